Background: an optimization exercise with open tools, aiming at small area, a short achievable clock period and few clock cycles per item. Do not read the settings as production practice.
In this exercise RTL edits were held to simulation tests only and were not proved equivalent to the original.
The runs stand in the order in which they began. Some may have run side by side, so a run need not build on the results above it, and the first need not be the original design.
Not every run is shown, and edits may drop behaviour that the tests do not exercise.

===== design/flow/design.v =====
`default_nettype none
package issbc_pkg;
  localparam int RESULT_FRAC_BITS = 16;
  localparam int SCALE_FRAC_BITS  = 32;
  localparam int TABLE_FRAC_BITS  = 40;
  localparam int BIAS_FRAC_BITS   = 16;
  localparam int SCALE_SHIFT      = TABLE_FRAC_BITS - SCALE_FRAC_BITS;
  localparam int RAW_W   = 16;
  localparam int SUM_W   = 33;
  localparam int DIFF_W  = SUM_W + 1;
  localparam int MAG_W   = 33;
  localparam int SCALE_W = 25;
  localparam int PROD_W  = MAG_W + SCALE_W;
  localparam int OUT_W   = 25;
  localparam int CNT_W   = 16;
  localparam int NUM_W   = 32 + BIAS_FRAC_BITS;
  localparam int DIV_STEPS = NUM_W;
  localparam int DIV_CNT_W = $clog2(DIV_STEPS);
  localparam int ACCEL_SHIFT = SCALE_FRAC_BITS - RESULT_FRAC_BITS;
  localparam int GYRO_SHIFT  = BIAS_FRAC_BITS + SCALE_FRAC_BITS - RESULT_FRAC_BITS;
  localparam logic [PROD_W:0] ACCEL_RND = (PROD_W + 1)'(64'd1 << (ACCEL_SHIFT - 1));
  localparam logic [PROD_W:0] GYRO_RND  = (PROD_W + 1)'(64'd1 << (GYRO_SHIFT - 1));
  localparam logic [PROD_W:0] OUT_MAX_POS = (PROD_W + 1)'((64'd1 << (OUT_W - 1)) - 64'd1);
  localparam logic [PROD_W:0] OUT_MAX_NEG = (PROD_W + 1)'(64'd1 << (OUT_W - 1));
  localparam logic [1:0] REG_ACCEL_RANGE = 2'd0;
  localparam logic [1:0] REG_GYRO_RANGE  = 2'd1;
  localparam logic [1:0] REG_CALIB_COUNT = 2'd2;
  localparam logic MODE_ACCEL = 1'b0;
  localparam logic MODE_GYRO  = 1'b1;
  localparam logic [1:0]       ACCEL_RANGE_RST = 2'd3;
  localparam logic [2:0]       GYRO_RANGE_RST  = 3'd4;
  localparam logic [2:0]       GYRO_RANGE_MAX  = 3'd4;
  localparam logic [CNT_W-1:0] CALIB_COUNT_RST = '0;
  localparam logic [TABLE_FRAC_BITS-1:0] ACCEL_TBL_0 = 40'd987169712;
  localparam logic [TABLE_FRAC_BITS-1:0] ACCEL_TBL_1 = 40'd1974339423;
  localparam logic [TABLE_FRAC_BITS-1:0] ACCEL_TBL_2 = 40'd3948678847;
  localparam logic [TABLE_FRAC_BITS-1:0] ACCEL_TBL_3 = 40'd7897357694;
  localparam logic [TABLE_FRAC_BITS-1:0] GYRO_TBL_0 = 40'd73204415;
  localparam logic [TABLE_FRAC_BITS-1:0] GYRO_TBL_1 = 40'd146408829;
  localparam logic [TABLE_FRAC_BITS-1:0] GYRO_TBL_2 = 40'd292817659;
  localparam logic [TABLE_FRAC_BITS-1:0] GYRO_TBL_3 = 40'd585635317;
  localparam logic [TABLE_FRAC_BITS-1:0] GYRO_TBL_4 = 40'd1171270634;
  localparam logic [TABLE_FRAC_BITS:0] SCALE_RND = (TABLE_FRAC_BITS + 1)'(64'd1 << (SCALE_SHIFT - 1));
  typedef struct packed {
    logic       latch;
    logic       acc;
    logic       div_load;
    logic       div_step;
    logic       div_store;
    logic       mag;
    logic       mul;
    logic       fin;
    logic       out_load;
    logic [1:0] axis;
  } issbc_cmd_t;
  typedef struct packed {
    logic gyro;
    logic calib_active;
    logic calib_last;
  } issbc_sts_t;
endpackage
`default_nettype wire
`default_nettype none
import issbc_pkg::*;
module issbc_ctrl
(
  input  wire logic       clk,
  input  wire logic       rst_n,
  input  wire logic       in_valid,
  output logic            in_ready,
  output logic            out_valid,
  input  wire logic       out_ready,
  input  issbc_pkg::issbc_sts_t sts,
  output issbc_pkg::issbc_cmd_t cmd
);
  typedef enum logic [9:0] {
    S_IDLE      = 10'b0000000001,
    S_SORT      = 10'b0000000010,
    S_ACC       = 10'b0000000100,
    S_DIV_LOAD  = 10'b0000001000,
    S_DIV_STEP  = 10'b0000010000,
    S_DIV_STORE = 10'b0000100000,
    S_MAG       = 10'b0001000000,
    S_MUL       = 10'b0010000000,
    S_FIN       = 10'b0100000000,
    S_OUT       = 10'b1000000000
  } state_t;
  localparam logic [1:0]           AXIS_LAST = 2'd2;
  localparam logic [DIV_CNT_W-1:0] DIV_LAST  = DIV_STEPS - 1;
  state_t               state_r, state_nxt;
  logic [1:0]           axis_r, axis_nxt;
  logic [DIV_CNT_W-1:0] div_cnt_r, div_cnt_nxt;
  logic                 out_valid_r, out_valid_nxt;
  logic                 out_free;
  assign in_ready  = (state_r == S_IDLE);
  assign out_valid = out_valid_r;
  assign out_free  = !out_valid_r || out_ready;
  always_comb begin
    state_nxt   = state_r;
    axis_nxt    = axis_r;
    div_cnt_nxt = div_cnt_r;
    cmd         = '0;
    cmd.axis    = axis_r;
    case (state_r)
      S_IDLE: begin
        if (in_valid) begin
          cmd.latch = 1'b1;
          state_nxt = S_SORT;
        end
      end
      S_SORT: begin
        axis_nxt = '0;
        if (sts.gyro && sts.calib_active) begin
          state_nxt = S_ACC;
        end else begin
          state_nxt = S_MAG;
        end
      end
      S_ACC: begin
        cmd.acc = 1'b1;
        if (sts.calib_last) begin
          state_nxt = S_DIV_LOAD;
        end else begin
          state_nxt = S_IDLE;
        end
      end
      S_DIV_LOAD: begin
        cmd.div_load = 1'b1;
        div_cnt_nxt  = '0;
        state_nxt    = S_DIV_STEP;
      end
      S_DIV_STEP: begin
        cmd.div_step = 1'b1;
        div_cnt_nxt  = div_cnt_r + 1'b1;
        if (div_cnt_r == DIV_LAST) begin
          state_nxt = S_DIV_STORE;
        end
      end
      S_DIV_STORE: begin
        cmd.div_store = 1'b1;
        if (axis_r == AXIS_LAST) begin
          state_nxt = S_IDLE;
        end else begin
          axis_nxt  = axis_r + 1'b1;
          state_nxt = S_DIV_LOAD;
        end
      end
      S_MAG: begin
        cmd.mag   = 1'b1;
        state_nxt = S_MUL;
      end
      S_MUL: begin
        cmd.mul   = 1'b1;
        state_nxt = S_FIN;
      end
      S_FIN: begin
        cmd.fin = 1'b1;
        if (axis_r == AXIS_LAST) begin
          state_nxt = S_OUT;
        end else begin
          axis_nxt  = axis_r + 1'b1;
          state_nxt = S_MAG;
        end
      end
      S_OUT: begin
        if (out_free) begin
          cmd.out_load = 1'b1;
          state_nxt    = S_IDLE;
        end
      end
      default: begin
        state_nxt = S_IDLE;
      end
    endcase
  end
  always_comb begin
    out_valid_nxt = out_valid_r;
    if (out_valid_r && out_ready) begin
      out_valid_nxt = 1'b0;
    end
    if (cmd.out_load) begin
      out_valid_nxt = 1'b1;
    end
  end
  always_ff @(posedge clk) begin
    if (!rst_n) begin
      state_r     <= S_IDLE;
      axis_r      <= '0;
      div_cnt_r   <= '0;
      out_valid_r <= 1'b0;
    end else begin
      state_r     <= state_nxt;
      axis_r      <= axis_nxt;
      div_cnt_r   <= div_cnt_nxt;
      out_valid_r <= out_valid_nxt;
    end
  end
endmodule
`default_nettype wire
`default_nettype none
import issbc_pkg::*;
module issbc_dp
(
  input  wire logic                clk,
  input  wire logic                rst_n,
  input  wire logic                cfg_we,
  input  wire logic [1:0]          cfg_index,
  input  wire logic [CNT_W-1:0]    cfg_data,
  input  wire logic                in_mode,
  input  wire logic [7:0]          in_x_low_byte,
  input  wire logic [7:0]          in_x_high_byte,
  input  wire logic [7:0]          in_y_low_byte,
  input  wire logic [7:0]          in_y_high_byte,
  input  wire logic [7:0]          in_z_low_byte,
  input  wire logic [7:0]          in_z_high_byte,
  input  issbc_pkg::issbc_cmd_t    cmd,
  output issbc_pkg::issbc_sts_t    sts,
  output logic                     out_source_kind,
  output logic signed [OUT_W-1:0]  out_x_value,
  output logic signed [OUT_W-1:0]  out_y_value,
  output logic signed [OUT_W-1:0]  out_z_value
);
  logic [1:0]       accel_sel_r;
  logic [2:0]       gyro_sel_r;
  logic [CNT_W-1:0] calib_cnt_r;
  logic [CNT_W-1:0]        fc_r;
  logic signed [SUM_W-1:0] sum_r  [3];
  logic signed [SUM_W-1:0] bias_r [3];
  logic                    mode_r;
  logic signed [RAW_W-1:0] raw_r [3];
  logic [NUM_W-1:0]        div_q_r;
  logic [CNT_W-1:0]        div_rem_r;
  logic                    div_neg_r;
  logic [MAG_W-1:0]        mag_r;
  logic                    neg_r;
  logic [PROD_W-1:0]       prod_r;
  logic signed [OUT_W-1:0] res_r [3];
  logic                    out_kind_r;
  logic signed [OUT_W-1:0] out_x_r, out_y_r, out_z_r;
  logic signed [SUM_W-1:0]  sum_sel;
  logic [SUM_W-1:0]         sum_abs;
  logic [NUM_W-1:0]         div_num;
  logic [CNT_W:0]           div_trial;
  logic                     div_ge;
  logic [CNT_W:0]           div_diff;
  logic [SUM_W-1:0]         quo;
  logic signed [DIFF_W-1:0] diff;
  logic [DIFF_W-1:0]        diff_abs;
  logic [2:0]               gyro_sel;
  logic [SCALE_W-1:0]       scale;
  logic [PROD_W:0]          rnd_sum;
  logic [PROD_W:0]          rnd_q;
  logic [OUT_W-1:0]         sat_mag;
  logic signed [OUT_W-1:0]  res_nxt;
  assign sts.gyro         = (mode_r == MODE_GYRO);
  assign sts.calib_active = (fc_r < calib_cnt_r);
  assign sts.calib_last   = ({1'b0, fc_r} + 1'b1) == {1'b0, calib_cnt_r};
  always_ff @(posedge clk) begin
    if (!rst_n) begin
      accel_sel_r <= ACCEL_RANGE_RST;
      gyro_sel_r  <= GYRO_RANGE_RST;
      calib_cnt_r <= CALIB_COUNT_RST;
    end else if (cfg_we) begin
      case (cfg_index)
        REG_ACCEL_RANGE: accel_sel_r <= cfg_data[1:0];
        REG_GYRO_RANGE:  gyro_sel_r  <= cfg_data[2:0];
        REG_CALIB_COUNT: calib_cnt_r <= cfg_data;
        default: ;
      endcase
    end
  end
  always_ff @(posedge clk) begin
    if (cmd.latch) begin
      mode_r   <= in_mode;
      raw_r[0] <= {in_x_high_byte, in_x_low_byte};
      raw_r[1] <= {in_y_high_byte, in_y_low_byte};
      raw_r[2] <= {in_z_high_byte, in_z_low_byte};
    end
  end
  assign sum_sel = sum_r[cmd.axis];
  assign sum_abs = sum_sel[SUM_W-1] ? SUM_W'(-sum_sel) : SUM_W'(sum_sel);
  assign div_num = {sum_abs[31:0], {BIAS_FRAC_BITS{1'b0}}} + NUM_W'(fc_r >> 1);
  assign div_trial = {div_rem_r, div_q_r[NUM_W-1]};
  assign div_ge    = (div_trial >= {1'b0, fc_r});
  assign div_diff  = div_trial - {1'b0, fc_r};
  assign quo       = div_q_r[SUM_W-1:0];
  always_ff @(posedge clk) begin
    if (!rst_n) begin
      fc_r <= '0;
      for (int i = 0; i < 3; i++) begin
        sum_r[i]  <= '0;
        bias_r[i] <= '0;
      end
    end else begin
      if (cmd.acc) begin
        fc_r <= fc_r + 1'b1;
        for (int i = 0; i < 3; i++) begin
          sum_r[i] <= sum_r[i] + SUM_W'(raw_r[i]);
        end
      end
      if (cmd.div_store) begin
        bias_r[cmd.axis] <= div_neg_r ? SUM_W'(-quo) : quo;
      end
    end
  end
  always_ff @(posedge clk) begin
    if (cmd.div_load) begin
      div_q_r   <= div_num;
      div_rem_r <= '0;
      div_neg_r <= sum_sel[SUM_W-1];
    end else if (cmd.div_step) begin
      div_q_r   <= {div_q_r[NUM_W-2:0], div_ge};
      div_rem_r <= div_ge ? div_diff[CNT_W-1:0] : div_trial[CNT_W-1:0];
    end
  end
  always_comb begin
    if (mode_r == MODE_GYRO) begin
      diff = DIFF_W'($signed({raw_r[cmd.axis], {BIAS_FRAC_BITS{1'b0}}}))
             - DIFF_W'(bias_r[cmd.axis]);
    end else begin
      diff = DIFF_W'(raw_r[cmd.axis]);
    end
    diff_abs = diff[DIFF_W-1] ? DIFF_W'(-diff) : DIFF_W'(diff);
  end
  logic [TABLE_FRAC_BITS-1:0] gyro_t, accel_t;
  logic [TABLE_FRAC_BITS:0]   gyro_s, accel_s;
  logic [SCALE_W-1:0]         gyro_scale, accel_scale;
  always_comb begin
    case (gyro_sel)
      3'd0:    gyro_t = GYRO_TBL_0;
      3'd1:    gyro_t = GYRO_TBL_1;
      3'd2:    gyro_t = GYRO_TBL_2;
      3'd3:    gyro_t = GYRO_TBL_3;
      default: gyro_t = GYRO_TBL_4;
    endcase
    case (accel_sel_r)
      2'd0:    accel_t = ACCEL_TBL_0;
      2'd1:    accel_t = ACCEL_TBL_1;
      2'd2:    accel_t = ACCEL_TBL_2;
      default: accel_t = ACCEL_TBL_3;
    endcase
  end
  assign gyro_s      = {1'b0, gyro_t} + SCALE_RND;
  assign accel_s     = {1'b0, accel_t} + SCALE_RND;
  assign gyro_scale  = gyro_s[SCALE_SHIFT +: SCALE_W];
  assign accel_scale = accel_s[SCALE_SHIFT +: SCALE_W];
  assign gyro_sel = (gyro_sel_r > GYRO_RANGE_MAX) ? GYRO_RANGE_MAX : gyro_sel_r;
  assign scale    = (mode_r == MODE_GYRO) ? gyro_scale : accel_scale;
  always_comb begin
    if (mode_r == MODE_GYRO) begin
      rnd_sum = {1'b0, prod_r} + GYRO_RND;
      rnd_q   = rnd_sum >> GYRO_SHIFT;
    end else begin
      rnd_sum = {1'b0, prod_r} + ACCEL_RND;
      rnd_q   = rnd_sum >> ACCEL_SHIFT;
    end
    if (neg_r) begin
      sat_mag = (rnd_q > OUT_MAX_NEG) ? OUT_W'(OUT_MAX_NEG) : rnd_q[OUT_W-1:0];
      res_nxt = OUT_W'(-sat_mag);
    end else begin
      sat_mag = (rnd_q > OUT_MAX_POS) ? OUT_W'(OUT_MAX_POS) : rnd_q[OUT_W-1:0];
      res_nxt = sat_mag;
    end
  end
  always_ff @(posedge clk) begin
    if (cmd.mag) begin
      mag_r <= diff_abs[MAG_W-1:0];
      neg_r <= diff[DIFF_W-1];
    end
    if (cmd.mul) begin
      prod_r <= mag_r * scale;
    end
    if (cmd.fin) begin
      res_r[cmd.axis] <= res_nxt;
    end
  end
  always_ff @(posedge clk) begin
    if (cmd.out_load) begin
      out_kind_r <= mode_r;
      out_x_r    <= res_r[0];
      out_y_r    <= res_r[1];
      out_z_r    <= res_r[2];
    end
  end
  assign out_source_kind = out_kind_r;
  assign out_x_value     = out_x_r;
  assign out_y_value     = out_y_r;
  assign out_z_value     = out_z_r;
endmodule
`default_nettype wire
`default_nettype none
import issbc_pkg::*;
module imu_sample_scale_bias_calibrate
(
  input  wire logic             clk,
  input  wire logic             rst_n,
  input  wire logic             cfg_we,
  input  wire logic [1:0]       cfg_index,
  input  wire logic [CNT_W-1:0] cfg_data,
  input  wire logic             in_valid,
  output logic                  in_ready,
  input  wire logic             in_mode,
  input  wire logic [7:0]       in_x_low_byte,
  input  wire logic [7:0]       in_x_high_byte,
  input  wire logic [7:0]       in_y_low_byte,
  input  wire logic [7:0]       in_y_high_byte,
  input  wire logic [7:0]       in_z_low_byte,
  input  wire logic [7:0]       in_z_high_byte,
  output logic                  out_valid,
  input  wire logic             out_ready,
  output logic                  out_source_kind,
  output logic signed [24:0]    out_x_value,
  output logic signed [24:0]    out_y_value,
  output logic signed [24:0]    out_z_value
);
  issbc_pkg::issbc_cmd_t cmd;
  issbc_pkg::issbc_sts_t sts;
  issbc_ctrl u_ctrl (
    .clk       (clk),
    .rst_n     (rst_n),
    .in_valid  (in_valid),
    .in_ready  (in_ready),
    .out_valid (out_valid),
    .out_ready (out_ready),
    .sts       (sts),
    .cmd       (cmd)
  );
  issbc_dp u_dp (
    .clk             (clk),
    .rst_n           (rst_n),
    .cfg_we          (cfg_we),
    .cfg_index       (cfg_index),
    .cfg_data        (cfg_data),
    .in_mode         (in_mode),
    .in_x_low_byte   (in_x_low_byte),
    .in_x_high_byte  (in_x_high_byte),
    .in_y_low_byte   (in_y_low_byte),
    .in_y_high_byte  (in_y_high_byte),
    .in_z_low_byte   (in_z_low_byte),
    .in_z_high_byte  (in_z_high_byte),
    .cmd             (cmd),
    .sts             (sts),
    .out_source_kind (out_source_kind),
    .out_x_value     (out_x_value),
    .out_y_value     (out_y_value),
    .out_z_value     (out_z_value)
  );
endmodule
`default_nettype wire

===== design/flow/run.sh =====
#!/bin/bash
# synth_recipe.tcl (not shown) runs the flow's synth.tcl, then flattens the netlist and writes it again
# the make line also repeats each setting of config.mk as NAME=value (left out here)
make -C /OpenROAD-flow-scripts/flow DESIGN_CONFIG=/design/flow/config.mk WORK_HOME=/design/flow/orfs CLKGATE_MAP_FILE= SYNTH_SCRIPT=/design/flow/synth_recipe.tcl finish

===== design/flow/config.mk =====
export PLATFORM = sky130hd
export DESIGN_NAME = imu_sample_scale_bias_calibrate
export DESIGN_NICKNAME = imu_sample_scale_bias_calibrate
export VERILOG_FILES = /design/flow/design.v
export SDC_FILE = /design/flow/constraint.sdc
export NUM_CORES = 4
export LEC_CHECK = 0
export CAP_MARGIN = 20
export CORE_MARGIN = 2
export CORE_UTILIZATION = 40
export SLEW_MARGIN = 20

===== design/flow/constraint.sdc =====
create_clock -name core_clock -period 9.0 [get_ports {clk}]
set_input_delay 1.8000 -clock core_clock [delete_from_list [all_inputs] [get_ports {clk}]]
set_output_delay 1.8000 -clock core_clock [all_outputs]
set_load 0.01 [all_outputs]

==> reports/metrics.yaml, run 1 <==
wl_um: 161000
drc: 0
worstMarginPinSlew_ns: 1.24
drt-initial-drc-count: 3048
setup.worst_path.end_class: "flip-flop"
synth_comb_area_leader: "adder cells"
wire_per_inst_um: 18.8
drive_gt1_frac: 0.0631
seq_area_frac_synth: 0.286
synth_mux_area_frac: 0.0242
setup_ws_ns: 0.394
design_area_sq_mm: 0.0673
antenna_found_initial: 3
die_y_um: 392
core-area_sq_mm: 0.150
via_per_inst: 5.23
cts_hold_repair.buffers: 0
synthAdderAreaFrac: 0.306
status: "complete, no violations"
die_x_um: 392
ios: 150
ys_async_sr_fraction: 0
finClkSkew_ns: 0.0665
synth-simple-area-share: 0.164
grt.overflow.total: 0
dp_worst_setup_slack_ns: -0.0595
ant_nets: 0
cap_violations: 0
synth_xor_area_frac: 0.0498
cts_buffer_depth: 3
critPathKind: "flip-flop to flip-flop"
rsz0062_at_grt: "no"
clock-root-buffer: "clkbuf_16"
gp_congestion: 0.894
vias: 44700
port_buffers: 149
synth_area_sq_mm: 0.0602
synth_ff_type: "edfxtp_1"
dp.cells: 8405
dpl.hpwl_um: 124000
hold_class: "flip-flop to flip-flop"
slowest_stage: "fa_1"
synth-compound-area-share: 0.0927
synth-warning-count: 4
cts_buffers: 75
grt_pass1_wl_um: 258000
cpMostUsedCell: "fa_1"
finalCritPeriodShare: 0.956
synth_enable_flop_cells: 458
period_minus_slack_ns: 8.61
ys_ff_latch: 631
syn_to_final_growth_pct: 11.8
slew_headroom: 0.171
first_pass_iters: 6
syn_avg_cell_area_sq_um: 9.50
fin_nets: 7606
row_count: 142
fmax_mhz: 116
htreeDepth: 3
maxSlewViolCount: 0
worst_setup_path_start_kind: "flip-flop"
critPathMaxStageDelay_ns: 0.55
clock-sinks: 631
grt_pass1_vias: 46300
cts.clk_slew.worst_paths_ns: 0.06
clk_latency_ns: 0.70
dieArea_sq_mm: 0.154
worst_ep_required_time_ns: 9.38
grt_start_max_net_pins: 96
n_fill_cell: 14400
final_cells: 8546
placed_area_sq_mm: 0.0646
setup-violations-final: 0
hold_violations: 0
crit_fanout: 33
synth_cell_types: 98
critPathArrivalTime_ns: 8.98
grt_util_all_layers: 0.214
cts_tree: "built"
start_util: 0.402
final_util: 0.450
synthCells: 6339
[cells by family after synthesis]
kind of cell               Yosys count
AOI/OAI and AO/OA                  903
xor gates and xnor gates           342
adders and majority gates         1066
buffers and inverters             1224
DFF                                631
muxes                              103
other                                2
and+or+nand+nor                   2068
[sequential cells by signal, summed over array words and instances, names as in the netlist, 2 cells and up, named ones only]
register,cells
u_dp.res_r,75
u_dp.div_q_r,48
u_ctrl.axis_r,2
u_dp.mag_r,33
out_z_value,25
u_dp.sum_r,99
out_x_value,25
u_ctrl.div_cnt_r,6
u_dp.gyro_sel_r,3
u_dp.bias_r,132
out_y_value,25
u_dp.accel_sel_r,2
u_dp.div_rem_r,16
u_dp.fc_r,16
u_dp.calib_cnt_r,16
u_dp.raw_r,48
u_dp.prod_r,43
u_ctrl.state_r,10
[cell type report]
cell class / instances / area (sq um) / share of cell area
tap: 2016 / 2520 / 0.0375
clock inverter: 50 / 662 / 0.00984
clock buffer: 88 / 1940 / 0.0288
timing repair buffer: 310 / 2810 / 0.0417
antenna: 1 / 2.50 / 0.0000372
multi-input combinational: 4515 / 38600 / 0.574
inverter: 935 / 3510 / 0.0522
sequential: 631 / 17200 / 0.256
[routing by layer]
layer,wire length [um],track usage,vias to the layer above
li1,-,-,20900
met1,70500,0.285,22400
met2,78200,0.366,1202
met3,7980,0.0225,241
met4,4290,0.0623,0
met5,0,0,-
[worst paths after layout]
path | slack (ns) | endpoint | depth (start not counted) | start
hold / removal | 0.37 | out_z_value[4] | 0 | u_dp.res_r[2][4]
hold reg to reg | 0.37 | out_z_value[4] | 0 | u_dp.res_r[2][4]
setup reg to reg | 0.39 | u_dp.prod_r[57] | 33 | u_dp.accel_sel_r[1]
setup / recovery | 0.39 | u_dp.prod_r[57] | 33 | u_dp.accel_sel_r[1]
[synth_stat cells (48+ instances only)]
library cell	instances	area share
a22oi_1	48	0.0060
fa_1	680	0.23
clkbuf_1	267	0.017
a21oi_1	297	0.025
a21o_1	65	0.0081
mux2i_1	59	0.0098
nand3_1	99	0.0082
edfxtp_1	458	0.23
xnor2_1	207	0.030
nor2b_1	71	0.0074
o21ai_0	222	0.018
inv_1	932	0.058
nand2_1	851	0.053
xor2_1	135	0.020
ha_1	386	0.080
dfxtp_1	173	0.058
and2_1	340	0.035
nor2_1	367	0.023
nor3_1	73	0.0061
[layout by cell type (no fill, tap or decap), types with 21 or more instances in the layout]
cell type        instances
and2_1                 339
edfxtp_1               458
buf_4                  151
a22oi_1                 48
nand2_1                850
clkbuf_16               75
a211oi_1                23
a31oi_1                 32
nand4_1                 44
a21oi_1                293
fa_1                   680
nor3_1                  73
or2_2                   21
clkdlybuf4s50_1        149
conb_1                  33
o21a_1                  31
xor2_1                 135
nor2b_1                 69
o21ai_0                218
nor4_1                  30
o31ai_1                 30
nand3_1                 99
inv_1                  930
and3_1                  28
nand2b_1                35
mux2i_1                 59
or3_1                   28
nor2_1                 365
dfxtp_1                172
a21o_1                  65
ha_1                   382
xnor2_1                207
mux4_2                  33
[repair_timing]
item | CTS | global route
setup endpoints to repair | 1 | 5
resized for setup | 3 | 10
pin swaps | 0 | 1
setup buffers | 0 | 1
[worst max-delay path: cells and delay by family, from the launching register on]
family          cells  cell delay [ns]
fa+ha+maj           9             4.27
compound gates     10             1.61
simple gates        5             1.00
buf+inv             8             0.87
flops               1             0.40
xor+xnor            1             0.18
[stage by stage]
step / hold slack, ns / setup TNS [ns]
floorplan: 0.400 / 0
detailed placement: 0.405 / -0.0595
global route: 0.381 / 0
CTS: 0.372 / 0
global placement: 0.402 / 0
finish: 0.369 / 0
Testbench counts, summed over its fixed seeds: cycles 29,234, items 2,400.
Power of run 1 is not shown: the default activity estimate is doubtful for this run.
==> run 2: changes to the inputs <==
==> design/flow/design.v (replaced) <==
`default_nettype none
package issbc_pkg;
  localparam int RAW_W  = 16;
  localparam int A_W    = 17;    
  localparam int AP_W   = 21;    
  localparam int SUM_W  = 32;    
  localparam int Q_W    = 32;    
  localparam int T_W    = 41;    
  localparam int OUT_W  = 25;
  localparam int CNT_W  = 16;
  localparam int DIV_R    = 2;
  localparam int DIV_CYC  = 32 / DIV_R;
endpackage
`default_nettype wire
`default_nettype none
import issbc_pkg::*;
module issbc_ctrl
(
  input  wire logic             clk,
  input  wire logic             rst_n,
  input  wire logic             cfg_we,
  input  wire logic [1:0]       cfg_index,
  input  wire logic [CNT_W-1:0] cfg_data,
  input  wire logic             in_valid,
  output logic                  in_ready,
  input  wire logic             in_mode,
  output logic                  out_valid,
  input  wire logic             out_ready,
  output logic                  out_source_kind,
  output logic                  cap,
  output logic                  cap_sk,
  output logic                  cap_pass,
  output logic                  cap_hi,
  output logic [2:0]            cap_k,
  output logic                  sk_ld,
  output logic                  acc,
  output logic                  div_load,
  output logic                  div_step,
  output logic [CNT_W-1:0]      div_n,
  output logic                  g0,
  output logic [2:0]            k0,
  output logic                  y_rnd,
  output logic                  ld1,
  output logic                  g1,
  output logic                  w_p1,
  output logic                  w_p2,
  output logic                  ld_out
);
  typedef enum logic [2:0] {
    S_RUN  = 3'd0,
    S_LOAD = 3'd1,
    S_DIV  = 3'd2,
    S_P1   = 3'd3,
    S_PW1  = 3'd4,
    S_P2   = 3'd5,
    S_PW2  = 3'd6
  } state_t;
  state_t           state_r;
  logic [1:0]       accel_sel_r;
  logic [2:0]       gyro_sel_r;
  logic [CNT_W-1:0] cnt_r;
  logic [CNT_W-1:0] fc_r;
  logic [$clog2(DIV_CYC)-1:0] dc_r;
  logic             skv, sk_mode;
  logic             v0, a0, v1, ov, ok;
  logic [1:0]       ps0, ps1;
  logic             g0_r, g1_r;
  logic [2:0]       k0_r;
  logic [2:0] kg, ka;
  assign kg = (gyro_sel_r > 3'd4) ? 3'd4 : gyro_sel_r;
  assign ka = {1'b0, accel_sel_r};
  logic calib_active, calib_last, adv, s1_free, s0_free, in_fire, take, src_mode, cal, pcap;
  assign calib_active = (fc_r < cnt_r);
  assign calib_last   = ({1'b0, fc_r} + 17'd1) == {1'b0, cnt_r};
  assign adv      = !ov || out_ready;
  assign s1_free  = !v1 || adv;
  assign s0_free  = !v0 || s1_free;
  assign in_ready = (state_r == S_RUN) && !skv;
  assign in_fire  = in_valid && in_ready;
  assign take     = s0_free && (skv || in_fire);
  assign src_mode = skv ? sk_mode : in_mode;
  assign cal      = src_mode && calib_active;
  assign pcap     = ((state_r == S_P1) && !v0 && !v1) || (state_r == S_P2);
  assign cap      = take || pcap;
  assign cap_sk   = skv;
  assign cap_pass = pcap;
  assign cap_hi   = (state_r == S_P2);
  assign cap_k    = (pcap || src_mode) ? kg : ka;
  assign sk_ld    = in_fire && !s0_free;
  assign acc      = a0;
  assign div_load = (state_r == S_LOAD);
  assign div_step = (state_r == S_DIV);
  assign div_n    = fc_r;
  assign g0       = g0_r;
  assign k0       = k0_r;
  assign y_rnd    = (ps0 == 2'd1);
  assign ld1      = (v0 && s1_free) || (ps0 != 2'd0);
  assign g1       = g1_r;
  assign w_p1     = (ps1 == 2'd1);
  assign w_p2     = (ps1 == 2'd2);
  assign ld_out   = v1 && adv;
  assign out_valid       = ov;
  assign out_source_kind = ok;
  always_ff @(posedge clk) begin
    if (!rst_n) begin
      state_r     <= S_RUN;
      accel_sel_r <= 2'd3;
      gyro_sel_r  <= 3'd4;
      cnt_r       <= '0;
      fc_r        <= '0;
      dc_r        <= '0;
      skv         <= 1'b0;
      v0          <= 1'b0;
      a0          <= 1'b0;
      ps0         <= 2'd0;
      v1          <= 1'b0;
      ps1         <= 2'd0;
      ov          <= 1'b0;
    end else begin
      if (cfg_we) begin
        case (cfg_index)
          2'd0: accel_sel_r <= cfg_data[1:0];
          2'd1: begin
            gyro_sel_r <= cfg_data[2:0];
            state_r    <= S_P1;
          end
          2'd2: cnt_r <= cfg_data;
          default: ;
        endcase
      end
      case (state_r)
        S_LOAD: begin
          dc_r    <= '0;
          state_r <= S_DIV;
        end
        S_DIV: begin
          dc_r <= dc_r + 1'b1;
          if (dc_r == DIV_CYC - 1) state_r <= S_P1;
        end
        S_P1:  if (pcap) state_r <= S_PW1;
        S_PW1: state_r <= S_P2;
        S_P2:  state_r <= S_PW2;
        S_PW2: state_r <= S_RUN;
        default: ;
      endcase
      if (sk_ld)     skv <= 1'b1;
      else if (take) skv <= 1'b0;
      if (take) begin
        v0  <= !cal;
        a0  <= cal;
        ps0 <= 2'd0;
        if (cal) begin
          fc_r <= fc_r + 1'b1;
          if (calib_last) state_r <= S_LOAD;
        end
      end else if (pcap) begin
        v0  <= 1'b0;
        a0  <= 1'b0;
        ps0 <= cap_hi ? 2'd2 : 2'd1;
      end else begin
        if (s1_free) v0 <= 1'b0;
        a0  <= 1'b0;
        ps0 <= 2'd0;
      end
      if (s1_free) v1 <= v0;
      ps1 <= ps0;
      if (adv) ov <= v1;
    end
  end
  always_ff @(posedge clk) begin
    if (sk_ld) sk_mode <= in_mode;
    if (cap) begin
      g0_r <= pcap || src_mode;
      k0_r <= cap_k;
    end
    if (ld1)    g1_r <= g0_r;
    if (ld_out) ok   <= g1_r;
  end
endmodule
`default_nettype wire
`default_nettype none
import issbc_pkg::*;
module issbc_dp
(
  input  wire logic                    clk,
  input  wire logic                    rst_n,
  input  wire logic [RAW_W-1:0]        in_raw,
  input  wire logic                    cap,        
  input  wire logic                    cap_sk,     
  input  wire logic                    cap_pass,   
  input  wire logic                    cap_hi,     
  input  wire logic [2:0]              cap_k,      
  input  wire logic                    sk_ld,      
  input  wire logic                    acc,        
  input  wire logic                    div_load,   
  input  wire logic                    div_step,
  input  wire logic [CNT_W-1:0]        div_n,
  input  wire logic                    g0,         
  input  wire logic [2:0]              k0,         
  input  wire logic                    y_rnd,      
  input  wire logic                    ld1,
  input  wire logic                    g1,         
  input  wire logic                    w_p1,       
  input  wire logic                    w_p2,       
  input  wire logic                    ld_out,
  output logic signed [OUT_W-1:0]      out_value
);
  logic [RAW_W-1:0]        sk_raw;
  logic signed [A_W-1:0]   a0;
  logic [AP_W-1:0]         ap0;
  logic signed [SUM_W-1:0] sum_r;
  logic [Q_W-1:0]          q_r;
  logic                    qneg_r;
  logic signed [T_W-1:0]   k_r;
  logic                    z_r;
  logic [T_W-1:0]          s1s, s1c;
  logic signed [OUT_W-1:0] out_r;
  always_ff @(posedge clk) begin
    if (sk_ld) sk_raw <= in_raw;
  end
  logic [16:0]           qpart;
  logic signed [A_W-1:0] a_src;
  always_comb begin
    qpart = cap_hi ? {1'b0, q_r[31:16]} : {1'b0, q_r[15:0]};
    if (cap_pass)    a_src = qneg_r ? $signed(qpart) : -$signed(qpart);
    else if (cap_sk) a_src = {sk_raw[RAW_W-1], sk_raw};
    else             a_src = {in_raw[RAW_W-1], in_raw};
  end
  always_ff @(posedge clk) begin
    if (cap) begin
      a0  <= a_src;
      ap0 <= {{(AP_W-A_W){a_src[A_W-1]}}, a_src} << cap_k;
    end
  end
  logic signed [SUM_W-1:0] sum_nx;
  assign sum_nx = sum_r + SUM_W'(a0);
  always_ff @(posedge clk) begin
    if (!rst_n) sum_r <= '0;
    else if (acc) sum_r <= sum_nx;
  end
  logic [SUM_W-1:0] sabs;
  assign sabs = sum_nx[SUM_W-1] ? SUM_W'(-sum_nx) : SUM_W'(sum_nx);
  logic [CNT_W-1:0] rem   [DIV_R+1];
  logic [Q_W-1:0]   nq    [DIV_R+1];
  logic [CNT_W:0]   trial [DIV_R];
  logic [CNT_W:0]   tdiff [DIV_R];
  always_comb begin
    rem[0] = k_r[CNT_W-1:0];
    nq[0]  = q_r;
    for (int i = 0; i < DIV_R; i++) begin
      trial[i] = {rem[i], nq[i][Q_W-1]};
      tdiff[i] = trial[i] - {1'b0, div_n};
      if (!tdiff[i][CNT_W]) begin
        rem[i+1] = tdiff[i][CNT_W-1:0];
        nq[i+1]  = {nq[i][Q_W-2:0], 1'b1};
      end else begin
        rem[i+1] = trial[i][CNT_W-1:0];
        nq[i+1]  = {nq[i][Q_W-2:0], 1'b0};
      end
    end
  end
  logic [T_W-1:0] y_op, cs_s, cs_c;
  assign y_op = y_rnd ? T_W'(64'd1 << 31) : (g0 ? k_r : '0);
  issbc_csa u_csa (
    .a  (a0),
    .ap (ap0),
    .g  (g0),
    .k  (k0),
    .y  (y_op),
    .s  (cs_s),
    .c  (cs_c)
  );
  always_ff @(posedge clk) begin
    if (ld1) begin
      s1s <= cs_s;
      s1c <= cs_c;
    end
  end
  logic signed [T_W-1:0]   t;
  logic                    tie, ct;
  logic signed [OUT_W-1:0] m, res;
  assign t   = s1s + s1c;
  assign m   = t[T_W-1:16];
  assign tie = (t[15:0] == 16'd0);
  assign ct  = tie && (g1 ? z_r : 1'b1);
  assign res = m - OUT_W'(ct && (m[OUT_W-1] || (m == '0)));
  always_ff @(posedge clk) begin
    if (ld_out) out_r <= res;
  end
  assign out_value = out_r;
  always_ff @(posedge clk) begin
    if (!rst_n) begin
      q_r    <= '0;
      qneg_r <= 1'b0;
      k_r    <= T_W'(64'sd1 << 15);
      z_r    <= 1'b1;
    end else if (div_load) begin
      k_r[CNT_W-1:0] <= sabs[SUM_W-1:16];
      q_r            <= {sabs[15:0], 1'b0, div_n[CNT_W-1:1]};
      qneg_r         <= sum_nx[SUM_W-1];
    end else if (div_step) begin
      k_r[CNT_W-1:0] <= rem[DIV_R];
      q_r            <= nq[DIV_R];
    end else if (w_p1) begin
      k_r <= t >>> 16;
      z_r <= tie;
    end else if (w_p2) begin
      k_r <= t;
    end
  end
endmodule
module issbc_csa (
  input  wire logic [16:0] a,     
  input  wire logic [20:0] ap,    
  input  wire logic        g,     
  input  wire logic [2:0]  k,     
  input  wire logic [40:0] y,
  output logic [40:0]      s,
  output logic [40:0]      c
);
  logic e1, e2, q2;
  logic [40:0] x;
  always_comb begin
    case ({g, k})
      4'd0: begin {e1, e2, q2} = 3'b000; x = 41'h1ad6fc5a900; end
      4'd1: begin {e1, e2, q2} = 3'b100; x = 41'h1ad6fc4a901; end
      4'd2: begin {e1, e2, q2} = 3'b100; x = 41'h1ad6fc4a901; end
      4'd3: begin {e1, e2, q2} = 3'b110; x = 41'h1ad6fc2a903; end
      4'd4: begin {e1, e2, q2} = 3'b110; x = 41'h1ad6fc2a903; end
      4'd5: begin {e1, e2, q2} = 3'b110; x = 41'h1ad6fc2a903; end
      4'd6: begin {e1, e2, q2} = 3'b110; x = 41'h1ad6fc2a903; end
      4'd7: begin {e1, e2, q2} = 3'b110; x = 41'h1ad6fc2a903; end
      4'd8: begin {e1, e2, q2} = 3'b000; x = 41'h1b5cfb02301; end
      4'd9: begin {e1, e2, q2} = 3'b100; x = 41'h1b5cfaf2302; end
      4'd10: begin {e1, e2, q2} = 3'b100; x = 41'h1b5cfaf2302; end
      4'd11: begin {e1, e2, q2} = 3'b010; x = 41'h1b5cfae2303; end
      4'd12: begin {e1, e2, q2} = 3'b011; x = 41'h1b5cfac2305; end
      4'd13: begin {e1, e2, q2} = 3'b011; x = 41'h1b5cfac2305; end
      4'd14: begin {e1, e2, q2} = 3'b011; x = 41'h1b5cfac2305; end
      4'd15: begin {e1, e2, q2} = 3'b011; x = 41'h1b5cfac2305; end
    endcase
  end
  wire w1 = ap[13] ^ ~ap[7];
  wire w2 = ap[13] & ~ap[7];
  wire w3 = ~ap[14] ^ ap[8] ^ ap[3];
  wire w4 = (~ap[14] & ap[8]) | (ap[3] & (~ap[14] ^ ap[8]));
  wire w5 = ap[15] ^ ~ap[9];
  wire w6 = ap[15] & ~ap[9];
  wire w7 = ~ap[16] ^ ap[10] ^ ap[5];
  wire w8 = (~ap[16] & ap[10]) | (ap[5] & (~ap[16] ^ ap[10]));
  wire w9 = ap[17] ^ ~ap[11];
  wire w10 = ap[17] & ~ap[11];
  wire w11 = ap[18] ^ ~ap[12];
  wire w12 = ap[18] & ~ap[12];
  wire w13 = ap[6] ^ ~ap[0];
  wire w14 = ap[6] & ~ap[0];
  wire w15 = ap[7] ^ ~ap[1] ^ (g & ~ap[0]);
  wire w16 = (ap[7] & ~ap[1]) | ((g & ~ap[0]) & (ap[7] ^ ~ap[1]));
  wire w17 = (g & ~ap[9]) ^ (e1 & ~a[9]);
  wire w18 = (g & ~ap[9]) & (e1 & ~a[9]);
  wire w19 = ap[8] ^ ~ap[2] ^ (g & ~ap[1]);
  wire w20 = (ap[8] & ~ap[2]) | ((g & ~ap[1]) & (ap[8] ^ ~ap[2]));
  wire w21 = (g & ~ap[10]) ^ (e1 & ~a[10]);
  wire w22 = (g & ~ap[10]) & (e1 & ~a[10]);
  wire w23 = ap[9] ^ ~ap[3] ^ (g ? ~ap[2] : ~ap[0]);
  wire w24 = (ap[9] & ~ap[3]) | ((g ? ~ap[2] : ~ap[0]) & (ap[9] ^ ~ap[3]));
  wire w25 = (g & ~ap[11]) ^ (e1 & ~a[11]) ^ (e2 & (q2 ? ~a[9] : ~a[10]));
  wire w26 = ((g & ~ap[11]) & (e1 & ~a[11])) | ((e2 & (q2 ? ~a[9] : ~a[10])) & ((g & ~ap[11]) ^ (e1 & ~a[11])));
  wire w27 = ap[10] ^ ~ap[4] ^ (g ? ~ap[3] : ~ap[1]);
  wire w28 = (ap[10] & ~ap[4]) | ((g ? ~ap[3] : ~ap[1]) & (ap[10] ^ ~ap[4]));
  wire w29 = (g & ~ap[12]) ^ (e1 & ~a[12]);
  wire w30 = (g & ~ap[12]) & (e1 & ~a[12]);
  wire w31 = ~ap[11] ^ ap[5] ^ ap[0];
  wire w32 = (~ap[11] & ap[5]) | (ap[0] & (~ap[11] ^ ap[5]));
  wire w33 = (g ? ~ap[4] : ~ap[2]) ^ (g & ~ap[13]) ^ (e1 & ~a[13]);
  wire w34 = ((g ? ~ap[4] : ~ap[2]) & (g & ~ap[13])) | ((e1 & ~a[13]) & ((g ? ~ap[4] : ~ap[2]) ^ (g & ~ap[13])));
  wire w35 = (e2 & (q2 ? ~a[11] : ~a[12])) ^ y[13];
  wire w36 = (e2 & (q2 ? ~a[11] : ~a[12])) & y[13];
  wire w37 = ~ap[12] ^ ap[6] ^ ap[1];
  wire w38 = (~ap[12] & ap[6]) | (ap[1] & (~ap[12] ^ ap[6]));
  wire w39 = (g ? ~ap[5] : ~ap[3]) ^ (g & ~ap[14]) ^ (e1 & ~a[14]);
  wire w40 = ((g ? ~ap[5] : ~ap[3]) & (g & ~ap[14])) | ((e1 & ~a[14]) & ((g ? ~ap[5] : ~ap[3]) ^ (g & ~ap[14])));
  wire w41 = (e2 & (q2 ? ~a[12] : ~a[13])) ^ y[14];
  wire w42 = (e2 & (q2 ? ~a[12] : ~a[13])) & y[14];
  wire w43 = w1 ^ ~ap[2] ^ (g ? ~ap[6] : ~ap[4]);
  wire w44 = (w1 & ~ap[2]) | ((g ? ~ap[6] : ~ap[4]) & (w1 ^ ~ap[2]));
  wire w45 = (g & ap[0]) ^ (g & ~ap[15]) ^ (e1 & ~a[15]);
  wire w46 = ((g & ap[0]) & (g & ~ap[15])) | ((e1 & ~a[15]) & ((g & ap[0]) ^ (g & ~ap[15])));
  wire w47 = (e2 & (q2 ? ~a[13] : ~a[14])) ^ x[15] ^ y[15];
  wire w48 = ((e2 & (q2 ? ~a[13] : ~a[14])) & x[15]) | (y[15] & ((e2 & (q2 ? ~a[13] : ~a[14])) ^ x[15]));
  wire w49 = ~w3 ^ (g ? ~ap[7] : ~ap[5]) ^ (g ? ap[1] : ~ap[0]);
  wire w50 = (~w3 & (g ? ~ap[7] : ~ap[5])) | ((g ? ap[1] : ~ap[0]) & (~w3 ^ (g ? ~ap[7] : ~ap[5])));
  wire w51 = (g & ~ap[16]) ^ (e1 & a[16]) ^ (e2 & (q2 ? ~a[14] : ~a[15]));
  wire w52 = ((g & ~ap[16]) & (e1 & a[16])) | ((e2 & (q2 ? ~a[14] : ~a[15])) & ((g & ~ap[16]) ^ (e1 & a[16])));
  wire w53 = x[16] ^ y[16] ^ w2;
  wire w54 = (x[16] & y[16]) | (w2 & (x[16] ^ y[16]));
  wire w55 = w5 ^ ~ap[4] ^ (g ? ~ap[8] : ~ap[6]);
  wire w56 = (w5 & ~ap[4]) | ((g ? ~ap[8] : ~ap[6]) & (w5 ^ ~ap[4]));
  wire w57 = (g ? ap[2] : ~ap[1]) ^ (g & ~ap[17]) ^ (e2 & (q2 ? ~a[15] : a[16]));
  wire w58 = ((g ? ap[2] : ~ap[1]) & (g & ~ap[17])) | ((e2 & (q2 ? ~a[15] : a[16])) & ((g ? ap[2] : ~ap[1]) ^ (g & ~ap[17])));
  wire w59 = x[17] ^ y[17] ^ ~w4;
  wire w60 = (x[17] & y[17]) | (~w4 & (x[17] ^ y[17]));
  wire w61 = ~w7 ^ (g ? ap[0] : ~ap[0]) ^ (g ? ~ap[9] : ~ap[7]);
  wire w62 = (~w7 & (g ? ap[0] : ~ap[0])) | ((g ? ~ap[9] : ~ap[7]) & (~w7 ^ (g ? ap[0] : ~ap[0])));
  wire w63 = (g ? ap[3] : ~ap[2]) ^ (g & ~ap[18]) ^ (e2 & q2 & a[16]);
  wire w64 = ((g ? ap[3] : ~ap[2]) & (g & ~ap[18])) | ((e2 & q2 & a[16]) & ((g ? ap[3] : ~ap[2]) ^ (g & ~ap[18])));
  wire w65 = x[18] ^ y[18] ^ w6;
  wire w66 = (x[18] & y[18]) | (w6 & (x[18] ^ y[18]));
  wire w67 = w9 ^ ~ap[6] ^ (g ? ap[1] : ~ap[1]);
  wire w68 = (w9 & ~ap[6]) | ((g ? ap[1] : ~ap[1]) & (w9 ^ ~ap[6]));
  wire w69 = (g ? ~ap[10] : ~ap[8]) ^ (g ? ap[4] : ~ap[3]) ^ (g & ~ap[19]);
  wire w70 = ((g ? ~ap[10] : ~ap[8]) & (g ? ap[4] : ~ap[3])) | ((g & ~ap[19]) & ((g ? ~ap[10] : ~ap[8]) ^ (g ? ap[4] : ~ap[3])));
  wire w71 = x[19] ^ y[19] ^ ~w8;
  wire w72 = (x[19] & y[19]) | (~w8 & (x[19] ^ y[19]));
  wire w73 = w11 ^ ~ap[7] ^ (g ? ap[2] : ~ap[2]);
  wire w74 = (w11 & ~ap[7]) | ((g ? ap[2] : ~ap[2]) & (w11 ^ ~ap[7]));
  wire w75 = (g ? ~ap[11] : ~ap[9]) ^ (g ? ap[5] : ~ap[4]) ^ (g & ap[20]);
  wire w76 = ((g ? ~ap[11] : ~ap[9]) & (g ? ap[5] : ~ap[4])) | ((g & ap[20]) & ((g ? ~ap[11] : ~ap[9]) ^ (g ? ap[5] : ~ap[4])));
  wire w77 = x[20] ^ y[20] ^ w10;
  wire w78 = (x[20] & y[20]) | (w10 & (x[20] ^ y[20]));
  wire w79 = ~ap[19] ^ ap[13] ^ ap[8];
  wire w80 = (~ap[19] & ap[13]) | (ap[8] & (~ap[19] ^ ap[13]));
  wire w81 = (g ? ap[3] : ~ap[3]) ^ (g ? ~ap[12] : ~ap[10]) ^ (g ? ap[6] : ~ap[5]);
  wire w82 = ((g ? ap[3] : ~ap[3]) & (g ? ~ap[12] : ~ap[10])) | ((g ? ap[6] : ~ap[5]) & ((g ? ap[3] : ~ap[3]) ^ (g ? ~ap[12] : ~ap[10])));
  wire w83 = x[21] ^ y[21] ^ w12;
  wire w84 = (x[21] & y[21]) | (w12 & (x[21] ^ y[21]));
  wire w85 = ap[20] ^ ap[14] ^ ap[9];
  wire w86 = (ap[20] & ap[14]) | (ap[9] & (ap[20] ^ ap[14]));
  wire w87 = (g ? ap[4] : ~ap[4]) ^ (g ? ~ap[13] : ~ap[11]) ^ (g ? ap[7] : ~ap[6]);
  wire w88 = ((g ? ap[4] : ~ap[4]) & (g ? ~ap[13] : ~ap[11])) | ((g ? ap[7] : ~ap[6]) & ((g ? ap[4] : ~ap[4]) ^ (g ? ~ap[13] : ~ap[11])));
  wire w89 = (~g & ap[0]) ^ x[22] ^ y[22];
  wire w90 = ((~g & ap[0]) & x[22]) | (y[22] & ((~g & ap[0]) ^ x[22]));
  wire w91 = ap[15] ^ ap[10] ^ ~(g ? ap[5] : ~ap[5]);
  wire w92 = (ap[15] & ap[10]) | (~(g ? ap[5] : ~ap[5]) & (ap[15] ^ ap[10]));
  wire w93 = (g ? ~ap[14] : ~ap[12]) ^ (g ? ap[8] : ~ap[7]) ^ (~g & ap[1]);
  wire w94 = ((g ? ~ap[14] : ~ap[12]) & (g ? ap[8] : ~ap[7])) | ((~g & ap[1]) & ((g ? ~ap[14] : ~ap[12]) ^ (g ? ap[8] : ~ap[7])));
  wire w95 = y[23] ^ 1'b1;
  wire w96 = y[23] & 1'b1;
  wire w97 = ap[16] ^ ap[11] ^ ~(g ? ap[6] : ~ap[6]);
  wire w98 = (ap[16] & ap[11]) | (~(g ? ap[6] : ~ap[6]) & (ap[16] ^ ap[11]));
  wire w99 = (g ? ~ap[15] : ~ap[13]) ^ (g ? ap[9] : ~ap[8]) ^ (~g & ap[2]);
  wire w100 = ((g ? ~ap[15] : ~ap[13]) & (g ? ap[9] : ~ap[8])) | ((~g & ap[2]) & ((g ? ~ap[15] : ~ap[13]) ^ (g ? ap[9] : ~ap[8])));
  wire w101 = y[24] ^ 1'b1;
  wire w102 = y[24] & 1'b1;
  wire w103 = ap[17] ^ ap[12] ^ ~(g ? ap[7] : ~ap[7]);
  wire w104 = (ap[17] & ap[12]) | (~(g ? ap[7] : ~ap[7]) & (ap[17] ^ ap[12]));
  wire w105 = (g ? ~ap[16] : ~ap[14]) ^ (g ? ap[10] : ~ap[9]) ^ (~g & ap[3]);
  wire w106 = ((g ? ~ap[16] : ~ap[14]) & (g ? ap[10] : ~ap[9])) | ((~g & ap[3]) & ((g ? ~ap[16] : ~ap[14]) ^ (g ? ap[10] : ~ap[9])));
  wire w107 = y[25] ^ 1'b1;
  wire w108 = y[25] & 1'b1;
  wire w109 = ap[18] ^ ap[13] ^ ~(g ? ap[8] : ~ap[8]);
  wire w110 = (ap[18] & ap[13]) | (~(g ? ap[8] : ~ap[8]) & (ap[18] ^ ap[13]));
  wire w111 = (g ? ~ap[17] : ~ap[15]) ^ (g ? ap[11] : ~ap[10]) ^ (~g & ap[4]);
  wire w112 = ((g ? ~ap[17] : ~ap[15]) & (g ? ap[11] : ~ap[10])) | ((~g & ap[4]) & ((g ? ~ap[17] : ~ap[15]) ^ (g ? ap[11] : ~ap[10])));
  wire w113 = y[26] ^ 1'b1;
  wire w114 = y[26] & 1'b1;
  wire w115 = ap[19] ^ ap[14] ^ ~(g ? ap[9] : ~ap[9]);
  wire w116 = (ap[19] & ap[14]) | (~(g ? ap[9] : ~ap[9]) & (ap[19] ^ ap[14]));
  wire w117 = (g ? ~ap[18] : ~ap[16]) ^ (g ? ap[12] : ~ap[11]) ^ (~g & ap[5]);
  wire w118 = ((g ? ~ap[18] : ~ap[16]) & (g ? ap[12] : ~ap[11])) | ((~g & ap[5]) & ((g ? ~ap[18] : ~ap[16]) ^ (g ? ap[12] : ~ap[11])));
  wire w119 = y[27] ^ 1'b1;
  wire w120 = y[27] & 1'b1;
  wire w121 = ap[20] ^ ~ap[15] ^ (g ? ap[10] : ~ap[10]);
  wire w122 = (ap[20] & ~ap[15]) | ((g ? ap[10] : ~ap[10]) & (ap[20] ^ ~ap[15]));
  wire w123 = (g ? ~ap[19] : ~ap[17]) ^ (g ? ap[13] : ~ap[12]) ^ (~g & ap[6]);
  wire w124 = ((g ? ~ap[19] : ~ap[17]) & (g ? ap[13] : ~ap[12])) | ((~g & ap[6]) & ((g ? ~ap[19] : ~ap[17]) ^ (g ? ap[13] : ~ap[12])));
  wire w125 = ~ap[16] ^ (g ? ap[11] : ~ap[11]) ^ (g ? ap[20] : ~ap[18]);
  wire w126 = (~ap[16] & (g ? ap[11] : ~ap[11])) | ((g ? ap[20] : ~ap[18]) & (~ap[16] ^ (g ? ap[11] : ~ap[11])));
  wire w127 = (g ? ap[14] : ~ap[13]) ^ (~g & ap[7]);
  wire w128 = (g ? ap[14] : ~ap[13]) & (~g & ap[7]);
  wire w129 = ~ap[17] ^ (g ? ap[12] : ~ap[12]) ^ (~g & ~ap[19]);
  wire w130 = (~ap[17] & (g ? ap[12] : ~ap[12])) | ((~g & ~ap[19]) & (~ap[17] ^ (g ? ap[12] : ~ap[12])));
  wire w131 = (g ? ap[15] : ~ap[14]) ^ (~g & ap[8]);
  wire w132 = (g ? ap[15] : ~ap[14]) & (~g & ap[8]);
  wire w133 = ~ap[18] ^ (g ? ap[13] : ~ap[13]) ^ (~g & ap[20]);
  wire w134 = (~ap[18] & (g ? ap[13] : ~ap[13])) | ((~g & ap[20]) & (~ap[18] ^ (g ? ap[13] : ~ap[13])));
  wire w135 = (g ? ap[16] : ~ap[15]) ^ (~g & ap[9]);
  wire w136 = (g ? ap[16] : ~ap[15]) & (~g & ap[9]);
  wire w137 = ~ap[19] ^ (g ? ap[14] : ~ap[14]) ^ (g ? ap[17] : ~ap[16]);
  wire w138 = (~ap[19] & (g ? ap[14] : ~ap[14])) | ((g ? ap[17] : ~ap[16]) & (~ap[19] ^ (g ? ap[14] : ~ap[14])));
  wire w139 = (g & ~ap[1]) ^ (e1 & ~a[1]);
  wire w140 = (g & ~ap[1]) & (e1 & ~a[1]);
  wire w141 = ap[0] ^ (g & ~ap[2]) ^ (e1 & ~a[2]);
  wire w142 = (ap[0] & (g & ~ap[2])) | ((e1 & ~a[2]) & (ap[0] ^ (g & ~ap[2])));
  wire w143 = (e2 & (q2 ? ~a[0] : ~a[1])) ^ x[2];
  wire w144 = (e2 & (q2 ? ~a[0] : ~a[1])) & x[2];
  wire w145 = ap[1] ^ (g & ~ap[3]) ^ (e1 & ~a[3]);
  wire w146 = (ap[1] & (g & ~ap[3])) | ((e1 & ~a[3]) & (ap[1] ^ (g & ~ap[3])));
  wire w147 = (e2 & (q2 ? ~a[1] : ~a[2])) ^ y[3];
  wire w148 = (e2 & (q2 ? ~a[1] : ~a[2])) & y[3];
  wire w149 = ap[2] ^ (g & ~ap[4]) ^ (e1 & ~a[4]);
  wire w150 = (ap[2] & (g & ~ap[4])) | ((e1 & ~a[4]) & (ap[2] ^ (g & ~ap[4])));
  wire w151 = (e2 & (q2 ? ~a[2] : ~a[3])) ^ y[4];
  wire w152 = (e2 & (q2 ? ~a[2] : ~a[3])) & y[4];
  wire w153 = ap[3] ^ (g & ~ap[5]) ^ (e1 & ~a[5]);
  wire w154 = (ap[3] & (g & ~ap[5])) | ((e1 & ~a[5]) & (ap[3] ^ (g & ~ap[5])));
  wire w155 = (e2 & (q2 ? ~a[3] : ~a[4])) ^ y[5];
  wire w156 = (e2 & (q2 ? ~a[3] : ~a[4])) & y[5];
  wire w157 = ap[4] ^ (g & ~ap[6]) ^ (e1 & ~a[6]);
  wire w158 = (ap[4] & (g & ~ap[6])) | ((e1 & ~a[6]) & (ap[4] ^ (g & ~ap[6])));
  wire w159 = (e2 & (q2 ? ~a[4] : ~a[5])) ^ y[6];
  wire w160 = (e2 & (q2 ? ~a[4] : ~a[5])) & y[6];
  wire w161 = ap[5] ^ (g & ~ap[7]) ^ (e1 & ~a[7]);
  wire w162 = (ap[5] & (g & ~ap[7])) | ((e1 & ~a[7]) & (ap[5] ^ (g & ~ap[7])));
  wire w163 = (e2 & (q2 ? ~a[5] : ~a[6])) ^ y[7];
  wire w164 = (e2 & (q2 ? ~a[5] : ~a[6])) & y[7];
  wire w165 = w13 ^ (g & ~ap[8]) ^ (e1 & ~a[8]);
  wire w166 = (w13 & (g & ~ap[8])) | ((e1 & ~a[8]) & (w13 ^ (g & ~ap[8])));
  wire w167 = (e2 & (q2 ? ~a[6] : ~a[7])) ^ y[8] ^ 1'b1;
  wire w168 = ((e2 & (q2 ? ~a[6] : ~a[7])) & y[8]) | (1'b1 & ((e2 & (q2 ? ~a[6] : ~a[7])) ^ y[8]));
  wire w169 = w15 ^ w17 ^ (e2 & (q2 ? ~a[7] : ~a[8]));
  wire w170 = (w15 & w17) | ((e2 & (q2 ? ~a[7] : ~a[8])) & (w15 ^ w17));
  wire w171 = x[9] ^ y[9] ^ w14;
  wire w172 = (x[9] & y[9]) | (w14 & (x[9] ^ y[9]));
  wire w173 = w19 ^ w21 ^ (e2 & (q2 ? ~a[8] : ~a[9]));
  wire w174 = (w19 & w21) | ((e2 & (q2 ? ~a[8] : ~a[9])) & (w19 ^ w21));
  wire w175 = y[10] ^ w16 ^ w18;
  wire w176 = (y[10] & w16) | (w18 & (y[10] ^ w16));
  wire w177 = w23 ^ w25 ^ x[11];
  wire w178 = (w23 & w25) | (x[11] & (w23 ^ w25));
  wire w179 = y[11] ^ w20 ^ w22;
  wire w180 = (y[11] & w20) | (w22 & (y[11] ^ w20));
  wire w181 = w27 ^ w29 ^ (e2 & (q2 ? ~a[10] : ~a[11]));
  wire w182 = (w27 & w29) | ((e2 & (q2 ? ~a[10] : ~a[11])) & (w27 ^ w29));
  wire w183 = y[12] ^ w24 ^ w26;
  wire w184 = (y[12] & w24) | (w26 & (y[12] ^ w24));
  wire w185 = ~w31 ^ w33 ^ w35;
  wire w186 = (~w31 & w33) | (w35 & (~w31 ^ w33));
  wire w187 = 1'b1 ^ w28 ^ w30;
  wire w188 = (1'b1 & w28) | (w30 & (1'b1 ^ w28));
  wire w189 = ~w37 ^ w39 ^ w41;
  wire w190 = (~w37 & w39) | (w41 & (~w37 ^ w39));
  wire w191 = ~w32 ^ w34 ^ w36;
  wire w192 = (~w32 & w34) | (w36 & (~w32 ^ w34));
  wire w193 = w43 ^ w45 ^ w47;
  wire w194 = (w43 & w45) | (w47 & (w43 ^ w45));
  wire w195 = ~w38 ^ w40 ^ w42;
  wire w196 = (~w38 & w40) | (w42 & (~w38 ^ w40));
  wire w197 = w49 ^ w51 ^ w53;
  wire w198 = (w49 & w51) | (w53 & (w49 ^ w51));
  wire w199 = w44 ^ w46 ^ w48;
  wire w200 = (w44 & w46) | (w48 & (w44 ^ w46));
  wire w201 = w55 ^ w57 ^ w59;
  wire w202 = (w55 & w57) | (w59 & (w55 ^ w57));
  wire w203 = w50 ^ w52 ^ w54;
  wire w204 = (w50 & w52) | (w54 & (w50 ^ w52));
  wire w205 = w61 ^ w63 ^ w65;
  wire w206 = (w61 & w63) | (w65 & (w61 ^ w63));
  wire w207 = w56 ^ w58 ^ w60;
  wire w208 = (w56 & w58) | (w60 & (w56 ^ w58));
  wire w209 = w67 ^ w69 ^ w71;
  wire w210 = (w67 & w69) | (w71 & (w67 ^ w69));
  wire w211 = w62 ^ w64 ^ w66;
  wire w212 = (w62 & w64) | (w66 & (w62 ^ w64));
  wire w213 = w73 ^ w75 ^ w77;
  wire w214 = (w73 & w75) | (w77 & (w73 ^ w75));
  wire w215 = w68 ^ w70 ^ w72;
  wire w216 = (w68 & w70) | (w72 & (w68 ^ w70));
  wire w217 = ~w79 ^ w81 ^ w83;
  wire w218 = (~w79 & w81) | (w83 & (~w79 ^ w81));
  wire w219 = w74 ^ w76 ^ w78;
  wire w220 = (w74 & w76) | (w78 & (w74 ^ w76));
  wire w221 = ~w85 ^ w87 ^ w89;
  wire w222 = (~w85 & w87) | (w89 & (~w85 ^ w87));
  wire w223 = ~w80 ^ w82 ^ w84;
  wire w224 = (~w80 & w82) | (w84 & (~w80 ^ w82));
  wire w225 = ~w91 ^ w93 ^ w95;
  wire w226 = (~w91 & w93) | (w95 & (~w91 ^ w93));
  wire w227 = ~w86 ^ w88 ^ w90;
  wire w228 = (~w86 & w88) | (w90 & (~w86 ^ w88));
  wire w229 = ~w97 ^ w99 ^ w101;
  wire w230 = (~w97 & w99) | (w101 & (~w97 ^ w99));
  wire w231 = ~w92 ^ w94 ^ w96;
  wire w232 = (~w92 & w94) | (w96 & (~w92 ^ w94));
  wire w233 = ~w103 ^ w105 ^ w107;
  wire w234 = (~w103 & w105) | (w107 & (~w103 ^ w105));
  wire w235 = ~w98 ^ w100 ^ w102;
  wire w236 = (~w98 & w100) | (w102 & (~w98 ^ w100));
  wire w237 = ~w109 ^ w111 ^ w113;
  wire w238 = (~w109 & w111) | (w113 & (~w109 ^ w111));
  wire w239 = ~w104 ^ w106 ^ w108;
  wire w240 = (~w104 & w106) | (w108 & (~w104 ^ w106));
  wire w241 = ~w115 ^ w117 ^ w119;
  wire w242 = (~w115 & w117) | (w119 & (~w115 ^ w117));
  wire w243 = ~w110 ^ w112 ^ w114;
  wire w244 = (~w110 & w112) | (w114 & (~w110 ^ w112));
  wire w245 = w121 ^ w123 ^ y[28];
  wire w246 = (w121 & w123) | (y[28] & (w121 ^ w123));
  wire w247 = ~w116 ^ w118 ^ w120;
  wire w248 = (~w116 & w118) | (w120 & (~w116 ^ w118));
  wire w249 = w125 ^ w127 ^ x[29];
  wire w250 = (w125 & w127) | (x[29] & (w125 ^ w127));
  wire w251 = y[29] ^ w122 ^ w124;
  wire w252 = (y[29] & w122) | (w124 & (y[29] ^ w122));
  wire w253 = w129 ^ w131 ^ y[30];
  wire w254 = (w129 & w131) | (y[30] & (w129 ^ w131));
  wire w255 = 1'b1 ^ w126 ^ w128;
  wire w256 = (1'b1 & w126) | (w128 & (1'b1 ^ w126));
  wire w257 = w133 ^ w135 ^ x[31];
  wire w258 = (w133 & w135) | (x[31] & (w133 ^ w135));
  wire w259 = y[31] ^ w130 ^ w132;
  wire w260 = (y[31] & w130) | (w132 & (y[31] ^ w130));
  wire w261 = w137 ^ (~g & ap[10]) ^ y[32];
  wire w262 = (w137 & (~g & ap[10])) | (y[32] & (w137 ^ (~g & ap[10])));
  wire w263 = 1'b1 ^ w134 ^ w136;
  wire w264 = (1'b1 & w134) | (w136 & (1'b1 ^ w134));
  wire w265 = ap[20] ^ (g ? ap[15] : ~ap[15]) ^ (g ? ap[18] : ~ap[17]);
  wire w266 = (ap[20] & (g ? ap[15] : ~ap[15])) | ((g ? ap[18] : ~ap[17]) & (ap[20] ^ (g ? ap[15] : ~ap[15])));
  wire w267 = (~g & ap[11]) ^ y[33] ^ w138;
  wire w268 = ((~g & ap[11]) & y[33]) | (w138 & ((~g & ap[11]) ^ y[33]));
  wire w269 = (g ? ap[16] : ~ap[16]) ^ (g ? ap[19] : ~ap[18]) ^ (~g & ap[12]);
  wire w270 = ((g ? ap[16] : ~ap[16]) & (g ? ap[19] : ~ap[18])) | ((~g & ap[12]) & ((g ? ap[16] : ~ap[16]) ^ (g ? ap[19] : ~ap[18])));
  wire w271 = y[34] ^ 1'b1;
  wire w272 = y[34] & 1'b1;
  wire w273 = (g ? ap[17] : ~ap[17]) ^ (g ? ~ap[20] : ~ap[19]) ^ (~g & ap[13]);
  wire w274 = ((g ? ap[17] : ~ap[17]) & (g ? ~ap[20] : ~ap[19])) | ((~g & ap[13]) & ((g ? ap[17] : ~ap[17]) ^ (g ? ~ap[20] : ~ap[19])));
  wire w275 = x[35] ^ y[35];
  wire w276 = x[35] & y[35];
  wire w277 = (g ? ap[18] : ~ap[18]) ^ (~g & ap[20]) ^ (~g & ap[14]);
  wire w278 = ((g ? ap[18] : ~ap[18]) & (~g & ap[20])) | ((~g & ap[14]) & ((g ? ap[18] : ~ap[18]) ^ (~g & ap[20])));
  wire w279 = x[36] ^ y[36];
  wire w280 = x[36] & y[36];
  wire w281 = (g ? ap[19] : ~ap[19]) ^ (~g & ap[15]) ^ y[37];
  wire w282 = ((g ? ap[19] : ~ap[19]) & (~g & ap[15])) | (y[37] & ((g ? ap[19] : ~ap[19]) ^ (~g & ap[15])));
  wire w283 = (g & ~ap[0]) ^ (e1 & ~a[0]);
  wire w284 = (g & ~ap[0]) & (e1 & ~a[0]);
  wire w285 = w139 ^ (e2 & ~q2 & ~a[0]) ^ x[1];
  wire w286 = (w139 & (e2 & ~q2 & ~a[0])) | (x[1] & (w139 ^ (e2 & ~q2 & ~a[0])));
  wire w287 = w141 ^ w143 ^ y[2];
  wire w288 = (w141 & w143) | (y[2] & (w141 ^ w143));
  wire w289 = w145 ^ w147 ^ w142;
  wire w290 = (w145 & w147) | (w142 & (w145 ^ w147));
  wire w291 = w149 ^ w151 ^ w146;
  wire w292 = (w149 & w151) | (w146 & (w149 ^ w151));
  wire w293 = w153 ^ w155 ^ w150;
  wire w294 = (w153 & w155) | (w150 & (w153 ^ w155));
  wire w295 = w157 ^ w159 ^ w154;
  wire w296 = (w157 & w159) | (w154 & (w157 ^ w159));
  wire w297 = w161 ^ w163 ^ w158;
  wire w298 = (w161 & w163) | (w158 & (w161 ^ w163));
  wire w299 = w165 ^ w167 ^ w162;
  wire w300 = (w165 & w167) | (w162 & (w165 ^ w167));
  wire w301 = w169 ^ w171 ^ w166;
  wire w302 = (w169 & w171) | (w166 & (w169 ^ w171));
  wire w303 = w173 ^ w175 ^ w170;
  wire w304 = (w173 & w175) | (w170 & (w173 ^ w175));
  wire w305 = w177 ^ w179 ^ w174;
  wire w306 = (w177 & w179) | (w174 & (w177 ^ w179));
  wire w307 = w181 ^ w183 ^ w178;
  wire w308 = (w181 & w183) | (w178 & (w181 ^ w183));
  wire w309 = w185 ^ w187 ^ w182;
  wire w310 = (w185 & w187) | (w182 & (w185 ^ w187));
  wire w311 = w189 ^ w191 ^ w186;
  wire w312 = (w189 & w191) | (w186 & (w189 ^ w191));
  wire w313 = w193 ^ w195 ^ w190;
  wire w314 = (w193 & w195) | (w190 & (w193 ^ w195));
  wire w315 = w197 ^ w199 ^ w194;
  wire w316 = (w197 & w199) | (w194 & (w197 ^ w199));
  wire w317 = w201 ^ w203 ^ w198;
  wire w318 = (w201 & w203) | (w198 & (w201 ^ w203));
  wire w319 = w205 ^ w207 ^ w202;
  wire w320 = (w205 & w207) | (w202 & (w205 ^ w207));
  wire w321 = w209 ^ w211 ^ w206;
  wire w322 = (w209 & w211) | (w206 & (w209 ^ w211));
  wire w323 = w213 ^ w215 ^ w210;
  wire w324 = (w213 & w215) | (w210 & (w213 ^ w215));
  wire w325 = w217 ^ w219 ^ w214;
  wire w326 = (w217 & w219) | (w214 & (w217 ^ w219));
  wire w327 = w221 ^ w223 ^ w218;
  wire w328 = (w221 & w223) | (w218 & (w221 ^ w223));
  wire w329 = w225 ^ w227 ^ w222;
  wire w330 = (w225 & w227) | (w222 & (w225 ^ w227));
  wire w331 = w229 ^ w231 ^ w226;
  wire w332 = (w229 & w231) | (w226 & (w229 ^ w231));
  wire w333 = w233 ^ w235 ^ w230;
  wire w334 = (w233 & w235) | (w230 & (w233 ^ w235));
  wire w335 = w237 ^ w239 ^ w234;
  wire w336 = (w237 & w239) | (w234 & (w237 ^ w239));
  wire w337 = w241 ^ w243 ^ w238;
  wire w338 = (w241 & w243) | (w238 & (w241 ^ w243));
  wire w339 = w245 ^ w247 ^ w242;
  wire w340 = (w245 & w247) | (w242 & (w245 ^ w247));
  wire w341 = w249 ^ w251 ^ w246;
  wire w342 = (w249 & w251) | (w246 & (w249 ^ w251));
  wire w343 = w253 ^ w255 ^ w250;
  wire w344 = (w253 & w255) | (w250 & (w253 ^ w255));
  wire w345 = w257 ^ w259 ^ w254;
  wire w346 = (w257 & w259) | (w254 & (w257 ^ w259));
  wire w347 = w261 ^ w263 ^ w258;
  wire w348 = (w261 & w263) | (w258 & (w261 ^ w263));
  wire w349 = w265 ^ w267 ^ w262;
  wire w350 = (w265 & w267) | (w262 & (w265 ^ w267));
  wire w351 = w269 ^ w271 ^ w266;
  wire w352 = (w269 & w271) | (w266 & (w269 ^ w271));
  wire w353 = w273 ^ w275 ^ w270;
  wire w354 = (w273 & w275) | (w270 & (w273 ^ w275));
  wire w355 = w277 ^ w279 ^ w274;
  wire w356 = (w277 & w279) | (w274 & (w277 ^ w279));
  wire w357 = w281 ^ 1'b1 ^ w278;
  wire w358 = (w281 & 1'b1) | (w278 & (w281 ^ 1'b1));
  wire w359 = (g ? ~ap[20] : ap[20]) ^ (~g & ap[16]) ^ y[38];
  wire w360 = ((g ? ~ap[20] : ap[20]) & (~g & ap[16])) | (y[38] & ((g ? ~ap[20] : ap[20]) ^ (~g & ap[16])));
  wire w361 = (~g & ap[17]) ^ y[39];
  wire w362 = (~g & ap[17]) & y[39];
  wire w363 = (~g & ap[18]) ^ y[40];
  wire w364 = (~g & ap[18]) & y[40];
  wire w365 = w283 ^ x[0];
  wire w366 = w283 & x[0];
  wire w367 = w285 ^ y[1] ^ w284;
  wire w368 = (w285 & y[1]) | (w284 & (w285 ^ y[1]));
  wire w369 = w287 ^ w140 ^ w286;
  wire w370 = (w287 & w140) | (w286 & (w287 ^ w140));
  wire w371 = w289 ^ w144 ^ w288;
  wire w372 = (w289 & w144) | (w288 & (w289 ^ w144));
  wire w373 = w291 ^ w148 ^ w290;
  wire w374 = (w291 & w148) | (w290 & (w291 ^ w148));
  wire w375 = w293 ^ w152 ^ w292;
  wire w376 = (w293 & w152) | (w292 & (w293 ^ w152));
  wire w377 = w295 ^ w156 ^ w294;
  wire w378 = (w295 & w156) | (w294 & (w295 ^ w156));
  wire w379 = w297 ^ w160 ^ w296;
  wire w380 = (w297 & w160) | (w296 & (w297 ^ w160));
  wire w381 = w299 ^ w164 ^ w298;
  wire w382 = (w299 & w164) | (w298 & (w299 ^ w164));
  wire w383 = w301 ^ w168 ^ w300;
  wire w384 = (w301 & w168) | (w300 & (w301 ^ w168));
  wire w385 = w303 ^ w172 ^ w302;
  wire w386 = (w303 & w172) | (w302 & (w303 ^ w172));
  wire w387 = w305 ^ w176 ^ w304;
  wire w388 = (w305 & w176) | (w304 & (w305 ^ w176));
  wire w389 = w307 ^ w180 ^ w306;
  wire w390 = (w307 & w180) | (w306 & (w307 ^ w180));
  wire w391 = w309 ^ w184 ^ w308;
  wire w392 = (w309 & w184) | (w308 & (w309 ^ w184));
  wire w393 = w311 ^ w188 ^ w310;
  wire w394 = (w311 & w188) | (w310 & (w311 ^ w188));
  wire w395 = w313 ^ w192 ^ w312;
  wire w396 = (w313 & w192) | (w312 & (w313 ^ w192));
  wire w397 = w315 ^ w196 ^ w314;
  wire w398 = (w315 & w196) | (w314 & (w315 ^ w196));
  wire w399 = w317 ^ w200 ^ w316;
  wire w400 = (w317 & w200) | (w316 & (w317 ^ w200));
  wire w401 = w319 ^ w204 ^ w318;
  wire w402 = (w319 & w204) | (w318 & (w319 ^ w204));
  wire w403 = w321 ^ w208 ^ w320;
  wire w404 = (w321 & w208) | (w320 & (w321 ^ w208));
  wire w405 = w323 ^ w212 ^ w322;
  wire w406 = (w323 & w212) | (w322 & (w323 ^ w212));
  wire w407 = w325 ^ w216 ^ w324;
  wire w408 = (w325 & w216) | (w324 & (w325 ^ w216));
  wire w409 = w327 ^ w220 ^ w326;
  wire w410 = (w327 & w220) | (w326 & (w327 ^ w220));
  wire w411 = w329 ^ w224 ^ w328;
  wire w412 = (w329 & w224) | (w328 & (w329 ^ w224));
  wire w413 = w331 ^ w228 ^ w330;
  wire w414 = (w331 & w228) | (w330 & (w331 ^ w228));
  wire w415 = w333 ^ w232 ^ w332;
  wire w416 = (w333 & w232) | (w332 & (w333 ^ w232));
  wire w417 = w335 ^ w236 ^ w334;
  wire w418 = (w335 & w236) | (w334 & (w335 ^ w236));
  wire w419 = w337 ^ w240 ^ w336;
  wire w420 = (w337 & w240) | (w336 & (w337 ^ w240));
  wire w421 = w339 ^ w244 ^ w338;
  wire w422 = (w339 & w244) | (w338 & (w339 ^ w244));
  wire w423 = w341 ^ w248 ^ w340;
  wire w424 = (w341 & w248) | (w340 & (w341 ^ w248));
  wire w425 = w343 ^ w252 ^ w342;
  wire w426 = (w343 & w252) | (w342 & (w343 ^ w252));
  wire w427 = w345 ^ w256 ^ w344;
  wire w428 = (w345 & w256) | (w344 & (w345 ^ w256));
  wire w429 = w347 ^ w260 ^ w346;
  wire w430 = (w347 & w260) | (w346 & (w347 ^ w260));
  wire w431 = w349 ^ w264 ^ w348;
  wire w432 = (w349 & w264) | (w348 & (w349 ^ w264));
  wire w433 = w351 ^ w268 ^ w350;
  wire w434 = (w351 & w268) | (w350 & (w351 ^ w268));
  wire w435 = w353 ^ w272 ^ w352;
  wire w436 = (w353 & w272) | (w352 & (w353 ^ w272));
  wire w437 = w355 ^ w276 ^ w354;
  wire w438 = (w355 & w276) | (w354 & (w355 ^ w276));
  wire w439 = w357 ^ w280 ^ w356;
  wire w440 = (w357 & w280) | (w356 & (w357 ^ w280));
  wire w441 = w359 ^ w282 ^ w358;
  wire w442 = (w359 & w282) | (w358 & (w359 ^ w282));
  wire w443 = w361 ^ 1'b1 ^ w360;
  wire w444 = (w361 & 1'b1) | (w360 & (w361 ^ 1'b1));
  wire w445 = w363 ^ 1'b1 ^ w362;
  wire w446 = (w363 & 1'b1) | (w362 & (w363 ^ 1'b1));
  assign s[0] = w365;
  assign c[0] = y[0];
  assign s[1] = w367;
  assign c[1] = w366;
  assign s[2] = w369;
  assign c[2] = w368;
  assign s[3] = w371;
  assign c[3] = w370;
  assign s[4] = w373;
  assign c[4] = w372;
  assign s[5] = w375;
  assign c[5] = w374;
  assign s[6] = w377;
  assign c[6] = w376;
  assign s[7] = w379;
  assign c[7] = w378;
  assign s[8] = w381;
  assign c[8] = w380;
  assign s[9] = w383;
  assign c[9] = w382;
  assign s[10] = w385;
  assign c[10] = w384;
  assign s[11] = w387;
  assign c[11] = w386;
  assign s[12] = w389;
  assign c[12] = w388;
  assign s[13] = w391;
  assign c[13] = w390;
  assign s[14] = w393;
  assign c[14] = w392;
  assign s[15] = w395;
  assign c[15] = w394;
  assign s[16] = w397;
  assign c[16] = w396;
  assign s[17] = w399;
  assign c[17] = w398;
  assign s[18] = w401;
  assign c[18] = w400;
  assign s[19] = w403;
  assign c[19] = w402;
  assign s[20] = w405;
  assign c[20] = w404;
  assign s[21] = w407;
  assign c[21] = w406;
  assign s[22] = w409;
  assign c[22] = w408;
  assign s[23] = w411;
  assign c[23] = w410;
  assign s[24] = w413;
  assign c[24] = w412;
  assign s[25] = w415;
  assign c[25] = w414;
  assign s[26] = w417;
  assign c[26] = w416;
  assign s[27] = w419;
  assign c[27] = w418;
  assign s[28] = w421;
  assign c[28] = w420;
  assign s[29] = w423;
  assign c[29] = w422;
  assign s[30] = w425;
  assign c[30] = w424;
  assign s[31] = w427;
  assign c[31] = w426;
  assign s[32] = w429;
  assign c[32] = w428;
  assign s[33] = w431;
  assign c[33] = w430;
  assign s[34] = w433;
  assign c[34] = w432;
  assign s[35] = w435;
  assign c[35] = w434;
  assign s[36] = w437;
  assign c[36] = w436;
  assign s[37] = w439;
  assign c[37] = w438;
  assign s[38] = w441;
  assign c[38] = w440;
  assign s[39] = w443;
  assign c[39] = w442;
  assign s[40] = w445;
  assign c[40] = w444;
endmodule
`default_nettype wire
`default_nettype none
import issbc_pkg::*;
module imu_sample_scale_bias_calibrate
(
  input  wire logic             clk,
  input  wire logic             rst_n,
  input  wire logic             cfg_we,
  input  wire logic [1:0]       cfg_index,
  input  wire logic [CNT_W-1:0] cfg_data,
  input  wire logic             in_valid,
  output logic                  in_ready,
  input  wire logic             in_mode,
  input  wire logic [7:0]       in_x_low_byte,
  input  wire logic [7:0]       in_x_high_byte,
  input  wire logic [7:0]       in_y_low_byte,
  input  wire logic [7:0]       in_y_high_byte,
  input  wire logic [7:0]       in_z_low_byte,
  input  wire logic [7:0]       in_z_high_byte,
  output logic                  out_valid,
  input  wire logic             out_ready,
  output logic                  out_source_kind,
  output logic signed [24:0]    out_x_value,
  output logic signed [24:0]    out_y_value,
  output logic signed [24:0]    out_z_value
);
  logic             cap, cap_sk, cap_pass, cap_hi, sk_ld, acc, div_load, div_step;
  logic             g0, y_rnd, ld1, g1, w_p1, w_p2, ld_out;
  logic [2:0]       cap_k, k0;
  logic [CNT_W-1:0] div_n;
  issbc_ctrl u_ctrl (
    .clk             (clk),
    .rst_n           (rst_n),
    .cfg_we          (cfg_we),
    .cfg_index       (cfg_index),
    .cfg_data        (cfg_data),
    .in_valid        (in_valid),
    .in_ready        (in_ready),
    .in_mode         (in_mode),
    .out_valid       (out_valid),
    .out_ready       (out_ready),
    .out_source_kind (out_source_kind),
    .cap             (cap),
    .cap_sk          (cap_sk),
    .cap_pass        (cap_pass),
    .cap_hi          (cap_hi),
    .cap_k           (cap_k),
    .sk_ld           (sk_ld),
    .acc             (acc),
    .div_load        (div_load),
    .div_step        (div_step),
    .div_n           (div_n),
    .g0              (g0),
    .k0              (k0),
    .y_rnd           (y_rnd),
    .ld1             (ld1),
    .g1              (g1),
    .w_p1            (w_p1),
    .w_p2            (w_p2),
    .ld_out          (ld_out)
  );
  issbc_dp u_x (
    .clk (clk), .rst_n (rst_n), .in_raw ({in_x_high_byte, in_x_low_byte}),
    .cap (cap), .cap_sk (cap_sk), .cap_pass (cap_pass), .cap_hi (cap_hi), .cap_k (cap_k),
    .sk_ld (sk_ld), .acc (acc), .div_load (div_load), .div_step (div_step), .div_n (div_n),
    .g0 (g0), .k0 (k0), .y_rnd (y_rnd), .ld1 (ld1), .g1 (g1), .w_p1 (w_p1), .w_p2 (w_p2),
    .ld_out (ld_out), .out_value (out_x_value)
  );
  issbc_dp u_y (
    .clk (clk), .rst_n (rst_n), .in_raw ({in_y_high_byte, in_y_low_byte}),
    .cap (cap), .cap_sk (cap_sk), .cap_pass (cap_pass), .cap_hi (cap_hi), .cap_k (cap_k),
    .sk_ld (sk_ld), .acc (acc), .div_load (div_load), .div_step (div_step), .div_n (div_n),
    .g0 (g0), .k0 (k0), .y_rnd (y_rnd), .ld1 (ld1), .g1 (g1), .w_p1 (w_p1), .w_p2 (w_p2),
    .ld_out (ld_out), .out_value (out_y_value)
  );
  issbc_dp u_z (
    .clk (clk), .rst_n (rst_n), .in_raw ({in_z_high_byte, in_z_low_byte}),
    .cap (cap), .cap_sk (cap_sk), .cap_pass (cap_pass), .cap_hi (cap_hi), .cap_k (cap_k),
    .sk_ld (sk_ld), .acc (acc), .div_load (div_load), .div_step (div_step), .div_n (div_n),
    .g0 (g0), .k0 (k0), .y_rnd (y_rnd), .ld1 (ld1), .g1 (g1), .w_p1 (w_p1), .w_p2 (w_p2),
    .ld_out (ld_out), .out_value (out_z_value)
  );
endmodule
`default_nettype wire
==> reports/metrics.yaml, run 2 <==
status: "complete, no violations"
row_count: 160  # +13%
drive_gt1_frac: 0.0570  # -0.00613
clock-sinks: 875  # +39%
hold_class: "flip-flop to flip-flop"
vias: 64200  # +43%
setup.worst_path.end_class: "flip-flop"
ios: 150  # unchanged
cap_violations: 0  # unchanged
start_util: 0.404  # +0.00124
cts_hold_repair.buffers: 0  # unchanged
layout_common_cells: "inv_1, nor2_1, nand2_1"
cts.clk_slew.worst_paths_ns: 0.07  # about the same
worstMarginPinSlew_ns: 1.18  # -0.0665 ns
slew_headroom: 0.207  # +0.0360
fin_nets: 9530  # +25%
cts-resized-gates: 0  # -3
grt_pass1_vias: 62400  # +35%
synth_ff_type: "edfxtp_1"
die_y_um: 443  # +13%
synthTopCellsByArea: "edfxtp_1, fa_1, dfxtp_1, ha_1, inv_1"
n_fill_cell: 18500  # +28%
critPathArrivalTime_ns: 8.18  # -0.80 ns
grt_util_all_layers: 0.281  # +0.0670
wire_per_inst_um: 25.7  # +36%
final_common_cell: "inv_1"
synth-warning-count: 7  # +3
worst_ep_required_time_ns: 9.67  # +0.29 ns
synth_top_area_share: 0.191  # -0.0372
synthCells: 8327  # +31%
antenna_found_initial: 13  # +10
finClkSkew_ns: 0.0313  # -0.0351 ns
synthTopCellsByCount: "inv_1, nor2_1, nand2_1"
first_pass_iters: 6  # unchanged
synth_area_sq_mm: 0.0769  # +28%
ys_async_sr_fraction: 0  # unchanged
hold_violations: 0  # unchanged
finalCritPeriodShare: 0.835  # -0.121
multi_input_area_sq_mm: 0.0502  # +30%
setup_tns_ns: 0  # unchanged
fmax_mhz: 133  # +15%
synth_enable_flop_cells: 490  # +7.0%
setup-violations-final: 0  # unchanged
period_minus_slack_ns: 7.51  # -1.09 ns
drt-initial-drc-count: 6334  # +110%
via_per_inst: 5.86  # +12%
grt_pass1_wl_um: 414000  # +61%
syn_to_final_growth_pct: 10.7
synth.most_common_cell: "inv_1"
gp_congestion: 0.993  # +11%
yosys.area.top_type: "edfxtp_1"
post_cts_buffers: 0  # unchanged
die_x_um: 443  # +13%
htreeDepth: 3  # unchanged
ys_ff_latch: 875  # +39%
grt_start_max_net_pins: 187  # +95%
cts_tree: "built"
worst_setup_path_start_kind: "flip-flop"
seqCellArea_sq_mm: 0.0224  # +30%
syn_avg_cell_area_sq_um: 9.24  # -2.7%
drc: 0  # unchanged
cts_buffers: 109  # +45%
dieArea_sq_mm: 0.196  # +27%
clock-root-buffer: "clkbuf_16"
clk_latency_ns: 0.79  # +0.09 ns
synth_cell_types: 112  # +14%
grt.overflow.total: 0  # unchanged
wl_um: 281000  # +74%
seq_area_frac_synth: 0.291  # +0.00547
critPathKind: "flip-flop to flip-flop"
crit_fanout: 19  # -42%
ant_nets: 0  # unchanged
core-area_sq_mm: 0.191  # +27%
dpl.hpwl_um: 218000  # +75%
rsz0062_at_grt: "no"
cts_buffer_depth: 3  # unchanged
port_buffers: 149  # unchanged
maxSlewViolCount: 0  # unchanged
## run 2: final timing paths
check	slack (ns)	endpoint	depth (start not counted)	start
hold / removal	0.46	u_z.k_r[26]	2	u_z.k_r[26]
setup / recovery	1.49	u_y.k_r[3]	22	u_ctrl.fc_r[7]
hold reg to reg	0.46	u_z.k_r[26]	2	u_z.k_r[26]
setup reg to reg	1.49	u_y.k_r[3]	22	u_ctrl.fc_r[7]
## run 2: final cells by class
type | instances | share of cell area
Antenna cell | 5 | 0.000147
Clock buffer | 151 | 0.0380
Clock inverter | 56 | 0.00723
Inverter | 827 | 0.0366
Multi-Input combinational cell | 6248 | 0.589
Sequential cell | 875 | 0.263
Tap cell | 2511 | 0.0369
Timing Repair Buffer | 268 | 0.0286
## run 2: logic make-up (layout without fill, tap and decap cells)
logic type / after synthesis / in the layout / synth area share
and+or+nand+nor: 2317 / 2317 / 0.146
buffers and inverters: 1204 / 1302 / 0.0590
other: 0 / 5 / 0
muxes: 355 / 355 / 0.0470
xor gates and xnor gates: 453 / 453 / 0.0517
DFF: 875 / 875 / 0.291
adders and majority gates: 1129 / 1129 / 0.239
AOI/OAI and AO/OA: 1994 / 1994 / 0.166
## run 2: stage by stage
| stage | instances | setup WS [ns] | hold WS [ns] | cell area (sq um) | utilization |
|---|---|---|---|---|---|
| after floorplan | 8327 | 1.45 | 0.417 | 76900 | - |
| after global placement | 10700 | 1.70 | 0.432 | 81300 | 0.426 |
| after detailed placement | 10700 | 1.59 | 0.446 | 81300 | 0.426 |
| after CTS | 10900 | 1.54 | 0.464 | 85100 | 0.447 |
| after global routing | 10900 | 1.12 | 0.493 | 85100 | 0.447 |
| final | 10900 | 1.49 | 0.464 | 85200 | 0.447 |
## run 2: worst max-delay path, stage by stage (launching register included)
cell	delay (ns)
dfxtp_1	0.42
inv_1	0.36
ha_1	0.36
or3_1	0.38
a311o_1	0.36
a21o_1	0.21
a31o_2	0.23
a21oi_1	0.22
xnor2_2	0.28
buf_4	0.36
mux2_2	0.40
ha_1	0.22
or3_1	0.31
o221a_2	0.25
o21ai_1	0.27
a211oi_1	0.13
or3b_2	0.51
a31oi_1	0.45
xor2_2	0.84
buf_4	0.29
mux2i_1	0.19
o221ai_1	0.15
o211a_1	0.19
## run 2: routing by layer
| layer | vias up | wire length (um) | part of all wire | track usage |
|---|---|---|---|---|
| met5 | - | 34 | 0.00012 | 0 |
| met4 | 4 | 11100 | 0.039 | 0.103 |
| met3 | 478 | 20900 | 0.074 | 0.0472 |
| met2 | 2487 | 125000 | 0.44 | 0.438 |
| met1 | 31900 | 124000 | 0.44 | 0.390 |
| li1 | 29300 | - | - | - |
Testbench counts for the RTL of run 2, summed over its fixed seeds: cycles 2,592, items 2,400.
Power of run 2 is not shown: the default activity estimate is doubtful for this run.
==> run 3: changes to the inputs <==
--- a/design/flow/design.v
+++ b/design/flow/design.v
@@ -10,3 +10,3 @@
   localparam int CNT_W  = 16;
-  localparam int DIV_R    = 2;
+  localparam int DIV_R    = 1;
   localparam int DIV_CYC  = 32 / DIV_R;
@@ -41,2 +41,6 @@
   output logic [2:0]            k0,
+  output logic                  e1_0,
+  output logic                  e2_0,
+  output logic                  q2_0,
+  output logic [16:0]           xv0,
   output logic                  y_rnd,
@@ -46,2 +50,3 @@
   output logic                  w_p2,
+  output logic                  ld2,
   output logic                  ld_out
@@ -50,2 +55,3 @@
     S_RUN  = 3'd0,
+    S_SUMW = 3'd7,
     S_LOAD = 3'd1,
@@ -57,3 +63,3 @@
   } state_t;
-  state_t           state_r;
+  state_t           state_r, state_nx;
   logic [1:0]       accel_sel_r;
@@ -63,7 +69,11 @@
   logic [$clog2(DIV_CYC)-1:0] dc_r;
-  logic             skv, sk_mode;
-  logic             v0, a0, v1, ov, ok;
+  logic             rdy_r;
+  logic             skv, skv_nx, sk_mode;
+  logic             v0, a0, v1, v2, ov, ok;
   logic [1:0]       ps0, ps1;
-  logic             g0_r, g1_r;
+  logic             g0_r, g1_r, g2_r;
   logic [2:0]       k0_r;
+  logic             active_r, last_r;
+  logic             e1_r, e2_r, q2_r;
+  logic [16:0]      xv_r;
   logic [2:0] kg, ka;
@@ -71,10 +81,12 @@
   assign ka = {1'b0, accel_sel_r};
-  logic calib_active, calib_last, adv, s1_free, s0_free, in_fire, take, src_mode, cal, pcap;
-  assign calib_active = (fc_r < cnt_r);
-  assign calib_last   = ({1'b0, fc_r} + 17'd1) == {1'b0, cnt_r};
+  logic calib_active, calib_last, adv, s2_free, s1_free, s0_free, in_fire, take;
+  logic src_mode, cal, pcap;
+  assign calib_active = active_r;
+  assign calib_last   = last_r;
   assign adv      = !ov || out_ready;
-  assign s1_free  = !v1 || adv;
+  assign s2_free  = !v2 || adv;
+  assign s1_free  = !v1 || s2_free;
   assign s0_free  = !v0 || s1_free;
-  assign in_ready = (state_r == S_RUN) && !skv;
-  assign in_fire  = in_valid && in_ready;
+  assign in_ready = rdy_r;
+  assign in_fire  = in_valid && rdy_r;
   assign take     = s0_free && (skv || in_fire);
@@ -100,5 +112,39 @@
   assign w_p2     = (ps1 == 2'd2);
-  assign ld_out   = v1 && adv;
+  assign ld2      = v1 && s2_free;
+  assign ld_out   = v2 && adv;
   assign out_valid       = ov;
   assign out_source_kind = ok;
+  always_comb begin
+    state_nx = state_r;
+    case (state_r)
+      S_SUMW:  state_nx = S_LOAD;
+      S_LOAD:  state_nx = S_DIV;
+      S_DIV:   if (dc_r == DIV_CYC - 1) state_nx = S_P1;
+      S_P1:    if (pcap) state_nx = S_PW1;
+      S_PW1:   state_nx = S_P2;
+      S_P2:    state_nx = S_PW2;
+      S_PW2:   state_nx = S_RUN;
+      default: ;
+    endcase
+    if (take && cal && calib_last) state_nx = S_SUMW;
+    if (cfg_we && (cfg_index == 2'd1)) state_nx = S_P1;
+  end
+  assign skv_nx = sk_ld ? 1'b1 : (take ? 1'b0 : skv);
+  logic [CNT_W-1:0] fc_nx, cnt_nx;
+  assign fc_nx  = (take && cal) ? fc_r + 1'b1 : fc_r;
+  assign cnt_nx = (cfg_we && (cfg_index == 2'd2)) ? cfg_data : cnt_r;
+  logic             e1_c, e2_c, q2_c;
+  logic [16:0]      xv_c;
+  issbc_rowcfg u_rowcfg (
+    .g  (pcap || src_mode),
+    .k  (cap_k),
+    .e1 (e1_c),
+    .e2 (e2_c),
+    .q2 (q2_c),
+    .xv (xv_c)
+  );
+  assign e1_0 = e1_r;
+  assign e2_0 = e2_r;
+  assign q2_0 = q2_r;
+  assign xv0  = xv_r;
   always_ff @(posedge clk) begin
@@ -106,2 +152,3 @@
       state_r     <= S_RUN;
+      rdy_r       <= 1'b0;
       accel_sel_r <= 2'd3;
@@ -115,14 +162,19 @@
       ps0         <= 2'd0;
+      active_r    <= 1'b0;
+      last_r      <= 1'b0;
       v1          <= 1'b0;
       ps1         <= 2'd0;
+      v2          <= 1'b0;
       ov          <= 1'b0;
     end else begin
+      state_r  <= state_nx;
+      active_r <= (fc_nx < cnt_nx);
+      last_r   <= ({1'b0, fc_nx} + 17'd1) == {1'b0, cnt_nx};
+      rdy_r   <= (state_nx == S_RUN) && !skv_nx;
+      skv     <= skv_nx;
       if (cfg_we) begin
         case (cfg_index)
-          2'd0: accel_sel_r <= cfg_data[1:0];
-          2'd1: begin
-            gyro_sel_r <= cfg_data[2:0];
-            state_r    <= S_P1;
-          end
-          2'd2: cnt_r <= cfg_data;
+          2'd0:    accel_sel_r <= cfg_data[1:0];
+          2'd1:    gyro_sel_r  <= cfg_data[2:0];
+          2'd2:    cnt_r       <= cfg_data;
           default: ;
@@ -130,19 +182,4 @@
       end
-      case (state_r)
-        S_LOAD: begin
-          dc_r    <= '0;
-          state_r <= S_DIV;
-        end
-        S_DIV: begin
-          dc_r <= dc_r + 1'b1;
-          if (dc_r == DIV_CYC - 1) state_r <= S_P1;
-        end
-        S_P1:  if (pcap) state_r <= S_PW1;
-        S_PW1: state_r <= S_P2;
-        S_P2:  state_r <= S_PW2;
-        S_PW2: state_r <= S_RUN;
-        default: ;
-      endcase
-      if (sk_ld)     skv <= 1'b1;
-      else if (take) skv <= 1'b0;
+      if (state_r == S_LOAD)     dc_r <= '0;
+      else if (state_r == S_DIV) dc_r <= dc_r + 1'b1;
       if (take) begin
@@ -151,6 +188,3 @@
         ps0 <= 2'd0;
-        if (cal) begin
-          fc_r <= fc_r + 1'b1;
-          if (calib_last) state_r <= S_LOAD;
-        end
+        if (cal) fc_r <= fc_r + 1'b1;
       end else if (pcap) begin
@@ -166,3 +200,4 @@
       ps1 <= ps0;
-      if (adv) ov <= v1;
+      if (s2_free) v2 <= v1;
+      if (adv) ov <= v2;
     end
@@ -174,5 +209,10 @@
       k0_r <= cap_k;
+      e1_r <= e1_c;
+      e2_r <= e2_c;
+      q2_r <= q2_c;
+      xv_r <= xv_c;
     end
     if (ld1)    g1_r <= g0_r;
-    if (ld_out) ok   <= g1_r;
+    if (ld2)    g2_r <= g1_r;
+    if (ld_out) ok   <= g2_r;
   end
@@ -199,2 +239,6 @@
   input  wire logic [2:0]              k0,         
+  input  wire logic                    e1_0,       
+  input  wire logic                    e2_0,
+  input  wire logic                    q2_0,
+  input  wire logic [16:0]             xv0,
   input  wire logic                    y_rnd,      
@@ -204,2 +248,3 @@
   input  wire logic                    w_p2,       
+  input  wire logic                    ld2,
   input  wire logic                    ld_out,
@@ -224,3 +269,3 @@
     qpart = cap_hi ? {1'b0, q_r[31:16]} : {1'b0, q_r[15:0]};
-    if (cap_pass)    a_src = qneg_r ? $signed(qpart) : -$signed(qpart);
+    if (cap_pass)    a_src = qneg_r ? $signed(qpart) : $signed(~qpart);
     else if (cap_sk) a_src = {sk_raw[RAW_W-1], sk_raw};
@@ -241,3 +286,3 @@
   logic [SUM_W-1:0] sabs;
-  assign sabs = sum_nx[SUM_W-1] ? SUM_W'(-sum_nx) : SUM_W'(sum_nx);
+  assign sabs = sum_r[SUM_W-1] ? SUM_W'(-sum_r) : SUM_W'(sum_r);
   logic [CNT_W-1:0] rem   [DIV_R+1];
@@ -262,3 +307,16 @@
   logic [T_W-1:0] y_op, cs_s, cs_c;
-  assign y_op = y_rnd ? T_W'(64'd1 << 31) : (g0 ? k_r : '0);
+  logic [T_W-1:0] y_p1;
+  always_comb begin
+    if (qneg_r) y_p1 = T_W'(64'h80000000);
+    else begin
+      case (k0)
+        3'd0:    y_p1 = T_W'(64'h4dd075d03);
+        3'd1:    y_p1 = T_W'(64'h93a0dba05);
+        3'd2:    y_p1 = T_W'(64'h11f41c740b);
+        3'd3:    y_p1 = T_W'(64'h236838e816);
+        default: y_p1 = T_W'(64'h465071d02c);
+      endcase
+    end
+  end
+  assign y_op = y_rnd ? y_p1 : (g0 ? k_r : '0);
   issbc_csa u_csa (
@@ -267,3 +325,6 @@
     .g  (g0),
-    .k  (k0),
+    .e1 (e1_0),
+    .e2 (e2_0),
+    .q2 (q2_0),
+    .xv (xv0),
     .y  (y_op),
@@ -279,9 +340,22 @@
   logic signed [T_W-1:0]   t;
-  logic                    tie, ct;
-  logic signed [OUT_W-1:0] m, res;
+  logic                    tie;
+  logic signed [OUT_W-1:0] m2;
+  logic                    ct2;
   assign t   = s1s + s1c;
-  assign m   = t[T_W-1:16];
-  assign tie = (t[15:0] == 16'd0);
-  assign ct  = tie && (g1 ? z_r : 1'b1);
-  assign res = m - OUT_W'(ct && (m[OUT_W-1] || (m == '0)));
+  assign tie = ((s1s[15:0] ^ s1c[15:0]) == {s1s[14:0] | s1c[14:0], 1'b0});
+  always_ff @(posedge clk) begin
+    if (ld2) begin
+      m2  <= t[T_W-1:16];
+      ct2 <= tie && (g1 ? z_r : 1'b1);
+    end
+  end
+  logic                    dec;
+  logic [OUT_W-1:0]        low_zero;
+  logic signed [OUT_W-1:0] res;
+  assign dec = ct2 && (m2[OUT_W-1] || (m2 == '0));
+  always_comb begin
+    low_zero[0] = 1'b1;
+    for (int i = 1; i < OUT_W; i++) low_zero[i] = low_zero[i-1] && !m2[i-1];
+  end
+  assign res = m2 ^ (low_zero & {OUT_W{dec}});
   always_ff @(posedge clk) begin
@@ -299,3 +373,3 @@
       q_r            <= {sabs[15:0], 1'b0, div_n[CNT_W-1:1]};
-      qneg_r         <= sum_nx[SUM_W-1];
+      qneg_r         <= sum_r[SUM_W-1];
     end else if (div_step) begin
@@ -315,3 +389,6 @@
   input  wire logic        g,     
-  input  wire logic [2:0]  k,     
+  input  wire logic        e1,    
+  input  wire logic        e2,    
+  input  wire logic        q2,
+  input  wire logic [16:0] xv,    
   input  wire logic [40:0] y,
@@ -320,24 +397,2 @@
 );
-  logic e1, e2, q2;
-  logic [40:0] x;
-  always_comb begin
-    case ({g, k})
-      4'd0: begin {e1, e2, q2} = 3'b000; x = 41'h1ad6fc5a900; end
-      4'd1: begin {e1, e2, q2} = 3'b100; x = 41'h1ad6fc4a901; end
-      4'd2: begin {e1, e2, q2} = 3'b100; x = 41'h1ad6fc4a901; end
-      4'd3: begin {e1, e2, q2} = 3'b110; x = 41'h1ad6fc2a903; end
-      4'd4: begin {e1, e2, q2} = 3'b110; x = 41'h1ad6fc2a903; end
-      4'd5: begin {e1, e2, q2} = 3'b110; x = 41'h1ad6fc2a903; end
-      4'd6: begin {e1, e2, q2} = 3'b110; x = 41'h1ad6fc2a903; end
-      4'd7: begin {e1, e2, q2} = 3'b110; x = 41'h1ad6fc2a903; end
-      4'd8: begin {e1, e2, q2} = 3'b000; x = 41'h1b5cfb02301; end
-      4'd9: begin {e1, e2, q2} = 3'b100; x = 41'h1b5cfaf2302; end
-      4'd10: begin {e1, e2, q2} = 3'b100; x = 41'h1b5cfaf2302; end
-      4'd11: begin {e1, e2, q2} = 3'b010; x = 41'h1b5cfae2303; end
-      4'd12: begin {e1, e2, q2} = 3'b011; x = 41'h1b5cfac2305; end
-      4'd13: begin {e1, e2, q2} = 3'b011; x = 41'h1b5cfac2305; end
-      4'd14: begin {e1, e2, q2} = 3'b011; x = 41'h1b5cfac2305; end
-      4'd15: begin {e1, e2, q2} = 3'b011; x = 41'h1b5cfac2305; end
-    endcase
-  end
   wire w1 = ap[13] ^ ~ap[7];
@@ -388,4 +443,4 @@
   wire w46 = ((g & ap[0]) & (g & ~ap[15])) | ((e1 & ~a[15]) & ((g & ap[0]) ^ (g & ~ap[15])));
-  wire w47 = (e2 & (q2 ? ~a[13] : ~a[14])) ^ x[15] ^ y[15];
-  wire w48 = ((e2 & (q2 ? ~a[13] : ~a[14])) & x[15]) | (y[15] & ((e2 & (q2 ? ~a[13] : ~a[14])) ^ x[15]));
+  wire w47 = (e2 & (q2 ? ~a[13] : ~a[14])) ^ xv[5] ^ y[15];
+  wire w48 = ((e2 & (q2 ? ~a[13] : ~a[14])) & xv[5]) | (y[15] & ((e2 & (q2 ? ~a[13] : ~a[14])) ^ xv[5]));
   wire w49 = ~w3 ^ (g ? ~ap[7] : ~ap[5]) ^ (g ? ap[1] : ~ap[0]);
@@ -394,4 +449,4 @@
   wire w52 = ((g & ~ap[16]) & (e1 & a[16])) | ((e2 & (q2 ? ~a[14] : ~a[15])) & ((g & ~ap[16]) ^ (e1 & a[16])));
-  wire w53 = x[16] ^ y[16] ^ w2;
-  wire w54 = (x[16] & y[16]) | (w2 & (x[16] ^ y[16]));
+  wire w53 = xv[6] ^ y[16] ^ w2;
+  wire w54 = (xv[6] & y[16]) | (w2 & (xv[6] ^ y[16]));
   wire w55 = w5 ^ ~ap[4] ^ (g ? ~ap[8] : ~ap[6]);
@@ -400,4 +455,4 @@
   wire w58 = ((g ? ap[2] : ~ap[1]) & (g & ~ap[17])) | ((e2 & (q2 ? ~a[15] : a[16])) & ((g ? ap[2] : ~ap[1]) ^ (g & ~ap[17])));
-  wire w59 = x[17] ^ y[17] ^ ~w4;
-  wire w60 = (x[17] & y[17]) | (~w4 & (x[17] ^ y[17]));
+  wire w59 = xv[7] ^ y[17] ^ ~w4;
+  wire w60 = (xv[7] & y[17]) | (~w4 & (xv[7] ^ y[17]));
   wire w61 = ~w7 ^ (g ? ap[0] : ~ap[0]) ^ (g ? ~ap[9] : ~ap[7]);
@@ -406,4 +461,4 @@
   wire w64 = ((g ? ap[3] : ~ap[2]) & (g & ~ap[18])) | ((e2 & q2 & a[16]) & ((g ? ap[3] : ~ap[2]) ^ (g & ~ap[18])));
-  wire w65 = x[18] ^ y[18] ^ w6;
-  wire w66 = (x[18] & y[18]) | (w6 & (x[18] ^ y[18]));
+  wire w65 = xv[8] ^ y[18] ^ w6;
+  wire w66 = (xv[8] & y[18]) | (w6 & (xv[8] ^ y[18]));
   wire w67 = w9 ^ ~ap[6] ^ (g ? ap[1] : ~ap[1]);
@@ -412,4 +467,4 @@
   wire w70 = ((g ? ~ap[10] : ~ap[8]) & (g ? ap[4] : ~ap[3])) | ((g & ~ap[19]) & ((g ? ~ap[10] : ~ap[8]) ^ (g ? ap[4] : ~ap[3])));
-  wire w71 = x[19] ^ y[19] ^ ~w8;
-  wire w72 = (x[19] & y[19]) | (~w8 & (x[19] ^ y[19]));
+  wire w71 = xv[9] ^ y[19] ^ ~w8;
+  wire w72 = (xv[9] & y[19]) | (~w8 & (xv[9] ^ y[19]));
   wire w73 = w11 ^ ~ap[7] ^ (g ? ap[2] : ~ap[2]);
@@ -418,4 +473,4 @@
   wire w76 = ((g ? ~ap[11] : ~ap[9]) & (g ? ap[5] : ~ap[4])) | ((g & ap[20]) & ((g ? ~ap[11] : ~ap[9]) ^ (g ? ap[5] : ~ap[4])));
-  wire w77 = x[20] ^ y[20] ^ w10;
-  wire w78 = (x[20] & y[20]) | (w10 & (x[20] ^ y[20]));
+  wire w77 = xv[10] ^ y[20] ^ w10;
+  wire w78 = (xv[10] & y[20]) | (w10 & (xv[10] ^ y[20]));
   wire w79 = ~ap[19] ^ ap[13] ^ ap[8];
@@ -424,4 +479,4 @@
   wire w82 = ((g ? ap[3] : ~ap[3]) & (g ? ~ap[12] : ~ap[10])) | ((g ? ap[6] : ~ap[5]) & ((g ? ap[3] : ~ap[3]) ^ (g ? ~ap[12] : ~ap[10])));
-  wire w83 = x[21] ^ y[21] ^ w12;
-  wire w84 = (x[21] & y[21]) | (w12 & (x[21] ^ y[21]));
+  wire w83 = xv[11] ^ y[21] ^ w12;
+  wire w84 = (xv[11] & y[21]) | (w12 & (xv[11] ^ y[21]));
   wire w85 = ap[20] ^ ap[14] ^ ap[9];
@@ -430,4 +485,4 @@
   wire w88 = ((g ? ap[4] : ~ap[4]) & (g ? ~ap[13] : ~ap[11])) | ((g ? ap[7] : ~ap[6]) & ((g ? ap[4] : ~ap[4]) ^ (g ? ~ap[13] : ~ap[11])));
-  wire w89 = (~g & ap[0]) ^ x[22] ^ y[22];
-  wire w90 = ((~g & ap[0]) & x[22]) | (y[22] & ((~g & ap[0]) ^ x[22]));
+  wire w89 = (~g & ap[0]) ^ xv[12] ^ y[22];
+  wire w90 = ((~g & ap[0]) & xv[12]) | (y[22] & ((~g & ap[0]) ^ xv[12]));
   wire w91 = ap[15] ^ ap[10] ^ ~(g ? ap[5] : ~ap[5]);
@@ -484,4 +539,4 @@
   wire w142 = (ap[0] & (g & ~ap[2])) | ((e1 & ~a[2]) & (ap[0] ^ (g & ~ap[2])));
-  wire w143 = (e2 & (q2 ? ~a[0] : ~a[1])) ^ x[2];
-  wire w144 = (e2 & (q2 ? ~a[0] : ~a[1])) & x[2];
+  wire w143 = (e2 & (q2 ? ~a[0] : ~a[1])) ^ xv[2];
+  wire w144 = (e2 & (q2 ? ~a[0] : ~a[1])) & xv[2];
   wire w145 = ap[1] ^ (g & ~ap[3]) ^ (e1 & ~a[3]);
@@ -512,4 +567,4 @@
   wire w170 = (w15 & w17) | ((e2 & (q2 ? ~a[7] : ~a[8])) & (w15 ^ w17));
-  wire w171 = x[9] ^ y[9] ^ w14;
-  wire w172 = (x[9] & y[9]) | (w14 & (x[9] ^ y[9]));
+  wire w171 = xv[3] ^ y[9] ^ w14;
+  wire w172 = (xv[3] & y[9]) | (w14 & (xv[3] ^ y[9]));
   wire w173 = w19 ^ w21 ^ (e2 & (q2 ? ~a[8] : ~a[9]));
@@ -518,4 +573,4 @@
   wire w176 = (y[10] & w16) | (w18 & (y[10] ^ w16));
-  wire w177 = w23 ^ w25 ^ x[11];
-  wire w178 = (w23 & w25) | (x[11] & (w23 ^ w25));
+  wire w177 = w23 ^ w25 ^ xv[4];
+  wire w178 = (w23 & w25) | (xv[4] & (w23 ^ w25));
   wire w179 = y[11] ^ w20 ^ w22;
@@ -590,4 +645,4 @@
   wire w248 = (~w116 & w118) | (w120 & (~w116 ^ w118));
-  wire w249 = w125 ^ w127 ^ x[29];
-  wire w250 = (w125 & w127) | (x[29] & (w125 ^ w127));
+  wire w249 = w125 ^ w127 ^ xv[13];
+  wire w250 = (w125 & w127) | (xv[13] & (w125 ^ w127));
   wire w251 = y[29] ^ w122 ^ w124;
@@ -598,4 +653,4 @@
   wire w256 = (1'b1 & w126) | (w128 & (1'b1 ^ w126));
-  wire w257 = w133 ^ w135 ^ x[31];
-  wire w258 = (w133 & w135) | (x[31] & (w133 ^ w135));
+  wire w257 = w133 ^ w135 ^ xv[14];
+  wire w258 = (w133 & w135) | (xv[14] & (w133 ^ w135));
   wire w259 = y[31] ^ w130 ^ w132;
@@ -616,8 +671,8 @@
   wire w274 = ((g ? ap[17] : ~ap[17]) & (g ? ~ap[20] : ~ap[19])) | ((~g & ap[13]) & ((g ? ap[17] : ~ap[17]) ^ (g ? ~ap[20] : ~ap[19])));
-  wire w275 = x[35] ^ y[35];
-  wire w276 = x[35] & y[35];
+  wire w275 = xv[15] ^ y[35];
+  wire w276 = xv[15] & y[35];
   wire w277 = (g ? ap[18] : ~ap[18]) ^ (~g & ap[20]) ^ (~g & ap[14]);
   wire w278 = ((g ? ap[18] : ~ap[18]) & (~g & ap[20])) | ((~g & ap[14]) & ((g ? ap[18] : ~ap[18]) ^ (~g & ap[20])));
-  wire w279 = x[36] ^ y[36];
-  wire w280 = x[36] & y[36];
+  wire w279 = xv[16] ^ y[36];
+  wire w280 = xv[16] & y[36];
   wire w281 = (g ? ap[19] : ~ap[19]) ^ (~g & ap[15]) ^ y[37];
@@ -626,4 +681,4 @@
   wire w284 = (g & ~ap[0]) & (e1 & ~a[0]);
-  wire w285 = w139 ^ (e2 & ~q2 & ~a[0]) ^ x[1];
-  wire w286 = (w139 & (e2 & ~q2 & ~a[0])) | (x[1] & (w139 ^ (e2 & ~q2 & ~a[0])));
+  wire w285 = w139 ^ (e2 & ~q2 & ~a[0]) ^ xv[1];
+  wire w286 = (w139 & (e2 & ~q2 & ~a[0])) | (xv[1] & (w139 ^ (e2 & ~q2 & ~a[0])));
   wire w287 = w141 ^ w143 ^ y[2];
@@ -706,4 +761,4 @@
   wire w364 = (~g & ap[18]) & y[40];
-  wire w365 = w283 ^ x[0];
-  wire w366 = w283 & x[0];
+  wire w365 = w283 ^ xv[0];
+  wire w366 = w283 & xv[0];
   wire w367 = w285 ^ y[1] ^ w284;
@@ -871,2 +926,31 @@
 endmodule
+module issbc_rowcfg (
+  input  wire logic        g,
+  input  wire logic [2:0]  k,
+  output logic             e1,
+  output logic             e2,
+  output logic             q2,
+  output logic [16:0]      xv
+);
+  always_comb begin
+    case ({g, k})
+      4'd0: begin {e1, e2, q2} = 3'b000; xv = 17'hb170; end
+      4'd1: begin {e1, e2, q2} = 3'b100; xv = 17'hb131; end
+      4'd2: begin {e1, e2, q2} = 3'b100; xv = 17'hb131; end
+      4'd3: begin {e1, e2, q2} = 3'b110; xv = 17'hb0b3; end
+      4'd4: begin {e1, e2, q2} = 3'b110; xv = 17'hb0b3; end
+      4'd5: begin {e1, e2, q2} = 3'b110; xv = 17'hb0b3; end
+      4'd6: begin {e1, e2, q2} = 3'b110; xv = 17'hb0b3; end
+      4'd7: begin {e1, e2, q2} = 3'b110; xv = 17'hb0b3; end
+      4'd8: begin {e1, e2, q2} = 3'b000; xv = 17'h14c09; end
+      4'd9: begin {e1, e2, q2} = 3'b100; xv = 17'h14bca; end
+      4'd10: begin {e1, e2, q2} = 3'b100; xv = 17'h14bca; end
+      4'd11: begin {e1, e2, q2} = 3'b010; xv = 17'h14b8b; end
+      4'd12: begin {e1, e2, q2} = 3'b011; xv = 17'h14b0d; end
+      4'd13: begin {e1, e2, q2} = 3'b011; xv = 17'h14b0d; end
+      4'd14: begin {e1, e2, q2} = 3'b011; xv = 17'h14b0d; end
+      4'd15: begin {e1, e2, q2} = 3'b011; xv = 17'h14b0d; end
+    endcase
+  end
+endmodule
 `default_nettype wire
@@ -898,4 +982,6 @@
   logic             cap, cap_sk, cap_pass, cap_hi, sk_ld, acc, div_load, div_step;
-  logic             g0, y_rnd, ld1, g1, w_p1, w_p2, ld_out;
+  logic             g0, y_rnd, ld1, g1, w_p1, w_p2, ld2, ld_out;
   logic [2:0]       cap_k, k0;
+  logic             e1_0, e2_0, q2_0;
+  logic [16:0]      xv0;
   logic [CNT_W-1:0] div_n;
@@ -925,2 +1011,6 @@
     .k0              (k0),
+    .e1_0            (e1_0),
+    .e2_0            (e2_0),
+    .q2_0            (q2_0),
+    .xv0             (xv0),
     .y_rnd           (y_rnd),
@@ -930,2 +1020,3 @@
     .w_p2            (w_p2),
+    .ld2             (ld2),
     .ld_out          (ld_out)
@@ -936,4 +1027,4 @@
     .sk_ld (sk_ld), .acc (acc), .div_load (div_load), .div_step (div_step), .div_n (div_n),
-    .g0 (g0), .k0 (k0), .y_rnd (y_rnd), .ld1 (ld1), .g1 (g1), .w_p1 (w_p1), .w_p2 (w_p2),
-    .ld_out (ld_out), .out_value (out_x_value)
+    .g0 (g0), .k0 (k0), .e1_0 (e1_0), .e2_0 (e2_0), .q2_0 (q2_0), .xv0 (xv0), .y_rnd (y_rnd), .ld1 (ld1), .g1 (g1), .w_p1 (w_p1), .w_p2 (w_p2),
+    .ld2 (ld2), .ld_out (ld_out), .out_value (out_x_value)
   );
@@ -943,4 +1034,4 @@
     .sk_ld (sk_ld), .acc (acc), .div_load (div_load), .div_step (div_step), .div_n (div_n),
-    .g0 (g0), .k0 (k0), .y_rnd (y_rnd), .ld1 (ld1), .g1 (g1), .w_p1 (w_p1), .w_p2 (w_p2),
-    .ld_out (ld_out), .out_value (out_y_value)
+    .g0 (g0), .k0 (k0), .e1_0 (e1_0), .e2_0 (e2_0), .q2_0 (q2_0), .xv0 (xv0), .y_rnd (y_rnd), .ld1 (ld1), .g1 (g1), .w_p1 (w_p1), .w_p2 (w_p2),
+    .ld2 (ld2), .ld_out (ld_out), .out_value (out_y_value)
   );
@@ -950,4 +1041,4 @@
     .sk_ld (sk_ld), .acc (acc), .div_load (div_load), .div_step (div_step), .div_n (div_n),
-    .g0 (g0), .k0 (k0), .y_rnd (y_rnd), .ld1 (ld1), .g1 (g1), .w_p1 (w_p1), .w_p2 (w_p2),
-    .ld_out (ld_out), .out_value (out_z_value)
+    .g0 (g0), .k0 (k0), .e1_0 (e1_0), .e2_0 (e2_0), .q2_0 (q2_0), .xv0 (xv0), .y_rnd (y_rnd), .ld1 (ld1), .g1 (g1), .w_p1 (w_p1), .w_p2 (w_p2),
+    .ld2 (ld2), .ld_out (ld_out), .out_value (out_z_value)
   );
--- a/design/flow/config.mk
+++ b/design/flow/config.mk
@@ -10,2 +10,3 @@
 export CORE_UTILIZATION = 40
+export SETUP_SLACK_MARGIN = 5
 export SLEW_MARGIN = 20
==> reports/metrics.yaml, run 3 <==
status: "complete, no violations"
setup.worst_path.end_class: "flip-flop"
setup-violations-final: 0  # unchanged
finalCritPeriodShare: 0.446  # -0.389
maxSlewViolCount: 0  # unchanged
dpl.hpwl_um: 198000  # -9.0%
die_y_um: 436  # -1.5%
cts_buffer_depth: 3  # unchanged
via_per_inst: 5.76  # -1.8%
htreeDepth: 3  # unchanged
worstMarginPinSlew_ns: 1.26  # +0.0806 ns
critPathArrivalTime_ns: 4.73  # -3.45 ns
fmax_mhz: 249  # +87%
rrSetupSlack_ns: 5.04  # +3.55 ns
synth_top_area_share: 0.233  # +0.0417
cp_top_family: "compound AO/OA/AOI/OAI gates"
crit_fanout: 3  # -16
fin_nets: 8903  # -6.6%
syn_to_final_growth_pct: 14.9
hold_violations: 0  # unchanged
core-area_sq_mm: 0.185  # -2.7%
ys_async_sr_fraction: 0  # unchanged
critPathBufInv: 1  # -2
cts_tree: "built"
critPathKind: "input port to flip-flop"
ff2ff_path_depth: 10  # -55%
slew_headroom: 0.155  # -0.0515
clk_latency_ns: 0.80  # about the same
insertedDiodeCount: 0  # -5
finClkSkew_ns: 0.0489  # +0.0176 ns
grt_pass1_vias: 57400  # -8.0%
synth_area_sq_mm: 0.0746  # -3.0%
clock-sinks: 958  # +9.5%
synth-warning-count: 7  # unchanged
worst_ep_required_time_ns: 9.72  # +0.05 ns
grt_start_max_net_pins: 130  # -30%
seq_area_frac_synth: 0.335  # +0.0432
drt-initial-drc-count: 6113  # -3.5%
synth.most_common_cell: "inv_1"
ant_nets: 0  # unchanged
start_util: 0.402  # -0.00128
synthTopCellsByArea: "edfxtp_1, fa_1, dfxtp_1, ha_1, inv_1"
synthCells: 7602  # -8.7%
clock-root-buffer: "clkbuf_16"
cap_violations: 0  # unchanged
crit_path_start: "cfg_index[0]"
final_common_cell: "inv_1"
vias: 59300  # -7.6%
worst_setup_path_start_kind: "input port"
setup_tns_ns: 0  # unchanged
synth_cell_types: 94  # -16%
grt.overflow.total: 0  # unchanged
gp_congestion: 0.977  # -1.6%
cts_buffers: 115  # +5.5%
rsz0062_at_grt: "yes"
synthTopCellsByCount: "inv_1, edfxtp_1, fa_1"
syn_avg_cell_area_sq_um: 9.82  # +6.2%
cp_cell_sequence: "clkdlybuf4s50_1, nand3b_1, mux2i_1, ha_1, nor2b_1, o21a_1, o21a_1, o21a_1, o21a_1, o21ai_2, a21oi_1, nor3_1, o21bai_1, a21o_1, a31oi_1"
layout_common_cells: "inv_1, edfxtp_1, nand2_1"
drive_gt1_frac: 0.116  # +0.0593
ys_ff_latch: 958  # +9.5%
synth_enable_flop_cells: 579  # +18%
cts.clk_slew.worst_paths_ns: 0.06  # about the same
ios: 150  # unchanged
wire_per_inst_um: 25.7  # +0.25%
first_pass_iters: 6  # unchanged
dieArea_sq_mm: 0.190  # -3.0%
rr_endpoint: "u_y.s1s[18]"
die_x_um: 436  # -1.5%
grt_util_all_layers: 0.270  # -0.0107
synth_ff_type: "edfxtp_1"
crit_path_end: "u_ctrl.active_r"
cpMostUsedCell: "o21a_1"
row_count: 158  # -1.3%
hold_class: "flip-flop to flip-flop"
drc: 0  # unchanged
grt_pass1_wl_um: 384000  # -7.3%
yosys.area.top_type: "edfxtp_1"
port_buffers: 149  # unchanged
slowest_stage: "clkdlybuf4s50_1"
crit_cells: 15  # -32%
critPathMaxStageDelay_ns: 0.50  # -0.34 ns
wl_um: 265000  # -5.7%
period_minus_slack_ns: 4.01  # -3.50 ns
antenna_found_initial: 11  # -2
r2r_start: "u_ctrl.ps0[1]"
run 3: how the worst min path moves through the flow:
| stage | slack, ns | cells after the start | end | start |
|---|---|---|---|---|
| 6_report | 0.46 | 0 | u_ctrl.ok | u_ctrl.g2_r |
| 5_1_grt | 0.47 | 0 | u_ctrl.ok | u_ctrl.g2_r |
| 2_1_floorplan | 0.40 | 0 | u_ctrl.ok | u_ctrl.g2_r |
| 3_5_place_dp | 0.45 | 0 | u_ctrl.ok | u_ctrl.g2_r |
| 3_3_place_gp | 0.45 | 2 | u_ctrl.dc_r[4] | u_ctrl.dc_r[4] |
| 4_1_cts | 0.46 | 0 | u_ctrl.ok | u_ctrl.g2_r |
run 3: worst reg2reg max path, stage by stage (launching register included):
cell and delay [ns]:
dfxtp_1 0.35, nand2b_1 0.20, buf_12 0.19, and2_4 0.21, buf_16 0.18, a22oi_2 0.46, fa_1 0.49, fa_1 0.56
inv_1 0.05, fa_1 0.52, fa_2 0.45
run 3: stage by stage:
| step | worst slack (ns) | instances | utilization | cell area, sq um | hold WS, ns |
|---|---|---|---|---|---|
| floorplan | 2.56 | 7602 | - | 75700 | 0.400 |
| global placement | 2.91 | 9990 | 0.431 | 79800 | 0.446 |
| detailed placement | 2.90 | 9990 | 0.431 | 79900 | 0.452 |
| CTS | 4.74 | 10200 | 0.457 | 84700 | 0.461 |
| global route | 4.80 | 10300 | 0.462 | 85700 | 0.468 |
| finish | 4.99 | 10300 | 0.462 | 85700 | 0.456 |
run 3: kinds of logic (layout without fill, tap and decap cells):
family	count (synthesis)	after routing	share of synthesized area
xor+xnor	444	444	0.0521
mux	294	294	0.0405
compound gates	1807	1807	0.158
simple gates	1684	1686	0.106
buf+inv	1296	1507	0.0654
flops	958	958	0.335
fa+ha+maj	1119	1119	0.244
run 3: timing repair:
item / in CTS / in global routing
hold buffers: 0 / 0
gates cloned: 6 / 5
setup buffers: 32 / 42
resized for setup: 106 / 110
pin swaps: 9 / 19
setup endpoints to repair: 398 / 213
run 3: final cells by class:
| type | instances | area (sq um) |
|---|---|---|
| Fill cell | 17400 | 99700 |
| Inverter | 965 | 3680 |
| Timing Repair Buffer | 321 | 3240 |
| Clock buffer | 147 | 3150 |
| Timing Repair inverter | 1 | 8.76 |
| Tap cell | 2480 | 3100 |
| Multi-Input combinational cell | 5350 | 46700 |
| Sequential cell | 958 | 25000 |
| Clock inverter | 73 | 820 |
run 3: layer usage:
| layer | GRT usage | vias to the layer above | wire [um] |
|---|---|---|---|
| met3 | 0.0517 | 565 | 22700 |
| met1 | 0.370 | 29500 | 112000 |
| met2 | 0.411 | 2573 | 116000 |
| met5 | 0 | - | 99 |
| met4 | 0.124 | 14 | 14100 |
| li1 | - | 26700 | - |
Testbench counts for the RTL of run 3, summed over its fixed seeds: cycles 2,736, items 2,400.
Power of run 3 is not shown: the default activity estimate is doubtful for this run.
==> run 4: changes to the inputs <==
==> design/flow/design.v (replaced) <==
`default_nettype none
package issbc_pkg;
  localparam int RAW_W  = 16;
  localparam int A_W    = 17;    
  localparam int AP_W   = 21;    
  localparam int SUM_W  = 32;    
  localparam int Q_W    = 32;    
  localparam int T_W    = 41;    
  localparam int OUT_W  = 25;
  localparam int CNT_W  = 16;
  localparam int DIV_R    = 1;
  localparam int DIV_CYC  = 32 / DIV_R;
endpackage
`default_nettype wire
`default_nettype none
import issbc_pkg::*;
module issbc_ctrl
(
  input  wire logic             clk,
  input  wire logic             rst_n,
  input  wire logic             cfg_we,
  input  wire logic [1:0]       cfg_index,
  input  wire logic [CNT_W-1:0] cfg_data,
  input  wire logic             in_valid,
  output logic                  in_ready,
  input  wire logic             in_mode,
  output logic                  out_valid,
  input  wire logic             out_ready,
  output logic                  out_source_kind,
  output logic                  cap,
  output logic                  cap_sk,
  output logic                  cap_pass,
  output logic                  cap_hi,
  output logic [2:0]            cap_k,
  output logic                  sk_ld,
  output logic                  acc,
  output logic                  div_load,
  output logic                  div_step,
  output logic [CNT_W-1:0]      div_n,
  output logic                  g0,
  output logic [2:0]            k0,
  output logic                  e1_0,
  output logic                  e2_0,
  output logic                  q2_0,
  output logic                  kfix,
  output logic                  y_rnd,
  output logic                  ld1,
  output logic                  g1,
  output logic                  w_p1,
  output logic                  w_p2,
  output logic                  ld2,
  output logic                  ld_out
);
  typedef enum logic [3:0] {
    S_RUN  = 4'd0,
    S_SUMW = 4'd7,
    S_LOAD = 4'd1,
    S_DIV  = 4'd2,
    S_P1   = 4'd3,
    S_PW1  = 4'd4,
    S_PW1B = 4'd8,
    S_P2   = 4'd5,
    S_PW2  = 4'd6
  } state_t;
  state_t           state_r, state_nx;
  logic [1:0]       accel_sel_r;
  logic [2:0]       gyro_sel_r;
  logic [CNT_W-1:0] cnt_r;
  logic [CNT_W-1:0] fc_r;
  logic [$clog2(DIV_CYC)-1:0] dc_r;
  logic             rdy_r;
  logic             skv, skv_nx, sk_mode;
  logic             v0, a0, v1, v2, ov, ok;
  logic [1:0]       ps0, ps1;
  logic             g0_r, g1_r, g2_r;
  logic [2:0]       k0_r;
  logic             active_r, last_r;
  logic             e1_r, e2_r, q2_r;
  logic [2:0] kg, ka;
  assign kg = (gyro_sel_r > 3'd4) ? 3'd4 : gyro_sel_r;
  assign ka = {1'b0, accel_sel_r};
  logic calib_active, calib_last, adv, s2_free, s1_free, s0_free, in_fire, take;
  logic src_mode, cal, pcap;
  assign calib_active = active_r;
  assign calib_last   = last_r;
  assign adv      = !ov || out_ready;
  assign s2_free  = !v2 || adv;
  assign s1_free  = !v1 || s2_free;
  assign s0_free  = !v0 || s1_free;
  assign in_ready = rdy_r;
  assign in_fire  = in_valid && rdy_r;
  assign take     = s0_free && (skv || in_fire);
  assign src_mode = skv ? sk_mode : in_mode;
  assign cal      = src_mode && calib_active;
  assign pcap     = ((state_r == S_P1) && !v0 && !v1) || (state_r == S_P2);
  assign cap      = take || pcap;
  assign cap_sk   = skv;
  assign cap_pass = pcap;
  assign cap_hi   = (state_r == S_P2);
  assign cap_k    = (pcap || src_mode) ? kg : ka;
  assign sk_ld    = in_fire && !s0_free;
  assign acc      = a0;
  assign div_load = (state_r == S_LOAD);
  assign div_step = (state_r == S_DIV);
  assign div_n    = fc_r;
  assign g0       = g0_r;
  assign k0       = k0_r;
  assign y_rnd    = (ps0 == 2'd1);
  assign ld1      = (v0 && s1_free) || (ps0 != 2'd0);
  assign g1       = g1_r;
  assign w_p1     = (ps1 == 2'd1);
  assign w_p2     = (ps1 == 2'd2);
  assign ld2      = v1 && s2_free;
  assign ld_out   = v2 && adv;
  assign out_valid       = ov;
  assign out_source_kind = ok;
  always_comb begin
    state_nx = state_r;
    case (state_r)
      S_SUMW:  state_nx = S_LOAD;
      S_LOAD:  state_nx = S_DIV;
      S_DIV:   if (dc_r == DIV_CYC - 1) state_nx = S_P1;
      S_P1:    if (pcap) state_nx = S_PW1;
      S_PW1:   state_nx = S_PW1B;
      S_PW1B:  state_nx = S_P2;
      S_P2:    state_nx = S_PW2;
      S_PW2:   state_nx = S_RUN;
      default: ;
    endcase
    if (take && cal && calib_last) state_nx = S_SUMW;
    if (cfg_we && (cfg_index == 2'd1)) state_nx = S_P1;
  end
  assign skv_nx = sk_ld ? 1'b1 : (take ? 1'b0 : skv);
  logic [CNT_W:0] fc1, fc2;
  logic           act0, act1, last0, last1;
  assign fc1   = {1'b0, fc_r} + 17'd1;
  assign fc2   = {1'b0, fc_r} + 17'd2;
  assign act0  = ({1'b0, fc_r} < {1'b0, cnt_r});
  assign act1  = (fc1 < {1'b0, cnt_r});
  assign last0 = (fc1 == {1'b0, cnt_r});
  assign last1 = (fc2 == {1'b0, cnt_r});
  logic             e1_c, e2_c, q2_c;
  issbc_rowcfg u_rowcfg (
    .g  (pcap || src_mode),
    .k  (cap_k),
    .e1 (e1_c),
    .e2 (e2_c),
    .q2 (q2_c)
  );
  assign e1_0 = e1_r;
  assign e2_0 = e2_r;
  assign q2_0 = q2_r;
  assign kfix = (state_r == S_P2);
  always_ff @(posedge clk) begin
    if (!rst_n) begin
      state_r     <= S_RUN;
      rdy_r       <= 1'b0;
      accel_sel_r <= 2'd3;
      gyro_sel_r  <= 3'd4;
      cnt_r       <= '0;
      fc_r        <= '0;
      dc_r        <= '0;
      skv         <= 1'b0;
      v0          <= 1'b0;
      a0          <= 1'b0;
      ps0         <= 2'd0;
      active_r    <= 1'b0;
      last_r      <= 1'b0;
      v1          <= 1'b0;
      ps1         <= 2'd0;
      v2          <= 1'b0;
      ov          <= 1'b0;
    end else begin
      state_r  <= state_nx;
      active_r <= (take && cal) ? act1 : act0;
      last_r   <= (take && cal) ? last1 : last0;
      rdy_r   <= (state_nx == S_RUN) && !skv_nx && !cfg_we;
      skv     <= skv_nx;
      if (cfg_we) begin
        case (cfg_index)
          2'd0:    accel_sel_r <= cfg_data[1:0];
          2'd1:    gyro_sel_r  <= cfg_data[2:0];
          2'd2:    cnt_r       <= cfg_data;
          default: ;
        endcase
      end
      if (state_r == S_LOAD)     dc_r <= '0;
      else if (state_r == S_DIV) dc_r <= dc_r + 1'b1;
      if (take) begin
        v0  <= !cal;
        a0  <= cal;
        ps0 <= 2'd0;
        if (cal) fc_r <= fc_r + 1'b1;
      end else if (pcap) begin
        v0  <= 1'b0;
        a0  <= 1'b0;
        ps0 <= cap_hi ? 2'd2 : 2'd1;
      end else begin
        if (s1_free) v0 <= 1'b0;
        a0  <= 1'b0;
        ps0 <= 2'd0;
      end
      if (s1_free) v1 <= v0;
      ps1 <= ps0;
      if (s2_free) v2 <= v1;
      if (adv) ov <= v2;
    end
  end
  always_ff @(posedge clk) begin
    if (sk_ld) sk_mode <= in_mode;
    if (cap) begin
      g0_r <= pcap || src_mode;
      k0_r <= cap_k;
      e1_r <= e1_c;
      e2_r <= e2_c;
      q2_r <= q2_c;
    end
    if (ld1)    g1_r <= g0_r;
    if (ld2)    g2_r <= g1_r;
    if (ld_out) ok   <= g2_r;
  end
endmodule
`default_nettype wire
`default_nettype none
import issbc_pkg::*;
module issbc_dp
(
  input  wire logic                    clk,
  input  wire logic                    rst_n,
  input  wire logic [RAW_W-1:0]        in_raw,
  input  wire logic                    cap,        
  input  wire logic                    cap_sk,     
  input  wire logic                    cap_pass,   
  input  wire logic                    cap_hi,     
  input  wire logic [2:0]              cap_k,      
  input  wire logic                    sk_ld,      
  input  wire logic                    acc,        
  input  wire logic                    div_load,   
  input  wire logic                    div_step,
  input  wire logic [CNT_W-1:0]        div_n,
  input  wire logic                    g0,         
  input  wire logic [2:0]              k0,         
  input  wire logic                    e1_0,       
  input  wire logic                    e2_0,
  input  wire logic                    q2_0,
  input  wire logic                    y_rnd,      
  input  wire logic                    ld1,
  input  wire logic                    g1,         
  input  wire logic                    w_p1,       
  input  wire logic                    w_p2,       
  input  wire logic                    kfix,       
  input  wire logic                    ld2,
  input  wire logic                    ld_out,
  output logic signed [OUT_W-1:0]      out_value
);
  logic [RAW_W-1:0]        sk_raw;
  logic signed [A_W-1:0]   a0;
  logic [AP_W-1:0]         ap0;
  logic signed [SUM_W-1:0] sum_r;
  logic [Q_W-1:0]          q_r;
  logic                    qneg_r;
  logic signed [T_W-1:0]   k_r;
  logic                    z_r;
  logic [T_W-1:0]          s1s, s1c;
  logic signed [OUT_W-1:0] out_r;
  always_ff @(posedge clk) begin
    if (sk_ld) sk_raw <= in_raw;
  end
  logic [16:0]           qpart;
  logic signed [A_W-1:0] a_src;
  always_comb begin
    qpart = cap_hi ? {1'b0, q_r[31:16]} : {1'b0, q_r[15:0]};
    if (cap_pass)    a_src = qneg_r ? $signed(qpart) : $signed(~qpart);
    else if (cap_sk) a_src = {sk_raw[RAW_W-1], sk_raw};
    else             a_src = {in_raw[RAW_W-1], in_raw};
  end
  always_ff @(posedge clk) begin
    if (cap) begin
      a0  <= a_src;
      ap0 <= {{(AP_W-A_W){a_src[A_W-1]}}, a_src} << cap_k;
    end
  end
  logic signed [SUM_W-1:0] sum_nx;
  assign sum_nx = sum_r + SUM_W'(a0);
  always_ff @(posedge clk) begin
    if (!rst_n) sum_r <= '0;
    else if (acc) sum_r <= sum_nx;
  end
  logic [SUM_W-1:0] sabs;
  assign sabs = sum_r[SUM_W-1] ? SUM_W'(-sum_r) : SUM_W'(sum_r);
  logic [CNT_W-1:0] rem   [DIV_R+1];
  logic [Q_W-1:0]   nq    [DIV_R+1];
  logic [CNT_W:0]   trial [DIV_R];
  logic [CNT_W:0]   tdiff [DIV_R];
  always_comb begin
    rem[0] = k_r[CNT_W-1:0];
    nq[0]  = q_r;
    for (int i = 0; i < DIV_R; i++) begin
      trial[i] = {rem[i], nq[i][Q_W-1]};
      tdiff[i] = trial[i] - {1'b0, div_n};
      if (!tdiff[i][CNT_W]) begin
        rem[i+1] = tdiff[i][CNT_W-1:0];
        nq[i+1]  = {nq[i][Q_W-2:0], 1'b1};
      end else begin
        rem[i+1] = trial[i][CNT_W-1:0];
        nq[i+1]  = {nq[i][Q_W-2:0], 1'b0};
      end
    end
  end
  logic [T_W-1:0] y_op, cs_s, cs_c;
  logic [T_W-1:0] y_con;
  issbc_ycon u_ycon (
    .p1   (y_rnd),
    .qneg (qneg_r),
    .k    (k0),
    .yc   (y_con)
  );
  assign y_op = (g0 && !y_rnd) ? k_r : y_con;
  issbc_csa u_csa (
    .a  (a0),
    .ap (ap0),
    .g  (g0),
    .e1 (e1_0),
    .e2 (e2_0),
    .q2 (q2_0),
    .y  (y_op),
    .s  (cs_s),
    .c  (cs_c)
  );
  always_ff @(posedge clk) begin
    if (ld1) begin
      s1s <= cs_s;
      s1c <= cs_c;
    end
  end
  logic signed [T_W-1:0]   t;
  logic                    tie;
  logic signed [OUT_W-1:0] m2;
  logic                    ct2;
  assign t   = s1s + s1c;
  assign tie = ((s1s[15:0] ^ s1c[15:0]) == {s1s[14:0] | s1c[14:0], 1'b0});
  always_ff @(posedge clk) begin
    if (ld2) begin
      m2  <= t[T_W-1:16];
      ct2 <= tie && (g1 ? z_r : 1'b1);
    end
  end
  logic                    dec;
  logic [OUT_W-1:0]        low_zero;
  logic signed [OUT_W-1:0] res;
  assign dec = ct2 && (m2[OUT_W-1] || (m2 == '0));
  always_comb begin
    low_zero[0] = 1'b1;
    for (int i = 1; i < OUT_W; i++) low_zero[i] = low_zero[i-1] && !m2[i-1];
  end
  assign res = m2 ^ (low_zero & {OUT_W{dec}});
  always_ff @(posedge clk) begin
    if (ld_out) out_r <= res;
  end
  assign out_value = out_r;
  logic [15:0]    k_hi;
  logic [T_W-1:0] k_rst;
  issbc_kfix u_kfix (
    .k    (k0),
    .r    (k_r[24:0]),
    .hi   (k_hi),
    .krst (k_rst)
  );
  always_ff @(posedge clk) begin
    if (!rst_n) begin
      q_r    <= '0;
      qneg_r <= 1'b0;
      k_r    <= k_rst;
      z_r    <= 1'b1;
    end else if (div_load) begin
      k_r[CNT_W-1:0] <= sabs[SUM_W-1:16];
      q_r            <= {sabs[15:0], 1'b0, div_n[CNT_W-1:1]};
      qneg_r         <= sum_r[SUM_W-1];
    end else if (div_step) begin
      k_r[CNT_W-1:0] <= rem[DIV_R];
      q_r            <= nq[DIV_R];
    end else if (w_p1) begin
      k_r[24:0] <= t[T_W-1:16];
      z_r       <= tie;
    end else if (kfix) begin
      k_r[T_W-1:25] <= k_hi;
    end else if (w_p2) begin
      k_r <= t;
    end
  end
endmodule
module issbc_csa (
  input  wire logic [16:0] a,     
  input  wire logic [20:0] ap,    
  input  wire logic        g,     
  input  wire logic        e1,    
  input  wire logic        e2,    
  input  wire logic        q2,
  input  wire logic [40:0] y,
  output logic [40:0]      s,
  output logic [40:0]      c
);
  wire w1 = ap[7] ^ ~ap[1];
  wire w2 = ap[7] & ~ap[1];
  wire w3 = ap[8] ^ ~ap[2] ^ (g & ~ap[1]);
  wire w4 = (ap[8] & ~ap[2]) | ((g & ~ap[1]) & (ap[8] ^ ~ap[2]));
  wire w5 = ap[9] ^ ~ap[3] ^ (g ? ~ap[2] : ~ap[0]);
  wire w6 = (ap[9] & ~ap[3]) | ((g ? ~ap[2] : ~ap[0]) & (ap[9] ^ ~ap[3]));
  wire w7 = ap[10] ^ ~ap[4] ^ (g ? ~ap[3] : ~ap[1]);
  wire w8 = (ap[10] & ~ap[4]) | ((g ? ~ap[3] : ~ap[1]) & (ap[10] ^ ~ap[4]));
  wire w9 = ~ap[11] ^ ap[5] ^ ap[0];
  wire w10 = (~ap[11] & ap[5]) | (ap[0] & (~ap[11] ^ ap[5]));
  wire w11 = (g ? ~ap[4] : ~ap[2]) ^ (g & ~ap[13]);
  wire w12 = (g ? ~ap[4] : ~ap[2]) & (g & ~ap[13]);
  wire w13 = ~ap[12] ^ ap[6] ^ ap[1];
  wire w14 = (~ap[12] & ap[6]) | (ap[1] & (~ap[12] ^ ap[6]));
  wire w15 = (g ? ~ap[5] : ~ap[3]) ^ (g & ~ap[14]) ^ (e1 & ~a[14]);
  wire w16 = ((g ? ~ap[5] : ~ap[3]) & (g & ~ap[14])) | ((e1 & ~a[14]) & ((g ? ~ap[5] : ~ap[3]) ^ (g & ~ap[14])));
  wire w17 = ~ap[13] ^ ap[7] ^ ap[2];
  wire w18 = (~ap[13] & ap[7]) | (ap[2] & (~ap[13] ^ ap[7]));
  wire w19 = (g ? ~ap[6] : ~ap[4]) ^ (g & ap[0]) ^ (g & ~ap[15]);
  wire w20 = ((g ? ~ap[6] : ~ap[4]) & (g & ap[0])) | ((g & ~ap[15]) & ((g ? ~ap[6] : ~ap[4]) ^ (g & ap[0])));
  wire w21 = (e1 & ~a[15]) ^ (e2 & (q2 ? ~a[13] : ~a[14]));
  wire w22 = (e1 & ~a[15]) & (e2 & (q2 ? ~a[13] : ~a[14]));
  wire w23 = ~ap[14] ^ ap[8] ^ ap[3];
  wire w24 = (~ap[14] & ap[8]) | (ap[3] & (~ap[14] ^ ap[8]));
  wire w25 = (g ? ~ap[7] : ~ap[5]) ^ (g ? ap[1] : ~ap[0]) ^ (g & ~ap[16]);
  wire w26 = ((g ? ~ap[7] : ~ap[5]) & (g ? ap[1] : ~ap[0])) | ((g & ~ap[16]) & ((g ? ~ap[7] : ~ap[5]) ^ (g ? ap[1] : ~ap[0])));
  wire w27 = (e1 & a[16]) ^ (e2 & (q2 ? ~a[14] : ~a[15])) ^ y[16];
  wire w28 = ((e1 & a[16]) & (e2 & (q2 ? ~a[14] : ~a[15]))) | (y[16] & ((e1 & a[16]) ^ (e2 & (q2 ? ~a[14] : ~a[15]))));
  wire w29 = ~ap[15] ^ ap[9] ^ ap[4];
  wire w30 = (~ap[15] & ap[9]) | (ap[4] & (~ap[15] ^ ap[9]));
  wire w31 = (g ? ~ap[8] : ~ap[6]) ^ (g ? ap[2] : ~ap[1]) ^ (g & ~ap[17]);
  wire w32 = ((g ? ~ap[8] : ~ap[6]) & (g ? ap[2] : ~ap[1])) | ((g & ~ap[17]) & ((g ? ~ap[8] : ~ap[6]) ^ (g ? ap[2] : ~ap[1])));
  wire w33 = (e2 & (q2 ? ~a[15] : a[16])) ^ y[17];
  wire w34 = (e2 & (q2 ? ~a[15] : a[16])) & y[17];
  wire w35 = ~ap[16] ^ ap[10] ^ ap[5];
  wire w36 = (~ap[16] & ap[10]) | (ap[5] & (~ap[16] ^ ap[10]));
  wire w37 = (g ? ap[0] : ~ap[0]) ^ (g ? ~ap[9] : ~ap[7]) ^ (g ? ap[3] : ~ap[2]);
  wire w38 = ((g ? ap[0] : ~ap[0]) & (g ? ~ap[9] : ~ap[7])) | ((g ? ap[3] : ~ap[2]) & ((g ? ap[0] : ~ap[0]) ^ (g ? ~ap[9] : ~ap[7])));
  wire w39 = (g & ~ap[18]) ^ (e2 & q2 & a[16]) ^ y[18];
  wire w40 = ((g & ~ap[18]) & (e2 & q2 & a[16])) | (y[18] & ((g & ~ap[18]) ^ (e2 & q2 & a[16])));
  wire w41 = ~ap[17] ^ ap[11] ^ ap[6];
  wire w42 = (~ap[17] & ap[11]) | (ap[6] & (~ap[17] ^ ap[11]));
  wire w43 = (g ? ap[1] : ~ap[1]) ^ (g ? ~ap[10] : ~ap[8]) ^ (g ? ap[4] : ~ap[3]);
  wire w44 = ((g ? ap[1] : ~ap[1]) & (g ? ~ap[10] : ~ap[8])) | ((g ? ap[4] : ~ap[3]) & ((g ? ap[1] : ~ap[1]) ^ (g ? ~ap[10] : ~ap[8])));
  wire w45 = (g & ~ap[19]) ^ y[19];
  wire w46 = (g & ~ap[19]) & y[19];
  wire w47 = ~ap[18] ^ ap[12] ^ ap[7];
  wire w48 = (~ap[18] & ap[12]) | (ap[7] & (~ap[18] ^ ap[12]));
  wire w49 = (g ? ap[2] : ~ap[2]) ^ (g ? ~ap[11] : ~ap[9]) ^ (g ? ap[5] : ~ap[4]);
  wire w50 = ((g ? ap[2] : ~ap[2]) & (g ? ~ap[11] : ~ap[9])) | ((g ? ap[5] : ~ap[4]) & ((g ? ap[2] : ~ap[2]) ^ (g ? ~ap[11] : ~ap[9])));
  wire w51 = (g & ap[20]) ^ y[20];
  wire w52 = (g & ap[20]) & y[20];
  wire w53 = ~ap[19] ^ ap[13] ^ ap[8];
  wire w54 = (~ap[19] & ap[13]) | (ap[8] & (~ap[19] ^ ap[13]));
  wire w55 = (g ? ap[3] : ~ap[3]) ^ (g ? ~ap[12] : ~ap[10]) ^ (g ? ap[6] : ~ap[5]);
  wire w56 = ((g ? ap[3] : ~ap[3]) & (g ? ~ap[12] : ~ap[10])) | ((g ? ap[6] : ~ap[5]) & ((g ? ap[3] : ~ap[3]) ^ (g ? ~ap[12] : ~ap[10])));
  wire w57 = ap[20] ^ ap[14] ^ ap[9];
  wire w58 = (ap[20] & ap[14]) | (ap[9] & (ap[20] ^ ap[14]));
  wire w59 = (g ? ap[4] : ~ap[4]) ^ (g ? ~ap[13] : ~ap[11]) ^ (g ? ap[7] : ~ap[6]);
  wire w60 = ((g ? ap[4] : ~ap[4]) & (g ? ~ap[13] : ~ap[11])) | ((g ? ap[7] : ~ap[6]) & ((g ? ap[4] : ~ap[4]) ^ (g ? ~ap[13] : ~ap[11])));
  wire w61 = ap[15] ^ ap[10] ^ ~(g ? ap[5] : ~ap[5]);
  wire w62 = (ap[15] & ap[10]) | (~(g ? ap[5] : ~ap[5]) & (ap[15] ^ ap[10]));
  wire w63 = (g ? ~ap[14] : ~ap[12]) ^ (g ? ap[8] : ~ap[7]);
  wire w64 = (g ? ~ap[14] : ~ap[12]) & (g ? ap[8] : ~ap[7]);
  wire w65 = ap[16] ^ ap[11] ^ ~(g ? ap[6] : ~ap[6]);
  wire w66 = (ap[16] & ap[11]) | (~(g ? ap[6] : ~ap[6]) & (ap[16] ^ ap[11]));
  wire w67 = (g ? ~ap[15] : ~ap[13]) ^ (g ? ap[9] : ~ap[8]);
  wire w68 = (g ? ~ap[15] : ~ap[13]) & (g ? ap[9] : ~ap[8]);
  wire w69 = ap[17] ^ ap[12] ^ ~(g ? ap[7] : ~ap[7]);
  wire w70 = (ap[17] & ap[12]) | (~(g ? ap[7] : ~ap[7]) & (ap[17] ^ ap[12]));
  wire w71 = (g ? ~ap[16] : ~ap[14]) ^ (g ? ap[10] : ~ap[9]);
  wire w72 = (g ? ~ap[16] : ~ap[14]) & (g ? ap[10] : ~ap[9]);
  wire w73 = ap[18] ^ ap[13] ^ ~(g ? ap[8] : ~ap[8]);
  wire w74 = (ap[18] & ap[13]) | (~(g ? ap[8] : ~ap[8]) & (ap[18] ^ ap[13]));
  wire w75 = (g ? ~ap[17] : ~ap[15]) ^ (g ? ap[11] : ~ap[10]);
  wire w76 = (g ? ~ap[17] : ~ap[15]) & (g ? ap[11] : ~ap[10]);
  wire w77 = ap[19] ^ ap[14] ^ ~(g ? ap[9] : ~ap[9]);
  wire w78 = (ap[19] & ap[14]) | (~(g ? ap[9] : ~ap[9]) & (ap[19] ^ ap[14]));
  wire w79 = (g ? ~ap[18] : ~ap[16]) ^ (g ? ap[12] : ~ap[11]);
  wire w80 = (g ? ~ap[18] : ~ap[16]) & (g ? ap[12] : ~ap[11]);
  wire w81 = ap[20] ^ ~ap[15] ^ (g ? ap[10] : ~ap[10]);
  wire w82 = (ap[20] & ~ap[15]) | ((g ? ap[10] : ~ap[10]) & (ap[20] ^ ~ap[15]));
  wire w83 = (g ? ~ap[19] : ~ap[17]) ^ (g ? ap[13] : ~ap[12]);
  wire w84 = (g ? ~ap[19] : ~ap[17]) & (g ? ap[13] : ~ap[12]);
  wire w85 = ~ap[16] ^ (g ? ap[11] : ~ap[11]) ^ (g ? ap[20] : ~ap[18]);
  wire w86 = (~ap[16] & (g ? ap[11] : ~ap[11])) | ((g ? ap[20] : ~ap[18]) & (~ap[16] ^ (g ? ap[11] : ~ap[11])));
  wire w87 = ~ap[17] ^ (g ? ap[12] : ~ap[12]);
  wire w88 = ~ap[17] & (g ? ap[12] : ~ap[12]);
  wire w89 = ~ap[18] ^ (g ? ap[13] : ~ap[13]);
  wire w90 = ~ap[18] & (g ? ap[13] : ~ap[13]);
  wire w91 = ap[0] ^ (g & ~ap[2]);
  wire w92 = ap[0] & (g & ~ap[2]);
  wire w93 = ap[1] ^ (g & ~ap[3]) ^ (e1 & ~a[3]);
  wire w94 = (ap[1] & (g & ~ap[3])) | ((e1 & ~a[3]) & (ap[1] ^ (g & ~ap[3])));
  wire w95 = ap[2] ^ (g & ~ap[4]) ^ (e1 & ~a[4]);
  wire w96 = (ap[2] & (g & ~ap[4])) | ((e1 & ~a[4]) & (ap[2] ^ (g & ~ap[4])));
  wire w97 = ap[3] ^ (g & ~ap[5]) ^ (e1 & ~a[5]);
  wire w98 = (ap[3] & (g & ~ap[5])) | ((e1 & ~a[5]) & (ap[3] ^ (g & ~ap[5])));
  wire w99 = ap[4] ^ (g & ~ap[6]) ^ (e1 & ~a[6]);
  wire w100 = (ap[4] & (g & ~ap[6])) | ((e1 & ~a[6]) & (ap[4] ^ (g & ~ap[6])));
  wire w101 = ap[5] ^ (g & ~ap[7]) ^ (e1 & ~a[7]);
  wire w102 = (ap[5] & (g & ~ap[7])) | ((e1 & ~a[7]) & (ap[5] ^ (g & ~ap[7])));
  wire w103 = ap[6] ^ ~ap[0] ^ (g & ~ap[8]);
  wire w104 = (ap[6] & ~ap[0]) | ((g & ~ap[8]) & (ap[6] ^ ~ap[0]));
  wire w105 = (e1 & ~a[8]) ^ (e2 & (q2 ? ~a[6] : ~a[7]));
  wire w106 = (e1 & ~a[8]) & (e2 & (q2 ? ~a[6] : ~a[7]));
  wire w107 = w1 ^ (g & ~ap[0]) ^ (g & ~ap[9]);
  wire w108 = (w1 & (g & ~ap[0])) | ((g & ~ap[9]) & (w1 ^ (g & ~ap[0])));
  wire w109 = (e1 & ~a[9]) ^ (e2 & (q2 ? ~a[7] : ~a[8])) ^ y[9];
  wire w110 = ((e1 & ~a[9]) & (e2 & (q2 ? ~a[7] : ~a[8]))) | (y[9] & ((e1 & ~a[9]) ^ (e2 & (q2 ? ~a[7] : ~a[8]))));
  wire w111 = w3 ^ (g & ~ap[10]) ^ (e1 & ~a[10]);
  wire w112 = (w3 & (g & ~ap[10])) | ((e1 & ~a[10]) & (w3 ^ (g & ~ap[10])));
  wire w113 = (e2 & (q2 ? ~a[8] : ~a[9])) ^ y[10] ^ w2;
  wire w114 = ((e2 & (q2 ? ~a[8] : ~a[9])) & y[10]) | (w2 & ((e2 & (q2 ? ~a[8] : ~a[9])) ^ y[10]));
  wire w115 = w5 ^ (g & ~ap[11]) ^ (e1 & ~a[11]);
  wire w116 = (w5 & (g & ~ap[11])) | ((e1 & ~a[11]) & (w5 ^ (g & ~ap[11])));
  wire w117 = (e2 & (q2 ? ~a[9] : ~a[10])) ^ y[11] ^ w4;
  wire w118 = ((e2 & (q2 ? ~a[9] : ~a[10])) & y[11]) | (w4 & ((e2 & (q2 ? ~a[9] : ~a[10])) ^ y[11]));
  wire w119 = w7 ^ (g & ~ap[12]) ^ (e1 & ~a[12]);
  wire w120 = (w7 & (g & ~ap[12])) | ((e1 & ~a[12]) & (w7 ^ (g & ~ap[12])));
  wire w121 = (e2 & (q2 ? ~a[10] : ~a[11])) ^ y[12] ^ w6;
  wire w122 = ((e2 & (q2 ? ~a[10] : ~a[11])) & y[12]) | (w6 & ((e2 & (q2 ? ~a[10] : ~a[11])) ^ y[12]));
  wire w123 = ~w9 ^ w11 ^ (e1 & ~a[13]);
  wire w124 = (~w9 & w11) | ((e1 & ~a[13]) & (~w9 ^ w11));
  wire w125 = (e2 & (q2 ? ~a[11] : ~a[12])) ^ y[13] ^ w8;
  wire w126 = ((e2 & (q2 ? ~a[11] : ~a[12])) & y[13]) | (w8 & ((e2 & (q2 ? ~a[11] : ~a[12])) ^ y[13]));
  wire w127 = ~w13 ^ w15 ^ (e2 & (q2 ? ~a[12] : ~a[13]));
  wire w128 = (~w13 & w15) | ((e2 & (q2 ? ~a[12] : ~a[13])) & (~w13 ^ w15));
  wire w129 = y[14] ^ ~w10 ^ w12;
  wire w130 = (y[14] & ~w10) | (w12 & (y[14] ^ ~w10));
  wire w131 = ~w17 ^ w19 ^ w21;
  wire w132 = (~w17 & w19) | (w21 & (~w17 ^ w19));
  wire w133 = y[15] ^ ~w14 ^ w16;
  wire w134 = (y[15] & ~w14) | (w16 & (y[15] ^ ~w14));
  wire w135 = ~w23 ^ w25 ^ w27;
  wire w136 = (~w23 & w25) | (w27 & (~w23 ^ w25));
  wire w137 = ~w18 ^ w20 ^ w22;
  wire w138 = (~w18 & w20) | (w22 & (~w18 ^ w20));
  wire w139 = ~w29 ^ w31 ^ w33;
  wire w140 = (~w29 & w31) | (w33 & (~w29 ^ w31));
  wire w141 = ~w24 ^ w26 ^ w28;
  wire w142 = (~w24 & w26) | (w28 & (~w24 ^ w26));
  wire w143 = ~w35 ^ w37 ^ w39;
  wire w144 = (~w35 & w37) | (w39 & (~w35 ^ w37));
  wire w145 = ~w30 ^ w32 ^ w34;
  wire w146 = (~w30 & w32) | (w34 & (~w30 ^ w32));
  wire w147 = ~w41 ^ w43 ^ w45;
  wire w148 = (~w41 & w43) | (w45 & (~w41 ^ w43));
  wire w149 = ~w36 ^ w38 ^ w40;
  wire w150 = (~w36 & w38) | (w40 & (~w36 ^ w38));
  wire w151 = ~w47 ^ w49 ^ w51;
  wire w152 = (~w47 & w49) | (w51 & (~w47 ^ w49));
  wire w153 = ~w42 ^ w44 ^ w46;
  wire w154 = (~w42 & w44) | (w46 & (~w42 ^ w44));
  wire w155 = ~w53 ^ w55 ^ y[21];
  wire w156 = (~w53 & w55) | (y[21] & (~w53 ^ w55));
  wire w157 = ~w48 ^ w50 ^ w52;
  wire w158 = (~w48 & w50) | (w52 & (~w48 ^ w50));
  wire w159 = ~w57 ^ w59 ^ (~g & ap[0]);
  wire w160 = (~w57 & w59) | ((~g & ap[0]) & (~w57 ^ w59));
  wire w161 = y[22] ^ ~w54 ^ w56;
  wire w162 = (y[22] & ~w54) | (w56 & (y[22] ^ ~w54));
  wire w163 = ~w61 ^ w63 ^ (~g & ap[1]);
  wire w164 = (~w61 & w63) | ((~g & ap[1]) & (~w61 ^ w63));
  wire w165 = y[23] ^ ~w58 ^ w60;
  wire w166 = (y[23] & ~w58) | (w60 & (y[23] ^ ~w58));
  wire w167 = ~w65 ^ w67 ^ (~g & ap[2]);
  wire w168 = (~w65 & w67) | ((~g & ap[2]) & (~w65 ^ w67));
  wire w169 = y[24] ^ ~w62 ^ w64;
  wire w170 = (y[24] & ~w62) | (w64 & (y[24] ^ ~w62));
  wire w171 = ~w69 ^ w71 ^ (~g & ap[3]);
  wire w172 = (~w69 & w71) | ((~g & ap[3]) & (~w69 ^ w71));
  wire w173 = y[25] ^ ~w66 ^ w68;
  wire w174 = (y[25] & ~w66) | (w68 & (y[25] ^ ~w66));
  wire w175 = ~w73 ^ w75 ^ (~g & ap[4]);
  wire w176 = (~w73 & w75) | ((~g & ap[4]) & (~w73 ^ w75));
  wire w177 = y[26] ^ ~w70 ^ w72;
  wire w178 = (y[26] & ~w70) | (w72 & (y[26] ^ ~w70));
  wire w179 = ~w77 ^ w79 ^ (~g & ap[5]);
  wire w180 = (~w77 & w79) | ((~g & ap[5]) & (~w77 ^ w79));
  wire w181 = y[27] ^ ~w74 ^ w76;
  wire w182 = (y[27] & ~w74) | (w76 & (y[27] ^ ~w74));
  wire w183 = w81 ^ w83 ^ (~g & ap[6]);
  wire w184 = (w81 & w83) | ((~g & ap[6]) & (w81 ^ w83));
  wire w185 = y[28] ^ ~w78 ^ w80;
  wire w186 = (y[28] & ~w78) | (w80 & (y[28] ^ ~w78));
  wire w187 = w85 ^ (g ? ap[14] : ~ap[13]) ^ (~g & ap[7]);
  wire w188 = (w85 & (g ? ap[14] : ~ap[13])) | ((~g & ap[7]) & (w85 ^ (g ? ap[14] : ~ap[13])));
  wire w189 = y[29] ^ w82 ^ w84;
  wire w190 = (y[29] & w82) | (w84 & (y[29] ^ w82));
  wire w191 = w87 ^ (~g & ~ap[19]) ^ (g ? ap[15] : ~ap[14]);
  wire w192 = (w87 & (~g & ~ap[19])) | ((g ? ap[15] : ~ap[14]) & (w87 ^ (~g & ~ap[19])));
  wire w193 = (~g & ap[8]) ^ y[30] ^ w86;
  wire w194 = ((~g & ap[8]) & y[30]) | (w86 & ((~g & ap[8]) ^ y[30]));
  wire w195 = w89 ^ (~g & ap[20]) ^ (g ? ap[16] : ~ap[15]);
  wire w196 = (w89 & (~g & ap[20])) | ((g ? ap[16] : ~ap[15]) & (w89 ^ (~g & ap[20])));
  wire w197 = (~g & ap[9]) ^ y[31] ^ w88;
  wire w198 = ((~g & ap[9]) & y[31]) | (w88 & ((~g & ap[9]) ^ y[31]));
  wire w199 = ~ap[19] ^ (g ? ap[14] : ~ap[14]) ^ (g ? ap[17] : ~ap[16]);
  wire w200 = (~ap[19] & (g ? ap[14] : ~ap[14])) | ((g ? ap[17] : ~ap[16]) & (~ap[19] ^ (g ? ap[14] : ~ap[14])));
  wire w201 = (~g & ap[10]) ^ y[32] ^ w90;
  wire w202 = ((~g & ap[10]) & y[32]) | (w90 & ((~g & ap[10]) ^ y[32]));
  wire w203 = ap[20] ^ (g ? ap[15] : ~ap[15]) ^ (g ? ap[18] : ~ap[17]);
  wire w204 = (ap[20] & (g ? ap[15] : ~ap[15])) | ((g ? ap[18] : ~ap[17]) & (ap[20] ^ (g ? ap[15] : ~ap[15])));
  wire w205 = (~g & ap[11]) ^ y[33];
  wire w206 = (~g & ap[11]) & y[33];
  wire w207 = (g ? ap[16] : ~ap[16]) ^ (g ? ap[19] : ~ap[18]) ^ (~g & ap[12]);
  wire w208 = ((g ? ap[16] : ~ap[16]) & (g ? ap[19] : ~ap[18])) | ((~g & ap[12]) & ((g ? ap[16] : ~ap[16]) ^ (g ? ap[19] : ~ap[18])));
  wire w209 = (g ? ap[17] : ~ap[17]) ^ (g ? ~ap[20] : ~ap[19]);
  wire w210 = (g ? ap[17] : ~ap[17]) & (g ? ~ap[20] : ~ap[19]);
  wire w211 = (g ? ap[18] : ~ap[18]) ^ (~g & ap[20]);
  wire w212 = (g ? ap[18] : ~ap[18]) & (~g & ap[20]);
  wire w213 = (g & ~ap[1]) ^ (e1 & ~a[1]);
  wire w214 = (g & ~ap[1]) & (e1 & ~a[1]);
  wire w215 = w91 ^ (e1 & ~a[2]) ^ (e2 & (q2 ? ~a[0] : ~a[1]));
  wire w216 = (w91 & (e1 & ~a[2])) | ((e2 & (q2 ? ~a[0] : ~a[1])) & (w91 ^ (e1 & ~a[2])));
  wire w217 = w93 ^ (e2 & (q2 ? ~a[1] : ~a[2])) ^ y[3];
  wire w218 = (w93 & (e2 & (q2 ? ~a[1] : ~a[2]))) | (y[3] & (w93 ^ (e2 & (q2 ? ~a[1] : ~a[2]))));
  wire w219 = w95 ^ (e2 & (q2 ? ~a[2] : ~a[3])) ^ y[4];
  wire w220 = (w95 & (e2 & (q2 ? ~a[2] : ~a[3]))) | (y[4] & (w95 ^ (e2 & (q2 ? ~a[2] : ~a[3]))));
  wire w221 = w97 ^ (e2 & (q2 ? ~a[3] : ~a[4])) ^ y[5];
  wire w222 = (w97 & (e2 & (q2 ? ~a[3] : ~a[4]))) | (y[5] & (w97 ^ (e2 & (q2 ? ~a[3] : ~a[4]))));
  wire w223 = w99 ^ (e2 & (q2 ? ~a[4] : ~a[5])) ^ y[6];
  wire w224 = (w99 & (e2 & (q2 ? ~a[4] : ~a[5]))) | (y[6] & (w99 ^ (e2 & (q2 ? ~a[4] : ~a[5]))));
  wire w225 = w101 ^ (e2 & (q2 ? ~a[5] : ~a[6])) ^ y[7];
  wire w226 = (w101 & (e2 & (q2 ? ~a[5] : ~a[6]))) | (y[7] & (w101 ^ (e2 & (q2 ? ~a[5] : ~a[6]))));
  wire w227 = w103 ^ w105 ^ y[8];
  wire w228 = (w103 & w105) | (y[8] & (w103 ^ w105));
  wire w229 = w107 ^ w109 ^ w104;
  wire w230 = (w107 & w109) | (w104 & (w107 ^ w109));
  wire w231 = w111 ^ w113 ^ w108;
  wire w232 = (w111 & w113) | (w108 & (w111 ^ w113));
  wire w233 = w115 ^ w117 ^ w112;
  wire w234 = (w115 & w117) | (w112 & (w115 ^ w117));
  wire w235 = w119 ^ w121 ^ w116;
  wire w236 = (w119 & w121) | (w116 & (w119 ^ w121));
  wire w237 = w123 ^ w125 ^ w120;
  wire w238 = (w123 & w125) | (w120 & (w123 ^ w125));
  wire w239 = w127 ^ w129 ^ w124;
  wire w240 = (w127 & w129) | (w124 & (w127 ^ w129));
  wire w241 = w131 ^ w133 ^ w128;
  wire w242 = (w131 & w133) | (w128 & (w131 ^ w133));
  wire w243 = w135 ^ w137 ^ w132;
  wire w244 = (w135 & w137) | (w132 & (w135 ^ w137));
  wire w245 = w139 ^ w141 ^ w136;
  wire w246 = (w139 & w141) | (w136 & (w139 ^ w141));
  wire w247 = w143 ^ w145 ^ w140;
  wire w248 = (w143 & w145) | (w140 & (w143 ^ w145));
  wire w249 = w147 ^ w149 ^ w144;
  wire w250 = (w147 & w149) | (w144 & (w147 ^ w149));
  wire w251 = w151 ^ w153 ^ w148;
  wire w252 = (w151 & w153) | (w148 & (w151 ^ w153));
  wire w253 = w155 ^ w157 ^ w152;
  wire w254 = (w155 & w157) | (w152 & (w155 ^ w157));
  wire w255 = w159 ^ w161 ^ w156;
  wire w256 = (w159 & w161) | (w156 & (w159 ^ w161));
  wire w257 = w163 ^ w165 ^ w160;
  wire w258 = (w163 & w165) | (w160 & (w163 ^ w165));
  wire w259 = w167 ^ w169 ^ w164;
  wire w260 = (w167 & w169) | (w164 & (w167 ^ w169));
  wire w261 = w171 ^ w173 ^ w168;
  wire w262 = (w171 & w173) | (w168 & (w171 ^ w173));
  wire w263 = w175 ^ w177 ^ w172;
  wire w264 = (w175 & w177) | (w172 & (w175 ^ w177));
  wire w265 = w179 ^ w181 ^ w176;
  wire w266 = (w179 & w181) | (w176 & (w179 ^ w181));
  wire w267 = w183 ^ w185 ^ w180;
  wire w268 = (w183 & w185) | (w180 & (w183 ^ w185));
  wire w269 = w187 ^ w189 ^ w184;
  wire w270 = (w187 & w189) | (w184 & (w187 ^ w189));
  wire w271 = w191 ^ w193 ^ w188;
  wire w272 = (w191 & w193) | (w188 & (w191 ^ w193));
  wire w273 = w195 ^ w197 ^ w192;
  wire w274 = (w195 & w197) | (w192 & (w195 ^ w197));
  wire w275 = w199 ^ w201 ^ w196;
  wire w276 = (w199 & w201) | (w196 & (w199 ^ w201));
  wire w277 = w203 ^ w205 ^ w200;
  wire w278 = (w203 & w205) | (w200 & (w203 ^ w205));
  wire w279 = w207 ^ y[34] ^ w204;
  wire w280 = (w207 & y[34]) | (w204 & (w207 ^ y[34]));
  wire w281 = w209 ^ (~g & ap[13]) ^ y[35];
  wire w282 = (w209 & (~g & ap[13])) | (y[35] & (w209 ^ (~g & ap[13])));
  wire w283 = w211 ^ (~g & ap[14]) ^ y[36];
  wire w284 = (w211 & (~g & ap[14])) | (y[36] & (w211 ^ (~g & ap[14])));
  wire w285 = (g ? ap[19] : ~ap[19]) ^ (~g & ap[15]) ^ y[37];
  wire w286 = ((g ? ap[19] : ~ap[19]) & (~g & ap[15])) | (y[37] & ((g ? ap[19] : ~ap[19]) ^ (~g & ap[15])));
  wire w287 = (g ? ~ap[20] : ap[20]) ^ (~g & ap[16]);
  wire w288 = (g ? ~ap[20] : ap[20]) & (~g & ap[16]);
  wire w289 = (g & ~ap[0]) ^ (e1 & ~a[0]);
  wire w290 = (g & ~ap[0]) & (e1 & ~a[0]);
  wire w291 = w213 ^ (e2 & ~q2 & ~a[0]) ^ y[1];
  wire w292 = (w213 & (e2 & ~q2 & ~a[0])) | (y[1] & (w213 ^ (e2 & ~q2 & ~a[0])));
  wire w293 = w215 ^ y[2] ^ w214;
  wire w294 = (w215 & y[2]) | (w214 & (w215 ^ y[2]));
  wire w295 = w217 ^ w92 ^ w216;
  wire w296 = (w217 & w92) | (w216 & (w217 ^ w92));
  wire w297 = w219 ^ w94 ^ w218;
  wire w298 = (w219 & w94) | (w218 & (w219 ^ w94));
  wire w299 = w221 ^ w96 ^ w220;
  wire w300 = (w221 & w96) | (w220 & (w221 ^ w96));
  wire w301 = w223 ^ w98 ^ w222;
  wire w302 = (w223 & w98) | (w222 & (w223 ^ w98));
  wire w303 = w225 ^ w100 ^ w224;
  wire w304 = (w225 & w100) | (w224 & (w225 ^ w100));
  wire w305 = w227 ^ w102 ^ w226;
  wire w306 = (w227 & w102) | (w226 & (w227 ^ w102));
  wire w307 = w229 ^ w106 ^ w228;
  wire w308 = (w229 & w106) | (w228 & (w229 ^ w106));
  wire w309 = w231 ^ w110 ^ w230;
  wire w310 = (w231 & w110) | (w230 & (w231 ^ w110));
  wire w311 = w233 ^ w114 ^ w232;
  wire w312 = (w233 & w114) | (w232 & (w233 ^ w114));
  wire w313 = w235 ^ w118 ^ w234;
  wire w314 = (w235 & w118) | (w234 & (w235 ^ w118));
  wire w315 = w237 ^ w122 ^ w236;
  wire w316 = (w237 & w122) | (w236 & (w237 ^ w122));
  wire w317 = w239 ^ w126 ^ w238;
  wire w318 = (w239 & w126) | (w238 & (w239 ^ w126));
  wire w319 = w241 ^ w130 ^ w240;
  wire w320 = (w241 & w130) | (w240 & (w241 ^ w130));
  wire w321 = w243 ^ w134 ^ w242;
  wire w322 = (w243 & w134) | (w242 & (w243 ^ w134));
  wire w323 = w245 ^ w138 ^ w244;
  wire w324 = (w245 & w138) | (w244 & (w245 ^ w138));
  wire w325 = w247 ^ w142 ^ w246;
  wire w326 = (w247 & w142) | (w246 & (w247 ^ w142));
  wire w327 = w249 ^ w146 ^ w248;
  wire w328 = (w249 & w146) | (w248 & (w249 ^ w146));
  wire w329 = w251 ^ w150 ^ w250;
  wire w330 = (w251 & w150) | (w250 & (w251 ^ w150));
  wire w331 = w253 ^ w154 ^ w252;
  wire w332 = (w253 & w154) | (w252 & (w253 ^ w154));
  wire w333 = w255 ^ w158 ^ w254;
  wire w334 = (w255 & w158) | (w254 & (w255 ^ w158));
  wire w335 = w257 ^ w162 ^ w256;
  wire w336 = (w257 & w162) | (w256 & (w257 ^ w162));
  wire w337 = w259 ^ w166 ^ w258;
  wire w338 = (w259 & w166) | (w258 & (w259 ^ w166));
  wire w339 = w261 ^ w170 ^ w260;
  wire w340 = (w261 & w170) | (w260 & (w261 ^ w170));
  wire w341 = w263 ^ w174 ^ w262;
  wire w342 = (w263 & w174) | (w262 & (w263 ^ w174));
  wire w343 = w265 ^ w178 ^ w264;
  wire w344 = (w265 & w178) | (w264 & (w265 ^ w178));
  wire w345 = w267 ^ w182 ^ w266;
  wire w346 = (w267 & w182) | (w266 & (w267 ^ w182));
  wire w347 = w269 ^ w186 ^ w268;
  wire w348 = (w269 & w186) | (w268 & (w269 ^ w186));
  wire w349 = w271 ^ w190 ^ w270;
  wire w350 = (w271 & w190) | (w270 & (w271 ^ w190));
  wire w351 = w273 ^ w194 ^ w272;
  wire w352 = (w273 & w194) | (w272 & (w273 ^ w194));
  wire w353 = w275 ^ w198 ^ w274;
  wire w354 = (w275 & w198) | (w274 & (w275 ^ w198));
  wire w355 = w277 ^ w202 ^ w276;
  wire w356 = (w277 & w202) | (w276 & (w277 ^ w202));
  wire w357 = w279 ^ w206 ^ w278;
  wire w358 = (w279 & w206) | (w278 & (w279 ^ w206));
  wire w359 = w281 ^ w208 ^ w280;
  wire w360 = (w281 & w208) | (w280 & (w281 ^ w208));
  wire w361 = w283 ^ w210 ^ w282;
  wire w362 = (w283 & w210) | (w282 & (w283 ^ w210));
  wire w363 = w285 ^ w212 ^ w284;
  wire w364 = (w285 & w212) | (w284 & (w285 ^ w212));
  wire w365 = w287 ^ y[38] ^ w286;
  wire w366 = (w287 & y[38]) | (w286 & (w287 ^ y[38]));
  wire w367 = (~g & ap[17]) ^ y[39] ^ w288;
  wire w368 = ((~g & ap[17]) & y[39]) | (w288 & ((~g & ap[17]) ^ y[39]));
  wire w369 = (~g & ap[18]) ^ y[40];
  wire w370 = (~g & ap[18]) & y[40];
  assign s[0] = w289;
  assign c[0] = y[0];
  assign s[1] = w291;
  assign c[1] = w290;
  assign s[2] = w293;
  assign c[2] = w292;
  assign s[3] = w295;
  assign c[3] = w294;
  assign s[4] = w297;
  assign c[4] = w296;
  assign s[5] = w299;
  assign c[5] = w298;
  assign s[6] = w301;
  assign c[6] = w300;
  assign s[7] = w303;
  assign c[7] = w302;
  assign s[8] = w305;
  assign c[8] = w304;
  assign s[9] = w307;
  assign c[9] = w306;
  assign s[10] = w309;
  assign c[10] = w308;
  assign s[11] = w311;
  assign c[11] = w310;
  assign s[12] = w313;
  assign c[12] = w312;
  assign s[13] = w315;
  assign c[13] = w314;
  assign s[14] = w317;
  assign c[14] = w316;
  assign s[15] = w319;
  assign c[15] = w318;
  assign s[16] = w321;
  assign c[16] = w320;
  assign s[17] = w323;
  assign c[17] = w322;
  assign s[18] = w325;
  assign c[18] = w324;
  assign s[19] = w327;
  assign c[19] = w326;
  assign s[20] = w329;
  assign c[20] = w328;
  assign s[21] = w331;
  assign c[21] = w330;
  assign s[22] = w333;
  assign c[22] = w332;
  assign s[23] = w335;
  assign c[23] = w334;
  assign s[24] = w337;
  assign c[24] = w336;
  assign s[25] = w339;
  assign c[25] = w338;
  assign s[26] = w341;
  assign c[26] = w340;
  assign s[27] = w343;
  assign c[27] = w342;
  assign s[28] = w345;
  assign c[28] = w344;
  assign s[29] = w347;
  assign c[29] = w346;
  assign s[30] = w349;
  assign c[30] = w348;
  assign s[31] = w351;
  assign c[31] = w350;
  assign s[32] = w353;
  assign c[32] = w352;
  assign s[33] = w355;
  assign c[33] = w354;
  assign s[34] = w357;
  assign c[34] = w356;
  assign s[35] = w359;
  assign c[35] = w358;
  assign s[36] = w361;
  assign c[36] = w360;
  assign s[37] = w363;
  assign c[37] = w362;
  assign s[38] = w365;
  assign c[38] = w364;
  assign s[39] = w367;
  assign c[39] = w366;
  assign s[40] = w369;
  assign c[40] = w368;
endmodule
module issbc_rowcfg (
  input  wire logic        g,
  input  wire logic [2:0]  k,
  output logic             e1,
  output logic             e2,
  output logic             q2
);
  always_comb begin
    case ({g, k})
      4'd0: {e1, e2, q2} = 3'b000;
      4'd1: {e1, e2, q2} = 3'b100;
      4'd2: {e1, e2, q2} = 3'b100;
      4'd3: {e1, e2, q2} = 3'b110;
      4'd4: {e1, e2, q2} = 3'b110;
      4'd5: {e1, e2, q2} = 3'b110;
      4'd6: {e1, e2, q2} = 3'b110;
      4'd7: {e1, e2, q2} = 3'b110;
      4'd8: {e1, e2, q2} = 3'b000;
      4'd9: {e1, e2, q2} = 3'b100;
      4'd10: {e1, e2, q2} = 3'b100;
      4'd11: {e1, e2, q2} = 3'b010;
      4'd12: {e1, e2, q2} = 3'b011;
      4'd13: {e1, e2, q2} = 3'b011;
      4'd14: {e1, e2, q2} = 3'b011;
      4'd15: {e1, e2, q2} = 3'b011;
    endcase
  end
endmodule
module issbc_ycon (
  input  wire logic        p1,
  input  wire logic        qneg,
  input  wire logic [2:0]  k,
  output logic [40:0]      yc
);
  always_comb begin
    case ({p1, qneg, k})
      5'd0: yc = 41'h1ad6fc5a900;
      5'd1: yc = 41'h1ad6fc4a901;
      5'd2: yc = 41'h1ad6fc4a901;
      5'd3: yc = 41'h1ad6fc2a903;
      5'd4: yc = 41'h1ad6fc2a903;
      5'd5: yc = 41'h1ad6fc2a903;
      5'd6: yc = 41'h1ad6fc2a903;
      5'd7: yc = 41'h1ad6fc2a903;
      5'd8: yc = 41'h1ad6fc5a900;
      5'd9: yc = 41'h1ad6fc4a901;
      5'd10: yc = 41'h1ad6fc4a901;
      5'd11: yc = 41'h1ad6fc2a903;
      5'd12: yc = 41'h1ad6fc2a903;
      5'd13: yc = 41'h1ad6fc2a903;
      5'd14: yc = 41'h1ad6fc2a903;
      5'd15: yc = 41'h1ad6fc2a903;
      5'd16: yc = 41'h11af2b98004;
      5'd17: yc = 41'h11d4fc0dd07;
      5'd18: yc = 41'h12609cf970d;
      5'd19: yc = 41'h1357ded0b19;
      5'd20: yc = 41'h1546627f331;
      5'd21: yc = 41'h1546627f331;
      5'd22: yc = 41'h1546627f331;
      5'd23: yc = 41'h1546627f331;
      5'd24: yc = 41'h11695b22301;
      5'd25: yc = 41'h11495b32302;
      5'd26: yc = 41'h11495b32302;
      5'd27: yc = 41'h11295b42303;
      5'd28: yc = 41'h10e95b62305;
      5'd29: yc = 41'h10e95b62305;
      5'd30: yc = 41'h10e95b62305;
      5'd31: yc = 41'h10e95b62305;
    endcase
  end
endmodule
module issbc_kfix (
  input  wire logic [2:0]  k,
  input  wire logic [24:0] r,
  output logic [15:0]      hi,
  output logic [40:0]      krst    
);
  always_comb begin
    case (k)
      3'd0: hi = (r < 25'd6309378) ? 16'hb5d0 : 16'hb5cf;
      3'd1: hi = (r < 25'd6178308) ? 16'hb5d0 : 16'hb5cf;
      3'd2: hi = (r < 25'd6178308) ? 16'hb5d0 : 16'hb5cf;
      3'd3: hi = (r < 25'd6047238) ? 16'hb5d0 : 16'hb5cf;
      3'd4: hi = (r < 25'd5785098) ? 16'hb5d0 : 16'hb5cf;
      3'd5: hi = (r < 25'd5785098) ? 16'hb5d0 : 16'hb5cf;
      3'd6: hi = (r < 25'd5785098) ? 16'hb5d0 : 16'hb5cf;
      3'd7: hi = (r < 25'd5785098) ? 16'hb5d0 : 16'hb5cf;
    endcase
  end
  assign krst = 41'h1b5cfaca305;
endmodule
`default_nettype wire
`default_nettype none
import issbc_pkg::*;
module imu_sample_scale_bias_calibrate
(
  input  wire logic             clk,
  input  wire logic             rst_n,
  input  wire logic             cfg_we,
  input  wire logic [1:0]       cfg_index,
  input  wire logic [CNT_W-1:0] cfg_data,
  input  wire logic             in_valid,
  output logic                  in_ready,
  input  wire logic             in_mode,
  input  wire logic [7:0]       in_x_low_byte,
  input  wire logic [7:0]       in_x_high_byte,
  input  wire logic [7:0]       in_y_low_byte,
  input  wire logic [7:0]       in_y_high_byte,
  input  wire logic [7:0]       in_z_low_byte,
  input  wire logic [7:0]       in_z_high_byte,
  output logic                  out_valid,
  input  wire logic             out_ready,
  output logic                  out_source_kind,
  output logic signed [24:0]    out_x_value,
  output logic signed [24:0]    out_y_value,
  output logic signed [24:0]    out_z_value
);
  logic             cap, cap_sk, cap_pass, cap_hi, sk_ld, acc, div_load, div_step;
  logic             g0, y_rnd, ld1, g1, w_p1, w_p2, ld2, ld_out;
  logic [2:0]       cap_k, k0;
  logic             e1_0, e2_0, q2_0, kfix;
  logic [CNT_W-1:0] div_n;
  issbc_ctrl u_ctrl (
    .clk             (clk),
    .rst_n           (rst_n),
    .cfg_we          (cfg_we),
    .cfg_index       (cfg_index),
    .cfg_data        (cfg_data),
    .in_valid        (in_valid),
    .in_ready        (in_ready),
    .in_mode         (in_mode),
    .out_valid       (out_valid),
    .out_ready       (out_ready),
    .out_source_kind (out_source_kind),
    .cap             (cap),
    .cap_sk          (cap_sk),
    .cap_pass        (cap_pass),
    .cap_hi          (cap_hi),
    .cap_k           (cap_k),
    .sk_ld           (sk_ld),
    .acc             (acc),
    .div_load        (div_load),
    .div_step        (div_step),
    .div_n           (div_n),
    .g0              (g0),
    .k0              (k0),
    .e1_0            (e1_0),
    .e2_0            (e2_0),
    .q2_0            (q2_0),
    .kfix            (kfix),
    .y_rnd           (y_rnd),
    .ld1             (ld1),
    .g1              (g1),
    .w_p1            (w_p1),
    .w_p2            (w_p2),
    .ld2             (ld2),
    .ld_out          (ld_out)
  );
  issbc_dp u_x (
    .clk (clk), .rst_n (rst_n), .in_raw ({in_x_high_byte, in_x_low_byte}),
    .cap (cap), .cap_sk (cap_sk), .cap_pass (cap_pass), .cap_hi (cap_hi), .cap_k (cap_k),
    .sk_ld (sk_ld), .acc (acc), .div_load (div_load), .div_step (div_step), .div_n (div_n),
    .g0 (g0), .k0 (k0), .e1_0 (e1_0), .e2_0 (e2_0), .q2_0 (q2_0), .kfix (kfix), .y_rnd (y_rnd), .ld1 (ld1), .g1 (g1), .w_p1 (w_p1), .w_p2 (w_p2),
    .ld2 (ld2), .ld_out (ld_out), .out_value (out_x_value)
  );
  issbc_dp u_y (
    .clk (clk), .rst_n (rst_n), .in_raw ({in_y_high_byte, in_y_low_byte}),
    .cap (cap), .cap_sk (cap_sk), .cap_pass (cap_pass), .cap_hi (cap_hi), .cap_k (cap_k),
    .sk_ld (sk_ld), .acc (acc), .div_load (div_load), .div_step (div_step), .div_n (div_n),
    .g0 (g0), .k0 (k0), .e1_0 (e1_0), .e2_0 (e2_0), .q2_0 (q2_0), .kfix (kfix), .y_rnd (y_rnd), .ld1 (ld1), .g1 (g1), .w_p1 (w_p1), .w_p2 (w_p2),
    .ld2 (ld2), .ld_out (ld_out), .out_value (out_y_value)
  );
  issbc_dp u_z (
    .clk (clk), .rst_n (rst_n), .in_raw ({in_z_high_byte, in_z_low_byte}),
    .cap (cap), .cap_sk (cap_sk), .cap_pass (cap_pass), .cap_hi (cap_hi), .cap_k (cap_k),
    .sk_ld (sk_ld), .acc (acc), .div_load (div_load), .div_step (div_step), .div_n (div_n),
    .g0 (g0), .k0 (k0), .e1_0 (e1_0), .e2_0 (e2_0), .q2_0 (q2_0), .kfix (kfix), .y_rnd (y_rnd), .ld1 (ld1), .g1 (g1), .w_p1 (w_p1), .w_p2 (w_p2),
    .ld2 (ld2), .ld_out (ld_out), .out_value (out_z_value)
  );
endmodule
`default_nettype wire
--- a/design/flow/config.mk
+++ b/design/flow/config.mk
@@ -9,3 +9,5 @@
 export CORE_MARGIN = 2
-export CORE_UTILIZATION = 40
+export CORE_UTILIZATION = 55
+export CTS_BUF_LIST = sky130_fd_sc_hd__clkbuf_8
+export CTS_CLUSTER_SIZE = 24
 export SETUP_SLACK_MARGIN = 5
==> reports/metrics.yaml, run 4 <==
dpl.hpwl_um: 200000  # +1.2%
worst_setup_path_start_kind: "flip-flop"
grt_pass1_wl_um: 384000  # about the same
drt-initial-drc-count: 6514  # +6.6%
clock-sinks: 952  # -0.63%
period_minus_slack_ns: 4.09  # +0.0804 ns
drc: 0  # unchanged
rsz0062_at_grt: "yes"
setup_tns_ns: 0  # unchanged
layout_common_cells: "inv_1, edfxtp_1, nand2_1"
antenna_found_initial: 7  # -4
syn_avg_cell_area_sq_um: 9.72  # -0.97%
via_per_inst: 6.20  # +7.6%
dieArea_sq_mm: 0.137  # -28%
dp_worst_setup_slack_ns: 3.69  # +0.790 ns
die_y_um: 370  # -15%
cts.clk_slew.worst_paths_ns: 0.06  # about the same
synth_area_sq_mm: 0.0736  # -1.3%
ios: 150  # unchanged
synth_top_area_share: 0.233  # +0.000305
yosys.area.top_type: "edfxtp_1"
wl_um: 265000  # +0.19%
drive_gt1_frac: 0.113  # -0.00326
grt_pass1_vias: 57900  # +0.82%
clk_latency_ns: 0.95  # +0.15 ns
setup.worst_path.end_class: "flip-flop"
slew_headroom: 0.223  # +0.0683
synthTopCellsByCount: "inv_1, edfxtp_1, nand2_1"
synth_ff_type: "edfxtp_1"
core-area_sq_mm: 0.133  # -28%
synthTopCellsByArea: "edfxtp_1, fa_1, dfxtp_1, ha_1, inv_1"
maxSlewViolCount: 0  # unchanged
synth_cell_types: 83  # -12%
n_fill_cell: 11300  # -35%
worst_ep_required_time_ns: 9.64  # -0.08 ns
clock-root-buffer: "clkbuf_8"
setup_ws_ns: 4.91  # -0.0804 ns
crit_fanout: 7  # +4
worstMarginPinSlew_ns: 1.16  # -0.102 ns
gp_congestion: 1.00  # +2.6%
grt_util_all_layers: 0.383  # +0.113
critPathBufInv: 3  # +2
cp_top_family: "adder cells"
synth_enable_flop_cells: 572  # -1.2%
holdWs_ns: 0.442  # -0.0142 ns
hold_violations: 0  # unchanged
finClkSkew_ns: 0.0514  # +0.00253 ns
cts_buffer_depth: 3  # unchanged
fin_nets: 8841  # -0.70%
critPathArrivalTime_ns: 4.73  # about the same
row_count: 134  # -15%
design_area_sq_mm: 0.0831  # -3.1%
seq_area_frac_synth: 0.337  # +0.00196
start_util: 0.553  # +0.151
critPathKind: "flip-flop to flip-flop"
status: "complete, no violations"
vias: 59800  # +0.82%
finalCritPeriodShare: 0.455  # +0.00893
critPathMaxStageDelay_ns: 0.55  # +0.05 ns
cts_tree: "built"
cpMostUsedCell: "fa_1"
hold_class: "flip-flop to flip-flop"
htreeDepth: 4  # +1
ant_nets: 0  # unchanged
cap_violations: 0  # unchanged
cp_cell_sequence: "buf_4, inv_4, ha_4, nor2b_2, nand2_1, o21ai_0, o21ai_2, fa_1, inv_1, fa_1, fa_1, fa_2"
grt_start_max_net_pins: 104  # -20%
final_common_cell: "inv_1"
grt.overflow.total: 0  # unchanged
placed_area_sq_mm: 0.0780  # -2.3%
slowest_stage: "fa_1"
syn_to_final_growth_pct: 12.9
port_buffers: 149  # unchanged
synth-warning-count: 13  # +6
ys_ff_latch: 952  # -0.63%
first_pass_iters: 6  # unchanged
fmax_mhz: 244  # -2.0%
setup-violations-final: 0  # unchanged
die_x_um: 370  # -15%
synth.most_common_cell: "inv_1"
wire_per_inst_um: 27.5  # +7.0%
synthCells: 7574  # -0.37%
ys_async_sr_fraction: 0  # unchanged
cts_buffers: 174  # +51%
[run 4: changes by cell type in the layout (fill, tap and decap cells not counted), moves of 65 or more]
cell	change
inv_1	-152
clkbuf_16	-121
fa_1	-74
clkbuf_8	+182
o21ai_0	+65
nor2_1	+76
[run 4: final cells by class]
class,count,area [sq um],share of cell area
diodes,2,5.00,0.0000602
clock buffers,191,2630,0.0316
clock inverters,136,1040,0.0125
inverters,773,2970,0.0358
multi-input cells,5513,46400,0.558
flip-flops and latches,952,24800,0.299
well taps,1768,2210,0.0266
repair buffers,307,3030,0.0365
[run 4: kinds of logic (layout without fill, tap and decap cells)]
group                      count (synthesis)  count (layout)  share of synthesized area
AOI/OAI and AO/OA                       1764            1764                      0.153
adders and majority gates               1048            1048                      0.229
buffers and inverters                   1111            1407                     0.0568
and+or+nand+nor                         1855            1857                      0.118
DFF                                      952             952                      0.337
muxes                                    345             345                     0.0479
other                                      0               2                          0
xor gates and xnor gates                 499             499                     0.0594
[run 4: metrics by stage]
stage,utilization,instances
global route,0.624,9641
CTS,0.619,9615
detailed placement,0.586,9247
global placement,0.586,9247
floorplan,-,7574
finish,0.624,9642
[run 4: what timing repair did]
action                     CTS  global route
setup buffers               36            22
gates resized for setup     91            94
hold buffers                 0             0
cloned                       5             2
setup endpoints to repair  271           238
pin swaps                    2            21
[run 4: layer usage]
metal / track usage / part of all wire
met5: 0 / 0.000098
met2: 0.587 / 0.44
met4: 0.221 / 0.066
met3: 0.0777 / 0.083
met1: 0.506 / 0.41
[run 4: final timing paths]
kind / slack (ns) / to / cells after the start / startpoint
worst max-delay path: 4.91 / u_x.s1s[16] / 12 / u_ctrl.k0_r[1]
worst min-delay path: 0.44 / u_ctrl.ok / 0 / u_ctrl.g2_r
worst max register to register: 4.91 / u_x.s1s[16] / 12 / u_ctrl.k0_r[1]
worst min register to register: 0.44 / u_ctrl.ok / 0 / u_ctrl.g2_r
Testbench counts for the RTL of run 4, summed over its fixed seeds: cycles 2,744, items 2,400.
Power of run 4 is not shown: the default activity estimate is doubtful for this run.
==> run 5: changes to the inputs <==
--- a/design/flow/design.v
+++ b/design/flow/design.v
@@ -34,2 +34,3 @@
   output logic [2:0]            cap_k,
+  output logic                  cap_g,
   output logic                  sk_ld,
@@ -41,2 +42,3 @@
   output logic [2:0]            k0,
+  output logic [4:0]            sh0,
   output logic                  e1_0,
@@ -50,3 +52,2 @@
   output logic                  w_p2,
-  output logic                  ld2,
   output logic                  ld_out
@@ -72,6 +73,7 @@
   logic             skv, skv_nx, sk_mode;
-  logic             v0, a0, v1, v2, ov, ok;
+  logic             v0, a0, v1, ov, ok;
   logic [1:0]       ps0, ps1;
-  logic             g0_r, g1_r, g2_r;
+  logic             g0_r, g1_r;
   logic [2:0]       k0_r;
+  logic [4:0]       sh0_r;
   logic             active_r, last_r;
@@ -81,3 +83,3 @@
   assign ka = {1'b0, accel_sel_r};
-  logic calib_active, calib_last, adv, s2_free, s1_free, s0_free, in_fire, take;
+  logic calib_active, calib_last, adv, s1_free, s0_free, in_fire, take;
   logic src_mode, cal, pcap;
@@ -86,4 +88,3 @@
   assign adv      = !ov || out_ready;
-  assign s2_free  = !v2 || adv;
-  assign s1_free  = !v1 || s2_free;
+  assign s1_free  = !v1 || adv;
   assign s0_free  = !v0 || s1_free;
@@ -100,2 +101,3 @@
   assign cap_k    = (pcap || src_mode) ? kg : ka;
+  assign cap_g    = pcap || src_mode;
   assign sk_ld    = in_fire && !s0_free;
@@ -107,2 +109,3 @@
   assign k0       = k0_r;
+  assign sh0      = sh0_r;
   assign y_rnd    = (ps0 == 2'd1);
@@ -112,4 +115,3 @@
   assign w_p2     = (ps1 == 2'd2);
-  assign ld2      = v1 && s2_free;
-  assign ld_out   = v2 && adv;
+  assign ld_out   = v1 && adv;
   assign out_valid       = ov;
@@ -170,3 +172,2 @@
       ps1         <= 2'd0;
-      v2          <= 1'b0;
       ov          <= 1'b0;
@@ -204,4 +205,3 @@
       ps1 <= ps0;
-      if (s2_free) v2 <= v1;
-      if (adv) ov <= v2;
+      if (adv) ov <= v1;
     end
@@ -213,2 +213,3 @@
       k0_r <= cap_k;
+      sh0_r <= 5'd1 << cap_k;
       e1_r <= e1_c;
@@ -218,4 +219,3 @@
     if (ld1)    g1_r <= g0_r;
-    if (ld2)    g2_r <= g1_r;
-    if (ld_out) ok   <= g2_r;
+    if (ld_out) ok   <= g1_r;
   end
@@ -235,2 +235,3 @@
   input  wire logic [2:0]              cap_k,      
+  input  wire logic                    cap_g,      
   input  wire logic                    sk_ld,      
@@ -242,2 +243,3 @@
   input  wire logic [2:0]              k0,         
+  input  wire logic [4:0]              sh0,        
   input  wire logic                    e1_0,       
@@ -251,3 +253,2 @@
   input  wire logic                    kfix,       
-  input  wire logic                    ld2,
   input  wire logic                    ld_out,
@@ -257,3 +258,3 @@
   logic signed [A_W-1:0]   a0;
-  logic [AP_W-1:0]         ap0;
+  logic                    cin0;
   logic signed [SUM_W-1:0] sum_r;
@@ -276,6 +277,13 @@
   end
+  logic signed [17:0] bcmp;
+  logic               below, cin_src;
+  assign bcmp    = {a_src[A_W-1], a_src}
+                 + (qneg_r ? {2'b00, q_r[31:16]} : ~{2'b00, q_r[31:16]})
+                 + {17'd0, !qneg_r && (q_r[15:0] == 16'd0)};
+  assign below   = cap_g ? (z_r && bcmp[17]) : a_src[A_W-1];
+  assign cin_src = !cap_pass && !below;
   always_ff @(posedge clk) begin
     if (cap) begin
+      cin0 <= cin_src;
       a0  <= a_src;
-      ap0 <= {{(AP_W-A_W){a_src[A_W-1]}}, a_src} << cap_k;
     end
@@ -318,2 +326,9 @@
   assign y_op = (g0 && !y_rnd) ? k_r : y_con;
+  logic [AP_W-1:0] a_x, ap0;
+  assign a_x = {{(AP_W-A_W){a0[A_W-1]}}, a0};
+  assign ap0 = ({AP_W{sh0[0]}} & a_x)
+             | ({AP_W{sh0[1]}} & (a_x << 1))
+             | ({AP_W{sh0[2]}} & (a_x << 2))
+             | ({AP_W{sh0[3]}} & (a_x << 3))
+             | ({AP_W{sh0[4]}} & (a_x << 4));
   issbc_csa u_csa (
@@ -326,2 +341,3 @@
     .y  (y_op),
+    .cin(cin0),
     .s  (cs_s),
@@ -335,6 +351,4 @@
   end
-  logic signed [T_W-1:0]   t;
-  logic                    tie;
-  logic signed [OUT_W-1:0] m2;
-  logic                    ct2;
+  logic signed [T_W-1:0] t;
+  logic                  tie;
   assign t   = s1s + s1c;
@@ -342,18 +356,3 @@
   always_ff @(posedge clk) begin
-    if (ld2) begin
-      m2  <= t[T_W-1:16];
-      ct2 <= tie && (g1 ? z_r : 1'b1);
-    end
-  end
-  logic                    dec;
-  logic [OUT_W-1:0]        low_zero;
-  logic signed [OUT_W-1:0] res;
-  assign dec = ct2 && (m2[OUT_W-1] || (m2 == '0));
-  always_comb begin
-    low_zero[0] = 1'b1;
-    for (int i = 1; i < OUT_W; i++) low_zero[i] = low_zero[i-1] && !m2[i-1];
-  end
-  assign res = m2 ^ (low_zero & {OUT_W{dec}});
-  always_ff @(posedge clk) begin
-    if (ld_out) out_r <= res;
+    if (ld_out) out_r <= t[T_W-1:16];
   end
@@ -399,2 +398,3 @@
   input  wire logic [40:0] y,
+  input  wire logic        cin,
   output logic [40:0]      s,
@@ -614,242 +614,244 @@
   wire w212 = (g ? ap[18] : ~ap[18]) & (~g & ap[20]);
-  wire w213 = (g & ~ap[1]) ^ (e1 & ~a[1]);
-  wire w214 = (g & ~ap[1]) & (e1 & ~a[1]);
-  wire w215 = w91 ^ (e1 & ~a[2]) ^ (e2 & (q2 ? ~a[0] : ~a[1]));
-  wire w216 = (w91 & (e1 & ~a[2])) | ((e2 & (q2 ? ~a[0] : ~a[1])) & (w91 ^ (e1 & ~a[2])));
-  wire w217 = w93 ^ (e2 & (q2 ? ~a[1] : ~a[2])) ^ y[3];
-  wire w218 = (w93 & (e2 & (q2 ? ~a[1] : ~a[2]))) | (y[3] & (w93 ^ (e2 & (q2 ? ~a[1] : ~a[2]))));
-  wire w219 = w95 ^ (e2 & (q2 ? ~a[2] : ~a[3])) ^ y[4];
-  wire w220 = (w95 & (e2 & (q2 ? ~a[2] : ~a[3]))) | (y[4] & (w95 ^ (e2 & (q2 ? ~a[2] : ~a[3]))));
-  wire w221 = w97 ^ (e2 & (q2 ? ~a[3] : ~a[4])) ^ y[5];
-  wire w222 = (w97 & (e2 & (q2 ? ~a[3] : ~a[4]))) | (y[5] & (w97 ^ (e2 & (q2 ? ~a[3] : ~a[4]))));
-  wire w223 = w99 ^ (e2 & (q2 ? ~a[4] : ~a[5])) ^ y[6];
-  wire w224 = (w99 & (e2 & (q2 ? ~a[4] : ~a[5]))) | (y[6] & (w99 ^ (e2 & (q2 ? ~a[4] : ~a[5]))));
-  wire w225 = w101 ^ (e2 & (q2 ? ~a[5] : ~a[6])) ^ y[7];
-  wire w226 = (w101 & (e2 & (q2 ? ~a[5] : ~a[6]))) | (y[7] & (w101 ^ (e2 & (q2 ? ~a[5] : ~a[6]))));
-  wire w227 = w103 ^ w105 ^ y[8];
-  wire w228 = (w103 & w105) | (y[8] & (w103 ^ w105));
-  wire w229 = w107 ^ w109 ^ w104;
-  wire w230 = (w107 & w109) | (w104 & (w107 ^ w109));
-  wire w231 = w111 ^ w113 ^ w108;
-  wire w232 = (w111 & w113) | (w108 & (w111 ^ w113));
-  wire w233 = w115 ^ w117 ^ w112;
-  wire w234 = (w115 & w117) | (w112 & (w115 ^ w117));
-  wire w235 = w119 ^ w121 ^ w116;
-  wire w236 = (w119 & w121) | (w116 & (w119 ^ w121));
-  wire w237 = w123 ^ w125 ^ w120;
-  wire w238 = (w123 & w125) | (w120 & (w123 ^ w125));
-  wire w239 = w127 ^ w129 ^ w124;
-  wire w240 = (w127 & w129) | (w124 & (w127 ^ w129));
-  wire w241 = w131 ^ w133 ^ w128;
-  wire w242 = (w131 & w133) | (w128 & (w131 ^ w133));
-  wire w243 = w135 ^ w137 ^ w132;
-  wire w244 = (w135 & w137) | (w132 & (w135 ^ w137));
-  wire w245 = w139 ^ w141 ^ w136;
-  wire w246 = (w139 & w141) | (w136 & (w139 ^ w141));
-  wire w247 = w143 ^ w145 ^ w140;
-  wire w248 = (w143 & w145) | (w140 & (w143 ^ w145));
-  wire w249 = w147 ^ w149 ^ w144;
-  wire w250 = (w147 & w149) | (w144 & (w147 ^ w149));
-  wire w251 = w151 ^ w153 ^ w148;
-  wire w252 = (w151 & w153) | (w148 & (w151 ^ w153));
-  wire w253 = w155 ^ w157 ^ w152;
-  wire w254 = (w155 & w157) | (w152 & (w155 ^ w157));
-  wire w255 = w159 ^ w161 ^ w156;
-  wire w256 = (w159 & w161) | (w156 & (w159 ^ w161));
-  wire w257 = w163 ^ w165 ^ w160;
-  wire w258 = (w163 & w165) | (w160 & (w163 ^ w165));
-  wire w259 = w167 ^ w169 ^ w164;
-  wire w260 = (w167 & w169) | (w164 & (w167 ^ w169));
-  wire w261 = w171 ^ w173 ^ w168;
-  wire w262 = (w171 & w173) | (w168 & (w171 ^ w173));
-  wire w263 = w175 ^ w177 ^ w172;
-  wire w264 = (w175 & w177) | (w172 & (w175 ^ w177));
-  wire w265 = w179 ^ w181 ^ w176;
-  wire w266 = (w179 & w181) | (w176 & (w179 ^ w181));
-  wire w267 = w183 ^ w185 ^ w180;
-  wire w268 = (w183 & w185) | (w180 & (w183 ^ w185));
-  wire w269 = w187 ^ w189 ^ w184;
-  wire w270 = (w187 & w189) | (w184 & (w187 ^ w189));
-  wire w271 = w191 ^ w193 ^ w188;
-  wire w272 = (w191 & w193) | (w188 & (w191 ^ w193));
-  wire w273 = w195 ^ w197 ^ w192;
-  wire w274 = (w195 & w197) | (w192 & (w195 ^ w197));
-  wire w275 = w199 ^ w201 ^ w196;
-  wire w276 = (w199 & w201) | (w196 & (w199 ^ w201));
-  wire w277 = w203 ^ w205 ^ w200;
-  wire w278 = (w203 & w205) | (w200 & (w203 ^ w205));
-  wire w279 = w207 ^ y[34] ^ w204;
-  wire w280 = (w207 & y[34]) | (w204 & (w207 ^ y[34]));
-  wire w281 = w209 ^ (~g & ap[13]) ^ y[35];
-  wire w282 = (w209 & (~g & ap[13])) | (y[35] & (w209 ^ (~g & ap[13])));
-  wire w283 = w211 ^ (~g & ap[14]) ^ y[36];
-  wire w284 = (w211 & (~g & ap[14])) | (y[36] & (w211 ^ (~g & ap[14])));
-  wire w285 = (g ? ap[19] : ~ap[19]) ^ (~g & ap[15]) ^ y[37];
-  wire w286 = ((g ? ap[19] : ~ap[19]) & (~g & ap[15])) | (y[37] & ((g ? ap[19] : ~ap[19]) ^ (~g & ap[15])));
-  wire w287 = (g ? ~ap[20] : ap[20]) ^ (~g & ap[16]);
-  wire w288 = (g ? ~ap[20] : ap[20]) & (~g & ap[16]);
-  wire w289 = (g & ~ap[0]) ^ (e1 & ~a[0]);
-  wire w290 = (g & ~ap[0]) & (e1 & ~a[0]);
-  wire w291 = w213 ^ (e2 & ~q2 & ~a[0]) ^ y[1];
-  wire w292 = (w213 & (e2 & ~q2 & ~a[0])) | (y[1] & (w213 ^ (e2 & ~q2 & ~a[0])));
-  wire w293 = w215 ^ y[2] ^ w214;
-  wire w294 = (w215 & y[2]) | (w214 & (w215 ^ y[2]));
-  wire w295 = w217 ^ w92 ^ w216;
-  wire w296 = (w217 & w92) | (w216 & (w217 ^ w92));
-  wire w297 = w219 ^ w94 ^ w218;
-  wire w298 = (w219 & w94) | (w218 & (w219 ^ w94));
-  wire w299 = w221 ^ w96 ^ w220;
-  wire w300 = (w221 & w96) | (w220 & (w221 ^ w96));
-  wire w301 = w223 ^ w98 ^ w222;
-  wire w302 = (w223 & w98) | (w222 & (w223 ^ w98));
-  wire w303 = w225 ^ w100 ^ w224;
-  wire w304 = (w225 & w100) | (w224 & (w225 ^ w100));
-  wire w305 = w227 ^ w102 ^ w226;
-  wire w306 = (w227 & w102) | (w226 & (w227 ^ w102));
-  wire w307 = w229 ^ w106 ^ w228;
-  wire w308 = (w229 & w106) | (w228 & (w229 ^ w106));
-  wire w309 = w231 ^ w110 ^ w230;
-  wire w310 = (w231 & w110) | (w230 & (w231 ^ w110));
-  wire w311 = w233 ^ w114 ^ w232;
-  wire w312 = (w233 & w114) | (w232 & (w233 ^ w114));
-  wire w313 = w235 ^ w118 ^ w234;
-  wire w314 = (w235 & w118) | (w234 & (w235 ^ w118));
-  wire w315 = w237 ^ w122 ^ w236;
-  wire w316 = (w237 & w122) | (w236 & (w237 ^ w122));
-  wire w317 = w239 ^ w126 ^ w238;
-  wire w318 = (w239 & w126) | (w238 & (w239 ^ w126));
-  wire w319 = w241 ^ w130 ^ w240;
-  wire w320 = (w241 & w130) | (w240 & (w241 ^ w130));
-  wire w321 = w243 ^ w134 ^ w242;
-  wire w322 = (w243 & w134) | (w242 & (w243 ^ w134));
-  wire w323 = w245 ^ w138 ^ w244;
-  wire w324 = (w245 & w138) | (w244 & (w245 ^ w138));
-  wire w325 = w247 ^ w142 ^ w246;
-  wire w326 = (w247 & w142) | (w246 & (w247 ^ w142));
-  wire w327 = w249 ^ w146 ^ w248;
-  wire w328 = (w249 & w146) | (w248 & (w249 ^ w146));
-  wire w329 = w251 ^ w150 ^ w250;
-  wire w330 = (w251 & w150) | (w250 & (w251 ^ w150));
-  wire w331 = w253 ^ w154 ^ w252;
-  wire w332 = (w253 & w154) | (w252 & (w253 ^ w154));
-  wire w333 = w255 ^ w158 ^ w254;
-  wire w334 = (w255 & w158) | (w254 & (w255 ^ w158));
-  wire w335 = w257 ^ w162 ^ w256;
-  wire w336 = (w257 & w162) | (w256 & (w257 ^ w162));
-  wire w337 = w259 ^ w166 ^ w258;
-  wire w338 = (w259 & w166) | (w258 & (w259 ^ w166));
-  wire w339 = w261 ^ w170 ^ w260;
-  wire w340 = (w261 & w170) | (w260 & (w261 ^ w170));
-  wire w341 = w263 ^ w174 ^ w262;
-  wire w342 = (w263 & w174) | (w262 & (w263 ^ w174));
-  wire w343 = w265 ^ w178 ^ w264;
-  wire w344 = (w265 & w178) | (w264 & (w265 ^ w178));
-  wire w345 = w267 ^ w182 ^ w266;
-  wire w346 = (w267 & w182) | (w266 & (w267 ^ w182));
-  wire w347 = w269 ^ w186 ^ w268;
-  wire w348 = (w269 & w186) | (w268 & (w269 ^ w186));
-  wire w349 = w271 ^ w190 ^ w270;
-  wire w350 = (w271 & w190) | (w270 & (w271 ^ w190));
-  wire w351 = w273 ^ w194 ^ w272;
-  wire w352 = (w273 & w194) | (w272 & (w273 ^ w194));
-  wire w353 = w275 ^ w198 ^ w274;
-  wire w354 = (w275 & w198) | (w274 & (w275 ^ w198));
-  wire w355 = w277 ^ w202 ^ w276;
-  wire w356 = (w277 & w202) | (w276 & (w277 ^ w202));
-  wire w357 = w279 ^ w206 ^ w278;
-  wire w358 = (w279 & w206) | (w278 & (w279 ^ w206));
-  wire w359 = w281 ^ w208 ^ w280;
-  wire w360 = (w281 & w208) | (w280 & (w281 ^ w208));
-  wire w361 = w283 ^ w210 ^ w282;
-  wire w362 = (w283 & w210) | (w282 & (w283 ^ w210));
-  wire w363 = w285 ^ w212 ^ w284;
-  wire w364 = (w285 & w212) | (w284 & (w285 ^ w212));
-  wire w365 = w287 ^ y[38] ^ w286;
-  wire w366 = (w287 & y[38]) | (w286 & (w287 ^ y[38]));
-  wire w367 = (~g & ap[17]) ^ y[39] ^ w288;
-  wire w368 = ((~g & ap[17]) & y[39]) | (w288 & ((~g & ap[17]) ^ y[39]));
-  wire w369 = (~g & ap[18]) ^ y[40];
-  wire w370 = (~g & ap[18]) & y[40];
-  assign s[0] = w289;
-  assign c[0] = y[0];
-  assign s[1] = w291;
-  assign c[1] = w290;
-  assign s[2] = w293;
-  assign c[2] = w292;
-  assign s[3] = w295;
-  assign c[3] = w294;
-  assign s[4] = w297;
-  assign c[4] = w296;
-  assign s[5] = w299;
-  assign c[5] = w298;
-  assign s[6] = w301;
-  assign c[6] = w300;
-  assign s[7] = w303;
-  assign c[7] = w302;
-  assign s[8] = w305;
-  assign c[8] = w304;
-  assign s[9] = w307;
-  assign c[9] = w306;
-  assign s[10] = w309;
-  assign c[10] = w308;
-  assign s[11] = w311;
-  assign c[11] = w310;
-  assign s[12] = w313;
-  assign c[12] = w312;
-  assign s[13] = w315;
-  assign c[13] = w314;
-  assign s[14] = w317;
-  assign c[14] = w316;
-  assign s[15] = w319;
-  assign c[15] = w318;
-  assign s[16] = w321;
-  assign c[16] = w320;
-  assign s[17] = w323;
-  assign c[17] = w322;
-  assign s[18] = w325;
-  assign c[18] = w324;
-  assign s[19] = w327;
-  assign c[19] = w326;
-  assign s[20] = w329;
-  assign c[20] = w328;
-  assign s[21] = w331;
-  assign c[21] = w330;
-  assign s[22] = w333;
-  assign c[22] = w332;
-  assign s[23] = w335;
-  assign c[23] = w334;
-  assign s[24] = w337;
-  assign c[24] = w336;
-  assign s[25] = w339;
-  assign c[25] = w338;
-  assign s[26] = w341;
-  assign c[26] = w340;
-  assign s[27] = w343;
-  assign c[27] = w342;
-  assign s[28] = w345;
-  assign c[28] = w344;
-  assign s[29] = w347;
-  assign c[29] = w346;
-  assign s[30] = w349;
-  assign c[30] = w348;
-  assign s[31] = w351;
-  assign c[31] = w350;
-  assign s[32] = w353;
-  assign c[32] = w352;
-  assign s[33] = w355;
-  assign c[33] = w354;
-  assign s[34] = w357;
-  assign c[34] = w356;
-  assign s[35] = w359;
-  assign c[35] = w358;
-  assign s[36] = w361;
-  assign c[36] = w360;
-  assign s[37] = w363;
-  assign c[37] = w362;
-  assign s[38] = w365;
-  assign c[38] = w364;
-  assign s[39] = w367;
-  assign c[39] = w366;
-  assign s[40] = w369;
-  assign c[40] = w368;
+  wire w213 = (g & ~ap[0]) ^ (e1 & ~a[0]);
+  wire w214 = (g & ~ap[0]) & (e1 & ~a[0]);
+  wire w215 = (g & ~ap[1]) ^ (e1 & ~a[1]) ^ (e2 & ~q2 & ~a[0]);
+  wire w216 = ((g & ~ap[1]) & (e1 & ~a[1])) | ((e2 & ~q2 & ~a[0]) & ((g & ~ap[1]) ^ (e1 & ~a[1])));
+  wire w217 = w91 ^ (e1 & ~a[2]) ^ (e2 & (q2 ? ~a[0] : ~a[1]));
+  wire w218 = (w91 & (e1 & ~a[2])) | ((e2 & (q2 ? ~a[0] : ~a[1])) & (w91 ^ (e1 & ~a[2])));
+  wire w219 = w93 ^ (e2 & (q2 ? ~a[1] : ~a[2])) ^ y[3];
+  wire w220 = (w93 & (e2 & (q2 ? ~a[1] : ~a[2]))) | (y[3] & (w93 ^ (e2 & (q2 ? ~a[1] : ~a[2]))));
+  wire w221 = w95 ^ (e2 & (q2 ? ~a[2] : ~a[3])) ^ y[4];
+  wire w222 = (w95 & (e2 & (q2 ? ~a[2] : ~a[3]))) | (y[4] & (w95 ^ (e2 & (q2 ? ~a[2] : ~a[3]))));
+  wire w223 = w97 ^ (e2 & (q2 ? ~a[3] : ~a[4])) ^ y[5];
+  wire w224 = (w97 & (e2 & (q2 ? ~a[3] : ~a[4]))) | (y[5] & (w97 ^ (e2 & (q2 ? ~a[3] : ~a[4]))));
+  wire w225 = w99 ^ (e2 & (q2 ? ~a[4] : ~a[5])) ^ y[6];
+  wire w226 = (w99 & (e2 & (q2 ? ~a[4] : ~a[5]))) | (y[6] & (w99 ^ (e2 & (q2 ? ~a[4] : ~a[5]))));
+  wire w227 = w101 ^ (e2 & (q2 ? ~a[5] : ~a[6])) ^ y[7];
+  wire w228 = (w101 & (e2 & (q2 ? ~a[5] : ~a[6]))) | (y[7] & (w101 ^ (e2 & (q2 ? ~a[5] : ~a[6]))));
+  wire w229 = w103 ^ w105 ^ y[8];
+  wire w230 = (w103 & w105) | (y[8] & (w103 ^ w105));
+  wire w231 = w107 ^ w109 ^ w104;
+  wire w232 = (w107 & w109) | (w104 & (w107 ^ w109));
+  wire w233 = w111 ^ w113 ^ w108;
+  wire w234 = (w111 & w113) | (w108 & (w111 ^ w113));
+  wire w235 = w115 ^ w117 ^ w112;
+  wire w236 = (w115 & w117) | (w112 & (w115 ^ w117));
+  wire w237 = w119 ^ w121 ^ w116;
+  wire w238 = (w119 & w121) | (w116 & (w119 ^ w121));
+  wire w239 = w123 ^ w125 ^ w120;
+  wire w240 = (w123 & w125) | (w120 & (w123 ^ w125));
+  wire w241 = w127 ^ w129 ^ w124;
+  wire w242 = (w127 & w129) | (w124 & (w127 ^ w129));
+  wire w243 = w131 ^ w133 ^ w128;
+  wire w244 = (w131 & w133) | (w128 & (w131 ^ w133));
+  wire w245 = w135 ^ w137 ^ w132;
+  wire w246 = (w135 & w137) | (w132 & (w135 ^ w137));
+  wire w247 = w139 ^ w141 ^ w136;
+  wire w248 = (w139 & w141) | (w136 & (w139 ^ w141));
+  wire w249 = w143 ^ w145 ^ w140;
+  wire w250 = (w143 & w145) | (w140 & (w143 ^ w145));
+  wire w251 = w147 ^ w149 ^ w144;
+  wire w252 = (w147 & w149) | (w144 & (w147 ^ w149));
+  wire w253 = w151 ^ w153 ^ w148;
+  wire w254 = (w151 & w153) | (w148 & (w151 ^ w153));
+  wire w255 = w155 ^ w157 ^ w152;
+  wire w256 = (w155 & w157) | (w152 & (w155 ^ w157));
+  wire w257 = w159 ^ w161 ^ w156;
+  wire w258 = (w159 & w161) | (w156 & (w159 ^ w161));
+  wire w259 = w163 ^ w165 ^ w160;
+  wire w260 = (w163 & w165) | (w160 & (w163 ^ w165));
+  wire w261 = w167 ^ w169 ^ w164;
+  wire w262 = (w167 & w169) | (w164 & (w167 ^ w169));
+  wire w263 = w171 ^ w173 ^ w168;
+  wire w264 = (w171 & w173) | (w168 & (w171 ^ w173));
+  wire w265 = w175 ^ w177 ^ w172;
+  wire w266 = (w175 & w177) | (w172 & (w175 ^ w177));
+  wire w267 = w179 ^ w181 ^ w176;
+  wire w268 = (w179 & w181) | (w176 & (w179 ^ w181));
+  wire w269 = w183 ^ w185 ^ w180;
+  wire w270 = (w183 & w185) | (w180 & (w183 ^ w185));
+  wire w271 = w187 ^ w189 ^ w184;
+  wire w272 = (w187 & w189) | (w184 & (w187 ^ w189));
+  wire w273 = w191 ^ w193 ^ w188;
+  wire w274 = (w191 & w193) | (w188 & (w191 ^ w193));
+  wire w275 = w195 ^ w197 ^ w192;
+  wire w276 = (w195 & w197) | (w192 & (w195 ^ w197));
+  wire w277 = w199 ^ w201 ^ w196;
+  wire w278 = (w199 & w201) | (w196 & (w199 ^ w201));
+  wire w279 = w203 ^ w205 ^ w200;
+  wire w280 = (w203 & w205) | (w200 & (w203 ^ w205));
+  wire w281 = w207 ^ y[34] ^ w204;
+  wire w282 = (w207 & y[34]) | (w204 & (w207 ^ y[34]));
+  wire w283 = w209 ^ (~g & ap[13]) ^ y[35];
+  wire w284 = (w209 & (~g & ap[13])) | (y[35] & (w209 ^ (~g & ap[13])));
+  wire w285 = w211 ^ (~g & ap[14]) ^ y[36];
+  wire w286 = (w211 & (~g & ap[14])) | (y[36] & (w211 ^ (~g & ap[14])));
+  wire w287 = (g ? ap[19] : ~ap[19]) ^ (~g & ap[15]) ^ y[37];
+  wire w288 = ((g ? ap[19] : ~ap[19]) & (~g & ap[15])) | (y[37] & ((g ? ap[19] : ~ap[19]) ^ (~g & ap[15])));
+  wire w289 = (g ? ~ap[20] : ap[20]) ^ (~g & ap[16]);
+  wire w290 = (g ? ~ap[20] : ap[20]) & (~g & ap[16]);
+  wire w291 = w213 ^ y[0];
+  wire w292 = w213 & y[0];
+  wire w293 = w215 ^ y[1] ^ w214;
+  wire w294 = (w215 & y[1]) | (w214 & (w215 ^ y[1]));
+  wire w295 = w217 ^ y[2] ^ w216;
+  wire w296 = (w217 & y[2]) | (w216 & (w217 ^ y[2]));
+  wire w297 = w219 ^ w92 ^ w218;
+  wire w298 = (w219 & w92) | (w218 & (w219 ^ w92));
+  wire w299 = w221 ^ w94 ^ w220;
+  wire w300 = (w221 & w94) | (w220 & (w221 ^ w94));
+  wire w301 = w223 ^ w96 ^ w222;
+  wire w302 = (w223 & w96) | (w222 & (w223 ^ w96));
+  wire w303 = w225 ^ w98 ^ w224;
+  wire w304 = (w225 & w98) | (w224 & (w225 ^ w98));
+  wire w305 = w227 ^ w100 ^ w226;
+  wire w306 = (w227 & w100) | (w226 & (w227 ^ w100));
+  wire w307 = w229 ^ w102 ^ w228;
+  wire w308 = (w229 & w102) | (w228 & (w229 ^ w102));
+  wire w309 = w231 ^ w106 ^ w230;
+  wire w310 = (w231 & w106) | (w230 & (w231 ^ w106));
+  wire w311 = w233 ^ w110 ^ w232;
+  wire w312 = (w233 & w110) | (w232 & (w233 ^ w110));
+  wire w313 = w235 ^ w114 ^ w234;
+  wire w314 = (w235 & w114) | (w234 & (w235 ^ w114));
+  wire w315 = w237 ^ w118 ^ w236;
+  wire w316 = (w237 & w118) | (w236 & (w237 ^ w118));
+  wire w317 = w239 ^ w122 ^ w238;
+  wire w318 = (w239 & w122) | (w238 & (w239 ^ w122));
+  wire w319 = w241 ^ w126 ^ w240;
+  wire w320 = (w241 & w126) | (w240 & (w241 ^ w126));
+  wire w321 = w243 ^ w130 ^ w242;
+  wire w322 = (w243 & w130) | (w242 & (w243 ^ w130));
+  wire w323 = w245 ^ w134 ^ w244;
+  wire w324 = (w245 & w134) | (w244 & (w245 ^ w134));
+  wire w325 = w247 ^ w138 ^ w246;
+  wire w326 = (w247 & w138) | (w246 & (w247 ^ w138));
+  wire w327 = w249 ^ w142 ^ w248;
+  wire w328 = (w249 & w142) | (w248 & (w249 ^ w142));
+  wire w329 = w251 ^ w146 ^ w250;
+  wire w330 = (w251 & w146) | (w250 & (w251 ^ w146));
+  wire w331 = w253 ^ w150 ^ w252;
+  wire w332 = (w253 & w150) | (w252 & (w253 ^ w150));
+  wire w333 = w255 ^ w154 ^ w254;
+  wire w334 = (w255 & w154) | (w254 & (w255 ^ w154));
+  wire w335 = w257 ^ w158 ^ w256;
+  wire w336 = (w257 & w158) | (w256 & (w257 ^ w158));
+  wire w337 = w259 ^ w162 ^ w258;
+  wire w338 = (w259 & w162) | (w258 & (w259 ^ w162));
+  wire w339 = w261 ^ w166 ^ w260;
+  wire w340 = (w261 & w166) | (w260 & (w261 ^ w166));
+  wire w341 = w263 ^ w170 ^ w262;
+  wire w342 = (w263 & w170) | (w262 & (w263 ^ w170));
+  wire w343 = w265 ^ w174 ^ w264;
+  wire w344 = (w265 & w174) | (w264 & (w265 ^ w174));
+  wire w345 = w267 ^ w178 ^ w266;
+  wire w346 = (w267 & w178) | (w266 & (w267 ^ w178));
+  wire w347 = w269 ^ w182 ^ w268;
+  wire w348 = (w269 & w182) | (w268 & (w269 ^ w182));
+  wire w349 = w271 ^ w186 ^ w270;
+  wire w350 = (w271 & w186) | (w270 & (w271 ^ w186));
+  wire w351 = w273 ^ w190 ^ w272;
+  wire w352 = (w273 & w190) | (w272 & (w273 ^ w190));
+  wire w353 = w275 ^ w194 ^ w274;
+  wire w354 = (w275 & w194) | (w274 & (w275 ^ w194));
+  wire w355 = w277 ^ w198 ^ w276;
+  wire w356 = (w277 & w198) | (w276 & (w277 ^ w198));
+  wire w357 = w279 ^ w202 ^ w278;
+  wire w358 = (w279 & w202) | (w278 & (w279 ^ w202));
+  wire w359 = w281 ^ w206 ^ w280;
+  wire w360 = (w281 & w206) | (w280 & (w281 ^ w206));
+  wire w361 = w283 ^ w208 ^ w282;
+  wire w362 = (w283 & w208) | (w282 & (w283 ^ w208));
+  wire w363 = w285 ^ w210 ^ w284;
+  wire w364 = (w285 & w210) | (w284 & (w285 ^ w210));
+  wire w365 = w287 ^ w212 ^ w286;
+  wire w366 = (w287 & w212) | (w286 & (w287 ^ w212));
+  wire w367 = w289 ^ y[38] ^ w288;
+  wire w368 = (w289 & y[38]) | (w288 & (w289 ^ y[38]));
+  wire w369 = (~g & ap[17]) ^ y[39] ^ w290;
+  wire w370 = ((~g & ap[17]) & y[39]) | (w290 & ((~g & ap[17]) ^ y[39]));
+  wire w371 = (~g & ap[18]) ^ y[40];
+  wire w372 = (~g & ap[18]) & y[40];
+  assign s[0] = w291;
+  assign c[0] = cin;
+  assign s[1] = w293;
+  assign c[1] = w292;
+  assign s[2] = w295;
+  assign c[2] = w294;
+  assign s[3] = w297;
+  assign c[3] = w296;
+  assign s[4] = w299;
+  assign c[4] = w298;
+  assign s[5] = w301;
+  assign c[5] = w300;
+  assign s[6] = w303;
+  assign c[6] = w302;
+  assign s[7] = w305;
+  assign c[7] = w304;
+  assign s[8] = w307;
+  assign c[8] = w306;
+  assign s[9] = w309;
+  assign c[9] = w308;
+  assign s[10] = w311;
+  assign c[10] = w310;
+  assign s[11] = w313;
+  assign c[11] = w312;
+  assign s[12] = w315;
+  assign c[12] = w314;
+  assign s[13] = w317;
+  assign c[13] = w316;
+  assign s[14] = w319;
+  assign c[14] = w318;
+  assign s[15] = w321;
+  assign c[15] = w320;
+  assign s[16] = w323;
+  assign c[16] = w322;
+  assign s[17] = w325;
+  assign c[17] = w324;
+  assign s[18] = w327;
+  assign c[18] = w326;
+  assign s[19] = w329;
+  assign c[19] = w328;
+  assign s[20] = w331;
+  assign c[20] = w330;
+  assign s[21] = w333;
+  assign c[21] = w332;
+  assign s[22] = w335;
+  assign c[22] = w334;
+  assign s[23] = w337;
+  assign c[23] = w336;
+  assign s[24] = w339;
+  assign c[24] = w338;
+  assign s[25] = w341;
+  assign c[25] = w340;
+  assign s[26] = w343;
+  assign c[26] = w342;
+  assign s[27] = w345;
+  assign c[27] = w344;
+  assign s[28] = w347;
+  assign c[28] = w346;
+  assign s[29] = w349;
+  assign c[29] = w348;
+  assign s[30] = w351;
+  assign c[30] = w350;
+  assign s[31] = w353;
+  assign c[31] = w352;
+  assign s[32] = w355;
+  assign c[32] = w354;
+  assign s[33] = w357;
+  assign c[33] = w356;
+  assign s[34] = w359;
+  assign c[34] = w358;
+  assign s[35] = w361;
+  assign c[35] = w360;
+  assign s[36] = w363;
+  assign c[36] = w362;
+  assign s[37] = w365;
+  assign c[37] = w364;
+  assign s[38] = w367;
+  assign c[38] = w366;
+  assign s[39] = w369;
+  assign c[39] = w368;
+  assign s[40] = w371;
+  assign c[40] = w370;
 endmodule
@@ -891,34 +893,34 @@
     case ({p1, qneg, k})
-      5'd0: yc = 41'h1ad6fc5a900;
-      5'd1: yc = 41'h1ad6fc4a901;
-      5'd2: yc = 41'h1ad6fc4a901;
-      5'd3: yc = 41'h1ad6fc2a903;
-      5'd4: yc = 41'h1ad6fc2a903;
-      5'd5: yc = 41'h1ad6fc2a903;
-      5'd6: yc = 41'h1ad6fc2a903;
-      5'd7: yc = 41'h1ad6fc2a903;
-      5'd8: yc = 41'h1ad6fc5a900;
-      5'd9: yc = 41'h1ad6fc4a901;
-      5'd10: yc = 41'h1ad6fc4a901;
-      5'd11: yc = 41'h1ad6fc2a903;
-      5'd12: yc = 41'h1ad6fc2a903;
-      5'd13: yc = 41'h1ad6fc2a903;
-      5'd14: yc = 41'h1ad6fc2a903;
-      5'd15: yc = 41'h1ad6fc2a903;
-      5'd16: yc = 41'h11af2b98004;
-      5'd17: yc = 41'h11d4fc0dd07;
-      5'd18: yc = 41'h12609cf970d;
-      5'd19: yc = 41'h1357ded0b19;
-      5'd20: yc = 41'h1546627f331;
-      5'd21: yc = 41'h1546627f331;
-      5'd22: yc = 41'h1546627f331;
-      5'd23: yc = 41'h1546627f331;
-      5'd24: yc = 41'h11695b22301;
-      5'd25: yc = 41'h11495b32302;
-      5'd26: yc = 41'h11495b32302;
-      5'd27: yc = 41'h11295b42303;
-      5'd28: yc = 41'h10e95b62305;
-      5'd29: yc = 41'h10e95b62305;
-      5'd30: yc = 41'h10e95b62305;
-      5'd31: yc = 41'h10e95b62305;
+      5'd0: yc = 41'h1ad6fc5a8ff;
+      5'd1: yc = 41'h1ad6fc4a900;
+      5'd2: yc = 41'h1ad6fc4a900;
+      5'd3: yc = 41'h1ad6fc2a902;
+      5'd4: yc = 41'h1ad6fc2a902;
+      5'd5: yc = 41'h1ad6fc2a902;
+      5'd6: yc = 41'h1ad6fc2a902;
+      5'd7: yc = 41'h1ad6fc2a902;
+      5'd8: yc = 41'h1ad6fc5a8ff;
+      5'd9: yc = 41'h1ad6fc4a900;
+      5'd10: yc = 41'h1ad6fc4a900;
+      5'd11: yc = 41'h1ad6fc2a902;
+      5'd12: yc = 41'h1ad6fc2a902;
+      5'd13: yc = 41'h1ad6fc2a902;
+      5'd14: yc = 41'h1ad6fc2a902;
+      5'd15: yc = 41'h1ad6fc2a902;
+      5'd16: yc = 41'h11af2b88004;
+      5'd17: yc = 41'h11d4fbfdd07;
+      5'd18: yc = 41'h12609ce970d;
+      5'd19: yc = 41'h1357dec0b19;
+      5'd20: yc = 41'h1546626f331;
+      5'd21: yc = 41'h1546626f331;
+      5'd22: yc = 41'h1546626f331;
+      5'd23: yc = 41'h1546626f331;
+      5'd24: yc = 41'h11695b12301;
+      5'd25: yc = 41'h11495b22302;
+      5'd26: yc = 41'h11495b22302;
+      5'd27: yc = 41'h11295b32303;
+      5'd28: yc = 41'h10e95b52305;
+      5'd29: yc = 41'h10e95b52305;
+      5'd30: yc = 41'h10e95b52305;
+      5'd31: yc = 41'h10e95b52305;
     endcase
@@ -934,13 +936,13 @@
     case (k)
-      3'd0: hi = (r < 25'd6309378) ? 16'hb5d0 : 16'hb5cf;
-      3'd1: hi = (r < 25'd6178308) ? 16'hb5d0 : 16'hb5cf;
-      3'd2: hi = (r < 25'd6178308) ? 16'hb5d0 : 16'hb5cf;
-      3'd3: hi = (r < 25'd6047238) ? 16'hb5d0 : 16'hb5cf;
-      3'd4: hi = (r < 25'd5785098) ? 16'hb5d0 : 16'hb5cf;
-      3'd5: hi = (r < 25'd5785098) ? 16'hb5d0 : 16'hb5cf;
-      3'd6: hi = (r < 25'd5785098) ? 16'hb5d0 : 16'hb5cf;
-      3'd7: hi = (r < 25'd5785098) ? 16'hb5d0 : 16'hb5cf;
+      3'd0: hi = (r < 25'd6309377) ? 16'hb5d0 : 16'hb5cf;
+      3'd1: hi = (r < 25'd6178307) ? 16'hb5d0 : 16'hb5cf;
+      3'd2: hi = (r < 25'd6178307) ? 16'hb5d0 : 16'hb5cf;
+      3'd3: hi = (r < 25'd6047237) ? 16'hb5d0 : 16'hb5cf;
+      3'd4: hi = (r < 25'd5785097) ? 16'hb5d0 : 16'hb5cf;
+      3'd5: hi = (r < 25'd5785097) ? 16'hb5d0 : 16'hb5cf;
+      3'd6: hi = (r < 25'd5785097) ? 16'hb5d0 : 16'hb5cf;
+      3'd7: hi = (r < 25'd5785097) ? 16'hb5d0 : 16'hb5cf;
     endcase
   end
-  assign krst = 41'h1b5cfaca305;
+  assign krst = 41'h1b5cfaca304;
 endmodule
@@ -973,4 +975,5 @@
   logic             cap, cap_sk, cap_pass, cap_hi, sk_ld, acc, div_load, div_step;
-  logic             g0, y_rnd, ld1, g1, w_p1, w_p2, ld2, ld_out;
+  logic             g0, y_rnd, ld1, g1, w_p1, w_p2, ld_out, cap_g;
   logic [2:0]       cap_k, k0;
+  logic [4:0]       sh0;
   logic             e1_0, e2_0, q2_0, kfix;
@@ -994,2 +997,3 @@
     .cap_k           (cap_k),
+    .cap_g           (cap_g),
     .sk_ld           (sk_ld),
@@ -1001,2 +1005,3 @@
     .k0              (k0),
+    .sh0             (sh0),
     .e1_0            (e1_0),
@@ -1010,3 +1015,2 @@
     .w_p2            (w_p2),
-    .ld2             (ld2),
     .ld_out          (ld_out)
@@ -1015,6 +1019,6 @@
     .clk (clk), .rst_n (rst_n), .in_raw ({in_x_high_byte, in_x_low_byte}),
-    .cap (cap), .cap_sk (cap_sk), .cap_pass (cap_pass), .cap_hi (cap_hi), .cap_k (cap_k),
+    .cap (cap), .cap_sk (cap_sk), .cap_pass (cap_pass), .cap_hi (cap_hi), .cap_k (cap_k), .cap_g (cap_g),
     .sk_ld (sk_ld), .acc (acc), .div_load (div_load), .div_step (div_step), .div_n (div_n),
-    .g0 (g0), .k0 (k0), .e1_0 (e1_0), .e2_0 (e2_0), .q2_0 (q2_0), .kfix (kfix), .y_rnd (y_rnd), .ld1 (ld1), .g1 (g1), .w_p1 (w_p1), .w_p2 (w_p2),
-    .ld2 (ld2), .ld_out (ld_out), .out_value (out_x_value)
+    .g0 (g0), .k0 (k0), .sh0 (sh0), .e1_0 (e1_0), .e2_0 (e2_0), .q2_0 (q2_0), .kfix (kfix), .y_rnd (y_rnd), .ld1 (ld1), .g1 (g1), .w_p1 (w_p1), .w_p2 (w_p2),
+    .ld_out (ld_out), .out_value (out_x_value)
   );
@@ -1022,6 +1026,6 @@
     .clk (clk), .rst_n (rst_n), .in_raw ({in_y_high_byte, in_y_low_byte}),
-    .cap (cap), .cap_sk (cap_sk), .cap_pass (cap_pass), .cap_hi (cap_hi), .cap_k (cap_k),
+    .cap (cap), .cap_sk (cap_sk), .cap_pass (cap_pass), .cap_hi (cap_hi), .cap_k (cap_k), .cap_g (cap_g),
     .sk_ld (sk_ld), .acc (acc), .div_load (div_load), .div_step (div_step), .div_n (div_n),
-    .g0 (g0), .k0 (k0), .e1_0 (e1_0), .e2_0 (e2_0), .q2_0 (q2_0), .kfix (kfix), .y_rnd (y_rnd), .ld1 (ld1), .g1 (g1), .w_p1 (w_p1), .w_p2 (w_p2),
-    .ld2 (ld2), .ld_out (ld_out), .out_value (out_y_value)
+    .g0 (g0), .k0 (k0), .sh0 (sh0), .e1_0 (e1_0), .e2_0 (e2_0), .q2_0 (q2_0), .kfix (kfix), .y_rnd (y_rnd), .ld1 (ld1), .g1 (g1), .w_p1 (w_p1), .w_p2 (w_p2),
+    .ld_out (ld_out), .out_value (out_y_value)
   );
@@ -1029,6 +1033,6 @@
     .clk (clk), .rst_n (rst_n), .in_raw ({in_z_high_byte, in_z_low_byte}),
-    .cap (cap), .cap_sk (cap_sk), .cap_pass (cap_pass), .cap_hi (cap_hi), .cap_k (cap_k),
+    .cap (cap), .cap_sk (cap_sk), .cap_pass (cap_pass), .cap_hi (cap_hi), .cap_k (cap_k), .cap_g (cap_g),
     .sk_ld (sk_ld), .acc (acc), .div_load (div_load), .div_step (div_step), .div_n (div_n),
-    .g0 (g0), .k0 (k0), .e1_0 (e1_0), .e2_0 (e2_0), .q2_0 (q2_0), .kfix (kfix), .y_rnd (y_rnd), .ld1 (ld1), .g1 (g1), .w_p1 (w_p1), .w_p2 (w_p2),
-    .ld2 (ld2), .ld_out (ld_out), .out_value (out_z_value)
+    .g0 (g0), .k0 (k0), .sh0 (sh0), .e1_0 (e1_0), .e2_0 (e2_0), .q2_0 (q2_0), .kfix (kfix), .y_rnd (y_rnd), .ld1 (ld1), .g1 (g1), .w_p1 (w_p1), .w_p2 (w_p2),
+    .ld_out (ld_out), .out_value (out_z_value)
   );
==> reports/metrics.yaml, run 5 <==
status: "complete, no violations"
cts_hold_repair.buffers: 0  # unchanged
ff2ff_path_depth: 10  # -2
ios: 150  # unchanged
crit_path_end: "u_y.s1s[28]"
rr_endpoint: "u_y.s1s[28]"
wl_um: 277000  # +4.5%
maxSlewViolCount: 0  # unchanged
htreeDepth: 4  # unchanged
start_util: 0.553  # about the same
synth.most_common_cell: "inv_1"
crit_fanout: 8  # +1
cts_buffers: 155  # -11%
gp_congestion: 1.04  # +3.5%
row_count: 131  # -2.2%
synth-compound-area-share: 0.189  # +0.0362
grt_start_max_net_pins: 164  # +58%
dpl.hpwl_um: 198000  # -1.2%
vias: 63100  # +5.5%
synth_xor_area_frac: 0.0564  # -0.00294
drt-initial-drc-count: 8016  # +23%
slew_headroom: 0.123  # -0.101
port_buffers: 149  # unchanged
synth_mux_area_frac: 0.0261  # -0.0219
cts.clk_slew.worst_paths_ns: 0.06  # about the same
clock-sinks: 817  # -14%
synth_enable_flop_cells: 438  # -23%
slowest_stage: "fa_2"
cap_violations: 0  # unchanged
ys_async_sr_fraction: 0  # unchanged
drc: 0  # unchanged
synth_area_sq_mm: 0.0705  # -4.3%
drive_gt1_frac: 0.148  # +0.0351
period_minus_slack_ns: 4.23  # +0.132 ns
cp_cell_sequence: "buf_12, or3_4, or3_4, and2_4, buf_12, buf_6, fa_2, fa_2, fa_2, fa_1"
wire_per_inst_um: 28.4  # +3.2%
critPathKind: "flip-flop to flip-flop"
synth-simple-area-share: 0.118  # about the same
rrSetupSlack_ns: 4.77  # -0.13 ns
cpMostUsedCell: "fa_2"
fmax_mhz: 237  # -3.1%
hold_violations: 0  # unchanged
grt_pass1_wl_um: 397000  # +3.5%
ant_nets: 0  # unchanged
synth-warning-count: 13  # unchanged
syn_avg_cell_area_sq_um: 9.27  # -4.7%
die_y_um: 362  # -2.1%
clock-root-buffer: "clkbuf_8"
synthAdderAreaFrac: 0.248  # +0.0196
final_common_cell: "inv_1"
clk_latency_ns: 0.93  # -0.02 ns
critPathMaxStageDelay_ns: 0.56  # about the same
synth_top_area_share: 0.187  # -0.0467
synthTopCellsByArea: "edfxtp_1, fa_1, dfxtp_1, ha_1, inv_1"
ys_ff_latch: 817  # -14%
crit_path_start: "u_ctrl.sh0_r[0]"
finalCritPeriodShare: 0.470  # +0.0147
finClkSkew_ns: 0.0606  # +0.00915 ns
setup-violations-final: 0  # unchanged
core-area_sq_mm: 0.127  # -4.3%
r2r_start: "u_ctrl.sh0_r[0]"
dieArea_sq_mm: 0.131  # -4.2%
layout_common_cells: "inv_1, nand2_1, ha_1"
synthCells: 7605  # +0.41%
yosys.area.top_type: "edfxtp_1"
worst_setup_path_start_kind: "flip-flop"
synth_comb_area_leader: "adder cells"
grt.overflow.total: 0  # unchanged
fin_nets: 9132  # +3.3%
worstMarginPinSlew_ns: 1.31  # +0.150 ns
cts_tree: "built"
synth_cell_types: 81  # -2.4%
rsz0062_at_grt: "yes"
grt_util_all_layers: 0.411  # +0.0282
setup.worst_path.end_class: "flip-flop"
antenna_found_initial: 9  # +2
grt_pass1_vias: 59900  # +3.5%
hold_class: "flip-flop to flip-flop"
seq_area_frac_synth: 0.294  # -0.0423
critPathArrivalTime_ns: 4.85  # +0.12 ns
setup_tns_ns: 0  # unchanged
worst_ep_required_time_ns: 9.63  # about the same
synthTopCellsByCount: "inv_1, nand2_1, ha_1"
synth_ff_type: "edfxtp_1"
via_per_inst: 6.46  # +4.2%
die_x_um: 362  # -2.1%
syn_to_final_growth_pct: 16.4
cts_buffer_depth: 3  # unchanged
first_pass_iters: 9  # +3
## run 5: critical path, delay by kind of cell, from the launching register on
kind,cells,cell delay (ns)
simple gates,3,1.06
flops,1,0.48
buf+inv,3,0.45
fa+ha+maj,4,1.95
## run 5: how the worst min path moves through the flow
stage | from | to | slack [ns] | cells after the start
after floorplan | u_ctrl.g1_r | u_ctrl.ok | 0.40 | 0
after global placement | u_ctrl.g1_r | u_ctrl.ok | 0.40 | 0
after detailed placement | u_ctrl.g1_r | u_ctrl.ok | 0.41 | 0
after CTS | u_ctrl.g1_r | u_ctrl.ok | 0.42 | 0
after global routing | u_ctrl.g1_r | u_ctrl.ok | 0.43 | 0
final | u_ctrl.g1_r | u_ctrl.ok | 0.42 | 0
## run 5: routing by layer
layer  up-vias  wire, um  GRT usage
li1      27600         -          -
met1     30700    108000      0.544
met2      3797    118000      0.614
met3       921     30900     0.0986
met4        10     20000      0.243
met5         -        63          0
## run 5: final cells by class
| cell class | count | area, sq um |
|---|---|---|
| multi-input combinational | 5510 | 46700 |
| timing repair buffer | 615 | 5980 |
| antenna | 8 | 20.0 |
| tap | 1662 | 2080 |
| inverter | 861 | 3430 |
| clock inverter | 111 | 653 |
| timing repair inverter | 1 | 8.76 |
| fill | 10800 | 45300 |
| sequential | 817 | 20800 |
| clock buffer | 175 | 2410 |
## run 5: cell families after synthesis
logic type	count (synthesis)
AOI/OAI and AO/OA	1981
and+or+nand+nor	1794
buffers and inverters	1278
adders and majority gates	1099
DFF	817
xor gates and xnor gates	454
muxes	182
## run 5: repair_timing
| item | CTS | global route |
|---|---|---|
| endpoints found under the setup margin | 273 | 194 |
| resized for setup | 339 | 335 |
| cloned | 10 | 7 |
| setup buffers | 228 | 108 |
| pin swaps | 135 | 207 |
## run 5: metrics by stage
stage	worst slack [ns]	cell area, sq um	instances	hold slack [ns]	util
final	4.77	82000	9760	0.420	0.644
after global routing	4.73	82000	9756	0.427	0.644
after CTS	4.86	79900	9637	0.420	0.627
after detailed placement	3.62	73700	9113	0.405	0.578
after global placement	3.73	73600	9112	0.404	0.578
after floorplan	3.99	70700	7605	0.400	-
Testbench counts for the RTL of run 5, summed over its fixed seeds: cycles 2,736, items 2,400.
Power of run 5 is not shown: the default activity estimate is doubtful for this run.
==> run 6: changes to the inputs <==
--- a/design/flow/design.v
+++ b/design/flow/design.v
@@ -279,5 +279,8 @@
   logic               below, cin_src;
-  assign bcmp    = {a_src[A_W-1], a_src}
-                 + (qneg_r ? {2'b00, q_r[31:16]} : ~{2'b00, q_r[31:16]})
-                 + {17'd0, !qneg_r && (q_r[15:0] == 16'd0)};
+  issbc_add18 u_bcmp (
+    .a   ({a_src[A_W-1], a_src}),
+    .b   (qneg_r ? {2'b00, q_r[31:16]} : ~{2'b00, q_r[31:16]}),
+    .cin (!qneg_r && (q_r[15:0] == 16'd0)),
+    .s   (bcmp)
+  );
   assign below   = cap_g ? (z_r && bcmp[17]) : a_src[A_W-1];
@@ -290,4 +293,11 @@
   end
+  logic                    neg_l;
   logic signed [SUM_W-1:0] sum_nx;
-  assign sum_nx = sum_r + SUM_W'(a0);
+  assign neg_l  = div_load && sum_r[SUM_W-1];
+  issbc_add32 u_sum (
+    .a   (sum_r ^ {SUM_W{neg_l}}),
+    .b   (div_load ? '0 : SUM_W'(a0)),
+    .cin (neg_l),
+    .s   (sum_nx)
+  );
   always_ff @(posedge clk) begin
@@ -297,3 +307,3 @@
   logic [SUM_W-1:0] sabs;
-  assign sabs = sum_r[SUM_W-1] ? SUM_W'(-sum_r) : SUM_W'(sum_r);
+  assign sabs = sum_nx;
   logic [CNT_W-1:0] rem   [DIV_R+1];
@@ -302,16 +312,14 @@
   logic [CNT_W:0]   tdiff [DIV_R];
-  always_comb begin
-    rem[0] = k_r[CNT_W-1:0];
-    nq[0]  = q_r;
-    for (int i = 0; i < DIV_R; i++) begin
-      trial[i] = {rem[i], nq[i][Q_W-1]};
-      tdiff[i] = trial[i] - {1'b0, div_n};
-      if (!tdiff[i][CNT_W]) begin
-        rem[i+1] = tdiff[i][CNT_W-1:0];
-        nq[i+1]  = {nq[i][Q_W-2:0], 1'b1};
-      end else begin
-        rem[i+1] = trial[i][CNT_W-1:0];
-        nq[i+1]  = {nq[i][Q_W-2:0], 1'b0};
-      end
-    end
+  assign rem[0] = k_r[CNT_W-1:0];
+  assign nq[0]  = q_r;
+  for (genvar i = 0; i < DIV_R; i++) begin : g_div
+    assign trial[i] = {rem[i], nq[i][Q_W-1]};
+    issbc_add17 u_sub (
+      .a   (trial[i]),
+      .b   (~{1'b0, div_n}),
+      .cin (1'b1),
+      .s   (tdiff[i])
+    );
+    assign rem[i+1] = tdiff[i][CNT_W] ? trial[i][CNT_W-1:0] : tdiff[i][CNT_W-1:0];
+    assign nq[i+1]  = {nq[i][Q_W-2:0], !tdiff[i][CNT_W]};
   end
@@ -353,3 +361,8 @@
   logic                  tie;
-  assign t   = s1s + s1c;
+  issbc_add41 u_fin (
+    .a   (s1s),
+    .b   (s1c),
+    .cin (1'b0),
+    .s   (t)
+  );
   assign tie = ((s1s[15:0] ^ s1c[15:0]) == {s1s[14:0] | s1c[14:0], 1'b0});
@@ -948,2 +961,654 @@
 endmodule
+module issbc_add41 (
+  input  wire logic [40:0] a,
+  input  wire logic [40:0] b,
+  input  wire logic        cin,
+  output logic [40:0]      s
+);
+  wire [40:0] p0 = a ^ b;
+  wire [40:0] g0;
+  assign g0[0] = (a[0] & b[0]) | (p0[0] & cin);
+  assign g0[40:1] = a[40:1] & b[40:1];
+  wire gg1 = g0[1] | (p0[1] & g0[0]);
+  wire pp1 = p0[1] & p0[0];
+  wire gg2 = g0[3] | (p0[3] & g0[2]);
+  wire pp2 = p0[3] & p0[2];
+  wire gg3 = g0[5] | (p0[5] & g0[4]);
+  wire pp3 = p0[5] & p0[4];
+  wire gg4 = g0[7] | (p0[7] & g0[6]);
+  wire pp4 = p0[7] & p0[6];
+  wire gg5 = g0[9] | (p0[9] & g0[8]);
+  wire pp5 = p0[9] & p0[8];
+  wire gg6 = g0[11] | (p0[11] & g0[10]);
+  wire pp6 = p0[11] & p0[10];
+  wire gg7 = g0[13] | (p0[13] & g0[12]);
+  wire pp7 = p0[13] & p0[12];
+  wire gg8 = g0[15] | (p0[15] & g0[14]);
+  wire pp8 = p0[15] & p0[14];
+  wire gg9 = g0[17] | (p0[17] & g0[16]);
+  wire pp9 = p0[17] & p0[16];
+  wire gg10 = g0[19] | (p0[19] & g0[18]);
+  wire pp10 = p0[19] & p0[18];
+  wire gg11 = g0[21] | (p0[21] & g0[20]);
+  wire pp11 = p0[21] & p0[20];
+  wire gg12 = g0[23] | (p0[23] & g0[22]);
+  wire pp12 = p0[23] & p0[22];
+  wire gg13 = g0[25] | (p0[25] & g0[24]);
+  wire pp13 = p0[25] & p0[24];
+  wire gg14 = g0[27] | (p0[27] & g0[26]);
+  wire pp14 = p0[27] & p0[26];
+  wire gg15 = g0[29] | (p0[29] & g0[28]);
+  wire pp15 = p0[29] & p0[28];
+  wire gg16 = g0[31] | (p0[31] & g0[30]);
+  wire pp16 = p0[31] & p0[30];
+  wire gg17 = g0[33] | (p0[33] & g0[32]);
+  wire pp17 = p0[33] & p0[32];
+  wire gg18 = g0[35] | (p0[35] & g0[34]);
+  wire pp18 = p0[35] & p0[34];
+  wire gg19 = g0[37] | (p0[37] & g0[36]);
+  wire pp19 = p0[37] & p0[36];
+  wire gg20 = g0[39] | (p0[39] & g0[38]);
+  wire pp20 = p0[39] & p0[38];
+  wire gg21 = g0[2] | (p0[2] & gg1);
+  wire pp21 = p0[2] & pp1;
+  wire gg22 = gg2 | (pp2 & gg1);
+  wire pp22 = pp2 & pp1;
+  wire gg23 = g0[6] | (p0[6] & gg3);
+  wire pp23 = p0[6] & pp3;
+  wire gg24 = gg4 | (pp4 & gg3);
+  wire pp24 = pp4 & pp3;
+  wire gg25 = g0[10] | (p0[10] & gg5);
+  wire pp25 = p0[10] & pp5;
+  wire gg26 = gg6 | (pp6 & gg5);
+  wire pp26 = pp6 & pp5;
+  wire gg27 = g0[14] | (p0[14] & gg7);
+  wire pp27 = p0[14] & pp7;
+  wire gg28 = gg8 | (pp8 & gg7);
+  wire pp28 = pp8 & pp7;
+  wire gg29 = g0[18] | (p0[18] & gg9);
+  wire pp29 = p0[18] & pp9;
+  wire gg30 = gg10 | (pp10 & gg9);
+  wire pp30 = pp10 & pp9;
+  wire gg31 = g0[22] | (p0[22] & gg11);
+  wire pp31 = p0[22] & pp11;
+  wire gg32 = gg12 | (pp12 & gg11);
+  wire pp32 = pp12 & pp11;
+  wire gg33 = g0[26] | (p0[26] & gg13);
+  wire pp33 = p0[26] & pp13;
+  wire gg34 = gg14 | (pp14 & gg13);
+  wire pp34 = pp14 & pp13;
+  wire gg35 = g0[30] | (p0[30] & gg15);
+  wire pp35 = p0[30] & pp15;
+  wire gg36 = gg16 | (pp16 & gg15);
+  wire pp36 = pp16 & pp15;
+  wire gg37 = g0[34] | (p0[34] & gg17);
+  wire pp37 = p0[34] & pp17;
+  wire gg38 = gg18 | (pp18 & gg17);
+  wire pp38 = pp18 & pp17;
+  wire gg39 = g0[38] | (p0[38] & gg19);
+  wire pp39 = p0[38] & pp19;
+  wire gg40 = gg20 | (pp20 & gg19);
+  wire pp40 = pp20 & pp19;
+  wire gg41 = g0[4] | (p0[4] & gg22);
+  wire pp41 = p0[4] & pp22;
+  wire gg42 = gg3 | (pp3 & gg22);
+  wire pp42 = pp3 & pp22;
+  wire gg43 = gg23 | (pp23 & gg22);
+  wire pp43 = pp23 & pp22;
+  wire gg44 = gg24 | (pp24 & gg22);
+  wire pp44 = pp24 & pp22;
+  wire gg45 = g0[12] | (p0[12] & gg26);
+  wire pp45 = p0[12] & pp26;
+  wire gg46 = gg7 | (pp7 & gg26);
+  wire pp46 = pp7 & pp26;
+  wire gg47 = gg27 | (pp27 & gg26);
+  wire pp47 = pp27 & pp26;
+  wire gg48 = gg28 | (pp28 & gg26);
+  wire pp48 = pp28 & pp26;
+  wire gg49 = g0[20] | (p0[20] & gg30);
+  wire pp49 = p0[20] & pp30;
+  wire gg50 = gg11 | (pp11 & gg30);
+  wire pp50 = pp11 & pp30;
+  wire gg51 = gg31 | (pp31 & gg30);
+  wire pp51 = pp31 & pp30;
+  wire gg52 = gg32 | (pp32 & gg30);
+  wire pp52 = pp32 & pp30;
+  wire gg53 = g0[28] | (p0[28] & gg34);
+  wire pp53 = p0[28] & pp34;
+  wire gg54 = gg15 | (pp15 & gg34);
+  wire pp54 = pp15 & pp34;
+  wire gg55 = gg35 | (pp35 & gg34);
+  wire pp55 = pp35 & pp34;
+  wire gg56 = gg36 | (pp36 & gg34);
+  wire pp56 = pp36 & pp34;
+  wire gg57 = g0[36] | (p0[36] & gg38);
+  wire pp57 = p0[36] & pp38;
+  wire gg58 = gg19 | (pp19 & gg38);
+  wire pp58 = pp19 & pp38;
+  wire gg59 = gg39 | (pp39 & gg38);
+  wire pp59 = pp39 & pp38;
+  wire gg60 = gg40 | (pp40 & gg38);
+  wire pp60 = pp40 & pp38;
+  wire gg61 = g0[8] | (p0[8] & gg44);
+  wire pp61 = p0[8] & pp44;
+  wire gg62 = gg5 | (pp5 & gg44);
+  wire pp62 = pp5 & pp44;
+  wire gg63 = gg25 | (pp25 & gg44);
+  wire pp63 = pp25 & pp44;
+  wire gg64 = gg26 | (pp26 & gg44);
+  wire pp64 = pp26 & pp44;
+  wire gg65 = gg45 | (pp45 & gg44);
+  wire pp65 = pp45 & pp44;
+  wire gg66 = gg46 | (pp46 & gg44);
+  wire pp66 = pp46 & pp44;
+  wire gg67 = gg47 | (pp47 & gg44);
+  wire pp67 = pp47 & pp44;
+  wire gg68 = gg48 | (pp48 & gg44);
+  wire pp68 = pp48 & pp44;
+  wire gg69 = g0[24] | (p0[24] & gg52);
+  wire pp69 = p0[24] & pp52;
+  wire gg70 = gg13 | (pp13 & gg52);
+  wire pp70 = pp13 & pp52;
+  wire gg71 = gg33 | (pp33 & gg52);
+  wire pp71 = pp33 & pp52;
+  wire gg72 = gg34 | (pp34 & gg52);
+  wire pp72 = pp34 & pp52;
+  wire gg73 = gg53 | (pp53 & gg52);
+  wire pp73 = pp53 & pp52;
+  wire gg74 = gg54 | (pp54 & gg52);
+  wire pp74 = pp54 & pp52;
+  wire gg75 = gg55 | (pp55 & gg52);
+  wire pp75 = pp55 & pp52;
+  wire gg76 = gg56 | (pp56 & gg52);
+  wire pp76 = pp56 & pp52;
+  wire gg77 = g0[40] | (p0[40] & gg60);
+  wire pp77 = p0[40] & pp60;
+  wire gg78 = g0[16] | (p0[16] & gg68);
+  wire pp78 = p0[16] & pp68;
+  wire gg79 = gg9 | (pp9 & gg68);
+  wire pp79 = pp9 & pp68;
+  wire gg80 = gg29 | (pp29 & gg68);
+  wire pp80 = pp29 & pp68;
+  wire gg81 = gg30 | (pp30 & gg68);
+  wire pp81 = pp30 & pp68;
+  wire gg82 = gg49 | (pp49 & gg68);
+  wire pp82 = pp49 & pp68;
+  wire gg83 = gg50 | (pp50 & gg68);
+  wire pp83 = pp50 & pp68;
+  wire gg84 = gg51 | (pp51 & gg68);
+  wire pp84 = pp51 & pp68;
+  wire gg85 = gg52 | (pp52 & gg68);
+  wire pp85 = pp52 & pp68;
+  wire gg86 = gg69 | (pp69 & gg68);
+  wire pp86 = pp69 & pp68;
+  wire gg87 = gg70 | (pp70 & gg68);
+  wire pp87 = pp70 & pp68;
+  wire gg88 = gg71 | (pp71 & gg68);
+  wire pp88 = pp71 & pp68;
+  wire gg89 = gg72 | (pp72 & gg68);
+  wire pp89 = pp72 & pp68;
+  wire gg90 = gg73 | (pp73 & gg68);
+  wire pp90 = pp73 & pp68;
+  wire gg91 = gg74 | (pp74 & gg68);
+  wire pp91 = pp74 & pp68;
+  wire gg92 = gg75 | (pp75 & gg68);
+  wire pp92 = pp75 & pp68;
+  wire gg93 = gg76 | (pp76 & gg68);
+  wire pp93 = pp76 & pp68;
+  wire gg94 = g0[32] | (p0[32] & gg93);
+  wire pp94 = p0[32] & pp93;
+  wire gg95 = gg17 | (pp17 & gg93);
+  wire pp95 = pp17 & pp93;
+  wire gg96 = gg37 | (pp37 & gg93);
+  wire pp96 = pp37 & pp93;
+  wire gg97 = gg38 | (pp38 & gg93);
+  wire pp97 = pp38 & pp93;
+  wire gg98 = gg57 | (pp57 & gg93);
+  wire pp98 = pp57 & pp93;
+  wire gg99 = gg58 | (pp58 & gg93);
+  wire pp99 = pp58 & pp93;
+  wire gg100 = gg59 | (pp59 & gg93);
+  wire pp100 = pp59 & pp93;
+  wire gg101 = gg60 | (pp60 & gg93);
+  wire pp101 = pp60 & pp93;
+  wire gg102 = gg77 | (pp77 & gg93);
+  wire pp102 = pp77 & pp93;
+  assign s[0] = p0[0] ^ cin;
+  assign s[1] = p0[1] ^ g0[0];
+  assign s[2] = p0[2] ^ gg1;
+  assign s[3] = p0[3] ^ gg21;
+  assign s[4] = p0[4] ^ gg22;
+  assign s[5] = p0[5] ^ gg41;
+  assign s[6] = p0[6] ^ gg42;
+  assign s[7] = p0[7] ^ gg43;
+  assign s[8] = p0[8] ^ gg44;
+  assign s[9] = p0[9] ^ gg61;
+  assign s[10] = p0[10] ^ gg62;
+  assign s[11] = p0[11] ^ gg63;
+  assign s[12] = p0[12] ^ gg64;
+  assign s[13] = p0[13] ^ gg65;
+  assign s[14] = p0[14] ^ gg66;
+  assign s[15] = p0[15] ^ gg67;
+  assign s[16] = p0[16] ^ gg68;
+  assign s[17] = p0[17] ^ gg78;
+  assign s[18] = p0[18] ^ gg79;
+  assign s[19] = p0[19] ^ gg80;
+  assign s[20] = p0[20] ^ gg81;
+  assign s[21] = p0[21] ^ gg82;
+  assign s[22] = p0[22] ^ gg83;
+  assign s[23] = p0[23] ^ gg84;
+  assign s[24] = p0[24] ^ gg85;
+  assign s[25] = p0[25] ^ gg86;
+  assign s[26] = p0[26] ^ gg87;
+  assign s[27] = p0[27] ^ gg88;
+  assign s[28] = p0[28] ^ gg89;
+  assign s[29] = p0[29] ^ gg90;
+  assign s[30] = p0[30] ^ gg91;
+  assign s[31] = p0[31] ^ gg92;
+  assign s[32] = p0[32] ^ gg93;
+  assign s[33] = p0[33] ^ gg94;
+  assign s[34] = p0[34] ^ gg95;
+  assign s[35] = p0[35] ^ gg96;
+  assign s[36] = p0[36] ^ gg97;
+  assign s[37] = p0[37] ^ gg98;
+  assign s[38] = p0[38] ^ gg99;
+  assign s[39] = p0[39] ^ gg100;
+  assign s[40] = p0[40] ^ gg101;
+endmodule
+module issbc_add32 (
+  input  wire logic [31:0] a,
+  input  wire logic [31:0] b,
+  input  wire logic        cin,
+  output logic [31:0]      s
+);
+  wire [31:0] p0 = a ^ b;
+  wire [31:0] g0;
+  assign g0[0] = (a[0] & b[0]) | (p0[0] & cin);
+  assign g0[31:1] = a[31:1] & b[31:1];
+  wire gg1 = g0[1] | (p0[1] & g0[0]);
+  wire pp1 = p0[1] & p0[0];
+  wire gg2 = g0[3] | (p0[3] & g0[2]);
+  wire pp2 = p0[3] & p0[2];
+  wire gg3 = g0[5] | (p0[5] & g0[4]);
+  wire pp3 = p0[5] & p0[4];
+  wire gg4 = g0[7] | (p0[7] & g0[6]);
+  wire pp4 = p0[7] & p0[6];
+  wire gg5 = g0[9] | (p0[9] & g0[8]);
+  wire pp5 = p0[9] & p0[8];
+  wire gg6 = g0[11] | (p0[11] & g0[10]);
+  wire pp6 = p0[11] & p0[10];
+  wire gg7 = g0[13] | (p0[13] & g0[12]);
+  wire pp7 = p0[13] & p0[12];
+  wire gg8 = g0[15] | (p0[15] & g0[14]);
+  wire pp8 = p0[15] & p0[14];
+  wire gg9 = g0[17] | (p0[17] & g0[16]);
+  wire pp9 = p0[17] & p0[16];
+  wire gg10 = g0[19] | (p0[19] & g0[18]);
+  wire pp10 = p0[19] & p0[18];
+  wire gg11 = g0[21] | (p0[21] & g0[20]);
+  wire pp11 = p0[21] & p0[20];
+  wire gg12 = g0[23] | (p0[23] & g0[22]);
+  wire pp12 = p0[23] & p0[22];
+  wire gg13 = g0[25] | (p0[25] & g0[24]);
+  wire pp13 = p0[25] & p0[24];
+  wire gg14 = g0[27] | (p0[27] & g0[26]);
+  wire pp14 = p0[27] & p0[26];
+  wire gg15 = g0[29] | (p0[29] & g0[28]);
+  wire pp15 = p0[29] & p0[28];
+  wire gg16 = g0[31] | (p0[31] & g0[30]);
+  wire pp16 = p0[31] & p0[30];
+  wire gg17 = g0[2] | (p0[2] & gg1);
+  wire pp17 = p0[2] & pp1;
+  wire gg18 = gg2 | (pp2 & gg1);
+  wire pp18 = pp2 & pp1;
+  wire gg19 = g0[6] | (p0[6] & gg3);
+  wire pp19 = p0[6] & pp3;
+  wire gg20 = gg4 | (pp4 & gg3);
+  wire pp20 = pp4 & pp3;
+  wire gg21 = g0[10] | (p0[10] & gg5);
+  wire pp21 = p0[10] & pp5;
+  wire gg22 = gg6 | (pp6 & gg5);
+  wire pp22 = pp6 & pp5;
+  wire gg23 = g0[14] | (p0[14] & gg7);
+  wire pp23 = p0[14] & pp7;
+  wire gg24 = gg8 | (pp8 & gg7);
+  wire pp24 = pp8 & pp7;
+  wire gg25 = g0[18] | (p0[18] & gg9);
+  wire pp25 = p0[18] & pp9;
+  wire gg26 = gg10 | (pp10 & gg9);
+  wire pp26 = pp10 & pp9;
+  wire gg27 = g0[22] | (p0[22] & gg11);
+  wire pp27 = p0[22] & pp11;
+  wire gg28 = gg12 | (pp12 & gg11);
+  wire pp28 = pp12 & pp11;
+  wire gg29 = g0[26] | (p0[26] & gg13);
+  wire pp29 = p0[26] & pp13;
+  wire gg30 = gg14 | (pp14 & gg13);
+  wire pp30 = pp14 & pp13;
+  wire gg31 = g0[30] | (p0[30] & gg15);
+  wire pp31 = p0[30] & pp15;
+  wire gg32 = gg16 | (pp16 & gg15);
+  wire pp32 = pp16 & pp15;
+  wire gg33 = g0[4] | (p0[4] & gg18);
+  wire pp33 = p0[4] & pp18;
+  wire gg34 = gg3 | (pp3 & gg18);
+  wire pp34 = pp3 & pp18;
+  wire gg35 = gg19 | (pp19 & gg18);
+  wire pp35 = pp19 & pp18;
+  wire gg36 = gg20 | (pp20 & gg18);
+  wire pp36 = pp20 & pp18;
+  wire gg37 = g0[12] | (p0[12] & gg22);
+  wire pp37 = p0[12] & pp22;
+  wire gg38 = gg7 | (pp7 & gg22);
+  wire pp38 = pp7 & pp22;
+  wire gg39 = gg23 | (pp23 & gg22);
+  wire pp39 = pp23 & pp22;
+  wire gg40 = gg24 | (pp24 & gg22);
+  wire pp40 = pp24 & pp22;
+  wire gg41 = g0[20] | (p0[20] & gg26);
+  wire pp41 = p0[20] & pp26;
+  wire gg42 = gg11 | (pp11 & gg26);
+  wire pp42 = pp11 & pp26;
+  wire gg43 = gg27 | (pp27 & gg26);
+  wire pp43 = pp27 & pp26;
+  wire gg44 = gg28 | (pp28 & gg26);
+  wire pp44 = pp28 & pp26;
+  wire gg45 = g0[28] | (p0[28] & gg30);
+  wire pp45 = p0[28] & pp30;
+  wire gg46 = gg15 | (pp15 & gg30);
+  wire pp46 = pp15 & pp30;
+  wire gg47 = gg31 | (pp31 & gg30);
+  wire pp47 = pp31 & pp30;
+  wire gg48 = gg32 | (pp32 & gg30);
+  wire pp48 = pp32 & pp30;
+  wire gg49 = g0[8] | (p0[8] & gg36);
+  wire pp49 = p0[8] & pp36;
+  wire gg50 = gg5 | (pp5 & gg36);
+  wire pp50 = pp5 & pp36;
+  wire gg51 = gg21 | (pp21 & gg36);
+  wire pp51 = pp21 & pp36;
+  wire gg52 = gg22 | (pp22 & gg36);
+  wire pp52 = pp22 & pp36;
+  wire gg53 = gg37 | (pp37 & gg36);
+  wire pp53 = pp37 & pp36;
+  wire gg54 = gg38 | (pp38 & gg36);
+  wire pp54 = pp38 & pp36;
+  wire gg55 = gg39 | (pp39 & gg36);
+  wire pp55 = pp39 & pp36;
+  wire gg56 = gg40 | (pp40 & gg36);
+  wire pp56 = pp40 & pp36;
+  wire gg57 = g0[24] | (p0[24] & gg44);
+  wire pp57 = p0[24] & pp44;
+  wire gg58 = gg13 | (pp13 & gg44);
+  wire pp58 = pp13 & pp44;
+  wire gg59 = gg29 | (pp29 & gg44);
+  wire pp59 = pp29 & pp44;
+  wire gg60 = gg30 | (pp30 & gg44);
+  wire pp60 = pp30 & pp44;
+  wire gg61 = gg45 | (pp45 & gg44);
+  wire pp61 = pp45 & pp44;
+  wire gg62 = gg46 | (pp46 & gg44);
+  wire pp62 = pp46 & pp44;
+  wire gg63 = gg47 | (pp47 & gg44);
+  wire pp63 = pp47 & pp44;
+  wire gg64 = gg48 | (pp48 & gg44);
+  wire pp64 = pp48 & pp44;
+  wire gg65 = g0[16] | (p0[16] & gg56);
+  wire pp65 = p0[16] & pp56;
+  wire gg66 = gg9 | (pp9 & gg56);
+  wire pp66 = pp9 & pp56;
+  wire gg67 = gg25 | (pp25 & gg56);
+  wire pp67 = pp25 & pp56;
+  wire gg68 = gg26 | (pp26 & gg56);
+  wire pp68 = pp26 & pp56;
+  wire gg69 = gg41 | (pp41 & gg56);
+  wire pp69 = pp41 & pp56;
+  wire gg70 = gg42 | (pp42 & gg56);
+  wire pp70 = pp42 & pp56;
+  wire gg71 = gg43 | (pp43 & gg56);
+  wire pp71 = pp43 & pp56;
+  wire gg72 = gg44 | (pp44 & gg56);
+  wire pp72 = pp44 & pp56;
+  wire gg73 = gg57 | (pp57 & gg56);
+  wire pp73 = pp57 & pp56;
+  wire gg74 = gg58 | (pp58 & gg56);
+  wire pp74 = pp58 & pp56;
+  wire gg75 = gg59 | (pp59 & gg56);
+  wire pp75 = pp59 & pp56;
+  wire gg76 = gg60 | (pp60 & gg56);
+  wire pp76 = pp60 & pp56;
+  wire gg77 = gg61 | (pp61 & gg56);
+  wire pp77 = pp61 & pp56;
+  wire gg78 = gg62 | (pp62 & gg56);
+  wire pp78 = pp62 & pp56;
+  wire gg79 = gg63 | (pp63 & gg56);
+  wire pp79 = pp63 & pp56;
+  wire gg80 = gg64 | (pp64 & gg56);
+  wire pp80 = pp64 & pp56;
+  assign s[0] = p0[0] ^ cin;
+  assign s[1] = p0[1] ^ g0[0];
+  assign s[2] = p0[2] ^ gg1;
+  assign s[3] = p0[3] ^ gg17;
+  assign s[4] = p0[4] ^ gg18;
+  assign s[5] = p0[5] ^ gg33;
+  assign s[6] = p0[6] ^ gg34;
+  assign s[7] = p0[7] ^ gg35;
+  assign s[8] = p0[8] ^ gg36;
+  assign s[9] = p0[9] ^ gg49;
+  assign s[10] = p0[10] ^ gg50;
+  assign s[11] = p0[11] ^ gg51;
+  assign s[12] = p0[12] ^ gg52;
+  assign s[13] = p0[13] ^ gg53;
+  assign s[14] = p0[14] ^ gg54;
+  assign s[15] = p0[15] ^ gg55;
+  assign s[16] = p0[16] ^ gg56;
+  assign s[17] = p0[17] ^ gg65;
+  assign s[18] = p0[18] ^ gg66;
+  assign s[19] = p0[19] ^ gg67;
+  assign s[20] = p0[20] ^ gg68;
+  assign s[21] = p0[21] ^ gg69;
+  assign s[22] = p0[22] ^ gg70;
+  assign s[23] = p0[23] ^ gg71;
+  assign s[24] = p0[24] ^ gg72;
+  assign s[25] = p0[25] ^ gg73;
+  assign s[26] = p0[26] ^ gg74;
+  assign s[27] = p0[27] ^ gg75;
+  assign s[28] = p0[28] ^ gg76;
+  assign s[29] = p0[29] ^ gg77;
+  assign s[30] = p0[30] ^ gg78;
+  assign s[31] = p0[31] ^ gg79;
+endmodule
+module issbc_add18 (
+  input  wire logic [17:0] a,
+  input  wire logic [17:0] b,
+  input  wire logic        cin,
+  output logic [17:0]      s
+);
+  wire [17:0] p0 = a ^ b;
+  wire [17:0] g0;
+  assign g0[0] = (a[0] & b[0]) | (p0[0] & cin);
+  assign g0[17:1] = a[17:1] & b[17:1];
+  wire gg1 = g0[1] | (p0[1] & g0[0]);
+  wire pp1 = p0[1] & p0[0];
+  wire gg2 = g0[3] | (p0[3] & g0[2]);
+  wire pp2 = p0[3] & p0[2];
+  wire gg3 = g0[5] | (p0[5] & g0[4]);
+  wire pp3 = p0[5] & p0[4];
+  wire gg4 = g0[7] | (p0[7] & g0[6]);
+  wire pp4 = p0[7] & p0[6];
+  wire gg5 = g0[9] | (p0[9] & g0[8]);
+  wire pp5 = p0[9] & p0[8];
+  wire gg6 = g0[11] | (p0[11] & g0[10]);
+  wire pp6 = p0[11] & p0[10];
+  wire gg7 = g0[13] | (p0[13] & g0[12]);
+  wire pp7 = p0[13] & p0[12];
+  wire gg8 = g0[15] | (p0[15] & g0[14]);
+  wire pp8 = p0[15] & p0[14];
+  wire gg9 = g0[17] | (p0[17] & g0[16]);
+  wire pp9 = p0[17] & p0[16];
+  wire gg10 = g0[2] | (p0[2] & gg1);
+  wire pp10 = p0[2] & pp1;
+  wire gg11 = gg2 | (pp2 & gg1);
+  wire pp11 = pp2 & pp1;
+  wire gg12 = g0[6] | (p0[6] & gg3);
+  wire pp12 = p0[6] & pp3;
+  wire gg13 = gg4 | (pp4 & gg3);
+  wire pp13 = pp4 & pp3;
+  wire gg14 = g0[10] | (p0[10] & gg5);
+  wire pp14 = p0[10] & pp5;
+  wire gg15 = gg6 | (pp6 & gg5);
+  wire pp15 = pp6 & pp5;
+  wire gg16 = g0[14] | (p0[14] & gg7);
+  wire pp16 = p0[14] & pp7;
+  wire gg17 = gg8 | (pp8 & gg7);
+  wire pp17 = pp8 & pp7;
+  wire gg18 = g0[4] | (p0[4] & gg11);
+  wire pp18 = p0[4] & pp11;
+  wire gg19 = gg3 | (pp3 & gg11);
+  wire pp19 = pp3 & pp11;
+  wire gg20 = gg12 | (pp12 & gg11);
+  wire pp20 = pp12 & pp11;
+  wire gg21 = gg13 | (pp13 & gg11);
+  wire pp21 = pp13 & pp11;
+  wire gg22 = g0[12] | (p0[12] & gg15);
+  wire pp22 = p0[12] & pp15;
+  wire gg23 = gg7 | (pp7 & gg15);
+  wire pp23 = pp7 & pp15;
+  wire gg24 = gg16 | (pp16 & gg15);
+  wire pp24 = pp16 & pp15;
+  wire gg25 = gg17 | (pp17 & gg15);
+  wire pp25 = pp17 & pp15;
+  wire gg26 = g0[8] | (p0[8] & gg21);
+  wire pp26 = p0[8] & pp21;
+  wire gg27 = gg5 | (pp5 & gg21);
+  wire pp27 = pp5 & pp21;
+  wire gg28 = gg14 | (pp14 & gg21);
+  wire pp28 = pp14 & pp21;
+  wire gg29 = gg15 | (pp15 & gg21);
+  wire pp29 = pp15 & pp21;
+  wire gg30 = gg22 | (pp22 & gg21);
+  wire pp30 = pp22 & pp21;
+  wire gg31 = gg23 | (pp23 & gg21);
+  wire pp31 = pp23 & pp21;
+  wire gg32 = gg24 | (pp24 & gg21);
+  wire pp32 = pp24 & pp21;
+  wire gg33 = gg25 | (pp25 & gg21);
+  wire pp33 = pp25 & pp21;
+  wire gg34 = g0[16] | (p0[16] & gg33);
+  wire pp34 = p0[16] & pp33;
+  wire gg35 = gg9 | (pp9 & gg33);
+  wire pp35 = pp9 & pp33;
+  assign s[0] = p0[0] ^ cin;
+  assign s[1] = p0[1] ^ g0[0];
+  assign s[2] = p0[2] ^ gg1;
+  assign s[3] = p0[3] ^ gg10;
+  assign s[4] = p0[4] ^ gg11;
+  assign s[5] = p0[5] ^ gg18;
+  assign s[6] = p0[6] ^ gg19;
+  assign s[7] = p0[7] ^ gg20;
+  assign s[8] = p0[8] ^ gg21;
+  assign s[9] = p0[9] ^ gg26;
+  assign s[10] = p0[10] ^ gg27;
+  assign s[11] = p0[11] ^ gg28;
+  assign s[12] = p0[12] ^ gg29;
+  assign s[13] = p0[13] ^ gg30;
+  assign s[14] = p0[14] ^ gg31;
+  assign s[15] = p0[15] ^ gg32;
+  assign s[16] = p0[16] ^ gg33;
+  assign s[17] = p0[17] ^ gg34;
+endmodule
+module issbc_add17 (
+  input  wire logic [16:0] a,
+  input  wire logic [16:0] b,
+  input  wire logic        cin,
+  output logic [16:0]      s
+);
+  wire [16:0] p0 = a ^ b;
+  wire [16:0] g0;
+  assign g0[0] = (a[0] & b[0]) | (p0[0] & cin);
+  assign g0[16:1] = a[16:1] & b[16:1];
+  wire gg1 = g0[1] | (p0[1] & g0[0]);
+  wire pp1 = p0[1] & p0[0];
+  wire gg2 = g0[3] | (p0[3] & g0[2]);
+  wire pp2 = p0[3] & p0[2];
+  wire gg3 = g0[5] | (p0[5] & g0[4]);
+  wire pp3 = p0[5] & p0[4];
+  wire gg4 = g0[7] | (p0[7] & g0[6]);
+  wire pp4 = p0[7] & p0[6];
+  wire gg5 = g0[9] | (p0[9] & g0[8]);
+  wire pp5 = p0[9] & p0[8];
+  wire gg6 = g0[11] | (p0[11] & g0[10]);
+  wire pp6 = p0[11] & p0[10];
+  wire gg7 = g0[13] | (p0[13] & g0[12]);
+  wire pp7 = p0[13] & p0[12];
+  wire gg8 = g0[15] | (p0[15] & g0[14]);
+  wire pp8 = p0[15] & p0[14];
+  wire gg9 = g0[2] | (p0[2] & gg1);
+  wire pp9 = p0[2] & pp1;
+  wire gg10 = gg2 | (pp2 & gg1);
+  wire pp10 = pp2 & pp1;
+  wire gg11 = g0[6] | (p0[6] & gg3);
+  wire pp11 = p0[6] & pp3;
+  wire gg12 = gg4 | (pp4 & gg3);
+  wire pp12 = pp4 & pp3;
+  wire gg13 = g0[10] | (p0[10] & gg5);
+  wire pp13 = p0[10] & pp5;
+  wire gg14 = gg6 | (pp6 & gg5);
+  wire pp14 = pp6 & pp5;
+  wire gg15 = g0[14] | (p0[14] & gg7);
+  wire pp15 = p0[14] & pp7;
+  wire gg16 = gg8 | (pp8 & gg7);
+  wire pp16 = pp8 & pp7;
+  wire gg17 = g0[4] | (p0[4] & gg10);
+  wire pp17 = p0[4] & pp10;
+  wire gg18 = gg3 | (pp3 & gg10);
+  wire pp18 = pp3 & pp10;
+  wire gg19 = gg11 | (pp11 & gg10);
+  wire pp19 = pp11 & pp10;
+  wire gg20 = gg12 | (pp12 & gg10);
+  wire pp20 = pp12 & pp10;
+  wire gg21 = g0[12] | (p0[12] & gg14);
+  wire pp21 = p0[12] & pp14;
+  wire gg22 = gg7 | (pp7 & gg14);
+  wire pp22 = pp7 & pp14;
+  wire gg23 = gg15 | (pp15 & gg14);
+  wire pp23 = pp15 & pp14;
+  wire gg24 = gg16 | (pp16 & gg14);
+  wire pp24 = pp16 & pp14;
+  wire gg25 = g0[8] | (p0[8] & gg20);
+  wire pp25 = p0[8] & pp20;
+  wire gg26 = gg5 | (pp5 & gg20);
+  wire pp26 = pp5 & pp20;
+  wire gg27 = gg13 | (pp13 & gg20);
+  wire pp27 = pp13 & pp20;
+  wire gg28 = gg14 | (pp14 & gg20);
+  wire pp28 = pp14 & pp20;
+  wire gg29 = gg21 | (pp21 & gg20);
+  wire pp29 = pp21 & pp20;
+  wire gg30 = gg22 | (pp22 & gg20);
+  wire pp30 = pp22 & pp20;
+  wire gg31 = gg23 | (pp23 & gg20);
+  wire pp31 = pp23 & pp20;
+  wire gg32 = gg24 | (pp24 & gg20);
+  wire pp32 = pp24 & pp20;
+  wire gg33 = g0[16] | (p0[16] & gg32);
+  wire pp33 = p0[16] & pp32;
+  assign s[0] = p0[0] ^ cin;
+  assign s[1] = p0[1] ^ g0[0];
+  assign s[2] = p0[2] ^ gg1;
+  assign s[3] = p0[3] ^ gg9;
+  assign s[4] = p0[4] ^ gg10;
+  assign s[5] = p0[5] ^ gg17;
+  assign s[6] = p0[6] ^ gg18;
+  assign s[7] = p0[7] ^ gg19;
+  assign s[8] = p0[8] ^ gg20;
+  assign s[9] = p0[9] ^ gg25;
+  assign s[10] = p0[10] ^ gg26;
+  assign s[11] = p0[11] ^ gg27;
+  assign s[12] = p0[12] ^ gg28;
+  assign s[13] = p0[13] ^ gg29;
+  assign s[14] = p0[14] ^ gg30;
+  assign s[15] = p0[15] ^ gg31;
+  assign s[16] = p0[16] ^ gg32;
+endmodule
 `default_nettype wire
==> reports/metrics.yaml, run 6 <==
setup.worst_path.end_class: "flip-flop"
synth.most_common_cell: "inv_1"
synth_cell_types: 100  # +23%
rsz0062_at_grt: "yes"
dpl.hpwl_um: 180000  # -9.1%
cts_tree: "built"
wire_per_inst_um: 28.1  # -0.90%
ys_async_sr_fraction: 0  # unchanged
clk_latency_ns: 0.93  # about the same
period_minus_slack_ns: 4.26  # +0.0360 ns
final_common_cell: "inv_1"
die_x_um: 355  # -2.0%
synth_area_sq_mm: 0.0676  # -4.0%
gp_congestion: 1.02  # -1.8%
die_y_um: 355  # -2.0%
r2r_start: "u_ctrl.sh0_r[0]"
worst_ep_required_time_ns: 9.64  # about the same
cts_buffer_depth: 3  # unchanged
worstHoldStart: "u_ctrl.g1_r"
worst_setup_path_start_kind: "flip-flop"
synth-simple-area-share: 0.112  # -0.00541
grt.overflow.total: 0  # unchanged
first_pass_iters: 9  # unchanged
clock-root-buffer: "clkbuf_8"
layout_common_cells: "inv_1, ha_1, nand2_1"
cap_violations: 0  # unchanged
setup_tns_ns: 0  # unchanged
slew_headroom: 0.157  # +0.0342
hold_class: "flip-flop to flip-flop"
synthTopCellsByCount: "inv_1, ha_1, nand2_1"
synth_mux_area_frac: 0.0306  # +0.00458
grt_util_all_layers: 0.398  # -0.0132
status: "complete, no violations"
seq_area_frac_synth: 0.307  # +0.0123
synth-compound-area-share: 0.161  # -0.0281
syn_to_final_growth_pct: 17.8
grt_start_max_net_pins: 143  # -13%
synth_top_area_share: 0.194  # +0.00780
hold_violations: 0  # unchanged
ys_ff_latch: 817  # unchanged
synth_xor_area_frac: 0.0557  # -0.000768
fin_nets: 8570  # -6.2%
row_count: 128  # -2.3%
critPathKind: "flip-flop to flip-flop"
grt_pass1_wl_um: 368000  # -7.3%
hold_end: "u_ctrl.ok"
vias: 58000  # -8.0%
synth-warning-count: 12  # -1
synthAdderAreaFrac: 0.266  # +0.0182
worstHoldPathCells: 0  # unchanged
core-area_sq_mm: 0.122  # -4.3%
dieArea_sq_mm: 0.126  # -4.0%
antenna_found_initial: 12  # +3
ant_nets: 0  # unchanged
port_buffers: 149  # unchanged
synth_ff_type: "edfxtp_1"
htreeDepth: 4  # unchanged
cts_hold_repair.buffers: 0  # unchanged
synthTopCellsByArea: "edfxtp_1, fa_1, dfxtp_1, ha_1, inv_1"
synthCells: 7008  # -7.9%
drt-initial-drc-count: 7292  # -9.0%
synth_enable_flop_cells: 438  # unchanged
critPathArrivalTime_ns: 4.90  # +0.05 ns
rrSetupSlack_ns: 4.74  # -0.04 ns
worstMarginPinSlew_ns: 1.26  # -0.0465 ns
rr_endpoint: "u_y.s1s[28]"
fmax_mhz: 235  # -0.85%
finalCritPeriodShare: 0.474  # +0.00400
yosys.area.top_type: "edfxtp_1"
ios: 150  # unchanged
via_per_inst: 6.35  # -1.7%
cts.clk_slew.worst_paths_ns: 0.08  # +0.02 ns
maxSlewViolCount: 0  # unchanged
clock-sinks: 817  # unchanged
cts_buffers: 154  # -0.65%
start_util: 0.555  # +0.00169
wl_um: 257000  # -7.2%
drive_gt1_frac: 0.160  # +0.0121
synth_comb_area_leader: "adder cells"
ff2ff_path_depth: 12  # +2
setup-violations-final: 0  # unchanged
crit_fanout: 7  # -1
finClkSkew_ns: 0.0527  # -0.00785 ns
grt_pass1_vias: 55600  # -7.3%
drc: 0  # unchanged
syn_avg_cell_area_sq_um: 9.65  # +4.2%
[run 6: what timing repair did]
action	CTS	global route
pin swaps	212	229
gates cloned	16	7
setup buffers	215	108
setup endpoints to repair	376	210
gates resized for setup	375	362
[run 6: final cells by class]
type                    count  area, sq um
inverters                 811         3190
clock buffers             176         2420
diodes                      6         15.0
well taps                1625         2030
repair buffers            598         6100
flip-flops and latches    817        20800
multi-input cells        4996        44400
clock inverters           108          776
fillers                  9949        42200
[run 6: per-layer routing]
layer | vias up | wire (um) | GRT usage
li1 | 25200 | - | -
met1 | 28600 | 100000 | 0.527
met2 | 3413 | 111000 | 0.601
met3 | 813 | 27500 | 0.0903
met4 | 10 | 18500 | 0.231
met5 | - | 60 | 0
[run 6: worst max-delay path: stages, from the launching register on]
cell        delay (ns)
edfxtp_1          0.44
buf_12            0.19
buf_8             0.14
buf_6             0.11
a222oi_1          0.32
and3_4            0.29
clkinvlp_4        0.17
buf_12            0.17
ha_4              0.20
fa_2              0.54
fa_2              0.44
fa_1              0.52
fa_2              0.43
[run 6: cell families (layout without fill, tap and decap cells)]
group / after synthesis / count (layout)
fa+ha+maj: 1120 / 1120
compound gates: 1587 / 1587
simple gates: 1648 / 1654
flops: 817 / 817
other cells: 0 / 6
buf+inv: 1201 / 1693
mux: 206 / 206
xor+xnor: 429 / 429
[run 6: per-stage QoR]
step	hold WS (ns)	utilization	cells	instance area [sq um]	setup WS, ns
after detailed placement	0.421	0.580	8500	70700	3.24
after CTS	0.434	0.634	9015	77300	4.82
after floorplan	0.400	-	7008	67800	3.92
after global routing	0.448	0.654	9133	79700	4.69
final	0.431	0.654	9137	79700	4.74
after global placement	0.404	0.580	8499	70700	3.30
[run 6: worst max-delay path by stage]
stage / slack (ns) / endpoint / start / depth (start not counted)
final: 4.74 / u_y.s1s[28] / u_ctrl.sh0_r[0] / 12
after global routing: 4.69 / u_y.s1s[28] / u_ctrl.sh0_r[0] / 12
after CTS: 4.82 / u_z.sum_r[31] / u_ctrl.state_r[1] / 15
after detailed placement: 3.24 / u_z.sum_r[31] / u_ctrl.state_r[0] / 17
after global placement: 3.30 / u_z.sum_r[31] / u_ctrl.state_r[0] / 17
after floorplan: 3.92 / u_x.s1s[22] / u_ctrl.g0_r / 11
Testbench counts for the RTL of run 6, summed over its fixed seeds: cycles 2,736, items 2,400.
Power of run 6 is not shown: the default activity estimate is doubtful for this run.
==> run 7: changes to the inputs <==
--- a/design/flow/design.v
+++ b/design/flow/design.v
@@ -42,3 +42,3 @@
   output logic [2:0]            k0,
-  output logic [4:0]            sh0,
+  output logic [1:0]            ka_o,
   output logic                  e1_0,
@@ -47,3 +47,2 @@
   output logic                  kfix,
-  output logic                  y_rnd,
   output logic                  ld1,
@@ -77,3 +76,2 @@
   logic [2:0]       k0_r;
-  logic [4:0]       sh0_r;
   logic             active_r, last_r;
@@ -109,4 +107,3 @@
   assign k0       = k0_r;
-  assign sh0      = sh0_r;
-  assign y_rnd    = (ps0 == 2'd1);
+  assign ka_o     = accel_sel_r;
   assign ld1      = (v0 && s1_free) || (ps0 != 2'd0);
@@ -213,3 +210,2 @@
       k0_r <= cap_k;
-      sh0_r <= 5'd1 << cap_k;
       e1_r <= e1_c;
@@ -243,3 +239,3 @@
   input  wire logic [2:0]              k0,         
-  input  wire logic [4:0]              sh0,        
+  input  wire logic [1:0]              ka,         
   input  wire logic                    e1_0,       
@@ -247,3 +243,2 @@
   input  wire logic                    q2_0,
-  input  wire logic                    y_rnd,      
   input  wire logic                    ld1,
@@ -259,2 +254,3 @@
   logic                    cin0;
+  logic [AP_W-1:0]         ap0;
   logic signed [SUM_W-1:0] sum_r;
@@ -290,3 +286,4 @@
       cin0 <= cin_src;
-      a0  <= a_src;
+      a0   <= a_src;
+      ap0  <= {{(AP_W-A_W){a_src[A_W-1]}}, a_src} << cap_k;
     end
@@ -326,17 +323,16 @@
   logic [T_W-1:0] y_op, cs_s, cs_c;
-  logic [T_W-1:0] y_con;
-  issbc_ycon u_ycon (
-    .p1   (y_rnd),
+  logic [T_W-1:0] y_acc, y_p1;
+  issbc_ycon u_yacc (
+    .p1   (1'b0),
+    .qneg (1'b0),
+    .k    ({1'b0, ka}),
+    .yc   (y_acc)
+  );
+  issbc_ycon u_yp1 (
+    .p1   (1'b1),
     .qneg (qneg_r),
-    .k    (k0),
-    .yc   (y_con)
+    .k    (cap_k),
+    .yc   (y_p1)
   );
-  assign y_op = (g0 && !y_rnd) ? k_r : y_con;
-  logic [AP_W-1:0] a_x, ap0;
-  assign a_x = {{(AP_W-A_W){a0[A_W-1]}}, a0};
-  assign ap0 = ({AP_W{sh0[0]}} & a_x)
-             | ({AP_W{sh0[1]}} & (a_x << 1))
-             | ({AP_W{sh0[2]}} & (a_x << 2))
-             | ({AP_W{sh0[3]}} & (a_x << 3))
-             | ({AP_W{sh0[4]}} & (a_x << 4));
+  assign y_op = g0 ? k_r : y_acc;
   issbc_csa u_csa (
@@ -393,2 +389,4 @@
       q_r            <= nq[DIV_R];
+    end else if (cap_pass && !cap_hi) begin
+      k_r <= y_p1;
     end else if (w_p1) begin
@@ -1640,5 +1638,5 @@
   logic             cap, cap_sk, cap_pass, cap_hi, sk_ld, acc, div_load, div_step;
-  logic             g0, y_rnd, ld1, g1, w_p1, w_p2, ld_out, cap_g;
+  logic             g0, ld1, g1, w_p1, w_p2, ld_out, cap_g;
   logic [2:0]       cap_k, k0;
-  logic [4:0]       sh0;
+  logic [1:0]       ka;
   logic             e1_0, e2_0, q2_0, kfix;
@@ -1670,3 +1668,3 @@
     .k0              (k0),
-    .sh0             (sh0),
+    .ka_o            (ka),
     .e1_0            (e1_0),
@@ -1675,3 +1673,2 @@
     .kfix            (kfix),
-    .y_rnd           (y_rnd),
     .ld1             (ld1),
@@ -1686,3 +1683,3 @@
     .sk_ld (sk_ld), .acc (acc), .div_load (div_load), .div_step (div_step), .div_n (div_n),
-    .g0 (g0), .k0 (k0), .sh0 (sh0), .e1_0 (e1_0), .e2_0 (e2_0), .q2_0 (q2_0), .kfix (kfix), .y_rnd (y_rnd), .ld1 (ld1), .g1 (g1), .w_p1 (w_p1), .w_p2 (w_p2),
+    .g0 (g0), .k0 (k0), .ka (ka), .e1_0 (e1_0), .e2_0 (e2_0), .q2_0 (q2_0), .kfix (kfix), .ld1 (ld1), .g1 (g1), .w_p1 (w_p1), .w_p2 (w_p2),
     .ld_out (ld_out), .out_value (out_x_value)
@@ -1693,3 +1690,3 @@
     .sk_ld (sk_ld), .acc (acc), .div_load (div_load), .div_step (div_step), .div_n (div_n),
-    .g0 (g0), .k0 (k0), .sh0 (sh0), .e1_0 (e1_0), .e2_0 (e2_0), .q2_0 (q2_0), .kfix (kfix), .y_rnd (y_rnd), .ld1 (ld1), .g1 (g1), .w_p1 (w_p1), .w_p2 (w_p2),
+    .g0 (g0), .k0 (k0), .ka (ka), .e1_0 (e1_0), .e2_0 (e2_0), .q2_0 (q2_0), .kfix (kfix), .ld1 (ld1), .g1 (g1), .w_p1 (w_p1), .w_p2 (w_p2),
     .ld_out (ld_out), .out_value (out_y_value)
@@ -1700,3 +1697,3 @@
     .sk_ld (sk_ld), .acc (acc), .div_load (div_load), .div_step (div_step), .div_n (div_n),
-    .g0 (g0), .k0 (k0), .sh0 (sh0), .e1_0 (e1_0), .e2_0 (e2_0), .q2_0 (q2_0), .kfix (kfix), .y_rnd (y_rnd), .ld1 (ld1), .g1 (g1), .w_p1 (w_p1), .w_p2 (w_p2),
+    .g0 (g0), .k0 (k0), .ka (ka), .e1_0 (e1_0), .e2_0 (e2_0), .q2_0 (q2_0), .kfix (kfix), .ld1 (ld1), .g1 (g1), .w_p1 (w_p1), .w_p2 (w_p2),
     .ld_out (ld_out), .out_value (out_z_value)
==> reports/metrics.yaml, run 7 <==
status: "complete, no violations"
grt.overflow.total: 0  # unchanged
wire_per_inst_um: 28.7  # +2.0%
maxSlewViolCount: 0  # unchanged
worstMarginPinSlew_ns: 1.23  # -0.0284 ns
dpl.hpwl_um: 190000  # +5.7%
cts_buffers: 163  # +5.8%
r2r_start: "u_ctrl.state_r[1]"
grt_pass1_wl_um: 375000  # +1.7%
hold_class: "flip-flop to flip-flop"
setup-violations-final: 0  # unchanged
rr_endpoint: "u_x.k_r[14]"
fin_nets: 8509  # -0.71%
synth-warning-count: 12  # unchanged
cap_violations: 0  # unchanged
final_common_cell: "inv_1"
htreeDepth: 4  # unchanged
cts_buffer_depth: 3  # unchanged
syn_to_final_growth_pct: 15.4
first_pass_iters: 15  # +6
period_minus_slack_ns: 4.23  # -0.0323 ns
drive_gt1_frac: 0.121  # -0.0398
clock-sinks: 880  # +7.7%
worst_ep_required_time_ns: 9.81  # +0.17 ns
die_y_um: 359  # +1.3%
start_util: 0.553  # -0.00173
critPathKind: "flip-flop to flip-flop"
synth_enable_flop_cells: 496  # +13%
syn_avg_cell_area_sq_um: 9.82  # +1.8%
crit_fanout: 4  # -3
setup.worst_path.end_class: "flip-flop"
ys_ff_latch: 880  # +7.7%
drc: 0  # unchanged
gp_congestion: 0.985  # -3.3%
ios: 150  # unchanged
dieArea_sq_mm: 0.129  # +2.5%
ant_nets: 0  # unchanged
finalCritPeriodShare: 0.470  # -0.00359
synth_area_sq_mm: 0.0694  # +2.6%
grt_util_all_layers: 0.397  # -0.00107
synth_top_area_share: 0.215  # +0.0202
die_x_um: 359  # +1.3%
finClkSkew_ns: 0.0521  # -0.000638 ns
critPathArrivalTime_ns: 5.04  # +0.14 ns
vias: 57300  # -1.2%
antenna_found_initial: 18  # +6
clock-root-buffer: "clkbuf_8"
via_per_inst: 6.29  # -0.99%
synth.most_common_cell: "inv_1"
cts_tree: "built"
hold_violations: 0  # unchanged
synthTopCellsByCount: "inv_1, nand2_1, ha_1"
synth_cell_types: 90  # -10%
cts_hold_repair.buffers: 0  # unchanged
setup_ws_ns: 4.77  # +0.0323 ns
grt_start_max_net_pins: 129  # -9.8%
row_count: 130  # +1.6%
ys_async_sr_fraction: 0  # unchanged
slew_headroom: 0.170  # +0.0133
synth_ff_type: "edfxtp_1"
drt-initial-drc-count: 7235  # -0.78%
worst_setup_path_start_kind: "flip-flop"
dp_worst_setup_slack_ns: 3.24  # +0.00104 ns
yosys.area.top_type: "edfxtp_1"
setup_tns_ns: 0  # unchanged
port_buffers: 149  # unchanged
synthTopCellsByArea: "edfxtp_1, fa_1, dfxtp_1, ha_1, xnor2_1"
worstHoldStart: "u_ctrl.g1_r"
clk_latency_ns: 0.94  # about the same
rsz0062_at_grt: "yes"
fmax_mhz: 236  # +0.76%
cts.clk_slew.worst_paths_ns: 0.06  # -0.02 ns
grt_pass1_vias: 54300  # -2.2%
n_fill_cell: 10400  # +4.7%
rrSetupSlack_ns: 4.77  # +0.03 ns
worstHoldPathCells: 0  # unchanged
synthCells: 7063  # +0.78%
core-area_sq_mm: 0.125  # +2.9%
ff2ff_path_depth: 15  # +3
wl_um: 262000  # +1.8%
layout_common_cells: "inv_1, nand2_1, ha_1"
hold_end: "u_ctrl.ok"
seq_area_frac_synth: 0.325  # +0.0188
==> run 7: cell count changes after synthesis, sizes merged, moves of 58 or more <==
| cell | before | now |
|---|---|---|
| mux2i | 197 | 303 |
| a221o | 76 | 12 |
| xnor2 | 327 | 385 |
| a21oi | 359 | 462 |
| a22oi | 135 | 42 |
| edfxtp | 438 | 496 |
==> run 7: cell type report <==
type / instances / area (sq um) / share of cell area
antenna: 8 / 20.0 / 0.000250
clock buffer: 189 / 2600 / 0.0325
clock inverter: 114 / 561 / 0.00700
inverter: 794 / 3040 / 0.0380
multi-input combinational: 5066 / 44900 / 0.560
sequential: 880 / 22600 / 0.282
tap: 1650 / 2060 / 0.0258
timing repair buffer: 417 / 4330 / 0.0540
==> run 7: logic make-up (layout without fill, tap and decap cells) <==
group | count (synthesis) | after routing | synth area share
compound gates | 1473 | 1473 | 0.137
xor+xnor | 482 | 483 | 0.0608
fa+ha+maj | 1115 | 1115 | 0.258
buf+inv | 1121 | 1514 | 0.0609
flops | 880 | 880 | 0.325
mux | 335 | 335 | 0.0490
other cells | 0 | 8 | 0
simple gates | 1657 | 1660 | 0.109
==> run 7: worst max-delay path by stage <==
stage,start,to,slack (ns),depth (start not counted)
global placement,in_mode,u_y.k_r[4],3.30,14
detailed placement,in_mode,u_z.k_r[35],3.24,13
floorplan,u_ctrl.g0_r,u_x.s1s[18],4.04,11
CTS,u_ctrl.state_r[2],u_x.k_r[14],4.75,15
finish,u_ctrl.state_r[1],u_x.k_r[14],4.77,15
global route,u_ctrl.state_r[1],u_x.k_r[14],4.68,15
==> run 7: timing repair <==
action                                 in CTS  in global routing
setup buffers                              68                 67
resized for setup                         263                186
pin swaps                                  73                 93
setup endpoints to repair                 348                174
endpoints found under the hold margin       0                  0
cloned                                     13                  7
==> run 7: per-layer routing <==
layer | global-route usage | wire (um)
met1 | 0.555 | 106000
met2 | 0.579 | 110000
met3 | 0.103 | 31200
met4 | 0.179 | 14300
met5 | 0 | 69
==> run 7: critical path, stage by stage, from the launching register on <==
cell       delay [ns]
dfxtp_4          0.35
or4b_4           0.61
buf_6            0.16
buf_16           0.13
a31oi_4          0.15
fa_2             0.27
nor2b_4          0.05
o31a_1           0.29
o311ai_4         0.39
a2111oi_4        0.14
o21a_1           0.21
a221o_1          0.36
a311oi_2         0.36
xnor2_2          0.20
a2111oi_4        0.33
a21oi_1          0.10
==> run 7: through the flow <==
step / cell area [sq um] / hold slack [ns] / utilization / std cells
after floorplan: 69900 / 0.400 / - / 7063
after global placement: 73000 / 0.404 / 0.582 / 8651
after detailed placement: 73100 / 0.406 / 0.583 / 8652
after CTS: 78500 / 0.419 / 0.626 / 9036
after global routing: 80100 / 0.442 / 0.638 / 9112
final: 80100 / 0.418 / 0.639 / 9118
Testbench counts for the RTL of run 7, summed over its fixed seeds: cycles 2,736, items 2,400.
Power of run 7 is not shown: the default activity estimate is doubtful for this run.
==> run 8: changes to the inputs <==
--- a/design/flow/config.mk
+++ b/design/flow/config.mk
@@ -14 +14,2 @@
 export SLEW_MARGIN = 20
+export TNS_END_PERCENT = 10
==> reports/metrics.yaml, run 8 <==
synth-warning-count: 12  # unchanged
port_buffers: 149  # unchanged
synth_ff_type: "edfxtp_1"
drive_gt1_frac: 0.105  # -0.0153
via_per_inst: 6.24  # -0.71%
finalCritPeriodShare: 0.475  # +0.00500
cap_violations: 0  # unchanged
hold_violations: 0  # unchanged
cts.clk_slew.worst_paths_ns: 0.06  # about the same
die_x_um: 359  # unchanged
fmax_mhz: 234  # -1.1%
layout_common_cells: "inv_1, nand2_1, ha_1"
dpl.hpwl_um: 189000  # -0.57%
holdWs_ns: 0.423  # +0.00480 ns
worstMarginPinSlew_ns: 1.29  # +0.0548 ns
grt_pass1_vias: 54600  # +0.52%
antenna_found_initial: 14  # -4
setup.worst_path.end_class: "flip-flop"
crit_fanout: 6  # +2
htreeDepth: 4  # unchanged
grt_start_max_net_pins: 149  # +16%
finClkSkew_ns: 0.0493  # -0.00284 ns
synth_area_sq_mm: 0.0694  # unchanged
ff2ff_path_depth: 15  # unchanged
grt.overflow.total: 0  # unchanged
status: "complete, no violations"
slew_headroom: 0.133  # -0.0369
synthCells: 7063  # unchanged
seq_area_frac_synth: 0.325  # unchanged
clk_latency_ns: 0.97  # +0.03 ns
grt_util_all_layers: 0.396  # -0.00163
row_count: 130  # unchanged
critPathArrivalTime_ns: 5.12  # +0.08 ns
vias: 56800  # -0.96%
yosys.area.top_type: "edfxtp_1"
rsz0062_at_grt: "yes"
synth_enable_flop_cells: 496  # unchanged
wl_um: 258000  # -1.4%
worstHoldPathCells: 0  # unchanged
maxSlewViolCount: 0  # unchanged
synth_cell_types: 90  # unchanged
clock-sinks: 880  # unchanged
gp_congestion: 1.01  # +2.2%
worst_setup_path_start_kind: "flip-flop"
cts_buffers: 159  # -2.5%
critPathKind: "flip-flop to flip-flop"
synthTopCellsByCount: "inv_1, nand2_1, ha_1"
die_y_um: 359  # unchanged
synth.most_common_cell: "inv_1"
ant_nets: 0  # unchanged
setup_ws_ns: 4.73  # -0.0450 ns
ys_async_sr_fraction: 0  # unchanged
first_pass_iters: 8  # -7
n_fill_cell: 10500  # +0.45%
setup_tns_ns: 0  # unchanged
crit_path_start: "u_ctrl.state_r[2]"
dieArea_sq_mm: 0.129  # unchanged
cts_tree: "built"
period_minus_slack_ns: 4.27  # +0.0450 ns
start_util: 0.553  # unchanged
hold_class: "flip-flop to flip-flop"
cts_hold_repair.buffers: 0  # unchanged
wire_per_inst_um: 28.4  # -1.2%
synthTopCellsByArea: "edfxtp_1, fa_1, dfxtp_1, ha_1, xnor2_1"
final_util: 0.633  # -0.00508
ys_ff_latch: 880  # unchanged
worstHoldStart: "u_z.cin0"
dp_worst_setup_slack_ns: 2.78  # -0.465 ns
drt-initial-drc-count: 6783  # -6.2%
core-area_sq_mm: 0.125  # unchanged
setup-violations-final: 0  # unchanged
worst_ep_required_time_ns: 9.84  # +0.03 ns
grt_pass1_wl_um: 373000  # -0.46%
syn_avg_cell_area_sq_um: 9.82  # unchanged
syn_to_final_growth_pct: 14.5
r2r_start: "u_ctrl.state_r[2]"
ios: 150  # unchanged
drc: 0  # unchanged
clock-root-buffer: "clkbuf_8"
cts_buffer_depth: 3  # unchanged
synth_top_area_share: 0.215  # unchanged
final_common_cell: "inv_1"
fin_nets: 8490  # -0.22%
==> run 8: path summary, 6_finish.rpt <==
kind	slack, ns	end
min	0.42	u_z.s1c[0]
max	4.73	u_x.k_r[14]
min reg2reg	0.42	u_z.s1c[0]
max reg2reg	4.73	u_x.k_r[14]
==> run 8: logic make-up (layout without fill, tap and decap cells) <==
kind of cell / after synthesis / count (layout) / share of synthesized area
multiplexers: 335 / 336 / 0.0490
adder cells (fa/ha/maj): 1115 / 1115 / 0.258
other: 0 / 6 / 0
AND/OR/NAND/NOR: 1657 / 1661 / 0.109
XOR/XNOR: 482 / 482 / 0.0608
buffers and inverters: 1121 / 1492 / 0.0609
AO/OA/AOI/OAI: 1473 / 1473 / 0.137
flip-flops: 880 / 880 / 0.325
==> run 8: worst max-delay path: stages (launching register included) <==
cell,delay [ns]
dfxtp_4,0.37
or4b_4,0.57
buf_12,0.16
buf_12,0.13
a31oi_4,0.15
fa_2,0.27
nor2b_4,0.05
o31a_1,0.29
o311ai_4,0.40
a2111oi_4,0.14
o21a_1,0.22
a221o_1,0.39
a311oi_2,0.36
xnor2_2,0.18
a2111oi_2,0.39
a21oi_1,0.11
==> run 8: what timing repair did <==
| action | in CTS | in global routing |
|---|---|---|
| setup buffers | 81 | 41 |
| gates cloned | 15 | 4 |
| resized for setup | 266 | 141 |
| pin swaps | 63 | 59 |
| endpoints found under the hold margin | 0 | 0 |
| endpoints found under the setup margin | 488 | 197 |
==> run 8: metrics by stage <==
step	cells	area, sq um
after floorplan	7063	69500
after global placement	8648	72800
after detailed placement	8649	72800
after CTS	9042	78200
after global routing	9091	79400
final	9095	79400
==> run 8: per-layer routing <==
metal  global-route usage  share of wire  up-vias
li1                     -              -    24900
met3                0.109           0.12      749
met1                0.550           0.41    27900
met4                0.215          0.063        2
met5                    0       0.000050        -
met2                0.559           0.41     3216
==> run 8: area by class of cell <==
| class | instances | area [sq um] | area share |
|---|---|---|---|
| antenna | 6 | 15.0 | 0.000189 |
| clock buffer | 164 | 2260 | 0.0284 |
| clock inverter | 133 | 782 | 0.00984 |
| inverter | 794 | 3040 | 0.0382 |
| multi-input combinational | 5067 | 44600 | 0.561 |
| sequential | 880 | 22600 | 0.285 |
| tap | 1650 | 2060 | 0.0260 |
| timing repair buffer | 401 | 4080 | 0.0514 |
Power of run 8 is not shown: the default activity estimate is doubtful for this run.
==> run 9: changes to the inputs <==
--- a/design/flow/design.v
+++ b/design/flow/design.v
@@ -41,2 +41,3 @@
   output logic                  g0,
+  output logic                  g0n,
   output logic [2:0]            k0,
@@ -74,5 +75,6 @@
   logic [1:0]       ps0, ps1;
-  logic             g0_r, g1_r;
+  logic             g0_r, g0n_r, g1_r;
   logic [2:0]       k0_r;
   logic             active_r, last_r;
+  logic             load_r, divs_r;    
   logic             e1_r, e2_r, q2_r;
@@ -102,6 +104,7 @@
   assign acc      = a0;
-  assign div_load = (state_r == S_LOAD);
-  assign div_step = (state_r == S_DIV);
+  assign div_load = load_r;
+  assign div_step = divs_r;
   assign div_n    = fc_r;
   assign g0       = g0_r;
+  assign g0n      = g0n_r;
   assign k0       = k0_r;
@@ -166,2 +169,4 @@
       active_r    <= 1'b0;
+      load_r      <= 1'b0;
+      divs_r      <= 1'b0;
       last_r      <= 1'b0;
@@ -172,2 +177,4 @@
       state_r  <= state_nx;
+      load_r   <= (state_nx == S_LOAD);
+      divs_r   <= (state_nx == S_DIV);
       active_r <= (take && cal) ? act1 : act0;
@@ -208,3 +215,4 @@
     if (cap) begin
-      g0_r <= pcap || src_mode;
+      g0_r  <= pcap || src_mode;
+      g0n_r <= !(pcap || src_mode);
       k0_r <= cap_k;
@@ -238,2 +246,3 @@
   input  wire logic                    g0,         
+  input  wire logic                    g0n,        
   input  wire logic [2:0]              k0,         
@@ -336,3 +345,3 @@
   );
-  assign y_op = g0 ? k_r : y_acc;
+  assign y_op = g0n ? y_acc : k_r;
   issbc_csa u_csa (
@@ -341,2 +350,3 @@
     .g  (g0),
+    .gn (g0n),
     .e1 (e1_0),
@@ -405,2 +415,3 @@
   input  wire logic        g,     
+  input  wire logic        gn,    
   input  wire logic        e1,    
@@ -437,4 +448,4 @@
   wire w24 = (~ap[14] & ap[8]) | (ap[3] & (~ap[14] ^ ap[8]));
-  wire w25 = (g ? ~ap[7] : ~ap[5]) ^ (g ? ap[1] : ~ap[0]) ^ (g & ~ap[16]);
-  wire w26 = ((g ? ~ap[7] : ~ap[5]) & (g ? ap[1] : ~ap[0])) | ((g & ~ap[16]) & ((g ? ~ap[7] : ~ap[5]) ^ (g ? ap[1] : ~ap[0])));
+  wire w25 = (g ? ~ap[7] : ~ap[5]) ^ (gn ? ~ap[0] : ap[1]) ^ (g & ~ap[16]);
+  wire w26 = ((g ? ~ap[7] : ~ap[5]) & (gn ? ~ap[0] : ap[1])) | ((g & ~ap[16]) & ((g ? ~ap[7] : ~ap[5]) ^ (gn ? ~ap[0] : ap[1])));
   wire w27 = (e1 & a[16]) ^ (e2 & (q2 ? ~a[14] : ~a[15])) ^ y[16];
@@ -443,4 +454,4 @@
   wire w30 = (~ap[15] & ap[9]) | (ap[4] & (~ap[15] ^ ap[9]));
-  wire w31 = (g ? ~ap[8] : ~ap[6]) ^ (g ? ap[2] : ~ap[1]) ^ (g & ~ap[17]);
-  wire w32 = ((g ? ~ap[8] : ~ap[6]) & (g ? ap[2] : ~ap[1])) | ((g & ~ap[17]) & ((g ? ~ap[8] : ~ap[6]) ^ (g ? ap[2] : ~ap[1])));
+  wire w31 = (g ? ~ap[8] : ~ap[6]) ^ (gn ? ~ap[1] : ap[2]) ^ (g & ~ap[17]);
+  wire w32 = ((g ? ~ap[8] : ~ap[6]) & (gn ? ~ap[1] : ap[2])) | ((g & ~ap[17]) & ((g ? ~ap[8] : ~ap[6]) ^ (gn ? ~ap[1] : ap[2])));
   wire w33 = (e2 & (q2 ? ~a[15] : a[16])) ^ y[17];
@@ -449,4 +460,4 @@
   wire w36 = (~ap[16] & ap[10]) | (ap[5] & (~ap[16] ^ ap[10]));
-  wire w37 = (g ? ap[0] : ~ap[0]) ^ (g ? ~ap[9] : ~ap[7]) ^ (g ? ap[3] : ~ap[2]);
-  wire w38 = ((g ? ap[0] : ~ap[0]) & (g ? ~ap[9] : ~ap[7])) | ((g ? ap[3] : ~ap[2]) & ((g ? ap[0] : ~ap[0]) ^ (g ? ~ap[9] : ~ap[7])));
+  wire w37 = (g ? ap[0] : ~ap[0]) ^ (g ? ~ap[9] : ~ap[7]) ^ (gn ? ~ap[2] : ap[3]);
+  wire w38 = ((g ? ap[0] : ~ap[0]) & (g ? ~ap[9] : ~ap[7])) | ((gn ? ~ap[2] : ap[3]) & ((g ? ap[0] : ~ap[0]) ^ (g ? ~ap[9] : ~ap[7])));
   wire w39 = (g & ~ap[18]) ^ (e2 & q2 & a[16]) ^ y[18];
@@ -455,4 +466,4 @@
   wire w42 = (~ap[17] & ap[11]) | (ap[6] & (~ap[17] ^ ap[11]));
-  wire w43 = (g ? ap[1] : ~ap[1]) ^ (g ? ~ap[10] : ~ap[8]) ^ (g ? ap[4] : ~ap[3]);
-  wire w44 = ((g ? ap[1] : ~ap[1]) & (g ? ~ap[10] : ~ap[8])) | ((g ? ap[4] : ~ap[3]) & ((g ? ap[1] : ~ap[1]) ^ (g ? ~ap[10] : ~ap[8])));
+  wire w43 = (g ? ap[1] : ~ap[1]) ^ (g ? ~ap[10] : ~ap[8]) ^ (gn ? ~ap[3] : ap[4]);
+  wire w44 = ((g ? ap[1] : ~ap[1]) & (g ? ~ap[10] : ~ap[8])) | ((gn ? ~ap[3] : ap[4]) & ((g ? ap[1] : ~ap[1]) ^ (g ? ~ap[10] : ~ap[8])));
   wire w45 = (g & ~ap[19]) ^ y[19];
@@ -461,4 +472,4 @@
   wire w48 = (~ap[18] & ap[12]) | (ap[7] & (~ap[18] ^ ap[12]));
-  wire w49 = (g ? ap[2] : ~ap[2]) ^ (g ? ~ap[11] : ~ap[9]) ^ (g ? ap[5] : ~ap[4]);
-  wire w50 = ((g ? ap[2] : ~ap[2]) & (g ? ~ap[11] : ~ap[9])) | ((g ? ap[5] : ~ap[4]) & ((g ? ap[2] : ~ap[2]) ^ (g ? ~ap[11] : ~ap[9])));
+  wire w49 = (g ? ap[2] : ~ap[2]) ^ (g ? ~ap[11] : ~ap[9]) ^ (gn ? ~ap[4] : ap[5]);
+  wire w50 = ((g ? ap[2] : ~ap[2]) & (g ? ~ap[11] : ~ap[9])) | ((gn ? ~ap[4] : ap[5]) & ((g ? ap[2] : ~ap[2]) ^ (g ? ~ap[11] : ~ap[9])));
   wire w51 = (g & ap[20]) ^ y[20];
@@ -467,32 +478,32 @@
   wire w54 = (~ap[19] & ap[13]) | (ap[8] & (~ap[19] ^ ap[13]));
-  wire w55 = (g ? ap[3] : ~ap[3]) ^ (g ? ~ap[12] : ~ap[10]) ^ (g ? ap[6] : ~ap[5]);
-  wire w56 = ((g ? ap[3] : ~ap[3]) & (g ? ~ap[12] : ~ap[10])) | ((g ? ap[6] : ~ap[5]) & ((g ? ap[3] : ~ap[3]) ^ (g ? ~ap[12] : ~ap[10])));
+  wire w55 = (g ? ap[3] : ~ap[3]) ^ (g ? ~ap[12] : ~ap[10]) ^ (gn ? ~ap[5] : ap[6]);
+  wire w56 = ((g ? ap[3] : ~ap[3]) & (g ? ~ap[12] : ~ap[10])) | ((gn ? ~ap[5] : ap[6]) & ((g ? ap[3] : ~ap[3]) ^ (g ? ~ap[12] : ~ap[10])));
   wire w57 = ap[20] ^ ap[14] ^ ap[9];
   wire w58 = (ap[20] & ap[14]) | (ap[9] & (ap[20] ^ ap[14]));
-  wire w59 = (g ? ap[4] : ~ap[4]) ^ (g ? ~ap[13] : ~ap[11]) ^ (g ? ap[7] : ~ap[6]);
-  wire w60 = ((g ? ap[4] : ~ap[4]) & (g ? ~ap[13] : ~ap[11])) | ((g ? ap[7] : ~ap[6]) & ((g ? ap[4] : ~ap[4]) ^ (g ? ~ap[13] : ~ap[11])));
+  wire w59 = (g ? ap[4] : ~ap[4]) ^ (g ? ~ap[13] : ~ap[11]) ^ (gn ? ~ap[6] : ap[7]);
+  wire w60 = ((g ? ap[4] : ~ap[4]) & (g ? ~ap[13] : ~ap[11])) | ((gn ? ~ap[6] : ap[7]) & ((g ? ap[4] : ~ap[4]) ^ (g ? ~ap[13] : ~ap[11])));
   wire w61 = ap[15] ^ ap[10] ^ ~(g ? ap[5] : ~ap[5]);
   wire w62 = (ap[15] & ap[10]) | (~(g ? ap[5] : ~ap[5]) & (ap[15] ^ ap[10]));
-  wire w63 = (g ? ~ap[14] : ~ap[12]) ^ (g ? ap[8] : ~ap[7]);
-  wire w64 = (g ? ~ap[14] : ~ap[12]) & (g ? ap[8] : ~ap[7]);
+  wire w63 = (g ? ~ap[14] : ~ap[12]) ^ (gn ? ~ap[7] : ap[8]);
+  wire w64 = (g ? ~ap[14] : ~ap[12]) & (gn ? ~ap[7] : ap[8]);
   wire w65 = ap[16] ^ ap[11] ^ ~(g ? ap[6] : ~ap[6]);
   wire w66 = (ap[16] & ap[11]) | (~(g ? ap[6] : ~ap[6]) & (ap[16] ^ ap[11]));
-  wire w67 = (g ? ~ap[15] : ~ap[13]) ^ (g ? ap[9] : ~ap[8]);
-  wire w68 = (g ? ~ap[15] : ~ap[13]) & (g ? ap[9] : ~ap[8]);
+  wire w67 = (g ? ~ap[15] : ~ap[13]) ^ (gn ? ~ap[8] : ap[9]);
+  wire w68 = (g ? ~ap[15] : ~ap[13]) & (gn ? ~ap[8] : ap[9]);
   wire w69 = ap[17] ^ ap[12] ^ ~(g ? ap[7] : ~ap[7]);
   wire w70 = (ap[17] & ap[12]) | (~(g ? ap[7] : ~ap[7]) & (ap[17] ^ ap[12]));
-  wire w71 = (g ? ~ap[16] : ~ap[14]) ^ (g ? ap[10] : ~ap[9]);
-  wire w72 = (g ? ~ap[16] : ~ap[14]) & (g ? ap[10] : ~ap[9]);
+  wire w71 = (g ? ~ap[16] : ~ap[14]) ^ (gn ? ~ap[9] : ap[10]);
+  wire w72 = (g ? ~ap[16] : ~ap[14]) & (gn ? ~ap[9] : ap[10]);
   wire w73 = ap[18] ^ ap[13] ^ ~(g ? ap[8] : ~ap[8]);
   wire w74 = (ap[18] & ap[13]) | (~(g ? ap[8] : ~ap[8]) & (ap[18] ^ ap[13]));
-  wire w75 = (g ? ~ap[17] : ~ap[15]) ^ (g ? ap[11] : ~ap[10]);
-  wire w76 = (g ? ~ap[17] : ~ap[15]) & (g ? ap[11] : ~ap[10]);
+  wire w75 = (g ? ~ap[17] : ~ap[15]) ^ (gn ? ~ap[10] : ap[11]);
+  wire w76 = (g ? ~ap[17] : ~ap[15]) & (gn ? ~ap[10] : ap[11]);
   wire w77 = ap[19] ^ ap[14] ^ ~(g ? ap[9] : ~ap[9]);
   wire w78 = (ap[19] & ap[14]) | (~(g ? ap[9] : ~ap[9]) & (ap[19] ^ ap[14]));
-  wire w79 = (g ? ~ap[18] : ~ap[16]) ^ (g ? ap[12] : ~ap[11]);
-  wire w80 = (g ? ~ap[18] : ~ap[16]) & (g ? ap[12] : ~ap[11]);
+  wire w79 = (g ? ~ap[18] : ~ap[16]) ^ (gn ? ~ap[11] : ap[12]);
+  wire w80 = (g ? ~ap[18] : ~ap[16]) & (gn ? ~ap[11] : ap[12]);
   wire w81 = ap[20] ^ ~ap[15] ^ (g ? ap[10] : ~ap[10]);
   wire w82 = (ap[20] & ~ap[15]) | ((g ? ap[10] : ~ap[10]) & (ap[20] ^ ~ap[15]));
-  wire w83 = (g ? ~ap[19] : ~ap[17]) ^ (g ? ap[13] : ~ap[12]);
-  wire w84 = (g ? ~ap[19] : ~ap[17]) & (g ? ap[13] : ~ap[12]);
+  wire w83 = (g ? ~ap[19] : ~ap[17]) ^ (gn ? ~ap[12] : ap[13]);
+  wire w84 = (g ? ~ap[19] : ~ap[17]) & (gn ? ~ap[12] : ap[13]);
   wire w85 = ~ap[16] ^ (g ? ap[11] : ~ap[11]) ^ (g ? ap[20] : ~ap[18]);
@@ -571,56 +582,56 @@
   wire w158 = (~w48 & w50) | (w52 & (~w48 ^ w50));
-  wire w159 = ~w57 ^ w59 ^ (~g & ap[0]);
-  wire w160 = (~w57 & w59) | ((~g & ap[0]) & (~w57 ^ w59));
+  wire w159 = ~w57 ^ w59 ^ (gn & ap[0]);
+  wire w160 = (~w57 & w59) | ((gn & ap[0]) & (~w57 ^ w59));
   wire w161 = y[22] ^ ~w54 ^ w56;
   wire w162 = (y[22] & ~w54) | (w56 & (y[22] ^ ~w54));
-  wire w163 = ~w61 ^ w63 ^ (~g & ap[1]);
-  wire w164 = (~w61 & w63) | ((~g & ap[1]) & (~w61 ^ w63));
+  wire w163 = ~w61 ^ w63 ^ (gn & ap[1]);
+  wire w164 = (~w61 & w63) | ((gn & ap[1]) & (~w61 ^ w63));
   wire w165 = y[23] ^ ~w58 ^ w60;
   wire w166 = (y[23] & ~w58) | (w60 & (y[23] ^ ~w58));
-  wire w167 = ~w65 ^ w67 ^ (~g & ap[2]);
-  wire w168 = (~w65 & w67) | ((~g & ap[2]) & (~w65 ^ w67));
+  wire w167 = ~w65 ^ w67 ^ (gn & ap[2]);
+  wire w168 = (~w65 & w67) | ((gn & ap[2]) & (~w65 ^ w67));
   wire w169 = y[24] ^ ~w62 ^ w64;
   wire w170 = (y[24] & ~w62) | (w64 & (y[24] ^ ~w62));
-  wire w171 = ~w69 ^ w71 ^ (~g & ap[3]);
-  wire w172 = (~w69 & w71) | ((~g & ap[3]) & (~w69 ^ w71));
+  wire w171 = ~w69 ^ w71 ^ (gn & ap[3]);
+  wire w172 = (~w69 & w71) | ((gn & ap[3]) & (~w69 ^ w71));
   wire w173 = y[25] ^ ~w66 ^ w68;
   wire w174 = (y[25] & ~w66) | (w68 & (y[25] ^ ~w66));
-  wire w175 = ~w73 ^ w75 ^ (~g & ap[4]);
-  wire w176 = (~w73 & w75) | ((~g & ap[4]) & (~w73 ^ w75));
+  wire w175 = ~w73 ^ w75 ^ (gn & ap[4]);
+  wire w176 = (~w73 & w75) | ((gn & ap[4]) & (~w73 ^ w75));
   wire w177 = y[26] ^ ~w70 ^ w72;
   wire w178 = (y[26] & ~w70) | (w72 & (y[26] ^ ~w70));
-  wire w179 = ~w77 ^ w79 ^ (~g & ap[5]);
-  wire w180 = (~w77 & w79) | ((~g & ap[5]) & (~w77 ^ w79));
+  wire w179 = ~w77 ^ w79 ^ (gn & ap[5]);
+  wire w180 = (~w77 & w79) | ((gn & ap[5]) & (~w77 ^ w79));
   wire w181 = y[27] ^ ~w74 ^ w76;
   wire w182 = (y[27] & ~w74) | (w76 & (y[27] ^ ~w74));
-  wire w183 = w81 ^ w83 ^ (~g & ap[6]);
-  wire w184 = (w81 & w83) | ((~g & ap[6]) & (w81 ^ w83));
+  wire w183 = w81 ^ w83 ^ (gn & ap[6]);
+  wire w184 = (w81 & w83) | ((gn & ap[6]) & (w81 ^ w83));
   wire w185 = y[28] ^ ~w78 ^ w80;
   wire w186 = (y[28] & ~w78) | (w80 & (y[28] ^ ~w78));
-  wire w187 = w85 ^ (g ? ap[14] : ~ap[13]) ^ (~g & ap[7]);
-  wire w188 = (w85 & (g ? ap[14] : ~ap[13])) | ((~g & ap[7]) & (w85 ^ (g ? ap[14] : ~ap[13])));
+  wire w187 = w85 ^ (gn ? ~ap[13] : ap[14]) ^ (gn & ap[7]);
+  wire w188 = (w85 & (gn ? ~ap[13] : ap[14])) | ((gn & ap[7]) & (w85 ^ (gn ? ~ap[13] : ap[14])));
   wire w189 = y[29] ^ w82 ^ w84;
   wire w190 = (y[29] & w82) | (w84 & (y[29] ^ w82));
-  wire w191 = w87 ^ (~g & ~ap[19]) ^ (g ? ap[15] : ~ap[14]);
-  wire w192 = (w87 & (~g & ~ap[19])) | ((g ? ap[15] : ~ap[14]) & (w87 ^ (~g & ~ap[19])));
-  wire w193 = (~g & ap[8]) ^ y[30] ^ w86;
-  wire w194 = ((~g & ap[8]) & y[30]) | (w86 & ((~g & ap[8]) ^ y[30]));
-  wire w195 = w89 ^ (~g & ap[20]) ^ (g ? ap[16] : ~ap[15]);
-  wire w196 = (w89 & (~g & ap[20])) | ((g ? ap[16] : ~ap[15]) & (w89 ^ (~g & ap[20])));
-  wire w197 = (~g & ap[9]) ^ y[31] ^ w88;
-  wire w198 = ((~g & ap[9]) & y[31]) | (w88 & ((~g & ap[9]) ^ y[31]));
-  wire w199 = ~ap[19] ^ (g ? ap[14] : ~ap[14]) ^ (g ? ap[17] : ~ap[16]);
-  wire w200 = (~ap[19] & (g ? ap[14] : ~ap[14])) | ((g ? ap[17] : ~ap[16]) & (~ap[19] ^ (g ? ap[14] : ~ap[14])));
-  wire w201 = (~g & ap[10]) ^ y[32] ^ w90;
-  wire w202 = ((~g & ap[10]) & y[32]) | (w90 & ((~g & ap[10]) ^ y[32]));
-  wire w203 = ap[20] ^ (g ? ap[15] : ~ap[15]) ^ (g ? ap[18] : ~ap[17]);
-  wire w204 = (ap[20] & (g ? ap[15] : ~ap[15])) | ((g ? ap[18] : ~ap[17]) & (ap[20] ^ (g ? ap[15] : ~ap[15])));
-  wire w205 = (~g & ap[11]) ^ y[33];
-  wire w206 = (~g & ap[11]) & y[33];
-  wire w207 = (g ? ap[16] : ~ap[16]) ^ (g ? ap[19] : ~ap[18]) ^ (~g & ap[12]);
-  wire w208 = ((g ? ap[16] : ~ap[16]) & (g ? ap[19] : ~ap[18])) | ((~g & ap[12]) & ((g ? ap[16] : ~ap[16]) ^ (g ? ap[19] : ~ap[18])));
-  wire w209 = (g ? ap[17] : ~ap[17]) ^ (g ? ~ap[20] : ~ap[19]);
-  wire w210 = (g ? ap[17] : ~ap[17]) & (g ? ~ap[20] : ~ap[19]);
-  wire w211 = (g ? ap[18] : ~ap[18]) ^ (~g & ap[20]);
-  wire w212 = (g ? ap[18] : ~ap[18]) & (~g & ap[20]);
+  wire w191 = w87 ^ (gn & ~ap[19]) ^ (gn ? ~ap[14] : ap[15]);
+  wire w192 = (w87 & (gn & ~ap[19])) | ((gn ? ~ap[14] : ap[15]) & (w87 ^ (gn & ~ap[19])));
+  wire w193 = (gn & ap[8]) ^ y[30] ^ w86;
+  wire w194 = ((gn & ap[8]) & y[30]) | (w86 & ((gn & ap[8]) ^ y[30]));
+  wire w195 = w89 ^ (gn & ap[20]) ^ (gn ? ~ap[15] : ap[16]);
+  wire w196 = (w89 & (gn & ap[20])) | ((gn ? ~ap[15] : ap[16]) & (w89 ^ (gn & ap[20])));
+  wire w197 = (gn & ap[9]) ^ y[31] ^ w88;
+  wire w198 = ((gn & ap[9]) & y[31]) | (w88 & ((gn & ap[9]) ^ y[31]));
+  wire w199 = ~ap[19] ^ (g ? ap[14] : ~ap[14]) ^ (gn ? ~ap[16] : ap[17]);
+  wire w200 = (~ap[19] & (g ? ap[14] : ~ap[14])) | ((gn ? ~ap[16] : ap[17]) & (~ap[19] ^ (g ? ap[14] : ~ap[14])));
+  wire w201 = (gn & ap[10]) ^ y[32] ^ w90;
+  wire w202 = ((gn & ap[10]) & y[32]) | (w90 & ((gn & ap[10]) ^ y[32]));
+  wire w203 = ap[20] ^ (g ? ap[15] : ~ap[15]) ^ (gn ? ~ap[17] : ap[18]);
+  wire w204 = (ap[20] & (g ? ap[15] : ~ap[15])) | ((gn ? ~ap[17] : ap[18]) & (ap[20] ^ (g ? ap[15] : ~ap[15])));
+  wire w205 = (gn & ap[11]) ^ y[33];
+  wire w206 = (gn & ap[11]) & y[33];
+  wire w207 = (g ? ap[16] : ~ap[16]) ^ (gn ? ~ap[18] : ap[19]) ^ (gn & ap[12]);
+  wire w208 = ((g ? ap[16] : ~ap[16]) & (gn ? ~ap[18] : ap[19])) | ((gn & ap[12]) & ((g ? ap[16] : ~ap[16]) ^ (gn ? ~ap[18] : ap[19])));
+  wire w209 = (g ? ap[17] : ~ap[17]) ^ (gn ? ~ap[19] : ~ap[20]);
+  wire w210 = (g ? ap[17] : ~ap[17]) & (gn ? ~ap[19] : ~ap[20]);
+  wire w211 = (g ? ap[18] : ~ap[18]) ^ (gn & ap[20]);
+  wire w212 = (g ? ap[18] : ~ap[18]) & (gn & ap[20]);
   wire w213 = (g & ~ap[0]) ^ (e1 & ~a[0]);
@@ -695,10 +706,10 @@
   wire w282 = (w207 & y[34]) | (w204 & (w207 ^ y[34]));
-  wire w283 = w209 ^ (~g & ap[13]) ^ y[35];
-  wire w284 = (w209 & (~g & ap[13])) | (y[35] & (w209 ^ (~g & ap[13])));
-  wire w285 = w211 ^ (~g & ap[14]) ^ y[36];
-  wire w286 = (w211 & (~g & ap[14])) | (y[36] & (w211 ^ (~g & ap[14])));
-  wire w287 = (g ? ap[19] : ~ap[19]) ^ (~g & ap[15]) ^ y[37];
-  wire w288 = ((g ? ap[19] : ~ap[19]) & (~g & ap[15])) | (y[37] & ((g ? ap[19] : ~ap[19]) ^ (~g & ap[15])));
-  wire w289 = (g ? ~ap[20] : ap[20]) ^ (~g & ap[16]);
-  wire w290 = (g ? ~ap[20] : ap[20]) & (~g & ap[16]);
+  wire w283 = w209 ^ (gn & ap[13]) ^ y[35];
+  wire w284 = (w209 & (gn & ap[13])) | (y[35] & (w209 ^ (gn & ap[13])));
+  wire w285 = w211 ^ (gn & ap[14]) ^ y[36];
+  wire w286 = (w211 & (gn & ap[14])) | (y[36] & (w211 ^ (gn & ap[14])));
+  wire w287 = (g ? ap[19] : ~ap[19]) ^ (gn & ap[15]) ^ y[37];
+  wire w288 = ((g ? ap[19] : ~ap[19]) & (gn & ap[15])) | (y[37] & ((g ? ap[19] : ~ap[19]) ^ (gn & ap[15])));
+  wire w289 = (g ? ~ap[20] : ap[20]) ^ (gn & ap[16]);
+  wire w290 = (g ? ~ap[20] : ap[20]) & (gn & ap[16]);
   wire w291 = w213 ^ y[0];
@@ -781,6 +792,6 @@
   wire w368 = (w289 & y[38]) | (w288 & (w289 ^ y[38]));
-  wire w369 = (~g & ap[17]) ^ y[39] ^ w290;
-  wire w370 = ((~g & ap[17]) & y[39]) | (w290 & ((~g & ap[17]) ^ y[39]));
-  wire w371 = (~g & ap[18]) ^ y[40];
-  wire w372 = (~g & ap[18]) & y[40];
+  wire w369 = (gn & ap[17]) ^ y[39] ^ w290;
+  wire w370 = ((gn & ap[17]) & y[39]) | (w290 & ((gn & ap[17]) ^ y[39]));
+  wire w371 = (gn & ap[18]) ^ y[40];
+  wire w372 = (gn & ap[18]) & y[40];
   assign s[0] = w291;
@@ -1638,3 +1649,3 @@
   logic             cap, cap_sk, cap_pass, cap_hi, sk_ld, acc, div_load, div_step;
-  logic             g0, ld1, g1, w_p1, w_p2, ld_out, cap_g;
+  logic             g0, g0n, ld1, g1, w_p1, w_p2, ld_out, cap_g;
   logic [2:0]       cap_k, k0;
@@ -1667,2 +1678,3 @@
     .g0              (g0),
+    .g0n             (g0n),
     .k0              (k0),
@@ -1683,3 +1695,3 @@
     .sk_ld (sk_ld), .acc (acc), .div_load (div_load), .div_step (div_step), .div_n (div_n),
-    .g0 (g0), .k0 (k0), .ka (ka), .e1_0 (e1_0), .e2_0 (e2_0), .q2_0 (q2_0), .kfix (kfix), .ld1 (ld1), .g1 (g1), .w_p1 (w_p1), .w_p2 (w_p2),
+    .g0 (g0), .g0n (g0n), .k0 (k0), .ka (ka), .e1_0 (e1_0), .e2_0 (e2_0), .q2_0 (q2_0), .kfix (kfix), .ld1 (ld1), .g1 (g1), .w_p1 (w_p1), .w_p2 (w_p2),
     .ld_out (ld_out), .out_value (out_x_value)
@@ -1690,3 +1702,3 @@
     .sk_ld (sk_ld), .acc (acc), .div_load (div_load), .div_step (div_step), .div_n (div_n),
-    .g0 (g0), .k0 (k0), .ka (ka), .e1_0 (e1_0), .e2_0 (e2_0), .q2_0 (q2_0), .kfix (kfix), .ld1 (ld1), .g1 (g1), .w_p1 (w_p1), .w_p2 (w_p2),
+    .g0 (g0), .g0n (g0n), .k0 (k0), .ka (ka), .e1_0 (e1_0), .e2_0 (e2_0), .q2_0 (q2_0), .kfix (kfix), .ld1 (ld1), .g1 (g1), .w_p1 (w_p1), .w_p2 (w_p2),
     .ld_out (ld_out), .out_value (out_y_value)
@@ -1697,3 +1709,3 @@
     .sk_ld (sk_ld), .acc (acc), .div_load (div_load), .div_step (div_step), .div_n (div_n),
-    .g0 (g0), .k0 (k0), .ka (ka), .e1_0 (e1_0), .e2_0 (e2_0), .q2_0 (q2_0), .kfix (kfix), .ld1 (ld1), .g1 (g1), .w_p1 (w_p1), .w_p2 (w_p2),
+    .g0 (g0), .g0n (g0n), .k0 (k0), .ka (ka), .e1_0 (e1_0), .e2_0 (e2_0), .q2_0 (q2_0), .kfix (kfix), .ld1 (ld1), .g1 (g1), .w_p1 (w_p1), .w_p2 (w_p2),
     .ld_out (ld_out), .out_value (out_z_value)
--- a/design/flow/config.mk
+++ b/design/flow/config.mk
@@ -9,3 +9,3 @@
 export CORE_MARGIN = 2
-export CORE_UTILIZATION = 55
+export CORE_UTILIZATION = 45
 export CTS_BUF_LIST = sky130_fd_sc_hd__clkbuf_8
@@ -14,2 +14 @@
 export SLEW_MARGIN = 20
-export TNS_END_PERCENT = 10
==> reports/metrics.yaml, run 9 <==
status: "complete, no violations"
ff2ff_path_depth: 9  # -6
ys_ff_latch: 883  # +0.34%
grt_pass1_wl_um: 393000  # +5.3%
setup_tns_ns: 0  # unchanged
synthTopCellsByCount: "inv_1, nand2_1, ha_1"
ios: 150  # unchanged
vias: 57400  # +1.0%
hold_end: "u_ctrl.ok"
row_count: 144  # +11%
gp_congestion: 1.03  # +2.6%
yosys.area.top_type: "edfxtp_1"
finClkSkew_ns: 0.0583  # +0.00902 ns
critPathKind: "flip-flop to flip-flop"
crit_fanout: 57  # +51
setup.worst_path.end_class: "flip-flop"
syn_to_final_growth_pct: 13.8
synth_cell_types: 95  # +5.6%
worst_ep_required_time_ns: 9.68  # -0.16 ns
htreeDepth: 4  # unchanged
cp_top_family: "adder cells"
slew_headroom: 0.166  # +0.0324
clk_latency_ns: 0.98  # about the same
synth.most_common_cell: "inv_1"
wl_um: 276000  # +7.0%
cap_violations: 0  # unchanged
die_y_um: 399  # +11%
fmax_mhz: 249  # +6.4%
drt-initial-drc-count: 6735  # -0.71%
cpMostUsedCell: "fa_1"
clock-sinks: 883  # +0.34%
dpl.hpwl_um: 204000  # +7.5%
rr_endpoint: "u_z.s1s[22]"
worstHoldPathCells: 0  # unchanged
synthTopCellsByArea: "edfxtp_1, fa_1, dfxtp_1, ha_1, mux2i_1"
via_per_inst: 6.00  # -3.9%
maxSlewViolCount: 0  # unchanged
grt_util_all_layers: 0.342  # -0.0534
dp_worst_setup_slack_ns: 3.28  # +0.503 ns
cts_buffers: 170  # +6.9%
drc: 0  # unchanged
slowest_stage: "fa_1"
die_x_um: 399  # +11%
synth_enable_flop_cells: 497  # +0.20%
synthCells: 7161  # +1.4%
rrSetupSlack_ns: 4.98  # +0.26 ns
r2r_start: "u_ctrl.g0n_r"
first_pass_iters: 7  # -1
worst_setup_path_start_kind: "flip-flop"
antenna_found_initial: 17  # +3
dieArea_sq_mm: 0.159  # +23%
holdWs_ns: 0.424  # +0.000953 ns
worstMarginPinSlew_ns: 1.25  # -0.0393 ns
cts.clk_slew.worst_paths_ns: 0.06  # about the same
critPathArrivalTime_ns: 4.70  # -0.42 ns
setup-violations-final: 0  # unchanged
ant_nets: 0  # unchanged
hold_class: "flip-flop to flip-flop"
setup_ws_ns: 4.98  # +0.257 ns
cts_buffer_depth: 3  # unchanged
ys_async_sr_fraction: 0  # unchanged
syn_avg_cell_area_sq_um: 9.81  # -0.15%
synth_ff_type: "edfxtp_1"
hold_violations: 0  # unchanged
final_common_cell: "inv_1"
fin_nets: 8488  # -0.024%
core-area_sq_mm: 0.155  # +23%
drive_gt1_frac: 0.0942  # -0.0111
finalCritPeriodShare: 0.446  # -0.0286
port_buffers: 149  # unchanged
rsz0062_at_grt: "yes"
start_util: 0.454  # -0.0989
grt_pass1_vias: 55600  # +1.9%
synth_top_area_share: 0.212  # -0.00218
wire_per_inst_um: 28.9  # +1.8%
clock-root-buffer: "clkbuf_8"
grt_start_max_net_pins: 119  # -20%
synth-warning-count: 12  # unchanged
seq_area_frac_synth: 0.322  # -0.00296
grt.overflow.total: 0  # unchanged
period_minus_slack_ns: 4.02  # -0.257 ns
layout_common_cells: "inv_1, nand2_1, ha_1"
cts_tree: "built"
n_fill_cell: 14200  # +36%
critPathMaxStageDelay_ns: 0.51  # -0.06 ns
critPathBufInv: 3  # +1
synth_area_sq_mm: 0.0702  # +1.2%
cts_hold_repair.buffers: 0  # unchanged
cp_cell_sequence: "bufinv_8, buf_16, nor2_1, a21o_1, fa_1, fa_1, inv_1, fa_1, fa_1"
worstHoldStart: "u_ctrl.g1_r"
## run 9: cell count changes after synthesis, moves of 25 or more
cell      before  now
mux2i_1      302  432
nor2_1       489  359
nor2b_1       71  201
o21ai_0      256  365
nand2_1      598  692
a21oi_1      460  376
a221oi_1     109   38
ha_1         593  533
and2_1       105   67
a22oi_1       42   11
inv_1        788  757
a31oi_1       85   55
o211a_1        8   34
and3_1        32   57
## run 9: final cells by class
type	instances	area (sq um)	area share
tap	2044	2560	0.0320
timing repair buffer	364	3860	0.0483
antenna	8	20.0	0.000250
inverter	764	2920	0.0366
sequential	883	22700	0.284
clock inverter	126	938	0.0117
multi-input combinational	5178	44300	0.554
clock buffer	192	2640	0.0331
## run 9: worst max-delay path by stage
stage,depth (start not counted),start,to,slack (ns)
6_report,9,u_ctrl.g0n_r,u_z.s1s[22],4.98
5_1_grt,8,u_ctrl.g0n_r,u_y.s1s[19],4.95
4_1_cts,16,u_ctrl.load_r,u_y.k_r[9],4.98
3_5_place_dp,12,in_mode,u_y.k_r[21],3.28
3_3_place_gp,12,in_mode,u_y.k_r[21],3.30
2_1_floorplan,9,u_ctrl.g0_r,u_x.s1s[12],4.36
## run 9: what timing repair did
action,CTS,global route
endpoints found under the hold margin,0,0
endpoints found under the setup margin,384,176
resized for setup,108,136
cloned,9,8
setup buffers,37,46
pin swaps,8,28
## run 9: layer usage
metal,vias to the layer above,wire length (um),GRT usage
li1,25100,-,-
met2,3076,117000,0.506
met1,28400,111000,0.455
met5,-,66,0
met4,10,18600,0.192
met3,796,29900,0.0905
## run 9: logic make-up after synthesis
logic type,after synthesis,synth area share
compound gates,1396,0.128
xor+xnor,467,0.0582
fa+ha+maj,1055,0.244
buf+inv,1102,0.0595
flops,883,0.322
mux,453,0.0650
simple gates,1805,0.123
## run 9: through the flow
step / cells / util / instance area (sq um)
floorplan: 7161 / - / 70400
global placement: 9132 / 0.480 / 74100
detailed placement: 9133 / 0.480 / 74200
CTS: 9497 / 0.510 / 78800
global route: 9556 / 0.517 / 79900
finish: 9559 / 0.517 / 79900
Testbench counts for the RTL of run 9, summed over its fixed seeds: cycles 2,736, items 2,400.
Power of run 9 is not shown: the default activity estimate is doubtful for this run.
==> run 10: changes to the inputs <==
--- a/design/flow/config.mk
+++ b/design/flow/config.mk
@@ -14 +14,2 @@
 export SLEW_MARGIN = 20
+export TNS_END_PERCENT = 10
==> reports/metrics.yaml, run 10 <==
via_per_inst: 5.95  # -0.90%
clock-root-buffer: "clkbuf_8"
synth_area_sq_mm: 0.0702  # unchanged
rsz0062_at_grt: "yes"
dieArea_sq_mm: 0.159  # unchanged
clock-sinks: 883  # unchanged
synth_top_area_share: 0.212  # unchanged
wire_per_inst_um: 29.1  # +0.56%
dp.cells: 9139  # +0.066%
status: "complete, no violations"
drive_gt1_frac: 0.0824  # -0.0118
syn_avg_cell_area_sq_um: 9.81  # unchanged
critPathBufInv: 3  # unchanged
synth.most_common_cell: "inv_1"
grt_pass1_vias: 55100  # -1.0%
worstMarginPinSlew_ns: 1.21  # -0.0343 ns
cts_buffers: 164  # -3.5%
ant_nets: 0  # unchanged
hold_violations: 0  # unchanged
crit_path_end: "u_z.k_r[19]"
synth-warning-count: 12  # unchanged
cts_buffer_depth: 3  # unchanged
synth_enable_flop_cells: 497  # unchanged
hold_class: "flip-flop to flip-flop"
antenna_found_initial: 20  # +3
dpl.hpwl_um: 209000  # +2.7%
period_minus_slack_ns: 4.29  # +0.271 ns
gp_congestion: 0.996  # -3.6%
wl_um: 276000  # about the same
yosys.area.top_type: "edfxtp_1"
vias: 56600  # -1.4%
maxSlewViolCount: 0  # unchanged
crit_path_start: "u_ctrl.state_r[3]"
synth_ff_type: "edfxtp_1"
setup_tns_ns: 0  # unchanged
synth_cell_types: 95  # unchanged
cts_tree: "built"
finalCritPeriodShare: 0.476  # +0.0301
port_buffers: 149  # unchanged
fin_nets: 8442  # -0.54%
ys_async_sr_fraction: 0  # unchanged
worstHoldPathCells: 0  # unchanged
cap_violations: 0  # unchanged
cts_hold_repair.buffers: 0  # unchanged
finClkSkew_ns: 0.0703  # +0.0120 ns
rrSetupSlack_ns: 4.71  # -0.27 ns
final_cells: 9511  # -0.50%
worstHoldStart: "u_ctrl.g1_r"
worst_ep_required_time_ns: 9.82  # +0.14 ns
drt-initial-drc-count: 5698  # -15%
row_count: 144  # unchanged
start_util: 0.454  # unchanged
first_pass_iters: 8  # +1
critPathKind: "flip-flop to flip-flop"
setup.worst_path.end_class: "flip-flop"
syn_to_final_growth_pct: 12.7
final_common_cell: "inv_1"
cts.clk_slew.worst_paths_ns: 0.06  # about the same
grt_pass1_wl_um: 394000  # +0.20%
ff2ff_path_depth: 13  # +4
seq_area_frac_synth: 0.322  # unchanged
grt.overflow.total: 0  # unchanged
setup-violations-final: 0  # unchanged
drc: 0  # unchanged
grt_start_max_net_pins: 126  # +5.9%
r2r_start: "u_ctrl.state_r[3]"
grt_util_all_layers: 0.343  # +0.00129
layout_common_cells: "inv_1, nand2_1, ha_1"
fmax_mhz: 233  # -6.3%
clk_latency_ns: 0.96  # -0.02 ns
synthTopCellsByCount: "inv_1, nand2_1, ha_1"
ios: 150  # unchanged
htreeDepth: 4  # unchanged
critPathArrivalTime_ns: 5.11  # +0.41 ns
critPathMaxStageDelay_ns: 0.58  # +0.07 ns
cp_top_family: "simple AND/OR/NAND/NOR gates"
worst_setup_path_start_kind: "flip-flop"
crit_cells: 13  # +4
n_fill_cell: 14300  # +0.46%
die_y_um: 399  # unchanged
rr_endpoint: "u_z.k_r[19]"
core-area_sq_mm: 0.155  # unchanged
ys_ff_latch: 883  # unchanged
die_x_um: 399  # unchanged
cp_cell_sequence: "nand2b_4, or3b_2, buf_4, nor2_1, nor2_1, nor2_2, buf_4, nor2_1, buf_4, nand2_1, a221oi_1, o21ai_0, o21a_1"
synthTopCellsByArea: "edfxtp_1, fa_1, dfxtp_1, ha_1, mux2i_1"
synthCells: 7161  # unchanged
slew_headroom: 0.183  # +0.0171
slowest_stage: "nand2_1"
crit_fanout: 19  # -67%
==> run 10: cell types whose count changed in the layout (fill, tap and decap cells not counted), moves of 8 or more <==
cell      before  now
buf_4        159  133
o21ai_1       17    7
a21oi_1      357  365
fa_2          10    0
fa_1         512  522
clkbuf_8     193  183
o21ai_0      344  355
==> run 10: kinds of logic (layout without fill, tap and decap cells) <==
| logic type | Yosys count | after routing | synth area share |
|---|---|---|---|
| fa+ha+maj | 1055 | 1055 | 0.244 |
| buf+inv | 1102 | 1393 | 0.0595 |
| other cells | 0 | 14 | 0 |
| compound gates | 1396 | 1397 | 0.128 |
| flops | 883 | 883 | 0.322 |
| simple gates | 1805 | 1805 | 0.123 |
| xor+xnor | 467 | 467 | 0.0582 |
| mux | 453 | 453 | 0.0650 |
==> run 10: area by class of cell <==
cell class | count | area, sq um | share of cell area
Sequential cell | 883 | 22700 | 0.287
Inverter | 764 | 2920 | 0.0369
Multi-Input combinational cell | 5177 | 44100 | 0.557
Tap cell | 2044 | 2560 | 0.0323
Antenna cell | 14 | 35.0 | 0.000443
Timing Repair Buffer | 325 | 3350 | 0.0423
Clock buffer | 183 | 2520 | 0.0318
Clock inverter | 121 | 1010 | 0.0128
==> run 10: what timing repair did <==
item / in CTS / in global routing
gates cloned: 3 / 6
gates resized for setup: 114 / 83
pin swaps: 5 / 8
endpoints found under the setup margin: 346 / 221
setup buffers: 29 / 14
hold endpoints to repair: 0 / 0
==> run 10: how the worst min path moves through the flow <==
stage | to | slack (ns)
finish | u_ctrl.ok | 0.42
global route | u_ctrl.ok | 0.44
CTS | u_ctrl.ok | 0.42
detailed placement | u_ctrl.ok | 0.41
global placement | u_ctrl.ok | 0.41
floorplan | u_ctrl.ok | 0.40
==> run 10: worst register-to-register path, cell delays in order, from the launching register on <==
cell and delay, ns:
dfxtp_1 0.54, nand2b_4 0.32, or3b_2 0.16, buf_4 0.40
nor2_1 0.23, nor2_1 0.25, nor2_2 0.04, buf_4 0.25
nor2_1 0.13, buf_4 0.37, nand2_1 0.58, a221oi_1 0.59
o21ai_0 0.16, o21a_1 0.13
==> run 10: metrics by stage <==
stage	cell area (sq um)	setup WS, ns	utilization	hold WS, ns
after floorplan	70300	4.28	-	0.400
after global placement	74100	2.75	0.480	0.407
after detailed placement	74100	2.70	0.480	0.405
after CTS	78500	4.77	0.508	0.418
after global routing	79100	4.74	0.512	0.435
final	79200	4.71	0.512	0.417
==> run 10: per-layer routing <==
metal,GRT usage,vias to the layer above,share of wire
met2,0.515,2686,0.43
met4,0.167,8,0.056
met3,0.0756,677,0.093
met1,0.469,28200,0.42
li1,-,25000,-
met5,0.00393,-,0.00029
Power of run 10 is not shown: the default activity estimate is doubtful for this run.
==> run 11: changes to the inputs <==
--- a/design/flow/config.mk
+++ b/design/flow/config.mk
@@ -11,5 +11,5 @@
 export CTS_BUF_LIST = sky130_fd_sc_hd__clkbuf_8
-export CTS_CLUSTER_SIZE = 24
+export CTS_CLUSTER_DIAMETER = 100
+export CTS_CLUSTER_SIZE = 12
 export SETUP_SLACK_MARGIN = 5
 export SLEW_MARGIN = 20
-export TNS_END_PERCENT = 10
==> reports/metrics.yaml, run 11 <==
yosys.area.top_type: "edfxtp_1"
htreeDepth: 3  # -1
hold_class: "flip-flop to flip-flop"
cts_tree: "built"
setup_ws_ns: 4.97  # +0.258 ns
synth_cell_types: 95  # unchanged
finalCritPeriodShare: 0.448  # -0.0287
drive_gt1_frac: 0.0781  # -0.00426
status: "complete, no violations"
row_count: 144  # unchanged
dp_worst_setup_slack_ns: 3.28  # +0.577 ns
cts_buffer_depth: 3  # unchanged
ys_ff_latch: 883  # unchanged
synthTopCellsByCount: "inv_1, nand2_1, ha_1"
fmax_mhz: 248  # +6.4%
grt_pass1_vias: 55000  # -0.17%
critPathArrivalTime_ns: 4.79  # -0.32 ns
rsz0062_at_grt: "yes"
synthTopCellsByArea: "edfxtp_1, fa_1, dfxtp_1, ha_1, mux2i_1"
synth_ff_type: "edfxtp_1"
maxSlewViolCount: 0  # unchanged
ys_async_sr_fraction: 0  # unchanged
cts_buffers: 84  # -49%
gp_congestion: 1.03  # +3.8%
dpl.hpwl_um: 204000  # -2.6%
n_fill_cell: 14400  # +0.85%
setup_tns_ns: 0  # unchanged
period_minus_slack_ns: 4.03  # -0.258 ns
start_util: 0.454  # unchanged
die_y_um: 399  # unchanged
drt-initial-drc-count: 6726  # +18%
cts.clk_slew.worst_paths_ns: 0.10  # +0.04 ns
fin_nets: 8405  # -0.44%
r2r_start: "u_ctrl.load_r"
finClkSkew_ns: 0.0751  # +0.00480 ns
worst_ep_required_time_ns: 9.76  # -0.06 ns
via_per_inst: 6.05  # +1.7%
ios: 150  # unchanged
setup-violations-final: 0  # unchanged
syn_avg_cell_area_sq_um: 9.81  # unchanged
worstHoldStart: "u_ctrl.g1_r"
cts_hold_repair.buffers: 0  # unchanged
clock-sinks: 883  # unchanged
core-area_sq_mm: 0.155  # unchanged
antenna_found_initial: 19  # -5.0%
synth.most_common_cell: "inv_1"
worst_setup_path_start_kind: "flip-flop"
drc: 0  # unchanged
dieArea_sq_mm: 0.159  # unchanged
crit_fanout: 12  # -7
clock-root-buffer: "clkbuf_8"
synth-warning-count: 12  # unchanged
syn_to_final_growth_pct: 11.0
seq_area_frac_synth: 0.322  # unchanged
synthCells: 7161  # unchanged
synth_top_area_share: 0.212  # unchanged
die_x_um: 399  # unchanged
wl_um: 275000  # -0.43%
setup.worst_path.end_class: "flip-flop"
synth_area_sq_mm: 0.0702  # unchanged
slew_headroom: 0.158  # -0.0246
layout_common_cells: "inv_1, nand2_1, ha_1"
worstMarginPinSlew_ns: 1.25  # +0.0365 ns
port_buffers: 149  # unchanged
crit_path_start: "u_ctrl.load_r"
first_pass_iters: 7  # -1
final_common_cell: "inv_1"
grt_start_max_net_pins: 119  # -5.6%
grt_util_all_layers: 0.340  # -0.00388
critPathKind: "flip-flop to flip-flop"
wire_per_inst_um: 29.3  # +0.66%
vias: 56900  # +0.56%
cap_violations: 0  # unchanged
grt.overflow.total: 0  # unchanged
clk_latency_ns: 0.91  # -0.05 ns
hold_violations: 0  # unchanged
grt_pass1_wl_um: 390000  # -0.78%
synth_enable_flop_cells: 497  # unchanged
ant_nets: 0  # unchanged
-- run 11: cell counts after synthesis --
Identical to the previous run, type by type.
-- run 11: timing repair --
| action | in CTS | in global routing |
|---|---|---|
| gates cloned | 8 | 10 |
| gates resized for setup | 118 | 147 |
| setup buffers | 39 | 46 |
| pin swaps | 9 | 41 |
| endpoints found under the setup margin | 391 | 195 |
-- run 11: metal layers --
layer,part of all wire,GRT usage,up-vias
met1,0.40,0.456,28200
met3,0.11,0.0829,726
met2,0.42,0.503,3058
met5,0.00051,0,-
li1,-,-,24900
met4,0.065,0.187,16
-- run 11: worst max-delay path, stage by stage (launching register included) --
cell,delay [ns]
dfxtp_4,0.40
buf_8,0.15
buf_4,0.16
nand2_8,0.14
buf_12,0.22
xnor2_1,0.13
ha_1,0.34
o21ai_0,0.27
a21oi_2,0.08
o21ai_2,0.20
a211oi_2,0.10
buf_4,0.17
a21oi_4,0.27
o32a_1,0.35
a31o_2,0.23
and2_1,0.24
o21ai_0,0.13
o31a_1,0.31
-- run 11: stage by stage --
stage | hold WS, ns | instance area [sq um] | instances | utilization
2_1_floorplan | 0.400 | 70400 | 7161 | -
3_3_place_gp | 0.407 | 74100 | 9132 | 0.480
3_5_place_dp | 0.405 | 74200 | 9133 | 0.480
4_1_cts | 0.425 | 76700 | 9335 | 0.496
5_1_grt | 0.460 | 78000 | 9403 | 0.504
6_report | 0.423 | 78000 | 9408 | 0.504
-- run 11: path summary, 6_finish.rpt --
check	end	slack [ns]	cells after the start
setup / recovery	u_y.sum_r[31]	4.97	17
hold / removal	u_ctrl.ok	0.42	0
setup reg to reg	u_y.sum_r[31]	4.97	17
hold reg to reg	u_ctrl.ok	0.42	0
-- run 11: cell type report --
cell class	count	area [sq um]	area share
timing repair inverter	1	11.3	0.000144
inverter	764	2940	0.0376
antenna	17	42.5	0.000546
clock inverter	66	297	0.00380
multi-input combinational	5178	44400	0.569
clock buffer	89	1220	0.0157
timing repair buffer	366	3850	0.0494
sequential	883	22700	0.291
tap	2044	2560	0.0328
-- run 11: kinds of logic (layout without fill, tap and decap cells) --
group | after synthesis | count (layout) | share of synthesized area
simple gates | 1805 | 1805 | 0.123
compound gates | 1396 | 1398 | 0.128
buf+inv | 1102 | 1286 | 0.0595
fa+ha+maj | 1055 | 1055 | 0.244
flops | 883 | 883 | 0.322
xor+xnor | 467 | 467 | 0.0582
mux | 453 | 453 | 0.0650
other cells | 0 | 17 | 0
Power of run 11 is not shown: the default activity estimate is doubtful for this run.
==> run 12: changes to the inputs <==
--- a/design/flow/config.mk
+++ b/design/flow/config.mk
@@ -10,5 +10,5 @@
 export CORE_UTILIZATION = 45
-export CTS_BUF_LIST = sky130_fd_sc_hd__clkbuf_8
-export CTS_CLUSTER_DIAMETER = 100
-export CTS_CLUSTER_SIZE = 12
+export CTS_BUF_LIST = sky130_fd_sc_hd__clkbuf_16
+export CTS_CLUSTER_DIAMETER = 150
+export CTS_CLUSTER_SIZE = 20
 export SETUP_SLACK_MARGIN = 5
==> reports/metrics.yaml, run 12 <==
ant_nets: 0  # unchanged
ys_ff_latch: 883  # unchanged
cp_cell_sequence: "buf_4, buf_12, buf_16, nand2_8, buf_12, xnor2_1, ha_1, or4_4, o211ai_1, o211ai_1, buf_4, a21oi_4, o21ai_4, a31o_4, o41a_1, o32ai_2, o21a_1"
synth_enable_flop_cells: 497  # unchanged
crit_fanout: 8  # -4
cts_buffer_depth: 3  # unchanged
ios: 150  # unchanged
synthTopCellsByArea: "edfxtp_1, fa_1, dfxtp_1, ha_1, mux2i_1"
n_fill_cell: 14400  # -0.24%
layout_common_cells: "inv_1, nand2_1, ha_1"
critPathMaxStageDelay_ns: 0.55  # +0.15 ns
final_common_cell: "inv_1"
worstMarginPinSlew_ns: 1.25  # +0.000135 ns
wl_um: 273000  # -0.69%
synth_top_area_share: 0.212  # unchanged
finalCritPeriodShare: 0.441  # -0.00659
syn_to_final_growth_pct: 10.9
synth_ff_type: "edfxtp_1"
drc: 0  # unchanged
cp_top_family: "compound AO/OA/AOI/OAI gates"
synth_area_sq_mm: 0.0702  # unchanged
critPathBufInv: 5  # +1
grt_pass1_vias: 54800  # -0.39%
dieArea_sq_mm: 0.159  # unchanged
maxSlewViolCount: 0  # unchanged
worst_setup_path_start_kind: "flip-flop"
setup_tns_ns: 0  # unchanged
grt.overflow.total: 0  # unchanged
grt_util_all_layers: 0.339  # about the same
grt_pass1_wl_um: 391000  # +0.13%
die_y_um: 399  # unchanged
die_x_um: 399  # unchanged
hold_class: "flip-flop to flip-flop"
critPathArrivalTime_ns: 4.65  # -0.14 ns
antenna_found_initial: 17  # -2
cts_tree: "built"
period_minus_slack_ns: 3.97  # -0.0593 ns
core-area_sq_mm: 0.155  # unchanged
htreeDepth: 2  # -1
cts.clk_slew.worst_paths_ns: 0.11  # about the same
dpl.hpwl_um: 204000  # unchanged
use_met3: 0.0801  # -0.00277
use_met2: 0.501  # -0.00189
first_pass_iters: 7  # unchanged
worst_ep_required_time_ns: 9.68  # -0.08 ns
start_util: 0.454  # unchanged
clk_latency_ns: 0.75  # -0.16 ns
grt_start_max_net_pins: 119  # unchanged
synth_cell_types: 95  # unchanged
synth.most_common_cell: "inv_1"
fmax_mhz: 252  # +1.5%
status: "complete, no violations"
row_count: 144  # unchanged
synth-warning-count: 12  # unchanged
vias: 56500  # -0.68%
clock-root-buffer: "clkbuf_16"
syn_avg_cell_area_sq_um: 9.81  # unchanged
gp_congestion: 1.03  # unchanged
setup-violations-final: 0  # unchanged
critPathKind: "flip-flop to flip-flop"
drive_gt1_frac: 0.0724  # -0.00573
met1_usage: 0.456  # about the same
ys_async_sr_fraction: 0  # unchanged
drt-initial-drc-count: 6576  # -2.2%
via_per_inst: 6.06  # +0.15%
setup.worst_path.end_class: "flip-flop"
slowest_stage: "or4_4"
yosys.area.top_type: "edfxtp_1"
slew_headroom: 0.158  # about the same
port_buffers: 149  # unchanged
busiest_layer: "met2"
cts_buffers: 50  # -40%
hold_violations: 0  # unchanged
wire_per_inst_um: 29.3  # +0.14%
synthCells: 7161  # unchanged
finClkSkew_ns: 0.0573  # -0.0177 ns
fin_nets: 8364  # -0.49%
cap_violations: 0  # unchanged
clock-sinks: 883  # unchanged
rsz0062_at_grt: "yes"
seq_area_frac_synth: 0.322  # unchanged
synthTopCellsByCount: "inv_1, nand2_1, ha_1"
[run 12: cell count changes in the layout (fill, tap and decap cells not counted), sizes merged]
cell,change
clkdlybuf4s50,-1
buf,-7
dlymetal6s2s,+1
diode,-10
clkinvlp,-2
bufbuf,+6
clkinv,-5
clkbuf,-43
inv,-17
[run 12: what timing repair did]
item | in CTS | in global routing
hold buffers | 0 | 0
resized for setup | 133 | 136
gates cloned | 13 | 3
endpoints found under the setup margin | 395 | 297
pin swaps | 12 | 35
setup buffers | 50 | 30
[run 12: through the flow]
stage          std cells  instance area [sq um]   util  worst slack [ns]  hold WS (ns)
6_report            9330                  77900  0.504              5.03         0.429
5_1_grt             9325                  77900  0.504              4.97         0.467
4_1_cts             9290                  77000  0.498              4.90         0.429
3_5_place_dp        9133                  74200  0.480              3.28         0.405
3_3_place_gp        9132                  74100  0.480              3.30         0.407
2_1_floorplan       7161                  70400      -              4.36         0.400
[run 12: final timing paths]
kind / start / to / slack (ns) / cells after the start
worst max-delay path: u_ctrl.load_r / u_z.sum_r[31] / 5.03 / 17
worst max register to register: u_ctrl.load_r / u_z.sum_r[31] / 5.03 / 17
worst min-delay path: u_ctrl.g1_r / u_ctrl.ok / 0.43 / 0
worst min register to register: u_ctrl.g1_r / u_ctrl.ok / 0.43 / 0
[run 12: cell families (layout without fill, tap and decap cells)]
family / after synthesis / after routing / synth area share
other: 0 / 7 / 0
adder cells (fa/ha/maj): 1055 / 1055 / 0.244
AND/OR/NAND/NOR: 1805 / 1805 / 0.123
buffers and inverters: 1102 / 1218 / 0.0595
multiplexers: 453 / 453 / 0.0650
flip-flops: 883 / 883 / 0.322
XOR/XNOR: 467 / 467 / 0.0582
AO/OA/AOI/OAI: 1396 / 1398 / 0.128
[run 12: final cells by class]
type	instances	area, sq um	share of cell area
antenna	7	17.5	0.000225
clock inverter	43	209	0.00268
multi-input combinational	5178	44400	0.570
inverter	764	2920	0.0375
clock buffer	51	1280	0.0164
sequential	883	22700	0.291
tap	2044	2560	0.0328
timing repair buffer	360	3780	0.0485
[run 12: routing by layer]
metal  vias up  wire [um]
li1      24800          -
met1     28000     110000
met5         -         71
met4        10      19100
met2      2998     115000
met3       719      28800
Power of run 12 is not shown: the default activity estimate is doubtful for this run.

[what the ideal ports hide]
No port has a modelled driver above. Below, the same layouts with a new extraction and two added sets of constraints.
Step 1 assumes that a clkbuf_16 drives the clock port and a buf_2 every other input.
Step 2 times the ports against the registers' clock, not the clock port: input delays grow and output delays shrink by t, the midpoint of the rising clock arrivals with the driver on.
a / b / c = ideal / step 1 / step 2; a / b = the first two.
run | t (ns) | slack for setup (ns) | hold slack, ns | worst setup path after step 2
run 1 | 0.745 | 0.394 / 0.394 / 0.394 | 0.369 / 0.369 / 0.369 | register to register
run 2 | 0.860 | 1.486 / 1.486 / 1.486 | 0.464 / 0.464 / 0.464 | register to register
run 3 | 0.857 | 4.987 / 5.044 / 4.186 | 0.456 / 0.456 / 0.456 | input to register
run 4 | 0.996 | 4.906 / 4.906 / 4.179 | 0.442 / 0.442 / 0.442 | input to register
run 5 | 0.979 | 4.774 / 4.774 / 4.160 | 0.420 / 0.420 / 0.420 | input to register
run 6 | 0.984 | 4.738 / 4.738 / 4.078 | 0.431 / 0.431 / 0.431 | input to register
run 7 | 0.986 | 4.771 / 4.771 / 4.079 | 0.418 / 0.418 / 0.418 | input to register
run 8 | 1.026 | 4.726 / 4.726 / 3.929 | 0.423 / 0.423 / 0.423 | input to register
run 9 | 1.035 | 4.983 / 4.983 / 4.102 | 0.424 / 0.424 / 0.424 | input to register
run 10 | 1.016 | 4.712 / 4.712 / 3.912 | 0.417 / 0.417 / 0.417 | input to register
run 11 | 0.953 | 4.970 / 4.970 / 4.202 | 0.423 / 0.423 / 0.423 | input to register
run 12 | 0.800 | 5.029 / 5.030 / 4.366 | 0.429 / 0.429 / 0.429 | input to register
After both steps every run listed still meets setup and hold. For run 9, which loses most, drivers alone change the setup slack by 0.000 ns; drivers and shift together by -0.881 ns.
